From an optimization exercise on the open Yosys and OpenROAD flow, aimed at small area and a short achievable clock period; shortcuts taken in it are not production practice.
At most, simulation tests tie the RTL to the original design; equivalence was not proved.
Runs are listed by start time; runs that overlapped did not see each other's results, and the first one shown may already differ from the original design.
Some runs may be left out. An edit can pass the tests and still lose a function that they never use.
Only the layout flow was run in runs 19, 24, 39 and 41; the RTL was not checked for function there.
No driver is modelled on the clock port, so clocking that relies on it looks cheaper here than on a real chip.

==> flow/design.v <==
`timescale 1ns/1ps
package mac_pkg;
   typedef enum logic [1:0] {
      MAC_LOAD  = 2'd0,    
      MAC_ACC   = 2'd1,    
      MAC_SUB   = 2'd2,    
      MAC_CLEAR = 2'd3     
   } mac_op_e;
   typedef struct packed {
      logic    valid;      
      mac_op_e op;         
   } mac_issue_t;
endpackage
`timescale 1ns/1ps
module mac_ctrl (
   input  logic                clk,
   input  logic                rst_n,
   input  logic                activate_mac,   
   input  mac_pkg::mac_op_e    op,
   output logic                operand_en,     
   output mac_pkg::mac_issue_t issue           
);
   logic       act_q;       
   mac_pkg::mac_issue_t issue_d;     
   mac_pkg::mac_issue_t issue_q;
   assign operand_en = activate_mac ^ act_q;
   always_ff @(posedge clk or negedge rst_n) begin
      if (!rst_n) begin
         act_q <= 1'b0;
      end else begin
         act_q <= activate_mac;     
      end
   end
   always_comb begin
      issue_d.valid = operand_en;
      issue_d.op    = issue_q.op;
      if (operand_en) begin
         issue_d.op = op;           
      end
   end
   always_ff @(posedge clk or negedge rst_n) begin
      if (!rst_n) begin
         issue_q.valid <= 1'b0;
         issue_q.op    <= mac_pkg::MAC_LOAD;
      end else begin
         issue_q <= issue_d;
      end
   end
   assign issue = issue_q;
endmodule
`timescale 1ns/1ps
module mac_mult_stage #(
   parameter int A_WIDTH = 18,
   parameter int B_WIDTH = 18,
   parameter int P_WIDTH = 48
) (
   input  logic                      clk,
   input  logic                      rst_n,
   input  logic                      operand_en,    
   input  logic signed [A_WIDTH-1:0] data_a,
   input  logic signed [B_WIDTH-1:0] data_b,
   output logic signed [P_WIDTH-1:0] product       
);
   localparam int M_WIDTH = A_WIDTH + B_WIDTH;
   logic signed [A_WIDTH-1:0] a_q;
   logic signed [B_WIDTH-1:0] b_q;
   logic signed [M_WIDTH-1:0] mult;
   always_ff @(posedge clk or negedge rst_n) begin
      if (!rst_n) begin
         a_q <= '0;
         b_q <= '0;
      end else if (operand_en) begin
         a_q <= data_a;
         b_q <= data_b;
      end
   end
   assign mult = a_q * b_q;
   assign product = P_WIDTH'(mult);
endmodule
`timescale 1ns/1ps
module mac_accumulator #(
   parameter int P_WIDTH = 48
) (
   input  logic                      clk,
   input  logic                      rst_n,
   input  mac_pkg::mac_issue_t       issue,      
   input  logic signed [P_WIDTH-1:0] product,    
   output logic signed [P_WIDTH-1:0] data_p,
   output logic                      p_valid     
);
   logic signed [P_WIDTH-1:0] p_q;       
   logic signed [P_WIDTH-1:0] p_sum;
   logic signed [P_WIDTH-1:0] p_diff;
   logic signed [P_WIDTH-1:0] p_next;    
   logic                      valid_q;
   assign p_sum  = p_q + product;
   assign p_diff = p_q - product;
   always_comb begin
      case (issue.op)
         mac_pkg::MAC_LOAD:  p_next = product;       
         mac_pkg::MAC_ACC:   p_next = p_sum;
         mac_pkg::MAC_SUB:   p_next = p_diff;
         mac_pkg::MAC_CLEAR: p_next = '0;            
         default:   p_next = p_q;
      endcase
   end
   always_ff @(posedge clk or negedge rst_n) begin
      if (!rst_n) begin
         p_q <= '0;
      end else if (issue.valid) begin
         p_q <= p_next;
      end
   end
   always_ff @(posedge clk or negedge rst_n) begin
      if (!rst_n) begin
         valid_q <= 1'b0;
      end else begin
         valid_q <= issue.valid;
      end
   end
   assign data_p  = p_q;
   assign p_valid = valid_q;
endmodule
`timescale 1ns/1ps
module mac_top #(
   parameter int A_WIDTH = 18,    
   parameter int B_WIDTH = 18,    
   parameter int P_WIDTH = 48     
) (
   input  logic                      clk,
   input  logic                      rst_n,
   input  logic signed [A_WIDTH-1:0] data_a,
   input  logic signed [B_WIDTH-1:0] data_b,
   input  mac_pkg::mac_op_e          op,
   input  logic                      activate_mac,   
   output logic signed [P_WIDTH-1:0] data_p,
   output logic                      p_valid
);
   logic                      operand_en;    
   mac_pkg::mac_issue_t                issue;         
   logic signed [P_WIDTH-1:0] product;       
   mac_ctrl u_ctrl (
      .clk          (clk),
      .rst_n        (rst_n),
      .activate_mac (activate_mac),
      .op           (op),
      .operand_en   (operand_en),
      .issue        (issue)
   );
   mac_mult_stage #(
      .A_WIDTH (A_WIDTH),
      .B_WIDTH (B_WIDTH),
      .P_WIDTH (P_WIDTH)
   ) u_mult (
      .clk        (clk),
      .rst_n      (rst_n),
      .operand_en (operand_en),
      .data_a     (data_a),
      .data_b     (data_b),
      .product    (product)
   );
   mac_accumulator #(
      .P_WIDTH (P_WIDTH)
   ) u_acc (
      .clk     (clk),
      .rst_n   (rst_n),
      .issue   (issue),
      .product (product),
      .data_p  (data_p),      
      .p_valid (p_valid)
   );
endmodule
==> flow/run.sh <==
#!/bin/bash
# synth_recipe.tcl (not shown) runs the flow's synth.tcl, then flattens the netlist and writes it again
# the make line also repeats each setting of config.mk as NAME=value (left out here)
make -C /OpenROAD-flow-scripts/flow DESIGN_CONFIG=/design/flow/config.mk WORK_HOME=/design/flow/orfs CLKGATE_MAP_FILE= SYNTH_SCRIPT=/design/flow/synth_recipe.tcl finish
==> flow/config.mk <==
export PLATFORM = sky130hd
export DESIGN_NAME = mac_top
export DESIGN_NICKNAME = mac_top
export VERILOG_FILES = /design/flow/design.v
export SDC_FILE = /design/flow/constraint.sdc
export NUM_CORES = 4
export LEC_CHECK = 0
export CAP_MARGIN = 20
export CORE_MARGIN = 2
export CORE_UTILIZATION = 40
export SLEW_MARGIN = 20
==> flow/constraint.sdc <==
create_clock -name core_clock -period 10.0 [get_ports {clk}]
set_input_delay 2.0000 -clock core_clock [delete_from_list [all_inputs] [get_ports {clk}]]
set_output_delay 2.0000 -clock core_clock [all_outputs]
set_load 0.01 [all_outputs]
==> results of run 1 <==
==> per-stage QoR <==
step	hold slack (ns)	instances	util, %
finish	0.5379	2918	44.35
global route	0.5835	2918	44.35
CTS	0.5511	2917	44.17
detailed placement	0.5199	2901	43.53
global placement	0.5214	2901	43.53
floorplan	0.4316	2215	-
==> cells by family (layout without fill, tap and decap cells) <==
logic type | after synthesis | in the layout | share of synthesized area (%)
AND/OR/NAND/NOR | 629 | 629 | 16.19
buffers and inverters | 487 | 526 | 9.423
adder cells (fa/ha/maj) | 473 | 473 | 42.75
AO/OA/AOI/OAI | 395 | 395 | 13.46
XOR/XNOR | 101 | 101 | 4.504
flip-flops | 89 | 89 | 11.34
multiplexers | 41 | 41 | 2.332
==> area by class of cell <==
type,instances,area share (%)
Multi-Input combinational cell,1639,72.24
Sequential cell,89,10.52
Inverter,390,6.772
Timing Repair Buffer,120,5.186
Tap cell,664,3.843
Clock buffer,10,1.059
Clock inverter,6,0.3820
==> worst paths after layout <==
path | from | end | slack, ns | cells after the start
max | u_mult.b_q[3] | u_acc.p_q[47] | 0.37 | 35
min | u_acc.p_q[34] | u_acc.p_q[34] | 0.54 | 1
max reg2reg | u_mult.b_q[3] | u_acc.p_q[47] | 0.37 | 35
min reg2reg | u_acc.p_q[34] | u_acc.p_q[34] | 0.54 | 1
max in group asynchronous | rst_n | u_mult.b_q[6] | 7.10 | 2
min in group asynchronous | rst_n | u_ctrl.issue_q[0] | 1.56 | 1
==> metal layers <==
metal  global-route usage, %  wire length [um]  vias to the layer above
met5                       0                 0                        -
met4                   5.533              1087                        0
met3                   3.682              2919                       70
met2                   34.76             23840                      432
met1                   31.41             24950                     7735
li1                        -                 -                     7173
==> sequential cells by signal, summed over array words and instances (netlist names) <==
signal	flops
u_acc.p_q	48
u_acc.valid_q	1
u_ctrl.act_q	1
u_ctrl.issue_q	3
u_mult.a_q	18
u_mult.b_q	18
==> synth_stat cells (25+ instances only) <==
cell type	instances	area (um^2)
fa_1	330	6606
mux2_2	38	427.9
nor2_1	118	442.9
inv_1	389	1460
a21o_1	38	285.3
and2_1	171	1070
ha_1	143	1789
o21ai_0	55	275.3
xnor2_1	76	665.6
clkbuf_1	86	322.8
dfrtp_1	89	2227
a21oi_1	129	645.6
nand2_1	203	762.0
xor2_1	25	219.0
==> timing repair <==
action | in CTS | in global routing
hold buffers | 0 | 0
endpoints found under the setup margin | 0 | 6
resized for setup | 0 | 40
setup buffers | 0 | 1
==> summary.md, run 1 <==
| Metric | Value |
|---|---|
| Gpl congestion | 0.9021 |
| Slew Viols, Final | 0 |
| Area growth syn-to-layout | 10.08% |
| Cells after synthesis | 2215 |
| Fin. Hold Viols | 0 |
| Place WS | 0.2951 ns |
| Synth Net Count | 2729 |
| Vias | between 15000 and 20000 |
| First-pass GRT wire length | 88220 um |
| Count of state elements after synthesis | 89 |
| Worst-path clk slew | 0.08 ns |
| CTS Buffer Depth | 2 |
| Drt drc | 0 |
| Max Clk Rate | 103.9 MHz |
| Clock Latency Late Sink | 0.40 ns |
| Final net count | roughly 2800 |
| Routed wire length | 52790 um |
| Die area | roughly 0.051 mm^2 |
| WL/cell | roughly 18 um |
| Setup crit start kind | flip-flop |
| Largest net degree at the start of global routing | 58 |
| Final cycle utilization of the critical path | a little over nine tenths |
| Delay-heaviest family, CP | adder cells |
| Post-DP HPWL | around 42000 um |
| Via density | 5.281 |
| Total CTS buffers | 9 |
| Global route total overflow | 0 |
| Max Cap Viol | 0 |
| Placement Cell Area | between 0.02 and 0.025 mm^2 |
| Max H-tree Level | 3 |
| Worst Path Arrival | 9.95 ns |
| Most common cell after layout, fill and taps aside | inv_1 |
| Main synth FF type | dfrtp_1 |
| RSZ-0062 raised after global routing | no |
| Crit Path Max Fanout | 11 |
| Share of cells above drive strength 1 | 7.187% |
| Core footprint | 0.04875 mm^2 |
| Initial DRC Count | 1083 |
| I/O pin count | 90 |
| CP max stage delay | about 0.56 ns |
| Synth Cell Area | 0.01964 mm^2 |
| Number of global-route vias before repair | between 15000 and 20000 |
| Footprint of the multi-input gates | 0.01562 mm^2 |
| Setup TNS | 0 ns |
| Most frequent cells in the layout | inv_1 (389), fa_1 (330), nand2_1 (203) |
| Crit Path Class | flip-flop to flip-flop |
| Worst path most repeated cell | fa_1 |
| Cell variety after synth | 90 |
| FP Rows | 81 |
| Initial core utilization | 40.29% |
| Total GRT Usage | 22.00% |
| Die width | roughly 230 um |
| Port Buf Inserts | around 90 |
| Final worst slack | 0.3729 ns |
| Reg area | 0.002273 mm^2 |
| Hold WC Path Type | flip-flop to flip-flop |
| Worst-Margin Slew | ~0.83 ns |
| Number of buffers and inverters on the critical path | 5 |
| Die Y | between 200 and 250 um |
| Tmin final | slightly below 10 ns |
| Pre-antenna DRT Iters | 5 |
| Worst endpoint required time | ~10 ns |
| Post-Syn Area per Cell | 8.866 um^2 |
| Fillers | 4786 |
| Critical Path Sink Type | flip-flop |
| Antenna-violating nets left | 0 |
| Slew Limit Headroom | between 40% and 50% |
| Status | complete, no violations |
| TritonCTS clock tree | done |
| Synth warn | 3 |
| Sink Count | 89 |
| Final Skew | approximately 0.015 ns |
| Initial antenna violation count | 0 |
| Root buffer cell | clkbuf_16 |
| Number of diodes | 0 |
| Worst-path cell with the longest stage delay | dfrtp_4 |
| Post-synth EDFFs | 0 |
| Final setup violation count | 0 |
| Design Area, Final | between 0.02 and 0.025 mm^2 |
| Seq/Total Area, Yosys | 11.34% |
| Async SR Flop Fraction | 100.0% |
Power of run 1 is left out: the tool's default activity adds up to more than one toggle a clock period on the data nets, which glitch-free logic cannot reach.
## Run 2: large edit since run 1, in outline
flow/design.v: 172 -> 1199 lines; modules unchanged: 0
  mac_top: edited, 48 -> 1182 lines, shown in part
  removed: mac_ctrl, mac_mult_stage, mac_accumulator
==> module mac_top, changes in run 2, first 60 of 1220 lines <==
@@ -1,48 +1,1182 @@
 module mac_top #(
-   parameter int A_WIDTH = 18,    
-   parameter int B_WIDTH = 18,    
-   parameter int P_WIDTH = 48     
+   parameter int A_WIDTH = 18,
+   parameter int B_WIDTH = 18,
+   parameter int P_WIDTH = 48
 ) (
    input  logic                      clk,
    input  logic                      rst_n,
    input  logic signed [A_WIDTH-1:0] data_a,
    input  logic signed [B_WIDTH-1:0] data_b,
    input  mac_pkg::mac_op_e          op,
-   input  logic                      activate_mac,   
+   input  logic                      activate_mac,
    output logic signed [P_WIDTH-1:0] data_p,
    output logic                      p_valid
 );
-   logic                      operand_en;    
-   mac_pkg::mac_issue_t                issue;         
-   logic signed [P_WIDTH-1:0] product;       
-   mac_ctrl u_ctrl (
-      .clk          (clk),
-      .rst_n        (rst_n),
-      .activate_mac (activate_mac),
-      .op           (op),
-      .operand_en   (operand_en),
-      .issue        (issue)
-   );
-   mac_mult_stage #(
-      .A_WIDTH (A_WIDTH),
-      .B_WIDTH (B_WIDTH),
-      .P_WIDTH (P_WIDTH)
-   ) u_mult (
-      .clk        (clk),
-      .rst_n      (rst_n),
-      .operand_en (operand_en),
-      .data_a     (data_a),
-      .data_b     (data_b),
-      .product    (product)
-   );
-   mac_accumulator #(
-      .P_WIDTH (P_WIDTH)
-   ) u_acc (
-      .clk     (clk),
-      .rst_n   (rst_n),
-      .issue   (issue),
-      .product (product),
-      .data_p  (data_p),      
-      .p_valid (p_valid)
-   );
+   logic        act_q;
+   logic        req;
+   logic        v_q;
+   logic        pv_q;
+   logic [17:0] a_q;
+   logic [8:0]  one_d, two_d, neg_d;
+   logic [8:0]  one_q, two_q, neg_q;
+   logic        kp_d, kp_q;
==> run 2 against run 1 <==
Still clean on timing, DRC and antenna. Sequential share of layout area increased by 5.9 points. Highest routed layer unchanged. Final area decreased by 35%. Register-to-register slack improved by 2.8 ns.
==> summary.md, run 2 <==
| Metric | Value |
|---|---|
| Status | complete, no violations |
| Synth Cell Area | 0.01261 mm^2 (-36%) |
| I/O pin count | 90 (unchanged) |
| Final Skew | 0.01760 ns (+0.002702 ns) |
| Most common cell after layout, fill and taps aside | inv_1 |
| Worst hold start | v_q |
| WHS Path Cells | 0 (-1) |
| WL/cell | 21.19 um (+17%) |
| Critical Path Sink Type | flip-flop |
| Crit Path Class | flip-flop to flip-flop |
| CP Cell Sequence | inv_1, xnor2_1, fa_1, fa_1, inv_1, fa_1, inv_1, fa_1, inv_1, ha_1, ha_1, and3_4, and2_1, a41oi_1, o31ai_1, o21ai_2, o21ai_1, or4b_1, a31oi_1, xnor2_1 |
| Root buffer cell | clkbuf_16 |
| Max H-tree Level | 3 (unchanged) |
| Max Cap Viol | 0 (unchanged) |
| Post-DP HPWL | 28220 um (-33%) |
| Worst r2r src | neg_q[7] |
| Setup TNS | 0 ns (unchanged) |
| Largest net degree at the start of global routing | 70 (+21%) |
| FF-to-FF setup slack | 3.16 ns (+2.79 ns) |
| Most frequent cells in the layout | inv_1 (188), xnor2_1 (178), a22oi_1 (154) |
| Main area contributors after synthesis | fa_1 (23%), dfrtp_1 (14%), xnor2_1 (12%) |
| Crit Path Max Fanout | 11 (unchanged) |
| Max Clk Rate | 146.2 MHz (+41%) |
| Setup crit start kind | flip-flop |
| CP max stage delay | 0.82 ns (+0.26 ns) |
| Final cycle utilization of the critical path | 68.42% (-28 points) |
| Most frequent cell after synthesis | inv_1 |
| Worst-path cell with the longest stage delay | dfxtp_1 |
| Post-Syn Area per Cell | 9.016 um^2 (+1.7%) |
| Placed Cells incl. Taps | 1788 (-38%) |
| TritonCTS clock tree | done |
| Flip-flop count of the largest register after layout | 48 (unchanged) |
| Synth warn | 1 (-2) |
| Footprint of the multi-input gates | 0.009153 mm^2 (-41%) |
| Cells after synthesis | 1399 (-37%) |
| Clock Latency Late Sink | 0.38 ns (-0.02 ns) |
| Post CTS Setup Buffer Count | 0 (unchanged) |
| Fin. Hold Viols | 0 (unchanged) |
| Via density | 5.576 (+5.6%) |
| Port Buf Inserts | 89 (unchanged) |
| Biggest regs | p_q: 48 flops, a_q: 18 flops |
| Antenna-violating nets left | 0 (unchanged) |
| Synth area leader | fa_1 |
| Final non-filler cell total | 1804 (-38%) |
| Main synth FF type | dfrtp_1 |
| Layout Utilization | 44.60% (+0.25 points) |
| Drt drc | 0 (unchanged) |
| CTS Buffer Depth | 2 (unchanged) |
| Gpl congestion | 0.9981 (+11%) |
| Number of diodes | 0 (unchanged) |
| Hold_buf cts | 0 (unchanged) |
| Seq/Total Area, Yosys | 18.13% (+6.8 points) |
| Initial core utilization | 40.28% (about the same) |
| Tmin final | 6.842 ns (-2.785 ns) |
| Die Y | 181.6 um (-20%) |
| Vias | 10060 (-35%) |
| Pre-antenna DRT Iters | 6 (+1) |
| Worst-Margin Slew | 1.058 ns (+0.2323 ns) |
| Fillers | 2969 (-38%) |
| Post-cts resize count | 0 (unchanged) |
| WHS Endpoint | pv_q |
| Place WS | 3.231 ns (+2.936 ns) |
| Routed wire length | 38230 um (-28%) |
| Initial DRC Count | 831 (-23%) |
| FP Rows | 65 (-20%) |
| Die area | 0.03297 mm^2 (-35%) |
| Total CTS buffers | 9 (unchanged) |
| First-pass GRT wire length | 60830 um (-31%) |
| Share of cells above drive strength 1 | 3.281% (-3.9 points) |
| Reg area | 0.002288 mm^2 (+0.66%) |
| Total GRT Usage | 24.00% (+2.0 points) |
| Final worst slack | 3.158 ns (+2.785 ns) |
| Worst endpoint required time | 10.30 ns (-0.03 ns) |
| Top cell type's share of synthesized area | 23.01% (-11 points) |
| Reg2reg end | p_q[47] |
| Post-synth top cells | inv_1 (188), xnor2_1 (178), a22oi_1 (154) |
| Sink Count | 97 (+9.0%) |
| Worst Path Arrival | 7.14 ns (-2.81 ns) |
| Area growth syn-to-layout | 10.70% |
| Die width | 181.6 um (-20%) |
| Slew Viols, Final | 0 (unchanged) |
| Worst-path clk slew | 0.08 ns (about the same) |
| Core footprint | 0.03131 mm^2 (-36%) |
| Hold WC Path Type | flip-flop to flip-flop |
| Largest Register | p_q |
| Register-to-Register Path Depth | 20 (-43%) |
| Async SR Flop Fraction | 71.13% (-29 points) |
| Final setup violation count | 0 (unchanged) |
| RSZ-0062 raised after global routing | no |
| Synth Net Count | 1667 (-39%) |
| Final net count | 1665 (-40%) |
| Cell variety after synth | 60 (-33%) |
| Number of global-route vias before repair | 10610 (-35%) |
| Global route total overflow | 0 (unchanged) |
| Initial antenna violation count | 0 (unchanged) |
| Post-synth EDFFs | 0 (unchanged) |
| Slew Limit Headroom | 29.40% (-16 points) |
| Count of state elements after synthesis | 97 (+9.0%) |
## run 2: how the worst max path moves through the flow
stage | start | end | slack, ns | cells past startpoint
floorplan | neg_q[4] | p_q[47] | 3.85 | 22
global placement | neg_q[7] | p_q[47] | 3.26 | 20
detailed placement | neg_q[7] | p_q[47] | 3.23 | 20
CTS | neg_q[7] | p_q[47] | 3.19 | 20
global route | neg_q[1] | p_q[26] | 2.86 | 18
finish | neg_q[7] | p_q[47] | 3.16 | 20
## run 2: layout make-up
class	count	area share, %
clock buffers	10	1.711
flip-flops and latches	97	16.39
well taps	402	3.602
multi-input cells	995	65.55
inverters	190	5.108
clock inverters	6	0.4749
repair buffers	104	7.168
## run 2: through the flow
step	cell area, um^2	hold WS [ns]
floorplan	12610	0.3312
global placement	13660	0.3365
detailed placement	13660	0.3492
CTS	13960	0.3582
global route	13960	0.3801
finish	13960	0.3619
## run 2: kinds of logic (layout without fill, tap and decap cells)
group	count (synthesis)	count (layout)	share of synthesized area, %
AOI/OAI and AO/OA	327	327	17.63
buffers and inverters	307	310	9.305
xor gates and xnor gates	235	235	16.32
adders and majority gates	227	227	31.15
and+or+nand+nor	206	206	7.469
DFF	97	97	18.13
## run 2: per-layer routing
layer  vias up  part of all wire, %  GRT usage (%)
li1       4576                    -              -
met5         -                    0              0
met3        78                  9.1          3.650
met1      4904                   42          33.18
met4         0                  3.1          9.789
met2       502                   45          37.76
## run 2: worst max-delay path, delay by kind of cell, from the launching register on
| kind | cells | cell delay, ns |
|---|---|---|
| compound gates | 5 | 1.08 |
| xor+xnor | 2 | 0.45 |
| fa+ha+maj | 6 | 2.74 |
| buf+inv | 4 | 0.76 |
| flops | 1 | 0.82 |
| simple gates | 3 | 0.92 |
Power of run 2 is left out for the same reason.
==> run 3: changes to the inputs <==
--- a/flow/config.mk
+++ b/flow/config.mk
@@ -5,6 +5,7 @@
 export SDC_FILE = /design/flow/constraint.sdc
 export NUM_CORES = 4
 export LEC_CHECK = 0
+export ABC_AREA = 1
 export CAP_MARGIN = 20
 export CORE_MARGIN = 2
 export CORE_UTILIZATION = 40
==> run 3 against run 2 <==
Non-clock buffer count is 11 lower. Register-to-register slack improved by 0.76 ns. Die area grew 11%. Sequential cell count is the same. Critical endpoint is now p_q[38]. Highest routed layer unchanged.
==> summary.md, run 3 <==
| Metric | Value |
|---|---|
| Core footprint | 0.03463 mm^2 (+11%) |
| FF-to-FF setup slack | 3.92 ns (+0.76 ns) |
| Vias | 12530 (+25%) |
| Largest family of logic cells by synthesized area | adder cells |
| Clock Latency Late Sink | 0.39 ns (about the same) |
| WL/cell | 19.54 um (-7.8%) |
| Number of buffers and inverters on the critical path | 3 (-1) |
| Final net count | 2237 (+34%) |
| Tmin final | 6.079 ns (-0.7629 ns) |
| Crit Path Max Fanout | 13 (+2) |
| Largest net degree at the start of global routing | 70 (unchanged) |
| Most frequent cell after synthesis | nand2_1 |
| Number of diodes | 0 (unchanged) |
| Final cycle utilization of the critical path | 60.79% (-7.6 points) |
| WHS Endpoint | pv_q |
| Antenna-violating nets left | 0 (unchanged) |
| Main synth FF type | dfrtp_1 |
| Die area | 0.03671 mm^2 (+11%) |
| Register-to-Register Path Depth | 18 (-10%) |
| Cell variety after synth | 35 (-42%) |
| First-pass GRT wire length | 73790 um (+21%) |
| Sink Count | 97 (unchanged) |
| Synth warn | 1 (unchanged) |
| Post-cts resize count | 0 (unchanged) |
| Root buffer cell | clkbuf_16 |
| RSZ-0062 raised after global routing | no |
| Mux contribution to synthesized area | 0% (unchanged) |
| Total CTS buffers | 9 (unchanged) |
| Worst Path Arrival | 6.36 ns (-0.78 ns) |
| Die width | 191.6 um (+5.5%) |
| Reg2reg end | p_q[38] |
| Total GRT Usage | 26.93% (+2.9 points) |
| Cells after synthesis | 1922 (+37%) |
| Gpl congestion | 0.9528 (-4.5%) |
| Share of cells above drive strength 1 | 4.661% (+1.4 points) |
| Hold WC Path Type | flip-flop to flip-flop |
| Final Skew | 0.01549 ns (-0.002104 ns) |
| Post-synthesis simple-gate area fraction | 20.13% (+13 points) |
| Die Y | 191.6 um (+5.5%) |
| Worst-path cell with the longest stage delay | clkinv_1 |
| Setup crit start kind | flip-flop |
| Post-DP HPWL | 37400 um (+33%) |
| Area growth syn-to-layout | 11.07% |
| Slew Limit Headroom | 39.40% (+10 points) |
| Global route total overflow | 0 (unchanged) |
| Number of global-route vias before repair | 12520 (+18%) |
| CTS Buffer Depth | 2 (unchanged) |
| Post CTS Setup Buffer Count | 0 (unchanged) |
| XOR/XNOR Fraction of Synth Area | 12.82% (-3.5 points) |
| Slew Viols, Final | 0 (unchanged) |
| Flip-flop count of the largest register after layout | 48 (unchanged) |
| CP Cell Sequence | clkinv_1, xor2_1, fa_1, fa_1, fa_1, fa_1, fa_1, inv_1, ha_1, nand2_1, nor2_1, nand2_1, inv_1, nand2_1, nand3_2, nand2_1, nand3_1, nand2_1 |
| Setup TNS | 0 ns (unchanged) |
| Seq/Total Area, Yosys | 16.25% (-1.9 points) |
| Fillers | 3580 (+21%) |
| Hold_buf cts | 0 (unchanged) |
| Routed wire length | 47460 um (+24%) |
| Async SR Flop Fraction | 71.13% (unchanged) |
| Pre-antenna DRT Iters | 5 (-1) |
| Count of state elements after synthesis | 97 (unchanged) |
| Largest Register | p_q |
| TritonCTS clock tree | done |
| Final setup violation count | 0 (unchanged) |
| CP max stage delay | 0.82 ns (about the same) |
| WHS Path Cells | 0 (unchanged) |
| Top cell type's share of synthesized area | 20.62% (-2.4 points) |
| Initial antenna violation count | 0 (unchanged) |
| Fin. Hold Viols | 0 (unchanged) |
| Drt drc | 0 (unchanged) |
| Max Clk Rate | 164.5 MHz (+13%) |
| Critical Path Sink Type | flip-flop |
| Synth Net Count | 2190 (+31%) |
| Worst endpoint required time | 10.28 ns (-0.02 ns) |
| Crit. Startpoint | neg_q[4] |
| Post-synthesis compound-gate area fraction | 8.878% (-8.7 points) |
| Status | complete, no violations |
| I/O pin count | 90 (unchanged) |
| Post-synth top cells | nand2_1 (464), inv_1 (413), xor2_1 (204) |
| Initial DRC Count | 1112 (+34%) |
| Most common cell after layout, fill and taps aside | nand2_1 |
| Port Buf Inserts | 89 (unchanged) |
| Delay-heaviest family, CP | adder cells |
| Via density | 5.156 (-7.5%) |
| Worst-Margin Slew | 0.9078 ns (-0.1497 ns) |
| Biggest regs | p_q: 48 flops, a_q: 18 flops |
| Max Cap Viol | 0 (unchanged) |
| Adder-cell area share of the yosys netlist | 27.91% (-3.2 points) |
| FP Rows | 68 (+4.6%) |
| Worst hold start | v_q |
| Worst-path clk slew | 0.08 ns (about the same) |
| Max H-tree Level | 3 (unchanged) |
| Initial core utilization | 40.66% (+0.37 points) |
| Main area contributors after synthesis | fa_1 (21%), xor2_1 (13%), nand2_1 (12%) |
| Synth Cell Area | 0.01408 mm^2 (+12%) |
| Synth area leader | fa_1 |
| Worst r2r src | neg_q[4] |
| Post-synth EDFFs | 0 (unchanged) |
| Post-Syn Area per Cell | 7.325 um^2 (-19%) |
| Most frequent cells in the layout | nand2_1 (464), inv_1 (413), xor2_1 (204) |
| Crit Path Class | flip-flop to flip-flop |
-- run 3: changes by cell type after synthesis, sizes merged, moves of 32 or more --
| cell | delta |
|---|---|
| o22ai | +153 |
| nor2 | +61 |
| a22oi | -154 |
| o21ai | -33 |
| nand2 | +395 |
| clkbuf | -57 |
| inv | +234 |
| xnor2 | -176 |
| nand3 | +32 |
| a21oi | -35 |
| xor2 | +147 |
| clkinv | +39 |
-- run 3: kinds of logic (layout without fill, tap and decap cells) --
| logic type | Yosys count | in the layout |
|---|---|---|
| buffers and inverters | 520 | 572 |
| XOR/XNOR | 206 | 206 |
| adder cells (fa/ha/maj) | 227 | 227 |
| AO/OA/AOI/OAI | 204 | 204 |
| flip-flops | 97 | 97 |
| AND/OR/NAND/NOR | 668 | 668 |
-- run 3: worst register-to-register path: stages, from the launching register on --
cell and delay, ns:
dfxtp_1 0.74, clkinv_1 0.82, xor2_1 0.46, fa_1 0.48, fa_1 0.42, fa_1 0.57
fa_1 0.44, fa_1 0.58, inv_1 0.06, ha_1 0.34, nand2_1 0.11, nor2_1 0.26
nand2_1 0.13, inv_1 0.15, nand2_1 0.09, nand3_2 0.11, nand2_1 0.10, nand3_1 0.07
nand2_1 0.05
-- run 3: final cells by class --
cell class	instances	area [um^2]	area share [%]
Tap cell	455	569.3	3.641
Timing Repair Buffer	93	938.4	6.001
Sequential cell	97	2288	14.63
Multi-Input combinational cell	1305	9817	62.78
Clock buffer	10	229.0	1.464
Clock inverter	6	57.56	0.3681
Inverter	463	1738	11.11
-- run 3: worst max-delay path by stage --
stage / to / slack (ns) / cells past startpoint
global route: p_q[47] / 3.63 / 21
finish: p_q[38] / 3.92 / 18
detailed placement: p_q[47] / 3.99 / 21
global placement: p_q[47] / 3.98 / 21
CTS: p_q[47] / 3.93 / 21
floorplan: p_q[36] / 5.22 / 22
-- run 3: routing by layer --
metal	global-route usage, %	wire [um]
met1	37.99	21480
met4	9.408	1672
met5	0	0
met3	4.714	3430
met2	41.50	20870
-- run 3: per-stage QoR --
stage	area, um^2	hold WS, ns	setup WS (ns)	utilization [%]	std cells
after floorplan	14080	0.3312	5.219	-	1922
after global placement	15320	0.3348	3.977	44.25	2412
after detailed placement	15320	0.3462	3.994	44.25	2412
after CTS	15610	0.3638	3.933	45.08	2428
after global routing	15640	0.3705	3.635	45.16	2429
final	15640	0.3612	3.921	45.16	2429
Power of run 3 is left out for the same reason.
==> run 4: changes to the inputs <==
--- a/flow/config.mk
+++ b/flow/config.mk
@@ -9,4 +9,5 @@
 export CAP_MARGIN = 20
 export CORE_MARGIN = 2
 export CORE_UTILIZATION = 40
+export SETUP_SLACK_MARGIN = 3
 export SLEW_MARGIN = 20
==> run 4 against run 3 <==
Non-clock buffer count unchanged. Die area unchanged. First-iteration DRC count unchanged. Final area unchanged. Utilization unchanged. Register-to-register slack about the same. Via count unchanged.
==> summary.md, run 4 <==
| Metric | Value |
|---|---|
| Status | complete, no violations |
| Initial DRC Count | 1112 (unchanged) |
| Root buffer cell | clkbuf_16 |
| Mux contribution to synthesized area | 0% (unchanged) |
| CP Cell Sequence | clkinv_1, xor2_1, fa_1, fa_1, fa_1, fa_1, fa_1, inv_1, ha_1, nand2_1, nor2_1, nand2_1, inv_1, nand2_1, nand3_2, nand2_1, nand3_1, nand2_1 |
| Gpl congestion | 0.9528 (unchanged) |
| TritonCTS clock tree | done |
| Post-DP HPWL | 37400 um (unchanged) |
| Post-synth top cells | nand2_1 (464), inv_1 (413), xor2_1 (204) |
| Worst-path clk slew | 0.08 ns (about the same) |
| Flip-flop count of the largest register after layout | 48 (unchanged) |
| CTS Buffer Depth | 2 (unchanged) |
| Global route total overflow | 0 (unchanged) |
| Port Buf Inserts | 89 (unchanged) |
| Worst Path Arrival | 6.36 ns (about the same) |
| Most frequent cell after synthesis | nand2_1 |
| Post CTS Setup Buffer Count | 0 (unchanged) |
| Number of global-route vias before repair | 12520 (unchanged) |
| Max Cap Viol | 0 (unchanged) |
| Die width | 191.6 um (unchanged) |
| Worst endpoint required time | 10.28 ns (about the same) |
| Seq/Total Area, Yosys | 16.25% (unchanged) |
| Hold WC Path Type | flip-flop to flip-flop |
| Post-synthesis simple-gate area fraction | 20.13% (unchanged) |
| Delay-heaviest family, CP | adder cells |
| Total CTS buffers | 9 (unchanged) |
| Vias | 12530 (unchanged) |
| First-pass GRT wire length | 73790 um (unchanged) |
| Clock Latency Late Sink | 0.39 ns (about the same) |
| Worst-path cell with the longest stage delay | clkinv_1 |
| Largest Register | p_q |
| Adder-cell area share of the yosys netlist | 27.91% (unchanged) |
| Setup crit start kind | flip-flop |
| Biggest regs | p_q: 48 flops, a_q: 18 flops |
| Die area | 0.03671 mm^2 (unchanged) |
| Critical Path Sink Type | flip-flop |
| I/O pin count | 90 (unchanged) |
| Number of buffers and inverters on the critical path | 3 (unchanged) |
| RSZ-0062 raised after global routing | no |
| Hold_buf cts | 0 (unchanged) |
| Slew Limit Headroom | 39.40% (unchanged) |
| Final cycle utilization of the critical path | 60.79% (unchanged) |
| WHS Path Cells | 0 (unchanged) |
| Most common cell after layout, fill and taps aside | nand2_1 |
| Setup TNS | 0 ns (unchanged) |
| Gr busiest metal | met2 |
| XOR/XNOR Fraction of Synth Area | 12.82% (unchanged) |
| Crit Path Class | flip-flop to flip-flop |
| Footprint of the multi-input gates | 0.009817 mm^2 (unchanged) |
| Post-cts resize count | 0 (unchanged) |
| Largest family of logic cells by synthesized area | adder cells |
| Pre-antenna DRT Iters | 5 (unchanged) |
| Fin. Hold Viols | 0 (unchanged) |
| Area growth syn-to-layout | 11.07% (unchanged) |
| Initial antenna violation count | 0 (unchanged) |
| Core footprint | 0.03463 mm^2 (unchanged) |
| Post-Syn Area per Cell | 7.325 um^2 (unchanged) |
| Tmin final | 6.079 ns (unchanged) |
| Via density | 5.156 (unchanged) |
| FP Rows | 68 (unchanged) |
| Antenna-violating nets left | 0 (unchanged) |
| Routed wire length | 47460 um (unchanged) |
| Main area contributors after synthesis | fa_1 (21%), xor2_1 (13%), nand2_1 (12%) |
| Final Skew | 0.01549 ns (unchanged) |
| Total GRT Usage | 26.93% (unchanged) |
| Top cell type's share of synthesized area | 20.62% (unchanged) |
| Most frequent cells in the layout | nand2_1 (464), inv_1 (413), xor2_1 (204) |
| Final net count | 2237 (unchanged) |
| Synth area leader | fa_1 |
| Synth warn | 1 (unchanged) |
| Cells after synthesis | 1922 (unchanged) |
| Cell variety after synth | 35 (unchanged) |
| Die Y | 191.6 um (unchanged) |
| Post-synth EDFFs | 0 (unchanged) |
| Count of state elements after synthesis | 97 (unchanged) |
| CP max stage delay | 0.82 ns (about the same) |
| Sink Count | 97 (unchanged) |
| Largest net degree at the start of global routing | 70 (unchanged) |
| Initial core utilization | 40.66% (unchanged) |
| Number of diodes | 0 (unchanged) |
| Slew Viols, Final | 0 (unchanged) |
| WL/cell | 19.54 um (unchanged) |
| Drt drc | 0 (unchanged) |
| Routing usage on met2 | 41.50% (unchanged) |
| Synth Net Count | 2190 (unchanged) |
| Max H-tree Level | 3 (unchanged) |
| Share of cells above drive strength 1 | 4.661% (unchanged) |
| Crit path depth | 18 (unchanged) |
| Met1 GRT Util | 37.99% (unchanged) |
| Reg area | 0.002288 mm^2 (unchanged) |
| Main synth FF type | dfrtp_1 |
| Final setup violation count | 0 (unchanged) |
| Worst-Margin Slew | 0.9078 ns (unchanged) |
| Fillers | 3580 (unchanged) |
| Crit Path Max Fanout | 13 (unchanged) |
| Async SR Flop Fraction | 71.13% (unchanged) |
| Register-to-Register Path Depth | 18 (unchanged) |
| Synth Cell Area | 0.01408 mm^2 (unchanged) |
| Max Clk Rate | 164.5 MHz (unchanged) |
| Post-synthesis compound-gate area fraction | 8.878% (unchanged) |
| Routing usage on met3 | 4.714% (unchanged) |
## run 4: final timing paths
check	from	to	slack, ns
max	neg_q[4]	p_q[38]	3.92
min	v_q	pv_q	0.36
max reg2reg	neg_q[4]	p_q[38]	3.92
min reg2reg	v_q	pv_q	0.36
max in group asynchronous	rst_n	p_q[36]	7.89
min in group asynchronous	rst_n	act_q	1.52
## run 4: stage by stage
step | worst slack [ns] | instance area (um^2) | hold slack [ns] | instances | util [%]
after floorplan | 5.219 | 14080 | 0.3312 | 1922 | -
after global placement | 3.977 | 15320 | 0.3348 | 2412 | 44.25
after detailed placement | 3.994 | 15320 | 0.3462 | 2412 | 44.25
after CTS | 3.933 | 15610 | 0.3638 | 2428 | 45.08
after global routing | 3.635 | 15640 | 0.3705 | 2429 | 45.16
final | 3.921 | 15640 | 0.3612 | 2429 | 45.16
## run 4: worst reg2reg max path, stage by stage (launching register included)
cell and delay (ns):
dfxtp_1 0.74, clkinv_1 0.82, xor2_1 0.46, fa_1 0.48, fa_1 0.42, fa_1 0.57, fa_1 0.44, fa_1 0.58
inv_1 0.06, ha_1 0.34, nand2_1 0.11, nor2_1 0.26, nand2_1 0.13, inv_1 0.15, nand2_1 0.09, nand3_2 0.11
nand2_1 0.10, nand3_1 0.07, nand2_1 0.05
## run 4: per-layer routing
layer | share of wire [%] | vias to the layer above | wire length, um
met5 | 0 | - | 0
met4 | 3.5 | 0 | 1672
met3 | 7.2 | 93 | 3430
met2 | 44 | 534 | 20870
met1 | 45 | 5977 | 21480
li1 | - | 5921 | -
## run 4: area by class of cell
class	count	share of cell area [%]
clock inverters	6	0.3681
well taps	455	3.641
repair buffers	93	6.001
inverters	463	11.11
multi-input cells	1305	62.78
flip-flops and latches	97	14.63
clock buffers	10	1.464
## run 4: cells by family (layout without fill, tap and decap cells)
logic type      count (synthesis)  count (layout)
xor+xnor                      206             206
simple gates                  668             668
flops                          97              97
buf+inv                       520             572
compound gates                204             204
fa+ha+maj                     227             227
Power of run 4 is left out for the same reason.
==> run 5: changes to the inputs <==
--- a/flow/config.mk
+++ b/flow/config.mk
@@ -5,9 +5,8 @@
 export SDC_FILE = /design/flow/constraint.sdc
 export NUM_CORES = 4
 export LEC_CHECK = 0
-export ABC_AREA = 1
 export CAP_MARGIN = 20
 export CORE_MARGIN = 2
 export CORE_UTILIZATION = 40
-export SETUP_SLACK_MARGIN = 3
+export SETUP_SLACK_MARGIN = 5
 export SLEW_MARGIN = 20
==> run 5 against run 4 <==
Clock-buffer cell count fell by 1. Via count fell by 15%. Critical path depth rose by 1. Non-clock buffer count rose by 115. Die area fell by 10%. Utilization rose by 7.3 points. Clock skew barely moved. Global-route usage fell by 2.9 points. Final area rose by 5.1%. Maximum frequency rose by 6.0%. Critical path type unchanged. Highest routed layer unchanged.
==> summary.md, run 5 <==
| Metric | Value |
|---|---|
| WL/cell | 20.80 um (+6.5%) |
| Sink Count | 97 (unchanged) |
| Flip-flop count of the largest register after layout | 48 (unchanged) |
| Reg2reg end | p_q[40] |
| Delay-heaviest family, CP | adder cells |
| Number of global-route vias before repair | 10810 (-14%) |
| Crit path depth | 19 (+1) |
| Initial core utilization | 40.28% (-0.37 points) |
| Drt drc | 0 (unchanged) |
| Hold WC Path Type | flip-flop to flip-flop |
| Critical Path Sink Type | flip-flop |
| Number of diodes | 0 (unchanged) |
| Setup TNS | 0 ns (unchanged) |
| Count of state elements after synthesis | 97 (unchanged) |
| TritonCTS clock tree | done |
| Async SR Flop Fraction | 71.13% (unchanged) |
| Total CTS buffers | 9 (unchanged) |
| Final Skew | 0.01525 ns (-0.0002431 ns) |
| Largest net degree at the start of global routing | 70 (unchanged) |
| Main synth FF type | dfrtp_1 |
| Initial DRC Count | 928 (-17%) |
| Design Area, Final | 0.01644 mm^2 (+5.1%) |
| Fin. Hold Viols | 0 (unchanged) |
| CP Cell Sequence | buf_6, a22oi_2, xor2_2, fa_2, inv_1, fa_1, fa_1, fa_1, ha_1, ha_4, and3_4, nand3_1, o211ai_1, a21oi_4, o31a_1, o41ai_4, buf_4, a31oi_2, xnor2_1 |
| Crit. Startpoint | one_q[0] |
| Tmin final | 5.734 ns (-0.3448 ns) |
| Worst endpoint required time | 10.25 ns (-0.03 ns) |
| Worst-path cell with the longest stage delay | dfrtp_4 |
| Fillers | 2811 (-21%) |
| CP max stage delay | 0.56 ns (-0.26 ns) |
| Post-synth top cells | inv_1 (188), xnor2_1 (178), a22oi_1 (154) |
| Antenna-violating nets left | 0 (unchanged) |
| Worst r2r src | one_q[0] |
| FF-to-FF setup slack | 4.27 ns (+0.34 ns) |
| Synth Net Count | 1667 (-24%) |
| Area growth syn-to-layout | 30.32% |
| Layout Utilization | 52.50% (+7.3 points) |
| Crit Path Class | flip-flop to flip-flop |
| CP endpoint | p_q[40] |
| Slew Limit Headroom | 36.09% (-3.3 points) |
| Seq/Total Area, Yosys | 18.13% (+1.9 points) |
| Global route total overflow | 0 (unchanged) |
| CTS Buffer Depth | 2 (unchanged) |
| Post-synth EDFFs | 0 (unchanged) |
| Worst Path Arrival | 5.99 ns (-0.37 ns) |
| Die width | 181.6 um (-5.2%) |
| Crit Path Max Fanout | 8 (-5) |
| Status | complete, no violations |
| Total GRT Usage | 24.08% (-2.9 points) |
| Initial antenna violation count | 0 (unchanged) |
| Largest Register | p_q |
| Post-DP HPWL | 27740 um (-26%) |
| Via density | 5.547 (+7.6%) |
| Max Clk Rate | 174.4 MHz (+6.0%) |
| Reg area | 0.002425 mm^2 (+6.0%) |
| Cells after synthesis | 1399 (-27%) |
| Share of cells above drive strength 1 | 27.36% (+23 points) |
| Port Buf Inserts | 89 (unchanged) |
| Post-Syn Area per Cell | 9.016 um^2 (+23%) |
| Synth warn | 1 (unchanged) |
| Most frequent cells in the layout | inv_1 (173), xnor2_1 (171), a22oi_1 (114) |
| Hold slack | 0.3618 ns (+0.0005240 ns) |
| Synth Cell Area | 0.01261 mm^2 (-10%) |
| Top cell type's share of synthesized area | 23.01% (+2.4 points) |
| Die Y | 181.6 um (-5.2%) |
| Final net count | 1769 (-21%) |
| Synth area leader | fa_1 |
| Pre-antenna DRT Iters | 5 (unchanged) |
| Placement Cell Area | 0.01382 mm^2 (-9.8%) |
| Main area contributors after synthesis | fa_1 (23%), dfrtp_1 (14%), xnor2_1 (12%) |
| Max H-tree Level | 3 (unchanged) |
| Slew Viols, Final | 0 (unchanged) |
| Worst-Margin Slew | 0.9586 ns (+0.05081 ns) |
| Final setup violation count | 0 (unchanged) |
| Footprint of the multi-input gates | 0.01053 mm^2 (+7.2%) |
| Cell variety after synth | 60 (+71%) |
| Worst-path clk slew | 0.08 ns (about the same) |
| Gpl congestion | 0.9194 (-3.5%) |
| I/O pin count | 90 (unchanged) |
| Register-to-Register Path Depth | 19 (+1) |
| Worst path most repeated cell | fa_1 |
| FP Rows | 65 (-4.4%) |
| Clock Latency Late Sink | 0.38 ns (about the same) |
| Biggest regs | p_q: 48 flops, a_q: 18 flops |
| Hold_buf cts | 0 (unchanged) |
| Final cycle utilization of the critical path | 57.34% (-3.4 points) |
| Die area | 0.03297 mm^2 (-10%) |
| Root buffer cell | clkbuf_16 |
| First-pass GRT wire length | 61360 um (-17%) |
| Setup crit start kind | flip-flop |
| Vias | 10580 (-15%) |
| Core footprint | 0.03131 mm^2 (-9.6%) |
| Most frequent cell after synthesis | inv_1 |
| Max Cap Viol | 0 (unchanged) |
| Most common cell after layout, fill and taps aside | inv_1 |
| Routed wire length | 39700 um (-16%) |
| Number of buffers and inverters on the critical path | 3 (unchanged) |
| RSZ-0062 raised after global routing | yes |
==> run 5: cell count changes after synthesis, moves of 39 or more <==
cell      delta
clkbuf_1    +57
nand2_1    -378
xor2_1     -147
inv_1      -225
o22ai_1    -153
a22oi_1    +154
xnor2_1    +176
clkinv_1    -39
==> run 5: worst min-delay path by stage <==
stage,start,end,slack [ns],cells past startpoint
floorplan,v_q,pv_q,0.33,0
global placement,v_q,pv_q,0.34,0
detailed placement,v_q,pv_q,0.34,0
CTS,v_q,pv_q,0.37,0
global route,v_q,pv_q,0.38,0
finish,v_q,pv_q,0.36,0
==> run 5: area by class of cell <==
| type | count | area share, % |
|---|---|---|
| Multi-Input combinational cell | 995 | 64.03 |
| Sequential cell | 97 | 14.75 |
| Timing Repair Buffer | 208 | 11.84 |
| Inverter | 190 | 4.422 |
| Tap cell | 402 | 3.060 |
| Clock buffer | 9 | 1.370 |
| Clock inverter | 7 | 0.5252 |
==> run 5: metal layers <==
metal  wire length [um]  vias to the layer above  global-route usage, %
met2              18070                      418                  37.39
met1              17800                     5316                  33.29
met5                  0                        -                      0
met4               1129                        0                  8.683
li1                   -                     4795                      -
met3               2694                       55                  4.974
==> run 5: cells by family (layout without fill, tap and decap cells) <==
group / count (synthesis) / after routing / synth area share, %
AOI/OAI and AO/OA: 327 / 327 / 17.63
and+or+nand+nor: 206 / 206 / 7.469
xor gates and xnor gates: 235 / 235 / 16.32
buffers and inverters: 307 / 414 / 9.305
adders and majority gates: 227 / 227 / 31.15
DFF: 97 / 97 / 18.13
==> run 5: worst register-to-register path: stages (launching register included) <==
cell	delay (ns)
dfrtp_4	0.56
buf_6	0.17
a22oi_2	0.18
xor2_2	0.13
fa_2	0.55
inv_1	0.05
fa_1	0.39
fa_1	0.48
fa_1	0.50
ha_1	0.34
ha_4	0.35
and3_4	0.25
nand3_1	0.11
o211ai_1	0.32
a21oi_4	0.11
o31a_1	0.35
o41ai_4	0.34
buf_4	0.18
a31oi_2	0.10
xnor2_1	0.15
==> run 5: through the flow <==
step / instances / worst slack (ns)
CTS: 1871 / 4.327
floorplan: 1399 / 4.529
detailed placement: 1779 / 3.127
finish: 1908 / 4.266
global route: 1908 / 4.153
global placement: 1779 / 3.187
==> run 5: timing repair <==
action,CTS,global route
pin swaps,63,87
gates resized for setup,224,120
setup buffers,76,37
endpoints found under the setup margin,38,34
Power of run 5 is left out for the same reason.
==> run 6: changes to the inputs <==
--- a/flow/config.mk
+++ b/flow/config.mk
@@ -5,6 +5,7 @@
 export SDC_FILE = /design/flow/constraint.sdc
 export NUM_CORES = 4
 export LEC_CHECK = 0
+export ABC_AREA = 1
 export CAP_MARGIN = 20
 export CORE_MARGIN = 2
 export CORE_UTILIZATION = 40
==> run 6 against run 5 <==
Still clean on timing, DRC and antenna. Synthesized cell count increased by 37%. Hold slack got worse by 0.0032 ns. Die area increased by 11%. Cell count increased by 33%. Via count increased by 24%. Area after synthesis increased by 12%. Non-clock buffer count decreased by 9. Global-route usage increased by 3.5 points. Clock skew decreased by 0.0016 ns. Critical path type unchanged. Largest cell class unchanged. Highest routed layer unchanged.
==> summary.md, run 6 <==
| Metric | Value |
|---|---|
| Status | complete, no violations |
| Total CTS buffers | 9 (unchanged) |
| Final cycle utilization of the critical path | 48.95% (-8.4 points) |
| Initial antenna violation count | 0 (unchanged) |
| Main synth FF type | dfrtp_1 |
| Final net count | 2346 (+33%) |
| Number of diodes | 0 (unchanged) |
| Most frequent cells in the layout | nand2_1 (442), inv_1 (405), xor2_1 (195) |
| Crit Path Max Fanout | 8 (unchanged) |
| Most common cell after layout, fill and taps aside | nand2_1 |
| Gpl congestion | 0.9528 (+3.6%) |
| I/O pin count | 90 (unchanged) |
| Synth Net Count | 2190 (+31%) |
| Core footprint | 0.03463 mm^2 (+11%) |
| Worst hold start | v_q |
| Post-synth top cells | nand2_1 (464), inv_1 (413), xor2_1 (204) |
| Global route total overflow | 0 (unchanged) |
| Worst-path cell with the longest stage delay | fa_2 |
| Synth Cell Area | 0.01408 mm^2 (+12%) |
| Biggest regs | p_q: 48 flops, a_q: 18 flops |
| Die width | 191.6 um (+5.5%) |
| CP max stage delay | 0.58 ns (+0.02 ns) |
| Initial DRC Count | 1127 (+21%) |
| Worst endpoint required time | 10.28 ns (+0.03 ns) |
| Largest net degree at the start of global routing | 70 (unchanged) |
| WL/cell | 19.78 um (-4.9%) |
| Post-Syn Area per Cell | 7.325 um^2 (-19%) |
| CP Cell Sequence | clkinv_4, o22ai_1, xor2_1, fa_1, inv_2, fa_1, inv_1, fa_2, inv_1, fa_1, fa_2, inv_2, ha_4, nand2_4, nor2_4, inv_1, nor2_4, nand3b_1, nand3_2, nand2_1, nand3_1, nand2_1 |
| Routed wire length | 50200 um (+26%) |
| Async SR Flop Fraction | 71.13% (unchanged) |
| Drt drc | 0 (unchanged) |
| Initial core utilization | 40.66% (+0.37 points) |
| Worst-path clk slew | 0.07 ns (about the same) |
| Antenna-violating nets left | 0 (unchanged) |
| Hold WC Path Type | flip-flop to flip-flop |
| Synth warn | 1 (unchanged) |
| Register-to-Register Path Depth | 22 (+3) |
| Largest Register | p_q |
| Setup TNS | 0 ns (unchanged) |
| Pre-antenna DRT Iters | 6 (+1) |
| Via density | 5.165 (-6.9%) |
| Max Clk Rate | 204.3 MHz (+17%) |
| Fillers | 3380 (+20%) |
| Cell variety after synth | 35 (-42%) |
| Seq/Total Area, Yosys | 16.25% (-1.9 points) |
| Critical Path Sink Type | flip-flop |
| Crit Path Class | flip-flop to flip-flop |
| Port Buf Inserts | 89 (unchanged) |
| Hold_buf cts | 0 (unchanged) |
| Worst Path Arrival | 5.17 ns (-0.82 ns) |
| Main area contributors after synthesis | fa_1 (21%), xor2_1 (13%), nand2_1 (12%) |
| Cells after synthesis | 1922 (+37%) |
| Root buffer cell | clkbuf_16 |
| Setup crit start kind | flip-flop |
| Post-DP HPWL | 37400 um (+35%) |
| Most frequent cell after synthesis | nand2_1 |
| Slew Limit Headroom | 33.57% (-2.5 points) |
| Reg2reg end | p_q[36] |
| FP Rows | 68 (+4.6%) |
| FF-to-FF setup slack | 5.11 ns (+0.84 ns) |
| Number of global-route vias before repair | 12800 (+18%) |
| Max H-tree Level | 3 (unchanged) |
| Final setup violation count | 0 (unchanged) |
| Worst-Margin Slew | 0.9965 ns (+0.03782 ns) |
| Synth area leader | fa_1 |
| Slew Viols, Final | 0 (unchanged) |
| Final Skew | 0.01361 ns (-0.001643 ns) |
| Share of cells above drive strength 1 | 17.76% (-9.6 points) |
| Total GRT Usage | 27.61% (+3.5 points) |
| Fin. Hold Viols | 0 (unchanged) |
| Flip-flop count of the largest register after layout | 48 (unchanged) |
| Tmin final | 4.895 ns (-0.8395 ns) |
| WHS Endpoint | pv_q |
| First-pass GRT wire length | 75600 um (+23%) |
| WHS Path Cells | 0 (unchanged) |
| Vias | 13110 (+24%) |
| Post-synth EDFFs | 0 (unchanged) |
| CTS Buffer Depth | 2 (unchanged) |
| RSZ-0062 raised after global routing | no |
| Max Cap Viol | 0 (unchanged) |
| Sink Count | 97 (unchanged) |
| Worst r2r src | one_q[1] |
| Die Y | 191.6 um (+5.5%) |
| Clock Latency Late Sink | 0.39 ns (about the same) |
| Area growth syn-to-layout | 23.70% |
| Die area | 0.03671 mm^2 (+11%) |
| Count of state elements after synthesis | 97 (unchanged) |
| TritonCTS clock tree | done |
| Top cell type's share of synthesized area | 20.62% (-2.4 points) |
==> run 6: changes by cell type after synthesis, moves of 29 or more <==
cell      delta
xnor2_1    -176
clkinv_1    +39
nor2_1      +32
xor2_1     +147
a21oi_1     -32
a22oi_1    -154
inv_1      +225
o22ai_1    +153
clkbuf_1    -57
nand2_1    +378
o21ai_0     -29
==> run 6: final cells by class <==
type	instances	area [um^2]	share of cell area, %
inverter	463	1954	11.22
clock buffer	10	229.0	1.315
clock inverter	6	57.56	0.3305
multi-input combinational	1305	10450	60.00
tap	455	569.3	3.269
sequential	97	2332	13.39
timing repair inverter	3	15.01	0.08621
timing repair buffer	199	1808	10.38
==> run 6: worst max path at each step <==
stage / start / to / slack (ns) / cells after the start
floorplan: neg_q[4] / p_q[36] / 5.22 / 22
global route: one_q[2] / p_q[45] / 4.95 / 27
CTS: two_q[4] / p_q[47] / 4.97 / 22
finish: one_q[1] / p_q[36] / 5.11 / 22
detailed placement: neg_q[4] / p_q[47] / 3.99 / 21
global placement: neg_q[4] / p_q[47] / 3.98 / 21
==> run 6: routing by layer <==
layer / track usage, % / share of wire [%] / vias to the layer above
met2: 42.72 / 44 / 611
met4: 11.18 / 4.6 / 0
met3: 4.641 / 7.3 / 133
met1: 38.30 / 44 / 6235
li1: - / - / 6129
met5: 0.2747 / 0 / -
==> run 6: kinds of logic (layout without fill, tap and decap cells) <==
| logic type | after synthesis | after routing | synth area share [%] |
|---|---|---|---|
| XOR/XNOR | 206 | 206 | 12.82 |
| AO/OA/AOI/OAI | 204 | 204 | 8.879 |
| buffers and inverters | 520 | 681 | 14.02 |
| AND/OR/NAND/NOR | 668 | 668 | 20.13 |
| adder cells (fa/ha/maj) | 227 | 227 | 27.91 |
| flip-flops | 97 | 97 | 16.25 |
==> run 6: timing repair <==
item	CTS	global route
endpoints found under the setup margin	37	35
cloned	0	3
setup buffers	39	68
resized for setup	111	149
pin swaps	3	33
==> run 6: per-stage QoR <==
stage | worst slack (ns) | hold WS [ns] | std cells | util, % | area, um^2
detailed placement | 3.994 | 0.3462 | 2412 | 44.25 | 15320
finish | 5.105 | 0.3585 | 2538 | 50.29 | 17420
floorplan | 5.219 | 0.3312 | 1922 | - | 14080
global placement | 3.977 | 0.3348 | 2412 | 44.25 | 15320
CTS | 4.970 | 0.3638 | 2467 | 46.80 | 16210
global route | 4.947 | 0.3704 | 2538 | 50.29 | 17420
==> run 6: critical path: cells and delay by family, from the launching register on <==
kind | cells | cell delay [ns]
buffers and inverters | 6 | 0.49
AOI/OAI and AO/OA | 1 | 0.28
and+or+nand+nor | 8 | 0.85
xor gates and xnor gates | 1 | 0.35
DFF | 1 | 0.43
adders and majority gates | 6 | 2.38
Power of run 6 is left out for the same reason.
==> run 7: changes to the inputs <==
==> flow/flow/run.sh (new file) <==
#!/bin/bash
# Standard layout, with Yosys's synth run without its early ABC pass
# (-noabc) so the full adders keep their polarity.
cp standard.sh standard_copy.txt
export SYNTH_ARGS="-noabc"
bash standard.sh > standard.log 2>&1
==> flow/standard.sh (new file) <==
#!/bin/bash
# synth_recipe.tcl (not shown) runs the flow's synth.tcl, then flattens the netlist and writes it again
# the make line also repeats each setting of config.mk as NAME=value (left out here)
make -C /OpenROAD-flow-scripts/flow DESIGN_CONFIG=/design/flow/config.mk WORK_HOME=/design/flow/orfs CLKGATE_MAP_FILE= SYNTH_SCRIPT=/design/flow/synth_recipe.tcl "${@:-finish}"
--- a/flow/config.mk
+++ b/flow/config.mk
@@ -5,9 +5,8 @@
 export SDC_FILE = /design/flow/constraint.sdc
 export NUM_CORES = 4
 export LEC_CHECK = 0
-export ABC_AREA = 1
+export ABC_AREA = 0
 export CAP_MARGIN = 20
 export CORE_MARGIN = 2
 export CORE_UTILIZATION = 40
-export SETUP_SLACK_MARGIN = 5
 export SLEW_MARGIN = 20
removed: flow/run.sh
==> run 7 against run 6 <==
Die area is 14% lower. Hold slack worse by 0.0040 ns. Register-to-register slack worse by 2.0 ns. Critical path depth is 4 lower. Setup slack worse by 2.0 ns. Routed wire length is 28% lower. Largest cell class unchanged. First-iteration DRC count is 30% lower. Cell count is 35% lower. Global-route usage is 4.1 points lower. Utilization is 5.0 points lower. Final area is 23% lower. Clock skew is 0.0022 ns lower.
==> summary.md, run 7 <==
| Metric | Value |
|---|---|
| Status | complete, no violations |
| Crit Path Max Fanout | 18 (+10) |
| Number of global-route vias before repair | 9832 (-23%) |
| Synth area leader | fa_1 |
| Global route total overflow | 0 (unchanged) |
| Final setup violation count | 0 (unchanged) |
| Top cell type's share of synthesized area | 23.99% (+3.4 points) |
| Drt drc | 0 (unchanged) |
| Max H-tree Level | 3 (unchanged) |
| Worst endpoint required time | 10.25 ns (-0.03 ns) |
| Gpl congestion | 0.8988 (-5.7%) |
| Routed wire length | 35930 um (-28%) |
| Synth Net Count | 1514 (-31%) |
| RSZ-0062 raised after global routing | no |
| Most frequent cell after synthesis | xnor2_1 |
| Sink Count | 97 (unchanged) |
| Total CTS buffers | 9 (unchanged) |
| Slew Viols, Final | 0 (unchanged) |
| WL/cell | 21.91 um (+11%) |
| FP Rows | 63 (-7.4%) |
| Antenna-violating nets left | 0 (unchanged) |
| Hold WC Path Type | flip-flop to flip-flop |
| Most frequent cells in the layout | xnor2_1 (196), a22oi_1 (153), fa_1 (145) |
| Pre-antenna DRT Iters | 8 (+2) |
| Async SR Flop Fraction | 71.13% (unchanged) |
| Initial DRC Count | 784 (-30%) |
| Final net count | 1513 (-36%) |
| Setup TNS | 0 ns (unchanged) |
| First-pass GRT wire length | 56440 um (-25%) |
| Port Buf Inserts | 89 (unchanged) |
| Root buffer cell | clkbuf_16 |
| Max Cap Viol | 0 (unchanged) |
| Initial antenna violation count | 0 (unchanged) |
| Hold slack | 0.3545 ns (-0.004018 ns) |
| Via density | 5.768 (+12%) |
| Post-synth EDFFs | 0 (unchanged) |
| Cells after synthesis | 1246 (-35%) |
| Worst-Margin Slew | 0.9520 ns (-0.04447 ns) |
| Final Skew | 0.01144 ns (-0.002163 ns) |
| Biggest regs | p_q: 48 flops, a_q: 18 flops |
| Crit Path Class | flip-flop to flip-flop |
| Initial core utilization | 40.72% (+0.062 points) |
| Post-Syn Area per Cell | 9.711 um^2 (+33%) |
| Total GRT Usage | 23.56% (-4.1 points) |
| Flip-flop count of the largest register after layout | 48 (unchanged) |
| Worst-path clk slew | 0.08 ns (about the same) |
| Main synth FF type | dfrtp_1 |
| Cell variety after synth | 57 (+63%) |
| CTS Buffer Depth | 2 (unchanged) |
| Area growth syn-to-layout | 11.14% |
| Die Y | 177.9 um (-7.1%) |
| Count of state elements after synthesis | 97 (unchanged) |
| Post-DP HPWL | 27830 um (-26%) |
| Vias | 9459 (-28%) |
| Die area | 0.03166 mm^2 (-14%) |
| Die width | 177.9 um (-7.1%) |
| Number of diodes | 0 (unchanged) |
| Worst Path Arrival | 7.13 ns (+1.96 ns) |
| Final cycle utilization of the critical path | 68.83% (+20 points) |
| Post-cts resize count | 0 (-100%) |
| Synth warn | 1 (unchanged) |
| Synth Cell Area | 0.01210 mm^2 (-14%) |
| Setup crit start kind | flip-flop |
| Core footprint | 0.02972 mm^2 (-14%) |
| Clock Latency Late Sink | 0.37 ns (-0.02 ns) |
| I/O pin count | 90 (unchanged) |
| Seq/Total Area, Yosys | 18.90% (+2.7 points) |
| Most common cell after layout, fill and taps aside | xnor2_1 |
| Share of cells above drive strength 1 | 3.680% (-14 points) |
| Fin. Hold Viols | 0 (unchanged) |
| Post-synth top cells | xnor2_1 (196), a22oi_1 (153), fa_1 (145) |
| Hold_buf cts | 0 (unchanged) |
| TritonCTS clock tree | done |
| Post CTS Setup Buffer Count | 0 (-100%) |
| Largest net degree at the start of global routing | 70 (unchanged) |
| Largest Register | p_q |
| Critical Path Sink Type | flip-flop |
| Max Clk Rate | 145.3 MHz (-29%) |
| Main area contributors after synthesis | fa_1 (24%), dfrtp_1 (14%), xnor2_1 (14%) |
| Slew Limit Headroom | 36.53% (+3.0 points) |
| Tmin final | 6.883 ns (+1.988 ns) |
==> run 7: critical path, cell delays in order, from the launching register on <==
cell and delay (ns):
dfxtp_1 0.77, a22oi_1 0.21, xnor2_1 0.20, fa_1 0.54, fa_1 0.45, fa_1 0.47
fa_1 0.50, fa_1 0.40, fa_1 0.47, ha_1 0.39, a21oi_1 0.25, o21ai_0 0.18
a21oi_1 0.15, o211ai_1 0.09, a31oi_1 0.61, o41ai_2 0.22, o211ai_2 0.34, mux2_2 0.37
and4_1 0.15
==> run 7: final timing paths <==
kind                            slack, ns  cells after the start    start      end
max in group asynchronous            7.60                      1    rst_n  p_q[30]
worst min register to register       0.35                      0      v_q     pv_q
worst min-delay path                 0.35                      0      v_q     pv_q
worst max-delay path                 3.12                     18  a_q[14]  p_q[45]
min in group asynchronous            1.79                      1    rst_n    act_q
worst max register to register       3.12                     18  a_q[14]  p_q[45]
==> run 7: stage by stage <==
stage          cell area [um^2]  util, %  std cells  setup WS [ns]
6_report                  13450    45.25       1640          3.117
5_1_grt                   13450    45.25       1640          2.838
4_1_cts                   13450    45.25       1640          3.200
3_5_place_dp              13130    44.20       1624          3.219
3_3_place_gp              13130    44.20       1624          3.260
2_1_floorplan             12100        -       1246          3.631
==> run 7: layout make-up <==
class                      instances  area [um^2]
timing repair buffer              99        963.4
fill                            2799        16270
multi-input combinational        982         9184
inverter                          56        210.2
clock inverter                     6        85.08
sequential                        97         2288
clock buffer                      10        229.0
tap                              390        488.0
==> run 7: cell families (layout without fill, tap and decap cells) <==
kind of cell               count (synthesis)  in the layout  share of synthesized area [%]
AOI/OAI and AO/OA                        318            318                          17.75
xor gates and xnor gates                 230            230                          16.65
adders and majority gates                227            227                          32.47
and+or+nand+nor                          204            204                          8.758
buffers and inverters                    167            171                          5.201
DFF                                       97             97                          18.90
muxes                                      3              3                         0.2688
==> run 7: layer usage <==
layer	routed length [um]	track usage, %
met1	15420	31.98
met2	17080	38.84
met3	2607	4.284
met4	814	5.908
met5	0	0
Power of run 7 is left out for the same reason.
==> run 8: changes to the inputs <==
--- a/flow/design.v
+++ b/flow/design.v
@@ -803,46 +803,46 @@
    assign pp169 = ((one_q[8] & a_q[16]) | (two_q[8] & a_q[15])) ^ neg_q[8];
    assign pp170 = ((one_q[8] & a_q[17]) | (two_q[8] & a_q[16])) ^ neg_q[8];
    assign pp171 = ~(((one_q[8] | two_q[8]) & a_q[17]) ^ neg_q[8]);
-   assign s172 = neg_q[0] ^ pg[0];
-   assign c173 = neg_q[0] & pg[0];
-   assign s174 = pg[1] ^ c173;
-   assign c175 = pg[1] & c173;
+   assign s172 = neg_q[0] ^ pg[0] ^ pp1;
+   assign c173 = (neg_q[0] & pg[0]) | (neg_q[0] & pp1) | (pg[0] & pp1);
+   assign s174 = pg[1] ^ pp2 ^ c173;
+   assign c175 = (pg[1] & pp2) | (pg[1] & c173) | (pp2 & c173);
    assign s176 = neg_q[1] ^ pg[2] ^ pp3;
    assign c177 = (neg_q[1] & pg[2]) | (neg_q[1] & pp3) | (pg[2] & pp3);
-   assign s178 = pp20 ^ c175;
-   assign c179 = pp20 & c175;
+   assign s178 = pp20 ^ s176 ^ c175;
+   assign c179 = (pp20 & s176) | (pp20 & c175) | (s176 & c175);
    assign s180 = pg[3] ^ pp4 ^ pp21;
    assign c181 = (pg[3] & pp4) | (pg[3] & pp21) | (pp4 & pp21);
-   assign s182 = c179 ^ c177;
-   assign c183 = c179 & c177;
+   assign s182 = c177 ^ s180 ^ c179;
+   assign c183 = (c177 & s180) | (c177 & c179) | (s180 & c179);
    assign s184 = neg_q[2] ^ pg[4] ^ pp5;
    assign c185 = (neg_q[2] & pg[4]) | (neg_q[2] & pp5) | (pg[4] & pp5);
    assign s186 = pp22 ^ pp39 ^ c181;
    assign c187 = (pp22 & pp39) | (pp22 & c181) | (pp39 & c181);
-   assign s188 = s184 ^ c183;
-   assign c189 = s184 & c183;
+   assign s188 = s184 ^ s186;
+   assign c189 = s184 & s186;
    assign s190 = pg[5] ^ pp6 ^ pp23;
    assign c191 = (pg[5] & pp6) | (pg[5] & pp23) | (pp6 & pp23);
    assign s192 = pp40 ^ c185 ^ s190;
    assign c193 = (pp40 & c185) | (pp40 & s190) | (c185 & s190);
-   assign s194 = c187 ^ c189;
-   assign c195 = c187 & c189;
+   assign s194 = c187 ^ s192 ^ c189;
+   assign c195 = (c187 & s192) | (c187 & c189) | (s192 & c189);
    assign s196 = neg_q[3] ^ pg[6] ^ pp7;
    assign c197 = (neg_q[3] & pg[6]) | (neg_q[3] & pp7) | (pg[6] & pp7);
    assign s198 = pp24 ^ pp41 ^ pp58;
    assign c199 = (pp24 & pp41) | (pp24 & pp58) | (pp41 & pp58);
    assign s200 = c191 ^ s196 ^ s198;
    assign c201 = (c191 & s196) | (c191 & s198) | (s196 & s198);
-   assign s202 = c193 ^ s200;
-   assign c203 = c193 & s200;
+   assign s202 = c193 ^ s200 ^ c195;
+   assign c203 = (c193 & s200) | (c193 & c195) | (s200 & c195);
    assign s204 = pg[7] ^ pp8 ^ pp25;
    assign c205 = (pg[7] & pp8) | (pg[7] & pp25) | (pp8 & pp25);
    assign s206 = pp42 ^ pp59 ^ c197;
    assign c207 = (pp42 & pp59) | (pp42 & c197) | (pp59 & c197);
    assign s208 = c199 ^ s204 ^ c201;
    assign c209 = (c199 & s204) | (c199 & c201) | (s204 & c201);
-   assign s210 = s206 ^ c203;
-   assign c211 = s206 & c203;
+   assign s210 = s206 ^ s208;
+   assign c211 = s206 & s208;
    assign s212 = neg_q[4] ^ pg[8] ^ pp9;
    assign c213 = (neg_q[4] & pg[8]) | (neg_q[4] & pp9) | (pg[8] & pp9);
    assign s214 = pp26 ^ pp43 ^ pp60;
@@ -851,8 +851,8 @@
    assign c217 = (pp77 & c205) | (pp77 & s212) | (c205 & s212);
    assign s218 = s214 ^ c207 ^ s216;
    assign c219 = (s214 & c207) | (s214 & s216) | (c207 & s216);
-   assign s220 = c209 ^ c211;
-   assign c221 = c209 & c211;
+   assign s220 = c209 ^ s218;
+   assign c221 = c209 & s218;
    assign s222 = pg[9] ^ pp10 ^ pp27;
    assign c223 = (pg[9] & pp10) | (pg[9] & pp27) | (pp10 & pp27);
    assign s224 = pp44 ^ pp61 ^ pp78;
@@ -1157,39 +1157,394 @@
    assign c523 = (c515 & s520) | (c515 & c517) | (s520 & c517);
    assign s524 = 1'b1 ^ pg[33] ^ pp170;
    assign c525 = (1'b1 & pg[33]) | (1'b1 & pp170) | (pg[33] & pp170);
-   assign s526 = c521 ^ s524;
-   assign c527 = c521 & s524;
+   assign s526 = c521 ^ s524 ^ c523;
+   assign c527 = (c521 & s524) | (c521 & c523) | (s524 & c523);
    assign s528 = pg[34] ^ pp171 ^ c525;
    assign c529 = (pg[34] & pp171) | (pg[34] & c525) | (pp171 & c525);
-   assign s530 = 1'b1 ^ pg[35];
-   assign c531 = 1'b1 & pg[35];
-   assign s532 = 1'b1 ^ pg[36];
-   assign c533 = 1'b1 & pg[36];
+   assign s530 = 1'b1 ^ pg[35] ^ c529;
+   assign c531 = (1'b1 & pg[35]) | (1'b1 & c529) | (pg[35] & c529);
+   assign s532 = 1'b1 ^ pg[36] ^ c531;
+   assign c533 = (1'b1 & pg[36]) | (1'b1 & c531) | (pg[36] & c531);
    assign s534 = 1'b1 ^ pg[37];
    assign c535 = 1'b1 & pg[37];
-   assign s536 = 1'b1 ^ pg[38];
-   assign c537 = 1'b1 & pg[38];
-   assign s538 = 1'b1 ^ pg[39];
-   assign c539 = 1'b1 & pg[39];
-   assign s540 = 1'b1 ^ pg[40];
-   assign c541 = 1'b1 & pg[40];
-   assign s542 = 1'b1 ^ pg[41];
-   assign c543 = 1'b1 & pg[41];
-   assign s544 = 1'b1 ^ pg[42];
-   assign c545 = 1'b1 & pg[42];
+   assign s536 = 1'b1 ^ pg[38] ^ c535;
+   assign c537 = (1'b1 & pg[38]) | (1'b1 & c535) | (pg[38] & c535);
+   assign s538 = 1'b1 ^ pg[39] ^ c537;
+   assign c539 = (1'b1 & pg[39]) | (1'b1 & c537) | (pg[39] & c537);
+   assign s540 = 1'b1 ^ pg[40] ^ c539;
+   assign c541 = (1'b1 & pg[40]) | (1'b1 & c539) | (pg[40] & c539);
+   assign s542 = 1'b1 ^ pg[41] ^ c541;
+   assign c543 = (1'b1 & pg[41]) | (1'b1 & c541) | (pg[41] & c541);
+   assign s544 = 1'b1 ^ pg[42] ^ c543;
+   assign c545 = (1'b1 & pg[42]) | (1'b1 & c543) | (pg[42] & c543);
    assign s546 = 1'b1 ^ pg[43];
    assign c547 = 1'b1 & pg[43];
-   assign s548 = 1'b1 ^ pg[44];
-   assign c549 = 1'b1 & pg[44];
-   assign s550 = 1'b1 ^ pg[45];
-   assign c551 = 1'b1 & pg[45];
-   assign s552 = 1'b1 ^ pg[46];
-   assign c553 = 1'b1 & pg[46];
-   assign s554 = 1'b1 ^ pg[47];
-   assign c555 = 1'b1 & pg[47];
-   assign rx = {c553, c551, c549, c547, c545, c543, c541, c539, c537, c535, c533, c531, c529, c527, c523, c519, c513, c507, c499, c491, c481, c471, c459, c447, c433, c419, c403, c387, c369, c351, c333, c315, c299, c283, c269, c255, s252, c231, c221, s218, s208, c195, s192, s186, s180, s176, pp2, pp1};
-   assign ry = {s554, s552, s550, s548, s546, s544, s542, s540, s538, s536, s534, s532, s530, s528, s526, s522, s518, s512, s506, s498, s490, s480, s470, s458, s446, s432, s418, s402, s386, s368, s350, s332, s314, s298, s282, s268, s254, s242, s230, s220, s210, s202, s194, s188, s182, s178, s174, s172};
-   assign p_next = rx + ry;
+   assign s548 = 1'b1 ^ pg[44] ^ c547;
+   assign c549 = (1'b1 & pg[44]) | (1'b1 & c547) | (pg[44] & c547);
+   assign s550 = 1'b1 ^ pg[45] ^ c549;
+   assign c551 = (1'b1 & pg[45]) | (1'b1 & c549) | (pg[45] & c549);
+   assign s552 = 1'b1 ^ pg[46] ^ c551;
+   assign c553 = (1'b1 & pg[46]) | (1'b1 & c551) | (pg[46] & c551);
+   assign s554 = 1'b1 ^ pg[47] ^ c553;
+   assign c555 = (1'b1 & pg[47]) | (1'b1 & c553) | (pg[47] & c553);
+   assign rx = {s554, s552, s550, s548, c545, s544, s542, s540, s538, s536, c533, s532, s530, c527, s526, c519, c513, c507, c499, c491, c481, c471, c459, c447, c433, c419, c403, c387, c369, c351, c333, c315, c299, c283, c269, c255, s252, c231, c221, c211, c203, s202, s194, c183, s182, s178, s174, s172};
+   assign ry = {1'b0, 1'b0, 1'b0, 1'b0, s546, 1'b0, 1'b0, 1'b0, 1'b0, 1'b0, s534, 1'b0, 1'b0, s528, 1'b0, s522, s518, s512, s506, s498, s490, s480, s470, s458, s446, s432, s418, s402, s386, s368, s350, s332, s314, s298, s282, s268, s254, s242, s230, s220, s210, 1'b0, 1'b0, s188, 1'b0, 1'b0, 1'b0, 1'b0};
+   logic [47:0] g0, p0;
+   assign g0 = rx & ry;
+   assign p0 = rx ^ ry;
+   logic gg1;
+   assign gg1 = g0[1] | (p0[1] & g0[0]);
+   logic kp1;
+   assign kp1 = p0[1] & p0[0];
+   logic gg2;
+   assign gg2 = g0[3] | (p0[3] & g0[2]);
+   logic kp2;
+   assign kp2 = p0[3] & p0[2];
+   logic gg3;
+   assign gg3 = g0[5] | (p0[5] & g0[4]);
+   logic kp3;
+   assign kp3 = p0[5] & p0[4];
+   logic gg4;
+   assign gg4 = g0[7] | (p0[7] & g0[6]);
+   logic kp4;
+   assign kp4 = p0[7] & p0[6];
+   logic gg5;
+   assign gg5 = g0[9] | (p0[9] & g0[8]);
+   logic kp5;
+   assign kp5 = p0[9] & p0[8];
+   logic gg6;
+   assign gg6 = g0[11] | (p0[11] & g0[10]);
+   logic kp6;
+   assign kp6 = p0[11] & p0[10];
+   logic gg7;
+   assign gg7 = g0[13] | (p0[13] & g0[12]);
+   logic kp7;
+   assign kp7 = p0[13] & p0[12];
+   logic gg8;
+   assign gg8 = g0[15] | (p0[15] & g0[14]);
+   logic kp8;
+   assign kp8 = p0[15] & p0[14];
+   logic gg9;
+   assign gg9 = g0[17] | (p0[17] & g0[16]);
+   logic kp9;
+   assign kp9 = p0[17] & p0[16];
+   logic gg10;
+   assign gg10 = g0[19] | (p0[19] & g0[18]);
+   logic kp10;
+   assign kp10 = p0[19] & p0[18];
+   logic gg11;
+   assign gg11 = g0[21] | (p0[21] & g0[20]);
+   logic kp11;
+   assign kp11 = p0[21] & p0[20];
+   logic gg12;
+   assign gg12 = g0[23] | (p0[23] & g0[22]);
+   logic kp12;
+   assign kp12 = p0[23] & p0[22];
+   logic gg13;
+   assign gg13 = g0[25] | (p0[25] & g0[24]);
+   logic kp13;
+   assign kp13 = p0[25] & p0[24];
+   logic gg14;
+   assign gg14 = g0[27] | (p0[27] & g0[26]);
+   logic kp14;
+   assign kp14 = p0[27] & p0[26];
+   logic gg15;
+   assign gg15 = g0[29] | (p0[29] & g0[28]);
+   logic kp15;
+   assign kp15 = p0[29] & p0[28];
+   logic gg16;
+   assign gg16 = g0[31] | (p0[31] & g0[30]);
+   logic kp16;
+   assign kp16 = p0[31] & p0[30];
+   logic gg17;
+   assign gg17 = g0[33] | (p0[33] & g0[32]);
+   logic kp17;
+   assign kp17 = p0[33] & p0[32];
+   logic gg18;
+   assign gg18 = g0[35] | (p0[35] & g0[34]);
+   logic kp18;
+   assign kp18 = p0[35] & p0[34];
+   logic gg19;
+   assign gg19 = g0[37] | (p0[37] & g0[36]);
+   logic kp19;
+   assign kp19 = p0[37] & p0[36];
+   logic gg20;
+   assign gg20 = g0[39] | (p0[39] & g0[38]);
+   logic kp20;
+   assign kp20 = p0[39] & p0[38];
+   logic gg21;
+   assign gg21 = g0[41] | (p0[41] & g0[40]);
+   logic kp21;
+   assign kp21 = p0[41] & p0[40];
+   logic gg22;
+   assign gg22 = g0[43] | (p0[43] & g0[42]);
+   logic kp22;
+   assign kp22 = p0[43] & p0[42];
+   logic gg23;
+   assign gg23 = g0[45] | (p0[45] & g0[44]);
+   logic kp23;
+   assign kp23 = p0[45] & p0[44];
+   logic gg24;
+   assign gg24 = g0[47] | (p0[47] & g0[46]);
+   logic kp24;
+   assign kp24 = p0[47] & p0[46];
+   logic gg25;
+   assign gg25 = gg2 | (kp2 & gg1);
+   logic kp25;
+   assign kp25 = kp2 & kp1;
+   logic gg26;
+   assign gg26 = gg4 | (kp4 & gg3);
+   logic kp26;
+   assign kp26 = kp4 & kp3;
+   logic gg27;
+   assign gg27 = gg6 | (kp6 & gg5);
+   logic kp27;
+   assign kp27 = kp6 & kp5;
+   logic gg28;
+   assign gg28 = gg8 | (kp8 & gg7);
+   logic kp28;
+   assign kp28 = kp8 & kp7;
+   logic gg29;
+   assign gg29 = gg10 | (kp10 & gg9);
+   logic kp29;
+   assign kp29 = kp10 & kp9;
+   logic gg30;
+   assign gg30 = gg12 | (kp12 & gg11);
+   logic kp30;
+   assign kp30 = kp12 & kp11;
+   logic gg31;
+   assign gg31 = gg14 | (kp14 & gg13);
+   logic kp31;
+   assign kp31 = kp14 & kp13;
+   logic gg32;
+   assign gg32 = gg16 | (kp16 & gg15);
+   logic kp32;
+   assign kp32 = kp16 & kp15;
+   logic gg33;
+   assign gg33 = gg18 | (kp18 & gg17);
+   logic kp33;
+   assign kp33 = kp18 & kp17;
+   logic gg34;
+   assign gg34 = gg20 | (kp20 & gg19);
+   logic kp34;
+   assign kp34 = kp20 & kp19;
+   logic gg35;
+   assign gg35 = gg22 | (kp22 & gg21);
+   logic kp35;
+   assign kp35 = kp22 & kp21;
+   logic gg36;
+   assign gg36 = gg24 | (kp24 & gg23);
+   logic kp36;
+   assign kp36 = kp24 & kp23;
+   logic gg37;
+   assign gg37 = gg26 | (kp26 & gg25);
+   logic kp37;
+   assign kp37 = kp26 & kp25;
+   logic gg38;
+   assign gg38 = gg28 | (kp28 & gg27);
+   logic kp38;
+   assign kp38 = kp28 & kp27;
+   logic gg39;
+   assign gg39 = gg30 | (kp30 & gg29);
+   logic kp39;
+   assign kp39 = kp30 & kp29;
+   logic gg40;
+   assign gg40 = gg32 | (kp32 & gg31);
+   logic kp40;
+   assign kp40 = kp32 & kp31;
+   logic gg41;
+   assign gg41 = gg34 | (kp34 & gg33);
+   logic kp41;
+   assign kp41 = kp34 & kp33;
+   logic gg42;
+   assign gg42 = gg36 | (kp36 & gg35);
+   logic kp42;
+   assign kp42 = kp36 & kp35;
+   logic gg43;
+   assign gg43 = gg38 | (kp38 & gg37);
+   logic kp43;
+   assign kp43 = kp38 & kp37;
+   logic gg44;
+   assign gg44 = gg40 | (kp40 & gg39);
+   logic kp44;
+   assign kp44 = kp40 & kp39;
+   logic gg45;
+   assign gg45 = gg42 | (kp42 & gg41);
+   logic kp45;
+   assign kp45 = kp42 & kp41;
+   logic gg46;
+   assign gg46 = gg44 | (kp44 & gg43);
+   logic kp46;
+   assign kp46 = kp44 & kp43;
+   logic gg47;
+   assign gg47 = gg45 | (kp45 & gg46);
+   logic kp47;
+   assign kp47 = kp45 & kp46;
+   logic gg48;
+   assign gg48 = gg39 | (kp39 & gg43);
+   logic kp48;
+   assign kp48 = kp39 & kp43;
+   logic gg49;
+   assign gg49 = gg41 | (kp41 & gg46);
+   logic kp49;
+   assign kp49 = kp41 & kp46;
+   logic gg50;
+   assign gg50 = gg27 | (kp27 & gg37);
+   logic kp50;
+   assign kp50 = kp27 & kp37;
+   logic gg51;
+   assign gg51 = gg29 | (kp29 & gg43);
+   logic kp51;
+   assign kp51 = kp29 & kp43;
+   logic gg52;
+   assign gg52 = gg31 | (kp31 & gg48);
+   logic kp52;
+   assign kp52 = kp31 & kp48;
+   logic gg53;
+   assign gg53 = gg33 | (kp33 & gg46);
+   logic kp53;
+   assign kp53 = kp33 & kp46;
+   logic gg54;
+   assign gg54 = gg35 | (kp35 & gg49);
+   logic kp54;
+   assign kp54 = kp35 & kp49;
+   logic gg55;
+   assign gg55 = gg3 | (kp3 & gg25);
+   logic kp55;
+   assign kp55 = kp3 & kp25;
+   logic gg56;
+   assign gg56 = gg5 | (kp5 & gg37);
+   logic kp56;
+   assign kp56 = kp5 & kp37;
+   logic gg57;
+   assign gg57 = gg7 | (kp7 & gg50);
+   logic kp57;
+   assign kp57 = kp7 & kp50;
+   logic gg58;
+   assign gg58 = gg9 | (kp9 & gg43);
+   logic kp58;
+   assign kp58 = kp9 & kp43;
+   logic gg59;
+   assign gg59 = gg11 | (kp11 & gg51);
+   logic kp59;
+   assign kp59 = kp11 & kp51;
+   logic gg60;
+   assign gg60 = gg13 | (kp13 & gg48);
+   logic kp60;
+   assign kp60 = kp13 & kp48;
+   logic gg61;
+   assign gg61 = gg15 | (kp15 & gg52);
+   logic kp61;
+   assign kp61 = kp15 & kp52;
+   logic gg62;
+   assign gg62 = gg17 | (kp17 & gg46);
+   logic kp62;
+   assign kp62 = kp17 & kp46;
+   logic gg63;
+   assign gg63 = gg19 | (kp19 & gg53);
+   logic kp63;
+   assign kp63 = kp19 & kp53;
+   logic gg64;
+   assign gg64 = gg21 | (kp21 & gg49);
+   logic kp64;
+   assign kp64 = kp21 & kp49;
+   logic gg65;
+   assign gg65 = gg23 | (kp23 & gg54);
+   logic kp65;
+   assign kp65 = kp23 & kp54;
+   logic gg66;
+   assign gg66 = g0[2] | (p0[2] & gg1);
+   logic kp66;
+   assign kp66 = p0[2] & kp1;
+   logic gg67;
+   assign gg67 = g0[4] | (p0[4] & gg25);
+   logic kp67;
+   assign kp67 = p0[4] & kp25;
+   logic gg68;
+   assign gg68 = g0[6] | (p0[6] & gg55);
+   logic kp68;
+   assign kp68 = p0[6] & kp55;
+   logic gg69;
+   assign gg69 = g0[8] | (p0[8] & gg37);
+   logic kp69;
+   assign kp69 = p0[8] & kp37;
+   logic gg70;
+   assign gg70 = g0[10] | (p0[10] & gg56);
+   logic kp70;
+   assign kp70 = p0[10] & kp56;
+   logic gg71;
+   assign gg71 = g0[12] | (p0[12] & gg50);
+   logic kp71;
+   assign kp71 = p0[12] & kp50;
+   logic gg72;
+   assign gg72 = g0[14] | (p0[14] & gg57);
+   logic kp72;
+   assign kp72 = p0[14] & kp57;
+   logic gg73;
+   assign gg73 = g0[16] | (p0[16] & gg43);
+   logic kp73;
+   assign kp73 = p0[16] & kp43;
+   logic gg74;
+   assign gg74 = g0[18] | (p0[18] & gg58);
+   logic kp74;
+   assign kp74 = p0[18] & kp58;
+   logic gg75;
+   assign gg75 = g0[20] | (p0[20] & gg51);
+   logic kp75;
+   assign kp75 = p0[20] & kp51;
+   logic gg76;
+   assign gg76 = g0[22] | (p0[22] & gg59);
+   logic kp76;
+   assign kp76 = p0[22] & kp59;
+   logic gg77;
+   assign gg77 = g0[24] | (p0[24] & gg48);
+   logic kp77;
+   assign kp77 = p0[24] & kp48;
+   logic gg78;
+   assign gg78 = g0[26] | (p0[26] & gg60);
+   logic kp78;
+   assign kp78 = p0[26] & kp60;
+   logic gg79;
+   assign gg79 = g0[28] | (p0[28] & gg52);
+   logic kp79;
+   assign kp79 = p0[28] & kp52;
+   logic gg80;
+   assign gg80 = g0[30] | (p0[30] & gg61);
+   logic kp80;
+   assign kp80 = p0[30] & kp61;
+   logic gg81;
+   assign gg81 = g0[32] | (p0[32] & gg46);
+   logic kp81;
+   assign kp81 = p0[32] & kp46;
+   logic gg82;
+   assign gg82 = g0[34] | (p0[34] & gg62);
+   logic kp82;
+   assign kp82 = p0[34] & kp62;
+   logic gg83;
+   assign gg83 = g0[36] | (p0[36] & gg53);
+   logic kp83;
+   assign kp83 = p0[36] & kp53;
+   logic gg84;
+   assign gg84 = g0[38] | (p0[38] & gg63);
+   logic kp84;
+   assign kp84 = p0[38] & kp63;
+   logic gg85;
+   assign gg85 = g0[40] | (p0[40] & gg49);
+   logic kp85;
+   assign kp85 = p0[40] & kp49;
+   logic gg86;
+   assign gg86 = g0[42] | (p0[42] & gg64);
+   logic kp86;
+   assign kp86 = p0[42] & kp64;
+   logic gg87;
+   assign gg87 = g0[44] | (p0[44] & gg54);
+   logic kp87;
+   assign kp87 = p0[44] & kp54;
+   logic gg88;
+   assign gg88 = g0[46] | (p0[46] & gg65);
+   logic kp88;
+   assign kp88 = p0[46] & kp65;
+   assign p_next = p0 ^ {gg88, gg65, gg87, gg54, gg86, gg64, gg85, gg49, gg84, gg63, gg83, gg53, gg82, gg62, gg81, gg46, gg80, gg61, gg79, gg52, gg78, gg60, gg77, gg48, gg76, gg59, gg75, gg51, gg74, gg58, gg73, gg43, gg72, gg57, gg71, gg50, gg70, gg56, gg69, gg37, gg68, gg55, gg67, gg25, gg66, gg1, g0[0], 1'b0};
    always_ff @(posedge clk or negedge rst_n) begin
       if (!rst_n) p_q <= '0;
       else        p_q <= p_next;
==> flow/flow/run.sh (replaced) <==
#!/bin/bash
# The standard layout, with Yosys's synth run without its early ABC
# pass (-noabc) so the extracted full adders keep their polarity, and
# the resizer asked to repair setup paths to a wider margin.
export SYNTH_ARGS="-noabc"
export SETUP_SLACK_MARGIN=6.5
bash standard.sh > standard.log 2>&1
--- a/flow/config.mk
+++ b/flow/config.mk
@@ -5,7 +5,7 @@
 export SDC_FILE = /design/flow/constraint.sdc
 export NUM_CORES = 4
 export LEC_CHECK = 0
-export ABC_AREA = 0
+export ABC_AREA = 1
 export CAP_MARGIN = 20
 export CORE_MARGIN = 2
 export CORE_UTILIZATION = 40
==> run 8 against run 7 <==
Still clean on timing, DRC and antenna. Die area decreased by 8.6%. Non-clock buffer count up 131. Clock-buffer cell count down 1. Synthesized cell count is 11% lower. Maximum frequency increased by 34%. Critical path depth up 4. Utilization rose by 10 points. Area after synthesis decreased by 8.8%. Hold slack got worse by 0.0014 ns. Setup slack gained 1.7 ns.
==> summary.md, run 8 <==
| Metric | Value |
|---|---|
| Status | complete, no violations |
| Fin. Hold Viols | 0 (unchanged) |
| First-pass GRT wire length | 51200 um (-9.3%) |
| Largest net degree at the start of global routing | 70 (unchanged) |
| Synth warn | 1 (unchanged) |
| I/O pin count | 90 (unchanged) |
| Root buffer cell | clkbuf_16 |
| Slew Viols, Final | 0 (unchanged) |
| Share of cells above drive strength 1 | 32.19% (+29 points) |
| Max Cap Viol | 0 (unchanged) |
| Post-synth EDFFs | 0 (unchanged) |
| Gpl congestion | 0.9125 (+1.5%) |
| Number of global-route vias before repair | 9427 (-4.1%) |
| Core footprint | 0.02703 mm^2 (-9.1%) |
| Slew Limit Headroom | 53.91% (+17 points) |
| Worst-path clk slew | 0.08 ns (about the same) |
| Post-synth top cells | xor2_1 (195), fa_1 (165), o22ai_1 (153) |
| Worst r2r src | two_q[1] |
| Worst Path Arrival | 5.46 ns (-1.67 ns) |
| Global route total overflow | 0 (unchanged) |
| Fillers | 2309 (-18%) |
| Number of diodes | 0 (unchanged) |
| Count of state elements after synthesis | 97 (unchanged) |
| Die width | 170.1 um (-4.4%) |
| Main area contributors after synthesis | fa_1 (30%), dfrtp_1 (16%), xor2_1 (15%) |
| Final net count | 1586 (+4.8%) |
| Drt drc | 0 (unchanged) |
| Cell variety after synth | 28 (-51%) |
| Die Y | 170.1 um (-4.4%) |
| Synth Cell Area | 0.01104 mm^2 (-8.8%) |
| Main synth FF type | dfrtp_1 |
| Post-Syn Area per Cell | 9.934 um^2 (+2.3%) |
| Top cell type's share of synthesized area | 29.93% (+5.9 points) |
| WL/cell | 20.38 um (-7.0%) |
| Initial DRC Count | 716 (-8.7%) |
| Vias | 9082 (-4.0%) |
| Reg area | 0.002330 mm^2 (+1.8%) |
| Antenna-violating nets left | 0 (unchanged) |
| Worst hold start | v_q |
| Async SR Flop Fraction | 71.13% (unchanged) |
| Total GRT Usage | 23.11% (-0.45 points) |
| Via density | 5.508 (-4.5%) |
| Setup TNS | 0 ns (unchanged) |
| RSZ-0062 raised after global routing | yes |
| Flip-flop count of the largest register after layout | 48 (unchanged) |
| Worst-Margin Slew | 0.6912 ns (-0.2608 ns) |
| Final Skew | 0.01412 ns (+0.002677 ns) |
| Hold_buf cts | 0 (unchanged) |
| Post-DP HPWL | 21860 um (-21%) |
| Most common cell after layout, fill and taps aside | xor2_1 |
| Synth area leader | fa_1 |
| Tmin final | 5.156 ns (-1.727 ns) |
| Worst endpoint required time | 10.31 ns (+0.06 ns) |
| Crit Path Class | flip-flop to flip-flop |
| Footprint of the multi-input gates | 0.009051 mm^2 (-1.4%) |
| CTS Buffer Depth | 2 (unchanged) |
| Most frequent cells in the layout | xor2_1 (180), o22ai_1 (116), buf_4 (116) |
| Seq/Total Area, Yosys | 20.72% (+1.8 points) |
| Final cycle utilization of the critical path | 51.56% (-17 points) |
| Synth Net Count | 1394 (-7.9%) |
| Total CTS buffers | 9 (unchanged) |
| Clock Latency Late Sink | 0.38 ns (about the same) |
| Crit. Startpoint | two_q[1] |
| Critical Path Sink Type | flip-flop |
| Hold WC Path Type | flip-flop to flip-flop |
| Port Buf Inserts | 89 (unchanged) |
| Biggest regs | p_q: 48 flops, a_q: 18 flops |
| Pre-antenna DRT Iters | 5 (-3) |
| FP Rows | 60 (-4.8%) |
| Cells after synthesis | 1111 (-11%) |
| Routed wire length | 33600 um (-6.5%) |
| Sink Count | 97 (unchanged) |
| Largest Register | p_q |
| Crit Path Max Fanout | 7 (-11) |
| Max H-tree Level | 3 (unchanged) |
| Final setup violation count | 0 (unchanged) |
| TritonCTS clock tree | done |
| Max Clk Rate | 194.0 MHz (+34%) |
| Setup crit start kind | flip-flop |
| Most frequent cell after synthesis | xor2_1 |
| Initial core utilization | 40.84% (+0.12 points) |
| Die area | 0.02894 mm^2 (-8.6%) |
| Area growth syn-to-layout | 36.40% |
| Initial antenna violation count | 1 (+1) |
run 8: what timing repair did:
item | CTS | global route
endpoints found under the hold margin | 0 | 0
resized for setup | 119 | 110
setup buffers | 88 | 44
pin swaps | 27 | 42
setup endpoints to repair | 42 | 42
gates cloned | 5 | 6
run 8: cells by family after synthesis:
family	share of synthesized area (%)
AOI/OAI and AO/OA	10.94
adders and majority gates	38.66
DFF	20.72
buffers and inverters	6.983
and+or+nand+nor	6.666
xor gates and xnor gates	16.03
run 8: critical path, stage by stage, from the launching register on:
cell and delay (ns):
dfrtp_2 0.46, clkinv_4 0.12, o22ai_2 0.07, xor2_1 0.19, fa_2 0.43, fa_2 0.40
fa_2 0.36, fa_1 0.45, fa_2 0.36, fa_1 0.47, ha_1 0.30, nand2_2 0.11
inv_2 0.05, nand2_2 0.07, nand2_2 0.07, nand2_2 0.09, nand2_2 0.06, nand2_2 0.08
nand3_4 0.13, buf_4 0.17, nand3_2 0.05, nand2_1 0.07, fa_2 0.52
run 8: cell type report:
cell class              instances  area share (%)
clock buffers                   9           1.496
clock inverters                 7          0.5901
inverters                     141           4.862
multi-input cells             813           60.12
flip-flops and latches         97           15.48
well taps                     341           2.834
repair buffers                230           14.21
repair inverters               11          0.4072
run 8: final timing paths:
path	depth (start not counted)	slack [ns]	to
hold / removal	0	0.35	pv_q
setup reg to reg	22	4.84	p_q[34]
min in group asynchronous	1	1.50	p_q[8]
hold reg to reg	0	0.35	pv_q
max in group asynchronous	2	7.91	two_q[4]
setup / recovery	22	4.84	p_q[34]
run 8: per-layer routing:
| layer | GRT usage [%] | wire, um |
|---|---|---|
| met1 | 30.25 | 13370 |
| met2 | 38.81 | 16170 |
| met3 | 4.023 | 2724 |
| met4 | 7.804 | 1331 |
| met5 | 0 | 0 |
run 8: per-stage QoR:
stage	std cells	hold WS, ns	utilization (%)	setup slack [ns]	area, um^2
2_1_floorplan	1111	0.3312	-	5.184	11650
3_5_place_dp	1489	0.3347	46.35	4.287	12530
6_report	1649	0.3531	55.70	4.844	15050
5_1_grt	1649	0.3746	55.70	4.618	15050
4_1_cts	1598	0.3528	52.18	4.888	14100
3_3_place_gp	1489	0.3341	46.34	4.385	12520
Power of run 8 is left out for the same reason.
==> run 9: changes to the inputs <==
==> flow/flow/run.sh (replaced) <==
#!/bin/bash
# The standard layout, with Yosys's synth run without its early ABC
# pass (-noabc) so the extracted full adders keep their polarity.
export SYNTH_ARGS="-noabc"
bash standard.sh > standard.log 2>&1
--- a/flow/config.mk
+++ b/flow/config.mk
@@ -9,4 +9,5 @@
 export CAP_MARGIN = 20
 export CORE_MARGIN = 2
 export CORE_UTILIZATION = 40
+export SETUP_SLACK_MARGIN = 5
 export SLEW_MARGIN = 20
==> run 9 against run 8 <==
Utilization decreased by 2.0 points. Still clean. Setup slack got worse by 0.039 ns. First-iteration DRC count up 15%. Routed wire length fell by 1.5%.
==> summary.md, run 9 <==
| Metric | Value |
|---|---|
| Synth warn | 1 (unchanged) |
| Vias | 9139 (+0.63%) |
| First-pass GRT wire length | 51410 um (+0.40%) |
| Core footprint | 0.02703 mm^2 (unchanged) |
| TritonCTS clock tree | done |
| Share of cells above drive strength 1 | 26.99% (-5.2 points) |
| FF-to-FF setup slack | 4.80 ns (-0.04 ns) |
| Async SR Flop Fraction | 71.13% (unchanged) |
| RSZ-0062 raised after global routing | yes |
| Synth area leader | fa_1 |
| Worst path most repeated cell | fa_2 |
| Seq/Total Area, Yosys | 20.72% (unchanged) |
| Largest Register | p_q |
| Pre-antenna DRT Iters | 5 (unchanged) |
| CP Cell Sequence | clkinv_4, buf_4, o22ai_1, xor2_1, fa_2, fa_2, fa_2, fa_1, ha_1, ha_1, nand2_1, nor2_4, nand2_1, nor2_2, nand2_2, nand3_4, nand2_4, nand2_4, nand2_2, a21oi_2, ha_2, xnor2_2, xor2_1 |
| Cells after synthesis | 1111 (unchanged) |
| Via density | 5.579 (+1.3%) |
| Sink Count | 97 (unchanged) |
| Worst-Margin Slew | 0.9671 ns (+0.2758 ns) |
| Slew Limit Headroom | 35.53% (-18 points) |
| Fin. Hold Viols | 0 (unchanged) |
| Crit Path Class | flip-flop to flip-flop |
| Setup crit start kind | flip-flop |
| Top cell type's share of synthesized area | 29.93% (unchanged) |
| Biggest regs | p_q: 48 flops, a_q: 18 flops |
| Number of global-route vias before repair | 9389 (-0.40%) |
| FP Rows | 60 (unchanged) |
| Critical Path Sink Type | flip-flop |
| Layout Utilization | 53.72% (-2.0 points) |
| Largest net degree at the start of global routing | 70 (unchanged) |
| Synth Net Count | 1394 (unchanged) |
| Flip-flop count of the largest register after layout | 48 (unchanged) |
| I/O pin count | 90 (unchanged) |
| Area growth syn-to-layout | 31.54% |
| Delay-heaviest family, CP | adder cells |
| Tmin final | 5.195 ns (+0.03948 ns) |
| Count of state elements after synthesis | 97 (unchanged) |
| Most frequent cell after synthesis | xor2_1 |
| Final cycle utilization of the critical path | 51.95% (+0.39 points) |
| CTS Buffer Depth | 2 (unchanged) |
| Port Buf Inserts | 89 (unchanged) |
| Worst endpoint required time | 10.30 ns (about the same) |
| Die area | 0.02894 mm^2 (unchanged) |
| CP max stage delay | 0.57 ns (+0.05 ns) |
| Hold WC Path Type | flip-flop to flip-flop |
| Main area contributors after synthesis | fa_1 (30%), dfrtp_1 (16%), xor2_1 (15%) |
| Max Clk Rate | 192.5 MHz (-0.76%) |
| Clock Latency Late Sink | 0.38 ns (about the same) |
| Global route total overflow | 0 (unchanged) |
| Max Cap Viol | 0 (unchanged) |
| Most common cell after layout, fill and taps aside | xor2_1 |
| Slew Viols, Final | 0 (unchanged) |
| Worst Path Arrival | 5.50 ns (+0.04 ns) |
| Worst-path clk slew | 0.09 ns (about the same) |
| Final setup violation count | 0 (unchanged) |
| Total GRT Usage | 23.27% (+0.16 points) |
| Status | complete, no violations |
| Post-DP HPWL | 21660 um (-0.94%) |
| Main synth FF type | dfrtp_1 |
| Worst-path cell with the longest stage delay | fa_2 |
| WL/cell | 20.21 um (-0.81%) |
| Synth Cell Area | 0.01104 mm^2 (unchanged) |
| Most frequent cells in the layout | xor2_1 (185), o22ai_1 (133), buf_4 (125) |
| Post-synth EDFFs | 0 (unchanged) |
| Initial antenna violation count | 0 (-1) |
| Gpl congestion | 0.9067 (-0.64%) |
| Initial DRC Count | 823 (+15%) |
| Post-Syn Area per Cell | 9.934 um^2 (unchanged) |
| Die Y | 170.1 um (unchanged) |
| Final net count | 1575 (-0.69%) |
| Hold_buf cts | 0 (unchanged) |
| Number of buffers and inverters on the critical path | 2 (-1) |
| Die width | 170.1 um (unchanged) |
| Hold slack | 0.3524 ns (-0.0006990 ns) |
| Routed wire length | 33110 um (-1.5%) |
| Drt drc | 0 (unchanged) |
| Antenna-violating nets left | 0 (unchanged) |
| Fillers | 2353 (+1.9%) |
| Crit Path Max Fanout | 6 (-1) |
| Post-synth top cells | xor2_1 (195), fa_1 (165), o22ai_1 (153) |
| Number of diodes | 0 (unchanged) |
| Setup TNS | 0 ns (unchanged) |
| Cell variety after synth | 28 (unchanged) |
| Total CTS buffers | 9 (unchanged) |
| Final Skew | 0.01772 ns (+0.003602 ns) |
| Initial core utilization | 40.84% (unchanged) |
| Max H-tree Level | 3 (unchanged) |
| Root buffer cell | clkbuf_16 |
==> run 9: layout make-up <==
type	count	area, um^2	share of cell area [%]
multi-input cells	813	8636	59.48
flip-flops and latches	97	2331	16.06
well taps	341	426.7	2.939
clock inverters	7	88.84	0.6119
inverters	141	716.9	4.938
clock buffers	9	225.2	1.551
repair inverters	4	31.28	0.2155
repair buffers	226	2062	14.20
==> run 9: layer usage <==
metal / wire length, um / vias up / track usage, %
met5: 0 / - / 0
met1: 12620 / 4541 / 29.12
met2: 15930 / 484 / 38.62
li1: - / 3991 / -
met4: 1900 / 0 / 11.56
met3: 2662 / 123 / 4.395
==> run 9: what timing repair did <==
| item | 4_1_cts | 5_1_grt |
|---|---|---|
| pin swaps | 41 | 36 |
| resized for setup | 140 | 73 |
| setup buffers | 104 | 28 |
| endpoints found under the setup margin | 34 | 29 |
| gates cloned | 4 | 0 |
==> run 9: final timing paths <==
path,startpoint,endpoint,cells past startpoint
max in group asynchronous,rst_n,one_q[4],1
worst max-delay path,a_q[11],p_q[47],23
worst min-delay path,v_q,pv_q,0
min in group asynchronous,rst_n,p_q[4],1
worst min register to register,v_q,pv_q,0
worst max register to register,a_q[11],p_q[47],23
==> run 9: cells by family (layout without fill, tap and decap cells) <==
family	count (synthesis)	in the layout	share of synthesized area, %
xor+xnor	202	202	16.03
simple gates	176	176	6.666
fa+ha+maj	242	242	38.66
compound gates	193	193	10.94
buf+inv	201	387	6.983
flops	97	97	20.72
==> run 9: worst reg2reg max path, stage by stage, from the launching register on <==
cell	delay, ns
dfxtp_4	0.41
clkinv_4	0.14
buf_4	0.17
o22ai_1	0.17
xor2_1	0.32
fa_2	0.51
fa_2	0.38
fa_2	0.57
fa_1	0.41
ha_1	0.33
ha_1	0.32
nand2_1	0.10
nor2_4	0.12
nand2_1	0.08
nor2_2	0.09
nand2_2	0.07
nand3_4	0.12
nand2_4	0.07
nand2_4	0.07
nand2_2	0.06
a21oi_2	0.14
ha_2	0.20
xnor2_2	0.11
xor2_1	0.15
==> run 9: stage by stage <==
step | instances | setup slack (ns) | cell area, um^2
2_1_floorplan | 1111 | 5.004 | 11200
3_3_place_gp | 1486 | 4.099 | 12210
3_5_place_dp | 1486 | 4.053 | 12210
4_1_cts | 1610 | 4.870 | 13920
5_1_grt | 1638 | 4.618 | 14520
6_report | 1638 | 4.805 | 14520
Power of run 9 is left out for the same reason.
## Run 10: large edit since run 9, in outline
flow/design.v: 1554 -> 1554 lines; modules unchanged: 0
  mac_top: edited, 1537 -> 1537 lines, shown in part
==> module mac_top as of run 10, first 28 of 1537 lines <==
module mac_top #(
   parameter int A_WIDTH = 18,
   parameter int B_WIDTH = 18,
   parameter int P_WIDTH = 48
) (
   input  logic                      clk,
   input  logic                      rst_n,
   input  logic signed [A_WIDTH-1:0] data_a,
   input  logic signed [B_WIDTH-1:0] data_b,
   input  mac_pkg::mac_op_e          op,
   input  logic                      activate_mac,
   output logic signed [P_WIDTH-1:0] data_p,
   output logic                      p_valid
);
   logic        act_q;
   logic        req;
   logic        v_q;
   logic        pv_q;
   logic [17:0] a_q;
   logic [8:0]  one_d, two_d, neg_d;
   logic [8:0]  one_q, two_q, neg_q;
   logic        kp_d, kp_q;
   logic        use_b, sub;
   logic [18:0] bx;
   logic [47:0] p_q;
   logic [47:0] pg;
   logic [47:0] rx, ry;
   logic [47:0] p_next;
==> flow/flow/run.sh (replaced) <==
#!/bin/bash
# The standard layout, with these changes in how it is made:
# - Yosys's synth runs without its early ABC pass (-noabc), so the full
#   adders it extracts keep their polarity (no inverters between them);
# - the port buffers are the smallest buffer (buf_1) instead of the
#   default clkdlybuf4s50_1; every port is still buffered;
# - before CTS, flow/pq_clock_delay.tcl puts a delay chain in front of the
#   result register's clock (useful skew for the register-to-register
#   multiply-add paths); CTS builds the clock tree around it.
export SYNTH_ARGS="-noabc"
export BUFFER_PORTS_ARGS="-buffer_cell sky130_fd_sc_hd__buf_1"
export PRE_CTS_TCL="$PWD/flow/pq_clock_delay.tcl"
export PQ_DLY_CELL=sky130_fd_sc_hd__clkdlybuf4s50_1
export PQ_DLY_STAGES=2
bash standard.sh > standard.log 2>&1
==> flow/flow/pq_clock_delay.tcl (new file) <==
# Pre-CTS hook: the result register p_q gets its clock through a short
# chain of delay cells, so its clock arrives later than the operand
# registers'. This is useful skew for the operand -> result paths (the
# long multiply-add paths); the result register's own feedback path sees
# the same delay at both ends. CTS then builds the tree below the chain.
set block [ord::get_db_block]
set db [ord::get_db]
set master [$db findMaster $::env(PQ_DLY_CELL)]
set nst $::env(PQ_DLY_STAGES)
set flops {}
foreach inst [$block getInsts] {
  if {[string match {p_q\[*} [$inst getName]]} { lappend flops $inst }
}
puts "pq_clock_delay: [llength $flops] result flops, $nst x $::env(PQ_DLY_CELL)"
set clknet [[[lindex $flops 0] findITerm CLK] getNet]
set sx 0; set sy 0
foreach f $flops {
  set bb [$f getBBox]
  set sx [expr {$sx + [$bb xMin]}]; set sy [expr {$sy + [$bb yMin]}]
}
set cx [expr {int($sx / [llength $flops])}]
set cy [expr {int($sy / [llength $flops])}]
set prev $clknet
for {set k 0} {$k < $nst} {incr k} {
  set inst [odb::dbInst_create $block $master "pq_clkdly_$k"]
  set out [odb::dbNet_create $block "pq_clk_$k"]
  $out setSigType CLOCK
  [$inst findITerm A] connect $prev
  [$inst findITerm X] connect $out
  $inst setLocation $cx $cy
  $inst setPlacementStatus PLACED
  set prev $out
}
foreach f $flops {
  set it [$f findITerm CLK]
  $it disconnect
  $it connect $prev
}
global_connect
detailed_placement
check_placement -verbose
==> run 10 against run 9 <==
The run now fails in 4_1_cts. Synthesized cell count is 5.4% higher. Area after synthesis grew 3.5%.
==> summary.md, run 10 <==
| Metric | Value |
|---|---|
| Die width | 173.0 um (+1.7%) |
| FP Rows | 61 (+1.7%) |
| Status | did not finish |
| Synth warn | 1 (unchanged) |
| Synth Cell Area | 0.01143 mm^2 (+3.5%) |
| Die Y | 173.0 um (+1.7%) |
| Synth Net Count | 1463 (+4.9%) |
| Initial core utilization | 40.91% (+0.074 points) |
| XOR/XNOR Fraction of Synth Area | 15.56% (-0.47 points) |
| Main area contributors after synthesis | fa_1 (29%), dfrtp_1 (15%), xor2_1 (15%) |
| Placed Cells incl. Taps | 1582 (+6.5%) |
| Post-synthesis simple-gate area fraction | 6.591% (-0.075 points) |
| First error | Error: cts.tcl, 6 Empty command name "" |
| Post-synthesis compound-gate area fraction | 11.54% (+0.60 points) |
| Mux contribution to synthesized area | 0% (unchanged) |
| Post-synth top cells | xor2_1 (193), fa_1 (168), o22ai_1 (153) |
| Most frequent cell after synthesis | xor2_1 |
| Async SR Flop Fraction | 71.13% (unchanged) |
| Post-synth EDFFs | 0 (unchanged) |
| Gpl congestion | 0.9079 (+0.13%) |
| Cells after synthesis | 1171 (+5.4%) |
| Largest family of logic cells by synthesized area | adder cells |
| Adder-cell area share of the yosys netlist | 38.52% (-0.14 points) |
| Top cell type's share of synthesized area | 29.43% (-0.50 points) |
| Synth area leader | fa_1 |
| Post-DP HPWL | 21150 um (-2.4%) |
| Count of state elements after synthesis | 97 (unchanged) |
| Cell variety after synth | 34 (+21%) |
| Port Buf Inserts | 89 (unchanged) |
| Placement Cell Area | 0.01221 mm^2 (unchanged) |
| Seq/Total Area, Yosys | 20.01% (-0.71 points) |
| I/O pin count | 90 (unchanged) |
| Main synth FF type | dfrtp_1 |
| Post-Syn Area per Cell | 9.760 um^2 (-1.8%) |
| Fail Step | 4_1_cts |
-- run 10: per-stage QoR --
stage	setup WS, ns	hold WS [ns]	utilization [%]
after floorplan	4.603	0.3312	-
after global placement	3.731	0.3431	43.68
after detailed placement	3.653	0.3355	43.70
-- run 10: cell families after synthesis --
family,Yosys count
XOR/XNOR,203
AND/OR/NAND/NOR,180
buffers and inverters,233
AO/OA/AOI/OAI,207
flip-flops,97
adder cells (fa/ha/maj),251
-- run 10: worst max path at each step --
| stage | from | to |
|---|---|---|
| 2_1_floorplan | two_q[7] | p_q[46] |
| 3_3_place_gp | neg_q[4] | p_q[42] |
| 3_5_place_dp | neg_q[4] | p_q[47] |
==> run 11: changes to the inputs <==
==> flow/design.v: back to that of run 8 <==
==> flow/flow/run.sh (replaced) <==
#!/bin/bash
# The standard layout, with two changes in how it is made:
# - Yosys's synth runs without its early ABC pass (-noabc), so the full
#   adders it extracts keep their polarity (no inverters between them);
# - the port buffers are the smallest buffer (buf_1) instead of the
#   default clkdlybuf4s50_1; every port is still buffered.
export SYNTH_ARGS="-noabc"
export BUFFER_PORTS_ARGS="-buffer_cell sky130_fd_sc_hd__buf_1"
bash standard.sh > standard.log 2>&1
removed: flow/flow/pq_clock_delay.tcl
==> run 11 against run 10 <==
The run now finishes clean. Synthesized cell count is 5.1% lower. Area after synthesis shrank 3.4%.
==> summary.md, run 11 <==
| Metric | Value |
|---|---|
| Async SR Flop Fraction | 71.13% (unchanged) |
| Global route total overflow | 0 |
| Clock Latency Late Sink | 0.38 ns |
| Setup crit start kind | flip-flop |
| Seq/Total Area, Yosys | 20.72% (+0.71 points) |
| Worst path most repeated cell | fa_2 |
| Final cycle utilization of the critical path | between 50% and 60% |
| Synth warn | 1 (unchanged) |
| Largest Register | p_q |
| Cells after synthesis | 1111 (-5.1%) |
| Number of global-route vias before repair | 9815 |
| Main area contributors after synthesis | fa_1 (30%), dfrtp_1 (16%), xor2_1 (15%) |
| Share of cells above drive strength 1 | 28.83% |
| Synth area leader | fa_1 |
| Final setup violation count | 0 |
| FF-to-FF setup slack | 4.78 ns |
| Initial core utilization | 40.84% (-0.074 points) |
| Layout Utilization | a little over half |
| Final Skew | 0.01761 ns |
| Die area | 0.02894 mm^2 |
| Worst endpoint required time | 10.29 ns |
| Number of diodes | 0 |
| Routing usage on met2 | around two fifths |
| Most common cell after layout, fill and taps aside | xor2_1 |
| Met1 GRT Util | 27.83% |
| Register-to-Register Path Depth | 23 |
| Reg2reg end | p_q[47] |
| Worst-path clk slew | 0.08 ns |
| Biggest regs | p_q: 48 flops, a_q: 18 flops |
| Gr busiest metal | met2 |
| Worst hold start | v_q |
| CP Cell Sequence | clkinv_4, buf_8, o22ai_1, xor2_1, fa_1, fa_2, fa_2, fa_2, fa_1, ha_4, nand2_1, nor2_1, nand2_1, nor2_2, nand2_2, nand3_4, nand2_4, nand2_4, nand2_2, a21oi_2, ha_2, xnor2_2, xor2_1 |
| Slew Viols, Final | 0 |
| FP Rows | 60 (-1.6%) |
| WL/cell | about 20 um |
| Most frequent cell after synthesis | xor2_1 |
| Flip-flop count of the largest register after layout | 48 |
| Synth Net Count | 1394 (-4.7%) |
| Worst-Margin Slew | 0.9463 ns |
| Core footprint | 0.02703 mm^2 |
| WHS Path Cells | 0 |
| Pre-antenna DRT Iters | 6 |
| Top cell type's share of synthesized area | 29.93% (+0.50 points) |
| Count of state elements after synthesis | 97 (unchanged) |
| Hold WC Path Type | flip-flop to flip-flop |
| I/O pin count | 90 (unchanged) |
| Cell variety after synth | 28 (-18%) |
| Sink Count | 97 |
| Fin. Hold Viols | 0 |
| CP max stage delay | between 0.5 and 0.6 ns |
| Root buffer cell | clkbuf_16 |
| Most frequent cells in the layout | xor2_1 (187), buf_4 (123), o22ai_1 (122) |
| Status | complete, no violations |
| Critical Path Sink Type | flip-flop |
| Post-synth top cells | xor2_1 (195), fa_1 (165), o22ai_1 (153) |
| Total CTS buffers | 9 |
| Vias | 9172 |
| Routing usage on met3 | 5.791% |
| Largest net degree at the start of global routing | 70 |
| Worst r2r src | two_q[3] |
| Die width | 170.1 um (-1.7%) |
| RSZ-0062 raised after global routing | yes |
| Post-Syn Area per Cell | 9.934 um^2 (+1.8%) |
| Die Y | 170.1 um (-1.7%) |
| Setup TNS | 0 ns |
| Main synth FF type | dfrtp_1 |
| Worst Path Arrival | around 5.5 ns |
| Max H-tree Level | 3 |
| Synth Cell Area | 0.01104 mm^2 (-3.4%) |
| Drt drc | 0 |
| Hold_buf cts | 0 |
| Max Clk Rate | 191.7 MHz |
| Crit Path Max Fanout | 5 |
| Final net count | between 1500 and 2000 |
| Post-DP HPWL | 21420 um (+1.3%) |
| Antenna-violating nets left | 0 |
| Area growth syn-to-layout | 27.94% |
| Max Cap Viol | 0 |
| Post-synth EDFFs | 0 (unchanged) |
| Routed wire length | roughly 34000 um |
| WHS Endpoint | pv_q |
| Worst-path cell with the longest stage delay | fa_1 |
| Port Buf Inserts | 89 (unchanged) |
| Gpl congestion | 0.9030 (-0.54%) |
| Total GRT Usage | 23.47% |
| Slew Limit Headroom | 36.91% |
| Initial DRC Count | 855 |
| CTS Buffer Depth | 2 |
| Via density | approximately 5.6 |
| TritonCTS clock tree | done |
| Crit Path Class | flip-flop to flip-flop |
| Initial antenna violation count | 0 |
| First-pass GRT wire length | 52050 um |
| Tmin final | around 5.2 ns |
==> run 11: kinds of logic (layout without fill, tap and decap cells) <==
kind of cell	count (synthesis)	in the layout	share of synthesized area [%]
DFF	97	97	20.72
AOI/OAI and AO/OA	193	193	10.94
adders and majority gates	242	242	38.66
buffers and inverters	201	394	6.983
and+or+nand+nor	176	176	6.666
xor gates and xnor gates	202	202	16.03
==> run 11: metal layers <==
| metal | wire, um | vias up |
|---|---|---|
| met2 | 16250 | 509 |
| met1 | 12550 | 4503 |
| li1 | - | 4012 |
| met3 | 2834 | 148 |
| met5 | 0 | - |
| met4 | 1944 | 0 |
==> run 11: final cells by class <==
class | count | area, um^2
Multi-Input combinational cell | 813 | 8755
Clock inverter | 7 | 88.84
Timing Repair inverter | 11 | 63.81
Clock buffer | 9 | 225.2
Tap cell | 341 | 426.7
Fill cell | 2388 | 12900
Timing Repair Buffer | 226 | 1514
Inverter | 141 | 709.4
Sequential cell | 97 | 2338
==> run 11: repair_timing <==
| action | in CTS | in global routing |
|---|---|---|
| cloned | 8 | 3 |
| setup buffers | 101 | 30 |
| pin swaps | 50 | 41 |
| setup endpoints to repair | 34 | 28 |
| resized for setup | 162 | 82 |
==> run 11: worst max path at each step <==
| stage | from | end | slack (ns) | cells past startpoint |
|---|---|---|---|---|
| final | two_q[3] | p_q[47] | 4.78 | 23 |
| after global routing | two_q[3] | p_q[47] | 4.60 | 23 |
| after CTS | two_q[3] | p_q[47] | 4.84 | 23 |
| after detailed placement | neg_q[3] | p_q[47] | 4.04 | 22 |
| after global placement | neg_q[3] | p_q[47] | 4.07 | 22 |
| after floorplan | two_q[2] | p_q[47] | 5.00 | 24 |
==> run 11: worst max-delay path: cells and delay by family (launching register included) <==
| kind | cells | cell delay (ns) |
|---|---|---|
| AO/OA/AOI/OAI | 2 | 0.29 |
| XOR/XNOR | 3 | 0.58 |
| adder cells (fa/ha/maj) | 7 | 2.75 |
| AND/OR/NAND/NOR | 9 | 0.84 |
| flip-flops | 1 | 0.40 |
| buffers and inverters | 2 | 0.24 |
==> run 11: through the flow <==
stage | cell area (um^2) | std cells | setup slack, ns | hold WS [ns]
floorplan | 11200 | 1111 | 5.004 | 0.3312
global placement | 11660 | 1487 | 4.066 | 0.3346
detailed placement | 11660 | 1487 | 4.042 | 0.3386
CTS | 13450 | 1612 | 4.842 | 0.3562
global route | 14120 | 1645 | 4.597 | 0.3573
finish | 14120 | 1645 | 4.783 | 0.3559
Power of run 11 is left out for the same reason.
==> run 12: changes to the inputs <==
==> flow/design.v: back to that of run 10 <==
==> flow/flow/run.sh (replaced) <==
#!/bin/bash
# The standard layout, with these changes in how it is made:
# - Yosys's synth runs without its early ABC pass (-noabc), so the full
#   adders it extracts keep their polarity (no inverters between them);
# - the port buffers are the smallest buffer (buf_1) instead of the
#   default clkdlybuf4s50_1; every port is still buffered;
# - before CTS, flow/pq_clock_delay.tcl puts a delay chain in front of the
#   result register's clock (useful skew for the register-to-register
#   multiply-add paths); CTS builds the clock tree around it.
export SYNTH_ARGS="-noabc"
export BUFFER_PORTS_ARGS="-buffer_cell sky130_fd_sc_hd__buf_1"
export PRE_CTS_TCL="$PWD/flow/pq_clock_delay.tcl"
export PQ_DLY_CELL=sky130_fd_sc_hd__clkdlybuf4s50_1
export PQ_DLY_STAGES=2
bash standard.sh > standard.log 2>&1
==> flow/flow/pq_clock_delay.tcl (new file) <==
# Pre-CTS hook: the result register p_q gets its clock through a short
# chain of delay cells, so its clock arrives later than the operand
# registers'. This is useful skew for the operand -> result paths (the
# long multiply-add paths); the result register's own feedback path sees
# the same delay at both ends. CTS then builds the tree below the chain.
set block [ord::get_db_block]
set db [ord::get_db]
set master [$db findMaster $::env(PQ_DLY_CELL)]
set nst $::env(PQ_DLY_STAGES)
set flops {}
foreach inst [$block getInsts] {
  if {[regexp {^p_q} [$inst getName]] && [string match sky130_fd_sc_hd__df* [[$inst getMaster] getName]]} {
    lappend flops $inst
  }
}
puts "pq_clock_delay: [llength $flops] result flops, $nst x $::env(PQ_DLY_CELL)"
if {[llength $flops] != 48} { error "pq_clock_delay: expected 48 result flops" }
set clknet [[[lindex $flops 0] findITerm CLK] getNet]
set sx 0; set sy 0
foreach f $flops {
  set bb [$f getBBox]
  set sx [expr {$sx + [$bb xMin]}]; set sy [expr {$sy + [$bb yMin]}]
}
set cx [expr {int($sx / [llength $flops])}]
set cy [expr {int($sy / [llength $flops])}]
set prev $clknet
for {set k 0} {$k < $nst} {incr k} {
  set inst [odb::dbInst_create $block $master "pq_clkdly_$k"]
  set out [odb::dbNet_create $block "pq_clk_$k"]
  $out setSigType CLOCK
  [$inst findITerm A] connect $prev
  [$inst findITerm X] connect $out
  $inst setLocation $cx $cy
  $inst setPlacementStatus PLACED
  set prev $out
}
foreach f $flops {
  set it [$f findITerm CLK]
  $it disconnect
  $it connect $prev
}
global_connect
detailed_placement
check_placement -verbose
==> run 12 against run 11 <==
Sequential cell count is the same. Clock skew increased by 0.051 ns. Routed wire length rose by 3.4%. Hold slack worse by 0.0049 ns. Maximum frequency down 7.6%. Synthesized cell count rose by 5.4%. Still clean. Register-to-register slack worse by 0.43 ns. Critical path depth fell by 2. Cell count is 9.5% higher. Final area rose by 10%. Utilization increased by 3.4 points.
==> summary.md, run 12 <==
| Metric | Value |
|---|---|
| Initial antenna violation count | 0 (unchanged) |
| Worst-path clk slew | 0.08 ns (about the same) |
| Cells after synthesis | 1171 (+5.4%) |
| Fin. Hold Viols | 0 (unchanged) |
| Number of diodes | 0 (unchanged) |
| Final Skew | 0.06866 ns (+0.05105 ns) |
| Worst Path Arrival | 7.13 ns (+1.62 ns) |
| Gpl congestion | 0.9079 (+0.54%) |
| Top cell type's share of synthesized area | 29.43% (-0.50 points) |
| Core footprint | 0.02793 mm^2 (+3.4%) |
| Synth Net Count | 1463 (+4.9%) |
| Status | complete, no violations |
| Most common cell after layout, fill and taps aside | xor2_1 |
| Worst endpoint required time | 11.48 ns (+1.19 ns) |
| Post-synth top cells | xor2_1 (193), fa_1 (168), o22ai_1 (153) |
| Setup crit start kind | flip-flop |
| Routed wire length | 34730 um (+3.4%) |
| Async SR Flop Fraction | 71.13% (unchanged) |
| First-pass GRT wire length | 51930 um (-0.24%) |
| Vias | 9787 (+6.7%) |
| Largest Register | p_q |
| Die width | 173.0 um (+1.7%) |
| I/O pin count | 90 (unchanged) |
| Hold_buf cts | 0 (unchanged) |
| Initial core utilization | 40.91% (+0.074 points) |
| Antenna-violating nets left | 0 (unchanged) |
| Fillers | 2341 (-2.0%) |
| Synth warn | 1 (unchanged) |
| Register-to-Register Path Depth | 21 (-8.7%) |
| TritonCTS clock tree | done |
| Global route total overflow | 0 (unchanged) |
| Crit Path Max Fanout | 8 (+3) |
| Setup TNS | 0 ns (unchanged) |
| Seq/Total Area, Yosys | 20.01% (-0.71 points) |
| Die area | 0.02994 mm^2 (+3.5%) |
| Post-Syn Area per Cell | 9.760 um^2 (-1.8%) |
| Total GRT Usage | 22.20% (-1.3 points) |
| Worst path most repeated cell | fa_2 |
| CP Cell Sequence | clkinv_4, buf_4, o22ai_1, xor2_1, fa_1, fa_2, fa_2, fa_2, fa_1, fa_1, ha_1, nand2_2, inv_1, a21oi_2, nand2_2, a21oi_2, nand2_4, buf_4, a31o_2, fa_2, xor2_1 |
| Number of global-route vias before repair | 9971 (+1.6%) |
| WHS Path Cells | 0 (unchanged) |
| Max Clk Rate | 177.1 MHz (-7.6%) |
| Die Y | 173.0 um (+1.7%) |
| Largest net degree at the start of global routing | 70 (unchanged) |
| Tmin final | 5.645 ns (+0.4279 ns) |
| Worst-path cell with the longest stage delay | fa_1 |
| Post-synth EDFFs | 0 (unchanged) |
| Slew Viols, Final | 0 (unchanged) |
| Port Buf Inserts | 89 (unchanged) |
| Count of state elements after synthesis | 97 (unchanged) |
| Flip-flop count of the largest register after layout | 48 (unchanged) |
| Share of cells above drive strength 1 | 35.14% (+6.3 points) |
| Drt drc | 0 (unchanged) |
| FP Rows | 61 (+1.7%) |
| Final net count | 1711 (+8.2%) |
| Clock Latency Late Sink | 1.60 ns (+1.22 ns) |
| Crit Path Class | flip-flop to flip-flop |
| Most frequent cell after synthesis | xor2_1 |
| Cell variety after synth | 34 (+21%) |
| Most frequent cells in the layout | xor2_1 (178), buf_4 (157), inv_1 (125) |
| Biggest regs | p_q: 48 flops, a_q: 18 flops |
| Critical Path Sink Type | flip-flop |
| Max Cap Viol | 0 (unchanged) |
| Worst-Margin Slew | 0.9763 ns (+0.02995 ns) |
| Synth Cell Area | 0.01143 mm^2 (+3.5%) |
| Post-DP HPWL | 21150 um (-1.3%) |
| Hold WC Path Type | flip-flop to flip-flop |
| Main area contributors after synthesis | fa_1 (29%), dfrtp_1 (15%), xor2_1 (15%) |
| Final setup violation count | 0 (unchanged) |
| Synth area leader | fa_1 |
| WL/cell | 19.29 um (-5.5%) |
| Area growth syn-to-layout | 35.94% |
| Slew Limit Headroom | 34.91% (-2.0 points) |
| Via density | 5.434 (-2.5%) |
| RSZ-0062 raised after global routing | yes |
| Final cycle utilization of the critical path | 56.45% (+4.3 points) |
| Main synth FF type | dfrtp_1 |
| CP max stage delay | 0.51 ns (-0.05 ns) |
| Pre-antenna DRT Iters | 5 (-1) |
| Initial DRC Count | 1095 (+28%) |
## run 12: critical path: cells and delay by family, from the launching register on
kind,cells,cell delay [ns]
compound gates,4,0.74
xor+xnor,2,0.37
fa+ha+maj,8,3.31
buf+inv,4,0.52
flops,1,0.40
simple gates,3,0.26
## run 12: area by class of cell, clock buffers not listed
| cell class | count | area, um^2 | area share (%) |
|---|---|---|---|
| Multi-Input combinational cell | 841 | 9234 | 59.43 |
| Sequential cell | 97 | 2346 | 15.10 |
| Timing Repair Buffer | 271 | 1918 | 12.35 |
| Inverter | 174 | 844.6 | 5.436 |
| Tap cell | 378 | 473.0 | 3.044 |
| Clock inverter | 6 | 75.07 | 0.4832 |
| Timing Repair inverter | 9 | 50.05 | 0.3221 |
| Buffer | 2 | 20.02 | 0.1289 |
## run 12: per-stage QoR
| step | worst slack [ns] | util [%] | instances | area [um^2] | hold slack (ns) |
|---|---|---|---|---|---|
| after floorplan | 4.603 | - | 1171 | 11780 | 0.3312 |
| after global placement | 3.731 | 43.68 | 1582 | 12200 | 0.3431 |
| after detailed placement | 3.653 | 43.70 | 1582 | 12210 | 0.3355 |
| after CTS | 4.495 | 52.02 | 1757 | 14530 | 0.3521 |
| after global routing | 4.169 | 55.62 | 1801 | 15540 | 0.3556 |
| final | 4.355 | 55.62 | 1801 | 15540 | 0.3510 |
## run 12: repair_timing
item,in CTS,in global routing
pin swaps,43,77
hold endpoints to repair,0,0
setup buffers,139,40
endpoints found under the setup margin,38,37
cloned,5,4
resized for setup,139,127
## run 12: metal layers
metal  global-route usage (%)  wire [um]  part of all wire, %
met1                    28.07      13240                   38
met3                    3.958       2715                  7.8
met4                    12.36       1727                  5.0
met5                        0          0                    0
met2                    36.05      17050                   49
## run 12: path summary, 6_finish.rpt
| kind | start | to | slack (ns) |
|---|---|---|---|
| max in group asynchronous | rst_n | one_q[1] | 8.69 |
| min in group asynchronous | rst_n | p_q[33] | 0.56 |
| hold / removal | v_q | pv_q | 0.35 |
| setup reg to reg | two_q[4] | p_q[35] | 4.36 |
| hold reg to reg | v_q | pv_q | 0.35 |
| setup / recovery | two_q[4] | p_q[35] | 4.36 |
## run 12: logic make-up after synthesis
family / share of synthesized area, %
AOI/OAI and AO/OA: 11.54
xor gates and xnor gates: 15.56
adders and majority gates: 38.52
buffers and inverters: 7.784
DFF: 20.01
and+or+nand+nor: 6.591
Power of run 12 is left out for the same reason.
==> run 13: changes to the inputs <==
==> flow/flow/run.sh (replaced) <==
#!/bin/bash
# The standard layout, with two changes in how it is made:
# - Yosys's synth runs without its early ABC pass (-noabc), so the full
#   adders it extracts keep their polarity (no inverters between them);
# - the port buffers are the smallest buffer (buf_1) instead of the
#   default clkdlybuf4s50_1; every port is still buffered.
export SYNTH_ARGS="-noabc"
export BUFFER_PORTS_ARGS="-buffer_cell sky130_fd_sc_hd__buf_1"
bash standard.sh > standard.log 2>&1
removed: flow/flow/pq_clock_delay.tcl
==> run 13 against run 12 <==
Critical path depth is 2 higher. First-iteration DRC count down 5.5%. Register-to-register slack about the same. Cell count decreased by 0.50%. Hold slack gained 0.0023 ns. Still clean on timing, DRC and antenna. Utilization decreased by 1.6 points. Setup slack better by 0.0091 ns.
==> summary.md, run 13 <==
| Metric | Value |
|---|---|
| Status | complete, no violations |
| Crit Path Class | flip-flop to flip-flop |
| Synth area leader | fa_1 |
| Main area contributors after synthesis | fa_1 (29%), dfrtp_1 (15%), xor2_1 (15%) |
| Main synth FF type | dfrtp_1 |
| Die width | 173.0 um (unchanged) |
| Crit. Startpoint | one_q[4] |
| Cells after synthesis | 1171 (unchanged) |
| Post-DP HPWL | 21150 um (unchanged) |
| Vias | 9708 (-0.81%) |
| CP endpoint | p_q[46] |
| Number of diodes | 0 (unchanged) |
| Reg2reg end | p_q[46] |
| Total CTS buffers | 9 |
| Port Buf Inserts | 89 (unchanged) |
| Worst-path clk slew | 0.07 ns (about the same) |
| Initial DRC Count | 1035 (-5.5%) |
| Pre-antenna DRT Iters | 5 (unchanged) |
| Drt drc | 0 (unchanged) |
| Register-to-Register Path Depth | 23 (+9.5%) |
| Post-synth top cells | xor2_1 (193), fa_1 (168), o22ai_1 (153) |
| Async SR Flop Fraction | 71.13% (unchanged) |
| Placement Cell Area | 0.01221 mm^2 (unchanged) |
| FF-to-FF setup slack | 4.36 ns (about the same) |
| Number of global-route vias before repair | 9553 (-4.2%) |
| Final worst slack | 4.364 ns (+0.009140 ns) |
| Setup crit start kind | flip-flop |
| Synth Cell Area | 0.01143 mm^2 (unchanged) |
| Place WS | 3.653 ns (unchanged) |
| Post-Syn Area per Cell | 9.760 um^2 (unchanged) |
| CTS Buffer Depth | 2 |
| Slew Viols, Final | 0 (unchanged) |
| TritonCTS clock tree | done |
| Hold WC Path Type | flip-flop to flip-flop |
| Cell variety after synth | 34 (unchanged) |
| Worst Path Arrival | 5.94 ns (-1.19 ns) |
| Synth warn | 1 (unchanged) |
| Worst endpoint required time | 10.30 ns (-1.18 ns) |
| Seq/Total Area, Yosys | 20.01% (unchanged) |
| Post-synth EDFFs | 0 (unchanged) |
| Initial antenna violation count | 0 (unchanged) |
| Synth Net Count | 1463 (unchanged) |
| Die area | 0.02994 mm^2 (unchanged) |
| FP Rows | 61 (unchanged) |
| Flip-flop count of the largest register after layout | 48 (unchanged) |
| Top cell type's share of synthesized area | 29.43% (unchanged) |
| Initial core utilization | 40.91% (unchanged) |
| Count of state elements after synthesis | 97 (unchanged) |
| Final setup violation count | 0 (unchanged) |
| Gpl congestion | 0.9079 (unchanged) |
| Worst r2r src | one_q[4] |
| Final cycle utilization of the critical path | 56.36% (-0.091 points) |
| RSZ-0062 raised after global routing | yes |
| Global route total overflow | 0 (unchanged) |
| Total GRT Usage | 21.40% (-0.80 points) |
| Most frequent cell after synthesis | xor2_1 |
| Clock Latency Late Sink | 0.37 ns (-1.23 ns) |
| Final Skew | 0.01616 ns (-0.05249 ns) |
| Fin. Hold Viols | 0 (unchanged) |
| Setup TNS | 0 ns (unchanged) |
| Die Y | 173.0 um (unchanged) |
| First-pass GRT wire length | 50460 um (-2.8%) |
| Crit Path Max Fanout | 5 (-3) |
| Sink Count | 97 |
| Root buffer cell | clkbuf_16 |
| Design Area, Final | 0.01510 mm^2 (-2.8%) |
| Max H-tree Level | 3 |
| Most frequent cells in the layout | xor2_1 (178), buf_4 (170), inv_1 (127) |
| Hold_buf cts | 0 (unchanged) |
| Max Cap Viol | 0 (unchanged) |
| Via density | 5.417 (-0.31%) |
| Largest net degree at the start of global routing | 70 (unchanged) |
| Share of cells above drive strength 1 | 33.80% (-1.3 points) |
| Antenna-violating nets left | 0 (unchanged) |
| Routed wire length | 34280 um (-1.3%) |
| Core footprint | 0.02793 mm^2 (unchanged) |
| Slew Limit Headroom | 35.60% (+0.69 points) |
| Worst hold start | v_q |
| Max Clk Rate | 177.4 MHz (+0.16%) |
| Final net count | 1701 (-0.58%) |
| I/O pin count | 90 (unchanged) |
| Biggest regs | p_q: 48 flops, a_q: 18 flops |
| Tmin final | 5.636 ns (-0.009140 ns) |
| Most common cell after layout, fill and taps aside | xor2_1 |
| Critical Path Sink Type | flip-flop |
| WL/cell | 19.13 um (-0.80%) |
| Largest Register | p_q |
| Area growth syn-to-layout | 32.12% |
| Worst-Margin Slew | 0.9660 ns (-0.01028 ns) |
-- run 13: changes by cell type in the layout (fill, tap and decap cells not counted), moves of 5 or more --
cell       previous run  this run
buf_4               157       170
o22ai_2              27        21
buf_12               12         7
clkbuf_16            23        10
-- run 13: final cells by class --
| class | instances | area, um^2 |
|---|---|---|
| fillers | 2409 | 12830 |
| multi-input cells | 841 | 9186 |
| flip-flops and latches | 97 | 2347 |
| repair buffers | 279 | 1916 |
| inverters | 174 | 845.8 |
| well taps | 378 | 473.0 |
| clock buffers | 12 | 257.7 |
| repair inverters | 7 | 40.04 |
| clock inverters | 4 | 33.78 |
-- run 13: what timing repair did --
item,4_1_cts,5_1_grt
gates resized for setup,139,116
setup buffers,150,37
endpoints found under the setup margin,39,36
cloned,2,5
pin swaps,52,62
endpoints found under the hold margin,0,0
-- run 13: worst max-delay path, stage by stage (launching register included) --
cell	delay, ns
dfrtp_2	0.45
clkinv_2	0.16
o22ai_1	0.19
xor2_1	0.26
fa_1	0.57
fa_2	0.44
fa_2	0.36
fa_2	0.35
fa_1	0.48
fa_1	0.45
ha_4	0.28
nand2_1	0.06
nand2_1	0.10
a21oi_2	0.21
nand2_2	0.09
a21oi_4	0.17
nand2_4	0.08
nand2_2	0.06
nand2_2	0.06
nand2_2	0.06
nand2_2	0.05
a21oi_2	0.14
fa_2	0.44
inv_1	0.06
-- run 13: kinds of logic after synthesis --
| family | after synthesis | synth area share [%] |
|---|---|---|
| xor+xnor | 203 | 15.56 |
| simple gates | 180 | 6.591 |
| buf+inv | 233 | 7.784 |
| compound gates | 207 | 11.54 |
| fa+ha+maj | 251 | 38.52 |
| flops | 97 | 20.01 |
-- run 13: worst min-delay path by stage --
stage	endpoint	cells past startpoint	slack [ns]
after global routing	pv_q	0	0.36
after floorplan	pv_q	0	0.33
after detailed placement	pv_q	0	0.34
after CTS	pv_q	0	0.35
final	pv_q	0	0.35
after global placement	pv_q	0	0.34
-- run 13: layer usage --
layer | vias up | share of wire (%) | GRT usage, %
met5 | - | 0 | 0
met2 | 530 | 48 | 35.60
met4 | 0 | 4.9 | 9.145
met3 | 127 | 7.6 | 3.298
li1 | 4277 | - | -
met1 | 4774 | 39 | 27.78
-- run 13: per-stage QoR --
| step | utilization, % | instances | hold WS [ns] |
|---|---|---|---|
| 6_report | 54.05 | 1792 | 0.3532 |
| 5_1_grt | 54.05 | 1792 | 0.3559 |
| 4_1_cts | 50.99 | 1750 | 0.3509 |
| 3_5_place_dp | 43.70 | 1582 | 0.3355 |
| 3_3_place_gp | 43.68 | 1582 | 0.3431 |
| 2_1_floorplan | - | 1171 | 0.3312 |
Power of run 13 is left out for the same reason.
==> run 14: changes to the inputs <==
==> flow/flow/run.sh (replaced) <==
#!/bin/bash
# The standard layout, with these changes in how it is made:
# - Yosys's synth runs without its early ABC pass (-noabc), so the full
#   adders it extracts keep their polarity (no inverters between them);
# - the port buffers are the smallest buffer (buf_1) instead of the
#   default clkdlybuf4s50_1; every port is still buffered;
# - after CTS, flow/pq_clock_delay.tcl puts delay chains in front of the
#   result register's clock (useful skew for the register-to-register
#   multiply-add paths).
export SYNTH_ARGS="-noabc"
export BUFFER_PORTS_ARGS="-buffer_cell sky130_fd_sc_hd__buf_1"
export POST_CTS_TCL="$PWD/flow/pq_clock_delay.tcl"
export PQ_DLY_CELL=sky130_fd_sc_hd__clkdlybuf4s50_1
export PQ_DLY_STAGES=2
export PQ_BUF_CELL=sky130_fd_sc_hd__clkbuf_8
bash standard.sh > standard.log 2>&1
==> flow/flow/pq_clock_delay.tcl (new file) <==
# Post-CTS hook: the result register p_q gets its clock through a short
# delay chain below each clock-tree leaf that drives it, so its clock
# arrives later than the operand registers'. This is useful skew for the
# operand -> result paths (the long multiply-add paths); the result
# register's own feedback path sees about the same delay at both ends.
# The later repair steps (global route) see and repair the new timing.
set block [ord::get_db_block]
set db [ord::get_db]
set dmaster [$db findMaster $::env(PQ_DLY_CELL)]
set bmaster [$db findMaster $::env(PQ_BUF_CELL)]
set nst $::env(PQ_DLY_STAGES)
set groups [dict create]
set n 0
foreach inst [$block getInsts] {
  if {[regexp {^p_q} [$inst getName]] && [string match sky130_fd_sc_hd__df* [[$inst getMaster] getName]]} {
    set net [[$inst findITerm CLK] getNet]
    dict lappend groups [$net getName] $inst
    incr n
  }
}
if {$n != 48} { error "pq_clock_delay: expected 48 result flops, found $n" }
set g 0
dict for {netname flops} $groups {
  set net [$block findNet $netname]
  set sx 0; set sy 0
  foreach f $flops {
    set bb [$f getBBox]
    set sx [expr {$sx + [$bb xMin]}]; set sy [expr {$sy + [$bb yMin]}]
  }
  set cx [expr {int($sx / [llength $flops])}]
  set cy [expr {int($sy / [llength $flops])}]
  set prev $net
  set masters {}
  for {set k 0} {$k < $nst} {incr k} { lappend masters $dmaster }
  lappend masters $bmaster
  set k 0
  foreach m $masters {
    set inst [odb::dbInst_create $block $m "pq_clkdly_${g}_$k"]
    set out [odb::dbNet_create $block "pq_clk_${g}_$k"]
    $out setSigType CLOCK
    [$inst findITerm A] connect $prev
    [$inst findITerm X] connect $out
    $inst setLocation $cx $cy
    $inst setPlacementStatus PLACED
    set prev $out
    incr k
  }
  foreach f $flops {
    set it [$f findITerm CLK]
    $it disconnect
    $it connect $prev
  }
  puts "pq_clock_delay: group $g under $netname: [llength $flops] flops"
  incr g
}
global_connect
detailed_placement
check_placement -verbose
estimate_parasitics -placement
report_clock_skew
==> run 14 against run 13 <==
The layout now fails its checks (negative hold slack). Final area down 4.1%. Routed wire length shrank 5.8%. Register-to-register slack better by 1.1 ns. Via count decreased by 2.8%. Critical endpoint unchanged. Critical path type unchanged.
==> summary.md, run 14 <==
| Metric | Value |
|---|---|
| Die area | 0.02994 mm^2 (unchanged) |
| Vias | 9438 (-2.8%) |
| Top cell type's share of synthesized area | 29.43% (unchanged) |
| Antenna-violating nets left | 0 (unchanged) |
| Worst-path clk slew | 0.07 ns (about the same) |
| Hold slack | -0.02137 ns (-0.3746 ns) |
| Number of global-route vias before repair | 9770 (+2.3%) |
| First-pass GRT wire length | 51080 um (+1.2%) |
| Final net count | 1681 (-1.2%) |
| Post-synth top cells | xor2_1 (193), fa_1 (168), o22ai_1 (153) |
| Port Buf Inserts | 89 (unchanged) |
| Footprint of the multi-input gates | 0.008685 mm^2 (-5.5%) |
| Initial core utilization | 40.91% (unchanged) |
| Reg area | 0.002331 mm^2 (-0.69%) |
| Most common cell after layout, fill and taps aside | xor2_1 |
| Post-Syn Area per Cell | 9.760 um^2 (unchanged) |
| Slew Limit Headroom | 36.22% (+0.62 points) |
| Critical Path Sink Type | flip-flop |
| Setup crit start kind | flip-flop |
| Global route total overflow | 0 (unchanged) |
| Worst-Margin Slew | 0.9567 ns (-0.009322 ns) |
| Via density | 5.326 (-1.7%) |
| Slew Viols, Final | 0 (unchanged) |
| Worst Path Arrival | 5.91 ns (-0.03 ns) |
| CP max stage delay | 0.58 ns (about the same) |
| Synth area leader | fa_1 |
| Tmin final | 4.519 ns (-1.117 ns) |
| Crit Path Class | flip-flop to flip-flop |
| Largest net degree at the start of global routing | 70 (unchanged) |
| Fin. Hold Viols | 1 (+1) |
| Final Skew | 1.171 ns (+1.155 ns) |
| FP Rows | 61 (unchanged) |
| Count of state elements after synthesis | 97 (unchanged) |
| Placement Cell Area | 0.01221 mm^2 (unchanged) |
| Post-synth EDFFs | 0 (unchanged) |
| Worst r2r src | two_q[2] |
| Cells after synthesis | 1171 (unchanged) |
| Crit. Startpoint | two_q[2] |
| Biggest regs | p_q: 48 flops, a_q: 18 flops |
| Synth Net Count | 1463 (unchanged) |
| TritonCTS clock tree | done |
| Area growth syn-to-layout | 26.76% |
| Drt drc | 0 (unchanged) |
| Most frequent cells in the layout | xor2_1 (188), buf_4 (142), o22ai_1 (137) |
| Gpl congestion | 0.9079 (unchanged) |
| Worst-path cell with the longest stage delay | fa_1 |
| Largest Register | p_q |
| Die Y | 173.0 um (unchanged) |
| Async SR Flop Fraction | 71.13% (unchanged) |
| Synth warn | 1 (unchanged) |
| I/O pin count | 90 (unchanged) |
| RSZ-0062 raised after global routing | no |
| Initial antenna violation count | 0 (unchanged) |
| Most frequent cell after synthesis | xor2_1 |
| Design Area, Final | 0.01449 mm^2 (-4.1%) |
| Worst endpoint required time | 11.39 ns (+1.09 ns) |
| Main area contributors after synthesis | fa_1 (29%), dfrtp_1 (15%), xor2_1 (15%) |
| Fillers | 2502 (+3.9%) |
| Layout Check Fails | negative hold slack |
| Seq/Total Area, Yosys | 20.01% (unchanged) |
| Final setup violation count | 0 (unchanged) |
| WL/cell | 18.22 um (-4.7%) |
| Final cycle utilization of the critical path | 45.19% (-11 points) |
| Flip-flop count of the largest register after layout | 48 (unchanged) |
| Die width | 173.0 um (unchanged) |
| Share of cells above drive strength 1 | 25.39% (-8.4 points) |
| Status | finished with violations |
| Max Clk Rate | 221.3 MHz (+25%) |
| Worst hold start | neg_q[0] |
| Number of diodes | 0 (unchanged) |
| Cell variety after synth | 34 (unchanged) |
| Synth Cell Area | 0.01143 mm^2 (unchanged) |
| Max Cap Viol | 0 (unchanged) |
| Hold WC Path Type | flip-flop to flip-flop |
| Core footprint | 0.02793 mm^2 (unchanged) |
| Routed wire length | 32290 um (-5.8%) |
| Pre-antenna DRT Iters | 5 (unchanged) |
| Crit Path Max Fanout | 8 (+3) |
| Post-DP HPWL | 21150 um (unchanged) |
| Sink Count | 97 (unchanged) |
| Setup TNS | 0 ns (unchanged) |
| Initial DRC Count | 813 (-21%) |
| Total GRT Usage | 21.65% (+0.26 points) |
| Main synth FF type | dfrtp_1 |
| Clock Latency Late Sink | 1.51 ns (+1.14 ns) |
run 14: changes by cell type in the layout (fill, tap and decap cells not counted), sizes merged:
cell           before  now
clkbuf             12   18
inv               134  133
clkinv             50   46
clkdlybuf4s50       0   12
buf               279  242
dlygate4sd3         0    4
run 14: kinds of logic after synthesis:
kind of cell               share of synthesized area, %
adders and majority gates                         38.52
buffers and inverters                             7.784
AOI/OAI and AO/OA                                 11.54
xor gates and xnor gates                          15.56
and+or+nand+nor                                   6.591
DFF                                               20.01
run 14: critical path: cells and delay by family (launching register included):
family / cells / cell delay [ns]
xor+xnor: 1 / 0.24
fa+ha+maj: 8 / 3.47
simple gates: 10 / 0.73
compound gates: 3 / 0.49
buf+inv: 3 / 0.22
flops: 1 / 0.40
run 14: layer usage:
| layer | share of wire [%] | vias up | GRT usage (%) |
|---|---|---|---|
| met5 | 0 | - | 0 |
| met4 | 4.1 | 0 | 9.958 |
| met3 | 7.2 | 91 | 3.540 |
| met2 | 49 | 422 | 35.72 |
| met1 | 40 | 4692 | 27.97 |
| li1 | - | 4233 | - |
run 14: worst paths after layout:
path,slack [ns],cells after the start,end
worst max register to register,5.48,25,p_q[46]
min in group asynchronous,0.65,1,p_q[23]
worst min-delay path,-0.02,4,p_q[1]
worst min register to register,-0.02,4,p_q[1]
max in group asynchronous,7.52,1,one_q[1]
worst max-delay path,5.48,25,p_q[46]
run 14: metrics by stage:
step / setup WS [ns] / instances / hold slack (ns) / utilization (%)
6_report: 5.481 / 1772 / -0.02137 / 51.86
5_1_grt: 5.169 / 1772 / 0.01659 / 51.86
3_5_place_dp: 3.653 / 1582 / 0.3355 / 43.70
3_3_place_gp: 3.731 / 1582 / 0.3431 / 43.68
2_1_floorplan: 4.603 / 1171 / 0.3312 / -
run 14: cell type report, clock buffers not listed:
| cell class | count | area share [%] |
|---|---|---|
| clock inverters | 4 | 0.2332 |
| flip-flops and latches | 97 | 16.09 |
| inverters | 174 | 5.839 |
| plain buffers | 18 | 1.399 |
| repair inverters | 2 | 0.09501 |
| multi-input cells | 841 | 59.95 |
| repair buffers | 246 | 11.35 |
| well taps | 378 | 3.265 |
Power of run 14 is left out for the same reason.
==> run 15: changes to the inputs <==
--- a/flow/flow/run.sh
+++ b/flow/flow/run.sh
@@ -10,7 +10,6 @@
 export SYNTH_ARGS="-noabc"
 export BUFFER_PORTS_ARGS="-buffer_cell sky130_fd_sc_hd__buf_1"
 export POST_CTS_TCL="$PWD/flow/pq_clock_delay.tcl"
-export PQ_DLY_CELL=sky130_fd_sc_hd__clkdlybuf4s50_1
-export PQ_DLY_STAGES=2
+export PQ_DLY_CELLS="sky130_fd_sc_hd__clkdlybuf4s50_1 sky130_fd_sc_hd__clkdlybuf4s50_1 sky130_fd_sc_hd__clkdlybuf4s25_1"
 export PQ_BUF_CELL=sky130_fd_sc_hd__clkbuf_8
 bash standard.sh > standard.log 2>&1
--- a/flow/flow/pq_clock_delay.tcl
+++ b/flow/flow/pq_clock_delay.tcl
@@ -6,9 +6,9 @@
 # The later repair steps (global route) see and repair the new timing.
 set block [ord::get_db_block]
 set db [ord::get_db]
-set dmaster [$db findMaster $::env(PQ_DLY_CELL)]
-set bmaster [$db findMaster $::env(PQ_BUF_CELL)]
-set nst $::env(PQ_DLY_STAGES)
+set chain {}
+foreach c $::env(PQ_DLY_CELLS) { lappend chain [$db findMaster $c] }
+lappend chain [$db findMaster $::env(PQ_BUF_CELL)]
 set groups [dict create]
 set n 0
 foreach inst [$block getInsts] {
@@ -30,11 +30,8 @@
   set cx [expr {int($sx / [llength $flops])}]
   set cy [expr {int($sy / [llength $flops])}]
   set prev $net
-  set masters {}
-  for {set k 0} {$k < $nst} {incr k} { lappend masters $dmaster }
-  lappend masters $bmaster
   set k 0
-  foreach m $masters {
+  foreach m $chain {
     set inst [odb::dbInst_create $block $m "pq_clkdly_${g}_$k"]
     set out [odb::dbNet_create $block "pq_clk_${g}_$k"]
     $out setSigType CLOCK
==> run 15 against run 14 <==
Still fails the layout checks on negative hold slack. Cell count is 0.62% higher. Global-route usage is 0.070 points higher. Area after synthesis stayed put. Die area stayed put. Routed wire length hardly changed. Clock skew is 0.24 ns higher. Synthesized cell count stayed put. Utilization is 0.39 points higher. Via count is 0.19% lower. Sequential share of layout area is 0.12 points lower. Critical path depth stayed put. Maximum frequency is 4.0% lower. Critical path type unchanged. Critical endpoint unchanged.
==> summary.md, run 15 <==
| Metric | Value |
|---|---|
| Status | finished with violations |
| Layout Check Fails | negative hold slack |
| Largest net degree at the start of global routing | 70 (unchanged) |
| Initial antenna violation count | 0 (unchanged) |
| Worst-Margin Slew | 0.9608 ns (+0.004091 ns) |
| FP Rows | 61 (unchanged) |
| Setup crit start kind | flip-flop |
| Synth warn | 1 (unchanged) |
| Cells after synthesis | 1171 (unchanged) |
| Most frequent cell after synthesis | xor2_1 |
| Synth Net Count | 1463 (unchanged) |
| Largest Register | p_q |
| Final Skew | 1.409 ns (+0.2385 ns) |
| Pre-antenna DRT Iters | 5 (unchanged) |
| Final setup violation count | 0 (unchanged) |
| Port Buf Inserts | 89 (unchanged) |
| Crit Path Class | flip-flop to flip-flop |
| Initial DRC Count | 837 (+3.0%) |
| Antenna-violating nets left | 0 (unchanged) |
| Worst-path clk slew | 0.09 ns (+0.02 ns) |
| Post-Syn Area per Cell | 9.760 um^2 (unchanged) |
| WL/cell | 18.10 um (-0.68%) |
| I/O pin count | 90 (unchanged) |
| Gpl congestion | 0.9079 (unchanged) |
| Main area contributors after synthesis | fa_1 (29%), dfrtp_1 (15%), xor2_1 (15%) |
| Total GRT Usage | 21.72% (+0.070 points) |
| Most frequent cells in the layout | xor2_1 (188), buf_4 (142), o22ai_1 (137) |
| Worst r2r src | neg_q[0] |
| Slew Viols, Final | 0 (unchanged) |
| Async SR Flop Fraction | 71.13% (unchanged) |
| Crit Path Max Fanout | 20 (+12) |
| Post-synth EDFFs | 0 (unchanged) |
| Post-synthesis compound-gate area fraction | 11.54% (unchanged) |
| Area growth syn-to-layout | 27.72% |
| Main synth FF type | dfrtp_1 |
| Sink Count | 97 (unchanged) |
| Final net count | 1692 (+0.65%) |
| Core footprint | 0.02793 mm^2 (unchanged) |
| CP max stage delay | 0.56 ns (-0.02 ns) |
| Post-synth top cells | xor2_1 (193), fa_1 (168), o22ai_1 (153) |
| Worst hold start | neg_q[2] |
| Slew Limit Headroom | 35.95% (-0.27 points) |
| Max Clk Rate | 212.5 MHz (-4.0%) |
| Initial core utilization | 40.91% (unchanged) |
| Tmin final | 4.706 ns (+0.1873 ns) |
| Number of buffers and inverters on the critical path | 4 (+1) |
| Via density | 5.283 (-0.81%) |
| XOR/XNOR Fraction of Synth Area | 15.56% (unchanged) |
| Global route total overflow | 0 (unchanged) |
| Die area | 0.02994 mm^2 (unchanged) |
| Hold slack | -0.02103 ns (+0.0003434 ns) |
| Delay-heaviest family, CP | adder cells |
| RSZ-0062 raised after global routing | no |
| Vias | 9420 (-0.19%) |
| Drt drc | 0 (unchanged) |
| Mux contribution to synthesized area | 0% (unchanged) |
| Synth Cell Area | 0.01143 mm^2 (unchanged) |
| Count of state elements after synthesis | 97 (unchanged) |
| Flip-flop count of the largest register after layout | 48 (unchanged) |
| Seq/Total Area, Yosys | 20.01% (unchanged) |
| TritonCTS clock tree | done |
| Worst endpoint required time | 11.64 ns (+0.25 ns) |
| Biggest regs | p_q: 48 flops, a_q: 18 flops |
| First-pass GRT wire length | 51270 um (+0.38%) |
| Final cycle utilization of the critical path | 47.06% (+1.9 points) |
| Share of cells above drive strength 1 | 25.20% (-0.20 points) |
| Most common cell after layout, fill and taps aside | xor2_1 |
| Number of diodes | 0 (unchanged) |
| Post-synthesis simple-gate area fraction | 6.591% (unchanged) |
| Clock Latency Late Sink | 1.75 ns (+0.24 ns) |
| Number of global-route vias before repair | 9860 (+0.92%) |
| Post-DP HPWL | 21150 um (unchanged) |
| Routed wire length | 32280 um (about the same) |
| Critical Path Sink Type | flip-flop |
| Max Cap Viol | 0 (unchanged) |
| Cell variety after synth | 34 (unchanged) |
| Worst Path Arrival | 6.35 ns (+0.44 ns) |
| Worst-path cell with the longest stage delay | fa_1 |
| Hold WC Path Type | flip-flop to flip-flop |
| Die width | 173.0 um (unchanged) |
| Die Y | 173.0 um (unchanged) |
| Crit. Startpoint | neg_q[0] |
| Fin. Hold Viols | 2 (+1) |
| Top cell type's share of synthesized area | 29.43% (unchanged) |
| Largest family of logic cells by synthesized area | adder cells |
| Adder-cell area share of the yosys netlist | 38.52% (unchanged) |
| Synth area leader | fa_1 |
| Setup TNS | 0 ns (unchanged) |
[run 15: cell counts after synthesis]
Identical to the previous run, type by type.
[run 15: cell type report, clock buffers not listed]
type	count	area, um^2
timing repair buffer	251	1694
tap	378	473.0
fill	2487	13340
buffer	24	262.8
inverter	174	845.8
clock inverter	4	33.78
multi-input combinational	841	8685
timing repair inverter	2	13.76
sequential	97	2331
[run 15: path summary, 6_finish.rpt]
path                             to  slack [ns]  cells after the start
max                         p_q[46]        5.29                     25
min in group asynchronous   p_q[35]        0.40                      1
max reg2reg                 p_q[46]        5.29                     25
max in group asynchronous  one_q[1]        7.52                      1
min                          p_q[4]       -0.02                      5
min reg2reg                  p_q[4]       -0.02                      5
[run 15: per-layer routing]
metal  vias up  global-route usage [%]  part of all wire [%]
met4         0                   10.17                   3.8
met5         -                       0                     0
met3        80                   3.782                   6.8
li1       4266                       -                     -
met2       376                   35.77                    49
met1      4698                   27.89                    40
[run 15: cell families (layout without fill, tap and decap cells)]
| group | after synthesis | count (layout) |
|---|---|---|
| AND/OR/NAND/NOR | 180 | 180 |
| buffers and inverters | 233 | 467 |
| flip-flops | 97 | 97 |
| XOR/XNOR | 203 | 203 |
| adder cells (fa/ha/maj) | 251 | 251 |
| AO/OA/AOI/OAI | 207 | 207 |
[run 15: worst reg2reg max path, stage by stage (launching register included)]
cell and delay, ns:
dfxtp_1 0.30, dlygate4sd3_1 0.53, buf_4 0.33, xor2_2 0.16, fa_2 0.39, fa_1 0.51
fa_2 0.38, fa_1 0.56, fa_1 0.43, fa_1 0.50, ha_1 0.31, nand2_2 0.09
inv_1 0.04, nand2_1 0.09, nand2_1 0.06, nand2_1 0.09, nand2_1 0.07, a21oi_2 0.17
nand2_4 0.09, nand2_2 0.06, nand2_2 0.05, nand2_1 0.07, nand2_2 0.06, a21oi_2 0.16
fa_1 0.42, inv_1 0.06
[run 15: through the flow]
step | instances | utilization [%] | setup slack [ns] | area (um^2)
floorplan | 1171 | - | 4.603 | 11780
global placement | 1582 | 43.68 | 3.731 | 12200
finish | 1783 | 52.25 | 5.294 | 14600
detailed placement | 1582 | 43.70 | 3.653 | 12210
global route | 1783 | 52.25 | 5.001 | 14600
Power of run 15 is left out for the same reason.
==> run 16: changes to the inputs <==
--- a/flow/flow/run.sh
+++ b/flow/flow/run.sh
@@ -11,5 +11,6 @@
 export BUFFER_PORTS_ARGS="-buffer_cell sky130_fd_sc_hd__buf_1"
 export POST_CTS_TCL="$PWD/flow/pq_clock_delay.tcl"
 export PQ_DLY_CELLS="sky130_fd_sc_hd__clkdlybuf4s50_1 sky130_fd_sc_hd__clkdlybuf4s50_1 sky130_fd_sc_hd__clkdlybuf4s25_1"
+export PQ_SKIP_BITS=8
 export PQ_BUF_CELL=sky130_fd_sc_hd__clkbuf_8
 bash standard.sh > standard.log 2>&1
--- a/flow/flow/pq_clock_delay.tcl
+++ b/flow/flow/pq_clock_delay.tcl
@@ -3,6 +3,7 @@
 # arrives later than the operand registers'. This is useful skew for the
 # operand -> result paths (the long multiply-add paths); the result
 # register's own feedback path sees about the same delay at both ends.
+# The low bits (below PQ_SKIP_BITS) keep the undelayed clock.
 # The later repair steps (global route) see and repair the new timing.
 set block [ord::get_db_block]
 set db [ord::get_db]
@@ -12,10 +13,13 @@
 set groups [dict create]
 set n 0
 foreach inst [$block getInsts] {
-  if {[regexp {^p_q} [$inst getName]] && [string match sky130_fd_sc_hd__df* [[$inst getMaster] getName]]} {
+  if {[regexp {^p_q\\?\[([0-9]+)} [$inst getName]] && [string match sky130_fd_sc_hd__df* [[$inst getMaster] getName]]} {
+    incr n
+    regexp {^p_q\\?\[([0-9]+)} [$inst getName] -> bit
+    # the low result bits have short paths and ample setup slack: no delay
+    if {$bit < $::env(PQ_SKIP_BITS)} { continue }
     set net [[$inst findITerm CLK] getNet]
     dict lappend groups [$net getName] $inst
-    incr n
   }
 }
 if {$n != 48} { error "pq_clock_delay: expected 48 result flops, found $n" }
--- a/flow/config.mk
+++ b/flow/config.mk
@@ -9,5 +9,6 @@
 export CAP_MARGIN = 20
 export CORE_MARGIN = 2
 export CORE_UTILIZATION = 40
+export HOLD_SLACK_MARGIN = 0.05
 export SETUP_SLACK_MARGIN = 5
 export SLEW_MARGIN = 20
==> run 16 against run 15 <==
The layout still fails its checks (negative hold slack). Routed wire length down 0.80%. Sequential cell count unchanged. Setup slack better by 0.40 ns. Critical path depth down 24. Sequential share of layout area up 0.081 points. Clock skew up 0.00051 ns. Largest cell class unchanged. Area after synthesis unchanged. First-iteration DRC count down 5.1%. Utilization down 0.26 points. Hold slack worse by 0.040 ns. Critical path type is now flip-flop to output pin.
==> summary.md, run 16 <==
| Metric | Value |
|---|---|
| Setup crit start kind | flip-flop |
| Synth Cell Area | 0.01143 mm^2 (unchanged) |
| Flip-flop count of the largest register after layout | 48 (unchanged) |
| Most frequent cell after synthesis | xor2_1 |
| Global route total overflow | 0 (unchanged) |
| Gpl congestion | 0.9079 (unchanged) |
| Largest net degree at the start of global routing | 70 (unchanged) |
| Area growth syn-to-layout | 27.07% |
| Final non-filler cell total | 1776 (-0.39%) |
| Initial antenna violation count | 0 (unchanged) |
| Die area | 0.02994 mm^2 (unchanged) |
| Placement Cell Area | 0.01221 mm^2 (unchanged) |
| Post-Syn Area per Cell | 9.760 um^2 (unchanged) |
| Crit Path Max Fanout | 2 (-90%) |
| Slew Limit Headroom | 36.27% (+0.32 points) |
| Cell variety after synth | 34 (unchanged) |
| Sink Count | 97 (unchanged) |
| Die width | 173.0 um (unchanged) |
| Initial DRC Count | 794 (-5.1%) |
| Most common cell after layout, fill and taps aside | xor2_1 |
| Setup TNS | 0 ns (unchanged) |
| CP max stage delay | 0.37 ns (-0.19 ns) |
| Biggest regs | p_q: 48 flops, a_q: 18 flops |
| Total GRT Usage | 21.63% (-0.094 points) |
| Cells after synthesis | 1171 (unchanged) |
| Placed Cells incl. Taps | 1582 (unchanged) |
| Largest Register | p_q |
| Fin. Hold Viols | 2 (unchanged) |
| Worst endpoint required time | 8.00 ns (-3.64 ns) |
| Share of cells above drive strength 1 | 25.25% (+0.055 points) |
| FP Rows | 61 (unchanged) |
| First-pass GRT wire length | 51030 um (-0.48%) |
| Hold WC Path Type | flip-flop to flip-flop |
| Max Clk Rate | 232.3 MHz (+9.3%) |
| Die Y | 173.0 um (unchanged) |
| Final Skew | 1.410 ns (+0.0005100 ns) |
| Main synth FF type | dfrtp_1 |
| Drt drc | 0 (unchanged) |
| Pre-antenna DRT Iters | 5 (unchanged) |
| Top cell type's share of synthesized area | 29.43% (unchanged) |
| Critical Path Sink Type | output pin |
| Final setup violation count | 0 (unchanged) |
| Synth area leader | fa_1 |
| WL/cell | 18.03 um (-0.41%) |
| Number of global-route vias before repair | 9803 (-0.58%) |
| Worst-Margin Slew | 0.9559 ns (-0.004823 ns) |
| Count of state elements after synthesis | 97 (unchanged) |
| Hold slack | -0.06077 ns (-0.03974 ns) |
| Main area contributors after synthesis | fa_1 (29%), dfrtp_1 (15%), xor2_1 (15%) |
| Number of diodes | 0 (unchanged) |
| Crit Path Class | flip-flop to output pin |
| Routed wire length | 32020 um (-0.80%) |
| Via density | 5.278 (-0.11%) |
| Vias | 9373 (-0.50%) |
| Worst-path clk slew | 0.09 ns (about the same) |
| Core footprint | 0.02793 mm^2 (unchanged) |
| Status | finished with violations |
| RSZ-0062 raised after global routing | no |
| Max Cap Viol | 0 (unchanged) |
| Layout Check Fails | negative hold slack |
| Post-DP HPWL | 21150 um (unchanged) |
| Synth warn | 1 (unchanged) |
| Slew Viols, Final | 0 (unchanged) |
| Delay-heaviest family, CP | flip-flops |
| Tmin final | 4.305 ns (-0.4014 ns) |
| Async SR Flop Fraction | 71.13% (unchanged) |
| Synth Net Count | 1463 (unchanged) |
| I/O pin count | 90 (unchanged) |
| Final net count | 1685 (-0.41%) |
| Most frequent cells in the layout | xor2_1 (188), buf_4 (142), o22ai_1 (137) |
| CP Cell Sequence | buf_1 |
| Clock Latency Late Sink | 1.76 ns (about the same) |
| Post-synth top cells | xor2_1 (193), fa_1 (168), o22ai_1 (153) |
| Design Area, Final | 0.01452 mm^2 (-0.51%) |
| Port Buf Inserts | 89 (unchanged) |
| TritonCTS clock tree | done |
| Antenna-violating nets left | 0 (unchanged) |
| Worst Path Arrival | 2.30 ns (-4.05 ns) |
| Number of buffers and inverters on the critical path | 1 (-3) |
| Seq/Total Area, Yosys | 20.01% (unchanged) |
| Post-synth EDFFs | 0 (unchanged) |
| Worst-path cell with the longest stage delay | dfrtp_1 |
| Initial core utilization | 40.91% (unchanged) |
| Fillers | 2515 (+1.1%) |
| Final cycle utilization of the critical path | 43.05% (-4.0 points) |
run 16: cell counts after synthesis:
Identical to the previous run, type by type.
run 16: stage by stage:
step / setup slack [ns] / util, % / hold slack, ns
2_1_floorplan: 4.603 / - / 0.3312
3_3_place_gp: 3.731 / 43.68 / 0.3431
3_5_place_dp: 3.653 / 43.70 / 0.3355
5_1_grt: 5.444 / 51.99 / 0.05087
6_report: 5.695 / 51.99 / -0.06077
run 16: area by class of cell, clock buffers not listed:
cell class	count	area, um^2	area share [%]
inverter	174	845.8	5.824
tap	378	473.0	3.257
buffer	20	219.0	1.508
multi-input combinational	841	8685	59.80
timing repair inverter	2	13.76	0.09477
timing repair buffer	248	1664	11.46
sequential	97	2331	16.05
clock inverter	4	33.78	0.2326
run 16: cell families after synthesis:
family                     after synthesis  share of synthesized area, %
buffers and inverters                  233                         7.784
adders and majority gates              251                         38.52
xor gates and xnor gates               203                         15.56
AOI/OAI and AO/OA                      207                         11.54
and+or+nand+nor                        180                         6.591
DFF                                     97                         20.01
run 16: worst paths after layout:
path / slack [ns] / to / depth (start not counted) / start
worst max register to register: 5.73 / p_q[46] / 26 / two_q[1]
worst min-delay path: -0.06 / p_q[16] / 10 / p_q[3]
min in group asynchronous: 0.40 / p_q[35] / 1 / rst_n
worst min register to register: -0.06 / p_q[16] / 10 / p_q[3]
max in group asynchronous: 7.53 / one_q[1] / 1 / rst_n
worst max-delay path: 5.70 / data_p[21] / 1 / p_q[21]
run 16: worst min-delay path, stage by stage, from the launching register on:
cell,delay (ns)
dfrtp_1,0.35
nand2_1,0.05
inv_1,0.05
ha_1,0.15
nor2_1,0.05
nand2_1,0.09
nand3_2,0.09
nand2_2,0.11
nand2_2,0.08
nand2_4,0.12
fa_1,0.16
run 16: per-layer routing:
layer  part of all wire, %  vias up  global-route usage, %  routed length [um]
met2                    49      393                  35.77               15650
met5                     0        -                      0                   0
met1                    40     4656                  27.84               12900
li1                      -     4242                      -                   -
met4                   3.9        0                  10.10                1253
met3                   6.9       82                  3.474                2211
Power of run 16 is left out for the same reason.
==> run 17: changes to the inputs <==
--- a/flow/flow/run.sh
+++ b/flow/flow/run.sh
@@ -10,7 +10,7 @@
 export SYNTH_ARGS="-noabc"
 export BUFFER_PORTS_ARGS="-buffer_cell sky130_fd_sc_hd__buf_1"
 export POST_CTS_TCL="$PWD/flow/pq_clock_delay.tcl"
-export PQ_DLY_CELLS="sky130_fd_sc_hd__clkdlybuf4s50_1 sky130_fd_sc_hd__clkdlybuf4s50_1 sky130_fd_sc_hd__clkdlybuf4s25_1"
+export PQ_DLY_CELLS="sky130_fd_sc_hd__clkdlybuf4s50_1 sky130_fd_sc_hd__clkdlybuf4s50_1"
 export PQ_SKIP_BITS=8
 export PQ_BUF_CELL=sky130_fd_sc_hd__clkbuf_8
 bash standard.sh > standard.log 2>&1
==> run 17 against run 16 <==
The run now finishes clean. Critical path depth is 24 higher. Die area stayed put. Utilization is 0.25 points lower. Sequential cell count stayed put. Via count is 0.11% higher. Register-to-register slack worse by 0.24 ns. Global-route usage hardly changed. Final area is 0.48% lower. First-iteration DRC count is 2.8% lower. Routed wire length hardly changed.
==> summary.md, run 17 <==
| Metric | Value |
|---|---|
| Largest Register | p_q |
| Post-synthesis compound-gate area fraction | 11.54% (unchanged) |
| Post-synth EDFFs | 0 (unchanged) |
| Most frequent cell after synthesis | xor2_1 |
| Delay-heaviest family, CP | adder cells |
| Slew Viols, Final | 0 (unchanged) |
| Synth Net Count | 1463 (unchanged) |
| Post-DP HPWL | 21150 um (unchanged) |
| Cells after synthesis | 1171 (unchanged) |
| Crit Path Class | flip-flop to flip-flop |
| Initial antenna violation count | 0 (unchanged) |
| CP max stage delay | 0.58 ns (+0.21 ns) |
| WHS Path Cells | 10 (unchanged) |
| Fin. Hold Viols | 0 (-2) |
| Footprint of the multi-input gates | 0.008685 mm^2 (unchanged) |
| Final net count | 1678 (-0.42%) |
| Max Clk Rate | 221.8 MHz (-4.5%) |
| Core footprint | 0.02793 mm^2 (unchanged) |
| Vias | 9383 (+0.11%) |
| Layout Utilization | 51.74% (-0.25 points) |
| Place WS | 3.653 ns (unchanged) |
| Final setup violation count | 0 (unchanged) |
| Mux contribution to synthesized area | 0% (unchanged) |
| Worst endpoint required time | 11.39 ns (+3.39 ns) |
| Reg area | 0.002331 mm^2 (unchanged) |
| Largest family of logic cells by synthesized area | adder cells |
| Fillers | 2519 (+0.16%) |
| Die area | 0.02994 mm^2 (unchanged) |
| Die Y | 173.0 um (unchanged) |
| Total GRT Usage | 21.60% (-0.033 points) |
| Top cell type's share of synthesized area | 29.43% (unchanged) |
| RSZ-0062 raised after global routing | no |
| Final cycle utilization of the critical path | 45.08% (+2.0 points) |
| Number of buffers and inverters on the critical path | 3 (+2) |
| Largest net degree at the start of global routing | 70 (unchanged) |
| Via density | 5.304 (+0.50%) |
| Main synth FF type | dfrtp_1 |
| XOR/XNOR Fraction of Synth Area | 15.56% (unchanged) |
| Crit path depth | 25 (+24) |
| Initial core utilization | 40.91% (unchanged) |
| Flip-flop count of the largest register after layout | 48 (unchanged) |
| I/O pin count | 90 (unchanged) |
| Worst hold start | p_q[5] |
| Final Skew | 1.162 ns (-0.2478 ns) |
| Placed Cells incl. Taps | 1582 (unchanged) |
| Number of diodes | 0 (unchanged) |
| Sink Count | 97 (unchanged) |
| Slew Limit Headroom | 36.26% (about the same) |
| Port Buf Inserts | 89 (unchanged) |
| Synth warn | 1 (unchanged) |
| Antenna-violating nets left | 0 (unchanged) |
| Worst-Margin Slew | 0.9561 ns (+0.0001837 ns) |
| WL/cell | 18.09 um (+0.33%) |
| Hold WC Path Type | flip-flop to flip-flop |
| TritonCTS clock tree | done |
| Final worst slack | 5.492 ns (-0.2031 ns) |
| Synth area leader | fa_1 |
| Post-synthesis simple-gate area fraction | 6.591% (unchanged) |
| Critical Path Sink Type | flip-flop |
| Max Cap Viol | 0 (unchanged) |
| Worst r2r src | two_q[3] |
| Routed wire length | 32000 um (about the same) |
| Clock Latency Late Sink | 1.51 ns (-0.25 ns) |
| Most common cell after layout, fill and taps aside | xor2_1 |
| WHS Endpoint | p_q[9] |
| Share of cells above drive strength 1 | 25.38% (+0.13 points) |
| Most frequent cells in the layout | xor2_1 (188), buf_4 (142), o22ai_1 (137) |
| FF-to-FF setup slack | 5.49 ns (-0.24 ns) |
| Drt drc | 0 (unchanged) |
| Synth Cell Area | 0.01143 mm^2 (unchanged) |
| Adder-cell area share of the yosys netlist | 38.52% (unchanged) |
| Tmin final | 4.508 ns (+0.2031 ns) |
| Async SR Flop Fraction | 71.13% (unchanged) |
| Crit Path Max Fanout | 10 (+8) |
| Pre-antenna DRT Iters | 5 (unchanged) |
| Global route total overflow | 0 (unchanged) |
| FP Rows | 61 (unchanged) |
| Worst Path Arrival | 5.90 ns (+3.60 ns) |
| Gpl congestion | 0.9079 (unchanged) |
| Worst-path cell with the longest stage delay | fa_1 |
| Biggest regs | p_q: 48 flops, a_q: 18 flops |
| Die width | 173.0 um (unchanged) |
| Register-to-Register Path Depth | 25 (-3.8%) |
| Status | complete, no violations |
| Initial DRC Count | 772 (-2.8%) |
| Setup crit start kind | flip-flop |
| Worst-path clk slew | 0.07 ns (-0.02 ns) |
| Seq/Total Area, Yosys | 20.01% (unchanged) |
| Post-Syn Area per Cell | 9.760 um^2 (unchanged) |
| Reg2reg end | p_q[46] |
| Count of state elements after synthesis | 97 (unchanged) |
| Setup TNS | 0 ns (unchanged) |
| Area growth syn-to-layout | 26.46% |
| Main area contributors after synthesis | fa_1 (29%), dfrtp_1 (15%), xor2_1 (15%) |
| Post-synth top cells | xor2_1 (193), fa_1 (168), o22ai_1 (153) |
| Cell variety after synth | 34 (unchanged) |
| Final non-filler cell total | 1769 (-0.39%) |
| First-pass GRT wire length | 50930 um (-0.19%) |
| Number of global-route vias before repair | 9747 (-0.57%) |
-- run 17: cell counts after synthesis --
No cell type changed its count.
-- run 17: how the worst max path moves through the flow --
stage                         from       to
after floorplan           two_q[7]  p_q[46]
after global placement    neg_q[4]  p_q[42]
after detailed placement  neg_q[4]  p_q[47]
after global routing      one_q[2]  p_q[46]
final                     two_q[3]  p_q[46]
-- run 17: layer usage --
metal | track usage [%] | wire length (um) | vias to the layer above | part of all wire, %
li1 | - | - | 4227 | -
met1 | 27.83 | 12870 | 4657 | 40
met2 | 35.82 | 15670 | 405 | 49
met3 | 3.452 | 2130 | 94 | 6.7
met4 | 9.816 | 1328 | 0 | 4.2
met5 | 0 | 0 | - | 0
-- run 17: area by class of cell, clock buffers not listed --
| cell class | count | area share [%] |
|---|---|---|
| tap | 378 | 3.272 |
| timing repair inverter | 2 | 0.09523 |
| buffer | 15 | 1.169 |
| clock inverter | 4 | 0.2337 |
| inverter | 174 | 5.852 |
| sequential | 97 | 16.13 |
| timing repair buffer | 246 | 11.38 |
| multi-input combinational | 841 | 60.09 |
-- run 17: stage by stage --
| step | area (um^2) | hold slack, ns |
|---|---|---|
| after floorplan | 11780 | 0.3312 |
| after global placement | 12200 | 0.3431 |
| after detailed placement | 12210 | 0.3355 |
| after global routing | 14450 | 0.2397 |
| final | 14450 | 0.1225 |
-- run 17: worst min-delay path: cells and delay by family (launching register included) --
family,cells,cell delay [ns]
flip-flops,1,0.35
adder cells (fa/ha/maj),2,0.30
AND/OR/NAND/NOR,3,0.23
buffers and inverters,3,0.22
AO/OA/AOI/OAI,1,0.07
XOR/XNOR,1,0.06
-- run 17: cell families after synthesis --
logic type	Yosys count
compound gates	207
buf+inv	233
flops	97
xor+xnor	203
simple gates	180
fa+ha+maj	251
Power of run 17 is left out for the same reason.
==> run 18: changes to the inputs <==
--- a/flow/flow/run.sh
+++ b/flow/flow/run.sh
@@ -10,7 +10,7 @@
 export SYNTH_ARGS="-noabc"
 export BUFFER_PORTS_ARGS="-buffer_cell sky130_fd_sc_hd__buf_1"
 export POST_CTS_TCL="$PWD/flow/pq_clock_delay.tcl"
-export PQ_DLY_CELLS="sky130_fd_sc_hd__clkdlybuf4s50_1 sky130_fd_sc_hd__clkdlybuf4s50_1"
+export PQ_DLY_CELLS="sky130_fd_sc_hd__clkdlybuf4s50_1 sky130_fd_sc_hd__clkdlybuf4s50_1 sky130_fd_sc_hd__clkdlybuf4s25_1"
 export PQ_SKIP_BITS=8
 export PQ_BUF_CELL=sky130_fd_sc_hd__clkbuf_8
 bash standard.sh > standard.log 2>&1
--- a/flow/config.mk
+++ b/flow/config.mk
@@ -9,6 +9,6 @@
 export CAP_MARGIN = 20
 export CORE_MARGIN = 2
 export CORE_UTILIZATION = 40
-export HOLD_SLACK_MARGIN = 0.05
+export HOLD_SLACK_MARGIN = 0.2
 export SETUP_SLACK_MARGIN = 5
 export SLEW_MARGIN = 20
==> run 18 against run 17 <==
Synthesized cell count stayed put. Global-route usage hardly changed. Final area is 0.76% higher. Register-to-register slack worse by 0.12 ns. Sequential cell count stayed put. Sequential share of layout area is 0.12 points lower. Routed wire length is 0.34% higher. Maximum frequency is 2.5% lower. Hold slack better by 0.053 ns. Cell count is 0.62% higher. First-iteration DRC count is 6.1% higher. Critical endpoint is now p_q[22].
==> summary.md, run 18 <==
| Metric | Value |
|---|---|
| Status | complete, no violations |
| Placement Cell Area | 0.01221 mm^2 (unchanged) |
| Clock Latency Late Sink | 1.76 ns (+0.25 ns) |
| Post-synthesis simple-gate area fraction | 6.591% (unchanged) |
| Register-to-Register Path Depth | 23 (-8.0%) |
| Biggest regs | p_q: 48 flops, a_q: 18 flops |
| Most common cell after layout, fill and taps aside | xor2_1 |
| Main area contributors after synthesis | fa_1 (29%), dfrtp_1 (15%), xor2_1 (15%) |
| Worst path most repeated cell | fa_2 |
| Post-synthesis compound-gate area fraction | 11.54% (unchanged) |
| CP Cell Sequence | buf_4, nand2_1, ha_1, inv_1, fa_2, fa_2, fa_2, fa_2, ha_1, ha_1, nand2_1, nand2_1, dlygate4sd3_1, a21oi_1, nand2_2, dlygate4sd3_1, nand2_2, nand2_4, buf_4, nand2_1, nand3_2, a31o_2, fa_2 |
| Synth Net Count | 1463 (unchanged) |
| Via density | 5.315 (+0.20%) |
| Main synth FF type | dfrtp_1 |
| Top cell type's share of synthesized area | 29.43% (unchanged) |
| Sink Count | 97 (unchanged) |
| Worst-Margin Slew | 0.9571 ns (+0.0009249 ns) |
| Worst hold start | neg_q[8] |
| Largest net degree at the start of global routing | 70 (unchanged) |
| Initial antenna violation count | 0 (unchanged) |
| Crit Path Max Fanout | 4 (-6) |
| Drt drc | 0 (unchanged) |
| Seq/Total Area, Yosys | 20.01% (unchanged) |
| Number of diodes | 0 (unchanged) |
| Final Skew | 1.412 ns (+0.2504 ns) |
| Worst-path clk slew | 0.09 ns (+0.02 ns) |
| Slew Limit Headroom | 36.20% (-0.062 points) |
| Area growth syn-to-layout | 27.42% |
| Slew Viols, Final | 0 (unchanged) |
| Adder-cell area share of the yosys netlist | 38.52% (unchanged) |
| Worst Path Arrival | 6.26 ns (+0.36 ns) |
| Final cycle utilization of the critical path | 46.24% (+1.2 points) |
| Share of cells above drive strength 1 | 25.18% (-0.20 points) |
| Design Area, Final | 0.01456 mm^2 (+0.76%) |
| Mux contribution to synthesized area | 0% (unchanged) |
| Antenna-violating nets left | 0 (unchanged) |
| Vias | 9460 (+0.82%) |
| CP endpoint | p_q[22] |
| Initial DRC Count | 819 (+6.1%) |
| Worst r2r src | one_q[1] |
| Count of state elements after synthesis | 97 (unchanged) |
| Post-synth top cells | xor2_1 (193), fa_1 (168), o22ai_1 (153) |
| CP max stage delay | 0.62 ns (+0.04 ns) |
| Synth Cell Area | 0.01143 mm^2 (unchanged) |
| I/O pin count | 90 (unchanged) |
| Worst-path cell with the longest stage delay | dlygate4sd3_1 |
| Hold WC Path Type | flip-flop to flip-flop |
| Crit. Startpoint | one_q[1] |
| Routed wire length | 32110 um (+0.34%) |
| Largest Register | p_q |
| Largest family of logic cells by synthesized area | adder cells |
| Die area | 0.02994 mm^2 (unchanged) |
| Max Clk Rate | 216.3 MHz (-2.5%) |
| Total GRT Usage | 21.63% (+0.033 points) |
| Global route total overflow | 0 (unchanged) |
| Most frequent cells in the layout | xor2_1 (188), buf_4 (142), o22ai_1 (137) |
| Die Y | 173.0 um (unchanged) |
| Final setup violation count | 0 (unchanged) |
| Worst endpoint required time | 11.64 ns (+0.25 ns) |
| Post-Syn Area per Cell | 9.760 um^2 (unchanged) |
| Setup crit start kind | flip-flop |
| Most frequent cell after synthesis | xor2_1 |
| Async SR Flop Fraction | 71.13% (unchanged) |
| XOR/XNOR Fraction of Synth Area | 15.56% (unchanged) |
| Post-DP HPWL | 21150 um (unchanged) |
| Cells after synthesis | 1171 (unchanged) |
| Gpl congestion | 0.9079 (unchanged) |
| RSZ-0062 raised after global routing | no |
| Hold slack | 0.1756 ns (+0.05318 ns) |
| Initial core utilization | 40.91% (unchanged) |
| Post-synth EDFFs | 0 (unchanged) |
| Core footprint | 0.02793 mm^2 (unchanged) |
| Reg2reg end | p_q[22] |
| Synth area leader | fa_1 |
| Critical Path Sink Type | flip-flop |
| Port Buf Inserts | 89 (unchanged) |
| FP Rows | 61 (unchanged) |
| WL/cell | 18.04 um (-0.28%) |
| FF-to-FF setup slack | 5.38 ns (-0.12 ns) |
| Tmin final | 4.624 ns (+0.1158 ns) |
| Flip-flop count of the largest register after layout | 48 (unchanged) |
| Pre-antenna DRT Iters | 5 (unchanged) |
| Crit Path Class | flip-flop to flip-flop |
| Number of global-route vias before repair | 9803 (+0.57%) |
| Max Cap Viol | 0 (unchanged) |
| Fin. Hold Viols | 0 (unchanged) |
| Setup TNS | 0 ns (unchanged) |
| Cell variety after synth | 34 (unchanged) |
| TritonCTS clock tree | done |
| Fillers | 2512 (-0.28%) |
| Final net count | 1689 (+0.66%) |
| First-pass GRT wire length | 51030 um (+0.19%) |
| Synth warn | 1 (unchanged) |
| Die width | 173.0 um (unchanged) |
-- run 18: cell count changes in the layout (fill, tap and decap cells not counted), sizes merged --
cell / before / now
clkdlybuf4s25: 0 / 5
dlygate4sd3: 4 / 10
-- run 18: cell families after synthesis --
logic type | Yosys count
XOR/XNOR | 203
AND/OR/NAND/NOR | 180
AO/OA/AOI/OAI | 207
adder cells (fa/ha/maj) | 251
flip-flops | 97
buffers and inverters | 233
-- run 18: layout make-up, clock buffers not listed --
class                           count  area (um^2)  area share (%)
Timing Repair inverter              2        13.76         0.09451
Sequential cell                    97         2331           16.01
Clock inverter                      4        33.78          0.2320
Timing Repair Buffer              252         1704           11.70
Tap cell                          378        473.0           3.248
Inverter                          174        845.8           5.808
Buffer                             20        219.0           1.504
Multi-Input combinational cell    841         8685           59.64
-- run 18: critical path: cells and delay by family (launching register included) --
kind / cells / cell delay, ns
flip-flops: 1 / 0.40
AND/OR/NAND/NOR: 8 / 0.60
AO/OA/AOI/OAI: 2 / 0.37
adder cells (fa/ha/maj): 8 / 2.99
buffers and inverters: 5 / 1.53
-- run 18: worst min path at each step --
stage | end | slack (ns) | cells past startpoint
final | p_q[35] | 0.18 | 6
after global routing | p_q[35] | 0.22 | 6
after global placement | pv_q | 0.34 | 0
after floorplan | pv_q | 0.33 | 0
after detailed placement | pv_q | 0.34 | 0
-- run 18: metal layers --
metal	GRT usage, %	share of wire [%]
met1	27.84	40
met2	35.77	49
met4	10.10	4.0
met3	3.474	6.4
met5	0	0
-- run 18: per-stage QoR --
step	util (%)	instances	worst slack, ns
floorplan	-	1171	4.603
global placement	43.68	1582	3.731
detailed placement	43.70	1582	3.653
global route	52.13	1780	5.143
finish	52.13	1780	5.376
Power of run 18 is left out for the same reason.
==> run 19: too many edits to list; what changed since run 18 <==
flow/design.v: 1554 -> 1554 lines; modules unchanged: 0
  mac_top: edited, 1537 -> 1537 lines, shown in part
==> module mac_top as of run 19, first 58 of 1537 lines <==
module mac_top #(
   parameter int A_WIDTH = 18,
   parameter int B_WIDTH = 18,
   parameter int P_WIDTH = 48
) (
   input  logic                      clk,
   input  logic                      rst_n,
   input  logic signed [A_WIDTH-1:0] data_a,
   input  logic signed [B_WIDTH-1:0] data_b,
   input  mac_pkg::mac_op_e          op,
   input  logic                      activate_mac,
   output logic signed [P_WIDTH-1:0] data_p,
   output logic                      p_valid
);
   logic        act_q;
   logic        req;
   logic        v_q;
   logic        pv_q;
   logic [17:0] a_q;
   logic [8:0]  one_d, two_d, neg_d;
   logic [8:0]  one_q, two_q, neg_q;
   logic        kp_d, kp_q;
   logic        use_b, sub;
   logic [18:0] bx;
   logic [47:0] p_q;
   logic [47:0] pg;
   logic [47:0] rx, ry;
   logic [47:0] p_next;
   assign req   = activate_mac ^ act_q;
   assign use_b = req & (op != mac_pkg::MAC_CLEAR);
   assign sub   = (op == mac_pkg::MAC_SUB);
   assign kp_d  = ~req | (op == mac_pkg::MAC_ACC) | (op == mac_pkg::MAC_SUB);
   assign bx    = {data_b, 1'b0};
   always_comb begin
      for (int i = 0; i < 9; i++) begin
         one_d[i] = use_b & (bx[2*i+1] ^ bx[2*i]);
         two_d[i] = use_b & ((bx[2*i+2] & ~bx[2*i+1] & ~bx[2*i]) |
                             (~bx[2*i+2] & bx[2*i+1] & bx[2*i]));
         neg_d[i] = bx[2*i+2] ^ sub;
      end
   end
   always_ff @(posedge clk or negedge rst_n) begin
      if (!rst_n) begin
         act_q <= 1'b0;
         v_q   <= 1'b0;
         pv_q  <= 1'b0;
         one_q <= '0;
         two_q <= '0;
      end else begin
         act_q <= activate_mac;
         v_q   <= req;
         pv_q  <= v_q;
         one_q <= one_d;
         two_q <= two_d;
      end
   end
   always_ff @(posedge clk) begin
      a_q   <= data_a;
==> run 19 against run 18 <==
Setup slack worse by 0.20 ns. Routed wire length is 1.7% lower. Via count shrank 4.1%. Global-route usage increased by 0.14 points. Synthesized cell count fell by 0.68%. Sequential share of layout area rose by 0.47 points. Register-to-register slack got worse by 0.20 ns. Area after synthesis shrank 0.30%. Critical endpoint is now p_q[35].
==> summary.md, run 19 <==
| Metric | Value |
|---|---|
| TritonCTS clock tree | done |
| Initial DRC Count | 740 (-9.6%) |
| Worst-Margin Slew | 0.9539 ns (-0.003123 ns) |
| Die width | 172.8 um (-0.14%) |
| Reg area | 0.002318 mm^2 (-0.54%) |
| FP Rows | 61 (unchanged) |
| Synth warn | 1 (unchanged) |
| Top cell type's share of synthesized area | 30.22% (+0.79 points) |
| Clock Latency Late Sink | 1.77 ns (about the same) |
| Most frequent cell after synthesis | xor2_1 |
| Fillers | 2578 (+2.6%) |
| Area growth syn-to-layout | 23.50% |
| Max Clk Rate | 207.2 MHz (-4.2%) |
| Pre-antenna DRT Iters | 5 (unchanged) |
| Worst r2r src | p_q[22] |
| Antenna-violating nets left | 0 (unchanged) |
| Cells after synthesis | 1163 (-0.68%) |
| Vias | 9071 (-4.1%) |
| Hold WC Path Type | flip-flop to flip-flop |
| Drt drc | 0 (unchanged) |
| Final setup violation count | 0 (unchanged) |
| Die area | 0.02985 mm^2 (-0.29%) |
| Main area contributors after synthesis | fa_1 (30%), dfrtp_1 (15%), xor2_1 (15%) |
| Worst-path cell with the longest stage delay | fa_1 |
| Crit Path Class | flip-flop to flip-flop |
| Number of global-route vias before repair | 9549 (-2.6%) |
| Post-DP HPWL | 21490 um (+1.6%) |
| Slew Viols, Final | 0 (unchanged) |
| Final net count | 1623 (-3.9%) |
| Synth Cell Area | 0.01139 mm^2 (-0.30%) |
| Largest net degree at the start of global routing | 70 (unchanged) |
| Most common cell after layout, fill and taps aside | xor2_1 |
| Async SR Flop Fraction | 71.13% (unchanged) |
| Final Skew | 1.421 ns (+0.009050 ns) |
| Main synth FF type | dfrtp_1 |
| Core footprint | 0.02793 mm^2 (unchanged) |
| Final cycle utilization of the critical path | 48.26% (+2.0 points) |
| FF-to-FF setup slack | 5.17 ns (-0.20 ns) |
| Port Buf Inserts | 89 (unchanged) |
| Share of cells above drive strength 1 | 19.46% (-5.7 points) |
| Initial core utilization | 40.79% (-0.12 points) |
| Delay-heaviest family, CP | adder cells |
| WL/cell | 18.37 um (+1.8%) |
| WHS Endpoint | p_q[31] |
| Number of diodes | 0 (unchanged) |
| RSZ-0062 raised after global routing | no |
| Post-synth top cells | xor2_1 (196), fa_1 (172), o22ai_1 (153) |
| Slew Limit Headroom | 36.40% (+0.21 points) |
| Crit Path Max Fanout | 4 (unchanged) |
| Biggest regs | p_q: 48 flops, a_q: 18 flops |
| Sink Count | 97 (unchanged) |
| Most frequent cells in the layout | xor2_1 (184), fa_1 (150), o22ai_1 (139) |
| Cell variety after synth | 33 (-2.9%) |
| Status | complete, no violations |
| WHS Path Cells | 8 (+2) |
| Crit path depth | 17 (-26%) |
| Register-to-Register Path Depth | 17 (-26%) |
| Initial antenna violation count | 0 (unchanged) |
| Synth Net Count | 1450 (-0.89%) |
| Die Y | 172.8 um (-0.14%) |
| Critical Path Sink Type | flip-flop |
| CP Cell Sequence | nand2_1, inv_1, fa_1, fa_1, fa_1, fa_1, ha_1, nand2_1, inv_1, a21oi_2, nand2_2, a21oi_4, nand2_8, a31o_4, fa_2, xor2_1, dlygate4sd3_1 |
| CP max stage delay | 0.56 ns (-0.06 ns) |
| Reg2reg end | p_q[35] |
| Worst endpoint required time | 11.65 ns (about the same) |
| Gpl congestion | 0.8966 (-1.2%) |
| Tmin final | 4.826 ns (+0.2025 ns) |
| Seq/Total Area, Yosys | 20.07% (+0.059 points) |
| Fin. Hold Viols | 0 (unchanged) |
| Worst-path clk slew | 0.09 ns (about the same) |
| I/O pin count | 90 (unchanged) |
| Max Cap Viol | 0 (unchanged) |
| Routed wire length | 31580 um (-1.7%) |
| Setup crit start kind | flip-flop |
| Post-synth EDFFs | 0 (unchanged) |
| Global route total overflow | 0 (unchanged) |
| Worst hold start | a_q[12] |
| Via density | 5.277 (-0.71%) |
| Synth area leader | fa_1 |
| Footprint of the multi-input gates | 0.008656 mm^2 (-0.33%) |
| Worst path most repeated cell | fa_1 |
| First-pass GRT wire length | 51520 um (+0.96%) |
| Largest Register | p_q |
| Count of state elements after synthesis | 97 (unchanged) |
| Worst Path Arrival | 6.47 ns (+0.21 ns) |
| Post-Syn Area per Cell | 9.798 um^2 (+0.39%) |
| Setup TNS | 0 ns (unchanged) |
| Number of buffers and inverters on the critical path | 3 (-2) |
| Flip-flop count of the largest register after layout | 48 (unchanged) |
| Total GRT Usage | 21.77% (+0.14 points) |
run 19: layout make-up, clock buffers not listed:
class                   instances  share of cell area, %
well taps                     378                  3.361
plain buffers                  20                  1.556
clock inverters                 7                 0.6491
multi-input cells             836                  61.51
inverters                     171                  5.504
flip-flops and latches         97                  16.48
repair buffers                201                  9.345
run 19: logic make-up after synthesis:
| kind of cell | after synthesis | synth area share (%) |
|---|---|---|
| xor+xnor | 204 | 15.68 |
| buf+inv | 230 | 7.697 |
| compound gates | 207 | 11.60 |
| fa+ha+maj | 246 | 38.34 |
| simple gates | 179 | 6.610 |
| flops | 97 | 20.07 |
run 19: how the worst max path moves through the flow:
stage	startpoint	to
floorplan	a_q[16]	p_q[46]
global placement	neg_q[2]	p_q[46]
detailed placement	neg_q[2]	p_q[42]
global route	p_q[22]	p_q[35]
finish	p_q[22]	p_q[35]
run 19: metrics by stage:
step	worst slack, ns	instance area (um^2)	hold slack [ns]	utilization [%]	instances
2_1_floorplan	5.000	11480	0.3312	-	1163
5_1_grt	4.991	14070	0.2004	50.38	1719
6_report	5.174	14070	0.1442	50.38	1719
3_3_place_gp	4.140	12060	0.3323	43.18	1577
3_5_place_dp	4.063	12070	0.3363	43.19	1577
run 19: per-layer routing:
layer,wire (um),up-vias,global-route usage [%]
met5,0,-,0
met3,1949,63,3.100
li1,-,4104,-
met4,838,0,7.168
met2,15270,377,36.58
met1,13520,4527,29.06
run 19: tightest hold or removal path, cell delays in order (launching register included):
cell and delay [ns]:
dfxtp_2 0.33, clkinv_4 0.08, buf_4 0.20, o22ai_1 0.10, xor2_1 0.17, ha_1 0.21, fa_1 0.18, ha_1 0.18
xor2_1 0.08
Power of run 19 is left out for the same reason.
==> run 20: changes to the inputs <==
==> flow/design.v: back to that of run 10 <==
--- a/flow/flow/run.sh
+++ b/flow/flow/run.sh
@@ -10,7 +10,7 @@
 export SYNTH_ARGS="-noabc"
 export BUFFER_PORTS_ARGS="-buffer_cell sky130_fd_sc_hd__buf_1"
 export POST_CTS_TCL="$PWD/flow/pq_clock_delay.tcl"
-export PQ_DLY_CELLS="sky130_fd_sc_hd__clkdlybuf4s50_1 sky130_fd_sc_hd__clkdlybuf4s50_1 sky130_fd_sc_hd__clkdlybuf4s25_1"
+export PQ_DLY_CELLS="sky130_fd_sc_hd__clkdlybuf4s50_1 sky130_fd_sc_hd__clkdlybuf4s50_1"
 export PQ_SKIP_BITS=8
 export PQ_BUF_CELL=sky130_fd_sc_hd__clkbuf_8
 bash standard.sh > standard.log 2>&1
--- a/flow/config.mk
+++ b/flow/config.mk
@@ -9,6 +9,5 @@
 export CAP_MARGIN = 20
 export CORE_MARGIN = 2
 export CORE_UTILIZATION = 40
-export HOLD_SLACK_MARGIN = 0.2
-export SETUP_SLACK_MARGIN = 5
+export HOLD_SLACK_MARGIN = 0.05
 export SLEW_MARGIN = 20
==> run 20 against run 19 <==
Critical path type unchanged. Die area rose by 0.29%. Highest routed layer unchanged. Maximum frequency fell by 12%. Global-route usage fell by 2.9 points. Utilization fell by 5.5 points. Sequential cell count did not move.
==> summary.md, run 20 <==
| Metric | Value |
|---|---|
| Status | complete, no violations |
| Synth Net Count | 1463 (+0.90%) |
| Global route total overflow | 0 (unchanged) |
| Post-Syn Area per Cell | 9.760 um^2 (-0.39%) |
| First-pass GRT wire length | 44970 um (-13%) |
| Biggest regs | p_q: 48 flops, a_q: 18 flops |
| Gpl congestion | 0.8751 (-2.4%) |
| Most frequent cell after synthesis | xor2_1 |
| RSZ-0062 raised after global routing | no |
| Die area | 0.02994 mm^2 (+0.29%) |
| Count of state elements after synthesis | 97 (unchanged) |
| Largest family of logic cells by synthesized area | adder cells |
| Number of diodes | 0 (unchanged) |
| Main synth FF type | dfrtp_1 |
| Core footprint | 0.02793 mm^2 (unchanged) |
| Final net count | 1525 (-6.0%) |
| Worst endpoint required time | 11.37 ns (-0.28 ns) |
| Cell variety after synth | 34 (+3.0%) |
| Largest Register | p_q |
| Final Skew | 1.122 ns (-0.2996 ns) |
| Most frequent cells in the layout | xor2_1 (193), fa_1 (168), o22ai_1 (153) |
| Crit Path Class | flip-flop to flip-flop |
| Worst Path Arrival | 6.84 ns (+0.37 ns) |
| Largest net degree at the start of global routing | 70 (unchanged) |
| Hold slack | 0.03260 ns (-0.1116 ns) |
| Slew Limit Headroom | 35.39% (-1.0 points) |
| Pre-antenna DRT Iters | 5 (unchanged) |
| Cells after synthesis | 1171 (+0.69%) |
| Slew Viols, Final | 0 (unchanged) |
| WL/cell | 16.96 um (-7.7%) |
| Critical Path Sink Type | flip-flop |
| Max Cap Viol | 0 (unchanged) |
| Fillers | 2759 (+7.0%) |
| Drt drc | 0 (unchanged) |
| Tmin final | 5.473 ns (+0.6472 ns) |
| Final setup violation count | 0 (unchanged) |
| Synth Cell Area | 0.01143 mm^2 (+0.30%) |
| Most common cell after layout, fill and taps aside | xor2_1 |
| Synth area leader | fa_1 |
| Top cell type's share of synthesized area | 29.43% (-0.79 points) |
| Setup crit start kind | flip-flop |
| Routed wire length | 27410 um (-13%) |
| Sink Count | 97 (unchanged) |
| Seq/Total Area, Yosys | 20.01% (-0.059 points) |
| Antenna-violating nets left | 0 (unchanged) |
| Max Clk Rate | 182.7 MHz (-12%) |
| TritonCTS clock tree | done |
| Via density | 5.173 (-2.0%) |
| Clock Latency Late Sink | 1.48 ns (-0.29 ns) |
| Post-synth EDFFs | 0 (unchanged) |
| Initial antenna violation count | 0 (unchanged) |
| FP Rows | 61 (unchanged) |
| Vias | 8360 (-7.8%) |
| Post-synth top cells | xor2_1 (193), fa_1 (168), o22ai_1 (153) |
| Worst-Margin Slew | 0.9678 ns (+0.01382 ns) |
| Initial DRC Count | 556 (-25%) |
| I/O pin count | 90 (unchanged) |
| Fin. Hold Viols | 0 (unchanged) |
| XOR/XNOR Fraction of Synth Area | 15.56% (-0.12 points) |
| Hold WC Path Type | flip-flop to flip-flop |
| Adder-cell area share of the yosys netlist | 38.52% (+0.17 points) |
| FF-to-FF setup slack | 4.53 ns (-0.65 ns) |
| Async SR Flop Fraction | 71.13% (unchanged) |
| Number of global-route vias before repair | 8566 (-10%) |
| Synth warn | 1 (unchanged) |
| Share of cells above drive strength 1 | 4.281% (-15 points) |
| Port Buf Inserts | 89 (unchanged) |
| Die Y | 173.0 um (+0.14%) |
| Flip-flop count of the largest register after layout | 48 (unchanged) |
| Final cycle utilization of the critical path | 54.73% (+6.5 points) |
| Area growth syn-to-layout | 9.799% |
| Worst-path clk slew | 0.09 ns (about the same) |
| Initial core utilization | 40.91% (+0.12 points) |
| Mux contribution to synthesized area | 0% (unchanged) |
| Total GRT Usage | 18.86% (-2.9 points) |
| Main area contributors after synthesis | fa_1 (29%), dfrtp_1 (15%), xor2_1 (15%) |
| Post-synthesis simple-gate area fraction | 6.591% (-0.020 points) |
| Setup TNS | 0 ns (unchanged) |
| Crit Path Max Fanout | 15 (+11) |
| Die width | 173.0 um (+0.14%) |
| Post-synthesis compound-gate area fraction | 11.54% (-0.056 points) |
| Post-DP HPWL | 20720 um (-3.6%) |
-- run 20: cell families after synthesis --
| logic type | Yosys count |
|---|---|
| fa+ha+maj | 251 |
| buf+inv | 233 |
| compound gates | 207 |
| xor+xnor | 203 |
| simple gates | 180 |
| flops | 97 |
-- run 20: cell type report, clock buffers not listed --
cell class / count / area [um^2] / area share (%)
Buffer: 15 / 168.9 / 1.346
Clock inverter: 6 / 68.82 / 0.5484
Inverter: 174 / 653.1 / 5.205
Multi-Input combinational cell: 841 / 8255 / 65.79
Sequential cell: 97 / 2288 / 18.24
Tap cell: 378 / 473.0 / 3.769
Timing Repair Buffer: 95 / 390.4 / 3.111
-- run 20: critical path, stage by stage, from the launching register on --
cell and delay, ns:
dfxtp_1 0.92, clkinv_1 0.50, xor2_1 0.34, fa_1 0.43, fa_1 0.43, fa_1 0.43, fa_1 0.46, fa_1 0.56
fa_1 0.45, ha_1 0.29, nand2_1 0.06, nor2_1 0.25, nand2_1 0.12, nor2_1 0.18, nand2_4 0.07, nand2_4 0.09
nand2_2 0.05, nand2_2 0.08, inv_2 0.04, o21a_1 0.18, fa_1 0.38, xnor2_1 0.14
-- run 20: per-layer routing --
layer	routed length [um]	global-route usage, %	up-vias
met4	744	7.097	0
met5	0	0	-
li1	-	-	3924
met1	12080	25.66	4161
met2	13320	30.57	230
met3	1271	2.748	45
-- run 20: worst paths after layout --
| path | endpoint | from | cells after the start |
|---|---|---|---|
| worst max-delay path | p_q[43] | neg_q[7] | 21 |
| worst min-delay path | p_q[9] | p_q[7] | 6 |
| worst max register to register | p_q[43] | neg_q[7] | 21 |
| worst min register to register | p_q[9] | p_q[7] | 6 |
| max in group asynchronous | p_q[4] | rst_n | 1 |
| min in group asynchronous | p_q[38] | rst_n | 1 |
-- run 20: metrics by stage --
step	instances	area (um^2)	setup WS, ns	utilization, %
5_1_grt	1616	12550	4.153	44.92
3_3_place_gp	1582	12030	3.508	43.05
6_report	1616	12550	4.527	44.92
2_1_floorplan	1171	11430	4.325	-
3_5_place_dp	1582	12030	3.446	43.07
Power of run 20 is left out for the same reason.
==> run 21: changes to the inputs <==
--- a/flow/flow/run.sh
+++ b/flow/flow/run.sh
@@ -6,11 +6,14 @@
 #   default clkdlybuf4s50_1; every port is still buffered;
 # - after CTS, flow/pq_clock_delay.tcl puts delay chains in front of the
 #   result register's clock (useful skew for the register-to-register
-#   multiply-add paths).
+#   multiply-add paths);
+# - only the setup repair after global routing, the first that sees that
+#   skew, is given a setup margin (flow/grt_margin.tcl).
 export SYNTH_ARGS="-noabc"
 export BUFFER_PORTS_ARGS="-buffer_cell sky130_fd_sc_hd__buf_1"
 export POST_CTS_TCL="$PWD/flow/pq_clock_delay.tcl"
 export PQ_DLY_CELLS="sky130_fd_sc_hd__clkdlybuf4s50_1 sky130_fd_sc_hd__clkdlybuf4s50_1"
 export PQ_SKIP_BITS=8
 export PQ_BUF_CELL=sky130_fd_sc_hd__clkbuf_8
+export PRE_GLOBAL_ROUTE_TCL="$PWD/flow/grt_margin.tcl"
 bash standard.sh > standard.log 2>&1
==> flow/flow/grt_margin.tcl (new file) <==
# Pre-global-route hook: the setup repair after global routing aims at
# 5.8 ns of slack. It is the first repair that sees the
# result register's delayed clock, so it is the only one given a margin.
set ::env(SETUP_SLACK_MARGIN) 5.8
==> run 21 against run 20 <==
Still clean. Die area stayed put. Critical path depth rose by 2. Hold slack improved by 0.079 ns. Register-to-register slack better by 0.58 ns. Clock skew is essentially flat. Area after synthesis stayed put. Cell count increased by 14%. Synthesized cell count did not move. Maximum frequency grew 12%.
==> summary.md, run 21 <==
| Metric | Value |
|---|---|
| Total GRT Usage | 18.86% (unchanged) |
| Initial DRC Count | 1017 (+83%) |
| Antenna-violating nets left | 0 (unchanged) |
| Routing usage on met2 | 30.57% (unchanged) |
| FP Rows | 61 (unchanged) |
| Hold WC Path Type | flip-flop to flip-flop |
| Flip-flop count of the largest register after layout | 48 (unchanged) |
| Drt drc | 0 (unchanged) |
| Seq/Total Area, Yosys | 20.01% (unchanged) |
| Routed wire length | 34230 um (+25%) |
| Top cell type's share of synthesized area | 29.43% (unchanged) |
| Gpl congestion | 0.8751 (unchanged) |
| Crit Path Max Fanout | 6 (-9) |
| TritonCTS clock tree | done |
| First-pass GRT wire length | 44970 um (unchanged) |
| Area growth syn-to-layout | 32.70% |
| Routing usage on met3 | 2.748% (unchanged) |
| Final Skew | 1.122 ns (+0.0002500 ns) |
| Biggest regs | p_q: 48 flops, a_q: 18 flops |
| Count of state elements after synthesis | 97 (unchanged) |
| Initial core utilization | 40.91% (unchanged) |
| Max Clk Rate | 204.2 MHz (+12%) |
| Slew Viols, Final | 0 (unchanged) |
| Reg area | 0.002356 mm^2 (+3.0%) |
| Vias | 9851 (+18%) |
| Post-Syn Area per Cell | 9.760 um^2 (unchanged) |
| Status | complete, no violations |
| Main area contributors after synthesis | fa_1 (29%), dfrtp_1 (15%), xor2_1 (15%) |
| Synth Net Count | 1463 (unchanged) |
| Final setup violation count | 0 (unchanged) |
| Die area | 0.02994 mm^2 (unchanged) |
| WL/cell | 18.60 um (+9.7%) |
| Main synth FF type | dfrtp_1 |
| Worst-path clk slew | 0.09 ns (about the same) |
| Final cycle utilization of the critical path | 48.97% (-5.8 points) |
| Synth Cell Area | 0.01143 mm^2 (unchanged) |
| Number of global-route vias before repair | 8566 (unchanged) |
| Pre-antenna DRT Iters | 5 (unchanged) |
| Gr busiest metal | met2 |
| Die width | 173.0 um (unchanged) |
| Sink Count | 97 (unchanged) |
| Setup crit start kind | flip-flop |
| Post-synth EDFFs | 0 (unchanged) |
| Port Buf Inserts | 89 (unchanged) |
| Footprint of the multi-input gates | 0.008802 mm^2 (+6.6%) |
| Tmin final | 4.897 ns (-0.5761 ns) |
| Global route total overflow | 0 (unchanged) |
| Final net count | 1749 (+15%) |
| Post-DP HPWL | 20720 um (unchanged) |
| Critical Path Sink Type | flip-flop |
| Clock Latency Late Sink | 1.48 ns (about the same) |
| Synth area leader | fa_1 |
| Slew Limit Headroom | 36.81% (+1.4 points) |
| Most frequent cells in the layout | buf_4 (186), xor2_1 (182), o22ai_1 (134) |
| Worst Path Arrival | 6.33 ns (-0.51 ns) |
| FF-to-FF setup slack | 5.10 ns (+0.58 ns) |
| Crit Path Class | flip-flop to flip-flop |
| Most frequent cell after synthesis | xor2_1 |
| Die Y | 173.0 um (unchanged) |
| Most common cell after layout, fill and taps aside | buf_4 |
| Fillers | 2414 (-13%) |
| Cells after synthesis | 1171 (unchanged) |
| Number of diodes | 0 (unchanged) |
| Synth warn | 1 (unchanged) |
| Async SR Flop Fraction | 71.13% (unchanged) |
| I/O pin count | 90 (unchanged) |
| RSZ-0062 raised after global routing | yes |
| Largest Register | p_q |
| Met1 GRT Util | 25.66% (unchanged) |
| Core footprint | 0.02793 mm^2 (unchanged) |
| Layout Utilization | 54.29% (+9.4 points) |
| Post-synth top cells | xor2_1 (193), fa_1 (168), o22ai_1 (153) |
| Share of cells above drive strength 1 | 31.12% (+27 points) |
| Initial antenna violation count | 0 (unchanged) |
| Cell variety after synth | 34 (unchanged) |
| Max Cap Viol | 0 (unchanged) |
| Via density | 5.354 (+3.5%) |
| Worst-Margin Slew | 0.9479 ns (-0.01987 ns) |
| Fin. Hold Viols | 0 (unchanged) |
| Largest net degree at the start of global routing | 70 (unchanged) |
| Setup TNS | 0 ns (unchanged) |
| Worst endpoint required time | 11.43 ns (+0.06 ns) |
==> run 21: worst paths after layout <==
kind | from | endpoint | cells after the start
setup / recovery | a_q[9] | p_q[46] | 23
hold / removal | p_q[5] | p_q[8] | 9
setup reg to reg | a_q[9] | p_q[46] | 23
hold reg to reg | p_q[5] | p_q[8] | 9
max in group asynchronous | rst_n | one_q[2] | 1
min in group asynchronous | rst_n | p_q[39] | 1
==> run 21: logic make-up (layout without fill, tap and decap cells) <==
kind of cell,Yosys count,after routing,share of synthesized area (%)
buf+inv,233,524,7.784
flops,97,97,20.01
fa+ha+maj,251,251,38.52
simple gates,180,180,6.591
compound gates,207,207,11.54
xor+xnor,203,203,15.56
==> run 21: layout make-up, clock buffers not listed <==
type / count / share of cell area (%)
timing repair buffer: 299 / 13.87
sequential: 97 / 15.54
multi-input combinational: 841 / 58.04
buffer: 15 / 1.114
timing repair inverter: 20 / 0.9240
clock inverter: 6 / 0.4538
tap: 378 / 3.119
inverter: 174 / 5.297
==> run 21: critical path, cell delays in order (launching register included) <==
cell and delay, ns:
dfxtp_4 0.41, clkinvlp_4 0.24, o22ai_1 0.31, xor2_1 0.35, fa_1 0.57, fa_2 0.41
fa_2 0.38, fa_2 0.57, fa_1 0.41, ha_1 0.30, ha_1 0.33, a21oi_1 0.23
nand2_2 0.10, nand2_2 0.09, nand2_2 0.08, a21oi_4 0.18, nand2_4 0.09, nand2_4 0.07
nand2_4 0.05, nand2_2 0.06, nand2_2 0.06, a21oi_2 0.16, fa_1 0.42, inv_1 0.06
==> run 21: metal layers <==
metal  share of wire (%)  vias up
met2                  48      507
met4                 3.8        0
li1                    -     4368
met1                  40     4852
met3                 8.0      124
met5                   0        -
==> run 21: stage by stage <==
stage / hold slack [ns] / worst slack, ns / area [um^2] / std cells
global route: 0.1846 / 5.039 / 15170 / 1840
detailed placement: 0.3484 / 3.446 / 12030 / 1582
floorplan: 0.3312 / 4.325 / 11430 / 1171
global placement: 0.3424 / 3.508 / 12030 / 1582
finish: 0.1113 / 5.103 / 15170 / 1840
Power of run 21 is left out for the same reason.
==> run 22: changes to the inputs <==
==> flow/flow/run.sh (replaced) <==
#!/bin/bash
# The standard layout, with these changes in how it is made:
# - Yosys's synth runs without its early ABC pass (-noabc), so the full
#   adders it extracts keep their polarity (no inverters between them);
# - the port buffers are the smallest buffer (buf_1) instead of the
#   default clkdlybuf4s50_1; every port is still buffered;
# - after CTS, flow/pq_clock_delay.tcl puts delay chains in front of the
#   result register's clock (useful skew for the register-to-register
#   multiply-add paths).
export SYNTH_ARGS="-noabc"
export BUFFER_PORTS_ARGS="-buffer_cell sky130_fd_sc_hd__buf_1"
export POST_CTS_TCL="$PWD/flow/pq_clock_delay.tcl"
export PQ_DLY_CELLS="sky130_fd_sc_hd__clkdlybuf4s50_1 sky130_fd_sc_hd__clkdlybuf4s50_1 sky130_fd_sc_hd__clkdlybuf4s50_1 sky130_fd_sc_hd__clkdlybuf4s25_1"
export PQ_SKIP_BITS=8
export PQ_BUF_CELL=sky130_fd_sc_hd__clkbuf_8
bash standard.sh > standard.log 2>&1
removed: flow/flow/grt_margin.tcl
==> run 22 against run 21 <==
Die area unchanged. Hold slack got worse by 0.14 ns. Final area decreased by 14%. Highest routed layer unchanged. Synthesized cell count unchanged. Now fails the layout checks on negative hold slack. Sequential cell count unchanged. Critical path type unchanged. Sequential share of layout area increased by 1.9 points. Register-to-register slack got worse by 1.2 ns. Cell count decreased by 9.1%. Routed wire length decreased by 18%. Utilization decreased by 7.4 points.
==> summary.md, run 22 <==
| Metric | Value |
|---|---|
| Status | finished with violations |
| Layout Check Fails | negative hold slack |
| Worst endpoint required time | 12.09 ns (+0.66 ns) |
| Die width | 173.0 um (unchanged) |
| Hold slack | -0.02942 ns (-0.1407 ns) |
| Initial core utilization | 40.91% (unchanged) |
| First-pass GRT wire length | 45170 um (+0.44%) |
| Final setup violation count | 0 (unchanged) |
| Share of cells above drive strength 1 | 4.096% (-27 points) |
| Fin. Hold Viols | 6 (+6) |
| Post-synth EDFFs | 0 (unchanged) |
| Largest family of logic cells by synthesized area | adder cells |
| Initial DRC Count | 605 (-41%) |
| WL met1 | 12120 um (-11%) |
| Slew Viols, Final | 0 (unchanged) |
| Synth area leader | fa_1 |
| Pre-antenna DRT Iters | 5 (unchanged) |
| Core footprint | 0.02793 mm^2 (unchanged) |
| Die Y | 173.0 um (unchanged) |
| Main synth FF type | dfrtp_1 |
| Synth Cell Area | 0.01143 mm^2 (unchanged) |
| Die area | 0.02994 mm^2 (unchanged) |
| Post-Syn Area per Cell | 9.760 um^2 (unchanged) |
| Cells after synthesis | 1171 (unchanged) |
| Most common cell after layout, fill and taps aside | xor2_1 |
| Final net count | 1581 (-9.6%) |
| TritonCTS clock tree | done |
| Post-DP HPWL | 20720 um (unchanged) |
| Crit Path Class | flip-flop to flip-flop |
| Final cycle utilization of the critical path | 61.32% (+12 points) |
| Synth Net Count | 1463 (unchanged) |
| Adder-cell area share of the yosys netlist | 38.52% (unchanged) |
| Largest Register | p_q |
| Setup crit start kind | flip-flop |
| I/O pin count | 90 (unchanged) |
| Worst-Margin Slew | 0.9751 ns (+0.02726 ns) |
| Initial antenna violation count | 0 (unchanged) |
| Fillers | 2710 (+12%) |
| Critical Path Sink Type | flip-flop |
| Seq/Total Area, Yosys | 20.01% (unchanged) |
| Post-synth top cells | xor2_1 (193), fa_1 (168), o22ai_1 (153) |
| Cell variety after synth | 34 (unchanged) |
| Antenna-violating nets left | 0 (unchanged) |
| Global route total overflow | 0 (unchanged) |
| Total GRT Usage | 18.95% (+0.085 points) |
| Number of global-route vias before repair | 8663 (+1.1%) |
| Most frequent cells in the layout | xor2_1 (193), fa_1 (168), o22ai_1 (153) |
| Clock Latency Late Sink | 2.22 ns (+0.74 ns) |
| Worst Path Arrival | 8.23 ns (+1.90 ns) |
| WL/cell | 16.81 um (-9.7%) |
| Max Clk Rate | 163.1 MHz (-20%) |
| Crit Path Max Fanout | 20 (+14) |
| Most frequent cell after synthesis | xor2_1 |
| Slew Limit Headroom | 34.90% (-1.9 points) |
| Async SR Flop Fraction | 71.13% (unchanged) |
| Gpl congestion | 0.8751 (unchanged) |
| Tmin final | 6.132 ns (+1.235 ns) |
| Synth warn | 1 (unchanged) |
| Biggest regs | p_q: 48 flops, a_q: 18 flops |
| RSZ-0062 raised after global routing | no |
| Final Skew | 1.864 ns (+0.7416 ns) |
| Area growth syn-to-layout | 14.70% |
| Count of state elements after synthesis | 97 (unchanged) |
| Main area contributors after synthesis | fa_1 (29%), dfrtp_1 (15%), xor2_1 (15%) |
| Top cell type's share of synthesized area | 29.43% (unchanged) |
| Met3 wire len | 1453 um (-47%) |
| Port Buf Inserts | 89 (unchanged) |
| Largest net degree at the start of global routing | 70 (unchanged) |
| Drt drc | 0 (unchanged) |
| Routed wire length | 28100 um (-18%) |
| FP Rows | 61 (unchanged) |
| Via density | 5.163 (-3.6%) |
| Hold WC Path Type | flip-flop to flip-flop |
| Sink Count | 97 (unchanged) |
| Setup TNS | 0 ns (unchanged) |
| Worst-path clk slew | 0.08 ns (about the same) |
| Max Cap Viol | 0 (unchanged) |
| Flip-flop count of the largest register after layout | 48 (unchanged) |
| DR top layer | met4 |
| Post-synthesis compound-gate area fraction | 11.54% (unchanged) |
| Mux contribution to synthesized area | 0% (unchanged) |
| Metal2 WL | 13820 um (-16%) |
| XOR/XNOR Fraction of Synth Area | 15.56% (unchanged) |
| Post-synthesis simple-gate area fraction | 6.591% (unchanged) |
| Number of diodes | 0 (unchanged) |
| Vias | 8633 (-12%) |
==> run 22: layer usage <==
| layer | global-route usage, % | vias up |
|---|---|---|
| li1 | - | 4037 |
| met1 | 25.66 | 4274 |
| met2 | 30.57 | 275 |
| met3 | 2.858 | 47 |
| met4 | 7.556 | 0 |
| met5 | 0 | - |
==> run 22: path summary, 6_finish.rpt <==
kind	start	endpoint	slack [ns]	cells after the start
min in group asynchronous	rst_n	p_q[44]	0.48	2
max in group asynchronous	rst_n	p_q[4]	7.05	2
worst max-delay path	neg_q[1]	p_q[9]	3.87	23
worst min-delay path	neg_q[8]	p_q[22]	-0.03	6
worst max register to register	neg_q[1]	p_q[9]	3.87	23
worst min register to register	neg_q[8]	p_q[22]	-0.03	6
==> run 22: metrics by stage <==
| stage | cell area, um^2 | hold slack [ns] | util (%) | std cells | worst slack, ns |
|---|---|---|---|---|---|
| after global routing | 13110 | 0.05525 | 46.93 | 1672 | 3.659 |
| after detailed placement | 12030 | 0.3484 | 43.07 | 1582 | 3.446 |
| after global placement | 12030 | 0.3424 | 43.05 | 1582 | 3.508 |
| final | 13110 | -0.02942 | 46.93 | 1672 | 3.868 |
| after floorplan | 11430 | 0.3312 | - | 1171 | 4.325 |
==> run 22: critical path, stage by stage (launching register included) <==
cell and delay [ns]:
dfxtp_1 0.29, dlygate4sd3_1 0.54, buf_4 0.25, ha_1 0.32, inv_1 0.05, fa_1 0.38
fa_1 0.40, fa_1 0.45, fa_1 0.48, ha_1 0.21, ha_1 0.17, dlygate4sd3_1 0.55
ha_1 0.27, ha_1 0.32, nand2_1 0.10, nor2_1 0.06, nand3_2 0.05, dlygate4sd3_1 0.57
nand2_2 0.07, dlygate4sd3_1 0.65, fa_1 0.38, dlygate4sd3_1 0.57, xor2_1 0.15, dlygate4sd3_1 0.56
==> run 22: final cells by class, clock buffers not listed <==
class                      instances  area, um^2  area share [%]
clock inverter                     6       68.82          0.5250
tap                              378       473.0           3.608
sequential                        97        2288           17.46
multi-input combinational        841        8255           62.98
buffer                            25       269.0           2.052
inverter                         174       653.1           4.982
timing repair buffer             141       850.8           6.490
==> run 22: logic make-up after synthesis <==
kind of cell | Yosys count
AND/OR/NAND/NOR | 180
buffers and inverters | 233
XOR/XNOR | 203
flip-flops | 97
AO/OA/AOI/OAI | 207
adder cells (fa/ha/maj) | 251
Power of run 22 is left out for the same reason.
==> run 23: changes to the inputs <==
--- a/flow/flow/run.sh
+++ b/flow/flow/run.sh
@@ -10,7 +10,7 @@
 export SYNTH_ARGS="-noabc"
 export BUFFER_PORTS_ARGS="-buffer_cell sky130_fd_sc_hd__buf_1"
 export POST_CTS_TCL="$PWD/flow/pq_clock_delay.tcl"
-export PQ_DLY_CELLS="sky130_fd_sc_hd__clkdlybuf4s50_1 sky130_fd_sc_hd__clkdlybuf4s50_1 sky130_fd_sc_hd__clkdlybuf4s50_1 sky130_fd_sc_hd__clkdlybuf4s25_1"
+export PQ_DLY_CELLS="sky130_fd_sc_hd__clkdlybuf4s50_1 sky130_fd_sc_hd__clkdlybuf4s50_1 sky130_fd_sc_hd__clkdlybuf4s50_1"
 export PQ_SKIP_BITS=8
 export PQ_BUF_CELL=sky130_fd_sc_hd__clkbuf_8
 bash standard.sh > standard.log 2>&1
==> run 23 against run 22 <==
The run now finishes clean. Routed wire length fell by 2.0%. Critical path depth shrank 2. Utilization shrank 1.5 points. Critical endpoint is now p_q[43]. Final area is 3.2% lower. First-iteration DRC count down 13%. Die area stayed put. Clock skew is 0.25 ns lower. Sequential share of layout area rose by 0.58 points. Via count shrank 2.4%. Setup slack improved by 1.1 ns. Cell count decreased by 2.5%. Critical path type unchanged. Register-to-register slack gained 1.1 ns.
==> summary.md, run 23 <==
| Metric | Value |
|---|---|
| Count of state elements after synthesis | 97 (unchanged) |
| Worst Path Arrival | 6.85 ns (-1.38 ns) |
| Adder-cell area share of the yosys netlist | 38.52% (unchanged) |
| Setup TNS | 0 ns (unchanged) |
| Area growth syn-to-layout | 11.02% |
| Critical Path Sink Type | flip-flop |
| Crit path depth | 21 (-8.7%) |
| Largest Register | p_q |
| Status | complete, no violations |
| WL/cell | 16.90 um (+0.58%) |
| Total GRT Usage | 18.91% (-0.033 points) |
| Worst hold start | kp_q |
| Post-Syn Area per Cell | 9.760 um^2 (unchanged) |
| Die area | 0.02994 mm^2 (unchanged) |
| WHS Path Cells | 5 (-1) |
| Fin. Hold Viols | 0 (-6) |
| Routed wire length | 27550 um (-2.0%) |
| RSZ-0062 raised after global routing | no |
| Die Y | 173.0 um (unchanged) |
| Number of buffers and inverters on the critical path | 2 (-6) |
| I/O pin count | 90 (unchanged) |
| Synth Net Count | 1463 (unchanged) |
| CP Cell Sequence | clkinv_1, xor2_1, fa_1, fa_1, fa_1, fa_1, fa_1, fa_1, ha_1, nand2_1, nor2_1, nand2_1, nor2_1, nand2_4, nand2_4, nand2_2, nand2_2, inv_2, o21a_1, fa_1, xnor2_1 |
| Share of cells above drive strength 1 | 4.233% (+0.14 points) |
| Initial DRC Count | 528 (-13%) |
| Most frequent cell after synthesis | xor2_1 |
| Worst-path cell with the longest stage delay | dfxtp_1 |
| Post-synth top cells | xor2_1 (193), fa_1 (168), o22ai_1 (153) |
| FF-to-FF setup slack | 4.99 ns (+1.12 ns) |
| CP max stage delay | 0.93 ns (+0.28 ns) |
| Die width | 173.0 um (unchanged) |
| Antenna-violating nets left | 0 (unchanged) |
| XOR/XNOR Fraction of Synth Area | 15.56% (unchanged) |
| Vias | 8423 (-2.4%) |
| TritonCTS clock tree | done |
| FP Rows | 61 (unchanged) |
| Cells after synthesis | 1171 (unchanged) |
| Synth area leader | fa_1 |
| Worst-Margin Slew | 0.9810 ns (+0.005812 ns) |
| Synth warn | 1 (unchanged) |
| Slew Limit Headroom | 34.51% (-0.39 points) |
| Global route total overflow | 0 (unchanged) |
| Most frequent cells in the layout | xor2_1 (193), fa_1 (168), o22ai_1 (153) |
| Worst endpoint required time | 11.84 ns (-0.25 ns) |
| Reg2reg end | p_q[43] |
| Crit Path Class | flip-flop to flip-flop |
| Largest net degree at the start of global routing | 70 (unchanged) |
| Register-to-Register Path Depth | 21 (-8.7%) |
| Setup crit start kind | flip-flop |
| Slew Viols, Final | 0 (unchanged) |
| Number of diodes | 0 (unchanged) |
| Max Clk Rate | 199.4 MHz (+22%) |
| Biggest regs | p_q: 48 flops, a_q: 18 flops |
| Gpl congestion | 0.8751 (unchanged) |
| Main synth FF type | dfrtp_1 |
| Max Cap Viol | 0 (unchanged) |
| Sink Count | 97 (unchanged) |
| Hold WC Path Type | flip-flop to flip-flop |
| Port Buf Inserts | 89 (unchanged) |
| Final Skew | 1.616 ns (-0.2479 ns) |
| Final cycle utilization of the critical path | 50.14% (-11 points) |
| Clock Latency Late Sink | 1.97 ns (-0.25 ns) |
| Number of global-route vias before repair | 8633 (-0.35%) |
| Worst path most repeated cell | fa_1 |
| Drt drc | 0 (unchanged) |
| Flip-flop count of the largest register after layout | 48 (unchanged) |
| Pre-antenna DRT Iters | 5 (unchanged) |
| Layout Utilization | 45.42% (-1.5 points) |
| Post-synth EDFFs | 0 (unchanged) |
| Worst r2r src | neg_q[7] |
| Via density | 5.167 (about the same) |
| Reg area | 0.002288 mm^2 (unchanged) |
| Main area contributors after synthesis | fa_1 (29%), dfrtp_1 (15%), xor2_1 (15%) |
| Initial antenna violation count | 0 (unchanged) |
| Final net count | 1539 (-2.7%) |
| Mux contribution to synthesized area | 0% (unchanged) |
| Seq/Total Area, Yosys | 20.01% (unchanged) |
| Post-DP HPWL | 20720 um (unchanged) |
| Post-synthesis simple-gate area fraction | 6.591% (unchanged) |
| Final setup violation count | 0 (unchanged) |
| Fillers | 2742 (+1.2%) |
| Synth Cell Area | 0.01143 mm^2 (unchanged) |
| Most common cell after layout, fill and taps aside | xor2_1 |
| Cell variety after synth | 34 (unchanged) |
| Footprint of the multi-input gates | 0.008255 mm^2 (unchanged) |
| Crit. Startpoint | neg_q[7] |
| Initial core utilization | 40.91% (unchanged) |
| Post-synthesis compound-gate area fraction | 11.54% (unchanged) |
| First-pass GRT wire length | 45100 um (-0.17%) |
| Worst-path clk slew | 0.09 ns (about the same) |
| WHS Endpoint | p_q[47] |
| Tmin final | 5.014 ns (-1.118 ns) |
| Crit Path Max Fanout | 15 (-25%) |
| Largest family of logic cells by synthesized area | adder cells |
| Delay-heaviest family, CP | adder cells |
| Core footprint | 0.02793 mm^2 (unchanged) |
| Async SR Flop Fraction | 71.13% (unchanged) |
| Top cell type's share of synthesized area | 29.43% (unchanged) |
[run 23: cell counts after synthesis]
Identical to the previous run, type by type.
[run 23: stage by stage]
| stage | setup slack, ns | hold slack [ns] | cells | cell area, um^2 |
|---|---|---|---|---|
| 2_1_floorplan | 4.325 | 0.3312 | 1171 | 11430 |
| 3_3_place_gp | 3.508 | 0.3424 | 1582 | 12030 |
| 3_5_place_dp | 3.446 | 0.3484 | 1582 | 12030 |
| 5_1_grt | 4.647 | 0.03969 | 1630 | 12690 |
| 6_report | 4.986 | 0.004769 | 1630 | 12690 |
[run 23: cell families after synthesis]
family          count (synthesis)
flops                          97
compound gates                207
xor+xnor                      203
simple gates                  180
fa+ha+maj                     251
buf+inv                       233
[run 23: area by class of cell, clock buffers not listed]
class	instances	share of cell area (%)
Timing Repair Buffer	104	3.787
Buffer	20	1.726
Inverter	174	5.147
Tap cell	378	3.727
Clock inverter	6	0.5424
Multi-Input combinational cell	841	65.06
Sequential cell	97	18.04
[run 23: worst max path at each step]
stage	slack (ns)	end
2_1_floorplan	4.33	p_q[43]
3_3_place_gp	3.51	p_q[42]
3_5_place_dp	3.45	p_q[45]
5_1_grt	4.65	p_q[44]
6_report	4.99	p_q[43]
[run 23: worst register-to-register path, delay by kind of cell, from the launching register on]
| kind | cells | cell delay [ns] |
|---|---|---|
| xor gates and xnor gates | 2 | 0.48 |
| AOI/OAI and AO/OA | 1 | 0.18 |
| DFF | 1 | 0.93 |
| buffers and inverters | 2 | 0.54 |
| and+or+nand+nor | 8 | 0.90 |
| adders and majority gates | 8 | 3.43 |
[run 23: routing by layer]
metal  GRT usage, %  share of wire, %  up-vias
met4          7.415               2.8        0
met3          2.792               4.9       46
li1               -                 -     3954
met1          25.66                44     4170
met5              0                 0        -
met2          30.57                48      253
Power of run 23 is left out for the same reason.
==> run 24: changes to the inputs <==
==> flow/design.v: back to that of run 19 <==
==> run 24 against run 23 <==
The layout now fails its checks (negative hold slack). Area after synthesis is 0.30% lower. Global-route usage is 1.5 points higher. Via count is 2.6% higher. Final area is 0.99% higher. Sequential share of layout area is 0.18 points lower. Routed wire length is 7.3% higher. Cell count is 0.55% higher. Setup slack worse by 0.20 ns. Register-to-register slack worse by 0.20 ns. Die area is 0.29% lower.
==> summary.md, run 24 <==
| Metric | Value |
|---|---|
| Status | finished with violations |
| Layout Check Fails | negative hold slack |
| Worst endpoint required time | 11.80 ns (-0.04 ns) |
| I/O pin count | 90 (unchanged) |
| Async SR Flop Fraction | 71.13% (unchanged) |
| Clock Latency Late Sink | 2.01 ns (+0.04 ns) |
| Crit Path Class | flip-flop to flip-flop |
| Count of state elements after synthesis | 97 (unchanged) |
| Worst hold start | a_q[12] |
| Placed Cells incl. Taps | 1576 (-0.38%) |
| Flip-flop count of the largest register after layout | 48 (unchanged) |
| Number of global-route vias before repair | 9013 (+4.4%) |
| Sink Count | 97 (unchanged) |
| Gpl congestion | 0.8688 (-0.72%) |
| Crit Path Max Fanout | 18 (+3) |
| Slew Viols, Final | 0 (unchanged) |
| Reg2reg end | p_q[44] |
| Setup TNS | 0 ns (unchanged) |
| Worst-Margin Slew | 1.112 ns (+0.1306 ns) |
| Register-to-Register Path Depth | 26 (+24%) |
| Seq/Total Area, Yosys | 20.07% (+0.059 points) |
| FF-to-FF setup slack | 4.79 ns (-0.20 ns) |
| Worst Path Arrival | 7.01 ns (+0.16 ns) |
| Final Skew | 1.664 ns (+0.04835 ns) |
| Top cell type's share of synthesized area | 30.22% (+0.79 points) |
| First-pass GRT wire length | 48090 um (+6.6%) |
| Worst-path clk slew | 0.08 ns (about the same) |
| Initial DRC Count | 647 (+23%) |
| TritonCTS clock tree | done |
| Biggest regs | p_q: 48 flops, a_q: 18 flops |
| Pre-antenna DRT Iters | 6 (+1) |
| WHS Endpoint | p_q[30] |
| Area growth syn-to-layout | 12.45% |
| Post-DP HPWL | 21890 um (+5.7%) |
| WHS Path Cells | 6 (+1) |
| WL/cell | 18.04 um (+6.7%) |
| Synth warn | 1 (unchanged) |
| Global route total overflow | 0 (unchanged) |
| Port Buf Inserts | 89 (unchanged) |
| Largest net degree at the start of global routing | 70 (unchanged) |
| Drt drc | 0 (unchanged) |
| Main area contributors after synthesis | fa_1 (30%), dfrtp_1 (15%), xor2_1 (15%) |
| Fin. Hold Viols | 3 (+3) |
| Worst r2r src | a_q[4] |
| Largest Register | p_q |
| Initial core utilization | 40.79% (-0.12 points) |
| RSZ-0062 raised after global routing | no |
| Hold slack | -0.03907 ns (-0.04384 ns) |
| Setup crit start kind | flip-flop |
| Die area | 0.02985 mm^2 (-0.29%) |
| Final net count | 1543 (+0.26%) |
| Core footprint | 0.02793 mm^2 (unchanged) |
| Synth Cell Area | 0.01139 mm^2 (-0.30%) |
| Critical Path Sink Type | flip-flop |
| Die Y | 172.8 um (-0.14%) |
| CP max stage delay | 0.70 ns (-0.23 ns) |
| Delay-heaviest family, CP | buffers and inverters |
| Post-Syn Area per Cell | 9.798 um^2 (+0.39%) |
| Number of diodes | 0 (unchanged) |
| Final worst slack | 4.786 ns (-0.2004 ns) |
| Synth area leader | fa_1 |
| Routed wire length | 29570 um (+7.3%) |
| Max Clk Rate | 191.8 MHz (-3.8%) |
| Worst-path cell with the longest stage delay | dlygate4sd3_1 |
| Number of buffers and inverters on the critical path | 8 (+6) |
| Vias | 8644 (+2.6%) |
| Post-synth top cells | xor2_1 (196), fa_1 (172), o22ai_1 (153) |
| Place WS | 3.915 ns (+0.4691 ns) |
| Slew Limit Headroom | 25.79% (-8.7 points) |
| Worst path most repeated cell | nand2_2 |
| Main synth FF type | dfrtp_1 |
| Synth Net Count | 1450 (-0.89%) |
| Most common cell after layout, fill and taps aside | xor2_1 |
| Tmin final | 5.214 ns (+0.2004 ns) |
| Hold WC Path Type | flip-flop to flip-flop |
| Fillers | 2729 (-0.47%) |
| Final non-filler cell total | 1639 (+0.55%) |
| Cells after synthesis | 1163 (-0.68%) |
| Share of cells above drive strength 1 | 4.758% (+0.52 points) |
| Total GRT Usage | 20.39% (+1.5 points) |
| Initial antenna violation count | 0 (unchanged) |
| Cell variety after synth | 33 (-2.9%) |
| Via density | 5.274 (+2.1%) |
| Antenna-violating nets left | 0 (unchanged) |
| Most frequent cell after synthesis | xor2_1 |
| Die width | 172.8 um (-0.14%) |
| Final cycle utilization of the critical path | 52.14% (+2.0 points) |
| FP Rows | 61 (unchanged) |
| Most frequent cells in the layout | xor2_1 (196), fa_1 (172), o22ai_1 (153) |
| Max Cap Viol | 0 (unchanged) |
| Post-synth EDFFs | 0 (unchanged) |
| Final setup violation count | 0 (unchanged) |
[run 24: changes by cell type after synthesis, sizes merged, moves of 2 or more]
| cell | before | now |
|---|---|---|
| ha | 83 | 74 |
| fa | 168 | 172 |
| buf | 21 | 24 |
| clkbuf | 38 | 35 |
| xor2 | 193 | 196 |
| inv | 131 | 129 |
| o21bai | 2 | 0 |
| xnor2 | 10 | 8 |
[run 24: cell type report, clock buffers not listed]
class	count	area (um^2)	share of cell area (%)
Buffer	24	262.8	2.051
Clock inverter	4	33.78	0.2636
Inverter	171	641.9	5.009
Multi-Input combinational cell	836	8234	64.26
Sequential cell	97	2288	17.86
Tap cell	378	473.0	3.691
Timing Repair Buffer	117	623.1	4.863
[run 24: worst register-to-register path, delay by kind of cell, from the launching register on]
kind	cells	cell delay [ns]
simple gates	10	0.82
buf+inv	8	3.08
compound gates	2	0.46
xor+xnor	1	0.18
fa+ha+maj	5	1.79
flops	1	0.33
[run 24: metal layers]
metal	part of all wire (%)	track usage (%)
met1	42	27.00
met2	47	32.80
met3	6.8	3.804
met4	4.0	8.828
met5	0	0
[run 24: how the worst max path moves through the flow]
stage                   from  endpoint  slack [ns]  cells after the start
finish                a_q[4]   p_q[44]        4.79                     26
detailed placement  neg_q[2]   p_q[47]        3.91                     22
global route          a_q[4]   p_q[31]        4.47                     25
global placement    neg_q[2]   p_q[43]        4.01                     21
floorplan           two_q[2]   p_q[43]        4.81                     23
[run 24: kinds of logic (layout without fill, tap and decap cells)]
kind of cell / count (synthesis) / in the layout / share of synthesized area (%)
AOI/OAI and AO/OA: 207 / 207 / 11.60
xor gates and xnor gates: 204 / 204 / 15.68
adders and majority gates: 246 / 246 / 38.34
buffers and inverters: 230 / 328 / 7.697
DFF: 97 / 97 / 20.07
and+or+nand+nor: 179 / 179 / 6.610
[run 24: per-stage QoR]
stage               instance area, um^2  util (%)
global placement                  12010     42.99
detailed placement                12010     43.00
floorplan                         11390         -
global route                      12810     45.87
finish                            12810     45.87
Power of run 24 is left out for the same reason.
==> run 25: changes to the inputs <==
==> flow/design.v: back to that of run 10 <==
--- a/flow/config.mk
+++ b/flow/config.mk
@@ -9,5 +9,6 @@
 export CAP_MARGIN = 20
 export CORE_MARGIN = 2
 export CORE_UTILIZATION = 40
+export CTS_BUF_LIST = sky130_fd_sc_hd__clkbuf_4 sky130_fd_sc_hd__clkbuf_8
 export HOLD_SLACK_MARGIN = 0.05
 export SLEW_MARGIN = 20
==> run 25 against run 24 <==
The run now finishes clean. Register-to-register slack improved by 0.18 ns. Clock skew decreased by 0.039 ns. Sequential share of layout area grew 0.33 points. Setup slack improved by 0.18 ns. Final area shrank 1.8%.
==> summary.md, run 25 <==
| Metric | Value |
|---|---|
| Initial DRC Count | 529 (-18%) |
| Post-DP HPWL | 20720 um (-5.4%) |
| Crit Path Max Fanout | 15 (-3) |
| Initial antenna violation count | 0 (unchanged) |
| WL/cell | 16.84 um (-6.7%) |
| Number of global-route vias before repair | 8659 (-3.9%) |
| Reg2reg end | p_q[43] |
| Gpl congestion | 0.8751 (+0.73%) |
| Reg area | 0.002288 mm^2 (unchanged) |
| Final Skew | 1.625 ns (-0.03908 ns) |
| Setup TNS | 0 ns (unchanged) |
| Worst endpoint required time | 11.86 ns (+0.06 ns) |
| Slew Viols, Final | 0 (unchanged) |
| Flip-flop count of the largest register after layout | 48 (unchanged) |
| Synth Net Count | 1463 (+0.90%) |
| WHS Path Cells | 5 (-1) |
| Setup crit start kind | flip-flop |
| Post-synth top cells | xor2_1 (193), fa_1 (168), o22ai_1 (153) |
| Synth warn | 1 (unchanged) |
| Post-Syn Area per Cell | 9.760 um^2 (-0.39%) |
| Synth area leader | fa_1 |
| Max Clk Rate | 198.8 MHz (+3.6%) |
| Cell variety after synth | 34 (+3.0%) |
| Final cycle utilization of the critical path | 50.31% (-1.8 points) |
| Footprint of the multi-input gates | 0.008255 mm^2 (+0.26%) |
| Cells after synthesis | 1171 (+0.69%) |
| Worst Path Arrival | 6.89 ns (-0.12 ns) |
| Main synth FF type | dfrtp_1 |
| Top cell type's share of synthesized area | 29.43% (-0.79 points) |
| Max Cap Viol | 0 (unchanged) |
| Final setup violation count | 0 (unchanged) |
| FF-to-FF setup slack | 4.97 ns (+0.18 ns) |
| Die Y | 173.0 um (+0.14%) |
| Die area | 0.02994 mm^2 (+0.29%) |
| Seq/Total Area, Yosys | 20.01% (-0.059 points) |
| Worst-path clk slew | 0.10 ns (+0.02 ns) |
| Hold WC Path Type | flip-flop to flip-flop |
| Synth Cell Area | 0.01143 mm^2 (+0.30%) |
| Initial core utilization | 40.91% (+0.12 points) |
| Status | complete, no violations |
| Area growth syn-to-layout | 10.09% |
| Critical Path Sink Type | flip-flop |
| Slew Limit Headroom | 35.45% (+9.7 points) |
| Share of cells above drive strength 1 | 4.237% (-0.52 points) |
| TritonCTS clock tree | done |
| Sink Count | 97 (unchanged) |
| Main area contributors after synthesis | fa_1 (29%), dfrtp_1 (15%), xor2_1 (15%) |
| Largest Register | p_q |
| RSZ-0062 raised after global routing | no |
| Antenna-violating nets left | 0 (unchanged) |
| Biggest regs | p_q: 48 flops, a_q: 18 flops |
| Most frequent cell after synthesis | xor2_1 |
| Most common cell after layout, fill and taps aside | xor2_1 |
| I/O pin count | 90 (unchanged) |
| Post-synth EDFFs | 0 (unchanged) |
| Fin. Hold Viols | 0 (-3) |
| Clock Latency Late Sink | 2.01 ns (about the same) |
| WHS Endpoint | p_q[47] |
| Drt drc | 0 (unchanged) |
| Largest net degree at the start of global routing | 70 (unchanged) |
| Tmin final | 5.031 ns (-0.1832 ns) |
| Most frequent cells in the layout | xor2_1 (193), fa_1 (168), o22ai_1 (153) |
| Worst r2r src | neg_q[7] |
| Register-to-Register Path Depth | 21 (-19%) |
| Routed wire length | 27430 um (-7.2%) |
| Worst-Margin Slew | 0.9670 ns (-0.1446 ns) |
| First-pass GRT wire length | 44830 um (-6.8%) |
| Fillers | 2750 (+0.77%) |
| Worst hold start | kp_q |
| Port Buf Inserts | 89 (unchanged) |
| Core footprint | 0.02793 mm^2 (unchanged) |
| Number of diodes | 0 (unchanged) |
| Vias | 8380 (-3.1%) |
| Via density | 5.144 (-2.5%) |
| Count of state elements after synthesis | 97 (unchanged) |
| Pre-antenna DRT Iters | 5 (-1) |
| Final net count | 1538 (-0.32%) |
| Crit Path Class | flip-flop to flip-flop |
| Total GRT Usage | 18.75% (-1.6 points) |
| FP Rows | 61 (unchanged) |
| Async SR Flop Fraction | 71.13% (unchanged) |
| Die width | 173.0 um (+0.14%) |
| Global route total overflow | 0 (unchanged) |
[run 25: changes by cell type after synthesis, moves of 3 or more]
cell,before,now
ha_1,74,83
buf_1,13,9
fa_1,172,168
clkbuf_1,35,38
xor2_1,196,193
[run 25: stage by stage]
stage | worst slack, ns | cell area [um^2] | instances | hold WS [ns] | util (%)
5_1_grt | 4.620 | 12580 | 1629 | 0.06160 | 45.04
2_1_floorplan | 4.325 | 11430 | 1171 | 0.3312 | -
3_3_place_gp | 3.508 | 12030 | 1582 | 0.3424 | 43.05
3_5_place_dp | 3.446 | 12030 | 1582 | 0.3484 | 43.07
6_report | 4.969 | 12580 | 1629 | 0.02436 | 45.04
[run 25: kinds of logic (layout without fill, tap and decap cells)]
group | after synthesis | after routing | share of synthesized area (%)
adder cells (fa/ha/maj) | 251 | 251 | 38.52
buffers and inverters | 233 | 313 | 7.784
AO/OA/AOI/OAI | 207 | 207 | 11.54
XOR/XNOR | 203 | 203 | 15.56
AND/OR/NAND/NOR | 180 | 180 | 6.591
flip-flops | 97 | 97 | 20.01
[run 25: layout make-up, clock buffers not listed]
type / count / share of cell area (%)
Sequential cell: 97 / 18.19
Inverter: 174 / 5.191
Timing Repair Buffer: 103 / 3.739
Buffer: 20 / 1.740
Multi-Input combinational cell: 841 / 65.61
Clock inverter: 7 / 0.7856
Tap cell: 378 / 3.759
[run 25: metal layers]
layer / part of all wire [%] / global-route usage [%] / wire length (um) / vias up
li1: - / - / - / 3957
met1: 44 / 25.39 / 12100 / 4152
met2: 48 / 30.48 / 13260 / 230
met3: 4.9 / 2.836 / 1355 / 41
met4: 2.6 / 6.956 / 710 / 0
met5: 0 / 0 / 0 / -
[run 25: how the worst max path moves through the flow]
stage,end,start,slack [ns]
floorplan,p_q[43],neg_q[2],4.33
global placement,p_q[42],neg_q[3],3.51
detailed placement,p_q[45],neg_q[7],3.45
global route,p_q[45],neg_q[3],4.62
finish,p_q[43],neg_q[7],4.97
[run 25: worst max-delay path: stages, from the launching register on]
cell,delay (ns)
dfxtp_1,0.93
clkinv_1,0.50
xor2_1,0.33
fa_1,0.43
fa_1,0.43
fa_1,0.43
fa_1,0.46
fa_1,0.56
fa_1,0.45
ha_1,0.29
nand2_1,0.06
nor2_1,0.25
nand2_1,0.14
nor2_1,0.19
nand2_4,0.07
nand2_4,0.08
nand2_2,0.05
nand2_2,0.07
inv_2,0.04
o21a_1,0.18
fa_1,0.38
xnor2_1,0.14
Power of run 25 is left out for the same reason.
## Run 26: large edit since run 25, in outline
flow/design.v: 1554 -> 1554 lines; modules unchanged: 0
  mac_top: edited, 1537 -> 1537 lines, shown in part
==> module mac_top, changes in run 26, first 39 of 488 lines <==
@@ -786,54 +786,54 @@
    assign pp169 = ((one_q[8] & a_q[16]) | (two_q[8] & a_q[15])) ^ neg_q[8];
    assign pp170 = ((one_q[8] & a_q[17]) | (two_q[8] & a_q[16])) ^ neg_q[8];
    assign pp171 = ~(((one_q[8] | two_q[8]) & a_q[17]) ^ neg_q[8]);
-   assign s172 = neg_q[0] ^ pp1;
-   assign c173 = neg_q[0] & pp1;
-   assign s174 = pp2 ^ c173;
-   assign c175 = pp2 & c173;
+   assign s172 = neg_q[0] ^ pp1 ^ pg[0];
+   assign c173 = (neg_q[0] & pp1) | (neg_q[0] & pg[0]) | (pp1 & pg[0]);
+   assign s174 = pp2 ^ pg[1] ^ c173;
+   assign c175 = (pp2 & pg[1]) | (pp2 & c173) | (pg[1] & c173);
    assign s176 = neg_q[1] ^ pp3 ^ pp20;
    assign c177 = (neg_q[1] & pp3) | (neg_q[1] & pp20) | (pp3 & pp20);
-   assign s178 = c175 ^ s176;
-   assign c179 = c175 & s176;
+   assign s178 = s176 ^ pg[2];
+   assign c179 = s176 & pg[2];
    assign s180 = pp4 ^ pp21 ^ c177;
    assign c181 = (pp4 & pp21) | (pp4 & c177) | (pp21 & c177);
-   assign s182 = c179 ^ s180;
-   assign c183 = c179 & s180;
+   assign s182 = s180 ^ pg[3] ^ c179;
+   assign c183 = (s180 & pg[3]) | (s180 & c179) | (pg[3] & c179);
    assign s184 = neg_q[2] ^ pp5 ^ pp22;
    assign c185 = (neg_q[2] & pp5) | (neg_q[2] & pp22) | (pp5 & pp22);
    assign s186 = pp39 ^ s184 ^ c181;
    assign c187 = (pp39 & s184) | (pp39 & c181) | (s184 & c181);
-   assign s188 = c183 ^ s186;
-   assign c189 = c183 & s186;
+   assign s188 = pg[4] ^ s186 ^ c183;
+   assign c189 = (pg[4] & s186) | (pg[4] & c183) | (s186 & c183);
    assign s190 = pp6 ^ pp23 ^ pp40;
    assign c191 = (pp6 & pp23) | (pp6 & pp40) | (pp23 & pp40);
-   assign s192 = c185 ^ s190 ^ c187;
-   assign c193 = (c185 & s190) | (c185 & c187) | (s190 & c187);
-   assign s194 = c189 ^ s192;
-   assign c195 = c189 & s192;
+   assign s192 = c185 ^ s190 ^ pg[5];
--- a/flow/config.mk
+++ b/flow/config.mk
@@ -9,6 +9,5 @@
 export CAP_MARGIN = 20
 export CORE_MARGIN = 2
 export CORE_UTILIZATION = 40
-export CTS_BUF_LIST = sky130_fd_sc_hd__clkbuf_4 sky130_fd_sc_hd__clkbuf_8
 export HOLD_SLACK_MARGIN = 0.05
 export SLEW_MARGIN = 20
==> run 26 against run 25 <==
The layout now fails its checks (negative hold slack). Critical path type unchanged. Sequential cell count stayed put. Sequential share of layout area fell by 0.15 points. Area after synthesis decreased by 1.4%. Routed wire length is 3.7% higher. Critical path depth up 3. Die area is 1.4% lower. Utilization rose by 0.61 points. Synthesized cell count fell by 1.8%. Clock skew is 0.063 ns higher. Hold slack worse by 0.060 ns. Cell count is 0.31% lower. First-iteration DRC count rose by 4.7%.
==> summary.md, run 26 <==
| Metric | Value |
|---|---|
| Crit Path Class | flip-flop to flip-flop |
| Synth warn | 1 (unchanged) |
| TritonCTS clock tree | done |
| Max Clk Rate | 209.8 MHz (+5.6%) |
| Worst r2r src | neg_q[7] |
| Number of global-route vias before repair | 9105 (+5.2%) |
| Worst hold start | p_q[4] |
| Drt drc | 0 (unchanged) |
| Hold WC Path Type | flip-flop to flip-flop |
| Register-to-Register Path Depth | 24 (+14%) |
| Synth Cell Area | 0.01126 mm^2 (-1.4%) |
| Largest Register | p_q |
| Die area | 0.02952 mm^2 (-1.4%) |
| WL/cell | 17.52 um (+4.0%) |
| Initial antenna violation count | 0 (unchanged) |
| Most frequent cell after synthesis | xor2_1 |
| Cell variety after synth | 32 (-5.9%) |
| Setup crit start kind | flip-flop |
| Worst endpoint required time | 11.91 ns (+0.05 ns) |
| Reg2reg end | p_q[47] |
| Slew Limit Headroom | 26.94% (-8.5 points) |
| Core footprint | 0.02778 mm^2 (-0.55%) |
| Number of diodes | 0 (unchanged) |
| Gr busiest metal | met2 |
| Main area contributors after synthesis | fa_1 (29%), dfrtp_1 (15%), xor2_1 (15%) |
| Die width | 171.8 um (-0.70%) |
| Worst-path clk slew | 0.08 ns (-0.02 ns) |
| Final setup violation count | 0 (unchanged) |
| Antenna-violating nets left | 0 (unchanged) |
| I/O pin count | 90 (unchanged) |
| Cells after synthesis | 1150 (-1.8%) |
| Global route total overflow | 0 (unchanged) |
| Final net count | 1530 (-0.52%) |
| Footprint of the multi-input gates | 0.008122 mm^2 (-1.6%) |
| Layout Utilization | 45.65% (+0.61 points) |
| Seq/Total Area, Yosys | 20.30% (+0.29 points) |
| Post-synth top cells | xor2_1 (196), fa_1 (165), o22ai_1 (153) |
| FP Rows | 61 (unchanged) |
| Slew Viols, Final | 0 (unchanged) |
| Pre-antenna DRT Iters | 5 (unchanged) |
| Synth Net Count | 1439 (-1.6%) |
| Critical Path Sink Type | flip-flop |
| FF-to-FF setup slack | 5.23 ns (+0.27 ns) |
| Initial core utilization | 40.55% (-0.37 points) |
| Area growth syn-to-layout | 12.60% |
| Status | finished with violations |
| Routed wire length | 28450 um (+3.7%) |
| Placed Cells incl. Taps | 1564 (-1.1%) |
| Final Skew | 1.688 ns (+0.06314 ns) |
| Post-Syn Area per Cell | 9.795 um^2 (+0.37%) |
| Die Y | 171.8 um (-0.70%) |
| Most common cell after layout, fill and taps aside | xor2_1 |
| Port Buf Inserts | 89 (unchanged) |
| Crit Path Max Fanout | 15 (unchanged) |
| Initial DRC Count | 554 (+4.7%) |
| Routing usage on met3 | 3.981% (+1.1 points) |
| Tmin final | 4.766 ns (-0.2656 ns) |
| Largest net degree at the start of global routing | 70 (unchanged) |
| Final cycle utilization of the critical path | 47.66% (-2.7 points) |
| Post-synth EDFFs | 0 (unchanged) |
| Biggest regs | p_q: 48 flops, a_q: 18 flops |
| Final non-filler cell total | 1624 (-0.31%) |
| Hold slack | -0.03543 ns (-0.05979 ns) |
| Met1 GRT Util | 26.89% (+1.5 points) |
| Layout Check Fails | negative hold slack |
| Flip-flop count of the largest register after layout | 48 (unchanged) |
| Fin. Hold Viols | 3 (+3) |
| RSZ-0062 raised after global routing | no |
| WHS Path Cells | 11 (+6) |
| Routing usage on met2 | 34.22% (+3.7 points) |
| Sink Count | 97 (unchanged) |
| Top cell type's share of synthesized area | 29.32% (-0.10 points) |
| Post-DP HPWL | 20870 um (+0.71%) |
| Via density | 5.190 (+0.89%) |
| Vias | 8429 (+0.58%) |
| Worst-Margin Slew | 1.094 ns (+0.1274 ns) |
| Async SR Flop Fraction | 71.13% (unchanged) |
| Most frequent cells in the layout | xor2_1 (196), fa_1 (165), o22ai_1 (153) |
| Max Cap Viol | 0 (unchanged) |
| Worst Path Arrival | 6.68 ns (-0.21 ns) |
| WHS Endpoint | p_q[16] |
| Setup TNS | 0 ns (unchanged) |
| Synth area leader | fa_1 |
| Reg area | 0.002288 mm^2 (unchanged) |
| Clock Latency Late Sink | 2.03 ns (+0.02 ns) |
| Main synth FF type | dfrtp_1 |
| Share of cells above drive strength 1 | 4.013% (-0.22 points) |
| Total GRT Usage | 20.72% (+2.0 points) |
| Fillers | 2705 (-1.6%) |
| Gpl congestion | 0.8748 (about the same) |
| Count of state elements after synthesis | 97 (unchanged) |
| First-pass GRT wire length | 47260 um (+5.4%) |
run 26: cell count changes in the layout (fill, tap and decap cells not counted), sizes merged, moves of 2 or more:
| cell | previous run | this run |
|---|---|---|
| clkdlybuf4s50 | 15 | 21 |
| inv | 134 | 128 |
| a21oi | 23 | 18 |
| dlygate4sd3 | 11 | 16 |
| nand2 | 134 | 130 |
| xnor2 | 10 | 6 |
| clkbuf | 14 | 17 |
| fa | 168 | 165 |
| xor2 | 193 | 196 |
| buf | 92 | 94 |
| nand3 | 9 | 11 |
run 26: kinds of logic after synthesis:
group,after synthesis,synth area share (%)
AOI/OAI and AO/OA,197,11.04
DFF,97,20.30
xor gates and xnor gates,202,15.71
and+or+nand+nor,181,6.776
adders and majority gates,248,38.54
buffers and inverters,225,7.631
run 26: per-stage QoR:
stage,area [um^2],setup WS (ns)
floorplan,11260,4.440
global placement,11890,3.709
detailed placement,11890,3.600
global route,12680,4.907
finish,12680,5.234
run 26: worst max path at each step:
stage / to / slack, ns / startpoint / cells past startpoint
3_5_place_dp: p_q[45] / 3.60 / neg_q[7] / 22
3_3_place_gp: p_q[45] / 3.71 / neg_q[2] / 23
2_1_floorplan: p_q[45] / 4.44 / one_q[0] / 24
5_1_grt: p_q[47] / 4.91 / neg_q[7] / 26
6_report: p_q[47] / 5.23 / neg_q[7] / 24
run 26: worst max-delay path, stage by stage, from the launching register on:
cell and delay (ns):
dfxtp_1 0.89, clkinv_1 0.49, xor2_1 0.34, fa_1 0.43, fa_1 0.43, fa_1 0.42, fa_1 0.48, fa_1 0.40
fa_1 0.41, ha_1 0.35, a21oi_1 0.26, nand2_1 0.10, nand2_1 0.10, nand2_1 0.10, a21oi_2 0.18, nand2_4 0.10
nand2_4 0.08, nand2_4 0.05, nand2_2 0.06, nand2_2 0.05, nand2_1 0.05, nand2_1 0.05, ha_1 0.19, xnor2_1 0.18
xor2_1 0.16
run 26: routing by layer:
metal / share of wire (%) / up-vias
met3: 5.1 / 56
li1: - / 3923
met4: 3.2 / 0
met5: 0 / -
met2: 49 / 249
met1: 42 / 4201
run 26: layout make-up, clock buffers not listed:
type / instances / share of cell area [%]
Tap cell: 378 / 3.729
Inverter: 166 / 4.913
Clock inverter: 7 / 0.8089
Sequential cell: 97 / 18.04
Timing Repair Buffer: 111 / 4.281
Buffer: 28 / 2.417
Multi-Input combinational cell: 828 / 64.03
Power of run 26 is left out for the same reason.
==> run 27: changes to the inputs <==
==> flow/design.v: back to that of run 10 <==
--- a/flow/flow/run.sh
+++ b/flow/flow/run.sh
@@ -6,11 +6,14 @@
 #   default clkdlybuf4s50_1; every port is still buffered;
 # - after CTS, flow/pq_clock_delay.tcl puts delay chains in front of the
 #   result register's clock (useful skew for the register-to-register
-#   multiply-add paths).
+#   multiply-add paths);
+# - only the setup repair after global routing, the first that sees that
+#   skew, is given a setup margin (flow/grt_margin.tcl).
 export SYNTH_ARGS="-noabc"
 export BUFFER_PORTS_ARGS="-buffer_cell sky130_fd_sc_hd__buf_1"
 export POST_CTS_TCL="$PWD/flow/pq_clock_delay.tcl"
 export PQ_DLY_CELLS="sky130_fd_sc_hd__clkdlybuf4s50_1 sky130_fd_sc_hd__clkdlybuf4s50_1 sky130_fd_sc_hd__clkdlybuf4s50_1"
 export PQ_SKIP_BITS=8
 export PQ_BUF_CELL=sky130_fd_sc_hd__clkbuf_8
+export PRE_GLOBAL_ROUTE_TCL="$PWD/flow/grt_margin.tcl"
 bash standard.sh > standard.log 2>&1
==> flow/flow/grt_margin.tcl (new file) <==
# Pre-global-route hook: the setup repair after global routing aims at
# 5.2 ns of slack. It is the first repair that sees the
# result register's delayed clock, so it is the only one given a margin.
set ::env(SETUP_SLACK_MARGIN) 5.2
--- a/flow/config.mk
+++ b/flow/config.mk
@@ -9,5 +9,6 @@
 export CAP_MARGIN = 20
 export CORE_MARGIN = 2
 export CORE_UTILIZATION = 40
-export HOLD_SLACK_MARGIN = 0.05
+export CTS_BUF_LIST = sky130_fd_sc_hd__clkbuf_4 sky130_fd_sc_hd__clkbuf_8
+export HOLD_SLACK_MARGIN = 0.1
 export SLEW_MARGIN = 20
==> run 27 against run 26 <==
The run now finishes clean. Utilization is 3.5 points higher. Critical endpoint is now p_q[43]. Maximum frequency is 4.5% higher. Largest cell class unchanged. Sequential cell count unchanged.
==> summary.md, run 27 <==
| Metric | Value |
|---|---|
| Final cycle utilization of the critical path | 45.59% (-2.1 points) |
| Die area | 0.02994 mm^2 (+1.4%) |
| Most frequent cell after synthesis | xor2_1 |
| Post-synth top cells | xor2_1 (193), fa_1 (168), o22ai_1 (153) |
| Sink Count | 97 (unchanged) |
| Top cell type's share of synthesized area | 29.43% (+0.10 points) |
| Routing usage on met3 | 2.836% (-1.1 points) |
| Main synth FF type | dfrtp_1 |
| Vias | 8981 (+6.5%) |
| Gr busiest metal | met2 |
| Hold slack | 0.05094 ns (+0.08638 ns) |
| Main area contributors after synthesis | fa_1 (29%), dfrtp_1 (15%), xor2_1 (15%) |
| Layout Utilization | 49.12% (+3.5 points) |
| Drt drc | 0 (unchanged) |
| Synth area leader | fa_1 |
| Post-DP HPWL | 20720 um (-0.71%) |
| Initial core utilization | 40.91% (+0.37 points) |
| Met1 GRT Util | 25.39% (-1.5 points) |
| RSZ-0062 raised after global routing | no |
| Worst endpoint required time | 11.86 ns (-0.05 ns) |
| Initial DRC Count | 629 (+14%) |
| Number of global-route vias before repair | 8659 (-4.9%) |
| Slew Limit Headroom | 36.48% (+9.5 points) |
| Port Buf Inserts | 89 (unchanged) |
| Final net count | 1649 (+7.8%) |
| Share of cells above drive strength 1 | 13.44% (+9.4 points) |
| Count of state elements after synthesis | 97 (unchanged) |
| Core footprint | 0.02793 mm^2 (+0.55%) |
| Biggest regs | p_q: 48 flops, a_q: 18 flops |
| Pre-antenna DRT Iters | 5 (unchanged) |
| Number of diodes | 0 (unchanged) |
| Slew Viols, Final | 0 (unchanged) |
| Cell variety after synth | 34 (+6.3%) |
| Post-synth EDFFs | 0 (unchanged) |
| Most common cell after layout, fill and taps aside | xor2_1 |
| Largest net degree at the start of global routing | 70 (unchanged) |
| Max Clk Rate | 219.4 MHz (+4.5%) |
| I/O pin count | 90 (unchanged) |
| Hold WC Path Type | flip-flop to flip-flop |
| Global route total overflow | 0 (unchanged) |
| Via density | 5.161 (-0.55%) |
| Synth Cell Area | 0.01143 mm^2 (+1.5%) |
| Die Y | 173.0 um (+0.71%) |
| Most frequent cells in the layout | xor2_1 (193), fa_1 (168), o22ai_1 (153) |
| Max Cap Viol | 0 (unchanged) |
| First-pass GRT wire length | 44830 um (-5.1%) |
| Largest Register | p_q |
| Tmin final | 4.559 ns (-0.2069 ns) |
| Crit Path Class | flip-flop to flip-flop |
| Setup TNS | 0 ns (unchanged) |
| Cells after synthesis | 1171 (+1.8%) |
| Gpl congestion | 0.8751 (about the same) |
| Fin. Hold Viols | 0 (-3) |
| Antenna-violating nets left | 0 (unchanged) |
| Die width | 173.0 um (+0.71%) |
| Clock Latency Late Sink | 2.02 ns (about the same) |
| Final Skew | 1.630 ns (-0.05792 ns) |
| Worst Path Arrival | 6.42 ns (-0.26 ns) |
| Synth Net Count | 1463 (+1.7%) |
| Async SR Flop Fraction | 71.13% (unchanged) |
| Final setup violation count | 0 (unchanged) |
| Area growth syn-to-layout | 20.07% |
| Total GRT Usage | 18.75% (-2.0 points) |
| Seq/Total Area, Yosys | 20.01% (-0.29 points) |
| Routed wire length | 29170 um (+2.5%) |
| Flip-flop count of the largest register after layout | 48 (unchanged) |
| WL/cell | 16.76 um (-4.3%) |
| Worst-path clk slew | 0.11 ns (+0.03 ns) |
| FP Rows | 61 (unchanged) |
| TritonCTS clock tree | done |
| Crit Path Max Fanout | 18 (+3) |
| Worst-Margin Slew | 0.9528 ns (-0.1415 ns) |
| Post-Syn Area per Cell | 9.760 um^2 (-0.36%) |
| Critical Path Sink Type | flip-flop |
| Setup crit start kind | flip-flop |
| Routing usage on met2 | 30.48% (-3.7 points) |
| Status | complete, no violations |
| Initial antenna violation count | 0 (unchanged) |
| Synth warn | 1 (unchanged) |
==> run 27: critical path, cell delays in order (launching register included) <==
cell        delay (ns)
dfxtp_1           0.37
clkinvlp_4        0.33
o22ai_1           0.26
xor2_1            0.24
fa_1              0.49
fa_1              0.46
fa_1              0.43
fa_1              0.56
fa_1              0.42
fa_1              0.49
ha_1              0.29
nand2_1           0.06
nor2_1            0.25
nand2_1           0.14
nor2_1            0.19
nand2_4           0.07
nand2_4           0.08
nand2_2           0.05
nand2_2           0.07
inv_2             0.04
o21a_1            0.18
fa_1              0.38
xnor2_1           0.14
==> run 27: metrics by stage <==
stage	instance area (um^2)	std cells	setup slack, ns
5_1_grt	13720	1740	5.178
3_3_place_gp	12030	1582	3.508
6_report	13720	1740	5.441
3_5_place_dp	12030	1582	3.446
2_1_floorplan	11430	1171	4.325
==> run 27: kinds of logic after synthesis <==
| logic type | count (synthesis) | share of synthesized area, % |
|---|---|---|
| flip-flops | 97 | 20.01 |
| adder cells (fa/ha/maj) | 251 | 38.52 |
| AO/OA/AOI/OAI | 207 | 11.54 |
| buffers and inverters | 233 | 7.784 |
| AND/OR/NAND/NOR | 180 | 6.591 |
| XOR/XNOR | 203 | 15.56 |
==> run 27: final timing paths <==
path                          from  endpoint  slack, ns  cells past startpoint
setup / recovery           a_q[14]   p_q[43]       5.44                     22
hold / removal              p_q[1]   p_q[17]       0.05                     11
setup reg to reg           a_q[14]   p_q[43]       5.44                     22
hold reg to reg             p_q[1]   p_q[17]       0.05                     11
max in group asynchronous    rst_n    p_q[4]       7.64                      1
min in group asynchronous    rst_n   p_q[31]       0.14                      1
==> run 27: layout make-up, clock buffers not listed <==
cell class / instances / area (um^2)
inverters: 174 / 788.3
clock inverters: 7 / 98.84
plain buffers: 20 / 219.0
flip-flops and latches: 97 / 2307
repair buffers: 214 / 1456
well taps: 378 / 473.0
multi-input cells: 841 / 8255
fillers: 2667 / 14210
==> run 27: per-layer routing <==
layer  vias to the layer above  wire length, um
li1                       4173                -
met1                      4456            12520
met2                       304            14250
met3                        48             1660
met4                         0              739
met5                         -                0
Power of run 27 is left out for the same reason.
==> run 28: changes to the inputs <==
==> flow/design.v: back to that of run 26 <==
==> flow/flow/grt_margin.tcl (replaced) <==
# Pre-global-route hook: the setup repair after global routing aims at
# 5.35 ns of slack. It is the first repair that sees the
# result register's delayed clock, so it is the only one given a margin.
set ::env(SETUP_SLACK_MARGIN) 5.35
==> run 28 against run 27 <==
Hold slack got worse by 0.019 ns. Cell count fell by 3.4%. Synthesized cell count fell by 1.8%. Area after synthesis fell by 1.4%.
==> summary.md, run 28 <==
| Metric | Value |
|---|---|
| Status | complete, no violations |
| Area growth syn-to-layout | 17.98% |
| Most frequent cell after synthesis | xor2_1 |
| Worst Path Arrival | 2.57 ns (-3.85 ns) |
| Reg2reg end | p_q[17] |
| Slew Limit Headroom | 36.70% (+0.22 points) |
| Die area | 0.02952 mm^2 (-1.4%) |
| Async SR Flop Fraction | 71.13% (unchanged) |
| Slew Viols, Final | 0 (unchanged) |
| WL met1 | 12420 um (-0.77%) |
| Worst-path clk slew | 0.11 ns (about the same) |
| Max Cap Viol | 0 (unchanged) |
| Cells after synthesis | 1150 (-1.8%) |
| Die width | 171.8 um (-0.70%) |
| Crit. Startpoint | p_q[38] |
| Worst hold start | neg_q[4] |
| Clock Latency Late Sink | 2.04 ns (+0.02 ns) |
| Global route total overflow | 0 (unchanged) |
| Core footprint | 0.02778 mm^2 (-0.55%) |
| RSZ-0062 raised after global routing | yes |
| WHS Endpoint | p_q[10] |
| Met3 wire len | 1771 um (+6.7%) |
| Synth warn | 1 (unchanged) |
| Sink Count | 97 (unchanged) |
| WHS Path Cells | 5 (-6) |
| Final net count | 1587 (-3.8%) |
| FP Rows | 61 (unchanged) |
| CP Cell Sequence | clkbuf_2 |
| Seq/Total Area, Yosys | 20.30% (+0.29 points) |
| Max Clk Rate | 218.6 MHz (-0.35%) |
| Worst endpoint required time | 8.00 ns (-3.86 ns) |
| Final cycle utilization of the critical path | 45.75% (+0.16 points) |
| Die Y | 171.8 um (-0.70%) |
| Total GRT Usage | 20.79% (+2.0 points) |
| Most frequent cells in the layout | xor2_1 (196), fa_1 (165), o22ai_1 (153) |
| WL/cell | 17.65 um (+5.3%) |
| Largest Register | p_q |
| Setup TNS | 0 ns (unchanged) |
| TritonCTS clock tree | done |
| DR top layer | met4 |
| Metal2 WL | 14630 um (+2.7%) |
| Worst r2r src | neg_q[6] |
| CP max stage delay | 0.40 ns (-0.16 ns) |
| Hold WC Path Type | flip-flop to flip-flop |
| Post-synth top cells | xor2_1 (196), fa_1 (165), o22ai_1 (153) |
| Flip-flop count of the largest register after layout | 48 (unchanged) |
| Crit Path Class | flip-flop to output pin |
| Setup crit start kind | flip-flop |
| Synth Cell Area | 0.01126 mm^2 (-1.4%) |
| Initial antenna violation count | 0 (unchanged) |
| Post-Syn Area per Cell | 9.795 um^2 (+0.37%) |
| Top cell type's share of synthesized area | 29.32% (-0.10 points) |
| Post-synth EDFFs | 0 (unchanged) |
| Synth area leader | fa_1 |
| Antenna-violating nets left | 0 (unchanged) |
| Count of state elements after synthesis | 97 (unchanged) |
| Main synth FF type | dfrtp_1 |
| Initial core utilization | 40.55% (-0.37 points) |
| Worst-path cell with the longest stage delay | dfrtp_1 |
| Final setup violation count | 0 (unchanged) |
| Share of cells above drive strength 1 | 10.67% (-2.8 points) |
| Pre-antenna DRT Iters | 6 (+1) |
| Post-DP HPWL | 20870 um (+0.71%) |
| Fillers | 2678 (+0.41%) |
| Fin. Hold Viols | 0 (unchanged) |
| Number of buffers and inverters on the critical path | 1 (-1) |
| I/O pin count | 90 (unchanged) |
| Delay-heaviest family, CP | flip-flops |
| Cell variety after synth | 32 (-5.9%) |
| Synth Net Count | 1439 (-1.6%) |
| Initial DRC Count | 765 (+22%) |
| Worst-Margin Slew | 0.9495 ns (-0.003338 ns) |
| First-pass GRT wire length | 47420 um (+5.8%) |
| Crit Path Max Fanout | 2 (-16) |
| Main area contributors after synthesis | fa_1 (29%), dfrtp_1 (15%), xor2_1 (15%) |
| Biggest regs | p_q: 48 flops, a_q: 18 flops |
| Drt drc | 0 (unchanged) |
| Vias | 8761 (-2.4%) |
| Final Skew | 1.660 ns (+0.02930 ns) |
| Number of diodes | 0 (unchanged) |
| Critical Path Sink Type | output pin |
| Routed wire length | 29660 um (+1.7%) |
| FF-to-FF setup slack | 5.54 ns (+0.10 ns) |
| Port Buf Inserts | 89 (unchanged) |
| Most common cell after layout, fill and taps aside | xor2_1 |
| Gpl congestion | 0.8748 (about the same) |
| Largest net degree at the start of global routing | 70 (unchanged) |
| Tmin final | 4.575 ns (+0.01599 ns) |
| Number of global-route vias before repair | 9097 (+5.1%) |
| Register-to-Register Path Depth | 15 (-32%) |
| Via density | 5.212 (+0.97%) |
run 28: layout make-up, clock buffers not listed:
class | count | area [um^2] | share of cell area [%]
buffer | 28 | 306.5 | 2.307
clock inverter | 7 | 102.6 | 0.7720
inverter | 166 | 754.5 | 5.677
multi-input combinational | 828 | 8122 | 61.11
sequential | 97 | 2296 | 17.28
tap | 378 | 473.0 | 3.559
timing repair buffer | 168 | 1112 | 8.369
run 28: cells by family (layout without fill, tap and decap cells):
| logic type | count (synthesis) | count (layout) | synth area share (%) |
|---|---|---|---|
| adders and majority gates | 248 | 248 | 38.54 |
| buffers and inverters | 225 | 378 | 7.631 |
| xor gates and xnor gates | 202 | 202 | 15.71 |
| AOI/OAI and AO/OA | 197 | 197 | 11.04 |
| and+or+nand+nor | 181 | 181 | 6.776 |
| DFF | 97 | 97 | 20.30 |
run 28: worst max path at each step:
| stage | slack, ns | depth (start not counted) | to |
|---|---|---|---|
| 3_3_place_gp | 3.71 | 23 | p_q[45] |
| 6_report | 5.43 | 1 | data_p[38] |
| 2_1_floorplan | 4.44 | 24 | p_q[45] |
| 3_5_place_dp | 3.60 | 22 | p_q[45] |
| 5_1_grt | 5.31 | 23 | p_q[45] |
run 28: metal layers:
metal	track usage (%)	up-vias
met5	0	-
met4	6.686	0
met3	4.418	58
met2	34.56	311
met1	27.11	4352
li1	-	4040
run 28: through the flow:
stage | std cells | cell area [um^2] | hold slack [ns] | setup WS (ns) | utilization, %
2_1_floorplan | 1150 | 11260 | 0.3312 | 4.440 | -
3_3_place_gp | 1564 | 11890 | 0.3327 | 3.709 | 42.78
3_5_place_dp | 1564 | 11890 | 0.3347 | 3.600 | 42.79
5_1_grt | 1681 | 13290 | 0.1090 | 5.306 | 47.84
6_report | 1681 | 13290 | 0.03157 | 5.425 | 47.84
Power of run 28 is left out for the same reason.
==> run 29: changes to the inputs <==
--- a/flow/design.v
+++ b/flow/design.v
@@ -1289,262 +1289,422 @@
    logic kp24;
    assign kp24 = p0[47] & p0[46];
    logic gg25;
-   assign gg25 = gg2 | (kp2 & gg1);
+   assign gg25 = g0[2] | (p0[2] & gg1);
    logic kp25;
-   assign kp25 = kp2 & kp1;
+   assign kp25 = p0[2] & kp1;
    logic gg26;
-   assign gg26 = gg4 | (kp4 & gg3);
+   assign gg26 = gg2 | (kp2 & gg1);
    logic kp26;
-   assign kp26 = kp4 & kp3;
+   assign kp26 = kp2 & kp1;
    logic gg27;
-   assign gg27 = gg6 | (kp6 & gg5);
+   assign gg27 = g0[6] | (p0[6] & gg3);
    logic kp27;
-   assign kp27 = kp6 & kp5;
+   assign kp27 = p0[6] & kp3;
    logic gg28;
-   assign gg28 = gg8 | (kp8 & gg7);
+   assign gg28 = gg4 | (kp4 & gg3);
    logic kp28;
-   assign kp28 = kp8 & kp7;
+   assign kp28 = kp4 & kp3;
    logic gg29;
-   assign gg29 = gg10 | (kp10 & gg9);
+   assign gg29 = g0[10] | (p0[10] & gg5);
    logic kp29;
-   assign kp29 = kp10 & kp9;
+   assign kp29 = p0[10] & kp5;
    logic gg30;
-   assign gg30 = gg12 | (kp12 & gg11);
+   assign gg30 = gg6 | (kp6 & gg5);
    logic kp30;
-   assign kp30 = kp12 & kp11;
+   assign kp30 = kp6 & kp5;
    logic gg31;
-   assign gg31 = gg14 | (kp14 & gg13);
+   assign gg31 = g0[14] | (p0[14] & gg7);
    logic kp31;
-   assign kp31 = kp14 & kp13;
+   assign kp31 = p0[14] & kp7;
    logic gg32;
-   assign gg32 = gg16 | (kp16 & gg15);
+   assign gg32 = gg8 | (kp8 & gg7);
    logic kp32;
-   assign kp32 = kp16 & kp15;
+   assign kp32 = kp8 & kp7;
    logic gg33;
-   assign gg33 = gg18 | (kp18 & gg17);
+   assign gg33 = g0[18] | (p0[18] & gg9);
    logic kp33;
-   assign kp33 = kp18 & kp17;
+   assign kp33 = p0[18] & kp9;
    logic gg34;
-   assign gg34 = gg20 | (kp20 & gg19);
+   assign gg34 = gg10 | (kp10 & gg9);
    logic kp34;
-   assign kp34 = kp20 & kp19;
+   assign kp34 = kp10 & kp9;
    logic gg35;
-   assign gg35 = gg22 | (kp22 & gg21);
+   assign gg35 = g0[22] | (p0[22] & gg11);
    logic kp35;
-   assign kp35 = kp22 & kp21;
+   assign kp35 = p0[22] & kp11;
    logic gg36;
-   assign gg36 = gg24 | (kp24 & gg23);
+   assign gg36 = gg12 | (kp12 & gg11);
    logic kp36;
-   assign kp36 = kp24 & kp23;
+   assign kp36 = kp12 & kp11;
    logic gg37;
-   assign gg37 = gg26 | (kp26 & gg25);
+   assign gg37 = g0[26] | (p0[26] & gg13);
    logic kp37;
-   assign kp37 = kp26 & kp25;
+   assign kp37 = p0[26] & kp13;
    logic gg38;
-   assign gg38 = gg28 | (kp28 & gg27);
+   assign gg38 = gg14 | (kp14 & gg13);
    logic kp38;
-   assign kp38 = kp28 & kp27;
+   assign kp38 = kp14 & kp13;
    logic gg39;
-   assign gg39 = gg30 | (kp30 & gg29);
+   assign gg39 = g0[30] | (p0[30] & gg15);
    logic kp39;
-   assign kp39 = kp30 & kp29;
+   assign kp39 = p0[30] & kp15;
    logic gg40;
-   assign gg40 = gg32 | (kp32 & gg31);
+   assign gg40 = gg16 | (kp16 & gg15);
    logic kp40;
-   assign kp40 = kp32 & kp31;
+   assign kp40 = kp16 & kp15;
    logic gg41;
-   assign gg41 = gg34 | (kp34 & gg33);
+   assign gg41 = g0[34] | (p0[34] & gg17);
    logic kp41;
-   assign kp41 = kp34 & kp33;
+   assign kp41 = p0[34] & kp17;
    logic gg42;
-   assign gg42 = gg36 | (kp36 & gg35);
+   assign gg42 = gg18 | (kp18 & gg17);
    logic kp42;
-   assign kp42 = kp36 & kp35;
+   assign kp42 = kp18 & kp17;
    logic gg43;
-   assign gg43 = gg38 | (kp38 & gg37);
+   assign gg43 = g0[38] | (p0[38] & gg19);
    logic kp43;
-   assign kp43 = kp38 & kp37;
+   assign kp43 = p0[38] & kp19;
    logic gg44;
-   assign gg44 = gg40 | (kp40 & gg39);
+   assign gg44 = gg20 | (kp20 & gg19);
    logic kp44;
-   assign kp44 = kp40 & kp39;
+   assign kp44 = kp20 & kp19;
    logic gg45;
-   assign gg45 = gg42 | (kp42 & gg41);
+   assign gg45 = g0[42] | (p0[42] & gg21);
    logic kp45;
-   assign kp45 = kp42 & kp41;
+   assign kp45 = p0[42] & kp21;
    logic gg46;
-   assign gg46 = gg44 | (kp44 & gg43);
+   assign gg46 = gg22 | (kp22 & gg21);
    logic kp46;
-   assign kp46 = kp44 & kp43;
+   assign kp46 = kp22 & kp21;
    logic gg47;
-   assign gg47 = gg45 | (kp45 & gg46);
+   assign gg47 = g0[46] | (p0[46] & gg23);
    logic kp47;
-   assign kp47 = kp45 & kp46;
+   assign kp47 = p0[46] & kp23;
    logic gg48;
-   assign gg48 = gg39 | (kp39 & gg43);
+   assign gg48 = gg24 | (kp24 & gg23);
    logic kp48;
-   assign kp48 = kp39 & kp43;
+   assign kp48 = kp24 & kp23;
    logic gg49;
-   assign gg49 = gg41 | (kp41 & gg46);
+   assign gg49 = g0[4] | (p0[4] & gg26);
    logic kp49;
-   assign kp49 = kp41 & kp46;
+   assign kp49 = p0[4] & kp26;
    logic gg50;
-   assign gg50 = gg27 | (kp27 & gg37);
+   assign gg50 = gg3 | (kp3 & gg26);
    logic kp50;
-   assign kp50 = kp27 & kp37;
+   assign kp50 = kp3 & kp26;
    logic gg51;
-   assign gg51 = gg29 | (kp29 & gg43);
+   assign gg51 = gg27 | (kp27 & gg26);
    logic kp51;
-   assign kp51 = kp29 & kp43;
+   assign kp51 = kp27 & kp26;
    logic gg52;
-   assign gg52 = gg31 | (kp31 & gg48);
+   assign gg52 = gg28 | (kp28 & gg26);
    logic kp52;
-   assign kp52 = kp31 & kp48;
+   assign kp52 = kp28 & kp26;
    logic gg53;
-   assign gg53 = gg33 | (kp33 & gg46);
+   assign gg53 = g0[12] | (p0[12] & gg30);
    logic kp53;
-   assign kp53 = kp33 & kp46;
+   assign kp53 = p0[12] & kp30;
    logic gg54;
-   assign gg54 = gg35 | (kp35 & gg49);
+   assign gg54 = gg7 | (kp7 & gg30);
    logic kp54;
-   assign kp54 = kp35 & kp49;
+   assign kp54 = kp7 & kp30;
    logic gg55;
-   assign gg55 = gg3 | (kp3 & gg25);
+   assign gg55 = gg31 | (kp31 & gg30);
    logic kp55;
-   assign kp55 = kp3 & kp25;
+   assign kp55 = kp31 & kp30;
    logic gg56;
-   assign gg56 = gg5 | (kp5 & gg37);
+   assign gg56 = gg32 | (kp32 & gg30);
    logic kp56;
-   assign kp56 = kp5 & kp37;
+   assign kp56 = kp32 & kp30;
    logic gg57;
-   assign gg57 = gg7 | (kp7 & gg50);
+   assign gg57 = g0[20] | (p0[20] & gg34);
    logic kp57;
-   assign kp57 = kp7 & kp50;
+   assign kp57 = p0[20] & kp34;
    logic gg58;
-   assign gg58 = gg9 | (kp9 & gg43);
+   assign gg58 = gg11 | (kp11 & gg34);
    logic kp58;
-   assign kp58 = kp9 & kp43;
+   assign kp58 = kp11 & kp34;
    logic gg59;
-   assign gg59 = gg11 | (kp11 & gg51);
+   assign gg59 = gg35 | (kp35 & gg34);
    logic kp59;
-   assign kp59 = kp11 & kp51;
+   assign kp59 = kp35 & kp34;
    logic gg60;
-   assign gg60 = gg13 | (kp13 & gg48);
+   assign gg60 = gg36 | (kp36 & gg34);
    logic kp60;
-   assign kp60 = kp13 & kp48;
+   assign kp60 = kp36 & kp34;
    logic gg61;
-   assign gg61 = gg15 | (kp15 & gg52);
+   assign gg61 = g0[28] | (p0[28] & gg38);
    logic kp61;
-   assign kp61 = kp15 & kp52;
+   assign kp61 = p0[28] & kp38;
    logic gg62;
-   assign gg62 = gg17 | (kp17 & gg46);
+   assign gg62 = gg15 | (kp15 & gg38);
    logic kp62;
-   assign kp62 = kp17 & kp46;
+   assign kp62 = kp15 & kp38;
    logic gg63;
-   assign gg63 = gg19 | (kp19 & gg53);
+   assign gg63 = gg39 | (kp39 & gg38);
    logic kp63;
-   assign kp63 = kp19 & kp53;
+   assign kp63 = kp39 & kp38;
    logic gg64;
-   assign gg64 = gg21 | (kp21 & gg49);
+   assign gg64 = gg40 | (kp40 & gg38);
    logic kp64;
-   assign kp64 = kp21 & kp49;
+   assign kp64 = kp40 & kp38;
    logic gg65;
-   assign gg65 = gg23 | (kp23 & gg54);
+   assign gg65 = g0[36] | (p0[36] & gg42);
    logic kp65;
-   assign kp65 = kp23 & kp54;
+   assign kp65 = p0[36] & kp42;
    logic gg66;
-   assign gg66 = g0[2] | (p0[2] & gg1);
+   assign gg66 = gg19 | (kp19 & gg42);
    logic kp66;
-   assign kp66 = p0[2] & kp1;
+   assign kp66 = kp19 & kp42;
    logic gg67;
-   assign gg67 = g0[4] | (p0[4] & gg25);
+   assign gg67 = gg43 | (kp43 & gg42);
    logic kp67;
-   assign kp67 = p0[4] & kp25;
+   assign kp67 = kp43 & kp42;
    logic gg68;
-   assign gg68 = g0[6] | (p0[6] & gg55);
+   assign gg68 = gg44 | (kp44 & gg42);
    logic kp68;
-   assign kp68 = p0[6] & kp55;
+   assign kp68 = kp44 & kp42;
    logic gg69;
-   assign gg69 = g0[8] | (p0[8] & gg37);
+   assign gg69 = g0[44] | (p0[44] & gg46);
    logic kp69;
-   assign kp69 = p0[8] & kp37;
+   assign kp69 = p0[44] & kp46;
    logic gg70;
-   assign gg70 = g0[10] | (p0[10] & gg56);
+   assign gg70 = gg23 | (kp23 & gg46);
    logic kp70;
-   assign kp70 = p0[10] & kp56;
+   assign kp70 = kp23 & kp46;
    logic gg71;
-   assign gg71 = g0[12] | (p0[12] & gg50);
+   assign gg71 = gg47 | (kp47 & gg46);
    logic kp71;
-   assign kp71 = p0[12] & kp50;
+   assign kp71 = kp47 & kp46;
    logic gg72;
-   assign gg72 = g0[14] | (p0[14] & gg57);
+   assign gg72 = gg48 | (kp48 & gg46);
    logic kp72;
-   assign kp72 = p0[14] & kp57;
+   assign kp72 = kp48 & kp46;
    logic gg73;
-   assign gg73 = g0[16] | (p0[16] & gg43);
+   assign gg73 = g0[8] | (p0[8] & gg52);
    logic kp73;
-   assign kp73 = p0[16] & kp43;
+   assign kp73 = p0[8] & kp52;
    logic gg74;
-   assign gg74 = g0[18] | (p0[18] & gg58);
+   assign gg74 = gg5 | (kp5 & gg52);
    logic kp74;
-   assign kp74 = p0[18] & kp58;
+   assign kp74 = kp5 & kp52;
    logic gg75;
-   assign gg75 = g0[20] | (p0[20] & gg51);
+   assign gg75 = gg29 | (kp29 & gg52);
    logic kp75;
-   assign kp75 = p0[20] & kp51;
+   assign kp75 = kp29 & kp52;
    logic gg76;
-   assign gg76 = g0[22] | (p0[22] & gg59);
+   assign gg76 = gg30 | (kp30 & gg52);
    logic kp76;
-   assign kp76 = p0[22] & kp59;
+   assign kp76 = kp30 & kp52;
    logic gg77;
-   assign gg77 = g0[24] | (p0[24] & gg48);
+   assign gg77 = gg53 | (kp53 & gg52);
    logic kp77;
-   assign kp77 = p0[24] & kp48;
+   assign kp77 = kp53 & kp52;
    logic gg78;
-   assign gg78 = g0[26] | (p0[26] & gg60);
+   assign gg78 = gg54 | (kp54 & gg52);
    logic kp78;
-   assign kp78 = p0[26] & kp60;
+   assign kp78 = kp54 & kp52;
    logic gg79;
-   assign gg79 = g0[28] | (p0[28] & gg52);
+   assign gg79 = gg55 | (kp55 & gg52);
    logic kp79;
-   assign kp79 = p0[28] & kp52;
+   assign kp79 = kp55 & kp52;
    logic gg80;
-   assign gg80 = g0[30] | (p0[30] & gg61);
+   assign gg80 = gg56 | (kp56 & gg52);
    logic kp80;
-   assign kp80 = p0[30] & kp61;
+   assign kp80 = kp56 & kp52;
    logic gg81;
-   assign gg81 = g0[32] | (p0[32] & gg46);
+   assign gg81 = g0[24] | (p0[24] & gg60);
    logic kp81;
-   assign kp81 = p0[32] & kp46;
+   assign kp81 = p0[24] & kp60;
    logic gg82;
-   assign gg82 = g0[34] | (p0[34] & gg62);
+   assign gg82 = gg13 | (kp13 & gg60);
    logic kp82;
-   assign kp82 = p0[34] & kp62;
+   assign kp82 = kp13 & kp60;
    logic gg83;
-   assign gg83 = g0[36] | (p0[36] & gg53);
+   assign gg83 = gg37 | (kp37 & gg60);
    logic kp83;
-   assign kp83 = p0[36] & kp53;
+   assign kp83 = kp37 & kp60;
    logic gg84;
-   assign gg84 = g0[38] | (p0[38] & gg63);
+   assign gg84 = gg38 | (kp38 & gg60);
    logic kp84;
-   assign kp84 = p0[38] & kp63;
+   assign kp84 = kp38 & kp60;
    logic gg85;
-   assign gg85 = g0[40] | (p0[40] & gg49);
+   assign gg85 = gg61 | (kp61 & gg60);
    logic kp85;
-   assign kp85 = p0[40] & kp49;
+   assign kp85 = kp61 & kp60;
    logic gg86;
-   assign gg86 = g0[42] | (p0[42] & gg64);
+   assign gg86 = gg62 | (kp62 & gg60);
    logic kp86;
-   assign kp86 = p0[42] & kp64;
+   assign kp86 = kp62 & kp60;
    logic gg87;
-   assign gg87 = g0[44] | (p0[44] & gg54);
+   assign gg87 = gg63 | (kp63 & gg60);
    logic kp87;
-   assign kp87 = p0[44] & kp54;
+   assign kp87 = kp63 & kp60;
    logic gg88;
-   assign gg88 = g0[46] | (p0[46] & gg65);
+   assign gg88 = gg64 | (kp64 & gg60);
    logic kp88;
-   assign kp88 = p0[46] & kp65;
-   assign p_next = p0 ^ {gg88, gg65, gg87, gg54, gg86, gg64, gg85, gg49, gg84, gg63, gg83, gg53, gg82, gg62, gg81, gg46, gg80, gg61, gg79, gg52, gg78, gg60, gg77, gg48, gg76, gg59, gg75, gg51, gg74, gg58, gg73, gg43, gg72, gg57, gg71, gg50, gg70, gg56, gg69, gg37, gg68, gg55, gg67, gg25, gg66, gg1, g0[0], 1'b0};
+   assign kp88 = kp64 & kp60;
+   logic gg89;
+   assign gg89 = g0[40] | (p0[40] & gg68);
+   logic kp89;
+   assign kp89 = p0[40] & kp68;
+   logic gg90;
+   assign gg90 = gg21 | (kp21 & gg68);
+   logic kp90;
+   assign kp90 = kp21 & kp68;
+   logic gg91;
+   assign gg91 = gg45 | (kp45 & gg68);
+   logic kp91;
+   assign kp91 = kp45 & kp68;
+   logic gg92;
+   assign gg92 = gg46 | (kp46 & gg68);
+   logic kp92;
+   assign kp92 = kp46 & kp68;
+   logic gg93;
+   assign gg93 = gg69 | (kp69 & gg68);
+   logic kp93;
+   assign kp93 = kp69 & kp68;
+   logic gg94;
+   assign gg94 = gg70 | (kp70 & gg68);
+   logic kp94;
+   assign kp94 = kp70 & kp68;
+   logic gg95;
+   assign gg95 = gg71 | (kp71 & gg68);
+   logic kp95;
+   assign kp95 = kp71 & kp68;
+   logic gg96;
+   assign gg96 = gg72 | (kp72 & gg68);
+   logic kp96;
+   assign kp96 = kp72 & kp68;
+   logic gg97;
+   assign gg97 = g0[16] | (p0[16] & gg80);
+   logic kp97;
+   assign kp97 = p0[16] & kp80;
+   logic gg98;
+   assign gg98 = gg9 | (kp9 & gg80);
+   logic kp98;
+   assign kp98 = kp9 & kp80;
+   logic gg99;
+   assign gg99 = gg33 | (kp33 & gg80);
+   logic kp99;
+   assign kp99 = kp33 & kp80;
+   logic gg100;
+   assign gg100 = gg34 | (kp34 & gg80);
+   logic kp100;
+   assign kp100 = kp34 & kp80;
+   logic gg101;
+   assign gg101 = gg57 | (kp57 & gg80);
+   logic kp101;
+   assign kp101 = kp57 & kp80;
+   logic gg102;
+   assign gg102 = gg58 | (kp58 & gg80);
+   logic kp102;
+   assign kp102 = kp58 & kp80;
+   logic gg103;
+   assign gg103 = gg59 | (kp59 & gg80);
+   logic kp103;
+   assign kp103 = kp59 & kp80;
+   logic gg104;
+   assign gg104 = gg60 | (kp60 & gg80);
+   logic kp104;
+   assign kp104 = kp60 & kp80;
+   logic gg105;
+   assign gg105 = gg81 | (kp81 & gg80);
+   logic kp105;
+   assign kp105 = kp81 & kp80;
+   logic gg106;
+   assign gg106 = gg82 | (kp82 & gg80);
+   logic kp106;
+   assign kp106 = kp82 & kp80;
+   logic gg107;
+   assign gg107 = gg83 | (kp83 & gg80);
+   logic kp107;
+   assign kp107 = kp83 & kp80;
+   logic gg108;
+   assign gg108 = gg84 | (kp84 & gg80);
+   logic kp108;
+   assign kp108 = kp84 & kp80;
+   logic gg109;
+   assign gg109 = gg85 | (kp85 & gg80);
+   logic kp109;
+   assign kp109 = kp85 & kp80;
+   logic gg110;
+   assign gg110 = gg86 | (kp86 & gg80);
+   logic kp110;
+   assign kp110 = kp86 & kp80;
+   logic gg111;
+   assign gg111 = gg87 | (kp87 & gg80);
+   logic kp111;
+   assign kp111 = kp87 & kp80;
+   logic gg112;
+   assign gg112 = gg88 | (kp88 & gg80);
+   logic kp112;
+   assign kp112 = kp88 & kp80;
+   logic gg113;
+   assign gg113 = g0[32] | (p0[32] & gg112);
+   logic kp113;
+   assign kp113 = p0[32] & kp112;
+   logic gg114;
+   assign gg114 = gg17 | (kp17 & gg112);
+   logic kp114;
+   assign kp114 = kp17 & kp112;
+   logic gg115;
+   assign gg115 = gg41 | (kp41 & gg112);
+   logic kp115;
+   assign kp115 = kp41 & kp112;
+   logic gg116;
+   assign gg116 = gg42 | (kp42 & gg112);
+   logic kp116;
+   assign kp116 = kp42 & kp112;
+   logic gg117;
+   assign gg117 = gg65 | (kp65 & gg112);
+   logic kp117;
+   assign kp117 = kp65 & kp112;
+   logic gg118;
+   assign gg118 = gg66 | (kp66 & gg112);
+   logic kp118;
+   assign kp118 = kp66 & kp112;
+   logic gg119;
+   assign gg119 = gg67 | (kp67 & gg112);
+   logic kp119;
+   assign kp119 = kp67 & kp112;
+   logic gg120;
+   assign gg120 = gg68 | (kp68 & gg112);
+   logic kp120;
+   assign kp120 = kp68 & kp112;
+   logic gg121;
+   assign gg121 = gg89 | (kp89 & gg112);
+   logic kp121;
+   assign kp121 = kp89 & kp112;
+   logic gg122;
+   assign gg122 = gg90 | (kp90 & gg112);
+   logic kp122;
+   assign kp122 = kp90 & kp112;
+   logic gg123;
+   assign gg123 = gg91 | (kp91 & gg112);
+   logic kp123;
+   assign kp123 = kp91 & kp112;
+   logic gg124;
+   assign gg124 = gg92 | (kp92 & gg112);
+   logic kp124;
+   assign kp124 = kp92 & kp112;
+   logic gg125;
+   assign gg125 = gg93 | (kp93 & gg112);
+   logic kp125;
+   assign kp125 = kp93 & kp112;
+   logic gg126;
+   assign gg126 = gg94 | (kp94 & gg112);
+   logic kp126;
+   assign kp126 = kp94 & kp112;
+   logic gg127;
+   assign gg127 = gg95 | (kp95 & gg112);
+   logic kp127;
+   assign kp127 = kp95 & kp112;
+   logic gg128;
+   assign gg128 = gg96 | (kp96 & gg112);
+   logic kp128;
+   assign kp128 = kp96 & kp112;
+   assign p_next = p0 ^ {gg127, gg126, gg125, gg124, gg123, gg122, gg121, gg120, gg119, gg118, gg117, gg116, gg115, gg114, gg113, gg112, gg111, gg110, gg109, gg108, gg107, gg106, gg105, gg104, gg103, gg102, gg101, gg100, gg99, gg98, gg97, gg80, gg79, gg78, gg77, gg76, gg75, gg74, gg73, gg52, gg51, gg50, gg49, gg26, gg25, gg1, g0[0], 1'b0};
    always_ff @(posedge clk or negedge rst_n) begin
       if (!rst_n) p_q <= '0;
       else        p_q <= p_next;
--- a/flow/config.mk
+++ b/flow/config.mk
@@ -9,6 +9,5 @@
 export CAP_MARGIN = 20
 export CORE_MARGIN = 2
 export CORE_UTILIZATION = 40
-export CTS_BUF_LIST = sky130_fd_sc_hd__clkbuf_4 sky130_fd_sc_hd__clkbuf_8
 export HOLD_SLACK_MARGIN = 0.1
 export SLEW_MARGIN = 20
==> run 29 against run 28 <==
Via count increased by 7.2%. Register-to-register slack about the same. Maximum frequency up 0.85%. Synthesized cell count grew 13%. Clock skew down 0.015 ns. Highest routed layer unchanged.
==> summary.md, run 29 <==
| Metric | Value |
|---|---|
| Die Y | 174.4 um (+1.5%) |
| Worst hold start | neg_q[3] |
| CP max stage delay | 0.40 ns (about the same) |
| Hold WC Path Type | flip-flop to flip-flop |
| Design Area, Final | 0.01321 mm^2 (-0.61%) |
| Pre-antenna DRT Iters | 5 (-1) |
| Port Buf Inserts | 89 (unchanged) |
| Fin. Hold Viols | 0 (unchanged) |
| Max Clk Rate | 220.4 MHz (+0.85%) |
| Synth Cell Area | 0.01162 mm^2 (+3.1%) |
| Top cell type's share of synthesized area | 26.02% (-3.3 points) |
| Initial core utilization | 40.59% (+0.042 points) |
| Slew Viols, Final | 0 (unchanged) |
| Worst r2r src | a_q[4] |
| Reg2reg end | p_q[9] |
| Slew Limit Headroom | 37.27% (+0.57 points) |
| Delay-heaviest family, CP | flip-flops |
| Sink Count | 97 (unchanged) |
| Worst-path cell with the longest stage delay | dfrtp_1 |
| Die width | 174.4 um (+1.5%) |
| Max Cap Viol | 0 (unchanged) |
| Main area contributors after synthesis | fa_1 (26%), dfrtp_1 (15%), xor2_1 (15%) |
| Final net count | 1670 (+5.2%) |
| Die area | 0.03043 mm^2 (+3.1%) |
| I/O pin count | 90 (unchanged) |
| RSZ-0062 raised after global routing | no |
| Worst-Margin Slew | 0.9397 ns (-0.009812 ns) |
| Most frequent cell after synthesis | nand2_1 |
| Gpl congestion | 0.8631 (-1.3%) |
| Number of global-route vias before repair | 9533 (+4.8%) |
| Tmin final | 4.536 ns (-0.03840 ns) |
| Critical Path Sink Type | output pin |
| Async SR Flop Fraction | 71.13% (unchanged) |
| Cells after synthesis | 1294 (+13%) |
| Initial DRC Count | 709 (-7.3%) |
| Vias | 9389 (+7.2%) |
| Post-synth top cells | nand2_1 (194), xor2_1 (193), o22ai_1 (153) |
| Global route total overflow | 0 (unchanged) |
| Placement Cell Area | 0.01221 mm^2 (+2.7%) |
| Area growth syn-to-layout | 13.69% |
| First-pass GRT wire length | 48470 um (+2.2%) |
| Most common cell after layout, fill and taps aside | nand2_1 |
| Status | complete, no violations |
| WHS Endpoint | p_q[11] |
| Flip-flop count of the largest register after layout | 48 (unchanged) |
| Cell variety after synth | 38 (+19%) |
| WL/cell | 16.89 um (-4.3%) |
| Final setup violation count | 0 (unchanged) |
| Crit Path Max Fanout | 2 (unchanged) |
| Seq/Total Area, Yosys | 19.69% (-0.62 points) |
| Crit Path Class | flip-flop to output pin |
| CP Cell Sequence | buf_1 |
| Total GRT Usage | 20.06% (-0.74 points) |
| Antenna-violating nets left | 0 (unchanged) |
| Final cycle utilization of the critical path | 45.36% (-0.38 points) |
| Routed wire length | 30210 um (+1.8%) |
| FP Rows | 62 (+1.6%) |
| Post-DP HPWL | 22150 um (+6.1%) |
| Share of cells above drive strength 1 | 4.487% (-6.2 points) |
| Drt drc | 0 (unchanged) |
| TritonCTS clock tree | done |
| Setup TNS | 0 ns (unchanged) |
| Worst Path Arrival | 2.54 ns (-0.03 ns) |
| Worst-path clk slew | 0.10 ns (about the same) |
| Number of buffers and inverters on the critical path | 1 (unchanged) |
| Biggest regs | p_q: 48 flops, a_q: 18 flops |
| Hold slack | 0.06680 ns (+0.03524 ns) |
| Worst endpoint required time | 8.00 ns (about the same) |
| Clock Latency Late Sink | 1.97 ns (-0.07 ns) |
| FF-to-FF setup slack | 5.54 ns (about the same) |
| Setup crit start kind | flip-flop |
| Final Skew | 1.644 ns (-0.01548 ns) |
| Number of diodes | 0 (unchanged) |
| Largest net degree at the start of global routing | 70 (unchanged) |
| Largest Register | p_q |
| Count of state elements after synthesis | 97 (unchanged) |
| Synth warn | 1 (unchanged) |
| Synth area leader | fa_1 |
| Post-synth EDFFs | 0 (unchanged) |
| WHS Path Cells | 7 (+2) |
| Main synth FF type | dfrtp_1 |
| Via density | 5.251 (+0.75%) |
| Core footprint | 0.02863 mm^2 (+3.0%) |
| Crit. Startpoint | p_q[32] |
| Synth Net Count | 1565 (+8.8%) |
| Most frequent cells in the layout | nand2_1 (194), xor2_1 (193), o22ai_1 (153) |
| Post-Syn Area per Cell | 8.979 um^2 (-8.3%) |
| Initial antenna violation count | 0 (unchanged) |
| Register-to-Register Path Depth | 13 (-2) |
[run 29: cell types whose count changed after synthesis, moves of 7 or more]
cell,previous run,this run
nand2_1,122,194
inv_1,122,148
a21oi_1,16,38
nand3_1,9,29
fa_1,165,151
nor2_1,34,46
nand2_2,4,12
buf_1,7,14
clkbuf_1,40,33
[run 29: metal layers]
metal | vias up | GRT usage (%) | wire (um)
li1 | 4391 | - | -
met1 | 4635 | 25.80 | 12750
met2 | 305 | 33.65 | 14760
met3 | 58 | 3.653 | 1824
met4 | 0 | 7.598 | 882
met5 | - | 0 | 0
[run 29: stage by stage]
| stage | util [%] | std cells | setup slack, ns |
|---|---|---|---|
| 2_1_floorplan | - | 1294 | 4.555 |
| 3_3_place_gp | 42.65 | 1711 | 3.924 |
| 3_5_place_dp | 42.65 | 1711 | 3.866 |
| 5_1_grt | 46.14 | 1788 | 5.363 |
| 6_report | 46.14 | 1788 | 5.464 |
[run 29: cell type report, clock buffers not listed]
cell class,instances,area (um^2)
Fill cell,2756,15420
Multi-Input combinational cell,945,8347
Sequential cell,97,2293
Timing Repair Buffer,131,763.2
Inverter,191,743.2
Tap cell,384,480.5
Buffer,24,262.8
Clock inverter,7,93.84
[run 29: worst max-delay path by stage]
stage | slack [ns] | depth (start not counted) | to
floorplan | 4.56 | 20 | p_q[33]
global placement | 3.92 | 18 | p_q[33]
detailed placement | 3.87 | 18 | p_q[33]
global route | 5.36 | 20 | p_q[33]
finish | 5.46 | 1 | data_p[32]
[run 29: cells by family after synthesis]
| kind of cell | after synthesis | synth area share, % |
|---|---|---|
| DFF | 97 | 19.69 |
| buffers and inverters | 252 | 8.475 |
| adders and majority gates | 230 | 34.53 |
| AOI/OAI and AO/OA | 217 | 11.48 |
| and+or+nand+nor | 297 | 10.68 |
| xor gates and xnor gates | 201 | 15.15 |
[run 29: worst register-to-register path, delay by kind of cell (launching register included)]
kind            cells  cell delay [ns]
flops               1             0.31
buf+inv             5             2.83
fa+ha+maj           5             2.00
xor+xnor            2             0.36
compound gates      1             0.42
Power of run 29 is left out for the same reason.
==> run 30: changes to the inputs <==
--- a/flow/config.mk
+++ b/flow/config.mk
@@ -9,5 +9,6 @@
 export CAP_MARGIN = 20
 export CORE_MARGIN = 2
 export CORE_UTILIZATION = 40
+export CTS_BUF_LIST = sky130_fd_sc_hd__clkbuf_4 sky130_fd_sc_hd__clkbuf_8
 export HOLD_SLACK_MARGIN = 0.1
 export SLEW_MARGIN = 20
==> run 30 against run 29 <==
Register-to-register slack hardly changed. Synthesized cell count is the same. Hold slack worse by 0.034 ns. Final area decreased by 0.87%. First-iteration DRC count fell by 4.2%. Utilization down 0.40 points. Cell count down 0.11%. Global-route usage about the same. Clock skew is 0.030 ns higher. Die area stayed put.
==> summary.md, run 30 <==
| Metric | Value |
|---|---|
| Status | complete, no violations |
| Gr busiest metal | met2 |
| CP Cell Sequence | buf_1 |
| Core footprint | 0.02863 mm^2 (unchanged) |
| Largest Register | p_q |
| Number of diodes | 0 (unchanged) |
| Largest net degree at the start of global routing | 70 (unchanged) |
| Sink Count | 97 (unchanged) |
| Placed Cells incl. Taps | 1711 (unchanged) |
| Final net count | 1668 (-0.12%) |
| Fin. Hold Viols | 0 (unchanged) |
| Async SR Flop Fraction | 71.13% (unchanged) |
| Most frequent cells in the layout | nand2_1 (194), xor2_1 (193), o22ai_1 (153) |
| Final Skew | 1.674 ns (+0.03025 ns) |
| Synth Net Count | 1565 (unchanged) |
| Antenna-violating nets left | 0 (unchanged) |
| Synth area leader | fa_1 |
| Crit Path Max Fanout | 2 (unchanged) |
| Footprint of the multi-input gates | 0.008347 mm^2 (unchanged) |
| Routing usage on met3 | 3.696% (+0.044 points) |
| Area growth syn-to-layout | 12.70% |
| Reg area | 0.002293 mm^2 (unchanged) |
| Die area | 0.03043 mm^2 (unchanged) |
| Slew Viols, Final | 0 (unchanged) |
| Main synth FF type | dfrtp_1 |
| Global route total overflow | 0 (unchanged) |
| RSZ-0062 raised after global routing | yes |
| Drt drc | 0 (unchanged) |
| Slew Limit Headroom | 37.74% (+0.47 points) |
| Seq/Total Area, Yosys | 19.69% (unchanged) |
| Synth warn | 1 (unchanged) |
| Final setup violation count | 0 (unchanged) |
| Initial antenna violation count | 0 (unchanged) |
| Pre-antenna DRT Iters | 5 (unchanged) |
| Top cell type's share of synthesized area | 26.02% (unchanged) |
| Delay-heaviest family, CP | flip-flops |
| Critical Path Sink Type | output pin |
| Initial DRC Count | 679 (-4.2%) |
| TritonCTS clock tree | done |
| Biggest regs | p_q: 48 flops, a_q: 18 flops |
| Crit Path Class | flip-flop to output pin |
| Worst-path cell with the longest stage delay | dfrtp_1 |
| Count of state elements after synthesis | 97 (unchanged) |
| Worst Path Arrival | 2.55 ns (about the same) |
| Final worst slack | 5.448 ns (-0.01584 ns) |
| Final non-filler cell total | 1786 (-0.11%) |
| WL/cell | 16.92 um (+0.16%) |
| Place WS | 3.866 ns (unchanged) |
| Flip-flop count of the largest register after layout | 48 (unchanged) |
| Gpl congestion | 0.8631 (unchanged) |
| Main area contributors after synthesis | fa_1 (26%), dfrtp_1 (15%), xor2_1 (15%) |
| Number of buffers and inverters on the critical path | 1 (unchanged) |
| Cell variety after synth | 38 (unchanged) |
| First-pass GRT wire length | 48440 um (about the same) |
| Clock Latency Late Sink | 2.02 ns (+0.05 ns) |
| Post-DP HPWL | 22150 um (unchanged) |
| Max Cap Viol | 0 (unchanged) |
| Routing usage on met2 | 33.45% (-0.20 points) |
| Total GRT Usage | 20.05% (about the same) |
| Vias | 9434 (+0.48%) |
| Final cycle utilization of the critical path | 45.52% (+0.16 points) |
| Most frequent cell after synthesis | nand2_1 |
| Initial core utilization | 40.59% (unchanged) |
| Post-Syn Area per Cell | 8.979 um^2 (unchanged) |
| Synth Cell Area | 0.01162 mm^2 (unchanged) |
| Number of global-route vias before repair | 9520 (-0.14%) |
| Routed wire length | 30220 um (about the same) |
| Cells after synthesis | 1294 (unchanged) |
| Hold WC Path Type | flip-flop to flip-flop |
| Worst-path clk slew | 0.11 ns (about the same) |
| Setup crit start kind | flip-flop |
| FP Rows | 62 (unchanged) |
| Share of cells above drive strength 1 | 4.850% (+0.36 points) |
| Worst-Margin Slew | 0.9327 ns (-0.007030 ns) |
| Port Buf Inserts | 89 (unchanged) |
| Worst endpoint required time | 8.00 ns (about the same) |
| CP max stage delay | 0.40 ns (about the same) |
| Post-synth top cells | nand2_1 (194), xor2_1 (193), o22ai_1 (153) |
| Max Clk Rate | 219.7 MHz (-0.35%) |
| Via density | 5.282 (+0.59%) |
| Setup TNS | 0 ns (unchanged) |
| Most common cell after layout, fill and taps aside | nand2_1 |
| Fillers | 2781 (+0.91%) |
| I/O pin count | 90 (unchanged) |
| Die Y | 174.4 um (unchanged) |
| Met1 GRT Util | 25.76% (-0.035 points) |
| Post-synth EDFFs | 0 (unchanged) |
| Die width | 174.4 um (unchanged) |
| Tmin final | 4.552 ns (+0.01584 ns) |
==> run 30: cell counts after synthesis <==
Identical to the previous run, type by type.
==> run 30: per-stage QoR <==
step	hold WS, ns	instance area, um^2	utilization, %
after global routing	0.09677	13090	45.74
after detailed placement	0.3899	12210	42.65
after global placement	0.3917	12210	42.65
after floorplan	0.3312	11620	-
final	0.03243	13090	45.74
==> run 30: cell families (layout without fill, tap and decap cells) <==
family / count (synthesis) / count (layout) / share of synthesized area (%)
AO/OA/AOI/OAI: 217 / 217 / 11.48
buffers and inverters: 252 / 360 / 8.475
adder cells (fa/ha/maj): 230 / 230 / 34.53
XOR/XNOR: 201 / 201 / 15.15
AND/OR/NAND/NOR: 297 / 297 / 10.68
flip-flops: 97 / 97 / 19.69
==> run 30: worst paths after layout <==
check                      slack, ns  startpoint    endpoint  cells after the start
hold reg to reg                 0.03    neg_q[8]     p_q[27]                      7
max in group asynchronous       7.35       rst_n    one_q[7]                      3
hold / removal                  0.03    neg_q[8]     p_q[27]                      7
min in group asynchronous       0.46       rst_n     p_q[15]                      2
setup reg to reg                5.55     a_q[11]     p_q[33]                     20
setup / recovery                5.45     p_q[32]  data_p[32]                      1
==> run 30: layout make-up, clock buffers not listed <==
type,instances,share of cell area (%)
Inverter,191,5.676
Timing Repair Buffer,129,5.724
Sequential cell,97,17.52
Tap cell,384,3.669
Multi-Input combinational cell,945,63.75
Buffer,24,2.007
Clock inverter,7,0.7167
==> run 30: routing by layer <==
layer,share of wire (%),vias up
li1,-,4390
met1,43,4649
met2,48,325
met3,5.6,70
met4,3.2,0
met5,0,-
Power of run 30 is left out for the same reason.
==> run 31: changes to the inputs <==
--- a/flow/flow/run.sh
+++ b/flow/flow/run.sh
@@ -12,7 +12,7 @@
 export SYNTH_ARGS="-noabc"
 export BUFFER_PORTS_ARGS="-buffer_cell sky130_fd_sc_hd__buf_1"
 export POST_CTS_TCL="$PWD/flow/pq_clock_delay.tcl"
-export PQ_DLY_CELLS="sky130_fd_sc_hd__clkdlybuf4s50_1 sky130_fd_sc_hd__clkdlybuf4s50_1 sky130_fd_sc_hd__clkdlybuf4s50_1"
+export PQ_DLY_CELLS="sky130_fd_sc_hd__clkdlybuf4s50_1 sky130_fd_sc_hd__clkdlybuf4s50_1 sky130_fd_sc_hd__clkdlybuf4s50_1 sky130_fd_sc_hd__clkdlybuf4s15_1"
 export PQ_SKIP_BITS=8
 export PQ_BUF_CELL=sky130_fd_sc_hd__clkbuf_8
 export PRE_GLOBAL_ROUTE_TCL="$PWD/flow/grt_margin.tcl"
==> flow/flow/grt_margin.tcl (replaced) <==
# Pre-global-route hook: the setup repair after global routing aims at
# 5.6 ns of slack. It is the first repair that sees the
# result register's delayed clock, so it is the only one given a margin.
set ::env(SETUP_SLACK_MARGIN) 5.6
==> run 31 against run 30 <==
Still clean. Routed wire length increased by 3.4%. Register-to-register slack got worse by 0.08 ns. Final area increased by 5.4%. Hold slack got worse by 0.017 ns. Clock skew increased by 0.23 ns. Utilization increased by 2.5 points. Global-route usage increased by 0.089 points. Die area unchanged. Critical path type unchanged. Highest routed layer unchanged.
==> summary.md, run 31 <==
| Metric | Value |
|---|---|
| Gpl congestion | 0.8631 (unchanged) |
| Worst Path Arrival | 2.77 ns (+0.22 ns) |
| Global route total overflow | 0 (unchanged) |
| Final cycle utilization of the critical path | 47.65% (+2.1 points) |
| First-pass GRT wire length | 48660 um (+0.45%) |
| Max Clk Rate | 209.9 MHz (-4.5%) |
| Async SR Flop Fraction | 71.13% (unchanged) |
| Tmin final | 4.765 ns (+0.2130 ns) |
| Area growth syn-to-layout | 18.80% |
| Synth warn | 1 (unchanged) |
| Post-Syn Area per Cell | 8.979 um^2 (unchanged) |
| Critical Path Sink Type | output pin |
| Placed Cells incl. Taps | 1711 (unchanged) |
| Max Cap Viol | 0 (unchanged) |
| Post-synth top cells | nand2_1 (194), xor2_1 (193), o22ai_1 (153) |
| TritonCTS clock tree | done |
| WL/cell | 16.91 um (about the same) |
| Worst-path cell with the longest stage delay | dfrtp_1 |
| Largest Register | p_q |
| Die Y | 174.4 um (unchanged) |
| Number of global-route vias before repair | 9591 (+0.75%) |
| Top cell type's share of synthesized area | 26.02% (unchanged) |
| FF-to-FF setup slack | 5.47 ns (-0.08 ns) |
| I/O pin count | 90 (unchanged) |
| Metal2 WL | 15080 um (+3.3%) |
| Post-synth EDFFs | 0 (unchanged) |
| Antenna-violating nets left | 0 (unchanged) |
| Delay-heaviest family, CP | flip-flops |
| Cell variety after synth | 38 (unchanged) |
| Most frequent cells in the layout | nand2_1 (194), xor2_1 (193), o22ai_1 (153) |
| Number of buffers and inverters on the critical path | 1 (unchanged) |
| Cells after synthesis | 1294 (unchanged) |
| RSZ-0062 raised after global routing | yes |
| Core footprint | 0.02863 mm^2 (unchanged) |
| Sink Count | 97 (unchanged) |
| Routed wire length | 31240 um (+3.4%) |
| Drt drc | 0 (unchanged) |
| Met3 wire len | 1986 um (+17%) |
| Vias | 9670 (+2.5%) |
| WL met1 | 13160 um (+1.7%) |
| Slew Viols, Final | 0 (unchanged) |
| Pre-antenna DRT Iters | 5 (unchanged) |
| Main synth FF type | dfrtp_1 |
| DR top layer | met4 |
| Share of cells above drive strength 1 | 9.228% (+4.4 points) |
| Most frequent cell after synthesis | nand2_1 |
| Die width | 174.4 um (unchanged) |
| Synth area leader | fa_1 |
| Slew Limit Headroom | 36.78% (-0.96 points) |
| Synth Cell Area | 0.01162 mm^2 (unchanged) |
| Crit Path Max Fanout | 2 (unchanged) |
| Main area contributors after synthesis | fa_1 (26%), dfrtp_1 (15%), xor2_1 (15%) |
| Fin. Hold Viols | 0 (unchanged) |
| Hold WC Path Type | flip-flop to flip-flop |
| Final setup violation count | 0 (unchanged) |
| CP max stage delay | 0.39 ns (about the same) |
| Synth Net Count | 1565 (unchanged) |
| Total GRT Usage | 20.14% (+0.089 points) |
| Post-DP HPWL | 22150 um (unchanged) |
| Initial DRC Count | 672 (-1.0%) |
| Clock Latency Late Sink | 2.24 ns (+0.22 ns) |
| Count of state elements after synthesis | 97 (unchanged) |
| Largest net degree at the start of global routing | 70 (unchanged) |
| Most common cell after layout, fill and taps aside | nand2_1 |
| Fillers | 2717 (-2.3%) |
| Setup TNS | 0 ns (unchanged) |
| Worst endpoint required time | 8.00 ns (about the same) |
| Worst-Margin Slew | 0.9471 ns (+0.01442 ns) |
| Status | complete, no violations |
| Via density | 5.236 (-0.88%) |
| FP Rows | 62 (unchanged) |
| Reg area | 0.002296 mm^2 (+0.11%) |
| Flip-flop count of the largest register after layout | 48 (unchanged) |
| Initial core utilization | 40.59% (unchanged) |
| Biggest regs | p_q: 48 flops, a_q: 18 flops |
| Setup crit start kind | flip-flop |
| Initial antenna violation count | 0 (unchanged) |
| Final net count | 1729 (+3.7%) |
| Final non-filler cell total | 1847 (+3.4%) |
| Crit Path Class | flip-flop to output pin |
| Final Skew | 1.901 ns (+0.2264 ns) |
| Die area | 0.03043 mm^2 (unchanged) |
| Seq/Total Area, Yosys | 19.69% (unchanged) |
| CP Cell Sequence | buf_6 |
| Number of diodes | 0 (unchanged) |
| Worst-path clk slew | 0.11 ns (about the same) |
| Port Buf Inserts | 89 (unchanged) |
| Footprint of the multi-input gates | 0.008347 mm^2 (unchanged) |
-- run 31: final cells by class, clock buffers not listed --
class / count / share of cell area (%)
Buffer: 30 / 2.339
Clock inverter: 7 / 0.6798
Inverter: 191 / 5.683
Multi-Input combinational cell: 945 / 60.47
Sequential cell: 97 / 16.63
Tap cell: 384 / 3.481
Timing Repair Buffer: 184 / 9.817
-- run 31: per-layer routing --
layer / GRT usage (%) / up-vias
met3: 3.850 / 73
li1: - / 4504
met1: 25.76 / 4746
met5: 0 / -
met2: 33.42 / 347
met4: 8.438 / 0
-- run 31: cells by family after synthesis --
| group | after synthesis | synth area share (%) |
|---|---|---|
| and+or+nand+nor | 297 | 10.68 |
| buffers and inverters | 252 | 8.475 |
| adders and majority gates | 230 | 34.53 |
| AOI/OAI and AO/OA | 217 | 11.48 |
| xor gates and xnor gates | 201 | 15.15 |
| DFF | 97 | 19.69 |
-- run 31: final timing paths --
path	from	to	cells past startpoint
setup reg to reg	neg_q[3]	p_q[33]	19
min in group asynchronous	rst_n	p_q[14]	2
hold / removal	one_q[7]	p_q[16]	7
setup / recovery	p_q[19]	data_p[19]	1
hold reg to reg	one_q[7]	p_q[16]	7
max in group asynchronous	rst_n	one_q[7]	3
-- run 31: stage by stage --
step	cell area, um^2	hold slack [ns]	utilization, %	worst slack (ns)
after detailed placement	12210	0.3899	42.65	3.866
after floorplan	11620	0.3312	-	4.555
after global placement	12210	0.3917	42.65	3.924
after global routing	13800	0.1134	48.22	5.146
final	13800	0.01510	48.22	5.235
Power of run 31 is left out for the same reason.
==> run 32: changes to the inputs <==
==> flow/flow/grt_margin.tcl (replaced) <==
# Pre-global-route hook: the setup repair after global routing aims at
# 5.45 ns of slack. It is the first repair that sees the
# result register's delayed clock, so it is the only one given a margin.
set ::env(SETUP_SLACK_MARGIN) 5.45
==> run 32 against run 31 <==
Critical endpoint unchanged. Highest routed layer unchanged. Register-to-register slack improved by 0.02 ns. Cell count decreased by 0.70%. Routed wire length is 0.77% lower. Critical path type unchanged. Largest cell class unchanged.
==> summary.md, run 32 <==
| Metric | Value |
|---|---|
| Biggest regs | p_q: 48 flops, a_q: 18 flops |
| Via density | 5.253 (+0.33%) |
| Slew Limit Headroom | 24.54% (-12 points) |
| Initial antenna violation count | 0 (unchanged) |
| Core footprint | 0.02863 mm^2 (unchanged) |
| Cells after synthesis | 1294 (unchanged) |
| Most frequent cell after synthesis | nand2_1 |
| WHS Endpoint | p_q[16] |
| Port Buf Inserts | 89 (unchanged) |
| Async SR Flop Fraction | 71.13% (unchanged) |
| Initial DRC Count | 634 (-5.7%) |
| CP max stage delay | 0.39 ns (about the same) |
| Max Cap Viol | 0 (unchanged) |
| Final net count | 1716 (-0.75%) |
| TritonCTS clock tree | done |
| Area growth syn-to-layout | 17.05% |
| Gr busiest metal | met2 |
| Status | complete, no violations |
| Number of buffers and inverters on the critical path | 1 (unchanged) |
| I/O pin count | 90 (unchanged) |
| Synth Cell Area | 0.01162 mm^2 (unchanged) |
| Post-synth EDFFs | 0 (unchanged) |
| Global route total overflow | 0 (unchanged) |
| Flip-flop count of the largest register after layout | 48 (unchanged) |
| Die Y | 174.4 um (unchanged) |
| Post-Syn Area per Cell | 8.979 um^2 (unchanged) |
| Post-DP HPWL | 22150 um (unchanged) |
| Main area contributors after synthesis | fa_1 (26%), dfrtp_1 (15%), xor2_1 (15%) |
| Number of diodes | 0 (unchanged) |
| Worst hold start | one_q[8] |
| Count of state elements after synthesis | 97 (unchanged) |
| Register-to-Register Path Depth | 20 (+1) |
| Largest net degree at the start of global routing | 70 (unchanged) |
| CP Cell Sequence | buf_6 |
| Tmin final | 4.766 ns (+0.0009500 ns) |
| Hold WC Path Type | flip-flop to flip-flop |
| Gpl congestion | 0.8631 (unchanged) |
| Synth Net Count | 1565 (unchanged) |
| Pre-antenna DRT Iters | 5 (unchanged) |
| Fin. Hold Viols | 0 (unchanged) |
| Vias | 9634 (-0.37%) |
| First-pass GRT wire length | 48660 um (unchanged) |
| Setup crit start kind | flip-flop |
| Clock Latency Late Sink | 2.24 ns (about the same) |
| Worst-path clk slew | 0.11 ns (about the same) |
| Met1 GRT Util | 25.76% (unchanged) |
| Synth area leader | fa_1 |
| Total GRT Usage | 20.14% (unchanged) |
| Die area | 0.03043 mm^2 (unchanged) |
| Largest Register | p_q |
| RSZ-0062 raised after global routing | yes |
| Worst-path cell with the longest stage delay | dfrtp_1 |
| FF-to-FF setup slack | 5.49 ns (+0.02 ns) |
| Routing usage on met3 | 3.850% (unchanged) |
| Initial core utilization | 40.59% (unchanged) |
| Fillers | 2735 (+0.66%) |
| Final Skew | 1.901 ns (+0.00001000 ns) |
| Post-synth top cells | nand2_1 (194), xor2_1 (193), o22ai_1 (153) |
| Crit Path Max Fanout | 2 (unchanged) |
| Worst Path Arrival | 2.77 ns (about the same) |
| Cell variety after synth | 38 (unchanged) |
| Main synth FF type | dfrtp_1 |
| WL/cell | 16.90 um (about the same) |
| Critical Path Sink Type | output pin |
| Antenna-violating nets left | 0 (unchanged) |
| Worst endpoint required time | 8.00 ns (about the same) |
| Top cell type's share of synthesized area | 26.02% (unchanged) |
| WHS Path Cells | 7 (unchanged) |
| Seq/Total Area, Yosys | 19.69% (unchanged) |
| Reg2reg end | p_q[33] |
| Max Clk Rate | 209.8 MHz (about the same) |
| FP Rows | 62 (unchanged) |
| Setup TNS | 0 ns (unchanged) |
| Most common cell after layout, fill and taps aside | nand2_1 |
| Routed wire length | 31000 um (-0.77%) |
| Die width | 174.4 um (unchanged) |
| Slew Viols, Final | 0 (unchanged) |
| Worst r2r src | neg_q[7] |
| Worst-Margin Slew | 1.130 ns (+0.1833 ns) |
| Sink Count | 97 (unchanged) |
| Most frequent cells in the layout | nand2_1 (194), xor2_1 (193), o22ai_1 (153) |
| Drt drc | 0 (unchanged) |
| Crit Path Class | flip-flop to output pin |
| Routing usage on met2 | 33.42% (unchanged) |
| Final setup violation count | 0 (unchanged) |
| Share of cells above drive strength 1 | 7.724% (-1.5 points) |
| Number of global-route vias before repair | 9591 (unchanged) |
| Final cycle utilization of the critical path | 47.66% (about the same) |
| Delay-heaviest family, CP | flip-flops |
| Synth warn | 1 (unchanged) |
[run 32: kinds of logic (layout without fill, tap and decap cells)]
kind of cell    Yosys count  after routing  synth area share, %
fa+ha+maj               230            230                34.53
xor+xnor                201            201                15.15
compound gates          217            217                11.48
simple gates            297            297                10.68
buf+inv                 252            408                8.475
flops                    97             97                19.69
[run 32: stage by stage]
stage	utilization [%]	hold slack [ns]	setup slack [ns]	instances	area [um^2]
after detailed placement	42.65	0.3899	3.866	1711	12210
after floorplan	-	0.3312	4.555	1294	11620
after global placement	42.65	0.3917	3.924	1711	12210
final	47.51	0.01695	5.234	1834	13600
after global routing	47.51	0.1031	5.146	1834	13600
[run 32: worst max-delay path by stage]
stage | from | endpoint | slack, ns | depth (start not counted)
floorplan | one_q[7] | p_q[33] | 4.56 | 20
global placement | neg_q[2] | p_q[33] | 3.92 | 18
detailed placement | neg_q[2] | p_q[33] | 3.87 | 18
global route | p_q[19] | data_p[19] | 5.15 | 1
finish | p_q[19] | data_p[19] | 5.23 | 1
[run 32: cell type report, clock buffers not listed]
cell class / count / area (um^2) / area share [%]
tap: 384 / 480.5 / 3.533
buffer: 30 / 322.8 / 2.374
inverter: 191 / 716.9 / 5.272
clock inverter: 7 / 93.84 / 0.6900
sequential: 97 / 2290 / 16.84
timing repair buffer: 171 / 1225 / 9.007
multi-input combinational: 945 / 8347 / 61.38
[run 32: routing by layer]
layer	wire length [um]	up-vias
li1	-	4486
met1	13340	4776
met2	15070	305
met3	1581	67
met4	1010	0
met5	0	-
Power of run 32 is left out for the same reason.
==> run 33: changes to the inputs <==
--- a/flow/flow/run.sh
+++ b/flow/flow/run.sh
@@ -12,8 +12,8 @@
 export SYNTH_ARGS="-noabc"
 export BUFFER_PORTS_ARGS="-buffer_cell sky130_fd_sc_hd__buf_1"
 export POST_CTS_TCL="$PWD/flow/pq_clock_delay.tcl"
-export PQ_DLY_CELLS="sky130_fd_sc_hd__clkdlybuf4s50_1 sky130_fd_sc_hd__clkdlybuf4s50_1 sky130_fd_sc_hd__clkdlybuf4s50_1 sky130_fd_sc_hd__clkdlybuf4s15_1"
-export PQ_SKIP_BITS=8
+export PQ_DLY_CELLS="sky130_fd_sc_hd__clkdlybuf4s50_1 sky130_fd_sc_hd__clkdlybuf4s50_1 sky130_fd_sc_hd__clkdlybuf4s50_1"
+export PQ_SKIP_BITS=4
 export PQ_BUF_CELL=sky130_fd_sc_hd__clkbuf_8
 export PRE_GLOBAL_ROUTE_TCL="$PWD/flow/grt_margin.tcl"
 bash standard.sh > standard.log 2>&1
==> flow/flow/grt_margin.tcl (replaced) <==
# Pre-global-route hook: the setup repair after global routing aims at
# 5.35 ns of slack. It is the first repair that sees the
# result register's delayed clock, so it is the only one given a margin.
set ::env(SETUP_SLACK_MARGIN) 5.35
==> run 33 against run 32 <==
Maximum frequency increased by 4.3%. Clock skew down 0.22 ns. Setup slack improved by 0.20 ns. Hold slack improved by 0.021 ns. Critical path depth unchanged. First-iteration DRC count grew 0.95%. Cell count is 1.9% lower. Area after synthesis unchanged. Die area stayed put. Critical endpoint is now data_p[18].
==> summary.md, run 33 <==
| Metric | Value |
|---|---|
| Async SR Flop Fraction | 71.13% (unchanged) |
| Biggest regs | p_q: 48 flops, a_q: 18 flops |
| Total GRT Usage | 20.03% (-0.11 points) |
| Worst-path clk slew | 0.11 ns (about the same) |
| Synth Net Count | 1565 (unchanged) |
| Number of buffers and inverters on the critical path | 1 (unchanged) |
| Port Buf Inserts | 89 (unchanged) |
| Initial antenna violation count | 0 (unchanged) |
| Final cycle utilization of the critical path | 45.71% (-2.0 points) |
| Antenna-violating nets left | 0 (unchanged) |
| CP max stage delay | 0.36 ns (-0.03 ns) |
| Final Skew | 1.684 ns (-0.2167 ns) |
| Main synth FF type | dfrtp_1 |
| Crit Path Class | flip-flop to output pin |
| Core footprint | 0.02863 mm^2 (unchanged) |
| Die Y | 174.4 um (unchanged) |
| I/O pin count | 90 (unchanged) |
| Final net count | 1681 (-2.0%) |
| Global route total overflow | 0 (unchanged) |
| TritonCTS clock tree | done |
| Number of diodes | 0 (unchanged) |
| Post-synth EDFFs | 0 (unchanged) |
| Via density | 5.286 (+0.62%) |
| Crit Path Max Fanout | 2 (unchanged) |
| Final setup violation count | 0 (unchanged) |
| Pre-antenna DRT Iters | 5 (unchanged) |
| Fillers | 2772 (+1.4%) |
| First-pass GRT wire length | 48370 um (-0.59%) |
| Worst-path cell with the longest stage delay | dfrtp_1 |
| Area growth syn-to-layout | 13.77% |
| Die area | 0.03043 mm^2 (unchanged) |
| Post-DP HPWL | 22150 um (unchanged) |
| FP Rows | 62 (unchanged) |
| Setup TNS | 0 ns (unchanged) |
| Gpl congestion | 0.8631 (unchanged) |
| Sink Count | 97 (unchanged) |
| Fin. Hold Viols | 0 (unchanged) |
| Slew Limit Headroom | 37.45% (+13 points) |
| Initial core utilization | 40.59% (unchanged) |
| Largest net degree at the start of global routing | 70 (unchanged) |
| Most frequent cells in the layout | nand2_1 (194), xor2_1 (193), o22ai_1 (153) |
| Drt drc | 0 (unchanged) |
| Tmin final | 4.571 ns (-0.1955 ns) |
| Worst Path Arrival | 2.57 ns (-0.20 ns) |
| Largest Register | p_q |
| Initial DRC Count | 640 (+0.95%) |
| Worst-Margin Slew | 0.9369 ns (-0.1934 ns) |
| Vias | 9509 (-1.3%) |
| Clock Latency Late Sink | 2.03 ns (-0.21 ns) |
| Max Cap Viol | 0 (unchanged) |
| Main area contributors after synthesis | fa_1 (26%), dfrtp_1 (15%), xor2_1 (15%) |
| Synth area leader | fa_1 |
| Die width | 174.4 um (unchanged) |
| WL/cell | 16.99 um (+0.52%) |
| Slew Viols, Final | 0 (unchanged) |
| Synth warn | 1 (unchanged) |
| Number of global-route vias before repair | 9525 (-0.69%) |
| Cells after synthesis | 1294 (unchanged) |
| Share of cells above drive strength 1 | 4.664% (-3.1 points) |
| Synth Cell Area | 0.01162 mm^2 (unchanged) |
| Count of state elements after synthesis | 97 (unchanged) |
| Setup crit start kind | flip-flop |
| Critical Path Sink Type | output pin |
| Most frequent cell after synthesis | nand2_1 |
| Status | complete, no violations |
| Cell variety after synth | 38 (unchanged) |
| Max Clk Rate | 218.8 MHz (+4.3%) |
| Top cell type's share of synthesized area | 26.02% (unchanged) |
| Post-Syn Area per Cell | 8.979 um^2 (unchanged) |
| Post-synth top cells | nand2_1 (194), xor2_1 (193), o22ai_1 (153) |
| RSZ-0062 raised after global routing | yes |
| Seq/Total Area, Yosys | 19.69% (unchanged) |
| Routed wire length | 30570 um (-1.4%) |
| Most common cell after layout, fill and taps aside | nand2_1 |
| CP Cell Sequence | buf_1 |
| Delay-heaviest family, CP | flip-flops |
| Flip-flop count of the largest register after layout | 48 (unchanged) |
| Hold WC Path Type | flip-flop to flip-flop |
| Worst endpoint required time | 8.00 ns (about the same) |
-- run 33: cell counts after synthesis --
No cell type changed its count.
-- run 33: per-stage QoR --
step	area, um^2	util (%)	worst slack [ns]	hold WS, ns	instances
floorplan	11620	-	4.555	0.3312	1294
global placement	12210	42.65	3.924	0.3917	1711
detailed placement	12210	42.65	3.866	0.3899	1711
global route	13220	46.18	5.318	0.1011	1799
finish	13220	46.18	5.429	0.03768	1799
-- run 33: cell type report, clock buffers not listed --
| class | count | area [um^2] | area share, % |
|---|---|---|---|
| inverters | 191 | 739.5 | 5.594 |
| plain buffers | 24 | 262.8 | 1.988 |
| multi-input cells | 945 | 8347 | 63.14 |
| repair buffers | 142 | 878.3 | 6.645 |
| clock inverters | 7 | 93.84 | 0.7099 |
| well taps | 384 | 480.5 | 3.635 |
| flip-flops and latches | 97 | 2293 | 17.35 |
-- run 33: worst paths after layout --
check / from / endpoint / slack, ns / cells after the start
setup / recovery: p_q[18] / data_p[18] / 5.43 / 1
hold / removal: neg_q[8] / p_q[27] / 0.04 / 7
setup reg to reg: two_q[2] / p_q[33] / 5.57 / 18
hold reg to reg: neg_q[8] / p_q[27] / 0.04 / 7
max in group asynchronous: rst_n / one_q[7] / 7.34 / 3
min in group asynchronous: rst_n / p_q[14] / 0.45 / 2
-- run 33: kinds of logic (layout without fill, tap and decap cells) --
group,Yosys count,in the layout,synth area share [%]
AO/OA/AOI/OAI,217,217,11.48
flip-flops,97,97,19.69
adder cells (fa/ha/maj),230,230,34.53
XOR/XNOR,201,201,15.15
buffers and inverters,252,373,8.475
AND/OR/NAND/NOR,297,297,10.68
-- run 33: routing by layer --
metal  track usage (%)  vias to the layer above  wire, um
met5                 0                        -         0
met3             3.718                       67      1875
li1                  -                     4414         -
met1             25.72                     4679     12940
met2             33.43                      349     14740
met4             7.913                        0      1008
Power of run 33 is left out for the same reason.
==> run 34: changes to the inputs <==
--- a/flow/flow/run.sh
+++ b/flow/flow/run.sh
@@ -4,7 +4,7 @@
 #   adders it extracts keep their polarity (no inverters between them);
 # - the port buffers are the smallest buffer (buf_1) instead of the
 #   default clkdlybuf4s50_1; every port is still buffered;
-# - after CTS, flow/pq_clock_delay.tcl puts delay chains in front of the
+# - after CTS, flow/pq_clock_delay.tcl puts a delay chain in front of the
 #   result register's clock (useful skew for the register-to-register
 #   multiply-add paths);
 # - only the setup repair after global routing, the first that sees that
@@ -13,7 +13,8 @@
 export BUFFER_PORTS_ARGS="-buffer_cell sky130_fd_sc_hd__buf_1"
 export POST_CTS_TCL="$PWD/flow/pq_clock_delay.tcl"
 export PQ_DLY_CELLS="sky130_fd_sc_hd__clkdlybuf4s50_1 sky130_fd_sc_hd__clkdlybuf4s50_1 sky130_fd_sc_hd__clkdlybuf4s50_1"
-export PQ_SKIP_BITS=4
+export PQ_SKIP_BITS=8
+export PQ_DRV_CELL=sky130_fd_sc_hd__clkbuf_4
 export PQ_BUF_CELL=sky130_fd_sc_hd__clkbuf_8
 export PRE_GLOBAL_ROUTE_TCL="$PWD/flow/grt_margin.tcl"
 bash standard.sh > standard.log 2>&1
==> flow/flow/pq_clock_delay.tcl (replaced) <==
# Post-CTS hook: the result register p_q (bits PQ_SKIP_BITS and up) gets
# its clock later than the operand registers. This is useful skew for the
# operand -> result paths (the long multiply-add paths); the result
# register's own feedback path sees about the same delay at both ends,
# and the low result bits, with short paths and ample slack, keep the
# undelayed clock. One delay chain (PQ_DLY_CELLS, then PQ_DRV_CELL) hangs
# off the clock root; below it, one PQ_BUF_CELL per clock-tree leaf drives
# that leaf's delayed flops. The later repair steps see the new timing.
set block [ord::get_db_block]
set db [ord::get_db]
set groups [dict create]
set n 0
set sx 0; set sy 0; set m 0
foreach inst [$block getInsts] {
  if {[regexp {^p_q\\?\[([0-9]+)} [$inst getName] -> bit] && [string match sky130_fd_sc_hd__df* [[$inst getMaster] getName]]} {
    incr n
    if {$bit < $::env(PQ_SKIP_BITS)} { continue }
    set net [[$inst findITerm CLK] getNet]
    dict lappend groups [$net getName] $inst
    set bb [$inst getBBox]
    set sx [expr {$sx + [$bb xMin]}]; set sy [expr {$sy + [$bb yMin]}]; incr m
  }
}
if {$n != 48} { error "pq_clock_delay: expected 48 result flops, found $n" }
# the clock root net: the net that drives the first leaf buffer
set leafnet [$block findNet [lindex [dict keys $groups] 0]]
set leafbuf [[$leafnet getFirstOutput] getInst]
set rootnet [[$leafbuf findITerm A] getNet]
puts "pq_clock_delay: root net [$rootnet getName]"
proc pq_add {block master name innet x y} {
  set inst [odb::dbInst_create $block $master $name]
  set out [odb::dbNet_create $block "${name}_clk"]
  $out setSigType CLOCK
  [$inst findITerm A] connect $innet
  [$inst findITerm X] connect $out
  $inst setLocation $x $y
  $inst setPlacementStatus PLACED
  return $out
}
set cx [expr {int($sx / $m)}]; set cy [expr {int($sy / $m)}]
set prev $rootnet
set k 0
foreach c [concat $::env(PQ_DLY_CELLS) $::env(PQ_DRV_CELL)] {
  set prev [pq_add $block [$db findMaster $c] "pq_clkdly_$k" $prev $cx $cy]
  incr k
}
set g 0
dict for {netname flops} $groups {
  set gx 0; set gy 0
  foreach f $flops {
    set bb [$f getBBox]
    set gx [expr {$gx + [$bb xMin]}]; set gy [expr {$gy + [$bb yMin]}]
  }
  set gx [expr {int($gx / [llength $flops])}]
  set gy [expr {int($gy / [llength $flops])}]
  set out [pq_add $block [$db findMaster $::env(PQ_BUF_CELL)] "pq_clkbuf_$g" $prev $gx $gy]
  foreach f $flops {
    set it [$f findITerm CLK]
    $it disconnect
    $it connect $out
  }
  puts "pq_clock_delay: group $g (from $netname): [llength $flops] flops"
  incr g
}
global_connect
detailed_placement
check_placement -verbose
estimate_parasitics -placement
report_clock_skew
==> run 34 against run 33 <==
Hold slack about the same. Largest cell class unchanged. Sequential cell count unchanged. Routed wire length increased by 0.44%. Maximum frequency decreased by 4.2%. Utilization increased by 0.39 points. Die area unchanged. Cell count increased by 0.50%. Via count decreased by 0.30%. Critical path type unchanged. Setup slack got worse by 0.20 ns. Register-to-register slack got worse by 0.04 ns. Sequential share of layout area decreased by 0.17 points. Synthesized cell count unchanged.
==> summary.md, run 34 <==
| Metric | Value |
|---|---|
| Status | complete, no violations |
| Setup TNS | 0 ns (unchanged) |
| Worst-path clk slew | 0.10 ns (about the same) |
| Count of state elements after synthesis | 97 (unchanged) |
| Number of diodes | 0 (unchanged) |
| Top cell type's share of synthesized area | 26.02% (unchanged) |
| Critical Path Sink Type | output pin |
| Seq/Total Area, Yosys | 19.69% (unchanged) |
| Final cycle utilization of the critical path | 47.71% (+2.0 points) |
| Slew Limit Headroom | 25.54% (-12 points) |
| Synth warn | 1 (unchanged) |
| Max Cap Viol | 0 (unchanged) |
| Cells after synthesis | 1294 (unchanged) |
| Crit path depth | 1 (unchanged) |
| Crit Path Class | flip-flop to output pin |
| Antenna-violating nets left | 0 (unchanged) |
| Synth area leader | fa_1 |
| Via density | 5.243 (-0.80%) |
| Hold WC Path Type | flip-flop to flip-flop |
| Post-synth EDFFs | 0 (unchanged) |
| CP max stage delay | 0.43 ns (+0.07 ns) |
| Worst Path Arrival | 2.77 ns (+0.20 ns) |
| Post-DP HPWL | 22150 um (unchanged) |
| Worst endpoint required time | 8.00 ns (about the same) |
| Design Area, Final | 0.01333 mm^2 (+0.85%) |
| Vias | 9480 (-0.30%) |
| Largest Register | p_q |
| Share of cells above drive strength 1 | 7.865% (+3.2 points) |
| Post-Syn Area per Cell | 8.979 um^2 (unchanged) |
| RSZ-0062 raised after global routing | yes |
| Fin. Hold Viols | 0 (unchanged) |
| Largest net degree at the start of global routing | 70 (unchanged) |
| Core footprint | 0.02863 mm^2 (unchanged) |
| Clock Latency Late Sink | 2.20 ns (+0.17 ns) |
| I/O pin count | 90 (unchanged) |
| Routed wire length | 30700 um (+0.44%) |
| Setup crit start kind | flip-flop |
| Total GRT Usage | 20.01% (about the same) |
| Synth Net Count | 1565 (unchanged) |
| Initial antenna violation count | 0 (unchanged) |
| Flip-flop count of the largest register after layout | 48 (unchanged) |
| Initial core utilization | 40.59% (unchanged) |
| Most frequent cell after synthesis | nand2_1 |
| Die area | 0.03043 mm^2 (unchanged) |
| Number of buffers and inverters on the critical path | 1 (unchanged) |
| Delay-heaviest family, CP | flip-flops |
| Final net count | 1690 (+0.54%) |
| Main area contributors after synthesis | fa_1 (26%), dfrtp_1 (15%), xor2_1 (15%) |
| FP Rows | 62 (unchanged) |
| Main synth FF type | dfrtp_1 |
| Most common cell after layout, fill and taps aside | nand2_1 |
| Sink Count | 97 (unchanged) |
| CP Cell Sequence | clkbuf_2 |
| Pre-antenna DRT Iters | 5 (unchanged) |
| Drt drc | 0 (unchanged) |
| TritonCTS clock tree | done |
| WHS Path Cells | 8 (+1) |
| Worst-Margin Slew | 1.115 ns (+0.1785 ns) |
| Area growth syn-to-layout | 14.74% |
| Register-to-Register Path Depth | 18 (unchanged) |
| Initial DRC Count | 762 (+19%) |
| Die width | 174.4 um (unchanged) |
| Slew Viols, Final | 0 (unchanged) |
| Async SR Flop Fraction | 71.13% (unchanged) |
| Die Y | 174.4 um (unchanged) |
| Placement Cell Area | 0.01221 mm^2 (unchanged) |
| Global route total overflow | 0 (unchanged) |
| WL/cell | 16.98 um (about the same) |
| Number of global-route vias before repair | 9354 (-1.8%) |
| Hold slack | 0.03805 ns (+0.0003615 ns) |
| Gpl congestion | 0.8631 (unchanged) |
| Synth Cell Area | 0.01162 mm^2 (unchanged) |
| Max Clk Rate | 209.6 MHz (-4.2%) |
| Worst-path cell with the longest stage delay | dfrtp_1 |
| Port Buf Inserts | 89 (unchanged) |
| Layout Utilization | 46.57% (+0.39 points) |
| Cell variety after synth | 38 (unchanged) |
| Most frequent cells in the layout | nand2_1 (194), xor2_1 (193), o22ai_1 (153) |
| Final Skew | 1.851 ns (+0.1665 ns) |
| Crit Path Max Fanout | 2 (unchanged) |
| Final setup violation count | 0 (unchanged) |
| Tmin final | 4.771 ns (+0.2007 ns) |
| First-pass GRT wire length | 48240 um (-0.27%) |
| Biggest regs | p_q: 48 flops, a_q: 18 flops |
| Post-synth top cells | nand2_1 (194), xor2_1 (193), o22ai_1 (153) |
==> run 34: path summary, 6_finish.rpt <==
kind	slack, ns	end	start
min	0.04	p_q[29]	a_q[13]
min reg2reg	0.04	p_q[29]	a_q[13]
max	5.23	data_p[32]	p_q[32]
max reg2reg	5.53	p_q[33]	neg_q[3]
max in group asynchronous	7.35	one_q[7]	rst_n
min in group asynchronous	0.30	p_q[14]	rst_n
==> run 34: metrics by stage <==
| stage | worst slack [ns] | std cells |
|---|---|---|
| 3_3_place_gp | 3.924 | 1711 |
| 3_5_place_dp | 3.866 | 1711 |
| 6_report | 5.229 | 1808 |
| 2_1_floorplan | 4.555 | 1294 |
| 5_1_grt | 5.134 | 1808 |
==> run 34: kinds of logic (layout without fill, tap and decap cells) <==
kind of cell             count (synthesis)  after routing  synth area share [%]
flip-flops                              97             97                 19.69
AND/OR/NAND/NOR                        297            297                 10.68
buffers and inverters                  252            382                 8.475
XOR/XNOR                               201            201                 15.15
AO/OA/AOI/OAI                          217            217                 11.48
adder cells (fa/ha/maj)                230            230                 34.53
==> run 34: layout make-up, clock buffers not listed <==
type / instances / area, um^2
Fill cell: 2769 / 15290
Multi-Input combinational cell: 945 / 8347
Sequential cell: 97 / 2290
Timing Repair Buffer: 165 / 1160
Inverter: 191 / 716.9
Tap cell: 384 / 480.5
Buffer: 10 / 120.1
Clock inverter: 7 / 93.84
==> run 34: per-layer routing <==
metal	GRT usage, %	up-vias	wire, um	share of wire (%)
met4	8.193	0	981	3.2
met2	33.25	308	14720	48
met5	0	-	0	0
li1	-	4428	-	-
met1	25.71	4682	13190	43
met3	3.696	62	1803	5.9
Power of run 34 is left out for the same reason.
==> run 35: changes to the inputs <==
==> flow/flow/run.sh (replaced) <==
#!/bin/bash
# The standard layout, with these changes in how it is made:
# - Yosys's synth runs without its early ABC pass (-noabc), so the full
#   adders it extracts keep their polarity (no inverters between them);
# - the port buffers are the smallest buffer (buf_1) instead of the
#   default clkdlybuf4s50_1; every port is still buffered;
# - after CTS, flow/pq_clock_delay.tcl puts delay chains in front of the
#   result register's clock (useful skew for the register-to-register
#   multiply-add paths);
# - only the setup repair after global routing, the first that sees that
#   skew, is given a setup margin (flow/grt_margin.tcl).
export SYNTH_ARGS="-noabc"
export BUFFER_PORTS_ARGS="-buffer_cell sky130_fd_sc_hd__buf_1"
export POST_CTS_TCL="$PWD/flow/pq_clock_delay.tcl"
export PQ_DLY_CELLS="sky130_fd_sc_hd__clkdlybuf4s50_1 sky130_fd_sc_hd__clkdlybuf4s50_1 sky130_fd_sc_hd__clkdlybuf4s25_1"
export PQ_SKIP_BITS=8
export PQ_BUF_CELL=sky130_fd_sc_hd__clkbuf_8
export PRE_GLOBAL_ROUTE_TCL="$PWD/flow/grt_margin.tcl"
bash standard.sh > standard.log 2>&1
==> flow/flow/grt_margin.tcl (replaced) <==
# Pre-global-route hook: the setup repair after global routing aims at
# 5.6 ns of slack. It is the first repair that sees the
# result register's delayed clock, so it is the only one given a margin.
set ::env(SETUP_SLACK_MARGIN) 5.6
==> flow/flow/pq_clock_delay.tcl (replaced) <==
# Post-CTS hook: the result register p_q gets its clock through a short
# delay chain below each clock-tree leaf that drives it, so its clock
# arrives later than the operand registers'. This is useful skew for the
# operand -> result paths (the long multiply-add paths); the result
# register's own feedback path sees about the same delay at both ends.
# The low bits (below PQ_SKIP_BITS) keep the undelayed clock.
# The later repair steps (global route) see and repair the new timing.
set block [ord::get_db_block]
set db [ord::get_db]
set chain {}
foreach c $::env(PQ_DLY_CELLS) { lappend chain [$db findMaster $c] }
lappend chain [$db findMaster $::env(PQ_BUF_CELL)]
set groups [dict create]
set n 0
foreach inst [$block getInsts] {
  if {[regexp {^p_q\\?\[([0-9]+)} [$inst getName]] && [string match sky130_fd_sc_hd__df* [[$inst getMaster] getName]]} {
    incr n
    regexp {^p_q\\?\[([0-9]+)} [$inst getName] -> bit
    # the low result bits have short paths and ample setup slack: no delay
    if {$bit < $::env(PQ_SKIP_BITS)} { continue }
    set net [[$inst findITerm CLK] getNet]
    dict lappend groups [$net getName] $inst
  }
}
if {$n != 48} { error "pq_clock_delay: expected 48 result flops, found $n" }
set g 0
dict for {netname flops} $groups {
  set net [$block findNet $netname]
  set sx 0; set sy 0
  foreach f $flops {
    set bb [$f getBBox]
    set sx [expr {$sx + [$bb xMin]}]; set sy [expr {$sy + [$bb yMin]}]
  }
  set cx [expr {int($sx / [llength $flops])}]
  set cy [expr {int($sy / [llength $flops])}]
  set prev $net
  set k 0
  foreach m $chain {
    set inst [odb::dbInst_create $block $m "pq_clkdly_${g}_$k"]
    set out [odb::dbNet_create $block "pq_clk_${g}_$k"]
    $out setSigType CLOCK
    [$inst findITerm A] connect $prev
    [$inst findITerm X] connect $out
    $inst setLocation $cx $cy
    $inst setPlacementStatus PLACED
    set prev $out
    incr k
  }
  foreach f $flops {
    set it [$f findITerm CLK]
    $it disconnect
    $it connect $prev
  }
  puts "pq_clock_delay: group $g under $netname: [llength $flops] flops"
  incr g
}
global_connect
detailed_placement
check_placement -verbose
estimate_parasitics -placement
report_clock_skew
==> run 35 against run 34 <==
Still clean. Synthesized cell count did not move. Area after synthesis did not move. First-iteration DRC count rose by 4.3%. Via count rose by 6.4%. Maximum frequency rose by 10%. Die area did not move. Global-route usage barely moved. Hold slack improved by 0.0061 ns. Critical path depth did not move. Highest routed layer unchanged.
==> summary.md, run 35 <==
| Metric | Value |
|---|---|
| Slew Limit Headroom | 57.10% (+32 points) |
| Reg2reg end | p_q[33] |
| TritonCTS clock tree | done |
| Async SR Flop Fraction | 71.13% (unchanged) |
| Pre-antenna DRT Iters | 5 (unchanged) |
| Total GRT Usage | 20.05% (+0.039 points) |
| Status | complete, no violations |
| Fin. Hold Viols | 0 (unchanged) |
| Flip-flop count of the largest register after layout | 48 (unchanged) |
| Gpl congestion | 0.8631 (unchanged) |
| CP endpoint | data_p[32] |
| Crit path depth | 1 (unchanged) |
| Final worst slack | 5.680 ns (+0.4515 ns) |
| Delay-heaviest family, CP | flip-flops |
| Worst r2r src | a_q[14] |
| Number of buffers and inverters on the critical path | 1 (unchanged) |
| Synth Cell Area | 0.01162 mm^2 (unchanged) |
| Slew Viols, Final | 0 (unchanged) |
| Synth warn | 1 (unchanged) |
| Initial core utilization | 40.59% (unchanged) |
| Count of state elements after synthesis | 97 (unchanged) |
| Cells after synthesis | 1294 (unchanged) |
| Tmin final | 4.320 ns (-0.4515 ns) |
| Worst-Margin Slew | 0.6272 ns (-0.4882 ns) |
| Hold WC Path Type | flip-flop to flip-flop |
| Final Skew | 1.447 ns (-0.4034 ns) |
| Drt drc | 0 (unchanged) |
| CP max stage delay | 0.42 ns (about the same) |
| Final setup violation count | 0 (unchanged) |
| Max Clk Rate | 231.5 MHz (+10%) |
| Crit Path Class | flip-flop to output pin |
| Die width | 174.4 um (unchanged) |
| Placement Cell Area | 0.01221 mm^2 (unchanged) |
| Via density | 5.256 (+0.25%) |
| Largest Register | p_q |
| Setup TNS | 0 ns (unchanged) |
| Synth area leader | fa_1 |
| FP Rows | 62 (unchanged) |
| Register-to-Register Path Depth | 18 (unchanged) |
| Top cell type's share of synthesized area | 26.02% (unchanged) |
| Post-synth EDFFs | 0 (unchanged) |
| Routed wire length | 32400 um (+5.5%) |
| Most common cell after layout, fill and taps aside | nand2_1 |
| Biggest regs | p_q: 48 flops, a_q: 18 flops |
| Sink Count | 97 (unchanged) |
| Number of diodes | 0 (unchanged) |
| Die Y | 174.4 um (unchanged) |
| Initial antenna violation count | 0 (unchanged) |
| Port Buf Inserts | 89 (unchanged) |
| Global route total overflow | 0 (unchanged) |
| Post-DP HPWL | 22150 um (unchanged) |
| FF-to-FF setup slack | 5.70 ns (+0.17 ns) |
| Largest net degree at the start of global routing | 70 (unchanged) |
| Max Cap Viol | 0 (unchanged) |
| I/O pin count | 90 (unchanged) |
| Most frequent cell after synthesis | nand2_1 |
| Worst hold start | kp_q |
| Worst endpoint required time | 8.00 ns (about the same) |
| RSZ-0062 raised after global routing | yes |
| Final net count | 1801 (+6.6%) |
| Critical Path Sink Type | output pin |
| Worst Path Arrival | 2.32 ns (-0.45 ns) |
| Setup crit start kind | flip-flop |
| Post-Syn Area per Cell | 8.979 um^2 (unchanged) |
| Share of cells above drive strength 1 | 18.44% (+11 points) |
| Most frequent cells in the layout | nand2_1 (194), xor2_1 (193), fa_1 (151) |
| Seq/Total Area, Yosys | 19.69% (unchanged) |
| Crit Path Max Fanout | 2 (unchanged) |
| CP Cell Sequence | clkbuf_2 |
| Main synth FF type | dfrtp_1 |
| Main area contributors after synthesis | fa_1 (26%), dfrtp_1 (15%), xor2_1 (15%) |
| Core footprint | 0.02863 mm^2 (unchanged) |
| Worst-path cell with the longest stage delay | dfrtp_1 |
| Vias | 10090 (+6.4%) |
| Layout Utilization | 49.98% (+3.4 points) |
| Cell variety after synth | 38 (unchanged) |
| First-pass GRT wire length | 48440 um (+0.42%) |
| Area growth syn-to-layout | 23.13% |
| Final cycle utilization of the critical path | 43.20% (-4.5 points) |
| Post-synth top cells | nand2_1 (194), xor2_1 (193), o22ai_1 (153) |
| Crit. Startpoint | p_q[32] |
| Number of global-route vias before repair | 9520 (+1.8%) |
| Worst-path clk slew | 0.12 ns (+0.02 ns) |
| Design Area, Final | 0.01431 mm^2 (+7.3%) |
| Place WS | 3.866 ns (unchanged) |
| Synth Net Count | 1565 (unchanged) |
| Antenna-violating nets left | 0 (unchanged) |
| Fillers | 2650 (-4.3%) |
| WL/cell | 16.89 um (-0.56%) |
| Die area | 0.03043 mm^2 (unchanged) |
| Clock Latency Late Sink | 1.79 ns (-0.41 ns) |
| Initial DRC Count | 795 (+4.3%) |
## run 35: stage by stage
step                      hold WS [ns]  std cells
after floorplan                 0.3312       1294
after global placement          0.3917       1711
after detailed placement        0.3899       1711
after global routing            0.1191       1919
final                          0.04411       1919
## run 35: worst min-delay path, delay by kind of cell (launching register included)
| kind | cells | cell delay [ns] |
|---|---|---|
| buf+inv | 2 | 0.12 |
| fa+ha+maj | 2 | 0.31 |
| xor+xnor | 1 | 0.07 |
| flops | 1 | 0.61 |
| simple gates | 2 | 0.22 |
## run 35: cell families after synthesis
group / count (synthesis) / share of synthesized area, %
AOI/OAI and AO/OA: 217 / 11.48
xor gates and xnor gates: 201 / 15.15
adders and majority gates: 230 / 34.53
buffers and inverters: 252 / 8.475
DFF: 97 / 19.69
and+or+nand+nor: 297 / 10.68
## run 35: metal layers
metal,global-route usage (%),up-vias,share of wire (%)
li1,-,4649,-
met3,3.696,93,6.8
met4,7.948,0,4.0
met2,33.45,438,48
met5,0,-,0
met1,25.76,4907,41
## run 35: cell type report, clock buffers not listed
type                            instances  area [um^2]  area share [%]
Inverter                              191        855.8           5.982
Sequential cell                        97         2322           16.23
Multi-Input combinational cell        945         8384           58.61
Timing Repair Buffer                  251         1725           12.06
Tap cell                              384        480.5           3.358
Timing Repair inverter                 11        57.56          0.4023
Buffer                                 24        262.8           1.837
Clock inverter                          7        93.84          0.6559
## run 35: worst min path at each step
stage / endpoint / slack [ns] / cells after the start
after global routing: p_q[15] / 0.12 / 1
after floorplan: pv_q / 0.33 / 0
after global placement: pv_q / 0.39 / 0
after detailed placement: pv_q / 0.39 / 0
final: p_q[10] / 0.04 / 7
Power of run 35 is left out for the same reason.
==> run 36: changes to the inputs <==
--- a/flow/flow/run.sh
+++ b/flow/flow/run.sh
@@ -12,7 +12,7 @@
 export SYNTH_ARGS="-noabc"
 export BUFFER_PORTS_ARGS="-buffer_cell sky130_fd_sc_hd__buf_1"
 export POST_CTS_TCL="$PWD/flow/pq_clock_delay.tcl"
-export PQ_DLY_CELLS="sky130_fd_sc_hd__clkdlybuf4s50_1 sky130_fd_sc_hd__clkdlybuf4s50_1 sky130_fd_sc_hd__clkdlybuf4s25_1"
+export PQ_DLY_CELLS="sky130_fd_sc_hd__clkdlybuf4s50_1 sky130_fd_sc_hd__clkdlybuf4s50_1 sky130_fd_sc_hd__clkdlybuf4s50_1"
 export PQ_SKIP_BITS=8
 export PQ_BUF_CELL=sky130_fd_sc_hd__clkbuf_8
 export PRE_GLOBAL_ROUTE_TCL="$PWD/flow/grt_margin.tcl"
==> flow/flow/grt_margin.tcl (replaced) <==
# Pre-global-route hook: the setup repair after global routing aims at
# 5.45 ns of slack. It is the first repair that sees the
# result register's delayed clock, so it is the only one given a margin.
set ::env(SETUP_SLACK_MARGIN) 5.45
==> run 36 against run 35 <==
Cell count is 5.9% lower. Critical endpoint unchanged. Setup slack worse by 0.24 ns. Die area stayed put. First-iteration DRC count is 15% lower. Highest routed layer unchanged. Critical path type unchanged. Synthesized cell count stayed put. Via count is 5.9% lower. Utilization is 3.2 points lower. Still clean on timing, DRC and antenna. Sequential cell count stayed put.
==> summary.md, run 36 <==
| Metric | Value |
|---|---|
| FP Rows | 62 (unchanged) |
| First-pass GRT wire length | 48440 um (unchanged) |
| Place WS | 3.866 ns (unchanged) |
| Die area | 0.03043 mm^2 (unchanged) |
| Share of cells above drive strength 1 | 9.283% (-9.2 points) |
| Worst endpoint required time | 8.00 ns (about the same) |
| Drt drc | 0 (unchanged) |
| Crit Path Max Fanout | 2 (unchanged) |
| Slew Viols, Final | 0 (unchanged) |
| Synth area leader | fa_1 |
| Critical Path Sink Type | output pin |
| Cell variety after synth | 38 (unchanged) |
| Slew Limit Headroom | 36.84% (-20 points) |
| Seq/Total Area, Yosys | 19.69% (unchanged) |
| Max Cap Viol | 0 (unchanged) |
| Core footprint | 0.02863 mm^2 (unchanged) |
| Post-synth top cells | nand2_1 (194), xor2_1 (193), o22ai_1 (153) |
| Pre-antenna DRT Iters | 6 (+1) |
| Placement Cell Area | 0.01221 mm^2 (unchanged) |
| Die width | 174.4 um (unchanged) |
| Fin. Hold Viols | 0 (unchanged) |
| Number of global-route vias before repair | 9520 (unchanged) |
| FF-to-FF setup slack | 5.61 ns (-0.09 ns) |
| Biggest regs | p_q: 48 flops, a_q: 18 flops |
| Design Area, Final | 0.01338 mm^2 (-6.4%) |
| Initial core utilization | 40.59% (unchanged) |
| Tmin final | 4.558 ns (+0.2378 ns) |
| Routed wire length | 30480 um (-5.9%) |
| Final worst slack | 5.442 ns (-0.2378 ns) |
| Register-to-Register Path Depth | 18 (unchanged) |
| Antenna-violating nets left | 0 (unchanged) |
| Port Buf Inserts | 89 (unchanged) |
| Final net count | 1688 (-6.3%) |
| WL/cell | 16.88 um (about the same) |
| Max Clk Rate | 219.4 MHz (-5.2%) |
| RSZ-0062 raised after global routing | yes |
| Clock Latency Late Sink | 2.01 ns (+0.22 ns) |
| Top cell type's share of synthesized area | 26.02% (unchanged) |
| WHS Path Cells | 7 (unchanged) |
| Main area contributors after synthesis | fa_1 (26%), dfrtp_1 (15%), xor2_1 (15%) |
| Worst Path Arrival | 2.56 ns (+0.24 ns) |
| TritonCTS clock tree | done |
| Gpl congestion | 0.8631 (unchanged) |
| Worst r2r src | a_q[8] |
| Hold WC Path Type | flip-flop to flip-flop |
| Reg2reg end | p_q[33] |
| Fillers | 2753 (+3.9%) |
| Worst hold start | neg_q[8] |
| Largest net degree at the start of global routing | 70 (unchanged) |
| CP Cell Sequence | clkbuf_2 |
| Worst-path cell with the longest stage delay | dfrtp_1 |
| Sink Count | 97 (unchanged) |
| Synth warn | 1 (unchanged) |
| Worst-path clk slew | 0.11 ns (about the same) |
| Main synth FF type | dfrtp_1 |
| Setup TNS | 0 ns (unchanged) |
| Async SR Flop Fraction | 71.13% (unchanged) |
| Status | complete, no violations |
| Most frequent cell after synthesis | nand2_1 |
| Area growth syn-to-layout | 15.20% |
| Number of buffers and inverters on the critical path | 1 (unchanged) |
| WHS Endpoint | p_q[27] |
| Setup crit start kind | flip-flop |
| Crit. Startpoint | p_q[32] |
| Post-Syn Area per Cell | 8.979 um^2 (unchanged) |
| Count of state elements after synthesis | 97 (unchanged) |
| Synth Net Count | 1565 (unchanged) |
| I/O pin count | 90 (unchanged) |
| Via density | 5.255 (about the same) |
| Most frequent cells in the layout | nand2_1 (194), xor2_1 (193), o22ai_1 (153) |
| Post-DP HPWL | 22150 um (unchanged) |
| Final setup violation count | 0 (unchanged) |
| Synth Cell Area | 0.01162 mm^2 (unchanged) |
| Global route total overflow | 0 (unchanged) |
| Flip-flop count of the largest register after layout | 48 (unchanged) |
| Total GRT Usage | 20.05% (unchanged) |
| Die Y | 174.4 um (unchanged) |
| Largest Register | p_q |
| Cells after synthesis | 1294 (unchanged) |
| Final Skew | 1.671 ns (+0.2236 ns) |
| Initial antenna violation count | 0 (unchanged) |
| Post-synth EDFFs | 0 (unchanged) |
| Most common cell after layout, fill and taps aside | nand2_1 |
| CP max stage delay | 0.43 ns (about the same) |
| Delay-heaviest family, CP | flip-flops |
| Worst-Margin Slew | 0.9462 ns (+0.3189 ns) |
| Vias | 9490 (-5.9%) |
| Crit Path Class | flip-flop to output pin |
| Number of diodes | 0 (unchanged) |
| Initial DRC Count | 676 (-15%) |
| Final cycle utilization of the critical path | 45.58% (+2.4 points) |
run 36: how the worst max path moves through the flow:
| stage | end | slack, ns | cells past startpoint |
|---|---|---|---|
| final | data_p[32] | 5.44 | 1 |
| after global routing | p_q[33] | 5.34 | 18 |
| after detailed placement | p_q[33] | 3.87 | 18 |
| after global placement | p_q[33] | 3.92 | 18 |
| after floorplan | p_q[33] | 4.56 | 20 |
run 36: layout make-up, clock buffers not listed:
cell class              instances  area [um^2]  share of cell area (%)
well taps                     384        480.5                   3.590
repair buffers                149         1005                   7.507
multi-input cells             945         8347                   62.36
plain buffers                  24        262.8                   1.963
clock inverters                 7        93.84                  0.7011
inverters                     191        777.0                   5.805
flip-flops and latches         97         2295                   17.14
run 36: cell families after synthesis:
kind of cell | count (synthesis) | share of synthesized area [%]
flops | 97 | 19.69
fa+ha+maj | 230 | 34.53
compound gates | 217 | 11.48
buf+inv | 252 | 8.475
simple gates | 297 | 10.68
xor+xnor | 201 | 15.15
run 36: stage by stage:
| step | hold slack, ns | instances | util [%] |
|---|---|---|---|
| after global placement | 0.3917 | 1711 | 42.65 |
| after detailed placement | 0.3899 | 1711 | 42.65 |
| final | 0.03838 | 1806 | 46.76 |
| after global routing | 0.1003 | 1806 | 46.76 |
| after floorplan | 0.3312 | 1294 | - |
run 36: per-layer routing:
metal	part of all wire (%)	up-vias	wire length, um	GRT usage, %
li1	-	4427	-	-
met1	42	4647	12820	25.76
met2	48	353	14710	33.45
met4	3.2	0	967	7.948
met3	6.5	63	1977	3.696
met5	0	-	0	0
Power of run 36 is left out for the same reason.
## Run 37: large edit since run 36, in outline
flow/design.v: 1714 -> 1714 lines; modules unchanged: 0
  mac_top: edited, 1697 -> 1697 lines, shown in part
==> module mac_top, changes in run 37, first 37 of 519 lines <==
@@ -792,80 +792,80 @@
    assign c175 = (pp2 & pg[1]) | (pp2 & c173) | (pg[1] & c173);
    assign s176 = neg_q[1] ^ pp3 ^ pp20;
    assign c177 = (neg_q[1] & pp3) | (neg_q[1] & pp20) | (pp3 & pp20);
-   assign s178 = s176 ^ pg[2];
-   assign c179 = s176 & pg[2];
+   assign s178 = pg[2] ^ s176 ^ c175;
+   assign c179 = (pg[2] & s176) | (pg[2] & c175) | (s176 & c175);
    assign s180 = pp4 ^ pp21 ^ c177;
    assign c181 = (pp4 & pp21) | (pp4 & c177) | (pp21 & c177);
-   assign s182 = s180 ^ pg[3] ^ c179;
-   assign c183 = (s180 & pg[3]) | (s180 & c179) | (pg[3] & c179);
+   assign s182 = pg[3] ^ s180;
+   assign c183 = pg[3] & s180;
    assign s184 = neg_q[2] ^ pp5 ^ pp22;
    assign c185 = (neg_q[2] & pp5) | (neg_q[2] & pp22) | (pp5 & pp22);
-   assign s186 = pp39 ^ s184 ^ c181;
-   assign c187 = (pp39 & s184) | (pp39 & c181) | (s184 & c181);
-   assign s188 = pg[4] ^ s186 ^ c183;
-   assign c189 = (pg[4] & s186) | (pg[4] & c183) | (s186 & c183);
+   assign s186 = pp39 ^ pg[4] ^ s184;
+   assign c187 = (pp39 & pg[4]) | (pp39 & s184) | (pg[4] & s184);
+   assign s188 = c181 ^ s186 ^ c183;
+   assign c189 = (c181 & s186) | (c181 & c183) | (s186 & c183);
    assign s190 = pp6 ^ pp23 ^ pp40;
    assign c191 = (pp6 & pp23) | (pp6 & pp40) | (pp23 & pp40);
-   assign s192 = c185 ^ s190 ^ pg[5];
-   assign c193 = (c185 & s190) | (c185 & pg[5]) | (s190 & pg[5]);
-   assign s194 = c187 ^ s192;
-   assign c195 = c187 & s192;
+   assign s192 = c185 ^ pg[5] ^ s190;
+   assign c193 = (c185 & pg[5]) | (c185 & s190) | (pg[5] & s190);
+   assign s194 = c187 ^ s192 ^ c189;
+   assign c195 = (c187 & s192) | (c187 & c189) | (s192 & c189);
    assign s196 = neg_q[3] ^ pp7 ^ pp24;
    assign c197 = (neg_q[3] & pp7) | (neg_q[3] & pp24) | (pp7 & pp24);
    assign s198 = pp41 ^ pp58 ^ c191;
==> flow/flow/grt_margin.tcl (replaced) <==
# Pre-global-route hook: the setup repair after global routing aims at
# 5.35 ns of slack. It is the first repair that sees the
# result register's delayed clock, so it is the only one given a margin.
set ::env(SETUP_SLACK_MARGIN) 5.35
--- a/flow/config.mk
+++ b/flow/config.mk
@@ -10,5 +10,5 @@
 export CORE_MARGIN = 2
 export CORE_UTILIZATION = 40
 export CTS_BUF_LIST = sky130_fd_sc_hd__clkbuf_4 sky130_fd_sc_hd__clkbuf_8
-export HOLD_SLACK_MARGIN = 0.1
+export HOLD_SLACK_MARGIN = 0.05
 export SLEW_MARGIN = 20
==> run 37 against run 36 <==
The layout now fails its checks (negative hold slack). Register-to-register slack got worse by 0.06 ns. Cell count shrank 2.3%. Highest routed layer is now met5. Global-route usage rose by 0.067 points. Via count decreased by 3.6%. Critical path type unchanged. First-iteration DRC count shrank 6.4%. Critical path depth unchanged. Critical endpoint is now data_p[33].
==> summary.md, run 37 <==
| Metric | Value |
|---|---|
| WL/cell | 16.82 um (-0.34%) |
| Die width | 174.2 um (-0.13%) |
| Setup crit start kind | flip-flop |
| Post-DP HPWL | 22040 um (-0.48%) |
| CP max stage delay | 0.38 ns (-0.05 ns) |
| Die Y | 174.2 um (-0.13%) |
| Main area contributors after synthesis | fa_1 (27%), dfrtp_1 (15%), xor2_1 (15%) |
| Post-synth EDFFs | 0 (unchanged) |
| FP Rows | 62 (unchanged) |
| Fin. Hold Viols | 2 (+2) |
| I/O pin count | 90 (unchanged) |
| Via density | 5.184 (-1.4%) |
| Area growth syn-to-layout | 11.10% |
| Initial antenna violation count | 1 (+1) |
| Routing usage on met3 | 4.068% (+0.37 points) |
| Routed wire length | 29670 um (-2.7%) |
| Hold slack | -0.04277 ns (-0.08114 ns) |
| Crit Path Max Fanout | 2 (unchanged) |
| Number of diodes | 0 (unchanged) |
| Most common cell after layout, fill and taps aside | xor2_1 |
| Synth Cell Area | 0.01159 mm^2 (-0.26%) |
| Die area | 0.03035 mm^2 (-0.25%) |
| Cell variety after synth | 40 (+5.3%) |
| Synth Net Count | 1555 (-0.64%) |
| Max Clk Rate | 219.7 MHz (+0.15%) |
| Final Skew | 1.665 ns (-0.005840 ns) |
| Number of global-route vias before repair | 9506 (-0.15%) |
| Pre-antenna DRT Iters | 8 (+2) |
| Cells after synthesis | 1288 (-0.46%) |
| Hold WC Path Type | flip-flop to flip-flop |
| Flip-flop count of the largest register after layout | 48 (unchanged) |
| Number of buffers and inverters on the critical path | 1 (unchanged) |
| Worst Path Arrival | 2.55 ns (about the same) |
| Worst endpoint required time | 8.00 ns (about the same) |
| Fillers | 2813 (+2.2%) |
| Most frequent cell after synthesis | xor2_1 |
| Drt drc | 0 (unchanged) |
| Antenna-violating nets left | 0 (unchanged) |
| Critical Path Sink Type | output pin |
| Largest net degree at the start of global routing | 70 (unchanged) |
| Synth warn | 1 (unchanged) |
| Final cycle utilization of the critical path | 45.51% (-0.068 points) |
| Main synth FF type | dfrtp_1 |
| Tmin final | 4.551 ns (-0.006770 ns) |
| Crit Path Class | flip-flop to output pin |
| Reg area | 0.002288 mm^2 (-0.27%) |
| Biggest regs | p_q: 48 flops, a_q: 18 flops |
| Max Cap Viol | 0 (unchanged) |
| Total GRT Usage | 20.11% (+0.067 points) |
| Synth area leader | fa_1 |
| Global route total overflow | 0 (unchanged) |
| Post-synth top cells | xor2_1 (196), nand2_1 (189), fa_1 (154), o22ai_1 (154), inv_1 (146) |
| Vias | 9144 (-3.6%) |
| TritonCTS clock tree | done |
| Clock Latency Late Sink | 2.03 ns (+0.02 ns) |
| Port Buf Inserts | 89 (unchanged) |
| Sink Count | 97 (unchanged) |
| Status | finished with violations |
| Final setup violation count | 0 (unchanged) |
| Core footprint | 0.02863 mm^2 (unchanged) |
| Worst-path clk slew | 0.11 ns (about the same) |
| Most frequent cells in the layout | xor2_1 (196), nand2_1 (188), o22ai_1 (154) |
| Slew Viols, Final | 0 (unchanged) |
| Async SR Flop Fraction | 71.13% (unchanged) |
| Slew Limit Headroom | 33.60% (-3.2 points) |
| Count of state elements after synthesis | 97 (unchanged) |
| Setup TNS | 0 ns (unchanged) |
| First-pass GRT wire length | 48910 um (+0.97%) |
| Routing usage on met2 | 34.56% (+1.1 points) |
| Delay-heaviest family, CP | flip-flops |
| RSZ-0062 raised after global routing | no |
| Initial DRC Count | 633 (-6.4%) |
| Post-Syn Area per Cell | 8.997 um^2 (+0.21%) |
| Final net count | 1642 (-2.7%) |
| Seq/Total Area, Yosys | 19.74% (+0.051 points) |
| Gr busiest metal | met2 |
| Largest Register | p_q |
| Top cell type's share of synthesized area | 26.60% (+0.59 points) |
| Gpl congestion | 0.8986 (+4.1%) |
| Layout Check Fails | negative hold slack |
| Worst-path cell with the longest stage delay | dfrtp_1 |
| Worst-Margin Slew | 0.9946 ns (+0.04842 ns) |
| Initial core utilization | 40.48% (-0.10 points) |
| CP Cell Sequence | clkbuf_2 |
| Share of cells above drive strength 1 | 5.072% (-4.2 points) |
| Met1 GRT Util | 25.94% (+0.18 points) |
| Footprint of the multi-input gates | 0.008366 mm^2 (+0.22%) |
==> run 37: layout make-up, clock buffers not listed <==
| cell class | count | share of cell area (%) |
|---|---|---|
| timing repair buffer | 113 | 4.334 |
| multi-input combinational | 939 | 64.98 |
| clock inverter | 6 | 0.5053 |
| inverter | 191 | 5.569 |
| buffer | 24 | 2.041 |
| sequential | 97 | 17.77 |
| tap | 384 | 3.732 |
==> run 37: metrics by stage <==
step / instances / area [um^2] / utilization [%] / setup WS [ns] / hold slack [ns]
2_1_floorplan: 1288 / 11590 / - / 4.573 / 0.3312
6_report: 1764 / 12870 / 44.98 / 5.449 / -0.04277
5_1_grt: 1764 / 12870 / 44.98 / 5.343 / 0.05043
3_3_place_gp: 1705 / 12180 / 42.56 / 3.966 / 0.3367
3_5_place_dp: 1705 / 12190 / 42.58 / 3.877 / 0.3511
==> run 37: layer usage <==
layer | vias up | wire (um) | part of all wire [%]
li1 | 4329 | - | -
met5 | - | 13 | 0.044
met3 | 49 | 1777 | 6.0
met1 | 4488 | 12550 | 42
met4 | 2 | 670 | 2.3
met2 | 276 | 14660 | 49
==> run 37: cell families after synthesis <==
| group | after synthesis | share of synthesized area (%) |
|---|---|---|
| AOI/OAI and AO/OA | 219 | 11.85 |
| xor gates and xnor gates | 200 | 15.12 |
| adders and majority gates | 226 | 34.38 |
| buffers and inverters | 252 | 8.443 |
| DFF | 97 | 19.74 |
| and+or+nand+nor | 294 | 10.47 |
==> run 37: path summary, 6_finish.rpt <==
| check | slack [ns] | cells past startpoint | from | endpoint |
|---|---|---|---|---|
| min in group asynchronous | 0.25 | 2 | rst_n | p_q[19] |
| hold / removal | -0.04 | 6 | one_q[5] | p_q[10] |
| setup / recovery | 5.45 | 1 | p_q[33] | data_p[33] |
| setup reg to reg | 5.55 | 18 | p_q[15] | p_q[33] |
| max in group asynchronous | 7.51 | 2 | rst_n | one_q[8] |
| hold reg to reg | -0.04 | 6 | one_q[5] | p_q[10] |
Power of run 37 is left out for the same reason.
==> run 38: changes to the inputs <==
--- a/flow/config.mk
+++ b/flow/config.mk
@@ -10,5 +10,5 @@
 export CORE_MARGIN = 2
 export CORE_UTILIZATION = 40
 export CTS_BUF_LIST = sky130_fd_sc_hd__clkbuf_4 sky130_fd_sc_hd__clkbuf_8
-export HOLD_SLACK_MARGIN = 0.05
+export HOLD_SLACK_MARGIN = 0.1
 export SLEW_MARGIN = 20
==> run 38 against run 37 <==
Now clean on timing, DRC and antenna. Maximum frequency grew 0.13%. Synthesized cell count is the same. Global-route usage is the same. Routed wire length grew 0.27%. Via count is essentially flat. Critical path depth is the same. Register-to-register slack is essentially flat. Largest cell class unchanged. Critical endpoint unchanged. Die area is the same. Clock skew shrank 0.0037 ns. Utilization grew 0.14 points. Area after synthesis is the same. First-iteration DRC count shrank 8.5%.
==> summary.md, run 38 <==
| Metric | Value |
|---|---|
| Status | complete, no violations |
| Post-DP HPWL | 22040 um (unchanged) |
| Global route total overflow | 0 (unchanged) |
| Worst-path cell with the longest stage delay | dfrtp_1 |
| Hold WC Path Type | flip-flop to flip-flop |
| Fin. Hold Viols | 0 (-2) |
| Top cell type's share of synthesized area | 26.60% (unchanged) |
| Port Buf Inserts | 89 (unchanged) |
| Async SR Flop Fraction | 71.13% (unchanged) |
| Clock Latency Late Sink | 2.03 ns (about the same) |
| Seq/Total Area, Yosys | 19.74% (unchanged) |
| Initial core utilization | 40.48% (unchanged) |
| Worst Path Arrival | 2.54 ns (about the same) |
| Main area contributors after synthesis | fa_1 (27%), dfrtp_1 (15%), xor2_1 (15%) |
| Die area | 0.03035 mm^2 (unchanged) |
| Worst-Margin Slew | 0.9890 ns (-0.005546 ns) |
| Max Clk Rate | 220.0 MHz (+0.13%) |
| Crit Path Class | flip-flop to output pin |
| Via density | 5.173 (-0.22%) |
| Sink Count | 97 (unchanged) |
| Core footprint | 0.02863 mm^2 (unchanged) |
| Most frequent cell after synthesis | xor2_1 |
| Number of global-route vias before repair | 9506 (unchanged) |
| TritonCTS clock tree | done |
| Initial DRC Count | 579 (-8.5%) |
| Worst-path clk slew | 0.07 ns (-0.04 ns) |
| Largest Register | p_q |
| Count of state elements after synthesis | 97 (unchanged) |
| Vias | 9145 (+0.011%) |
| Antenna-violating nets left | 0 (unchanged) |
| CP Cell Sequence | clkbuf_2 |
| Drt drc | 0 (unchanged) |
| Tmin final | 4.545 ns (-0.005930 ns) |
| Final cycle utilization of the critical path | 45.45% (-0.059 points) |
| Synth Net Count | 1555 (unchanged) |
| Delay-heaviest family, CP | flip-flops |
| Final net count | 1646 (+0.24%) |
| Die Y | 174.2 um (unchanged) |
| Routed wire length | 29750 um (+0.27%) |
| Worst endpoint required time | 8.00 ns (about the same) |
| Critical Path Sink Type | output pin |
| Share of cells above drive strength 1 | 5.058% (-0.015 points) |
| Largest net degree at the start of global routing | 70 (unchanged) |
| Synth Cell Area | 0.01159 mm^2 (unchanged) |
| Synth warn | 1 (unchanged) |
| Most frequent cells in the layout | xor2_1 (196), nand2_1 (188), o22ai_1 (154) |
| Setup crit start kind | flip-flop |
| FP Rows | 62 (unchanged) |
| WL/cell | 16.83 um (about the same) |
| RSZ-0062 raised after global routing | no |
| Post-synth EDFFs | 0 (unchanged) |
| Number of buffers and inverters on the critical path | 1 (unchanged) |
| CP max stage delay | 0.38 ns (about the same) |
| Initial antenna violation count | 1 (unchanged) |
| Final setup violation count | 0 (unchanged) |
| Biggest regs | p_q: 48 flops, a_q: 18 flops |
| Flip-flop count of the largest register after layout | 48 (unchanged) |
| Synth area leader | fa_1 |
| Most common cell after layout, fill and taps aside | xor2_1 |
| Slew Limit Headroom | 33.97% (+0.37 points) |
| Max Cap Viol | 0 (unchanged) |
| Final Skew | 1.661 ns (-0.003660 ns) |
| Number of diodes | 0 (unchanged) |
| Cell variety after synth | 40 (unchanged) |
| I/O pin count | 90 (unchanged) |
| Post-Syn Area per Cell | 8.997 um^2 (unchanged) |
| Crit Path Max Fanout | 2 (unchanged) |
| Slew Viols, Final | 0 (unchanged) |
| Post-synth top cells | xor2_1 (196), nand2_1 (189), fa_1 (154), o22ai_1 (154), inv_1 (146) |
| Area growth syn-to-layout | 11.44% |
| Die width | 174.2 um (unchanged) |
| Setup TNS | 0 ns (unchanged) |
| Pre-antenna DRT Iters | 6 (-2) |
| First-pass GRT wire length | 48910 um (unchanged) |
| Main synth FF type | dfrtp_1 |
| Total GRT Usage | 20.11% (unchanged) |
| Cells after synthesis | 1288 (unchanged) |
| Gpl congestion | 0.8986 (unchanged) |
-- run 38: through the flow --
stage	instance area, um^2	util (%)	hold WS (ns)	cells	worst slack (ns)
after detailed placement	12190	42.58	0.3511	1705	3.877
after global placement	12180	42.56	0.3367	1705	3.966
after global routing	12910	45.12	0.1005	1768	5.343
after floorplan	11590	-	0.3312	1288	4.573
final	12910	45.12	0.06641	1768	5.455
-- run 38: area by class of cell, clock buffers not listed --
| cell class | instances | area [um^2] |
|---|---|---|
| Fill cell | 2817 | 15710 |
| Multi-Input combinational cell | 939 | 8366 |
| Sequential cell | 97 | 2288 |
| Inverter | 191 | 716.9 |
| Clock inverter | 6 | 65.06 |
| Timing Repair Buffer | 117 | 598.1 |
| Tap cell | 384 | 480.5 |
| Buffer | 24 | 262.8 |
-- run 38: worst paths after layout --
kind	startpoint	endpoint	slack (ns)	depth (start not counted)
hold reg to reg	two_q[6]	p_q[32]	0.07	7
setup reg to reg	p_q[15]	p_q[33]	5.54	18
setup / recovery	p_q[33]	data_p[33]	5.46	1
max in group asynchronous	rst_n	one_q[8]	7.51	2
min in group asynchronous	rst_n	p_q[19]	0.25	2
hold / removal	two_q[6]	p_q[32]	0.07	7
-- run 38: layer usage --
layer / global-route usage (%) / wire (um) / up-vias
li1: - / - / 4333
met1: 25.94 / 12700 / 4492
met2: 34.56 / 14730 / 258
met3: 4.068 / 1641 / 60
met4: 5.077 / 656 / 2
met5: 0 / 13 / -
-- run 38: cells by family after synthesis --
kind of cell,after synthesis,share of synthesized area (%)
AO/OA/AOI/OAI,219,11.85
XOR/XNOR,200,15.12
adder cells (fa/ha/maj),226,34.38
buffers and inverters,252,8.443
flip-flops,97,19.74
AND/OR/NAND/NOR,294,10.47
Power of run 38 is left out for the same reason.
==> run 39: changes to the inputs <==
--- a/flow/design.v
+++ b/flow/design.v
@@ -813,14 +813,14 @@
    assign c179 = (pg[2] & s176) | (pg[2] & c175) | (s176 & c175);
    assign s180 = pp4 ^ pp21 ^ c177;
    assign c181 = (pp4 & pp21) | (pp4 & c177) | (pp21 & c177);
-   assign s182 = pg[3] ^ s180;
-   assign c183 = pg[3] & s180;
+   assign s182 = pg[3] ^ s180 ^ c179;
+   assign c183 = (pg[3] & s180) | (pg[3] & c179) | (s180 & c179);
    assign s184 = neg_q[2] ^ pp5 ^ pp22;
    assign c185 = (neg_q[2] & pp5) | (neg_q[2] & pp22) | (pp5 & pp22);
    assign s186 = pp39 ^ pg[4] ^ s184;
    assign c187 = (pp39 & pg[4]) | (pp39 & s184) | (pg[4] & s184);
-   assign s188 = c181 ^ s186 ^ c183;
-   assign c189 = (c181 & s186) | (c181 & c183) | (s186 & c183);
+   assign s188 = c181 ^ s186;
+   assign c189 = c181 & s186;
    assign s190 = pp6 ^ pp23 ^ pp40;
    assign c191 = (pp6 & pp23) | (pp6 & pp40) | (pp23 & pp40);
    assign s192 = c185 ^ pg[5] ^ s190;
@@ -833,16 +833,16 @@
    assign c199 = (pp41 & pp58) | (pp41 & c191) | (pp58 & c191);
    assign s200 = pg[6] ^ s196 ^ c193;
    assign c201 = (pg[6] & s196) | (pg[6] & c193) | (s196 & c193);
-   assign s202 = s198 ^ s200;
-   assign c203 = s198 & s200;
+   assign s202 = s198 ^ s200 ^ c195;
+   assign c203 = (s198 & s200) | (s198 & c195) | (s200 & c195);
    assign s204 = pp8 ^ pp25 ^ pp42;
    assign c205 = (pp8 & pp25) | (pp8 & pp42) | (pp25 & pp42);
    assign s206 = pp59 ^ c197 ^ pg[7];
    assign c207 = (pp59 & c197) | (pp59 & pg[7]) | (c197 & pg[7]);
    assign s208 = s204 ^ c199 ^ s206;
    assign c209 = (s204 & c199) | (s204 & s206) | (c199 & s206);
-   assign s210 = c201 ^ s208 ^ c203;
-   assign c211 = (c201 & s208) | (c201 & c203) | (s208 & c203);
+   assign s210 = c201 ^ s208;
+   assign c211 = c201 & s208;
    assign s212 = neg_q[4] ^ pp9 ^ pp26;
    assign c213 = (neg_q[4] & pp9) | (neg_q[4] & pp26) | (pp9 & pp26);
    assign s214 = pp43 ^ pp60 ^ pp77;
@@ -851,8 +851,8 @@
    assign c217 = (c205 & pg[8]) | (c205 & s212) | (pg[8] & s212);
    assign s218 = s214 ^ c207 ^ s216;
    assign c219 = (s214 & c207) | (s214 & s216) | (c207 & s216);
-   assign s220 = c209 ^ s218;
-   assign c221 = c209 & s218;
+   assign s220 = c209 ^ s218 ^ c211;
+   assign c221 = (c209 & s218) | (c209 & c211) | (s218 & c211);
    assign s222 = pp10 ^ pp27 ^ pp44;
    assign c223 = (pp10 & pp27) | (pp10 & pp44) | (pp27 & pp44);
    assign s224 = pp61 ^ pp78 ^ c213;
@@ -873,8 +873,8 @@
    assign c239 = (s232 & s234) | (s232 & c225) | (s234 & c225);
    assign s240 = c227 ^ s236 ^ s238;
    assign c241 = (c227 & s236) | (c227 & s238) | (s236 & s238);
-   assign s242 = c229 ^ c231;
-   assign c243 = c229 & c231;
+   assign s242 = c229 ^ c231 ^ s240;
+   assign c243 = (c229 & c231) | (c229 & s240) | (c231 & s240);
    assign s244 = pp12 ^ pp29 ^ pp46;
    assign c245 = (pp12 & pp29) | (pp12 & pp46) | (pp29 & pp46);
    assign s246 = pp63 ^ pp80 ^ pp97;
@@ -1149,8 +1149,8 @@
    assign c515 = (1'b1 & pp151) | (1'b1 & pp168) | (pp151 & pp168);
    assign s516 = c509 ^ pg[31] ^ s514;
    assign c517 = (c509 & pg[31]) | (c509 & s514) | (pg[31] & s514);
-   assign s518 = c511 ^ s516;
-   assign c519 = c511 & s516;
+   assign s518 = c511 ^ s516 ^ c513;
+   assign c519 = (c511 & s516) | (c511 & c513) | (s516 & c513);
    assign s520 = pp152 ^ pp169 ^ c515;
    assign c521 = (pp152 & pp169) | (pp152 & c515) | (pp169 & c515);
    assign s522 = pg[32] ^ c517 ^ s520;
@@ -1163,32 +1163,32 @@
    assign c529 = (pp171 & pg[34]) | (pp171 & c525) | (pg[34] & c525);
    assign s530 = 1'b1 ^ pg[35] ^ c529;
    assign c531 = (1'b1 & pg[35]) | (1'b1 & c529) | (pg[35] & c529);
-   assign s532 = 1'b1 ^ pg[36];
-   assign c533 = 1'b1 & pg[36];
-   assign s534 = 1'b1 ^ pg[37] ^ c533;
-   assign c535 = (1'b1 & pg[37]) | (1'b1 & c533) | (pg[37] & c533);
+   assign s532 = 1'b1 ^ pg[36] ^ c531;
+   assign c533 = (1'b1 & pg[36]) | (1'b1 & c531) | (pg[36] & c531);
+   assign s534 = 1'b1 ^ pg[37];
+   assign c535 = 1'b1 & pg[37];
    assign s536 = 1'b1 ^ pg[38] ^ c535;
    assign c537 = (1'b1 & pg[38]) | (1'b1 & c535) | (pg[38] & c535);
    assign s538 = 1'b1 ^ pg[39] ^ c537;
    assign c539 = (1'b1 & pg[39]) | (1'b1 & c537) | (pg[39] & c537);
-   assign s540 = 1'b1 ^ pg[40];
-   assign c541 = 1'b1 & pg[40];
+   assign s540 = 1'b1 ^ pg[40] ^ c539;
+   assign c541 = (1'b1 & pg[40]) | (1'b1 & c539) | (pg[40] & c539);
    assign s542 = 1'b1 ^ pg[41] ^ c541;
    assign c543 = (1'b1 & pg[41]) | (1'b1 & c541) | (pg[41] & c541);
-   assign s544 = 1'b1 ^ pg[42] ^ c543;
-   assign c545 = (1'b1 & pg[42]) | (1'b1 & c543) | (pg[42] & c543);
+   assign s544 = 1'b1 ^ pg[42];
+   assign c545 = 1'b1 & pg[42];
    assign s546 = 1'b1 ^ pg[43] ^ c545;
    assign c547 = (1'b1 & pg[43]) | (1'b1 & c545) | (pg[43] & c545);
-   assign s548 = 1'b1 ^ pg[44];
-   assign c549 = 1'b1 & pg[44];
+   assign s548 = 1'b1 ^ pg[44] ^ c547;
+   assign c549 = (1'b1 & pg[44]) | (1'b1 & c547) | (pg[44] & c547);
    assign s550 = 1'b1 ^ pg[45] ^ c549;
    assign c551 = (1'b1 & pg[45]) | (1'b1 & c549) | (pg[45] & c549);
    assign s552 = 1'b1 ^ pg[46] ^ c551;
    assign c553 = (1'b1 & pg[46]) | (1'b1 & c551) | (pg[46] & c551);
-   assign s554 = 1'b1 ^ pg[47] ^ c553;
-   assign c555 = (1'b1 & pg[47]) | (1'b1 & c553) | (pg[47] & c553);
-   assign rx = {s554, s552, s550, c547, s546, s544, s542, c539, s538, s536, s534, c531, s530, c527, s526, c519, c513, c507, c499, c491, c481, c471, c459, c447, c433, c419, c403, c387, c369, c351, c333, s330, c299, c283, c269, c255, c243, s240, c221, c211, s210, c195, s194, s188, c179, s178, s174, s172};
-   assign ry = {1'b0, 1'b0, 1'b0, s548, 1'b0, 1'b0, 1'b0, s540, 1'b0, 1'b0, 1'b0, s532, 1'b0, s528, 1'b0, s522, s518, s512, s506, s498, s490, s480, s470, s458, s446, s432, s418, s402, s386, s368, s350, s332, s314, s298, s282, s268, s254, s242, s230, s220, 1'b0, s202, 1'b0, 1'b0, s182, 1'b0, 1'b0, 1'b0};
+   assign s554 = 1'b1 ^ pg[47];
+   assign c555 = 1'b1 & pg[47];
+   assign rx = {c553, s552, s550, s548, s546, c543, s542, s540, s538, s536, c533, s532, s530, c527, s526, c519, s518, c507, c499, c491, c481, c471, c459, c447, c433, c419, c403, c387, c369, c351, c333, s330, c299, c283, c269, c255, c243, s242, c221, s220, c203, s202, s194, c183, s182, s178, s174, s172};
+   assign ry = {s554, 1'b0, 1'b0, 1'b0, 1'b0, s544, 1'b0, 1'b0, 1'b0, 1'b0, s534, 1'b0, 1'b0, s528, 1'b0, s522, 1'b0, s512, s506, s498, s490, s480, s470, s458, s446, s432, s418, s402, s386, s368, s350, s332, s314, s298, s282, s268, s254, 1'b0, s230, 1'b0, s210, 1'b0, 1'b0, s188, 1'b0, 1'b0, 1'b0, 1'b0};
    logic [47:0] g0, p0;
    assign g0 = rx & ry;
    assign p0 = rx ^ ry;
==> run 39 against run 38 <==
Now fails the layout checks on negative hold slack. Utilization is essentially flat. Critical path type unchanged. Die area decreased by 0.58%. Routed wire length down 0.23%. Hold slack lost 0.090 ns. Sequential share of layout area about the same. Cell count fell by 1.2%. Synthesized cell count shrank 2.3%. Final area down 0.17%. Register-to-register slack better by 0.04 ns. Area after synthesis fell by 0.59%. Critical path depth is the same. Highest routed layer is now met4. Clock skew grew 0.0011 ns.
==> summary.md, run 39 <==
| Metric | Value |
|---|---|
| Area growth syn-to-layout | 11.92% |
| Pre-antenna DRT Iters | 5 (-1) |
| Initial DRC Count | 550 (-5.0%) |
| Synth warn | 1 (unchanged) |
| Initial core utilization | 40.35% (-0.13 points) |
| Routed wire length | 29680 um (-0.23%) |
| Final setup violation count | 0 (unchanged) |
| Worst r2r src | p_q[15] |
| Main synth FF type | dfrtp_1 |
| Via density | 5.185 (+0.24%) |
| Crit. Startpoint | p_q[40] |
| Fin. Hold Viols | 2 (+2) |
| Antenna-violating nets left | 0 (unchanged) |
| Final cycle utilization of the critical path | 45.75% (+0.30 points) |
| Most common cell after layout, fill and taps aside | xor2_1 |
| WL/cell | 17.00 um (+1.0%) |
| Port Buf Inserts | 89 (unchanged) |
| Post-synth EDFFs | 0 (unchanged) |
| Crit path depth | 1 (unchanged) |
| Top cell type's share of synthesized area | 27.11% (+0.51 points) |
| Seq/Total Area, Yosys | 19.85% (+0.12 points) |
| Share of cells above drive strength 1 | 5.947% (+0.89 points) |
| Async SR Flop Fraction | 71.13% (unchanged) |
| Clock Latency Late Sink | 2.04 ns (about the same) |
| CP endpoint | data_p[40] |
| Tmin final | 4.575 ns (+0.03013 ns) |
| Total GRT Usage | 20.06% (-0.053 points) |
| I/O pin count | 90 (unchanged) |
| FF-to-FF setup slack | 5.58 ns (+0.04 ns) |
| Die area | 0.03017 mm^2 (-0.58%) |
| Count of state elements after synthesis | 97 (unchanged) |
| Delay-heaviest family, CP | flip-flops |
| Critical Path Sink Type | output pin |
| Reg2reg end | p_q[33] |
| Slew Limit Headroom | 34.18% (+0.21 points) |
| Most frequent cell after synthesis | xor2_1 |
| Sink Count | 97 (unchanged) |
| Slew Viols, Final | 0 (unchanged) |
| Fillers | 2847 (+1.1%) |
| Post-DP HPWL | 21730 um (-1.4%) |
| Drt drc | 0 (unchanged) |
| RSZ-0062 raised after global routing | yes |
| Register-to-Register Path Depth | 18 (unchanged) |
| Worst Path Arrival | 2.58 ns (+0.04 ns) |
| Largest Register | p_q |
| Post-synth top cells | xor2_1 (197), nand2_1 (164), fa_1 (156) |
| Final Skew | 1.662 ns (+0.001140 ns) |
| Gpl congestion | 0.8954 (-0.36%) |
| Biggest regs | p_q: 48 flops, a_q: 18 flops |
| Worst-Margin Slew | 0.9859 ns (-0.003102 ns) |
| Number of buffers and inverters on the critical path | 1 (unchanged) |
| Worst-path cell with the longest stage delay | dfrtp_1 |
| Die width | 173.7 um (-0.29%) |
| TritonCTS clock tree | done |
| Worst hold start | kp_q |
| Cell variety after synth | 34 (-15%) |
| Crit Path Class | flip-flop to output pin |
| Initial antenna violation count | 0 (-1) |
| Max Cap Viol | 0 (unchanged) |
| Vias | 9053 (-1.0%) |
| Setup TNS | 0 ns (unchanged) |
| Crit Path Max Fanout | 2 (unchanged) |
| Max Clk Rate | 218.6 MHz (-0.66%) |
| Global route total overflow | 0 (unchanged) |
| Worst endpoint required time | 8.00 ns (about the same) |
| Number of global-route vias before repair | 9361 (-1.5%) |
| Post-Syn Area per Cell | 9.150 um^2 (+1.7%) |
| First-pass GRT wire length | 48000 um (-1.8%) |
| Synth Net Count | 1524 (-2.0%) |
| Synth Cell Area | 0.01152 mm^2 (-0.59%) |
| Final net count | 1622 (-1.5%) |
| Layout Check Fails | negative hold slack |
| Largest net degree at the start of global routing | 70 (unchanged) |
| Cells after synthesis | 1259 (-2.3%) |
| Flip-flop count of the largest register after layout | 48 (unchanged) |
| Main area contributors after synthesis | fa_1 (27%), dfrtp_1 (15%), xor2_1 (15%) |
| Hold WC Path Type | flip-flop to flip-flop |
| Worst-path clk slew | 0.10 ns (+0.03 ns) |
| CP max stage delay | 0.40 ns (+0.02 ns) |
| Synth area leader | fa_1 |
| Most frequent cells in the layout | xor2_1 (197), nand2_1 (164), fa_1 (155) |
| Die Y | 173.7 um (-0.29%) |
| FP Rows | 62 (unchanged) |
| CP Cell Sequence | buf_1 |
| Setup crit start kind | flip-flop |
| Status | finished with violations |
| Hold slack | -0.02314 ns (-0.08954 ns) |
| Number of diodes | 0 (unchanged) |
| Core footprint | 0.02855 mm^2 (-0.27%) |
-- run 39: layer usage --
metal / track usage [%] / part of all wire (%) / wire length (um)
met1: 25.27 / 42 / 12460
met5: 0 / 0 / 0
met4: 8.018 / 2.9 / 863
met3: 4.123 / 5.7 / 1679
met2: 33.82 / 49 / 14680
-- run 39: kinds of logic after synthesis --
kind of cell               count (synthesis)  synth area share [%]
AOI/OAI and AO/OA                        213                 11.43
xor gates and xnor gates                 203                 15.43
adders and majority gates                224                 34.50
buffers and inverters                    244                 8.211
DFF                                       97                 19.85
and+or+nand+nor                          278                 10.58
-- run 39: cell type report, clock buffers not listed --
type                            count  area (um^2)  area share [%]
Multi-Input combinational cell    918         8305           64.42
Sequential cell                    97         2290           17.76
Inverter                          183        686.9           5.328
Timing Repair Buffer              124        678.2           5.260
Tap cell                          384        480.5           3.727
Buffer                             24        262.8           2.038
Clock inverter                      7        65.06          0.5047
-- run 39: how the worst min path moves through the flow --
stage	end	slack, ns	cells after the start
3_5_place_dp	pv_q	0.34	0
2_1_floorplan	pv_q	0.33	0
5_1_grt	p_q[9]	0.11	7
6_report	p_q[11]	-0.02	7
3_3_place_gp	pv_q	0.33	0
-- run 39: through the flow --
stage	instance area [um^2]	setup slack [ns]	hold slack (ns)	std cells	util, %
finish	12890	5.425	-0.02314	1746	45.16
global route	12890	5.323	0.1073	1746	45.16
detailed placement	12140	3.908	0.3371	1679	42.54
global placement	12140	4.036	0.3329	1679	42.53
floorplan	11520	4.566	0.3312	1259	-
Power of run 39 is left out for the same reason.
==> run 40: too many edits to list; what changed since run 39 <==
flow/design.v: 1714 -> 1581 lines; modules unchanged: 0
  mac_top: edited, 1697 -> 1564 lines, shown in part
==> module mac_top, changes in run 40, first 49 of 845 lines <==
@@ -46,17 +46,18 @@
          pv_q  <= 1'b0;
          one_q <= '0;
          two_q <= '0;
+         neg_q <= '0;
       end else begin
          act_q <= activate_mac;
          v_q   <= req;
          pv_q  <= v_q;
          one_q <= one_d;
          two_q <= two_d;
+         neg_q <= neg_d;
       end
    end
    always_ff @(posedge clk) begin
       a_q   <= data_a;
-      neg_q <= neg_d;
       kp_q  <= kp_d;
    end
    assign pg = p_q & {48{kp_q}};
@@ -796,14 +797,14 @@
    assign c179 = (pg[2] & s176) | (pg[2] & c175) | (s176 & c175);
    assign s180 = pp4 ^ pp21 ^ c177;
    assign c181 = (pp4 & pp21) | (pp4 & c177) | (pp21 & c177);
-   assign s182 = pg[3] ^ s180 ^ c179;
-   assign c183 = (pg[3] & s180) | (pg[3] & c179) | (s180 & c179);
+   assign s182 = pg[3] ^ s180;
+   assign c183 = pg[3] & s180;
    assign s184 = neg_q[2] ^ pp5 ^ pp22;
    assign c185 = (neg_q[2] & pp5) | (neg_q[2] & pp22) | (pp5 & pp22);
    assign s186 = pp39 ^ pg[4] ^ s184;
    assign c187 = (pp39 & pg[4]) | (pp39 & s184) | (pg[4] & s184);
-   assign s188 = c181 ^ s186;
-   assign c189 = c181 & s186;
+   assign s188 = c181 ^ s186 ^ c183;
+   assign c189 = (c181 & s186) | (c181 & c183) | (s186 & c183);
    assign s190 = pp6 ^ pp23 ^ pp40;
    assign c191 = (pp6 & pp23) | (pp6 & pp40) | (pp23 & pp40);
    assign s192 = c185 ^ pg[5] ^ s190;
@@ -816,16 +817,16 @@
    assign c199 = (pp41 & pp58) | (pp41 & c191) | (pp58 & c191);
    assign s200 = pg[6] ^ s196 ^ c193;
    assign c201 = (pg[6] & s196) | (pg[6] & c193) | (s196 & c193);
-   assign s202 = s198 ^ s200 ^ c195;
-   assign c203 = (s198 & s200) | (s198 & c195) | (s200 & c195);
+   assign s202 = s198 ^ s200;
+   assign c203 = s198 & s200;
    assign s204 = pp8 ^ pp25 ^ pp42;
    assign c205 = (pp8 & pp25) | (pp8 & pp42) | (pp25 & pp42);
==> run 40 against run 39 <==
The run now finishes clean. Maximum frequency decreased by 0.31%. Via count fell by 0.22%. Sequential cell count unchanged. First-iteration DRC count fell by 1.8%. Cell count decreased by 0.17%. Critical path depth did not move. Utilization down 0.29 points. Critical endpoint is now data_p[28].
==> summary.md, run 40 <==
| Metric | Value |
|---|---|
| Clock Latency Late Sink | 2.02 ns (-0.02 ns) |
| Initial antenna violation count | 0 (unchanged) |
| Die width | 173.5 um (-0.11%) |
| Synth Net Count | 1537 (+0.85%) |
| Post-DP HPWL | 21940 um (+0.95%) |
| Crit Path Class | flip-flop to output pin |
| Async SR Flop Fraction | 80.41% (+9.3 points) |
| Sink Count | 97 (unchanged) |
| Post-synthesis simple-gate area fraction | 10.05% (-0.53 points) |
| Max Cap Viol | 0 (unchanged) |
| Hold WC Path Type | flip-flop to flip-flop |
| I/O pin count | 90 (unchanged) |
| Post-Syn Area per Cell | 9.064 um^2 (-0.94%) |
| Core footprint | 0.02847 mm^2 (-0.27%) |
| Crit Path Max Fanout | 2 (unchanged) |
| Gpl congestion | 0.9255 (+3.4%) |
| Synth warn | 1 (unchanged) |
| Flip-flop count of the largest register after layout | 48 (unchanged) |
| Max Clk Rate | 217.9 MHz (-0.31%) |
| Slew Viols, Final | 0 (unchanged) |
| Synth area leader | fa_1 |
| WL/cell | 17.02 um (+0.12%) |
| Die area | 0.03011 mm^2 (-0.22%) |
| Adder-cell area share of the yosys netlist | 34.81% (+0.32 points) |
| Die Y | 173.5 um (-0.11%) |
| Critical Path Sink Type | output pin |
| Largest family of logic cells by synthesized area | adder cells |
| FP Rows | 62 (unchanged) |
| Most common cell after layout, fill and taps aside | xor2_1 |
| Post-synthesis compound-gate area fraction | 11.10% (-0.32 points) |
| Routed wire length | 29670 um (about the same) |
| Count of state elements after synthesis | 97 (unchanged) |
| CP Cell Sequence | buf_1 |
| Top cell type's share of synthesized area | 26.65% (-0.46 points) |
| Antenna-violating nets left | 0 (unchanged) |
| Main synth FF type | dfrtp_1 |
| Worst-path cell with the longest stage delay | dfrtp_1 |
| Worst-path clk slew | 0.11 ns (about the same) |
| Most frequent cell after synthesis | xor2_1 |
| Final Skew | 1.649 ns (-0.01299 ns) |
| Synth Cell Area | 0.01149 mm^2 (-0.23%) |
| TritonCTS clock tree | done |
| Biggest regs | p_q: 48 flops, a_q: 18 flops |
| Via density | 5.182 (about the same) |
| Cell variety after synth | 32 (-5.9%) |
| Initial core utilization | 40.37% (about the same) |
| First-pass GRT wire length | 49190 um (+2.5%) |
| Fin. Hold Viols | 0 (-2) |
| Delay-heaviest family, CP | flip-flops |
| Final net count | 1623 (+0.062%) |
| Status | complete, no violations |
| Slew Limit Headroom | 29.58% (-4.6 points) |
| Pre-antenna DRT Iters | 5 (unchanged) |
| XOR/XNOR Fraction of Synth Area | 15.24% (-0.19 points) |
| Port Buf Inserts | 89 (unchanged) |
| CP max stage delay | 0.40 ns (about the same) |
| Worst Path Arrival | 2.59 ns (about the same) |
| Number of diodes | 0 (unchanged) |
| Global route total overflow | 0 (unchanged) |
| Post-synth EDFFs | 0 (unchanged) |
| Initial DRC Count | 540 (-1.8%) |
| Number of global-route vias before repair | 9500 (+1.5%) |
| Area growth syn-to-layout | 11.16% |
| Total GRT Usage | 20.49% (+0.43 points) |
| Worst endpoint required time | 8.00 ns (about the same) |
| Fillers | 2774 (-2.6%) |
| Seq/Total Area, Yosys | 20.29% (+0.44 points) |
| Largest net degree at the start of global routing | 57 (-19%) |
| RSZ-0062 raised after global routing | yes |
| Worst-Margin Slew | 1.056 ns (+0.07034 ns) |
| Post-synth top cells | xor2_1 (194), nand2_1 (182), fa_1 (153), o22ai_1 (153), inv_1 (150) |
| Vias | 9033 (-0.22%) |
| Cells after synthesis | 1268 (+0.71%) |
| Most frequent cells in the layout | xor2_1 (194), nand2_1 (182), o22ai_1 (153), fa_1 (153), inv_1 (150) |
| Number of buffers and inverters on the critical path | 1 (unchanged) |
| Mux contribution to synthesized area | 0% (unchanged) |
| Share of cells above drive strength 1 | 4.415% (-1.5 points) |
| Final cycle utilization of the critical path | 45.89% (+0.14 points) |
| Setup crit start kind | flip-flop |
| Setup TNS | 0 ns (unchanged) |
| Main area contributors after synthesis | fa_1 (27%), dfrtp_1 (17%), xor2_1 (15%) |
| Drt drc | 0 (unchanged) |
| Largest Register | p_q |
| Final setup violation count | 0 (unchanged) |
| Tmin final | 4.589 ns (+0.01407 ns) |
run 40: cell types whose count changed after synthesis, moves of 3 or more:
cell / before / now
nand2_1: 164 / 182
xor2_1: 197 / 194
fa_1: 156 / 153
ha_1: 68 / 75
nand3_1: 39 / 24
inv_1: 138 / 150
dfrtp_1: 69 / 78
a21oi_2: 5 / 0
buf_1: 14 / 25
clkbuf_1: 33 / 24
nor2_4: 4 / 0
dfxtp_1: 28 / 19
run 40: path summary, 6_finish.rpt:
| path | slack (ns) | startpoint | to | cells past startpoint |
|---|---|---|---|---|
| max in group asynchronous | 6.85 | rst_n | neg_q[8] | 3 |
| worst max register to register | 5.59 | p_q[14] | p_q[36] | 18 |
| worst min-delay path | 0.06 | one_q[5] | p_q[10] | 6 |
| worst min register to register | 0.06 | one_q[5] | p_q[10] | 6 |
| worst max-delay path | 5.41 | p_q[28] | data_p[28] | 1 |
| min in group asynchronous | 0.48 | rst_n | p_q[12] | 2 |
run 40: tightest hold or removal path, stage by stage, from the launching register on:
cell and delay [ns]:
dfrtp_1 0.39, nand2_1 0.07, xor2_1 0.42, fa_1 0.28, fa_1 0.17, ha_1 0.19
xnor2_1 0.10
run 40: cell type report, clock buffers not listed:
cell class                      instances  area, um^2  share of cell area, %
Timing Repair Buffer                  111       554.3                  4.338
Inverter                              195       732.0                  5.729
Buffer                                 24       262.8                  2.057
Clock inverter                          6       85.08                 0.6659
Sequential cell                        97        2333                  18.26
Multi-Input combinational cell        916        8197                  64.16
Tap cell                              384       480.5                  3.761
run 40: per-layer routing:
metal  share of wire [%]  vias to the layer above  global-route usage [%]  wire length (um)
li1                    -                     4250                       -                 -
met1                  43                     4476                   26.84             12690
met2                  49                      256                   33.52             14390
met3                 5.7                       51                   4.320              1679
met4                 3.1                        0                   7.592               909
met5                   0                        -                       0                 0
run 40: logic make-up after synthesis:
family,Yosys count
adder cells (fa/ha/maj),228
buffers and inverters,255
XOR/XNOR,200
AND/OR/NAND/NOR,279
flip-flops,97
AO/OA/AOI/OAI,209
run 40: per-stage QoR:
stage | setup WS, ns | hold slack [ns] | utilization [%] | cells | cell area [um^2]
6_report | 5.411 | 0.05980 | 44.88 | 1743 | 12780
3_3_place_gp | 4.075 | 0.3338 | 42.49 | 1685 | 12100
3_5_place_dp | 3.961 | 0.3504 | 42.49 | 1685 | 12100
5_1_grt | 5.321 | 0.1236 | 44.88 | 1743 | 12780
2_1_floorplan | 4.681 | 0.3312 | - | 1268 | 11490
Power of run 40 is left out for the same reason.
## Run 41: large edit since run 40, in outline
flow/design.v: 1581 -> 1545 lines; modules unchanged: 0
  mac_top: edited, 1564 -> 1528 lines, shown in part
==> module mac_top as of run 41, first 58 of 1528 lines <==
module mac_top #(
   parameter int A_WIDTH = 18,
   parameter int B_WIDTH = 18,
   parameter int P_WIDTH = 48
) (
   input  logic                      clk,
   input  logic                      rst_n,
   input  logic signed [A_WIDTH-1:0] data_a,
   input  logic signed [B_WIDTH-1:0] data_b,
   input  mac_pkg::mac_op_e          op,
   input  logic                      activate_mac,
   output logic signed [P_WIDTH-1:0] data_p,
   output logic                      p_valid
);
   logic        act_q;
   logic        req;
   logic        v_q;
   logic        pv_q;
   logic [17:0] a_q;
   logic [8:0]  one_d, two_d, neg_d;
   logic [8:0]  one_q, two_q, neg_q;
   logic        kp_d, kp_q;
   logic        use_b, sub;
   logic [18:0] bx;
   logic [47:0] p_q;
   logic [47:0] pg;
   logic [47:0] rx, ry;
   logic [47:0] p_next;
   assign req   = activate_mac ^ act_q;
   assign use_b = req & (op != mac_pkg::MAC_CLEAR);
   assign sub   = (op == mac_pkg::MAC_SUB);
   assign kp_d  = ~req | (op == mac_pkg::MAC_ACC) | (op == mac_pkg::MAC_SUB);
   assign bx    = {data_b, 1'b0};
   always_comb begin
      for (int i = 0; i < 9; i++) begin
         one_d[i] = use_b & (bx[2*i+1] ^ bx[2*i]);
         two_d[i] = use_b & ((bx[2*i+2] & ~bx[2*i+1] & ~bx[2*i]) |
                             (~bx[2*i+2] & bx[2*i+1] & bx[2*i]));
         neg_d[i] = bx[2*i+2] ^ sub;
      end
   end
   always_ff @(posedge clk or negedge rst_n) begin
      if (!rst_n) begin
         act_q <= 1'b0;
         v_q   <= 1'b0;
         pv_q  <= 1'b0;
         one_q <= '0;
         two_q <= '0;
         neg_q <= '0;
      end else begin
         act_q <= activate_mac;
         v_q   <= req;
         pv_q  <= v_q;
         one_q <= one_d;
         two_q <= two_d;
         neg_q <= neg_d;
      end
   end
==> run 41 against run 40 <==
Still clean on timing, DRC and antenna. Routed wire length rose by 0.38%. Area after synthesis decreased by 3.1%. Register-to-register slack got worse by 0.09 ns. Final area fell by 0.74%. Critical endpoint is now data_p[20].
==> summary.md, run 41 <==
| Metric | Value |
|---|---|
| Slew Viols, Final | 0 (unchanged) |
| Setup crit start kind | flip-flop |
| Status | complete, no violations |
| Share of cells above drive strength 1 | 7.317% (+2.9 points) |
| Drt drc | 0 (unchanged) |
| Crit Path Class | flip-flop to output pin |
| Hold WC Path Type | flip-flop to flip-flop |
| Via density | 5.223 (+0.77%) |
| Initial core utilization | 40.31% (-0.058 points) |
| Number of buffers and inverters on the critical path | 1 (unchanged) |
| Cells after synthesis | 1170 (-7.7%) |
| WL/cell | 18.06 um (+6.1%) |
| Global route total overflow | 0 (unchanged) |
| Max Clk Rate | 217.7 MHz (-0.12%) |
| Delay-heaviest family, CP | flip-flops |
| FP Rows | 61 (-1.6%) |
| Area growth syn-to-layout | 13.85% |
| Initial antenna violation count | 0 (unchanged) |
| Critical Path Sink Type | output pin |
| Core footprint | 0.02763 mm^2 (-3.0%) |
| Largest net degree at the start of global routing | 57 (unchanged) |
| Die area | 0.02920 mm^2 (-3.0%) |
| WHS Path Cells | 8 (+2) |
| Vias | 8612 (-4.7%) |
| FF-to-FF setup slack | 5.50 ns (-0.09 ns) |
| Worst-path clk slew | 0.06 ns (-0.05 ns) |
| Most frequent cell after synthesis | xor2_1 |
| Initial DRC Count | 637 (+18%) |
| Worst endpoint required time | 8.00 ns (about the same) |
| Main synth FF type | dfrtp_1 |
| Final Skew | 1.686 ns (+0.03704 ns) |
| Final cycle utilization of the critical path | 45.95% (+0.054 points) |
| Post-synth top cells | xor2_1 (193), fa_1 (159), o22ai_1 (153) |
| Most frequent cells in the layout | xor2_1 (193), o22ai_1 (153), nand2_1 (144) |
| Final net count | 1529 (-5.8%) |
| Top cell type's share of synthesized area | 28.58% (+1.9 points) |
| Clock Latency Late Sink | 2.04 ns (+0.02 ns) |
| Routed wire length | 29780 um (+0.38%) |
| Port Buf Inserts | 89 (unchanged) |
| Final setup violation count | 0 (unchanged) |
| Max Cap Viol | 0 (unchanged) |
| CP Cell Sequence | buf_6 |
| Pre-antenna DRT Iters | 7 (+2) |
| Most common cell after layout, fill and taps aside | xor2_1 |
| Worst hold start | a_q[13] |
| Biggest regs | p_q: 48 flops, a_q: 18 flops |
| Synth warn | 1 (unchanged) |
| Cell variety after synth | 37 (+16%) |
| Async SR Flop Fraction | 80.41% (unchanged) |
| Largest Register | p_q |
| Number of diodes | 0 (unchanged) |
| Post-synth EDFFs | 0 (unchanged) |
| Post-DP HPWL | 22020 um (+0.36%) |
| Count of state elements after synthesis | 97 (unchanged) |
| RSZ-0062 raised after global routing | yes |
| Gpl congestion | 0.8762 (-5.3%) |
| Worst Path Arrival | 2.59 ns (about the same) |
| CP max stage delay | 0.41 ns (about the same) |
| Slew Limit Headroom | 33.23% (+3.6 points) |
| Total GRT Usage | 21.12% (+0.63 points) |
| I/O pin count | 90 (unchanged) |
| Worst-Margin Slew | 1.002 ns (-0.05466 ns) |
| Fin. Hold Viols | 0 (unchanged) |
| Flip-flop count of the largest register after layout | 48 (unchanged) |
| Seq/Total Area, Yosys | 20.94% (+0.65 points) |
| Die Y | 170.9 um (-1.5%) |
| First-pass GRT wire length | 47640 um (-3.2%) |
| Post-Syn Area per Cell | 9.520 um^2 (+5.0%) |
| Crit path depth | 1 (unchanged) |
| Tmin final | 4.595 ns (+0.005380 ns) |
| Sink Count | 97 (unchanged) |
| Die width | 170.9 um (-1.5%) |
| Worst r2r src | p_q[16] |
| Synth Net Count | 1433 (-6.8%) |
| Number of global-route vias before repair | 8910 (-6.2%) |
| Synth area leader | fa_1 |
| Crit Path Max Fanout | 2 (unchanged) |
| Main area contributors after synthesis | fa_1 (29%), dfrtp_1 (18%), xor2_1 (15%) |
| Register-to-Register Path Depth | 17 (-1) |
| Setup TNS | 0 ns (unchanged) |
| TritonCTS clock tree | done |
| Worst-path cell with the longest stage delay | dfrtp_1 |
| Antenna-violating nets left | 0 (unchanged) |
| Synth Cell Area | 0.01114 mm^2 (-3.1%) |
| Crit. Startpoint | p_q[20] |
-- run 41: cell count changes after synthesis, moves of 3 or more --
cell	before	now
nand3_1	24	18
a21oi_1	33	20
nand2_2	12	6
clkbuf_1	24	28
nor3_1	5	2
fa_1	153	159
inv_1	150	127
clkinv_1	43	36
ha_1	75	63
nor2_1	45	34
nand2_1	182	149
buf_1	25	21
-- run 41: logic make-up after synthesis --
| family | synth area share [%] |
|---|---|
| simple gates | 8.740 |
| xor+xnor | 15.73 |
| compound gates | 11.27 |
| flops | 20.94 |
| fa+ha+maj | 35.65 |
| buf+inv | 7.672 |
-- run 41: area by class of cell, clock buffers not listed --
class / count / area, um^2
Timing Repair Buffer: 120 / 631.9
Clock inverter: 7 / 112.6
Inverter: 164 / 615.6
Sequential cell: 97 / 2333
Fill cell: 2735 / 14950
Multi-Input combinational cell: 850 / 8128
Tap cell: 378 / 473.0
Buffer: 24 / 262.8
-- run 41: per-stage QoR --
step           area, um^2  util (%)  std cells  setup WS (ns)  hold slack [ns]
5_1_grt             12680     45.90       1649          5.330           0.1011
6_report            12680     45.90       1649          5.406          0.01205
2_1_floorplan       11140         -       1170          4.772           0.3312
3_5_place_dp        11790     42.69       1588          4.300           0.3379
3_3_place_gp        11790     42.69       1588          4.334           0.3351
-- run 41: worst paths after layout --
kind	end
max	data_p[20]
min reg2reg	p_q[30]
max reg2reg	p_q[39]
min	p_q[30]
min in group asynchronous	p_q[17]
max in group asynchronous	one_q[5]
-- run 41: metal layers --
layer	vias up	share of wire (%)	GRT usage, %
li1	3982	-	-
met1	4321	43	28.31
met2	267	49	35.06
met3	42	5.5	3.215
met4	0	2.4	7.148
met5	-	0	0
Power of run 41 is left out for the same reason.
==> run 42: too many edits to list; what changed since run 41 <==
flow/design.v: 1545 -> 1545 lines; modules unchanged: 0
  mac_top: edited, 1528 -> 1528 lines, shown in part
==> module mac_top, changes in run 42, first 34 of 678 lines <==
@@ -787,126 +787,126 @@
    assign pp169 = ((one_q[8] & a_q[16]) | (two_q[8] & a_q[15])) ^ neg_q[8];
    assign pp170 = ((one_q[8] & a_q[17]) | (two_q[8] & a_q[16])) ^ neg_q[8];
    assign pp171 = ~(((one_q[8] | two_q[8]) & a_q[17]) ^ neg_q[8]);
-   assign s172 = neg_q[0] ^ pg[0] ^ pp1;
-   assign c173 = (neg_q[0] & pg[0]) | (neg_q[0] & pp1) | (pg[0] & pp1);
-   assign s174 = pg[1] ^ pp2 ^ c173;
-   assign c175 = (pg[1] & pp2) | (pg[1] & c173) | (pp2 & c173);
-   assign s176 = neg_q[1] ^ pg[2] ^ pp3;
-   assign c177 = (neg_q[1] & pg[2]) | (neg_q[1] & pp3) | (pg[2] & pp3);
-   assign s178 = pp20 ^ s176 ^ c175;
-   assign c179 = (pp20 & s176) | (pp20 & c175) | (s176 & c175);
-   assign s180 = pg[3] ^ pp4 ^ pp21;
-   assign c181 = (pg[3] & pp4) | (pg[3] & pp21) | (pp4 & pp21);
-   assign s182 = c177 ^ s180 ^ c179;
-   assign c183 = (c177 & s180) | (c177 & c179) | (s180 & c179);
-   assign s184 = neg_q[2] ^ pg[4] ^ pp5;
-   assign c185 = (neg_q[2] & pg[4]) | (neg_q[2] & pp5) | (pg[4] & pp5);
-   assign s186 = pp22 ^ pp39 ^ c181;
-   assign c187 = (pp22 & pp39) | (pp22 & c181) | (pp39 & c181);
-   assign s188 = s184 ^ s186 ^ c183;
-   assign c189 = (s184 & s186) | (s184 & c183) | (s186 & c183);
-   assign s190 = pg[5] ^ pp6 ^ pp23;
-   assign c191 = (pg[5] & pp6) | (pg[5] & pp23) | (pp6 & pp23);
-   assign s192 = pp40 ^ c185 ^ s190;
-   assign c193 = (pp40 & c185) | (pp40 & s190) | (c185 & s190);
-   assign s194 = c187 ^ s192;
-   assign c195 = c187 & s192;
-   assign s196 = neg_q[3] ^ pg[6] ^ pp7;
-   assign c197 = (neg_q[3] & pg[6]) | (neg_q[3] & pp7) | (pg[6] & pp7);
-   assign s198 = pp24 ^ pp41 ^ pp58;
-   assign c199 = (pp24 & pp41) | (pp24 & pp58) | (pp41 & pp58);
-   assign s200 = c191 ^ s196 ^ s198;
-   assign c201 = (c191 & s196) | (c191 & s198) | (s196 & s198);
==> run 42 against run 41 <==
Register-to-register slack gained 0.07 ns. Critical path depth stayed put. Die area grew 2.0%. Still clean on timing, DRC and antenna. Largest cell class unchanged. Utilization fell by 0.90 points.
==> summary.md, run 42 <==
| Metric | Value |
|---|---|
| WL/cell | 16.96 um (-6.1%) |
| Number of diodes | 0 (unchanged) |
| Design Area, Final | 0.01254 mm^2 (-1.1%) |
| Synth Cell Area | 0.01137 mm^2 (+2.0%) |
| FP Rows | 61 (unchanged) |
| CP max stage delay | 0.39 ns (-0.02 ns) |
| CP Cell Sequence | buf_1 |
| Largest family of logic cells by synthesized area | adder cells |
| RSZ-0062 raised after global routing | yes |
| Crit Path Max Fanout | 2 (unchanged) |
| CP endpoint | data_p[28] |
| Status | complete, no violations |
| First-pass GRT wire length | 47130 um (-1.1%) |
| Adder-cell area share of the yosys netlist | 35.49% (-0.16 points) |
| Crit. Startpoint | p_q[28] |
| Delay-heaviest family, CP | flip-flops |
| Post-synth top cells | xor2_1 (192), fa_1 (159), nand2_1 (159) |
| Total GRT Usage | 19.76% (-1.4 points) |
| Number of global-route vias before repair | 9050 (+1.6%) |
| Placement Cell Area | 0.01198 mm^2 (+1.6%) |
| Die area | 0.02978 mm^2 (+2.0%) |
| Post-synth EDFFs | 0 (unchanged) |
| Fillers | 2742 (+0.26%) |
| Placed Cells incl. Taps | 1633 (+2.8%) |
| Crit path depth | 1 (unchanged) |
| Place WS | 4.124 ns (-0.1769 ns) |
| Fin. Hold Viols | 0 (unchanged) |
| Final Skew | 1.648 ns (-0.03823 ns) |
| Count of state elements after synthesis | 97 (unchanged) |
| Synth Net Count | 1488 (+3.8%) |
| Reg2reg end | p_q[40] |
| Register-to-Register Path Depth | 18 (+1) |
| Cells after synthesis | 1220 (+4.3%) |
| Antenna-violating nets left | 0 (unchanged) |
| Slew Limit Headroom | 31.51% (-1.7 points) |
| TritonCTS clock tree | done |
| Gpl congestion | 0.8860 (+1.1%) |
| Routed wire length | 28530 um (-4.2%) |
| XOR/XNOR Fraction of Synth Area | 15.03% (-0.70 points) |
| Share of cells above drive strength 1 | 4.601% (-2.7 points) |
| Worst Path Arrival | 2.54 ns (-0.05 ns) |
| Crit Path Class | flip-flop to output pin |
| Final setup violation count | 0 (unchanged) |
| Number of buffers and inverters on the critical path | 1 (unchanged) |
| Worst endpoint required time | 8.00 ns (about the same) |
| Via density | 5.121 (-2.0%) |
| Initial core utilization | 40.80% (+0.49 points) |
| Most common cell after layout, fill and taps aside | xor2_1 |
| Die width | 172.6 um (+0.99%) |
| Async SR Flop Fraction | 80.41% (unchanged) |
| Main area contributors after synthesis | fa_1 (28%), dfrtp_1 (17%), xor2_1 (15%) |
| Biggest regs | p_q: 48 flops, a_q: 18 flops |
| Largest Register | p_q |
| Tmin final | 4.543 ns (-0.05196 ns) |
| Port Buf Inserts | 89 (unchanged) |
| Area growth syn-to-layout | 10.29% |
| Slew Viols, Final | 0 (unchanged) |
| Worst-path cell with the longest stage delay | dfrtp_1 |
| Worst r2r src | p_q[14] |
| Final cycle utilization of the critical path | 45.43% (-0.52 points) |
| Most frequent cell after synthesis | xor2_1 |
| Drt drc | 0 (unchanged) |
| Flip-flop count of the largest register after layout | 48 (unchanged) |
| Pre-antenna DRT Iters | 6 (-1) |
| Post-Syn Area per Cell | 9.316 um^2 (-2.1%) |
| Worst-Margin Slew | 1.027 ns (+0.02573 ns) |
| Hold WC Path Type | flip-flop to flip-flop |
| Max Cap Viol | 0 (unchanged) |
| Sink Count | 97 (unchanged) |
| Max Clk Rate | 220.1 MHz (+1.1%) |
| Core footprint | 0.02786 mm^2 (+0.83%) |
| Largest net degree at the start of global routing | 57 (unchanged) |
| Cell variety after synth | 39 (+5.4%) |
| Setup crit start kind | flip-flop |
| Main synth FF type | dfrtp_1 |
| Final non-filler cell total | 1682 (+2.0%) |
| Initial DRC Count | 602 (-5.5%) |
| Most frequent cells in the layout | xor2_1 (192), nand2_1 (159), fa_1 (158) |
| Die Y | 172.6 um (+0.99%) |
| Post-synthesis simple-gate area fraction | 9.511% (+0.77 points) |
| Post-DP HPWL | 22010 um (about the same) |
| Setup TNS | 0 ns (unchanged) |
| Clock Latency Late Sink | 2.02 ns (-0.02 ns) |
| Synth area leader | fa_1 |
| Final worst slack | 5.457 ns (+0.05196 ns) |
| Worst-path clk slew | 0.11 ns (+0.05 ns) |
| I/O pin count | 90 (unchanged) |
| Critical Path Sink Type | output pin |
| Initial antenna violation count | 0 (unchanged) |
| Synth warn | 1 (unchanged) |
| Seq/Total Area, Yosys | 20.52% (-0.42 points) |
| Top cell type's share of synthesized area | 28.01% (-0.57 points) |
| Mux contribution to synthesized area | 0% (unchanged) |
| Global route total overflow | 0 (unchanged) |
| Final net count | 1567 (+2.5%) |
| Vias | 8613 (+0.012%) |
| FF-to-FF setup slack | 5.57 ns (+0.07 ns) |
| Post-synthesis compound-gate area fraction | 11.17% (-0.094 points) |
run 42: cell types whose count changed after synthesis, sizes merged, moves of 3 or more:
cell,before,now
inv,128,145
nor2,39,46
buf,32,15
ha,63,68
nand2,158,172
xnor2,7,3
nor3,3,6
clkbuf,28,44
clkinv,36,43
a21oi,23,26
run 42: worst min path at each step:
stage,slack (ns),from,to,depth (start not counted)
finish,0.02,two_q[7],p_q[33],6
global route,0.10,two_q[7],p_q[33],6
detailed placement,0.34,v_q,pv_q,0
global placement,0.33,v_q,pv_q,0
floorplan,0.33,v_q,pv_q,0
run 42: routing by layer:
metal	global-route usage, %	routed length, um
met1	26.15	12420
met2	33.10	14240
met3	3.430	1331
met4	6.161	540
met5	0	0
run 42: logic make-up (layout without fill, tap and decap cells):
family          Yosys count  in the layout
fa+ha+maj               227            227
buf+inv                 247            331
compound gates          203            203
xor+xnor                195            195
flops                    97             97
simple gates            251            251
run 42: area by class of cell, clock buffers not listed:
class,count,area (um^2),share of cell area [%]
well taps,378,473.0,3.773
flip-flops and latches,97,2333,18.61
inverters,188,705.7,5.629
multi-input cells,876,8095,64.58
clock inverters,7,70.07,0.5589
repair buffers,107,515.5,4.112
plain buffers,20,219.0,1.747
run 42: through the flow:
| stage | util, % | hold slack (ns) |
|---|---|---|
| after floorplan | - | 0.3312 |
| final | 45.00 | 0.02089 |
| after global placement | 42.98 | 0.3318 |
| after global routing | 45.00 | 0.1014 |
| after detailed placement | 43.02 | 0.3395 |
Power of run 42 is left out for the same reason.
--- run 43: outline of the changes from run 42 ---
flow/design.v: 1545 -> 1545 lines; modules unchanged: 0
  mac_top: edited, 1528 -> 1528 lines, shown in part
==> module mac_top, changes in run 43, first 36 of 496 lines <==
@@ -795,92 +795,92 @@
    assign c177 = (neg_q[1] & pp3) | (neg_q[1] & pp20) | (pp3 & pp20);
    assign s178 = pg[2] ^ s176 ^ c175;
    assign c179 = (pg[2] & s176) | (pg[2] & c175) | (s176 & c175);
-   assign s180 = pp4 ^ pp21 ^ c177;
-   assign c181 = (pp4 & pp21) | (pp4 & c177) | (pp21 & c177);
-   assign s182 = pg[3] ^ s180 ^ c179;
-   assign c183 = (pg[3] & s180) | (pg[3] & c179) | (s180 & c179);
+   assign s180 = pp4 ^ pp21 ^ pg[3];
+   assign c181 = (pp4 & pp21) | (pp4 & pg[3]) | (pp21 & pg[3]);
+   assign s182 = c177 ^ s180 ^ c179;
+   assign c183 = (c177 & s180) | (c177 & c179) | (s180 & c179);
    assign s184 = neg_q[2] ^ pp5 ^ pp22;
    assign c185 = (neg_q[2] & pp5) | (neg_q[2] & pp22) | (pp5 & pp22);
    assign s186 = pp39 ^ pg[4] ^ s184;
    assign c187 = (pp39 & pg[4]) | (pp39 & s184) | (pg[4] & s184);
-   assign s188 = c181 ^ s186;
-   assign c189 = c181 & s186;
+   assign s188 = c181 ^ s186 ^ c183;
+   assign c189 = (c181 & s186) | (c181 & c183) | (s186 & c183);
    assign s190 = pp6 ^ pp23 ^ pp40;
    assign c191 = (pp6 & pp23) | (pp6 & pp40) | (pp23 & pp40);
-   assign s192 = c185 ^ pg[5] ^ s190;
-   assign c193 = (c185 & pg[5]) | (c185 & s190) | (pg[5] & s190);
-   assign s194 = c187 ^ s192 ^ c189;
-   assign c195 = (c187 & s192) | (c187 & c189) | (s192 & c189);
+   assign s192 = pg[5] ^ c185 ^ s190;
+   assign c193 = (pg[5] & c185) | (pg[5] & s190) | (c185 & s190);
+   assign s194 = c187 ^ s192;
+   assign c195 = c187 & s192;
    assign s196 = neg_q[3] ^ pp7 ^ pp24;
    assign c197 = (neg_q[3] & pp7) | (neg_q[3] & pp24) | (pp7 & pp24);
-   assign s198 = pp41 ^ pp58 ^ c191;
-   assign c199 = (pp41 & pp58) | (pp41 & c191) | (pp58 & c191);
-   assign s200 = pg[6] ^ s196 ^ c193;
-   assign c201 = (pg[6] & s196) | (pg[6] & c193) | (s196 & c193);
==> run 43 against run 42 <==
Largest cell class unchanged. Synthesized cell count fell by 4.0%. First-iteration DRC count fell by 9.6%. Register-to-register slack barely moved. Still clean on timing, DRC and antenna. Maximum frequency fell by 0.24%. Utilization rose by 0.26 points. Area after synthesis fell by 2.2%. Hold slack improved by 0.014 ns. Sequential cell count did not move.
==> summary.md, run 43 <==
| Metric | Value |
|---|---|
| Gpl congestion | 0.8487 (-4.2%) |
| Port Buf Inserts | 89 (unchanged) |
| Count of state elements after synthesis | 97 (unchanged) |
| Worst-path clk slew | 0.07 ns (-0.04 ns) |
| Largest net degree at the start of global routing | 53 (-7.0%) |
| Max Cap Viol | 0 (unchanged) |
| Setup crit start kind | flip-flop |
| Cells after synthesis | 1171 (-4.0%) |
| Most frequent cells in the layout | xor2_1 (190), fa_1 (162), o22ai_1 (153) |
| Hold WC Path Type | flip-flop to flip-flop |
| Flip-flop count of the largest register after layout | 48 (unchanged) |
| Initial DRC Count | 544 (-9.6%) |
| Post-Syn Area per Cell | 9.489 um^2 (+1.9%) |
| Crit Path Class | flip-flop to output pin |
| Share of cells above drive strength 1 | 4.474% (-0.13 points) |
| Number of buffers and inverters on the critical path | 1 (unchanged) |
| Synth Cell Area | 0.01111 mm^2 (-2.2%) |
| Global route total overflow | 0 (unchanged) |
| Largest Register | p_q |
| Total GRT Usage | 20.77% (+1.0 points) |
| Post-synth EDFFs | 0 (unchanged) |
| FP Rows | 61 (unchanged) |
| Via density | 5.145 (+0.48%) |
| Worst endpoint required time | 8.00 ns (about the same) |
| Worst-path cell with the longest stage delay | dfrtp_1 |
| Number of diodes | 0 (unchanged) |
| Max Clk Rate | 219.6 MHz (-0.24%) |
| Routed wire length | 28530 um (about the same) |
| Most frequent cell after synthesis | xor2_1 |
| Critical Path Sink Type | output pin |
| TritonCTS clock tree | done |
| Antenna-violating nets left | 0 (unchanged) |
| Sink Count | 97 (unchanged) |
| Tmin final | 4.554 ns (+0.01107 ns) |
| Initial core utilization | 40.33% (-0.47 points) |
| Core footprint | 0.02755 mm^2 (-1.1%) |
| Drt drc | 0 (unchanged) |
| Die area | 0.02913 mm^2 (-2.2%) |
| WL/cell | 17.27 um (+1.8%) |
| Fin. Hold Viols | 0 (unchanged) |
| Pre-antenna DRT Iters | 5 (-1) |
| Die width | 170.7 um (-1.1%) |
| Top cell type's share of synthesized area | 29.19% (+1.2 points) |
| Vias | 8500 (-1.3%) |
| Worst Path Arrival | 2.55 ns (about the same) |
| Synth area leader | fa_1 |
| First-pass GRT wire length | 46780 um (-0.73%) |
| Final cycle utilization of the critical path | 45.54% (+0.11 points) |
| Crit Path Max Fanout | 2 (unchanged) |
| Status | complete, no violations |
| Async SR Flop Fraction | 80.41% (unchanged) |
| CP max stage delay | 0.37 ns (-0.02 ns) |
| Final net count | 1531 (-2.3%) |
| Synth warn | 1 (unchanged) |
| Synth Net Count | 1433 (-3.7%) |
| Initial antenna violation count | 0 (unchanged) |
| Area growth syn-to-layout | 12.23% |
| Most common cell after layout, fill and taps aside | xor2_1 |
| Main synth FF type | dfrtp_1 |
| Post-synth top cells | xor2_1 (190), fa_1 (162), o22ai_1 (153) |
| Main area contributors after synthesis | fa_1 (29%), dfrtp_1 (18%), xor2_1 (15%) |
| Seq/Total Area, Yosys | 20.99% (+0.47 points) |
| Final Skew | 1.644 ns (-0.003990 ns) |
| Delay-heaviest family, CP | flip-flops |
| Clock Latency Late Sink | 2.02 ns (about the same) |
| Die Y | 170.7 um (-1.1%) |
| Fillers | 2680 (-2.3%) |
| Biggest regs | p_q: 48 flops, a_q: 18 flops |
| Final setup violation count | 0 (unchanged) |
| Slew Limit Headroom | 42.73% (+11 points) |
| Number of global-route vias before repair | 8834 (-2.4%) |
| Cell variety after synth | 32 (-18%) |
| Layout Utilization | 45.26% (+0.26 points) |
| RSZ-0062 raised after global routing | yes |
| Worst-Margin Slew | 0.8591 ns (-0.1683 ns) |
| I/O pin count | 90 (unchanged) |
| CP Cell Sequence | buf_1 |
| Post-DP HPWL | 21470 um (-2.4%) |
| Setup TNS | 0 ns (unchanged) |
| Slew Viols, Final | 0 (unchanged) |
[run 43: cell count changes in the layout (fill, tap and decap cells not counted), sizes merged, moves of 3 or more]
cell           change
clkbuf             +5
xnor2              +6
a21oi              -6
and2               +3
ha                 -9
fa                 +3
nand2             -19
nor2               -8
inv               -14
clkdlybuf4s50      +3
dlygate4sd3       +11
[run 43: path summary, 6_finish.rpt]
path	from	to	slack [ns]	cells after the start
setup reg to reg	p_q[15]	p_q[40]	5.56	16
hold / removal	a_q[12]	p_q[30]	0.03	8
max in group asynchronous	rst_n	two_q[8]	6.83	3
setup / recovery	p_q[31]	data_p[31]	5.45	1
hold reg to reg	a_q[12]	p_q[30]	0.03	8
min in group asynchronous	rst_n	p_q[23]	0.52	2
[run 43: cell type report, clock buffers not listed]
class | count | area, um^2 | share of cell area, %
Multi-Input combinational cell | 841 | 7898 | 63.33
Sequential cell | 97 | 2333 | 18.71
Timing Repair Buffer | 122 | 655.6 | 5.257
Inverter | 174 | 653.1 | 5.237
Tap cell | 378 | 473.0 | 3.793
Buffer | 24 | 262.8 | 2.107
Clock inverter | 6 | 63.81 | 0.5117
[run 43: logic make-up (layout without fill, tap and decap cells)]
family / Yosys count / after routing / synth area share, %
buf+inv: 233 / 336 / 8.006
simple gates: 225 / 225 / 8.591
flops: 97 / 97 / 20.99
fa+ha+maj: 221 / 221 / 35.83
compound gates: 196 / 196 / 10.90
xor+xnor: 199 / 199 / 15.69
[run 43: per-layer routing]
metal | global-route usage, % | part of all wire, % | vias up
met5 | 0 | 0 | -
met3 | 3.956 | 5.9 | 45
met4 | 6.875 | 2.4 | 0
met2 | 34.77 | 50 | 274
li1 | - | - | 3972
met1 | 27.12 | 42 | 4209
[run 43: stage by stage]
step                      cell area (um^2)  setup slack, ns  instances  hold WS, ns
final                                12470            5.446       1652      0.03460
after detailed placement             11760            4.093       1589       0.3411
after global placement               11760            4.208       1589       0.3340
after floorplan                      11110            4.791       1171       0.3312
after global routing                 12470            5.324       1652       0.1203
Power of run 43 is left out for the same reason.
--- run 44: outline of the changes from run 43 ---
flow/design.v: 1545 -> 1545 lines; modules unchanged: 0
  mac_top: edited, 1528 -> 1528 lines, shown in part
==> module mac_top, changes in run 44, first 36 of 435 lines <==
@@ -795,10 +795,10 @@
    assign c177 = (neg_q[1] & pp3) | (neg_q[1] & pp20) | (pp3 & pp20);
    assign s178 = pg[2] ^ s176 ^ c175;
    assign c179 = (pg[2] & s176) | (pg[2] & c175) | (s176 & c175);
-   assign s180 = pp4 ^ pp21 ^ pg[3];
-   assign c181 = (pp4 & pp21) | (pp4 & pg[3]) | (pp21 & pg[3]);
-   assign s182 = c177 ^ s180 ^ c179;
-   assign c183 = (c177 & s180) | (c177 & c179) | (s180 & c179);
+   assign s180 = pp4 ^ pp21 ^ c177;
+   assign c181 = (pp4 & pp21) | (pp4 & c177) | (pp21 & c177);
+   assign s182 = pg[3] ^ s180 ^ c179;
+   assign c183 = (pg[3] & s180) | (pg[3] & c179) | (s180 & c179);
    assign s184 = neg_q[2] ^ pp5 ^ pp22;
    assign c185 = (neg_q[2] & pp5) | (neg_q[2] & pp22) | (pp5 & pp22);
    assign s186 = pp39 ^ pg[4] ^ s184;
@@ -807,22 +807,22 @@
    assign c189 = (c181 & s186) | (c181 & c183) | (s186 & c183);
    assign s190 = pp6 ^ pp23 ^ pp40;
    assign c191 = (pp6 & pp23) | (pp6 & pp40) | (pp23 & pp40);
-   assign s192 = pg[5] ^ c185 ^ s190;
-   assign c193 = (pg[5] & c185) | (pg[5] & s190) | (c185 & s190);
+   assign s192 = c185 ^ pg[5] ^ s190;
+   assign c193 = (c185 & pg[5]) | (c185 & s190) | (pg[5] & s190);
    assign s194 = c187 ^ s192;
    assign c195 = c187 & s192;
    assign s196 = neg_q[3] ^ pp7 ^ pp24;
    assign c197 = (neg_q[3] & pp7) | (neg_q[3] & pp24) | (pp7 & pp24);
-   assign s198 = pp41 ^ pp58 ^ pg[6];
-   assign c199 = (pp41 & pp58) | (pp41 & pg[6]) | (pp58 & pg[6]);
-   assign s200 = c191 ^ s196 ^ s198;
-   assign c201 = (c191 & s196) | (c191 & s198) | (s196 & s198);
-   assign s202 = c193 ^ s200 ^ c195;
-   assign c203 = (c193 & s200) | (c193 & c195) | (s200 & c195);
+   assign s198 = pp41 ^ pp58 ^ c191;
+   assign c199 = (pp41 & pp58) | (pp41 & c191) | (pp58 & c191);
+   assign s200 = pg[6] ^ s196 ^ c193;
==> run 44 against run 43 <==
Sequential share of layout area up 0.15 points. Sequential cell count unchanged. Via count up 1.1%. Utilization down 0.34 points. Maximum frequency down 0.73%. First-iteration DRC count down 10%. Routed wire length up 2.1%. Cell count down 0.91%. Setup slack worse by 0.034 ns. Critical path type unchanged. Largest cell class unchanged.
==> summary.md, run 44 <==
| Metric | Value |
|---|---|
| Status | complete, no violations |
| CP max stage delay | 0.42 ns (+0.05 ns) |
| Max Cap Viol | 0 (unchanged) |
| Post-Syn Area per Cell | 9.528 um^2 (+0.40%) |
| Area growth syn-to-layout | 11.23% |
| Initial DRC Count | 489 (-10%) |
| Most common cell after layout, fill and taps aside | xor2_1 |
| Die Y | 170.8 um (about the same) |
| Seq/Total Area, Yosys | 20.96% (-0.031 points) |
| Slew Limit Headroom | 28.06% (-15 points) |
| Post-synth top cells | xor2_1 (190), fa_1 (163), o22ai_1 (153) |
| Post-DP HPWL | 21740 um (+1.2%) |
| Flip-flop count of the largest register after layout | 48 (unchanged) |
| RSZ-0062 raised after global routing | yes |
| Initial antenna violation count | 0 (unchanged) |
| FP Rows | 61 (unchanged) |
| I/O pin count | 90 (unchanged) |
| Slew Viols, Final | 0 (unchanged) |
| Worst Path Arrival | 2.59 ns (+0.04 ns) |
| Hold slack | 0.07088 ns (+0.03628 ns) |
| Routed wire length | 29120 um (+2.1%) |
| Top cell type's share of synthesized area | 29.32% (+0.14 points) |
| Vias | 8591 (+1.1%) |
| Final cycle utilization of the critical path | 45.87% (+0.34 points) |
| Cell variety after synth | 37 (+16%) |
| Delay-heaviest family, CP | flip-flops |
| Crit Path Max Fanout | 2 (unchanged) |
| First-pass GRT wire length | 47220 um (+0.94%) |
| Final Skew | 1.661 ns (+0.01665 ns) |
| Number of diodes | 0 (unchanged) |
| Core footprint | 0.02755 mm^2 (unchanged) |
| Worst-Margin Slew | 1.079 ns (+0.2201 ns) |
| Drt drc | 0 (unchanged) |
| Worst endpoint required time | 8.00 ns (about the same) |
| Count of state elements after synthesis | 97 (unchanged) |
| Post-synth EDFFs | 0 (unchanged) |
| FF-to-FF setup slack | 5.62 ns (+0.06 ns) |
| Max Clk Rate | 218.0 MHz (-0.73%) |
| Setup TNS | 0 ns (unchanged) |
| Worst-path cell with the longest stage delay | dfrtp_1 |
| Global route total overflow | 0 (unchanged) |
| Gpl congestion | 0.9035 (+6.5%) |
| TritonCTS clock tree | done |
| Cells after synthesis | 1168 (-0.26%) |
| Synth Cell Area | 0.01113 mm^2 (+0.15%) |
| Main area contributors after synthesis | fa_1 (29%), dfrtp_1 (18%), xor2_1 (15%) |
| WL/cell | 17.79 um (+3.0%) |
| Via density | 5.248 (+2.0%) |
| Synth warn | 1 (unchanged) |
| Sink Count | 97 (unchanged) |
| Setup crit start kind | flip-flop |
| Pre-antenna DRT Iters | 5 (unchanged) |
| Crit Path Class | flip-flop to output pin |
| Final setup violation count | 0 (unchanged) |
| Share of cells above drive strength 1 | 4.448% (-0.026 points) |
| Biggest regs | p_q: 48 flops, a_q: 18 flops |
| Die area | 0.02917 mm^2 (+0.15%) |
| Hold WC Path Type | flip-flop to flip-flop |
| Critical Path Sink Type | output pin |
| Fin. Hold Viols | 0 (unchanged) |
| Main synth FF type | dfrtp_1 |
| Clock Latency Late Sink | 2.03 ns (about the same) |
| Most frequent cell after synthesis | xor2_1 |
| Largest Register | p_q |
| Tmin final | 4.587 ns (+0.03353 ns) |
| Synth area leader | fa_1 |
| CP Cell Sequence | clkbuf_2 |
| Die width | 170.8 um (about the same) |
| Total GRT Usage | 20.94% (+0.17 points) |
| Number of buffers and inverters on the critical path | 1 (unchanged) |
| Number of global-route vias before repair | 9134 (+3.4%) |
| Final net count | 1515 (-1.0%) |
| Initial core utilization | 40.39% (+0.059 points) |
| Port Buf Inserts | 89 (unchanged) |
| Antenna-violating nets left | 0 (unchanged) |
| Worst-path clk slew | 0.11 ns (+0.04 ns) |
| Async SR Flop Fraction | 80.41% (unchanged) |
| Largest net degree at the start of global routing | 55 (+3.8%) |
| Most frequent cells in the layout | xor2_1 (190), fa_1 (163), o22ai_1 (153) |
| Synth Net Count | 1429 (-0.28%) |
[run 44: cell types whose count changed in the layout (fill, tap and decap cells not counted), sizes merged, moves of 2 or more]
cell | previous run | this run
buf | 93 | 84
nor2 | 38 | 36
xnor2 | 9 | 7
nand2 | 153 | 160
nand4 | 3 | 1
nand3 | 20 | 18
ha | 59 | 57
nor3 | 4 | 6
dlygate4sd3 | 22 | 19
[run 44: layout make-up, clock buffers not listed]
| cell class | count | area, um^2 |
|---|---|---|
| Inverter | 173 | 649.4 |
| Timing Repair Buffer | 110 | 550.5 |
| Multi-Input combinational cell | 839 | 7915 |
| Sequential cell | 97 | 2335 |
| Fill cell | 2669 | 15170 |
| Buffer | 24 | 262.8 |
| Tap cell | 378 | 473.0 |
| Clock inverter | 7 | 68.82 |
[run 44: tightest hold or removal path: cells and delay by family (launching register included)]
family / cells / cell delay [ns]
buffers and inverters: 1 / 0.08
flip-flops: 1 / 0.58
adder cells (fa/ha/maj): 5 / 0.86
AND/OR/NAND/NOR: 1 / 0.10
[run 44: logic make-up after synthesis]
kind of cell	Yosys count	share of synthesized area (%)
adder cells (fa/ha/maj)	220	35.73
buffers and inverters	232	7.949
flip-flops	97	20.96
AO/OA/AOI/OAI	195	10.97
XOR/XNOR	197	15.50
AND/OR/NAND/NOR	227	8.882
[run 44: worst paths after layout]
| check | cells past startpoint | to | from |
|---|---|---|---|
| setup / recovery | 1 | data_p[29] | p_q[29] |
| max in group asynchronous | 3 | neg_q[7] | rst_n |
| setup reg to reg | 16 | p_q[40] | p_q[14] |
| hold reg to reg | 7 | p_q[15] | kp_q |
| min in group asynchronous | 2 | p_q[8] | rst_n |
| hold / removal | 7 | p_q[15] | kp_q |
[run 44: metrics by stage]
step | std cells | instance area, um^2 | utilization, % | setup WS, ns
2_1_floorplan | 1168 | 11130 | - | 4.803
3_3_place_gp | 1578 | 11720 | 42.54 | 4.170
3_5_place_dp | 1578 | 11720 | 42.55 | 4.072
5_1_grt | 1637 | 12380 | 44.93 | 5.334
6_report | 1637 | 12380 | 44.93 | 5.413
[run 44: per-layer routing]
metal / vias up / part of all wire (%) / global-route usage [%]
met5: - / 0 / 0
met3: 62 / 5.9 / 4.210
met4: 0 / 3.4 / 9.142
met1: 4301 / 43 / 26.88
li1: 3932 / - / -
met2: 296 / 48 / 34.38
Power of run 44 is left out for the same reason.

==> what the ideal ports hide <==
The flow's constraints put no driver on any port. The routed layouts listed below were extracted and timed again, unchanged, in two steps. Step 1, drivers: a clkbuf_16 drives clk and a buf_2 each remaining input, both assumed. Step 2, shift: input delay + t, output delay - t, t = (earliest + latest rising clock arrival at the registers) / 2. This alone moves slack from input paths to output paths. Slacks: ideal / step 1 / step 2; pairs: ideal / step 1.
run	shift t [ns]	setup slack, ns	hold WS [ns]	worst setup path after step 2	clock arrival spread, ns
run 1	0.448	0.373 / 0.373 / 0.373	0.538 / 0.538 / 0.538	register to register	0.016 / 0.016
run 2	0.417	3.158 / 3.158 / 3.158	0.362 / 0.362 / 0.362	register to register	0.018 / 0.018
run 3	0.426	3.921 / 3.921 / 3.921	0.361 / 0.361 / 0.361	register to register	0.015 / 0.015
run 4	0.426	3.921 / 3.921 / 3.921	0.361 / 0.361 / 0.361	register to register	0.015 / 0.015
run 5	0.420	4.266 / 4.266 / 4.266	0.362 / 0.362 / 0.362	register to register	0.016 / 0.015
run 6	0.430	5.105 / 5.105 / 5.105	0.359 / 0.359 / 0.359	register to register	0.014 / 0.014
run 7	0.407	3.117 / 3.117 / 3.117	0.354 / 0.354 / 0.354	register to register	0.011 / 0.012
run 8	0.422	4.844 / 4.844 / 4.844	0.353 / 0.353 / 0.353	register to register	0.014 / 0.014
run 9	0.414	4.805 / 4.805 / 4.805	0.352 / 0.352 / 0.352	register to register	0.017 / 0.018
run 11	0.419	4.783 / 4.783 / 4.783	0.356 / 0.356 / 0.356	register to register	0.017 / 0.017
run 12	1.615	4.355 / 4.355 / 4.355	0.351 / 0.351 / 0.351	register to register	0.069 / 0.069
run 13	0.415	4.364 / 4.364 / 4.364	0.353 / 0.353 / 0.353	register to register	0.016 / 0.017
run 14	0.967	5.481 / 5.481 / 5.481	-0.021 / -0.021 / -0.021	register to register	1.170 / 1.171
run 15	1.090	5.294 / 5.294 / 5.294	-0.021 / -0.021 / -0.021	register to register	1.409 / 1.409
run 16	1.103	5.695 / 5.651 / 5.729	-0.061 / -0.061 / -0.061	register to register	1.409 / 1.410
run 17	0.978	5.492 / 5.492 / 5.492	0.122 / 0.122 / 0.122	register to register	1.162 / 1.162
run 18	1.103	5.376 / 5.376 / 5.376	0.176 / 0.176 / 0.176	register to register	1.412 / 1.412
run 19	1.105	5.174 / 5.174 / 5.174	0.144 / 0.144 / 0.144	register to register	1.421 / 1.422
run 20	0.964	4.527 / 4.527 / 4.527	0.033 / 0.033 / 0.033	register to register	1.122 / 1.121
run 21	0.970	5.103 / 5.103 / 5.103	0.111 / 0.111 / 0.111	register to register	1.122 / 1.122
run 22	1.335	3.868 / 3.868 / 3.868	-0.029 / -0.029 / -0.029	register to register	1.864 / 1.864
run 23	1.212	4.986 / 4.986 / 4.986	0.005 / 0.005 / 0.005	register to register	1.616 / 1.615
run 24	1.226	4.786 / 4.786 / 4.786	-0.039 / -0.039 / -0.039	register to register	1.664 / 1.664
run 25	1.237	4.969 / 4.969 / 4.969	0.024 / 0.024 / 0.024	register to register	1.625 / 1.625
run 26	1.238	5.234 / 5.234 / 5.234	-0.035 / -0.035 / -0.035	register to register	1.688 / 1.688
run 27	1.242	5.441 / 5.412 / 5.441	0.051 / 0.051 / 0.051	register to register	1.630 / 1.630
run 28	1.252	5.425 / 5.381 / 5.542	0.032 / 0.032 / 0.032	register to register	1.659 / 1.660
run 29	1.201	5.464 / 5.414 / 5.544	0.067 / 0.067 / 0.067	register to register	1.644 / 1.644
run 30	1.227	5.448 / 5.400 / 5.546	0.032 / 0.032 / 0.032	register to register	1.674 / 1.674
run 31	1.340	5.235 / 5.187 / 5.469	0.015 / 0.015 / 0.015	register to register	1.901 / 1.901
run 32	1.341	5.234 / 5.187 / 5.491	0.017 / 0.017 / 0.017	register to register	1.901 / 1.901
run 33	1.234	5.429 / 5.381 / 5.572	0.038 / 0.038 / 0.038	register to register	1.685 / 1.685
run 34	1.317	5.229 / 5.182 / 5.527	0.038 / 0.038 / 0.038	register to register	1.851 / 1.850
run 35	1.117	5.680 / 5.632 / 5.700	0.044 / 0.044 / 0.044	register to register	1.447 / 1.447
run 36	1.226	5.442 / 5.395 / 5.615	0.038 / 0.038 / 0.038	register to register	1.671 / 1.671
run 37	1.244	5.449 / 5.405 / 5.546	-0.043 / -0.043 / -0.043	register to register	1.664 / 1.665
run 38	1.241	5.455 / 5.410 / 5.538	0.066 / 0.066 / 0.066	register to register	1.662 / 1.661
run 39	1.258	5.425 / 5.378 / 5.584	-0.023 / -0.023 / -0.023	register to register	1.663 / 1.662
run 40	1.245	5.411 / 5.362 / 5.586	0.060 / 0.060 / 0.060	register to register	1.649 / 1.650
run 41	1.244	5.405 / 5.361 / 5.497	0.012 / 0.012 / 0.012	register to register	1.686 / 1.687
run 42	1.240	5.457 / 5.411 / 5.565	0.021 / 0.021 / 0.021	register to register	1.648 / 1.648
run 43	1.243	5.446 / 5.401 / 5.559	0.035 / 0.035 / 0.035	register to register	1.644 / 1.644
run 44	1.246	5.413 / 5.368 / 5.588	0.071 / 0.071 / 0.071	input, reset recovery	1.661 / 1.661
In 31 of these runs the clock reaches the registers at very different times; t lies between them, and the last value is a rough guide only. The worst setup slack also covers recovery checks on asynchronous resets.
